What follows belongs to an exercise in optimizing a design on an open flow for small area and a short achievable clock period; a production flow would make more cautious choices. RTL that was checked went through simulation tests only; none was proved equivalent to the original. Runs are listed by start time; runs that overlapped did not see each other's results, and the first one shown may already differ from the original design. Not every run is shown, and edits may drop behaviour that the tests do not exercise. The RTL of runs 6, 8, 9, 17, 18, 23, 26, 27 and 33 was laid out without a check of its function. Power and IR drop assume default switching activity.

==> flow/design.v <==
package alu_pkg;
    localparam int DATA_WIDTH   = 32;
    localparam int SHAMT_WIDTH  = 5;                           
    localparam int OPCODE_WIDTH = 6;
    localparam logic [OPCODE_WIDTH-1:0] OP_ADD    = 6'h00;
    localparam logic [OPCODE_WIDTH-1:0] OP_SUB    = 6'h01;
    localparam logic [OPCODE_WIDTH-1:0] OP_ADDSAT = 6'h02;
    localparam logic [OPCODE_WIDTH-1:0] OP_SUBSAT = 6'h03;
    localparam logic [OPCODE_WIDTH-1:0] OP_AND    = 6'h10;
    localparam logic [OPCODE_WIDTH-1:0] OP_OR     = 6'h11;
    localparam logic [OPCODE_WIDTH-1:0] OP_XOR    = 6'h12;
    localparam logic [OPCODE_WIDTH-1:0] OP_NOT    = 6'h13;
    localparam logic [OPCODE_WIDTH-1:0] OP_NOR    = 6'h14;
    localparam logic [OPCODE_WIDTH-1:0] OP_SHL    = 6'h15;
    localparam logic [OPCODE_WIDTH-1:0] OP_SHR    = 6'h16;
    localparam logic [OPCODE_WIDTH-1:0] OP_SAR    = 6'h17;
    localparam logic [OPCODE_WIDTH-1:0] OP_ROTL   = 6'h18;
    localparam logic [OPCODE_WIDTH-1:0] OP_ROTR   = 6'h19;
    localparam logic [OPCODE_WIDTH-1:0] OP_EQ     = 6'h20;
    localparam logic [OPCODE_WIDTH-1:0] OP_NE     = 6'h21;
    localparam logic [OPCODE_WIDTH-1:0] OP_LTS    = 6'h22;
    localparam logic [OPCODE_WIDTH-1:0] OP_LES    = 6'h23;
    localparam logic [OPCODE_WIDTH-1:0] OP_GTS    = 6'h24;
    localparam logic [OPCODE_WIDTH-1:0] OP_GES    = 6'h25;
    localparam logic [OPCODE_WIDTH-1:0] OP_LTU    = 6'h26;
    localparam logic [OPCODE_WIDTH-1:0] OP_LEU    = 6'h27;
    localparam logic [OPCODE_WIDTH-1:0] OP_GTU    = 6'h28;
    localparam logic [OPCODE_WIDTH-1:0] OP_GEU    = 6'h29;
endpackage
module operand_stage (
    input  logic        clk,
    input  logic        rst,
    input  logic        valid_instruction,
    input  logic [5:0]  opcode,
    input  logic [31:0] operand_a,
    input  logic [31:0] operand_b,
    input  logic        use_immediate,
    input  logic [31:0] immediate_value,
    output logic [31:0] p_q,
    output logic [31:0] g_q,
    output logic        cin_q,         
    output logic        inv_q,         
    output logic        valid_q,
    output logic        arith_q,       
    output logic        sat_q,         
    output logic [2:0]  lut_q,         
    output logic        rot_q,         
    output logic        shr_q,         
    output logic        shl_q,         
    output logic        fill_q,        
    output logic        cmpu_q,
    output logic        cmps_q,
    output logic        cmpeq_q
);
    logic [31:0] b_sel;
    logic [31:0] b_c;
    logic        invb, kill, left, cin, inv;
    logic        d_arith, d_sat, d_rot, d_shr, d_shl, d_fill, d_cmpu, d_cmps, d_cmpeq;
    logic [2:0]  d_lut;
    logic        shift;
    logic [4:0]  amt;
    assign b_sel = use_immediate ? immediate_value : operand_b;
    always_comb begin
        invb = 1'b0; kill = 1'b0; left = 1'b0; cin = 1'b0; inv = 1'b0;
        d_arith = 1'b0; d_sat = 1'b0; d_lut = 3'b000;
        d_rot = 1'b0; d_shr = 1'b0; d_shl = 1'b0; d_fill = 1'b0;
        d_cmpu = 1'b0; d_cmps = 1'b0; d_cmpeq = 1'b0;
        case (opcode)
            alu_pkg::OP_ADD:    d_arith = 1'b1;
            alu_pkg::OP_SUB:    begin d_arith = 1'b1; invb = 1'b1; cin = 1'b1; end
            alu_pkg::OP_ADDSAT: d_sat = 1'b1;
            alu_pkg::OP_SUBSAT: begin d_sat = 1'b1; invb = 1'b1; cin = 1'b1; end
            alu_pkg::OP_AND:    d_lut = 3'b100;
            alu_pkg::OP_OR:     d_lut = 3'b110;
            alu_pkg::OP_XOR:    d_lut = 3'b010;
            alu_pkg::OP_NOT:    begin d_lut = 3'b010; invb = 1'b1; kill = 1'b1; end
            alu_pkg::OP_NOR:    d_lut = 3'b001;
            alu_pkg::OP_SHL:    begin kill = 1'b1; left = 1'b1; d_shl = 1'b1; end
            alu_pkg::OP_SHR:    begin kill = 1'b1; d_shr = 1'b1; end
            alu_pkg::OP_SAR:    begin kill = 1'b1; d_shr = 1'b1; d_fill = 1'b1; end
            alu_pkg::OP_ROTL:   begin kill = 1'b1; left = 1'b1; d_rot = 1'b1; end
            alu_pkg::OP_ROTR:   begin kill = 1'b1; d_rot = 1'b1; end
            alu_pkg::OP_EQ:     begin invb = 1'b1; d_cmpeq = 1'b1; end
            alu_pkg::OP_NE:     begin invb = 1'b1; d_cmpeq = 1'b1; inv = 1'b1; end
            alu_pkg::OP_LTS:    begin invb = 1'b1; d_cmps = 1'b1; cin = 1'b1; inv = 1'b1; end
            alu_pkg::OP_LES:    begin invb = 1'b1; d_cmps = 1'b1; inv = 1'b1; end
            alu_pkg::OP_GTS:    begin invb = 1'b1; d_cmps = 1'b1; end
            alu_pkg::OP_GES:    begin invb = 1'b1; d_cmps = 1'b1; cin = 1'b1; end
            alu_pkg::OP_LTU:    begin invb = 1'b1; d_cmpu = 1'b1; cin = 1'b1; inv = 1'b1; end
            alu_pkg::OP_LEU:    begin invb = 1'b1; d_cmpu = 1'b1; inv = 1'b1; end
            alu_pkg::OP_GTU:    begin invb = 1'b1; d_cmpu = 1'b1; end
            alu_pkg::OP_GEU:    begin invb = 1'b1; d_cmpu = 1'b1; cin = 1'b1; end
            default: ;
        endcase
    end
    assign shift = kill & ~invb;
    assign amt   = left ? 5'd0 - b_sel[4:0] : b_sel[4:0];
    assign b_c   = (b_sel & {32{~kill}}) ^ {32{invb}};
    always_ff @(posedge clk) begin
        p_q        <= operand_a ^ b_c;
        g_q[31:5]  <= operand_a[31:5] & b_c[31:5];
        g_q[4:0]   <= shift ? amt : (operand_a[4:0] & b_c[4:0]);
        cin_q      <= cin;
        inv_q      <= inv;
    end
    always_ff @(posedge clk or posedge rst) begin
        if (rst) begin
            valid_q <= 1'b0;
            arith_q <= 1'b0;
            sat_q   <= 1'b0;
            lut_q   <= 3'b000;
            rot_q   <= 1'b0;
            shr_q   <= 1'b0;
            shl_q   <= 1'b0;
            fill_q  <= 1'b0;
            cmpu_q  <= 1'b0;
            cmps_q  <= 1'b0;
            cmpeq_q <= 1'b0;
        end else begin
            valid_q <= valid_instruction;
            arith_q <= valid_instruction & d_arith;
            sat_q   <= valid_instruction & d_sat;
            lut_q   <= {3{valid_instruction}} & d_lut;
            rot_q   <= valid_instruction & d_rot;
            shr_q   <= valid_instruction & d_shr;
            shl_q   <= valid_instruction & d_shl;
            fill_q  <= valid_instruction & d_fill;
            cmpu_q  <= valid_instruction & d_cmpu;
            cmps_q  <= valid_instruction & d_cmps;
            cmpeq_q <= valid_instruction & d_cmpeq;
        end
    end
endmodule
module adder_unit (
    input  logic [31:0] p,
    input  logic [31:0] g,
    input  logic        cin,
    output logic [31:0] sum,
    output logic        c31,          
    output logic        cout          
);
    logic [31:0] gl [0:5];
    logic [31:0] pl [0:5];
    always_comb begin
        gl[0] = g;
        pl[0] = p;
        gl[0][0] = g[0] | (p[0] & cin);
    end
    for (genvar l = 0; l < 5; l++) begin : g_level
        for (genvar i = 0; i < 32; i++) begin : g_bit
            if (i >= (1 << l)) begin : g_op
                assign gl[l+1][i] = gl[l][i] | (pl[l][i] & gl[l][i-(1<<l)]);
                assign pl[l+1][i] = pl[l][i] & pl[l][i-(1<<l)];
            end else begin : g_pass
                assign gl[l+1][i] = gl[l][i];
                assign pl[l+1][i] = pl[l][i];
            end
        end
    end
    assign sum  = p ^ {gl[5][30:0], cin};
    assign c31  = gl[5][30];
    assign cout = gl[5][31];
endmodule
module logic_shift_unit (
    input  logic [31:0] p,
    input  logic [31:0] g,
    input  logic [2:0]  lut,
    input  logic        rot,
    input  logic        shr,
    input  logic        shl,
    input  logic        fill,
    output logic [31:0] out
);
    logic [4:0]  m;
    logic [31:0] r [0:5];
    logic [31:0] hi;            
    logic [31:0] keep;
    logic        mz;
    assign m = g[4:0];
    assign r[0] = p;
    for (genvar k = 0; k < 5; k++) begin : g_rot
        assign r[k+1] = m[k] ? {r[k][(1<<k)-1:0], r[k][31:(1<<k)]} : r[k];
    end
    assign mz = (m == 5'd0);
    for (genvar i = 0; i < 32; i++) begin : g_mask
        assign hi[i] = ({1'b0, m} + 6'(i)) >= 6'd32;
    end
    assign keep = {32{rot}} | ({32{shr}} & ~hi) | ({32{shl}} & (hi | {32{mz}}));
    assign out = (r[5] & keep)
               | ({32{fill & p[31]}} & hi)
               | (g & {32{lut[2]}})
               | (p & {32{lut[1]}})
               | (~(g | p) & {32{lut[0]}});
endmodule
module compare_unit (
    input  logic [31:0] p,
    input  logic        g31,
    input  logic        c31,
    input  logic        cout,
    input  logic        inv,
    input  logic        cmpu,
    input  logic        cmps,
    input  logic        cmpeq,
    output logic        flag
);
    logic eq;
    logic cout_s;
    assign eq     = &p;                        
    assign cout_s = p[31] ? c31 : ~g31;
    assign flag   = ((cmpeq & eq) | (cmpu & cout) | (cmps & cout_s)) ^ (inv & (cmpeq | cmpu | cmps));
endmodule
module result_stage (
    input  logic        clk,
    input  logic        rst,
    input  logic        valid,
    input  logic        arith,
    input  logic        sat,
    input  logic        cin,
    input  logic        g31,
    input  logic        p31,
    input  logic [31:0] sum,
    input  logic        c31,
    input  logic        cout,
    input  logic [31:0] logic_shift,
    input  logic        flag,
    output logic        resp_valid,
    output logic [31:0] resp_result,
    output logic        resp_carry,
    output logic        resp_overflow,
    output logic        resp_zero,
    output logic        resp_negative
);
    logic        ovf;
    logic        clamp;
    logic [31:0] result_d;
    assign ovf   = ~p31 & (c31 ^ g31);
    assign clamp = sat & ovf;
    assign result_d = (sum & {32{arith | (sat & ~ovf)}})
                    | ({g31, {31{~g31}}} & {32{clamp}})
                    | logic_shift
                    | {32{flag}};
    always_ff @(posedge clk or posedge rst) begin
        if (rst) begin
            resp_valid    <= 1'b0;
            resp_result   <= '0;
            resp_carry    <= 1'b0;
            resp_overflow <= 1'b0;
        end else begin
            resp_valid    <= valid;
            resp_result   <= result_d;
            resp_carry    <= arith & (cout ^ cin);
            resp_overflow <= (arith | sat) & ovf;
        end
    end
    assign resp_zero     = resp_valid & ~|resp_result;
    assign resp_negative = resp_result[31];
endmodule
module int_alu_core (
    input  logic        clk,
    input  logic        rst,
    input  logic        valid_instruction,
    input  logic [5:0]  opcode,
    input  logic [31:0] operand_a,
    input  logic [31:0] operand_b,
    input  logic        use_immediate,
    input  logic [31:0] immediate_value,
    output logic        resp_valid,
    output logic [31:0] resp_result,
    output logic        resp_carry,
    output logic        resp_overflow,
    output logic        resp_zero,
    output logic        resp_negative
);
    logic [31:0] p, g, sum, ls_out;
    logic        cin, inv, valid, arith, sat, rot, shr, shl, fill, cmpu, cmps, cmpeq;
    logic [2:0]  lut;
    logic        c31, cout, flag;
    operand_stage u_operand_stage (
        .clk (clk), .rst (rst),
        .valid_instruction (valid_instruction), .opcode (opcode),
        .operand_a (operand_a), .operand_b (operand_b),
        .use_immediate (use_immediate), .immediate_value (immediate_value),
        .p_q (p), .g_q (g), .cin_q (cin), .inv_q (inv), .valid_q (valid),
        .arith_q (arith), .sat_q (sat), .lut_q (lut), .rot_q (rot), .shr_q (shr),
        .shl_q (shl), .fill_q (fill), .cmpu_q (cmpu), .cmps_q (cmps), .cmpeq_q (cmpeq)
    );
    adder_unit u_adder_unit (
        .p (p), .g (g), .cin (cin), .sum (sum), .c31 (c31), .cout (cout)
    );
    logic_shift_unit u_logic_shift_unit (
        .p (p), .g (g), .lut (lut), .rot (rot), .shr (shr), .shl (shl), .fill (fill),
        .out (ls_out)
    );
    compare_unit u_compare_unit (
        .p (p), .g31 (g[31]), .c31 (c31), .cout (cout), .inv (inv),
        .cmpu (cmpu), .cmps (cmps), .cmpeq (cmpeq), .flag (flag)
    );
    result_stage u_result_stage (
        .clk (clk), .rst (rst), .valid (valid), .arith (arith), .sat (sat), .cin (cin),
        .g31 (g[31]), .p31 (p[31]), .sum (sum), .c31 (c31), .cout (cout),
        .logic_shift (ls_out), .flag (flag),
        .resp_valid (resp_valid), .resp_result (resp_result), .resp_carry (resp_carry),
        .resp_overflow (resp_overflow), .resp_zero (resp_zero), .resp_negative (resp_negative)
    );
endmodule
module alu_top (
    input  logic        clk,
    input  logic        rst,
    input  logic        valid_instruction,
    input  logic [5:0]  opcode,
    input  logic [31:0] operand_a,
    input  logic [31:0] operand_b,
    input  logic        use_immediate,
    input  logic [31:0] immediate_value,
    output logic        resp_valid,
    output logic [31:0] resp_result,
    output logic        resp_carry,
    output logic        resp_overflow,
    output logic        resp_zero,
    output logic        resp_negative
);
    int_alu_core u_core (
        .clk               (clk),
        .rst               (rst),
        .valid_instruction (valid_instruction),
        .opcode            (opcode),
        .operand_a         (operand_a),
        .operand_b         (operand_b),
        .use_immediate     (use_immediate),
        .immediate_value   (immediate_value),
        .resp_valid        (resp_valid),
        .resp_result       (resp_result),
        .resp_carry        (resp_carry),
        .resp_overflow     (resp_overflow),
        .resp_zero         (resp_zero),
        .resp_negative     (resp_negative)
    );
endmodule
==> flow/run.sh <==
#!/bin/bash
# synth_recipe.tcl (not shown) runs the flow's synth.tcl, then flattens the netlist and writes it again
# the make line also repeats each setting of config.mk as NAME=value (left out here)
make -C /OpenROAD-flow-scripts/flow DESIGN_CONFIG=/design/flow/config.mk WORK_HOME=/design/flow/orfs CLKGATE_MAP_FILE= SYNTH_SCRIPT=/design/flow/synth_recipe.tcl finish
==> flow/config.mk <==
export PLATFORM = sky130hd
export DESIGN_NAME = alu_top
export DESIGN_NICKNAME = alu_top
export VERILOG_FILES = /design/flow/design.v
export SDC_FILE = /design/flow/constraint.sdc
export NUM_CORES = 4
export LEC_CHECK = 0
export CAP_MARGIN = 20
export CORE_MARGIN = 2
export CORE_UTILIZATION = 40
export SLEW_MARGIN = 20
==> flow/constraint.sdc <==
create_clock -name core_clock -period 6.0 [get_ports {clk}]
set_input_delay 1.2000 -clock core_clock [delete_from_list [all_inputs] [get_ports {clk}]]
set_output_delay 1.2000 -clock core_clock [all_outputs]
set_load 0.01 [all_outputs]
==> summary.txt, run 1 <==
Synth
  – Cell taking the most area after synthesis: dfxtp_1
  – Post-synthesis adder-cell area fraction: 0.0562
  – Seq cells post-synth: between 100 and 150
  – Post-Syn Area: about 9600 sq um
  – Synth top area share: 0.138
  – Post-synthesis sequential area ratio: 0.263
  – Top cells by area, synth: dfxtp_1, dfrtp_1, mux2i_1, mux4_2, ha_1
  – Xor and xnor fraction of the mapped netlist area: 0.0613
  – Largest family of logic cells by synthesized area: compound AO/OA/AOI/OAI gates
  – Post-Syn Instances: roughly 1100
  – Compound-Gate Fraction of Synth Area: 0.232
  – Post-synth EDFFs: 0
  – Mux contribution to synthesized area: 0.169
  – Synth warn: ~330
  – Synth Flop Type: dfxtp_1
  – Post-synthesis cell type count: 80
  – Mapped Nets: 1265
  – Fraction of registers with async set/reset: 0.421
  – Simple-gate share of the synthesized area: 0.163
  – Syn Area/Cell: 8.58 sq um

Timing
  – Final setup violation count: 0
  – Skew final: roughly 25 ps
  – Final setup TNS: 0 ps
  – Final Hold Vio Count: 0
  – Rel. slew slack: 0.395
  – Final Critical Period: ~4000 ps
  – Final hold slack: about 350 ps
  – Worst Tran Pin Value: between 900 and 1000 ps
  – Period utilization: 0.667
  – Final slew viol count: 0
  – RSZ-0062 raised after global routing: no
  – Fmax: roughly 0.25 GHz

Status
  – Status: finished clean

Layout
  – Seq. cell area: 2530 sq um
  – Nets: 1341
  – Syn-to-layout area delta: 21.6%
  – Most common cell after layout, fill and taps aside: clkdlybuf4s50_1
  – Antenna diodes: 0
  – Commonest cells after routing, fill and taps aside: clkdlybuf4s50_1, nor2_1, nand2_1, o21ai_0, mux2i_1
  – Final core occ: 0.496
  – Fraction of layout cells with a size suffix above 1: 0.104
  – Multi-input logic area: approximately 6600 sq um
  – Fill cell count: 2223

Clocking
  – Post-CTS Resized: 0
  – Root buffer cell: clkbuf_16
  – Clock Tree Buf Depth: 2
  – Post-CTS Setup Bufs: 0
  – CTS tree: done
  – TritonCTS Sinks: about 110
  – Clk Latency, worst-skew pair: 440 ps
  – # hold bufs at CTS: 0
  – Clock slew at reported path FFs: ~70 ps
  – TritonCTS Buffers: 17
  – # H-tree levels: 4

Place
  – Placer Congestion: around 1
  – Dpl hpwl: ~24 mm
  – IO Port Bufs: roughly 140

Critical path
  – Slowest-stage cell, CP: dfxtp_2
  – CP peak stage delay: a little over 900 ps
  – CP Max Fanout: 48
  – CP Cell Sequence: inv_2 -> nand2_1 -> a31o_2 -> a21oi_2 -> o41ai_4 -> nor2b_1 -> o31a_2 -> o211ai_1
  – Setup Crit Path Kind: register to register
  – Worst Path Arrival: 4220 ps
  – Crit path required time: just over 6000 ps
  – Setup crit start kind: register
  – Setup crit end kind: register

Global route
  – Number of global-route vias before repair: between 8000 and 9000
  – First-pass GRT wire length: 49.4 mm
  – Initial antenna violation count: 0
  – Largest net degree at the start of global routing: 49
  – Gr ovfl total: 0
  – Total GRT Usage: 0.253

Detailed routing
  – Final antenna-violating net count: 0
  – Total routed wirelength: between 30 and 40 mm
  – Via/cell ratio: 6.07
  – Total number of vias: slightly above 9000
  – TritonRoute pass-1 iters: 5
  – # DRC: 0
  – WL per Instance: 21.5 um
  – 1st-iter DRT viols: roughly 1100

Die
  – Die Area: ~25000 sq um
  – Ports: about 140
  – Die extent in y: about 160 um
  – Initial core utilization: 0.408
  – Core ar.: 23500 sq um
  – Site row count: between 50 and 60
  – Die width: 159 um

Pwr
  – Max rail drop VDD: approximately 150 uV
  – LEAKAGE: roughly 4.8 nW
  – Sw Share: 0.402
  – Total power: 3.37 mW
  – Internal: 2.01 mW
  – P_sw: 1.35 mW
  – Combinational Power Share: 0.383
  – Flop pwr share: 0.333
  – Cell Pwr Density: 289 nW/um^2
  – Clock share of power: 0.285

Min path
  – Hold Path Class: register to register

Job
  – Max-Cap Viols: 0
-- power by group through the flow --
stage / clock network, mW / registers (mW) / logic [mW]
2_1_floorplan: 0 / 0.947 / 0.957
3_3_place_gp: 0 / 1.12 / 1.24
3_5_place_dp: 0 / 1.12 / 1.25
4_1_cts: 0.974 / 1.11 / 1.26
5_1_grt: 1.01 / 1.13 / 1.38
6_report: 0.959 / 1.12 / 1.29
-- Yosys cell counts, drive strengths merged, types with 4 or more instances --
| cell | instances |
|---|---|
| nor2 | 111 |
| nand2 | 106 |
| o21ai | 93 |
| mux2i | 72 |
| a21oi | 69 |
| dfxtp | 66 |
| clkbuf | 59 |
| dfrtp | 48 |
| xor2 | 48 |
| ha | 43 |
| buf | 42 |
| a221oi | 32 |
| mux4 | 32 |
| o211ai | 29 |
| nor3b | 23 |
| xnor2 | 19 |
| inv | 16 |
| mux2 | 16 |
| nand4 | 15 |
| nand3 | 14 |
| nor3 | 14 |
| a21o | 13 |
| and2 | 11 |
| a31oi | 10 |
| nor2b | 9 |
| nor4 | 9 |
| a22o | 8 |
| a221o | 7 |
| o21bai | 7 |
| o22ai | 6 |
| a2111oi | 5 |
| and3 | 4 |
| and4 | 4 |
| nand2b | 4 |
| o21a | 4 |
-- critical path, delay by kind of cell (launching register included) --
family | cells | cell delay, ps
buffers and inverters | 1 | 500
flip-flops | 1 | 910
AO/OA/AOI/OAI | 5 | 1850
AND/OR/NAND/NOR | 2 | 490
-- layer usage --
layer,vias up,part of all wire,global-route usage
li1,4295,-,-
met1,4265,0.42,0.359
met2,610,0.42,0.354
met3,71,0.13,0.0692
met4,0,0.035,0.112
met5,-,0,0
-- final timing paths --
check / slack, ps / start / cells past startpoint / endpoint
setup / recovery: 2000 / u_core.u_operand_stage.g_q[3] / 8 / u_core.u_result_stage.resp_result[16]
hold / removal: 350 / u_core.u_operand_stage.valid_q / 0 / u_core.u_result_stage.resp_valid
setup reg to reg: 2000 / u_core.u_operand_stage.g_q[3] / 8 / u_core.u_result_stage.resp_result[16]
hold reg to reg: 350 / u_core.u_operand_stage.valid_q / 0 / u_core.u_result_stage.resp_valid
max in group asynchronous: 4290 / rst / 2 / u_core.u_result_stage.resp_result[15]
min in group asynchronous: 1220 / rst / 2 / u_core.u_result_stage.resp_result[5]
-- metrics by stage --
stage                     instance area (sq um)  instances  setup WS [ps]
final                                     11600       1522           2000
after global routing                      11600       1522           1820
after CTS                                 11600       1521           2100
after detailed placement                  11100       1491           1790
after global placement                    11100       1491           1790
after floorplan                            9580       1116           2790
-- layout make-up --
class | instances | share of cell area
Timing Repair Buffer | 158 | 0.132
Sequential cell | 114 | 0.217
Clock inverter | 10 | 0.00752
Multi-Input combinational cell | 885 | 0.564
Tap cell | 319 | 0.0343
Inverter | 16 | 0.00527
Clock buffer | 20 | 0.0393
-- cell families (layout without fill, tap and decap cells) --
kind of cell,after synthesis,in the layout
AO/OA/AOI/OAI,324,324
XOR/XNOR,67,67
adder cells (fa/ha/maj),43,43
buffers and inverters,117,204
flip-flops,114,114
multiplexers,120,120
AND/OR/NAND/NOR,331,331
-- flip-flops by register name (all words and copies together) (netlist names), 3 cells and up --
register,count
u_core.u_result_stage.resp_result,32
u_core.u_operand_stage.g_q,32
u_core.u_operand_stage.p_q,32
u_core.u_operand_stage.lut_q,3
==> run 2: changes to the inputs <==
--- a/flow/config.mk
+++ b/flow/config.mk
@@ -5,6 +5,7 @@
 export SDC_FILE = /design/flow/constraint.sdc
 export NUM_CORES = 4
 export LEC_CHECK = 0
+export ABC_AREA = 1
 export CAP_MARGIN = 20
 export CORE_MARGIN = 2
 export CORE_UTILIZATION = 40
==> summary.txt, run 2 <==
Die
  – Die Area: around 28000 sq um
  – Die width: 167 um
  – Die extent in y: about 170 um
  – Site row count: just under 60
  – Core ar.: roughly 26000 sq um
  – Initial core utilization: 0.408
  – Ports: 143

Layout
  – Fraction of layout cells with a size suffix above 1: 0.0996
  – Most common cell after layout, fill and taps aside: nand2_1
  – Design area: roughly 13000 sq um
  – Commonest cells after routing, fill and taps aside: nand2_1, nand3_1, clkdlybuf4s50_1, inv_1, nor2_1
  – Top flop regs: u_core.u_operand_stage.g_q: 32 flops, u_core.u_operand_stage.p_q: 32 flops, u_core.u_result_stage.resp_result: 32 flops
  – Fill cell count: roughly 2700
  – Syn-to-layout area delta: 18.7%
  – Antenna diodes: 0
  – Nets: between 1500 and 2000

Global route
  – Largest net degree at the start of global routing: just under 70
  – Number of global-route vias before repair: roughly 11000
  – First-pass GRT wire length: between 60 and 70 mm
  – Total GRT Usage: 0.327
  – Gr ovfl total: 0
  – Initial antenna violation count: 0

Detailed routing
  – Via/cell ratio: 5.80
  – WL per Instance: around 22 um
  – Total routed wirelength: 45.8 mm
  – Total number of vias: about 12000
  – 1st-iter DRT viols: roughly 1300
  – # DRC: 0
  – TritonRoute pass-1 iters: 27
  – Final antenna-violating net count: 0

Synth
  – Post-Syn Area: approximately 11000 sq um
  – Top cells by area, synth: nand2_1, dfxtp_1, nand3_1, dfrtp_1, ha_1
  – Synth warn: roughly 330
  – Mapped Nets: 1800
  – Post-Syn Instances: 1651
  – Post-synth EDFFs: 0
  – Fraction of registers with async set/reset: 0.421
  – Post-synthesis cell type count: 58
  – Synth Flop Type: dfxtp_1
  – Synth top area share: 0.162
  – Seq cells post-synth: 114
  – Syn Area/Cell: around 6.5 sq um
  – Count leader, synth: nand2_1
  – Cell taking the most area after synthesis: nand2_1
  – Post-synthesis sequential area ratio: 0.236
  – Post-synth top cells: nand2_1, nand3_1, inv_1

Place
  – Dpl hpwl: between 30 and 40 mm
  – Placer Congestion: ~1.0
  – IO Port Bufs: between 100 and 150
  – Dpl cell area: ~12000 sq um
  – Post-Place Setup Slack: 2010 ps

Timing
  – RSZ-0062 raised after global routing: no
  – Final Hold Vio Count: 0
  – Fmax: 0.276 GHz
  – Skew final: 15.5 ps
  – Final setup violation count: 0
  – Final hold slack: 349 ps
  – Final slew viol count: 0
  – Rel. slew slack: 0.301
  – Slack of the critical path: about 2400 ps
  – Final Critical Period: about 3600 ps
  – Period utilization: 0.603
  – Final setup TNS: 0 ps
  – Worst Tran Pin Value: around 1000 ps

Clocking
  – # hold bufs at CTS: 0
  – TritonCTS Sinks: between 100 and 150
  – Clock Tree Buf Depth: 2
  – Clock slew at reported path FFs: about 60 ps
  – # H-tree levels: 4
  – TritonCTS Buffers: 17
  – Clk Latency, worst-skew pair: around 440 ps
  – Post-CTS Resized: 0
  – CTS tree: done
  – Root buffer cell: clkbuf_16
  – Post-CTS Setup Bufs: 0

Pwr
  – LEAKAGE: about 6.1 nW
  – Cell Pwr Density: 286 nW/um^2
  – Max rail drop VDD: about 160 uV

Status
  – Status: finished clean

Critical path
  – Worst Path Arrival: between 2000 and 2500 ps
  – Setup crit end kind: output pin
  – CP Cell Sequence: or4_1 -> nor3_1 -> nor4b_1 -> clkdlybuf4s50_1
  – Slowest-stage cell, CP: clkdlybuf4s50_1
  – CP peak stage delay: just under 600 ps
  – CP Max Fanout: 2
  – Crit path required time: between 4000 and 5000 ps
  – Setup Crit Path Kind: register to output pin
  – Setup crit start kind: register

Job
  – Max-Cap Viols: 0

Min path
  – Hold Path Class: register to register
run 2: cell count changes in the layout (fill, tap and decap cells not counted), moves of 33 or more:
| cell | previous run | this run |
|---|---|---|
| inv_1 | 14 | 130 |
| mux2i_1 | 72 | 4 |
| nand2_1 | 104 | 460 |
| nand3_1 | 13 | 257 |
| nand3_2 | 1 | 34 |
| o21ai_0 | 83 | 45 |
run 2: stage by stage:
| step | instances | utilization | power [mW] |
|---|---|---|---|
| floorplan | 1651 | - | 1.98 |
| global placement | 2039 | 0.462 | 2.57 |
| detailed placement | 2039 | 0.462 | 2.57 |
| CTS | 2071 | 0.484 | 3.58 |
| global route | 2072 | 0.485 | 3.82 |
| finish | 2072 | 0.485 | 3.62 |
run 2: cell families after synthesis:
family / after synthesis / share of synthesized area
xor gates and xnor gates: 51 / 0.0418
DFF: 114 / 0.236
buffers and inverters: 248 / 0.101
AOI/OAI and AO/OA: 206 / 0.128
muxes: 32 / 0.0333
adders and majority gates: 43 / 0.0504
and+or+nand+nor: 957 / 0.409
run 2: worst paths after layout:
check	slack, ps	startpoint	cells past startpoint	to
worst max-delay path	2380	u_core.u_result_stage.resp_result[27]	4	resp_zero
worst min-delay path	350	u_core.u_operand_stage.valid_q	0	u_core.u_result_stage.resp_valid
worst max register to register	2890	u_core.u_operand_stage.g_q[1]	16	u_core.u_result_stage.resp_result[19]
worst min register to register	350	u_core.u_operand_stage.valid_q	0	u_core.u_result_stage.resp_valid
max in group asynchronous	4360	rst	3	u_core.u_operand_stage.cmpeq_q
min in group asynchronous	1140	rst	2	u_core.u_result_stage.resp_result[23]
run 2: per-layer routing:
metal / share of wire / vias up / GRT usage
met5: 0 / - / 0
met4: 0.058 / 0 / 0.160
met2: 0.44 / 695 / 0.514
li1: - / 5655 / -
met1: 0.41 / 5545 / 0.428
met3: 0.099 / 129 / 0.0674
run 2: report_power, final:
part           total (mW)  internal [mW]  leakage (nW)  switching [mW]
Clock                1.00          0.583         0.265           0.422
Combinational        1.56          0.503          4.63            1.06
Sequential           1.05          0.861          1.20           0.190
Total                3.62           1.95          6.10            1.67
run 2: area by class of cell:
class | count | area [sq um] | area share
inverters | 150 | 568 | 0.0448
well taps | 335 | 419 | 0.0331
multi-input cells | 1289 | 7080 | 0.559
clock buffers | 18 | 439 | 0.0347
repair buffers | 152 | 1520 | 0.120
flip-flops and latches | 114 | 2520 | 0.199
clock inverters | 14 | 125 | 0.00988
run 2: critical path, delay by kind of cell (launching register included):
kind,cells,cell delay (ps)
buf+inv,1,590
flops,1,380
simple gates,3,1020
==> run 3: changes to the inputs <==
==> flow/flow/run.sh (new file) <==
#!/bin/bash
# Own layout flow: the standard ORFS flow (standard.sh, standard synthesis
# unchanged), with the I/O port buffers inserted as buf_1 cells instead of the
# cell buffer_ports picks by default. The resizer still upsizes them as needed.
set -euo pipefail
export BUFFER_PORTS_ARGS="-buffer_cell sky130_fd_sc_hd__buf_1"
bash standard.sh finish > flow_make.log 2>&1
==> flow/standard.sh (new file) <==
#!/bin/bash
# synth_recipe.tcl (not shown) runs the flow's synth.tcl, then flattens the netlist and writes it again
# the make line also repeats each setting of config.mk as NAME=value (left out here)
make -C /OpenROAD-flow-scripts/flow DESIGN_CONFIG=/design/flow/config.mk WORK_HOME=/design/flow/orfs CLKGATE_MAP_FILE= SYNTH_SCRIPT=/design/flow/synth_recipe.tcl "${@:-finish}"
--- a/flow/config.mk
+++ b/flow/config.mk
@@ -5,8 +5,10 @@
 export SDC_FILE = /design/flow/constraint.sdc
 export NUM_CORES = 4
 export LEC_CHECK = 0
-export ABC_AREA = 1
+export ABC_CLOCK_PERIOD_IN_PS = 3000
 export CAP_MARGIN = 20
 export CORE_MARGIN = 2
-export CORE_UTILIZATION = 40
+export CORE_UTILIZATION = 60
+export CTS_BUF_LIST = sky130_fd_sc_hd__clkbuf_8
+export SETUP_SLACK_MARGIN = 3.0
 export SLEW_MARGIN = 20
removed: flow/run.sh
==> summary.txt, run 3 <==
Place
  – Dpl hpwl: 23.6 mm
  – IO Port Bufs: approximately 140
  – Placed insts: 1390
  – Dpl cell area: between 10000 and 15000 sq um
  – Placer Congestion: 1.00
  – Post-Place Setup Slack: around 2200 ps

Synth
  – Post-synthesis sequential area ratio: 0.263
  – Count leader, synth: nor2_1
  – Fraction of registers with async set/reset: 0.421
  – Top cells by area, synth: dfxtp_1, dfrtp_1, mux2i_1, mux4_2, ha_1
  – Seq cells post-synth: between 100 and 150
  – Mapped Nets: between 1000 and 1500
  – Synth top area share: 0.138
  – Post-Syn Instances: approximately 1100
  – Cell taking the most area after synthesis: dfxtp_1
  – Post-synth EDFFs: 0
  – Post-synth top cells: nor2_1, nand2_1, o21ai_0
  – Synth Flop Type: dfxtp_1
  – Synth warn: about 330
  – Post-Syn Area: roughly 9600 sq um
  – Post-synthesis cell type count: 80
  – Syn Area/Cell: 8.58 sq um

Clocking
  – # H-tree levels: 4
  – # hold bufs at CTS: 0
  – Clock slew at reported path FFs: approximately 90 ps
  – TritonCTS Buffers: 17
  – TritonCTS Sinks: 114
  – Clock Tree Buf Depth: 2
  – CTS tree: done
  – Clk Latency, worst-skew pair: roughly 460 ps
  – Root buffer cell: clkbuf_8

Critical path
  – Crit path required time: about 6300 ps
  – Setup crit end kind: register
  – Worst Path Arrival: approximately 3400 ps
  – R2r worst-path depth: 10
  – Setup Crit Path Kind: register to register
  – CP Max Fanout: 12
  – Setup crit start kind: register

Min path
  – Hold Path Class: register to register
  – Hold Path Depth: 0

Layout
  – Most common cell after layout, fill and taps aside: buf_1
  – Fraction of layout cells with a size suffix above 1: 0.145
  – Commonest cells after routing, fill and taps aside: buf_1, nor2_1, nand2_1, o21ai_0, mux2i_1
  – Fill cell count: 1307
  – Top flop regs: u_core.u_operand_stage.g_q: 32 flops, u_core.u_operand_stage.p_q: 32 flops, u_core.u_result_stage.resp_result: 32 flops
  – Final core occ: 0.694
  – Nets: about 1400
  – Syn-to-layout area delta: 14.2%
  – Antenna diodes: 0
  – Design area: between 10000 and 15000 sq um
  – Final std cells w/o fill: between 1000 and 1500

Global route
  – Total GRT Usage: 0.394
  – Largest net degree at the start of global routing: roughly 50
  – Gr ovfl total: 0
  – Number of global-route vias before repair: approximately 8500
  – First-pass GRT wire length: ~50 mm
  – Initial antenna violation count: 1

Die
  – Die Area: approximately 17000 sq um
  – Core ar.: 15800 sq um
  – Die extent in y: approximately 130 um
  – Site row count: 46
  – Initial core utilization: 0.607
  – Die width: between 100 and 150 um
  – Ports: approximately 140

Timing
  – RSZ-0062 raised after global routing: yes
  – Period utilization: 0.510
  – Final Hold Vio Count: 0
  – Final Critical Period: just over 3000 ps
  – Final setup violation count: 0
  – Fmax: between 0.3 and 0.4 GHz
  – Final slew viol count: 0
  – Rel. slew slack: 0.372
  – Final hold slack: 363 ps
  – Worst Tran Pin Value: about 940 ps
  – Final setup TNS: 0 ps
  – Slack of the critical path: about 2900 ps
  – Skew final: roughly 25 ps

Pwr
  – P_sw: around 1.4 mW
  – Total power: 3.21 mW
  – Internal: ~1.8 mW
  – Max rail drop VDD: between 200 and 250 uV
  – Combinational Power Share: 0.407
  – Clock share of power: 0.240
  – LEAKAGE: roughly 4.6 nW
  – Cell Pwr Density: about 290 nW/um^2
  – Sw Share: 0.435
  – Flop pwr share: 0.353

Detailed routing
  – TritonRoute pass-1 iters: 9
  – WL per Instance: around 23 um
  – Final antenna-violating net count: 0
  – Via/cell ratio: 6.75
  – Total number of vias: 9721
  – Total routed wirelength: roughly 33 mm
  – # DRC: 0
  – 1st-iter DRT viols: 1550

Job
  – Max-Cap Viols: 0

Status
  – Status: finished clean
==> run 3: cell types whose count changed in the layout (fill, tap and decap cells not counted), sizes merged, moves of 68 or more <==
cell	before	now
mux2i	4	72
clkdlybuf4s50	142	0
nand3	291	14
nand2	490	106
inv	153	19
buf	10	173
==> run 3: layer usage <==
| layer | routed length [um] | part of all wire | up-vias | global-route usage |
|---|---|---|---|---|
| met1 | 13200 | 0.40 | 4436 | 0.551 |
| li1 | - | - | 4334 | - |
| met4 | 1710 | 0.052 | 0 | 0.188 |
| met2 | 13800 | 0.42 | 819 | 0.565 |
| met5 | 0 | 0 | - | 0 |
| met3 | 4340 | 0.13 | 132 | 0.106 |
==> run 3: kinds of logic (layout without fill, tap and decap cells) <==
kind of cell / count (synthesis) / in the layout / share of synthesized area
compound gates: 324 / 326 / 0.232
xor+xnor: 67 / 67 / 0.0613
fa+ha+maj: 43 / 43 / 0.0562
buf+inv: 117 / 223 / 0.0541
flops: 114 / 114 / 0.263
mux: 120 / 120 / 0.169
simple gates: 331 / 331 / 0.163
==> run 3: area by class of cell <==
class / instances / area, sq um / area share
multi-input cells: 887 / 6790 / 0.621
well taps: 216 / 270 / 0.0247
repair buffers: 175 / 860 / 0.0786
clock inverters: 14 / 161 / 0.0148
flip-flops and latches: 114 / 2540 / 0.233
clock buffers: 18 / 248 / 0.0226
inverters: 16 / 63.8 / 0.00583
==> run 3: timing repair <==
item                                    4_1_cts  5_1_grt
endpoints found under the setup margin       33       53
gates resized for setup                      30       26
gates cloned                                  3        0
setup buffers                                11        4
pin swaps                                     8        7
==> run 3: path summary, 6_finish.rpt <==
| check | startpoint | to | slack (ps) |
|---|---|---|---|
| max | u_core.u_operand_stage.p_q[15] | u_core.u_result_stage.resp_result[11] | 2940 |
| min | u_core.u_operand_stage.valid_q | u_core.u_result_stage.resp_valid | 360 |
| max reg2reg | u_core.u_operand_stage.p_q[15] | u_core.u_result_stage.resp_result[11] | 2940 |
| min reg2reg | u_core.u_operand_stage.valid_q | u_core.u_result_stage.resp_valid | 360 |
| max in group asynchronous | rst | u_core.u_result_stage.resp_result[0] | 4580 |
| min in group asynchronous | rst | u_core.u_result_stage.resp_result[0] | 880 |
==> run 3: power by group through the flow <==
stage	combinational [mW]	clock, mW	sequential [mW]
floorplan	0.964	0	0.948
global placement	1.19	0	1.12
detailed placement	1.19	0	1.12
CTS	1.24	0.777	1.11
global route	1.39	0.819	1.14
finish	1.30	0.770	1.13
==> run 3: critical path, cell delays in order, from the launching register on <==
cell	delay, ps
dfxtp_1	470
a21oi_1	220
nor2_1	70
a211oi_1	570
nand3_2	240
a2111o_1	490
a32oi_4	280
o31a_4	220
buf_12	120
o221a_1	160
nand3_1	70
==> run 4: changes to the inputs <==
==> flow/config.mk (replaced) <==
export PLATFORM = sky130hd
export DESIGN_NAME = alu_top
export DESIGN_NICKNAME = alu_top
export VERILOG_FILES = /design/flow/design.v
export SDC_FILE = /design/flow/constraint.sdc
export NUM_CORES = 4
export LEC_CHECK = 0
export ABC_CLOCK_PERIOD_IN_PS = 2500
export CAP_MARGIN = 20
export CORE_MARGIN = 2
export CORE_UTILIZATION = 60
export CTS_BUF_LIST = sky130_fd_sc_hd__clkbuf_8
export SETUP_SLACK_MARGIN = 3.5
export SLEW_MARGIN = 20
==> summary.txt, run 4 <==
Synth
  – Syn Area/Cell: 8.58 sq um
  – Post-synthesis cell type count: 80
  – Mapped Nets: 1265
  – Post-synth top cells: nor2_1, nand2_1, o21ai_0
  – Post-synthesis sequential area ratio: 0.263
  – Cell taking the most area after synthesis: dfxtp_1
  – Fraction of registers with async set/reset: 0.421
  – Top cells by area, synth: dfxtp_1, dfrtp_1, mux2i_1, mux4_2, ha_1
  – Seq cells post-synth: roughly 110
  – Synth top area share: 0.138
  – Post-Syn Instances: 1116
  – Synth warn: 327
  – Post-synth EDFFs: 0
  – Post-Syn Area: 9580 sq um
  – Count leader, synth: nor2_1
  – Synth Flop Type: dfxtp_1

Clocking
  – TritonCTS Buffers: 17
  – # hold bufs at CTS: 0
  – CTS tree: done
  – TritonCTS Sinks: approximately 110
  – Clock Tree Buf Depth: 2
  – Clock slew at reported path FFs: 70 ps
  – Clk Latency, worst-skew pair: ~470 ps
  – # H-tree levels: 4
  – Root buffer cell: clkbuf_8

Timing
  – Worst Tran Pin Value: 848 ps
  – Final slew viol count: 0
  – Final Hold Vio Count: 0
  – Final hold slack: about 360 ps
  – Final Critical Period: 2980 ps
  – Rel. slew slack: 0.431
  – Final setup TNS: 0 ps
  – Skew final: 21.5 ps
  – Period utilization: 0.496
  – RSZ-0062 raised after global routing: yes
  – Fmax: approximately 0.34 GHz
  – Final setup violation count: 0

Layout
  – Commonest cells after routing, fill and taps aside: buf_1, nand2_1, nor2_1, o21ai_0, mux2i_1
  – Nets: 1372
  – Top flop regs: u_core.u_operand_stage.g_q: 32 flops, u_core.u_operand_stage.p_q: 32 flops, u_core.u_result_stage.resp_result: 32 flops
  – Final std cells w/o fill: about 1500
  – Fill cell count: between 1000 and 1500
  – Antenna diodes: 0
  – Syn-to-layout area delta: 21.6%
  – Most common cell after layout, fill and taps aside: buf_1
  – Fraction of layout cells with a size suffix above 1: 0.235
  – Final core occ: 0.738

Critical path
  – Setup crit end kind: register
  – Crit path required time: between 6000 and 7000 ps
  – Setup Crit Path Kind: register to register
  – Setup crit start kind: register
  – Worst Path Arrival: 3310 ps
  – CP Max Fanout: 39

Die
  – Site row count: 46
  – Initial core utilization: 0.607
  – Core ar.: roughly 16000 sq um
  – Die width: around 130 um
  – Ports: 143
  – Die Area: roughly 17000 sq um
  – Die extent in y: around 130 um

Detailed routing
  – Total routed wirelength: 34.6 mm
  – WL per Instance: approximately 24 um
  – TritonRoute pass-1 iters: 7
  – Total number of vias: between 9000 and 10000
  – 1st-iter DRT viols: 1898
  – Final antenna-violating net count: 0
  – Via/cell ratio: about 6.8
  – # DRC: 0

Global route
  – Initial antenna violation count: 0
  – Gr ovfl total: 0
  – Number of global-route vias before repair: between 8000 and 9000
  – Total GRT Usage: 0.399
  – Largest net degree at the start of global routing: ~50
  – First-pass GRT wire length: 51.0 mm

Pwr
  – LEAKAGE: between 4 and 5 nW
  – Max rail drop VDD: 152 uV
  – Cell Pwr Density: about 280 nW/um^2

Place
  – Dpl hpwl: 23.2 mm
  – IO Port Bufs: roughly 140
  – Placer Congestion: around 1.0
  – Placed insts: between 1000 and 1500

Status
  – Status: finished clean

Min path
  – Hold Path Class: register to register

Job
  – Max-Cap Viols: 0
## run 4: cell counts after synthesis
No cell type changed its count.
## run 4: through the flow
step | worst slack, ps | area (sq um) | power, mW
after global placement | 2260 | 10400 | 2.32
final | 3020 | 11600 | 3.28
after detailed placement | 2250 | 10400 | 2.33
after CTS | 3070 | 11300 | 3.16
after floorplan | 3030 | 10100 | 1.95
after global routing | 2960 | 11600 | 3.39
## run 4: path summary, 6_finish.rpt
check	from	end	slack (ps)	depth (start not counted)
max	u_core.u_operand_stage.g_q[3]	u_core.u_result_stage.resp_result[25]	3020	10
min	u_core.u_operand_stage.valid_q	u_core.u_result_stage.resp_valid	360	0
max reg2reg	u_core.u_operand_stage.g_q[3]	u_core.u_result_stage.resp_result[25]	3020	10
min reg2reg	u_core.u_operand_stage.valid_q	u_core.u_result_stage.resp_valid	360	0
max in group asynchronous	rst	u_core.u_result_stage.resp_result[5]	4670	2
min in group asynchronous	rst	u_core.u_result_stage.resp_result[16]	840	2
## run 4: routing by layer
metal,GRT usage,vias to the layer above,wire (um)
met5,0,-,0
met4,0.183,0,1940
met3,0.121,165,4580
met2,0.584,830,14600
met1,0.544,4529,13500
li1,-,4370,-
## run 4: critical path, stage by stage (launching register included)
cell	delay [ps]
dfxtp_2	390
buf_12	190
nor3_2	260
nand2_1	120
a31oi_2	280
o31ai_2	130
a311oi_2	470
o21ai_2	200
a21boi_0	280
xor2_1	410
o211ai_2	120
## run 4: final cells by class
class / instances / area (sq um) / share of cell area
flip-flops and latches: 114 / 2590 / 0.222
inverters: 16 / 86.3 / 0.00741
repair buffers: 187 / 1100 / 0.0949
clock buffers: 22 / 303 / 0.0260
multi-input cells: 887 / 7190 / 0.617
well taps: 216 / 270 / 0.0232
clock inverters: 10 / 106 / 0.00913
## run 4: kinds of logic (layout without fill, tap and decap cells)
logic type | Yosys count | after routing | synth area share
buf+inv | 117 | 235 | 0.0541
xor+xnor | 67 | 67 | 0.0613
flops | 114 | 114 | 0.263
simple gates | 331 | 331 | 0.163
compound gates | 324 | 326 | 0.232
fa+ha+maj | 43 | 43 | 0.0562
mux | 120 | 120 | 0.169
## run 4: timing repair
| action | 4_1_cts | 5_1_grt |
|---|---|---|
| endpoints found under the hold margin | 0 | 0 |
| setup endpoints to repair | 97 | 71 |
| pin swaps | 16 | 11 |
| setup buffers | 18 | 6 |
| cloned | 4 | 3 |
| resized for setup | 83 | 53 |
## run 4: power by group
| group | switching [mW] | internal [mW] |
|---|---|---|
| clock | 0.343 | 0.421 |
| combinational | 0.798 | 0.576 |
| sequential | 0.274 | 0.870 |
==> run 5: changes to the inputs <==
--- a/flow/design.v
+++ b/flow/design.v
@@ -38,6 +38,8 @@
     input  logic [31:0] immediate_value,
     output logic [31:0] p_q,
     output logic [31:0] g_q,
+    output logic [4:0]  m_q,           
+    output logic [4:0]  mn_q,          
     output logic        cin_q,         
     output logic        inv_q,         
     output logic        valid_q,
@@ -52,14 +54,12 @@
     output logic        cmps_q,
     output logic        cmpeq_q
 );
-    logic [31:0] b_sel;
+    logic        sel_imm, sel_reg;
     logic [31:0] b_c;
     logic        invb, kill, left, cin, inv;
     logic        d_arith, d_sat, d_rot, d_shr, d_shl, d_fill, d_cmpu, d_cmps, d_cmpeq;
     logic [2:0]  d_lut;
-    logic        shift;
-    logic [4:0]  amt;
-    assign b_sel = use_immediate ? immediate_value : operand_b;
+    logic [4:0]  n, amt;
     always_comb begin
         invb = 1'b0; kill = 1'b0; left = 1'b0; cin = 1'b0; inv = 1'b0;
         d_arith = 1'b0; d_sat = 1'b0; d_lut = 3'b000;
@@ -93,15 +93,18 @@
             default: ;
         endcase
     end
-    assign shift = kill & ~invb;
-    assign amt   = left ? 5'd0 - b_sel[4:0] : b_sel[4:0];
-    assign b_c   = (b_sel & {32{~kill}}) ^ {32{invb}};
+    assign sel_imm = use_immediate & ~kill;
+    assign sel_reg = ~use_immediate & ~kill;
+    assign b_c     = ((immediate_value & {32{sel_imm}}) | (operand_b & {32{sel_reg}})) ^ {32{invb}};
+    assign n   = use_immediate ? immediate_value[4:0] : operand_b[4:0];
+    assign amt = left ? 5'd0 - n : n;
     always_ff @(posedge clk) begin
-        p_q        <= operand_a ^ b_c;
-        g_q[31:5]  <= operand_a[31:5] & b_c[31:5];
-        g_q[4:0]   <= shift ? amt : (operand_a[4:0] & b_c[4:0]);
-        cin_q      <= cin;
-        inv_q      <= inv;
+        p_q   <= operand_a ^ b_c;
+        g_q   <= operand_a & b_c;
+        m_q   <= amt;
+        mn_q  <= ~amt;
+        cin_q <= cin;
+        inv_q <= inv;
     end
     always_ff @(posedge clk or posedge rst) begin
         if (rst) begin
@@ -135,9 +138,7 @@
     input  logic [31:0] p,
     input  logic [31:0] g,
     input  logic        cin,
-    output logic [31:0] sum,
-    output logic        c31,          
-    output logic        cout          
+    output logic [32:0] c
 );
     logic [31:0] gl [0:5];
     logic [31:0] pl [0:5];
@@ -157,13 +158,13 @@
             end
         end
     end
-    assign sum  = p ^ {gl[5][30:0], cin};
-    assign c31  = gl[5][30];
-    assign cout = gl[5][31];
+    assign c = {gl[5], cin};
 endmodule
 module logic_shift_unit (
     input  logic [31:0] p,
     input  logic [31:0] g,
+    input  logic [4:0]  m,
+    input  logic [4:0]  mn,
     input  logic [2:0]  lut,
     input  logic        rot,
     input  logic        shr,
@@ -171,20 +172,16 @@
     input  logic        fill,
     output logic [31:0] out
 );
-    logic [4:0]  m;
     logic [31:0] r [0:5];
     logic [31:0] hi;            
     logic [31:0] keep;
     logic        mz;
-    assign m = g[4:0];
     assign r[0] = p;
     for (genvar k = 0; k < 5; k++) begin : g_rot
-        assign r[k+1] = m[k] ? {r[k][(1<<k)-1:0], r[k][31:(1<<k)]} : r[k];
-    end
-    assign mz = (m == 5'd0);
-    for (genvar i = 0; i < 32; i++) begin : g_mask
-        assign hi[i] = ({1'b0, m} + 6'(i)) >= 6'd32;
+        assign r[k+1] = (r[k] | {32{m[k]}}) & ({r[k][(1<<k)-1:0], r[k][31:(1<<k)]} | {32{mn[k]}});
     end
+    assign mz   = ~|m;
+    assign hi   = ~(32'hFFFF_FFFF >> m);               
     assign keep = {32{rot}} | ({32{shr}} & ~hi) | ({32{shl}} & (hi | {32{mz}}));
     assign out = (r[5] & keep)
                | ({32{fill & p[31]}} & hi)
@@ -216,11 +213,9 @@
     input  logic        arith,
     input  logic        sat,
     input  logic        cin,
+    input  logic [31:0] p,
     input  logic        g31,
-    input  logic        p31,
-    input  logic [31:0] sum,
-    input  logic        c31,
-    input  logic        cout,
+    input  logic [32:0] c,
     input  logic [31:0] logic_shift,
     input  logic        flag,
     output logic        resp_valid,
@@ -232,13 +227,21 @@
 );
     logic        ovf;
     logic        clamp;
+    logic        add_en;
+    logic [31:0] r0, r1;        
     logic [31:0] result_d;
-    assign ovf   = ~p31 & (c31 ^ g31);
-    assign clamp = sat & ovf;
-    assign result_d = (sum & {32{arith | (sat & ~ovf)}})
-                    | ({g31, {31{~g31}}} & {32{clamp}})
-                    | logic_shift
-                    | {32{flag}};
+    assign ovf    = ~p[31] & (c[31] ^ g31);
+    assign clamp  = sat & ovf;
+    assign add_en = arith | sat;
+    assign r0 = logic_shift | (p & {32{add_en}});
+    assign r1 = logic_shift | (~p & {32{add_en}});
+    always_comb begin
+        for (int i = 0; i < 32; i++) begin
+            result_d[i] = c[i] ? r1[i] : r0[i];
+        end
+        if (clamp) result_d = {g31, {31{~g31}}};     
+        if (flag)  result_d = '1;
+    end
     always_ff @(posedge clk or posedge rst) begin
         if (rst) begin
             resp_valid    <= 1'b0;
@@ -248,8 +251,8 @@
         end else begin
             resp_valid    <= valid;
             resp_result   <= result_d;
-            resp_carry    <= arith & (cout ^ cin);
-            resp_overflow <= (arith | sat) & ovf;
+            resp_carry    <= arith & (c[32] ^ cin);
+            resp_overflow <= add_en & ovf;
         end
     end
     assign resp_zero     = resp_valid & ~|resp_result;
@@ -271,34 +274,35 @@
     output logic        resp_zero,
     output logic        resp_negative
 );
-    logic [31:0] p, g, sum, ls_out;
+    logic [31:0] p, g, ls_out;
+    logic [32:0] c;
+    logic [4:0]  m, mn;
     logic        cin, inv, valid, arith, sat, rot, shr, shl, fill, cmpu, cmps, cmpeq;
     logic [2:0]  lut;
-    logic        c31, cout, flag;
+    logic        flag;
     operand_stage u_operand_stage (
         .clk (clk), .rst (rst),
         .valid_instruction (valid_instruction), .opcode (opcode),
         .operand_a (operand_a), .operand_b (operand_b),
         .use_immediate (use_immediate), .immediate_value (immediate_value),
-        .p_q (p), .g_q (g), .cin_q (cin), .inv_q (inv), .valid_q (valid),
+        .p_q (p), .g_q (g), .m_q (m), .mn_q (mn), .cin_q (cin), .inv_q (inv), .valid_q (valid),
         .arith_q (arith), .sat_q (sat), .lut_q (lut), .rot_q (rot), .shr_q (shr),
         .shl_q (shl), .fill_q (fill), .cmpu_q (cmpu), .cmps_q (cmps), .cmpeq_q (cmpeq)
     );
     adder_unit u_adder_unit (
-        .p (p), .g (g), .cin (cin), .sum (sum), .c31 (c31), .cout (cout)
+        .p (p), .g (g), .cin (cin), .c (c)
     );
     logic_shift_unit u_logic_shift_unit (
-        .p (p), .g (g), .lut (lut), .rot (rot), .shr (shr), .shl (shl), .fill (fill),
-        .out (ls_out)
+        .p (p), .g (g), .m (m), .mn (mn), .lut (lut), .rot (rot), .shr (shr), .shl (shl),
+        .fill (fill), .out (ls_out)
     );
     compare_unit u_compare_unit (
-        .p (p), .g31 (g[31]), .c31 (c31), .cout (cout), .inv (inv),
+        .p (p), .g31 (g[31]), .c31 (c[31]), .cout (c[32]), .inv (inv),
         .cmpu (cmpu), .cmps (cmps), .cmpeq (cmpeq), .flag (flag)
     );
     result_stage u_result_stage (
         .clk (clk), .rst (rst), .valid (valid), .arith (arith), .sat (sat), .cin (cin),
-        .g31 (g[31]), .p31 (p[31]), .sum (sum), .c31 (c31), .cout (cout),
-        .logic_shift (ls_out), .flag (flag),
+        .p (p), .g31 (g[31]), .c (c), .logic_shift (ls_out), .flag (flag),
         .resp_valid (resp_valid), .resp_result (resp_result), .resp_carry (resp_carry),
         .resp_overflow (resp_overflow), .resp_zero (resp_zero), .resp_negative (resp_negative)
     );
--- a/flow/config.mk
+++ b/flow/config.mk
@@ -8,7 +8,7 @@
 export ABC_CLOCK_PERIOD_IN_PS = 2500
 export CAP_MARGIN = 20
 export CORE_MARGIN = 2
-export CORE_UTILIZATION = 60
+export CORE_UTILIZATION = 45
 export CTS_BUF_LIST = sky130_fd_sc_hd__clkbuf_8
 export SETUP_SLACK_MARGIN = 3.5
 export SLEW_MARGIN = 20
==> summary.txt, run 5 <==
Global route
  – Total GRT Usage: 0.356
  – Number of global-route vias before repair: ~9600
  – First-pass GRT wire length: between 50 and 60 mm
  – Initial antenna violation count: 0
  – Largest net degree at the start of global routing: a little under 50
  – Gr ovfl total: 0

Timing
  – Final Critical Period: around 2900 ps
  – Skew final: about 26 ps
  – Fmax: 0.350 GHz
  – Final slew viol count: 0
  – RSZ-0062 raised after global routing: yes
  – Worst Tran Pin Value: between 800 and 900 ps
  – Slack of the critical path: between 3000 and 4000 ps
  – Final Hold Vio Count: 0
  – Period utilization: 0.477
  – Final setup TNS: 0 ps
  – Rel. slew slack: 0.401
  – Final setup violation count: 0

Synth
  – Synth top area share: 0.158
  – Syn Area/Cell: slightly above 8 sq um
  – Post-Syn Instances: 1179
  – Post-synthesis sequential area ratio: 0.283
  – Post-synth top cells: nor2_1, o21ai_0, dfxtp_1
  – Count leader, synth: nor2_1
  – Post-synthesis cell type count: 77
  – Post-Syn Area: around 9600 sq um
  – Top cells by area, synth: dfxtp_1, dfrtp_1, ha_1, xnor2_1, mux2i_1
  – Fraction of registers with async set/reset: 0.387
  – Cell taking the most area after synthesis: dfxtp_1
  – Synth Flop Type: dfxtp_1
  – Post-synth EDFFs: 0
  – Synth warn: ~330
  – Seq cells post-synth: approximately 120
  – Mapped Nets: 1326

Job
  – Max-Cap Viols: 0

Clocking
  – TritonCTS Buffers: 17
  – # H-tree levels: 4
  – Root buffer cell: clkbuf_8
  – CTS tree: done
  – Clk Latency, worst-skew pair: 470 ps
  – Clock Tree Buf Depth: 2
  – # hold bufs at CTS: 0
  – TritonCTS Sinks: roughly 120
  – Clock slew at reported path FFs: approximately 90 ps

Status
  – Status: finished clean

Die
  – Ports: 143
  – Core ar.: 21000 sq um
  – Die Area: ~23000 sq um
  – Initial core utilization: 0.458
  – Die width: between 150 and 200 um
  – Site row count: 53
  – Die extent in y: 150 um

Pwr
  – Combinational Power Share: 0.423
  – Sw Share: 0.440
  – Cell Pwr Density: ~270 nW/um^2
  – P_sw: about 1.5 mW
  – Max rail drop VDD: approximately 220 uV
  – Clock share of power: 0.223
  – Internal: 1.96 mW
  – LEAKAGE: 4.85 nW
  – Flop pwr share: 0.354

Critical path
  – Buf/Inv on CP: 1
  – Setup crit start kind: register
  – Crit path required time: about 4800 ps
  – CP Cell Sequence: nor4_4 -> nand4_1 -> nor3_1 -> buf_2
  – Setup crit end kind: output pin
  – Setup Crit Path Kind: register to output pin
  – Slowest-stage cell, CP: dfrtp_1
  – CP Max Fanout: 2
  – CP delay by family, top: simple AND/OR/NAND/NOR gates
  – CP peak stage delay: around 420 ps
  – Worst Path Arrival: approximately 1700 ps

Layout
  – Most common cell after layout, fill and taps aside: buf_1
  – Fraction of layout cells with a size suffix above 1: 0.290
  – Seq. cell area: between 2000 and 3000 sq um
  – Syn-to-layout area delta: 33.0%
  – Fill cell count: 1866
  – Multi-input logic area: around 7600 sq um
  – Commonest cells after routing, fill and taps aside: buf_1, nand2_1, buf_4, a21oi_1, nor2_1
  – Nets: roughly 1500
  – Top flop regs: u_core.u_operand_stage.g_q: 32 flops, u_core.u_operand_stage.p_q: 32 flops, u_core.u_result_stage.resp_result: 32 flops
  – Antenna diodes: 0

Min path
  – Hold Path Class: register to register

Detailed routing
  – Via/cell ratio: about 6.7
  – TritonRoute pass-1 iters: 6
  – Total number of vias: ~11000
  – Total routed wirelength: slightly above 40 mm
  – # DRC: 0
  – 1st-iter DRT viols: about 1400
  – WL per Instance: approximately 26 um
  – Final antenna-violating net count: 0

Place
  – Dpl hpwl: about 29 mm
  – Post-Place Setup Slack: ~2400 ps
  – Placer Congestion: approximately 1.0
  – IO Port Bufs: about 140
[run 5: cell count changes after synthesis, moves of 21 or more]
cell / previous run / this run
a22oi_1: 3 / 31
mux2i_1: 72 / 39
mux4_2: 32 / 0
nand2_1: 104 / 71
nor2_1: 111 / 90
o22a_1: 0 / 41
o22ai_1: 6 / 59
xnor2_1: 19 / 47
xor2_1: 48 / 17
[run 5: layout make-up]
| cell class | instances | area share |
|---|---|---|
| clock buffer | 17 | 0.0183 |
| sequential | 124 | 0.220 |
| tap | 275 | 0.0269 |
| timing repair buffer | 234 | 0.118 |
| inverter | 22 | 0.00842 |
| multi-input combinational | 920 | 0.593 |
| clock inverter | 15 | 0.0137 |
| timing repair inverter | 4 | 0.00196 |
[run 5: path summary, 6_finish.rpt]
kind / from / to / slack (ps) / cells past startpoint
max: u_core.u_result_stage.resp_result[7] / resp_zero / 3140 / 4
min: u_core.u_operand_stage.valid_q / u_core.u_result_stage.resp_valid / 350 / 0
max reg2reg: u_core.u_operand_stage.g_q[1] / u_core.u_result_stage.resp_result[30] / 3440 / 11
min reg2reg: u_core.u_operand_stage.valid_q / u_core.u_result_stage.resp_valid / 350 / 0
max in group asynchronous: rst / u_core.u_operand_stage.lut_q[0] / 4620 / 2
min in group asynchronous: rst / u_core.u_operand_stage.valid_q / 830 / 2
[run 5: cell families (layout without fill, tap and decap cells)]
family,count (synthesis),count (layout),synth area share
adder cells (fa/ha/maj),41,41,0.0534
multiplexers,42,42,0.0442
AND/OR/NAND/NOR,303,306,0.156
flip-flops,124,124,0.283
buffers and inverters,140,292,0.0627
AO/OA/AOI/OAI,464,466,0.340
XOR/XNOR,65,65,0.0600
[run 5: power groups by stage]
stage	clock (mW)	combinational (mW)	sequential, mW
after global placement	0	1.12	1.21
after CTS	0.785	1.29	1.21
after global routing	0.830	1.57	1.25
after floorplan	0	0.909	1.04
after detailed placement	0	1.11	1.21
final	0.782	1.48	1.24
[run 5: per-layer routing]
layer	GRT usage	part of all wire	up-vias
met1	0.489	0.41	5080
met3	0.0682	0.098	154
met4	0.185	0.062	0
li1	-	-	4793
met5	0	0	-
met2	0.529	0.43	753
[run 5: per-stage QoR]
step	cells	power (mW)	hold WS [ps]	util	instance area [sq um]
5_1_grt	1611	3.65	367	0.610	12800
4_1_cts	1580	3.28	358	0.568	11900
3_3_place_gp	1496	2.33	332	0.496	10400
6_report	1611	3.50	355	0.610	12800
3_5_place_dp	1496	2.32	336	0.496	10400
2_1_floorplan	1179	1.95	331	-	9990
[run 5: timing repair]
item / in CTS / in global routing
cloned: 8 / 3
pin swaps: 35 / 51
setup endpoints to repair: 105 / 69
setup buffers: 44 / 28
gates resized for setup: 163 / 156
==> run 6: changes to the inputs <==
--- a/flow/design.v
+++ b/flow/design.v
@@ -170,7 +170,8 @@
     input  logic        shr,
     input  logic        shl,
     input  logic        fill,
-    output logic [31:0] out
+    output logic [31:0] out,
+    output logic        zero
 );
     logic [31:0] r [0:5];
     logic [31:0] hi;            
@@ -188,6 +189,7 @@
                | (g & {32{lut[2]}})
                | (p & {32{lut[1]}})
                | (~(g | p) & {32{lut[0]}});
+    assign zero = ~|out;
 endmodule
 module compare_unit (
     input  logic [31:0] p,
@@ -214,10 +216,11 @@
     input  logic        sat,
     input  logic        cin,
     input  logic [31:0] p,
-    input  logic        g31,
+    input  logic [31:0] g,
     input  logic [32:0] c,
     input  logic [31:0] logic_shift,
     input  logic        flag,
+    input  logic        zero_ls,      
     output logic        resp_valid,
     output logic [31:0] resp_result,
     output logic        resp_carry,
@@ -230,7 +233,11 @@
     logic        add_en;
     logic [31:0] r0, r1;        
     logic [31:0] result_d;
-    assign ovf    = ~p[31] & (c[31] ^ g31);
+    logic [31:0] t;
+    logic        zero_sum;
+    logic        zero_d;
+    logic        zero_q;
+    assign ovf    = ~p[31] & (c[31] ^ g[31]);
     assign clamp  = sat & ovf;
     assign add_en = arith | sat;
     assign r0 = logic_shift | (p & {32{add_en}});
@@ -239,23 +246,28 @@
         for (int i = 0; i < 32; i++) begin
             result_d[i] = c[i] ? r1[i] : r0[i];
         end
-        if (clamp) result_d = {g31, {31{~g31}}};     
+        if (clamp) result_d = {g[31], {31{~g[31]}}};     
         if (flag)  result_d = '1;
     end
+    assign t        = g | p;
+    assign zero_sum = (p[0] ~^ cin) & (&(p[31:1] ~^ t[30:0]));
+    assign zero_d = valid & zero_ls & ~flag & ~(add_en & ~(zero_sum & ~clamp));
     always_ff @(posedge clk or posedge rst) begin
         if (rst) begin
             resp_valid    <= 1'b0;
             resp_result   <= '0;
             resp_carry    <= 1'b0;
             resp_overflow <= 1'b0;
+            zero_q        <= 1'b0;
         end else begin
             resp_valid    <= valid;
             resp_result   <= result_d;
             resp_carry    <= arith & (c[32] ^ cin);
             resp_overflow <= add_en & ovf;
+            zero_q        <= zero_d;
         end
     end
-    assign resp_zero     = resp_valid & ~|resp_result;
+    assign resp_zero     = zero_q;
     assign resp_negative = resp_result[31];
 endmodule
 module int_alu_core (
@@ -279,7 +291,7 @@
     logic [4:0]  m, mn;
     logic        cin, inv, valid, arith, sat, rot, shr, shl, fill, cmpu, cmps, cmpeq;
     logic [2:0]  lut;
-    logic        flag;
+    logic        flag, zero_ls;
     operand_stage u_operand_stage (
         .clk (clk), .rst (rst),
         .valid_instruction (valid_instruction), .opcode (opcode),
@@ -294,7 +306,7 @@
     );
     logic_shift_unit u_logic_shift_unit (
         .p (p), .g (g), .m (m), .mn (mn), .lut (lut), .rot (rot), .shr (shr), .shl (shl),
-        .fill (fill), .out (ls_out)
+        .fill (fill), .out (ls_out), .zero (zero_ls)
     );
     compare_unit u_compare_unit (
         .p (p), .g31 (g[31]), .c31 (c[31]), .cout (c[32]), .inv (inv),
@@ -302,7 +314,7 @@
     );
     result_stage u_result_stage (
         .clk (clk), .rst (rst), .valid (valid), .arith (arith), .sat (sat), .cin (cin),
-        .p (p), .g31 (g[31]), .c (c), .logic_shift (ls_out), .flag (flag),
+        .p (p), .g (g), .c (c), .logic_shift (ls_out), .flag (flag), .zero_ls (zero_ls),
         .resp_valid (resp_valid), .resp_result (resp_result), .resp_carry (resp_carry),
         .resp_overflow (resp_overflow), .resp_zero (resp_zero), .resp_negative (resp_negative)
     );
--- a/flow/config.mk
+++ b/flow/config.mk
@@ -8,7 +8,7 @@
 export ABC_CLOCK_PERIOD_IN_PS = 2500
 export CAP_MARGIN = 20
 export CORE_MARGIN = 2
-export CORE_UTILIZATION = 45
+export CORE_UTILIZATION = 50
 export CTS_BUF_LIST = sky130_fd_sc_hd__clkbuf_8
-export SETUP_SLACK_MARGIN = 3.5
+export SETUP_SLACK_MARGIN = 3.2
 export SLEW_MARGIN = 20
==> summary.txt, run 6 <==
Detailed routing
  – 1st-iter DRT viols: between 2000 and 2500
  – Via/cell ratio: 6.93
  – # DRC: 0
  – Final antenna-violating net count: 0
  – TritonRoute pass-1 iters: 17
  – Total routed wirelength: roughly 45 mm
  – Total number of vias: 11790
  – WL per Instance: ~27 um

Critical path
  – Setup Crit Path Kind: register to register
  – Setup crit start kind: register
  – Setup crit end kind: register
  – Flop-to-flop setup slack: between 2000 and 3000 ps
  – CP Max Fanout: 22
  – Slowest-stage cell, CP: dfxtp_1
  – Worst Path Arrival: between 3000 and 4000 ps
  – Crit path required time: about 6400 ps
  – CP Cell Sequence: buf_12 -> nor4_2 -> buf_4 -> or2_2 -> a211oi_2 -> a221oi_1 -> a221o_1 -> or2_2 -> nor4_2 -> nand4_1 -> and4b_1
  – CP peak stage delay: approximately 510 ps

Clocking
  – TritonCTS Sinks: 125
  – # H-tree levels: 4
  – Clk Latency, worst-skew pair: 470 ps
  – Clock Tree Buf Depth: 2
  – Clock slew at reported path FFs: ~100 ps
  – TritonCTS Buffers: 17
  – CTS tree: done
  – Root buffer cell: clkbuf_8

Timing
  – Final hold slack: 381 ps
  – Skew final: ~20 ps
  – Final setup violation count: 0
  – Final Critical Period: about 3300 ps
  – Final slew viol count: 0
  – Final Hold Vio Count: 0
  – Worst Tran Pin Value: 913 ps
  – Rel. slew slack: 0.391
  – Fmax: between 0.3 and 0.4 GHz
  – RSZ-0062 raised after global routing: yes
  – Slack of the critical path: around 2700 ps
  – Final setup TNS: 0 ps
  – Period utilization: 0.550

Layout
  – Commonest cells after routing, fill and taps aside: buf_1, nand2_1, a21oi_1, nor2_1, a22oi_1
  – Most common cell after layout, fill and taps aside: buf_1
  – Nets: between 1500 and 2000
  – Top flop regs: u_core.u_operand_stage.g_q: 32 flops, u_core.u_operand_stage.p_q: 32 flops, u_core.u_result_stage.resp_result: 32 flops
  – Design area: around 12000 sq um
  – Syn-to-layout area delta: 22.2%
  – Fraction of layout cells with a size suffix above 1: 0.182

Synth
  – Post-synthesis cell type count: 73
  – Post-synth top cells: nand2_1, a21oi_1, nor2_1
  – Post-Syn Instances: ~1300
  – Mapped Nets: around 1400
  – Post-synth EDFFs: 0
  – Post-synthesis sequential area ratio: 0.276
  – Cell taking the most area after synthesis: dfxtp_1
  – Fraction of registers with async set/reset: 0.392
  – Syn Area/Cell: a little under 8 sq um
  – Top cells by area, synth: dfxtp_1, dfrtp_1, a22oi_1, a21oi_1, ha_1
  – Post-Syn Area: 9970 sq um
  – Synth warn: approximately 330
  – Synth Flop Type: dfxtp_1
  – Count leader, synth: nand2_1
  – Synth top area share: 0.153
  – Seq cells post-synth: roughly 130

Die
  – Core ar.: 19500 sq um
  – Initial core utilization: 0.511
  – Ports: between 100 and 150
  – Die extent in y: around 150 um
  – Site row count: between 50 and 60
  – Die width: roughly 150 um
  – Die Area: roughly 21000 sq um

Pwr
  – Sw Share: 0.459
  – Flop pwr share: 0.373
  – Clock share of power: 0.229
  – Cell Pwr Density: between 200 and 300 nW/um^2
  – Internal: between 1.5 and 2 mW
  – Max rail drop VDD: approximately 150 uV
  – LEAKAGE: 5.10 nW
  – P_sw: between 1.5 and 2 mW
  – Combinational Power Share: 0.398

Place
  – Dpl cell area: about 11000 sq um
  – Placer Congestion: 1.17
  – IO Port Bufs: 142
  – Dpl hpwl: 31.4 mm
  – Post-Place Setup Slack: roughly 2200 ps

Global route
  – Initial antenna violation count: 3
  – Number of global-route vias before repair: 10422
  – Largest net degree at the start of global routing: 50
  – First-pass GRT wire length: 66.1 mm
  – Gr ovfl total: 0
  – Total GRT Usage: 0.412

Min path
  – Hold Path Class: register to register

Status
  – Status: finished clean

Job
  – Max-Cap Viols: 0
==> run 6: layout make-up <==
| class | count | area, sq um |
|---|---|---|
| diodes | 1 | 2.50 |
| flip-flops and latches | 125 | 2830 |
| multi-input cells | 1027 | 7150 |
| inverters | 26 | 105 |
| well taps | 265 | 332 |
| repair buffers | 226 | 1390 |
| clock inverters | 15 | 148 |
| clock buffers | 17 | 234 |
| fillers | 1835 | 7340 |
==> run 6: final timing paths <==
| path | endpoint | from | cells past startpoint |
|---|---|---|---|
| max in group asynchronous | u_core.u_operand_stage.shl_q | rst | 2 |
| min in group asynchronous | u_core.u_result_stage.resp_result[30] | rst | 2 |
| hold / removal | u_core.u_result_stage.resp_valid | u_core.u_operand_stage.valid_q | 0 |
| hold reg to reg | u_core.u_result_stage.resp_valid | u_core.u_operand_stage.valid_q | 0 |
| setup / recovery | u_core.u_result_stage.zero_q | u_core.u_operand_stage.m_q[3] | 11 |
| setup reg to reg | u_core.u_result_stage.zero_q | u_core.u_operand_stage.m_q[3] | 11 |
==> run 6: worst max-delay path, delay by kind of cell (launching register included) <==
kind,cells,cell delay (ps)
and+or+nand+nor,6,1470
AOI/OAI and AO/OA,3,850
DFF,1,510
buffers and inverters,2,400
==> run 6: cells by family after synthesis <==
group,count (synthesis),share of synthesized area
and+or+nand+nor,366,0.171
DFF,125,0.276
AOI/OAI and AO/OA,505,0.340
buffers and inverters,144,0.0561
muxes,39,0.0394
xor gates and xnor gates,74,0.0650
adders and majority gates,42,0.0527
==> run 6: repair_timing <==
action                     CTS  global route
setup buffers               23            24
resized for setup          102            97
setup endpoints to repair  105            73
pin swaps                    4            18
hold buffers                 0             0
gates cloned                 5             2
==> run 6: per-stage QoR <==
step | total power, mW | utilization | std cells
after floorplan | 1.88 | - | 1295
after global placement | 2.31 | 0.547 | 1615
after detailed placement | 2.31 | 0.547 | 1615
after CTS | 3.13 | 0.595 | 1675
after global routing | 3.42 | 0.624 | 1701
final | 3.31 | 0.624 | 1702
==> run 6: power by group through the flow <==
stage               Combinational (mW)  Clock (mW)  Sequential [mW]
floorplan                        0.851           0             1.03
global placement                  1.10           0             1.21
detailed placement                1.10           0             1.21
CTS                               1.18       0.758             1.19
global route                      1.39       0.801             1.23
finish                            1.32       0.756             1.23
==> run 6: metal layers <==
metal	track usage	up-vias	wire [um]
met5	0	-	0
met2	0.574	1028	17900
li1	-	5121	-
met4	0.256	0	4020
met3	0.121	260	6310
met1	0.555	5381	17100
==> run 7: changes to the inputs <==
==> flow/design.v: back to that of run 5 <==
==> flow/flow/run.sh (replaced) <==
#!/bin/bash
# Own layout flow: the standard ORFS flow (standard.sh, standard synthesis
# unchanged) with two sizing changes: the I/O port buffers are inserted as
# buf_1 cells instead of the cell buffer_ports picks by default, and the
# resizer may swap cells across footprints (MATCH_CELL_FOOTPRINT=0), so those
# buffers and the logic can be upsized where timing needs it.
set -euo pipefail
export BUFFER_PORTS_ARGS="-buffer_cell sky130_fd_sc_hd__buf_1"
bash standard.sh MATCH_CELL_FOOTPRINT=0 finish > flow_make.log 2>&1
--- a/flow/config.mk
+++ b/flow/config.mk
@@ -10,5 +10,6 @@
 export CORE_MARGIN = 2
 export CORE_UTILIZATION = 50
 export CTS_BUF_LIST = sky130_fd_sc_hd__clkbuf_8
-export SETUP_SLACK_MARGIN = 3.2
+export SETUP_SLACK_MARGIN = 3.5
 export SLEW_MARGIN = 20
+export TNS_END_PERCENT = 0
==> summary.txt, run 7 <==
Detailed routing
  – Total routed wirelength: 35.9 mm
  – WL per Instance: ~24 um
  – Total number of vias: approximately 10000
  – TritonRoute pass-1 iters: 8
  – Final antenna-violating net count: 0
  – # DRC: 0
  – 1st-iter DRT viols: around 1300
  – Via/cell ratio: approximately 6.8

Timing
  – Final Hold Vio Count: 0
  – Worst Tran Pin Value: between 1000 and 1500 ps
  – Final slew viol count: 0
  – Slack of the critical path: 2950 ps
  – Rel. slew slack: 0.269
  – Fmax: roughly 0.33 GHz
  – Period utilization: 0.508
  – RSZ-0062 raised after global routing: yes
  – Final Critical Period: roughly 3100 ps
  – Skew final: around 26 ps
  – Final setup TNS: 0 ps
  – Final setup violation count: 0

Global route
  – Largest net degree at the start of global routing: 50
  – First-pass GRT wire length: 53.9 mm
  – Total GRT Usage: 0.351
  – Number of global-route vias before repair: 8944
  – Gr ovfl total: 0
  – Initial antenna violation count: 1

Place
  – Placer Congestion: around 1.0
  – IO Port Bufs: around 140
  – Post-Place Setup Slack: 2190 ps
  – Dpl hpwl: approximately 26 mm
  – Placed insts: 1455

Synth
  – Synth warn: 327
  – Top cells by area, synth: dfxtp_1, dfrtp_1, ha_1, xnor2_1, mux2i_1
  – Post-synth top cells: nor2_1, o21ai_0, dfxtp_1
  – Syn Area/Cell: slightly above 8 sq um
  – Mapped Nets: between 1000 and 1500
  – Count leader, synth: nor2_1
  – Post-synthesis sequential area ratio: 0.283
  – Synth Flop Type: dfxtp_1
  – Post-Syn Instances: 1179
  – Post-synthesis cell type count: 77
  – Synth top area share: 0.158
  – Fraction of registers with async set/reset: 0.387
  – Post-synth EDFFs: 0
  – Cell taking the most area after synthesis: dfxtp_1
  – Post-Syn Area: 9610 sq um
  – Seq cells post-synth: 124

Die
  – Core ar.: about 19000 sq um
  – Die Area: slightly above 20000 sq um
  – Initial core utilization: 0.512
  – Die width: ~140 um
  – Die extent in y: ~140 um
  – Site row count: 50
  – Ports: between 100 and 150

Layout
  – Top flop regs: u_core.u_operand_stage.g_q: 32 flops, u_core.u_operand_stage.p_q: 32 flops, u_core.u_result_stage.resp_result: 32 flops
  – Fill cell count: 1787
  – Most common cell after layout, fill and taps aside: buf_1
  – Multi-input logic area: between 6000 and 7000 sq um
  – Syn-to-layout area delta: 13.5%
  – Final std cells w/o fill: 1500
  – Seq. cell area: 2730 sq um
  – Commonest cells after routing, fill and taps aside: buf_1, o21ai_0, a21oi_1, dfxtp_1, nand2_1
  – Fraction of layout cells with a size suffix above 1: 0.129
  – Antenna diodes: 0
  – Nets: 1400

Critical path
  – CP Max Fanout: 29
  – R2r worst-path depth: 7
  – Worst Path Arrival: 3420 ps
  – Setup crit end kind: register
  – Crit path required time: 6370 ps
  – Setup Crit Path Kind: register to register
  – Setup crit start kind: register

Job
  – Max-Cap Viols: 0

Clocking
  – CTS tree: done
  – Clock Tree Buf Depth: 2
  – # H-tree levels: 4
  – # hold bufs at CTS: 0
  – TritonCTS Buffers: 17
  – Clk Latency, worst-skew pair: around 450 ps
  – Root buffer cell: clkbuf_8
  – TritonCTS Sinks: 124
  – Clock slew at reported path FFs: approximately 90 ps

Pwr
  – Max rail drop VDD: 185 uV
  – LEAKAGE: ~4.2 nW
  – Total power: a little over 3 mW
  – Cell Pwr Density: about 280 nW/um^2

Min path
  – Hold Path Depth: 0
  – Hold Path Class: register to register

Status
  – Status: finished clean
## run 7: power breakdown
part	total, mW	switching (mW)	internal, mW
logic	1.15	0.700	0.453
clock network	0.738	0.363	0.376
registers	1.19	0.249	0.945
total	3.09	1.31	1.77
## run 7: path summary, 6_finish.rpt
path / from / end / slack, ps
max: u_core.u_operand_stage.m_q[2] / u_core.u_result_stage.resp_result[16] / 2950
min: u_core.u_operand_stage.valid_q / u_core.u_result_stage.resp_valid / 360
max reg2reg: u_core.u_operand_stage.m_q[2] / u_core.u_result_stage.resp_result[16] / 2950
min reg2reg: u_core.u_operand_stage.valid_q / u_core.u_result_stage.resp_valid / 360
max in group asynchronous: rst / u_core.u_operand_stage.lut_q[0] / 4650
min in group asynchronous: rst / u_core.u_result_stage.resp_result[0] / 850
## run 7: worst max-delay path: stages, from the launching register on
cell and delay [ps]:
dfxtp_1 310, buf_4 360, clkinvlp_2 570, a22oi_1 370, o22ai_1 160, a222oi_1 700, a211oi_1 240, o21ai_0 230
## run 7: kinds of logic (layout without fill, tap and decap cells)
logic type / after synthesis / in the layout / share of synthesized area
compound gates: 464 / 465 / 0.340
xor+xnor: 65 / 65 / 0.0600
fa+ha+maj: 41 / 41 / 0.0534
buf+inv: 140 / 225 / 0.0627
flops: 124 / 124 / 0.283
mux: 42 / 42 / 0.0442
simple gates: 303 / 304 / 0.156
## run 7: final cells by class
| type | instances | area share |
|---|---|---|
| timing repair buffer | 170 | 0.0709 |
| timing repair inverter | 1 | 0.000459 |
| clock inverter | 15 | 0.0149 |
| inverter | 22 | 0.00872 |
| multi-input combinational | 917 | 0.607 |
| tap | 234 | 0.0268 |
| sequential | 124 | 0.250 |
| clock buffer | 17 | 0.0215 |
## run 7: layer usage
layer	GRT usage	up-vias	part of all wire
met5	0	-	0.00036
met4	0.132	2	0.041
met3	0.0757	97	0.10
met2	0.509	656	0.42
met1	0.508	4736	0.44
li1	-	4646	-
## run 7: what timing repair did
item | CTS | global route
pin swaps | 6 | 2
endpoints found under the setup margin | 105 | 105
gates resized for setup | 29 | 18
gates cloned | 2 | 1
setup buffers | 6 | 4
## run 7: per-stage QoR
step,hold slack [ps],instance area (sq um),util
final,358,10900,0.581
after global routing,367,10900,0.581
after CTS,358,10800,0.575
after detailed placement,338,10200,0.545
after global placement,334,10200,0.545
after floorplan,331,9840,-
==> run 8: changes to the inputs <==
--- a/flow/design.v
+++ b/flow/design.v
@@ -145,7 +145,7 @@
     always_comb begin
         gl[0] = g;
         pl[0] = p;
-        gl[0][0] = g[0] | (p[0] & cin);
+        gl[0][0] = cin ? (g[0] | p[0]) : g[0];
     end
     for (genvar l = 0; l < 5; l++) begin : g_level
         for (genvar i = 0; i < 32; i++) begin : g_bit
@@ -170,24 +170,39 @@
     input  logic        shr,
     input  logic        shl,
     input  logic        fill,
-    output logic [31:0] out
+    output logic [31:0] out,
+    output logic        zero
 );
-    logic [31:0] r [0:5];
+    logic [31:0] r [0:4];
     logic [31:0] hi;            
     logic [31:0] keep;
+    logic [31:0] k0, k1;        
     logic        mz;
     assign r[0] = p;
-    for (genvar k = 0; k < 5; k++) begin : g_rot
+    for (genvar k = 0; k < 4; k++) begin : g_rot
         assign r[k+1] = (r[k] | {32{m[k]}}) & ({r[k][(1<<k)-1:0], r[k][31:(1<<k)]} | {32{mn[k]}});
     end
     assign mz   = ~|m;
     assign hi   = ~(32'hFFFF_FFFF >> m);               
     assign keep = {32{rot}} | ({32{shr}} & ~hi) | ({32{shl}} & (hi | {32{mz}}));
-    assign out = (r[5] & keep)
+    assign k0   = keep & {32{mn[4]}};
+    assign k1   = keep & {32{m[4]}};
+    assign out = (r[4] & k0)
+               | ({r[4][15:0], r[4][31:16]} & k1)
                | ({32{fill & p[31]}} & hi)
                | (g & {32{lut[2]}})
                | (p & {32{lut[1]}})
                | (~(g | p) & {32{lut[0]}});
+    logic [31:0] ge;            
+    logic [31:0] src;
+    assign ge   = 32'hFFFF_FFFF << m;
+    assign src  = ({32{rot}})
+                | ({32{shr}} & ge)
+                | ({32{shl}} & (~ge | {32{mz}}));
+    assign zero = ~|((p & src)
+                   | (g & {32{lut[2]}})
+                   | (p & {32{lut[1]}})
+                   | (~(g | p) & {32{lut[0]}}));
 endmodule
 module compare_unit (
     input  logic [31:0] p,
@@ -214,10 +229,11 @@
     input  logic        sat,
     input  logic        cin,
     input  logic [31:0] p,
-    input  logic        g31,
+    input  logic [31:0] g,
     input  logic [32:0] c,
     input  logic [31:0] logic_shift,
     input  logic        flag,
+    input  logic        zero_ls,      
     output logic        resp_valid,
     output logic [31:0] resp_result,
     output logic        resp_carry,
@@ -230,7 +246,11 @@
     logic        add_en;
     logic [31:0] r0, r1;        
     logic [31:0] result_d;
-    assign ovf    = ~p[31] & (c[31] ^ g31);
+    logic [31:0] t;
+    logic        zero_sum;
+    logic        zero_d;
+    logic        zero_q;
+    assign ovf    = ~p[31] & (c[31] ^ g[31]);
     assign clamp  = sat & ovf;
     assign add_en = arith | sat;
     assign r0 = logic_shift | (p & {32{add_en}});
@@ -239,23 +259,28 @@
         for (int i = 0; i < 32; i++) begin
             result_d[i] = c[i] ? r1[i] : r0[i];
         end
-        if (clamp) result_d = {g31, {31{~g31}}};     
+        if (clamp) result_d = {g[31], {31{~g[31]}}};     
         if (flag)  result_d = '1;
     end
+    assign t        = g | p;
+    assign zero_sum = (p[0] ~^ cin) & (&(p[31:1] ~^ t[30:0]));
+    assign zero_d = valid & zero_ls & ~flag & ~(add_en & ~(zero_sum & ~clamp));
     always_ff @(posedge clk or posedge rst) begin
         if (rst) begin
             resp_valid    <= 1'b0;
             resp_result   <= '0;
             resp_carry    <= 1'b0;
             resp_overflow <= 1'b0;
+            zero_q        <= 1'b0;
         end else begin
             resp_valid    <= valid;
             resp_result   <= result_d;
             resp_carry    <= arith & (c[32] ^ cin);
             resp_overflow <= add_en & ovf;
+            zero_q        <= zero_d;
         end
     end
-    assign resp_zero     = resp_valid & ~|resp_result;
+    assign resp_zero     = zero_q;
     assign resp_negative = resp_result[31];
 endmodule
 module int_alu_core (
@@ -279,7 +304,7 @@
     logic [4:0]  m, mn;
     logic        cin, inv, valid, arith, sat, rot, shr, shl, fill, cmpu, cmps, cmpeq;
     logic [2:0]  lut;
-    logic        flag;
+    logic        flag, zero_ls;
     operand_stage u_operand_stage (
         .clk (clk), .rst (rst),
         .valid_instruction (valid_instruction), .opcode (opcode),
@@ -294,7 +319,7 @@
     );
     logic_shift_unit u_logic_shift_unit (
         .p (p), .g (g), .m (m), .mn (mn), .lut (lut), .rot (rot), .shr (shr), .shl (shl),
-        .fill (fill), .out (ls_out)
+        .fill (fill), .out (ls_out), .zero (zero_ls)
     );
     compare_unit u_compare_unit (
         .p (p), .g31 (g[31]), .c31 (c[31]), .cout (c[32]), .inv (inv),
@@ -302,7 +327,7 @@
     );
     result_stage u_result_stage (
         .clk (clk), .rst (rst), .valid (valid), .arith (arith), .sat (sat), .cin (cin),
-        .p (p), .g31 (g[31]), .c (c), .logic_shift (ls_out), .flag (flag),
+        .p (p), .g (g), .c (c), .logic_shift (ls_out), .flag (flag), .zero_ls (zero_ls),
         .resp_valid (resp_valid), .resp_result (resp_result), .resp_carry (resp_carry),
         .resp_overflow (resp_overflow), .resp_zero (resp_zero), .resp_negative (resp_negative)
     );
==> flow/flow/run.sh (replaced) <==
#!/bin/bash
# Own layout flow: the standard ORFS flow (standard.sh, standard synthesis
# unchanged), with the I/O port buffers inserted as buf_1 cells instead of the
# cell buffer_ports picks by default. The resizer still upsizes them as needed.
set -euo pipefail
export BUFFER_PORTS_ARGS="-buffer_cell sky130_fd_sc_hd__buf_1"
bash standard.sh finish > flow_make.log 2>&1
==> summary.txt, run 8 <==
Synth
  – Post-synth top cells: a21oi_1, nor2_1, dfxtp_1
  – Syn Area/Cell: around 8.0 sq um
  – Synth warn: 327
  – Post-synthesis sequential area ratio: 0.264
  – Synth Flop Type: dfxtp_1
  – Cell taking the most area after synthesis: dfxtp_1
  – Seq cells post-synth: approximately 130
  – Synth top area share: 0.146
  – Post-Syn Area: ~10000 sq um
  – Mapped Nets: between 1000 and 1500
  – Post-synthesis cell type count: a little over 80
  – Count leader, synth: a21oi_1
  – Top cells by area, synth: dfxtp_1, dfrtp_1, a21oi_1, a22o_1, ha_1
  – Fraction of registers with async set/reset: 0.392
  – Post-Syn Instances: approximately 1300
  – Post-synth EDFFs: 0

Critical path
  – CP peak stage delay: between 400 and 500 ps
  – CP Max Fanout: 46
  – CP delay by family, top: compound AO/OA/AOI/OAI gates
  – Setup Crit Path Kind: register to register
  – Slowest-stage cell, CP: a311oi_2
  – CP Cell Sequence: buf_12 -> o22ai_1 -> a22oi_1 -> a21oi_1 -> nor3_1 -> a311oi_2 -> mux2i_1 -> a211o_1 -> a21o_1
  – Buf/Inv on CP: 1
  – Setup crit end kind: register
  – Crit path required time: around 6400 ps
  – Worst Path Arrival: 3050 ps
  – Setup crit start kind: register

Global route
  – Number of global-route vias before repair: roughly 11000
  – Gr ovfl total: 0
  – First-pass GRT wire length: between 60 and 70 mm
  – Largest net degree at the start of global routing: 50
  – Initial antenna violation count: 1
  – Total GRT Usage: 0.392

Pwr
  – Max rail drop VDD: approximately 140 uV
  – LEAKAGE: between 5 and 6 nW
  – Cell Pwr Density: about 280 nW/um^2

Timing
  – Slack of the critical path: approximately 3300 ps
  – Skew final: about 21 ps
  – Final Critical Period: 2700 ps
  – Fmax: ~0.37 GHz
  – RSZ-0062 raised after global routing: yes
  – Worst Tran Pin Value: 1150 ps
  – Final setup violation count: 0
  – Final slew viol count: 0
  – Final Hold Vio Count: 0
  – Final setup TNS: 0 ps
  – Rel. slew slack: 0.234
  – Period utilization: 0.450

Layout
  – Syn-to-layout area delta: 19.2%
  – Top flop regs: u_core.u_operand_stage.g_q: 32 flops, u_core.u_operand_stage.p_q: 32 flops, u_core.u_result_stage.resp_result: 32 flops
  – Commonest cells after routing, fill and taps aside: buf_1, a21oi_1, nor2_1, a22o_1
  – Nets: about 1600
  – Antenna diodes: 0
  – Fraction of layout cells with a size suffix above 1: 0.185
  – Most common cell after layout, fill and taps aside: buf_1
  – Final core occ: 0.609

Status
  – Status: finished clean

Die
  – Die extent in y: roughly 150 um
  – Die width: around 150 um
  – Core ar.: between 20000 and 25000 sq um
  – Initial core utilization: 0.511
  – Die Area: ~22000 sq um
  – Site row count: 52
  – Ports: around 140

Detailed routing
  – Final antenna-violating net count: 0
  – Via/cell ratio: slightly below 7
  – TritonRoute pass-1 iters: 8
  – Total number of vias: 11772
  – Total routed wirelength: about 44 mm
  – 1st-iter DRT viols: around 1700
  – WL per Instance: between 20 and 30 um
  – # DRC: 0

Place
  – Dpl hpwl: ~32 mm
  – Post-Place Setup Slack: approximately 2300 ps
  – Placer Congestion: ~1.1
  – IO Port Bufs: between 100 and 150

Clocking
  – # hold bufs at CTS: 0
  – Clock slew at reported path FFs: around 90 ps
  – Root buffer cell: clkbuf_8
  – Clock Tree Buf Depth: 2
  – CTS tree: done
  – Clk Latency, worst-skew pair: 470 ps
  – # H-tree levels: 4
  – TritonCTS Buffers: 17
  – TritonCTS Sinks: between 100 and 150

Job
  – Max-Cap Viols: 0

Min path
  – Hold Path Class: register to register
run 8: logic make-up (layout without fill, tap and decap cells):
group	Yosys count	after routing	synth area share
buf+inv	156	279	0.0639
fa+ha+maj	41	41	0.0493
simple gates	329	331	0.158
compound gates	541	541	0.364
xor+xnor	75	75	0.0631
flops	125	125	0.264
mux	39	39	0.0377
run 8: metrics by stage:
stage	instance area, sq um	hold WS, ps	total power, mW	instances
floorplan	10600	354	1.99	1306
global placement	11000	440	2.42	1605
detailed placement	11000	450	2.42	1606
CTS	12100	469	3.32	1680
global route	12400	466	3.58	1701
finish	12400	468	3.44	1701
run 8: final cells by class:
class,instances,area (sq um)
fillers,1866,7960
clock inverters,15,160
repair buffers,218,1210
well taps,270,338
multi-input cells,1027,7450
repair inverters,1,5.00
inverters,28,118
flip-flops and latches,125,2900
clock buffers,17,234
run 8: power breakdown:
group          total, mW  internal, mW  switching, mW
clock              0.762         0.375          0.387
sequential          1.18         0.958          0.219
combinational       1.50         0.572          0.932
total               3.44          1.91           1.54
run 8: what timing repair did:
item / 4_1_cts / 5_1_grt
resized for setup: 128 / 41
endpoints found under the setup margin: 106 / 93
pin swaps: 13 / 9
setup buffers: 39 / 21
cloned: 3 / 0
run 8: routing by layer:
metal  track usage  wire, um  vias to the layer above  share of wire
met3        0.0794      5250                      198           0.12
met2         0.576     18200                      951           0.42
met4         0.250      3330                        2          0.076
met1         0.525     16800                     5398           0.39
li1              -         -                     5223              -
met5             0        13                        -        0.00030
run 8: path summary, 6_finish.rpt:
path	startpoint	to	slack (ps)	depth (start not counted)
min in group asynchronous	rst	u_core.u_result_stage.resp_result[12]	850	2
worst min register to register	u_core.u_operand_stage.valid_q	u_core.u_result_stage.resp_valid	470	0
max in group asynchronous	rst	u_core.u_operand_stage.shr_q	4590	2
worst max register to register	u_core.u_operand_stage.m_q[0]	u_core.u_result_stage.resp_result[31]	3300	9
worst min-delay path	u_core.u_operand_stage.valid_q	u_core.u_result_stage.resp_valid	470	0
worst max-delay path	u_core.u_operand_stage.m_q[0]	u_core.u_result_stage.resp_result[31]	3300	9
==> run 9: changes to the inputs <==
--- a/flow/design.v
+++ b/flow/design.v
@@ -61,38 +61,44 @@
     logic [2:0]  d_lut;
     logic [4:0]  n, amt;
     always_comb begin
-        invb = 1'b0; kill = 1'b0; left = 1'b0; cin = 1'b0; inv = 1'b0;
         d_arith = 1'b0; d_sat = 1'b0; d_lut = 3'b000;
         d_rot = 1'b0; d_shr = 1'b0; d_shl = 1'b0; d_fill = 1'b0;
         d_cmpu = 1'b0; d_cmps = 1'b0; d_cmpeq = 1'b0;
         case (opcode)
             alu_pkg::OP_ADD:    d_arith = 1'b1;
-            alu_pkg::OP_SUB:    begin d_arith = 1'b1; invb = 1'b1; cin = 1'b1; end
+            alu_pkg::OP_SUB:    d_arith = 1'b1;
             alu_pkg::OP_ADDSAT: d_sat = 1'b1;
-            alu_pkg::OP_SUBSAT: begin d_sat = 1'b1; invb = 1'b1; cin = 1'b1; end
+            alu_pkg::OP_SUBSAT: d_sat = 1'b1;
             alu_pkg::OP_AND:    d_lut = 3'b100;
             alu_pkg::OP_OR:     d_lut = 3'b110;
             alu_pkg::OP_XOR:    d_lut = 3'b010;
-            alu_pkg::OP_NOT:    begin d_lut = 3'b010; invb = 1'b1; kill = 1'b1; end
+            alu_pkg::OP_NOT:    d_lut = 3'b001;        
             alu_pkg::OP_NOR:    d_lut = 3'b001;
-            alu_pkg::OP_SHL:    begin kill = 1'b1; left = 1'b1; d_shl = 1'b1; end
-            alu_pkg::OP_SHR:    begin kill = 1'b1; d_shr = 1'b1; end
-            alu_pkg::OP_SAR:    begin kill = 1'b1; d_shr = 1'b1; d_fill = 1'b1; end
-            alu_pkg::OP_ROTL:   begin kill = 1'b1; left = 1'b1; d_rot = 1'b1; end
-            alu_pkg::OP_ROTR:   begin kill = 1'b1; d_rot = 1'b1; end
-            alu_pkg::OP_EQ:     begin invb = 1'b1; d_cmpeq = 1'b1; end
-            alu_pkg::OP_NE:     begin invb = 1'b1; d_cmpeq = 1'b1; inv = 1'b1; end
-            alu_pkg::OP_LTS:    begin invb = 1'b1; d_cmps = 1'b1; cin = 1'b1; inv = 1'b1; end
-            alu_pkg::OP_LES:    begin invb = 1'b1; d_cmps = 1'b1; inv = 1'b1; end
-            alu_pkg::OP_GTS:    begin invb = 1'b1; d_cmps = 1'b1; end
-            alu_pkg::OP_GES:    begin invb = 1'b1; d_cmps = 1'b1; cin = 1'b1; end
-            alu_pkg::OP_LTU:    begin invb = 1'b1; d_cmpu = 1'b1; cin = 1'b1; inv = 1'b1; end
-            alu_pkg::OP_LEU:    begin invb = 1'b1; d_cmpu = 1'b1; inv = 1'b1; end
-            alu_pkg::OP_GTU:    begin invb = 1'b1; d_cmpu = 1'b1; end
-            alu_pkg::OP_GEU:    begin invb = 1'b1; d_cmpu = 1'b1; cin = 1'b1; end
+            alu_pkg::OP_SHL:    d_shl = 1'b1;
+            alu_pkg::OP_SHR:    d_shr = 1'b1;
+            alu_pkg::OP_SAR:    begin d_shr = 1'b1; d_fill = 1'b1; end
+            alu_pkg::OP_ROTL:   d_rot = 1'b1;
+            alu_pkg::OP_ROTR:   d_rot = 1'b1;
+            alu_pkg::OP_EQ:     d_cmpeq = 1'b1;
+            alu_pkg::OP_NE:     d_cmpeq = 1'b1;
+            alu_pkg::OP_LTS:    d_cmps = 1'b1;
+            alu_pkg::OP_LES:    d_cmps = 1'b1;
+            alu_pkg::OP_GTS:    d_cmps = 1'b1;
+            alu_pkg::OP_GES:    d_cmps = 1'b1;
+            alu_pkg::OP_LTU:    d_cmpu = 1'b1;
+            alu_pkg::OP_LEU:    d_cmpu = 1'b1;
+            alu_pkg::OP_GTU:    d_cmpu = 1'b1;
+            alu_pkg::OP_GEU:    d_cmpu = 1'b1;
             default: ;
         endcase
     end
+    logic [3:0] lo;
+    assign lo   = opcode[3:0];
+    assign invb = opcode[5] | (~opcode[4] & lo[0]);
+    assign kill = opcode[4] & (lo[3] | (lo[1] & lo[0]) | (lo[2] & (lo[1] | lo[0])));
+    assign left = ~lo[1] & (lo[3] ^ lo[0]);
+    assign cin  = lo[0] ^ (opcode[5] & lo[1]);
+    assign inv  = lo[1] | (lo[0] & ~lo[2] & ~lo[3]);
     assign sel_imm = use_immediate & ~kill;
     assign sel_reg = ~use_immediate & ~kill;
     assign b_c     = ((immediate_value & {32{sel_imm}}) | (operand_b & {32{sel_reg}})) ^ {32{invb}};
@@ -140,25 +146,40 @@
     input  logic        cin,
     output logic [32:0] c
 );
-    logic [31:0] gl [0:5];
-    logic [31:0] pl [0:5];
+    logic [31:0] gu [0:5];      
+    logic [31:0] pu [0:5];
+    logic [31:0] gd [0:4];      
+    logic [31:0] pd [0:4];
     always_comb begin
-        gl[0] = g;
-        pl[0] = p;
-        gl[0][0] = cin ? (g[0] | p[0]) : g[0];
+        gu[0] = g;
+        pu[0] = p;
+        gu[0][0] = cin ? (g[0] | p[0]) : g[0];          
     end
-    for (genvar l = 0; l < 5; l++) begin : g_level
+    for (genvar l = 0; l < 5; l++) begin : g_up
         for (genvar i = 0; i < 32; i++) begin : g_bit
-            if (i >= (1 << l)) begin : g_op
-                assign gl[l+1][i] = gl[l][i] | (pl[l][i] & gl[l][i-(1<<l)]);
-                assign pl[l+1][i] = pl[l][i] & pl[l][i-(1<<l)];
+            if ((i % (2 << l)) == ((2 << l) - 1)) begin : g_op
+                assign gu[l+1][i] = gu[l][i] | (pu[l][i] & gu[l][i-(1<<l)]);
+                assign pu[l+1][i] = pu[l][i] & pu[l][i-(1<<l)];
             end else begin : g_pass
-                assign gl[l+1][i] = gl[l][i];
-                assign pl[l+1][i] = pl[l][i];
+                assign gu[l+1][i] = gu[l][i];
+                assign pu[l+1][i] = pu[l][i];
             end
         end
     end
-    assign c = {gl[5], cin};
+    assign gd[4] = gu[5];
+    assign pd[4] = pu[5];
+    for (genvar l = 3; l >= 0; l--) begin : g_dn
+        for (genvar i = 0; i < 32; i++) begin : g_bit
+            if ((i >= (3 << l) - 1) && ((i + 1) % (2 << l) == (1 << l))) begin : g_op
+                assign gd[l][i] = gd[l+1][i] | (pd[l+1][i] & gd[l+1][i-(1<<l)]);
+                assign pd[l][i] = pd[l+1][i] & pd[l+1][i-(1<<l)];
+            end else begin : g_pass
+                assign gd[l][i] = gd[l+1][i];
+                assign pd[l][i] = pd[l+1][i];
+            end
+        end
+    end
+    assign c = {gd[0], cin};
 endmodule
 module logic_shift_unit (
     input  logic [31:0] p,
==> summary.txt, run 9 <==
Synth
  – Post-Syn Area: ~10000 sq um
  – Seq cells post-synth: approximately 130
  – Post-synth top cells: nor2_1, a21oi_1, dfxtp_1
  – Syn Area/Cell: 8.12 sq um
  – Post-synthesis adder-cell area fraction: 0.0486
  – Top cells by area, synth: dfxtp_1, dfrtp_1, xnor2_1, ha_1, o22a_1
  – Synth Flop Type: dfxtp_1
  – Xor and xnor fraction of the mapped netlist area: 0.0672
  – Mapped Nets: 1381
  – Post-synthesis sequential area ratio: 0.274
  – Post-Syn Instances: 1236
  – Post-synthesis cell type count: 78
  – Largest family of logic cells by synthesized area: compound AO/OA/AOI/OAI gates
  – Synth top area share: 0.152
  – Cell taking the most area after synthesis: dfxtp_1
  – Simple-gate share of the synthesized area: 0.148
  – Compound-Gate Fraction of Synth Area: 0.361
  – Fraction of registers with async set/reset: 0.392
  – Count leader, synth: nor2_1
  – Post-synth EDFFs: 0
  – Mux contribution to synthesized area: 0.0359
  – Synth warn: roughly 330

Pwr
  – P_sw: about 1.5 mW
  – LEAKAGE: 4.79 nW
  – Clock share of power: 0.222
  – Total power: ~3.5 mW
  – Sw Share: 0.434
  – Internal: roughly 2 mW
  – Max rail drop VDD: around 180 uV
  – Flop pwr share: 0.338
  – Cell Pwr Density: between 200 and 300 nW/um^2
  – Combinational Power Share: 0.440

Critical path
  – Top cell by count, worst path: o22ai_1
  – Setup crit start kind: register
  – Slowest-stage cell, CP: o22ai_1
  – CP peak stage delay: approximately 500 ps
  – CP delay by family, top: compound AO/OA/AOI/OAI gates
  – Buf/Inv on CP: 1
  – Worst Path Arrival: between 3000 and 4000 ps
  – Setup Crit Path Kind: register to register
  – CP Max Fanout: 23
  – Setup crit end kind: register
  – CP Cell Sequence: clkbuf_16 -> o22a_1 -> o22ai_1 -> a22oi_1 -> o22ai_1 -> o22ai_1 -> a21oi_1 -> o31ai_1 -> a211o_1
  – Crit path required time: roughly 6300 ps

Detailed routing
  – Total routed wirelength: 43.3 mm
  – 1st-iter DRT viols: approximately 2000
  – Via/cell ratio: approximately 7
  – Total number of vias: about 11000
  – Final antenna-violating net count: 0
  – WL per Instance: approximately 26 um
  – # DRC: 0
  – TritonRoute pass-1 iters: 10

Timing
  – Rel. slew slack: 0.453
  – RSZ-0062 raised after global routing: yes
  – Final slew viol count: 0
  – Final setup violation count: 0
  – Fmax: between 0.3 and 0.4 GHz
  – Final setup TNS: 0 ps
  – Period utilization: 0.461
  – Skew final: 21.4 ps
  – Final Critical Period: between 2000 and 3000 ps
  – Final Hold Vio Count: 0
  – Worst Tran Pin Value: approximately 820 ps

Die
  – Core ar.: 19600 sq um
  – Die extent in y: roughly 150 um
  – Initial core utilization: 0.512
  – Die Area: ~21000 sq um
  – Site row count: 51
  – Die width: about 150 um
  – Ports: 143

Clocking
  – TritonCTS Sinks: between 100 and 150
  – # H-tree levels: 4
  – Clock slew at reported path FFs: roughly 80 ps
  – Clk Latency, worst-skew pair: approximately 460 ps
  – Root buffer cell: clkbuf_8
  – TritonCTS Buffers: 17
  – Clock Tree Buf Depth: 2
  – # hold bufs at CTS: 0
  – CTS tree: done

Layout
  – Nets: around 1500
  – Most common cell after layout, fill and taps aside: buf_1
  – Commonest cells after routing, fill and taps aside: buf_1, nor2_1, xnor2_1, buf_4, a21oi_1
  – Fraction of layout cells with a size suffix above 1: 0.172
  – Syn-to-layout area delta: 19.7%
  – Top flop regs: u_core.u_operand_stage.g_q: 32 flops, u_core.u_operand_stage.p_q: 32 flops, u_core.u_result_stage.resp_result: 32 flops

Job
  – Max-Cap Viols: 0

Global route
  – Number of global-route vias before repair: just over 10000
  – First-pass GRT wire length: ~64 mm
  – Total GRT Usage: 0.394
  – Largest net degree at the start of global routing: 50
  – Gr ovfl total: 0
  – Initial antenna violation count: 1

Status
  – Status: finished clean

Min path
  – Hold Path Class: register to register

Place
  – Dpl hpwl: 31.5 mm
  – Placer Congestion: 1.09
  – IO Port Bufs: between 100 and 150
## run 9: changes by cell type after synthesis, sizes merged, moves of 26 or more
| cell | previous run | this run |
|---|---|---|
| a21oi | 128 | 79 |
| o22a | 17 | 55 |
| xnor2 | 30 | 67 |
| xor2 | 45 | 10 |
| a22o | 69 | 42 |
| a221oi | 38 | 12 |
## run 9: stage by stage
stage | setup slack (ps) | hold WS, ps | cells | utilization | instance area [sq um]
finish | 3230 | 436 | 1635 | 0.613 | 12000
global route | 3230 | 450 | 1634 | 0.613 | 12000
CTS | 3350 | 431 | 1613 | 0.598 | 11700
detailed placement | 2700 | 413 | 1542 | 0.540 | 10600
global placement | 2690 | 412 | 1542 | 0.540 | 10600
floorplan | 3440 | 353 | 1236 | - | 10100
## run 9: per-layer routing
layer | up-vias | track usage | wire length [um]
met2 | 992 | 0.572 | 17800
met4 | 0 | 0.222 | 3100
li1 | 4970 | - | -
met1 | 5234 | 0.525 | 16600
met5 | - | 0 | 0
met3 | 228 | 0.114 | 5800
## run 9: repair_timing
item / 4_1_cts / 5_1_grt
setup buffers: 37 / 20
cloned: 2 / 1
endpoints found under the setup margin: 105 / 105
pin swaps: 13 / 13
gates resized for setup: 129 / 32
## run 9: area by class of cell
cell class	count	area, sq um
clock inverter	15	185
fill	1782	7580
antenna	1	2.50
tap	265	332
timing repair buffer	221	1280
sequential	125	2890
inverter	40	155
clock buffer	17	234
multi-input combinational	951	6940
## run 9: cells by family after synthesis
kind of cell,count (synthesis)
fa+ha+maj,39
compound gates,490
flops,125
mux,36
simple gates,309
buf+inv,160
xor+xnor,77
## run 9: power groups by stage
stage                     clock (mW)  combinational (mW)  sequential [mW]
after floorplan                    0               0.992             1.02
after global placement             0                1.25             1.20
after detailed placement           0                1.24             1.20
after CTS                      0.795                1.41             1.18
after global routing           0.830                1.62             1.19
final                          0.782                1.55             1.19
## run 9: final timing paths
check,startpoint,to,slack [ps],cells after the start
max,u_core.u_operand_stage.m_q[0],u_core.u_result_stage.resp_result[11],3230,9
min,u_core.u_operand_stage.valid_q,u_core.u_result_stage.resp_valid,440,0
max reg2reg,u_core.u_operand_stage.m_q[0],u_core.u_result_stage.resp_result[11],3230,9
min reg2reg,u_core.u_operand_stage.valid_q,u_core.u_result_stage.resp_valid,440,0
max in group asynchronous,rst,u_core.u_operand_stage.shl_q,4610,2
min in group asynchronous,rst,u_core.u_result_stage.resp_result[13],850,2
==> run 10: changes to the inputs <==
==> flow/design.v: back to that of run 5 <==
==> summary.txt, run 10 <==
Critical path
  – Crit path required time: between 6000 and 7000 ps
  – Setup crit end kind: register
  – Flop-to-flop setup slack: ~3100 ps
  – CP Max Fanout: 29
  – R2r worst-path depth: 8
  – Setup crit start kind: register
  – Critical Path End: u_core.u_result_stage.resp_result[25]
  – Worst Path Arrival: 3220 ps
  – Setup Crit Path Kind: register to register
  – RR Endpoint: u_core.u_result_stage.resp_result[25]
  – Critical path origin: u_core.u_operand_stage.m_q[2]
  – R2R Path Start: u_core.u_operand_stage.m_q[2]

Synth
  – Fraction of registers with async set/reset: 0.387
  – Post-synth top cells: nor2_1, o21ai_0, dfxtp_1
  – Post-Syn Area: 9610 sq um
  – Synth Flop Type: dfxtp_1
  – Synth warn: approximately 330
  – Post-synthesis sequential area ratio: 0.283
  – Synth top area share: 0.158
  – Post-Syn Instances: 1179
  – Syn Area/Cell: ~8 sq um
  – Mapped Nets: 1326
  – Post-synth EDFFs: 0
  – Count leader, synth: nor2_1
  – Post-synthesis cell type count: slightly below 80
  – Top cells by area, synth: dfxtp_1, dfrtp_1, ha_1, xnor2_1, mux2i_1
  – Seq cells post-synth: around 120
  – Cell taking the most area after synthesis: dfxtp_1

Detailed routing
  – Total number of vias: a little over 10000
  – WL per Instance: roughly 25 um
  – TritonRoute pass-1 iters: 6
  – Via/cell ratio: between 6 and 7
  – 1st-iter DRT viols: roughly 1400
  – Final antenna-violating net count: 0
  – # DRC: 0
  – Total routed wirelength: around 37 mm

Layout
  – Nets: between 1000 and 1500
  – Most common cell after layout, fill and taps aside: buf_1
  – Final core occ: 0.600
  – Syn-to-layout area delta: 17.2%
  – Fraction of layout cells with a size suffix above 1: 0.149
  – Top flop regs: u_core.u_operand_stage.g_q: 32 flops, u_core.u_operand_stage.p_q: 32 flops, u_core.u_result_stage.resp_result: 32 flops
  – Commonest cells after routing, fill and taps aside: buf_1, o21ai_0, nand2_1, a21oi_1, dfxtp_1

Place
  – IO Port Bufs: 142
  – Dpl hpwl: between 20 and 30 mm
  – Placer Congestion: approximately 1.0

Clocking
  – # H-tree levels: 4
  – Clk Latency, worst-skew pair: around 450 ps
  – Clock slew at reported path FFs: about 80 ps
  – # hold bufs at CTS: 0
  – TritonCTS Buffers: 17
  – Clock Tree Buf Depth: 2
  – TritonCTS Sinks: 124
  – CTS tree: done
  – Root buffer cell: clkbuf_8

Global route
  – First-pass GRT wire length: 55.4 mm
  – Total GRT Usage: 0.359
  – Gr ovfl total: 0
  – Number of global-route vias before repair: 9172
  – Initial antenna violation count: 0
  – Largest net degree at the start of global routing: 49

Pwr
  – Sw Share: 0.427
  – Flop pwr share: 0.385
  – Internal: roughly 1.8 mW
  – Cell Pwr Density: about 280 nW/um^2
  – P_sw: approximately 1.3 mW
  – Combinational Power Share: 0.381
  – Max rail drop VDD: around 150 uV
  – LEAKAGE: about 4.3 nW
  – Clock share of power: 0.234

Timing
  – Final Critical Period: ~2900 ps
  – RSZ-0062 raised after global routing: yes
  – Period utilization: 0.476
  – Final slew viol count: 0
  – Skew final: between 10 and 15 ps
  – Fmax: ~0.35 GHz
  – Final setup TNS: 0 ps
  – Worst Tran Pin Value: 1090 ps
  – Final Hold Vio Count: 0
  – Final setup violation count: 0
  – Rel. slew slack: 0.274

Die
  – Initial core utilization: 0.512
  – Die width: between 100 and 150 um
  – Ports: approximately 140
  – Core ar.: ~19000 sq um
  – Die Area: around 20000 sq um
  – Die extent in y: between 100 and 150 um
  – Site row count: 50

Status
  – Status: finished clean

Min path
  – Hold Path Class: register to register

Job
  – Max-Cap Viols: 0
-- run 10: cells by family after synthesis --
family                     share of synthesized area
DFF                                            0.283
adders and majority gates                     0.0534
buffers and inverters                         0.0627
AOI/OAI and AO/OA                              0.340
xor gates and xnor gates                      0.0600
muxes                                         0.0442
and+or+nand+nor                                0.156
-- run 10: layout make-up --
class | count | area, sq um
Antenna cell | 2 | 5.00
Clock buffer | 17 | 234
Clock inverter | 15 | 164
Fill cell | 1706 | 7510
Inverter | 22 | 90.1
Multi-Input combinational cell | 919 | 6840
Sequential cell | 124 | 2740
Tap cell | 234 | 293
Timing Repair Buffer | 178 | 891
Timing Repair inverter | 1 | 5.00
-- run 10: worst max-delay path: stages, from the launching register on --
cell	delay [ps]
dfxtp_1	310
buf_4	370
clkinvlp_4	240
buf_4	200
a22oi_1	500
o22ai_1	210
a221oi_1	530
nor2_1	180
o221ai_1	220
-- run 10: what timing repair did --
| action | in CTS | in global routing |
|---|---|---|
| setup buffers | 11 | 4 |
| cloned | 3 | 3 |
| resized for setup | 33 | 35 |
| pin swaps | 6 | 6 |
| endpoints found under the setup margin | 105 | 105 |
-- run 10: through the flow --
step / power [mW] / hold WS (ps) / area (sq um) / worst slack, ps / instances
floorplan: 1.95 / 331 / 9970 / 3330 / 1179
global placement: 2.28 / 332 / 10300 / 2390 / 1457
detailed placement: 2.28 / 358 / 10300 / 2360 / 1457
CTS: 3.06 / 376 / 11100 / 3140 / 1503
global route: 3.27 / 385 / 11300 / 3080 / 1510
finish: 3.12 / 368 / 11300 / 3140 / 1512
-- run 10: power groups by stage --
stage / logic [mW] / clock network (mW) / registers (mW)
after floorplan: 0.907 / 0 / 1.04
after global placement: 1.09 / 0 / 1.20
after detailed placement: 1.09 / 0 / 1.20
after CTS: 1.13 / 0.747 / 1.19
after global routing: 1.27 / 0.786 / 1.22
final: 1.19 / 0.731 / 1.20
-- run 10: how the worst min path moves through the flow --
stage | start | to | slack [ps] | cells past startpoint
finish | u_core.u_operand_stage.valid_q | u_core.u_result_stage.resp_valid | 370 | 0
global route | u_core.u_operand_stage.valid_q | u_core.u_result_stage.resp_valid | 390 | 0
floorplan | u_core.u_operand_stage.valid_q | u_core.u_result_stage.resp_valid | 330 | 0
CTS | u_core.u_operand_stage.valid_q | u_core.u_result_stage.resp_valid | 380 | 0
detailed placement | u_core.u_operand_stage.valid_q | u_core.u_result_stage.resp_valid | 360 | 0
global placement | u_core.u_operand_stage.valid_q | u_core.u_result_stage.resp_valid | 330 | 0
-- run 10: metal layers --
| layer | GRT usage | routed length, um | up-vias |
|---|---|---|---|
| met5 | 0 | 0 | - |
| met3 | 0.0902 | 3920 | 121 |
| met2 | 0.531 | 15900 | 717 |
| met1 | 0.500 | 15500 | 4816 |
| li1 | - | - | 4682 |
| met4 | 0.147 | 1850 | 0 |
==> run 11: changes to the inputs <==
--- a/flow/design.v
+++ b/flow/design.v
@@ -61,38 +61,44 @@
     logic [2:0]  d_lut;
     logic [4:0]  n, amt;
     always_comb begin
-        invb = 1'b0; kill = 1'b0; left = 1'b0; cin = 1'b0; inv = 1'b0;
         d_arith = 1'b0; d_sat = 1'b0; d_lut = 3'b000;
         d_rot = 1'b0; d_shr = 1'b0; d_shl = 1'b0; d_fill = 1'b0;
         d_cmpu = 1'b0; d_cmps = 1'b0; d_cmpeq = 1'b0;
         case (opcode)
             alu_pkg::OP_ADD:    d_arith = 1'b1;
-            alu_pkg::OP_SUB:    begin d_arith = 1'b1; invb = 1'b1; cin = 1'b1; end
+            alu_pkg::OP_SUB:    d_arith = 1'b1;
             alu_pkg::OP_ADDSAT: d_sat = 1'b1;
-            alu_pkg::OP_SUBSAT: begin d_sat = 1'b1; invb = 1'b1; cin = 1'b1; end
+            alu_pkg::OP_SUBSAT: d_sat = 1'b1;
             alu_pkg::OP_AND:    d_lut = 3'b100;
             alu_pkg::OP_OR:     d_lut = 3'b110;
             alu_pkg::OP_XOR:    d_lut = 3'b010;
-            alu_pkg::OP_NOT:    begin d_lut = 3'b010; invb = 1'b1; kill = 1'b1; end
+            alu_pkg::OP_NOT:    d_lut = 3'b001;        
             alu_pkg::OP_NOR:    d_lut = 3'b001;
-            alu_pkg::OP_SHL:    begin kill = 1'b1; left = 1'b1; d_shl = 1'b1; end
-            alu_pkg::OP_SHR:    begin kill = 1'b1; d_shr = 1'b1; end
-            alu_pkg::OP_SAR:    begin kill = 1'b1; d_shr = 1'b1; d_fill = 1'b1; end
-            alu_pkg::OP_ROTL:   begin kill = 1'b1; left = 1'b1; d_rot = 1'b1; end
-            alu_pkg::OP_ROTR:   begin kill = 1'b1; d_rot = 1'b1; end
-            alu_pkg::OP_EQ:     begin invb = 1'b1; d_cmpeq = 1'b1; end
-            alu_pkg::OP_NE:     begin invb = 1'b1; d_cmpeq = 1'b1; inv = 1'b1; end
-            alu_pkg::OP_LTS:    begin invb = 1'b1; d_cmps = 1'b1; cin = 1'b1; inv = 1'b1; end
-            alu_pkg::OP_LES:    begin invb = 1'b1; d_cmps = 1'b1; inv = 1'b1; end
-            alu_pkg::OP_GTS:    begin invb = 1'b1; d_cmps = 1'b1; end
-            alu_pkg::OP_GES:    begin invb = 1'b1; d_cmps = 1'b1; cin = 1'b1; end
-            alu_pkg::OP_LTU:    begin invb = 1'b1; d_cmpu = 1'b1; cin = 1'b1; inv = 1'b1; end
-            alu_pkg::OP_LEU:    begin invb = 1'b1; d_cmpu = 1'b1; inv = 1'b1; end
-            alu_pkg::OP_GTU:    begin invb = 1'b1; d_cmpu = 1'b1; end
-            alu_pkg::OP_GEU:    begin invb = 1'b1; d_cmpu = 1'b1; cin = 1'b1; end
+            alu_pkg::OP_SHL:    d_shl = 1'b1;
+            alu_pkg::OP_SHR:    d_shr = 1'b1;
+            alu_pkg::OP_SAR:    begin d_shr = 1'b1; d_fill = 1'b1; end
+            alu_pkg::OP_ROTL:   d_rot = 1'b1;
+            alu_pkg::OP_ROTR:   d_rot = 1'b1;
+            alu_pkg::OP_EQ:     d_cmpeq = 1'b1;
+            alu_pkg::OP_NE:     d_cmpeq = 1'b1;
+            alu_pkg::OP_LTS:    d_cmps = 1'b1;
+            alu_pkg::OP_LES:    d_cmps = 1'b1;
+            alu_pkg::OP_GTS:    d_cmps = 1'b1;
+            alu_pkg::OP_GES:    d_cmps = 1'b1;
+            alu_pkg::OP_LTU:    d_cmpu = 1'b1;
+            alu_pkg::OP_LEU:    d_cmpu = 1'b1;
+            alu_pkg::OP_GTU:    d_cmpu = 1'b1;
+            alu_pkg::OP_GEU:    d_cmpu = 1'b1;
             default: ;
         endcase
     end
+    logic [3:0] lo;
+    assign lo   = opcode[3:0];
+    assign invb = opcode[5] | (~opcode[4] & lo[0]);
+    assign kill = opcode[4] & (lo[3] | (lo[1] & lo[0]) | (lo[2] & (lo[1] | lo[0])));
+    assign left = ~lo[1] & (lo[3] ^ lo[0]);
+    assign cin  = lo[0] ^ (opcode[5] & lo[1]);
+    assign inv  = lo[1] | (lo[0] & ~lo[2] & ~lo[3]);
     assign sel_imm = use_immediate & ~kill;
     assign sel_reg = ~use_immediate & ~kill;
     assign b_c     = ((immediate_value & {32{sel_imm}}) | (operand_b & {32{sel_reg}})) ^ {32{invb}};
@@ -140,25 +146,40 @@
     input  logic        cin,
     output logic [32:0] c
 );
-    logic [31:0] gl [0:5];
-    logic [31:0] pl [0:5];
+    logic [31:0] gu [0:5];      
+    logic [31:0] pu [0:5];
+    logic [31:0] gd [0:4];      
+    logic [31:0] pd [0:4];
     always_comb begin
-        gl[0] = g;
-        pl[0] = p;
-        gl[0][0] = g[0] | (p[0] & cin);
+        gu[0] = g;
+        pu[0] = p;
+        gu[0][0] = cin ? (g[0] | p[0]) : g[0];          
     end
-    for (genvar l = 0; l < 5; l++) begin : g_level
+    for (genvar l = 0; l < 5; l++) begin : g_up
         for (genvar i = 0; i < 32; i++) begin : g_bit
-            if (i >= (1 << l)) begin : g_op
-                assign gl[l+1][i] = gl[l][i] | (pl[l][i] & gl[l][i-(1<<l)]);
-                assign pl[l+1][i] = pl[l][i] & pl[l][i-(1<<l)];
+            if ((i % (2 << l)) == ((2 << l) - 1)) begin : g_op
+                assign gu[l+1][i] = gu[l][i] | (pu[l][i] & gu[l][i-(1<<l)]);
+                assign pu[l+1][i] = pu[l][i] & pu[l][i-(1<<l)];
             end else begin : g_pass
-                assign gl[l+1][i] = gl[l][i];
-                assign pl[l+1][i] = pl[l][i];
+                assign gu[l+1][i] = gu[l][i];
+                assign pu[l+1][i] = pu[l][i];
             end
         end
     end
-    assign c = {gl[5], cin};
+    assign gd[4] = gu[5];
+    assign pd[4] = pu[5];
+    for (genvar l = 3; l >= 0; l--) begin : g_dn
+        for (genvar i = 0; i < 32; i++) begin : g_bit
+            if ((i >= (3 << l) - 1) && ((i + 1) % (2 << l) == (1 << l))) begin : g_op
+                assign gd[l][i] = gd[l+1][i] | (pd[l+1][i] & gd[l+1][i-(1<<l)]);
+                assign pd[l][i] = pd[l+1][i] & pd[l+1][i-(1<<l)];
+            end else begin : g_pass
+                assign gd[l][i] = gd[l+1][i];
+                assign pd[l][i] = pd[l+1][i];
+            end
+        end
+    end
+    assign c = {gd[0], cin};
 endmodule
 module logic_shift_unit (
     input  logic [31:0] p,
@@ -172,18 +193,26 @@
     input  logic        fill,
     output logic [31:0] out
 );
-    logic [31:0] r [0:5];
+    logic [31:0] r [0:4];
     logic [31:0] hi;            
     logic [31:0] keep;
+    logic [31:0] k0, k1;        
     logic        mz;
+    logic [31:0] ge;            
+    assign ge = 32'hFFFF_FFFF << m;
     assign r[0] = p;
-    for (genvar k = 0; k < 5; k++) begin : g_rot
+    for (genvar k = 0; k < 4; k++) begin : g_rot
         assign r[k+1] = (r[k] | {32{m[k]}}) & ({r[k][(1<<k)-1:0], r[k][31:(1<<k)]} | {32{mn[k]}});
     end
     assign mz   = ~|m;
-    assign hi   = ~(32'hFFFF_FFFF >> m);               
+    for (genvar i = 0; i < 32; i++) begin : g_hi
+        assign hi[i] = ~ge[31-i];                      
+    end
     assign keep = {32{rot}} | ({32{shr}} & ~hi) | ({32{shl}} & (hi | {32{mz}}));
-    assign out = (r[5] & keep)
+    assign k0   = keep & {32{mn[4]}};
+    assign k1   = keep & {32{m[4]}};
+    assign out = (r[4] & k0)
+               | ({r[4][15:0], r[4][31:16]} & k1)
                | ({32{fill & p[31]}} & hi)
                | (g & {32{lut[2]}})
                | (p & {32{lut[1]}})
@@ -214,7 +243,7 @@
     input  logic        sat,
     input  logic        cin,
     input  logic [31:0] p,
-    input  logic        g31,
+    input  logic [31:0] g,
     input  logic [32:0] c,
     input  logic [31:0] logic_shift,
     input  logic        flag,
@@ -230,7 +259,7 @@
     logic        add_en;
     logic [31:0] r0, r1;        
     logic [31:0] result_d;
-    assign ovf    = ~p[31] & (c[31] ^ g31);
+    assign ovf    = ~p[31] & (c[31] ^ g[31]);
     assign clamp  = sat & ovf;
     assign add_en = arith | sat;
     assign r0 = logic_shift | (p & {32{add_en}});
@@ -239,7 +268,7 @@
         for (int i = 0; i < 32; i++) begin
             result_d[i] = c[i] ? r1[i] : r0[i];
         end
-        if (clamp) result_d = {g31, {31{~g31}}};     
+        if (clamp) result_d = {g[31], {31{~g[31]}}};     
         if (flag)  result_d = '1;
     end
     always_ff @(posedge clk or posedge rst) begin
@@ -302,7 +331,7 @@
     );
     result_stage u_result_stage (
         .clk (clk), .rst (rst), .valid (valid), .arith (arith), .sat (sat), .cin (cin),
-        .p (p), .g31 (g[31]), .c (c), .logic_shift (ls_out), .flag (flag),
+        .p (p), .g (g), .c (c), .logic_shift (ls_out), .flag (flag),
         .resp_valid (resp_valid), .resp_result (resp_result), .resp_carry (resp_carry),
         .resp_overflow (resp_overflow), .resp_zero (resp_zero), .resp_negative (resp_negative)
     );
==> summary.txt, run 11 <==
Layout
  – Most common cell after layout, fill and taps aside: buf_1
  – Antenna diodes: 0
  – Fraction of layout cells with a size suffix above 1: 0.129
  – Nets: roughly 1300
  – Syn-to-layout area delta: 12.1%
  – Fill cell count: approximately 1700
  – Final core occ: 0.572
  – Top flop regs: u_core.u_operand_stage.g_q: 32 flops, u_core.u_operand_stage.p_q: 32 flops, u_core.u_result_stage.resp_result: 32 flops
  – Commonest cells after routing, fill and taps aside: buf_1, nor2_1, a22oi_1, a21oi_1, o22a_1

Critical path
  – CP peak stage delay: between 500 and 600 ps
  – RR Endpoint: u_core.u_result_stage.resp_result[14]
  – R2R Path Start: u_core.u_operand_stage.m_q[4]
  – CP Cell Sequence: buf_4 -> nor3_1 -> a31oi_4 -> a21oi_1 -> a211oi_1 -> o21ai_2
  – Slowest-stage cell, CP: a211oi_1
  – Flop-to-flop setup slack: 3120 ps
  – Crit path required time: around 6300 ps
  – Setup crit start kind: register
  – R2r worst-path depth: 6
  – Setup Crit Path Kind: register to register
  – CP Max Fanout: 41
  – Worst Path Arrival: between 3000 and 4000 ps
  – Setup crit end kind: register

Synth
  – Synth warn: 329
  – Post-Syn Area: between 9000 and 10000 sq um
  – Post-synth top cells: nor2_1, clkbuf_1, a22oi_1
  – Synth top area share: 0.166
  – Post-synthesis sequential area ratio: 0.296
  – Count leader, synth: nor2_1
  – Fraction of registers with async set/reset: 0.387
  – Mapped Nets: between 1000 and 1500
  – Post-Syn Instances: around 1100
  – Synth Flop Type: dfxtp_1
  – Post-synth EDFFs: 0
  – Top cells by area, synth: dfxtp_1, dfrtp_1, a22oi_1, o22a_1, ha_1
  – Cell taking the most area after synthesis: dfxtp_1
  – Post-synthesis cell type count: between 70 and 80
  – Seq cells post-synth: between 100 and 150
  – Syn Area/Cell: about 8.5 sq um

Global route
  – Largest net degree at the start of global routing: between 40 and 50
  – Initial antenna violation count: 0
  – Number of global-route vias before repair: 8166
  – Total GRT Usage: 0.317
  – Gr ovfl total: 0
  – First-pass GRT wire length: between 40 and 50 mm

Detailed routing
  – Total routed wirelength: between 30 and 40 mm
  – WL per Instance: about 22 um
  – Final antenna-violating net count: 0
  – Total number of vias: 9182
  – Via/cell ratio: 6.59
  – 1st-iter DRT viols: around 1400
  – TritonRoute pass-1 iters: 9
  – # DRC: 0

Die
  – Initial core utilization: 0.510
  – Die Area: 19500 sq um
  – Site row count: 49
  – Die width: between 100 and 150 um
  – Die extent in y: approximately 140 um
  – Ports: ~140
  – Core ar.: between 15000 and 20000 sq um

Timing
  – Final setup violation count: 0
  – Final Hold Vio Count: 0
  – Rel. slew slack: 0.331
  – Fmax: ~0.35 GHz
  – Final Critical Period: 2880 ps
  – Worst Tran Pin Value: about 1000 ps
  – Final setup TNS: 0 ps
  – Final slew viol count: 0
  – Skew final: around 17 ps
  – RSZ-0062 raised after global routing: yes
  – Period utilization: 0.479

Clocking
  – TritonCTS Sinks: roughly 120
  – Clock Tree Buf Depth: 2
  – Clock slew at reported path FFs: 80 ps
  – CTS tree: done
  – Clk Latency, worst-skew pair: 470 ps
  – # H-tree levels: 4
  – TritonCTS Buffers: 17
  – # hold bufs at CTS: 0
  – Root buffer cell: clkbuf_8

Min path
  – Hold Path Class: register to register
  – Hold Path Depth: 0
  – Worst Hold Path EP: u_core.u_result_stage.resp_valid
  – Hold Startpoint: u_core.u_operand_stage.valid_q

Status
  – Status: finished clean

Job
  – Max-Cap Viols: 0

Pwr
  – Cell Pwr Density: a little under 300 nW/um^2
  – Max rail drop VDD: ~150 uV
  – LEAKAGE: 4.03 nW

Place
  – IO Port Bufs: between 100 and 150
  – Dpl hpwl: approximately 22 mm
  – Placer Congestion: 0.982
## run 11: changes by cell type in the layout (fill, tap and decap cells not counted), sizes merged, moves of 8 or more
| cell | previous run | this run |
|---|---|---|
| nor3b | 27 | 3 |
| o22a | 45 | 57 |
| nor2 | 90 | 81 |
| buf | 175 | 160 |
| nand2 | 71 | 47 |
| and2 | 12 | 4 |
| o31a | 0 | 16 |
| o21ai | 83 | 73 |
| a22oi | 31 | 77 |
| o22ai | 59 | 49 |
| a221oi | 43 | 12 |
| a21o | 17 | 4 |
## run 11: area by class of cell
cell class                      count  area (sq um)  area share
Clock buffer                       17           234      0.0227
Inverter                           27           106      0.0103
Sequential cell                   124          2760       0.267
Multi-Input combinational cell    819          6050       0.587
Clock inverter                     15           138      0.0134
Tap cell                          229           287      0.0278
Timing Repair inverter              1          5.00    0.000486
Timing Repair Buffer              161           731      0.0709
## run 11: routing by layer
metal | part of all wire | vias up | GRT usage
met3 | 0.11 | 95 | 0.0785
met2 | 0.40 | 618 | 0.445
li1 | - | 4263 | -
met5 | 0 | - | 0
met1 | 0.44 | 4206 | 0.461
met4 | 0.044 | 0 | 0.138
## run 11: worst max path at each step
stage          slack [ps]                                  from  depth (start not counted)                               endpoint
2_1_floorplan        3460                         use_immediate                          6         u_core.u_operand_stage.p_q[11]
3_3_place_gp         2620                             opcode[0]                          8          u_core.u_operand_stage.p_q[0]
3_5_place_dp         2580                             opcode[0]                          8          u_core.u_operand_stage.p_q[3]
4_1_cts              3140  u_core.u_result_stage.resp_result[4]                          4                              resp_zero
5_1_grt              3130  u_core.u_result_stage.resp_result[3]                          4                              resp_zero
6_report             3120         u_core.u_operand_stage.m_q[4]                          6  u_core.u_result_stage.resp_result[14]
## run 11: cell families after synthesis
kind of cell | synth area share
xor+xnor | 0.0619
flops | 0.296
mux | 0.0468
buf+inv | 0.0674
compound gates | 0.352
fa+ha+maj | 0.0531
simple gates | 0.123
## run 11: power by group
part | total (mW) | internal, mW | switching, mW
combinational | 1.16 | 0.467 | 0.693
sequential | 1.19 | 0.951 | 0.234
clock | 0.711 | 0.333 | 0.378
## run 11: timing repair
action,in CTS,in global routing
pin swaps,9,1
endpoints found under the setup margin,105,104
gates resized for setup,21,29
gates cloned,3,1
setup buffers,6,0
## run 11: worst max-delay path, delay by kind of cell (launching register included)
kind,cells,cell delay [ps]
buf+inv,1,450
flops,1,510
compound gates,4,1510
simple gates,1,240
## run 11: through the flow
stage / hold WS [ps] / instance area (sq um) / setup WS [ps] / instances / total power, mW
detailed placement: 339 / 9630 / 2580 / 1351 / 2.25
global route: 365 / 10300 / 3130 / 1393 / 3.21
floorplan: 331 / 9260 / 3460 / 1080 / 1.93
global placement: 333 / 9630 / 2620 / 1351 / 2.25
CTS: 357 / 10200 / 3140 / 1392 / 3.00
finish: 354 / 10300 / 3120 / 1393 / 3.06
==> run 12: changes to the inputs <==
--- a/flow/config.mk
+++ b/flow/config.mk
@@ -10,6 +10,6 @@
 export CORE_MARGIN = 2
 export CORE_UTILIZATION = 50
 export CTS_BUF_LIST = sky130_fd_sc_hd__clkbuf_8
-export SETUP_SLACK_MARGIN = 3.5
+export SETUP_SLACK_MARGIN = 4.0
 export SLEW_MARGIN = 20
 export TNS_END_PERCENT = 0
==> summary.txt, run 12 <==
Layout
  – Antenna diodes: 0
  – Syn-to-layout area delta: 13.7%
  – Nets: ~1300
  – Final core occ: 0.580
  – Commonest cells after routing, fill and taps aside: buf_1, a22oi_1, nor2_1, dfxtp_1, a21oi_1
  – Final std cells w/o fill: around 1400
  – Most common cell after layout, fill and taps aside: buf_1
  – Top flop regs: u_core.u_operand_stage.g_q: 32 flops, u_core.u_operand_stage.p_q: 32 flops, u_core.u_result_stage.resp_result: 32 flops
  – Fraction of layout cells with a size suffix above 1: 0.129

Detailed routing
  – Final antenna-violating net count: 0
  – WL per Instance: 22.5 um
  – TritonRoute pass-1 iters: 6
  – Total routed wirelength: between 30 and 40 mm
  – Total number of vias: between 9000 and 10000
  – 1st-iter DRT viols: 1040
  – # DRC: 0
  – Via/cell ratio: between 6 and 7

Die
  – Die Area: roughly 20000 sq um
  – Die width: 140 um
  – Ports: between 100 and 150
  – Initial core utilization: 0.510
  – Die extent in y: ~140 um
  – Site row count: 49
  – Core ar.: 18000 sq um

Synth
  – Post-Syn Instances: 1080
  – Mapped Nets: between 1000 and 1500
  – Fraction of registers with async set/reset: 0.387
  – Top cells by area, synth: dfxtp_1, dfrtp_1, a22oi_1, o22a_1, ha_1
  – Post-synthesis sequential area ratio: 0.296
  – Synth warn: roughly 330
  – Post-Syn Area: ~9000 sq um
  – Synth top area share: 0.166
  – Synth Flop Type: dfxtp_1
  – Seq cells post-synth: 124
  – Syn Area/Cell: 8.51 sq um
  – Cell taking the most area after synthesis: dfxtp_1
  – Post-synth EDFFs: 0
  – Post-synth top cells: nor2_1, clkbuf_1, a22oi_1
  – Post-synthesis cell type count: 76
  – Count leader, synth: nor2_1

Place
  – Placed insts: 1355
  – IO Port Bufs: between 100 and 150
  – Post-Place Setup Slack: between 2000 and 2500 ps
  – Placer Congestion: 0.988
  – Dpl hpwl: about 23 mm

Global route
  – Number of global-route vias before repair: roughly 8200
  – Largest net degree at the start of global routing: 67
  – Initial antenna violation count: 0
  – Total GRT Usage: 0.321
  – Gr ovfl total: 0
  – First-pass GRT wire length: 48.3 mm

Critical path
  – Setup crit start kind: register
  – CP Cell Sequence: buf_4 -> nand4_1 -> o21ai_0 -> a21oi_1 -> nor3_1 -> o21ai_2
  – Setup Crit Path Kind: register to register
  – Crit path required time: ~6300 ps
  – CP Max Fanout: 66
  – Setup crit end kind: register
  – Worst Path Arrival: ~3300 ps
  – Buf/Inv on CP: 1
  – Slowest-stage cell, CP: nor3_1
  – CP delay by family, top: simple AND/OR/NAND/NOR gates
  – CP peak stage delay: ~630 ps

Clocking
  – Clock Tree Buf Depth: 2
  – Clk Latency, worst-skew pair: around 470 ps
  – # H-tree levels: 4
  – CTS tree: done
  – # hold bufs at CTS: 0
  – TritonCTS Buffers: 17
  – Root buffer cell: clkbuf_8
  – Clock slew at reported path FFs: 90 ps
  – TritonCTS Sinks: roughly 120

Timing
  – Slack of the critical path: just over 3000 ps
  – Final hold slack: between 300 and 400 ps
  – Fmax: around 0.34 GHz
  – Final setup TNS: 0 ps
  – Final Hold Vio Count: 0
  – Final setup violation count: 0
  – Worst Tran Pin Value: between 900 and 1000 ps
  – Skew final: about 21 ps
  – Period utilization: 0.490
  – RSZ-0062 raised after global routing: yes
  – Final Critical Period: 2940 ps
  – Final slew viol count: 0
  – Rel. slew slack: 0.338

Pwr
  – Cell Pwr Density: about 300 nW/um^2
  – LEAKAGE: slightly above 4 nW
  – Max rail drop VDD: about 140 uV

Min path
  – Hold Path Class: register to register

Status
  – Status: finished clean

Job
  – Max-Cap Viols: 0
run 12: cell counts after synthesis:
No cell type changed its count.
run 12: cell families after synthesis:
family | Yosys count | synth area share
compound gates | 441 | 0.352
xor+xnor | 65 | 0.0619
fa+ha+maj | 39 | 0.0531
buf+inv | 140 | 0.0674
flops | 124 | 0.296
mux | 43 | 0.0468
simple gates | 228 | 0.123
run 12: worst register-to-register path, delay by kind of cell, from the launching register on:
| kind | cells | cell delay [ps] |
|---|---|---|
| simple gates | 2 | 1200 |
| compound gates | 3 | 650 |
| flops | 1 | 390 |
| buf+inv | 1 | 560 |
run 12: path summary, 6_finish.rpt:
check                                                from                                     to  slack, ps  cells after the start
setup reg to reg            u_core.u_operand_stage.m_q[3]  u_core.u_result_stage.resp_result[17]       3060                      6
max in group asynchronous                             rst          u_core.u_operand_stage.fill_q       4690                      2
hold reg to reg            u_core.u_operand_stage.valid_q       u_core.u_result_stage.resp_valid        360                      0
min in group asynchronous                             rst   u_core.u_result_stage.resp_result[7]        830                      2
setup / recovery            u_core.u_operand_stage.m_q[3]  u_core.u_result_stage.resp_result[17]       3060                      6
hold / removal             u_core.u_operand_stage.valid_q       u_core.u_result_stage.resp_valid        360                      0
run 12: power breakdown:
part           total, mW  internal [mW]  switching [mW]  leakage, nW
Clock              0.789          0.385           0.404        0.209
Combinational       1.18          0.477           0.699         2.59
Sequential          1.17          0.945           0.223         1.28
run 12: layout make-up:
| type | instances | area (sq um) |
|---|---|---|
| fill | 1667 | 7570 |
| multi-input combinational | 818 | 6120 |
| sequential | 124 | 2730 |
| timing repair buffer | 165 | 783 |
| tap | 229 | 287 |
| clock buffer | 17 | 234 |
| clock inverter | 15 | 175 |
| inverter | 27 | 120 |
run 12: what timing repair did:
| item | in CTS | in global routing |
|---|---|---|
| pin swaps | 8 | 1 |
| cloned | 2 | 0 |
| hold endpoints to repair | 0 | 0 |
| setup buffers | 6 | 0 |
| endpoints found under the setup margin | 144 | 151 |
| gates resized for setup | 19 | 11 |
run 12: metal layers:
layer	global-route usage	vias to the layer above	share of wire
li1	-	4259	-
met1	0.468	4191	0.45
met2	0.451	531	0.41
met3	0.0668	83	0.099
met4	0.150	0	0.048
met5	0	-	0
run 12: through the flow:
stage,area [sq um],power [mW]
final,10500,3.13
after global routing,10500,3.30
after CTS,10400,3.11
after detailed placement,9780,2.28
after global placement,9780,2.27
after floorplan,9400,1.95
==> run 13: changes to the inputs <==
==> flow/flow/run.sh (replaced) <==
#!/bin/bash
# Own layout flow: the standard ORFS flow (standard.sh, standard synthesis
# unchanged) with two sizing changes: the I/O port buffers are inserted as
# buf_1 cells instead of the cell buffer_ports picks by default, and the
# resizer may swap cells across footprints (MATCH_CELL_FOOTPRINT=0), so those
# buffers and the logic can be upsized where timing needs it.
set -euo pipefail
export BUFFER_PORTS_ARGS="-buffer_cell sky130_fd_sc_hd__buf_1"
bash standard.sh MATCH_CELL_FOOTPRINT=0 finish > flow_make.log 2>&1
--- a/flow/config.mk
+++ b/flow/config.mk
@@ -10,6 +10,6 @@
 export CORE_MARGIN = 2
 export CORE_UTILIZATION = 50
 export CTS_BUF_LIST = sky130_fd_sc_hd__clkbuf_8
-export SETUP_SLACK_MARGIN = 4.0
+export SETUP_SLACK_MARGIN = 3.5
 export SLEW_MARGIN = 20
 export TNS_END_PERCENT = 0
==> summary.txt, run 13 <==
Status
  – Status: finished clean

Synth
  – Synth top area share: 0.166
  – Post-Syn Area: 9190 sq um
  – Post-synth top cells: nor2_1, clkbuf_1, a22oi_1
  – Post-synthesis cell type count: 76
  – Fraction of registers with async set/reset: 0.387
  – Synth warn: between 300 and 400
  – Top cells by area, synth: dfxtp_1, dfrtp_1, a22oi_1, o22a_1, ha_1
  – Seq cells post-synth: 124
  – Post-synthesis sequential area ratio: 0.296
  – Post-Syn Instances: 1080
  – Syn Area/Cell: 8.51 sq um
  – Cell taking the most area after synthesis: dfxtp_1
  – Count leader, synth: nor2_1
  – Synth Flop Type: dfxtp_1
  – Mapped Nets: 1225
  – Post-synth EDFFs: 0

Timing
  – Final setup violation count: 0
  – Final Hold Vio Count: 0
  – Final Critical Period: approximately 2900 ps
  – Final slew viol count: 0
  – Skew final: roughly 24 ps
  – Period utilization: 0.477
  – Fmax: 0.350 GHz
  – Final setup TNS: 0 ps
  – Worst Tran Pin Value: between 1000 and 1500 ps
  – Rel. slew slack: 0.269
  – RSZ-0062 raised after global routing: yes
  – Slack of the critical path: ~3100 ps

Layout
  – Fill cell count: approximately 1700
  – Multi-input logic area: slightly above 6000 sq um
  – Top flop regs: u_core.u_operand_stage.g_q: 32 flops, u_core.u_operand_stage.p_q: 32 flops, u_core.u_result_stage.resp_result: 32 flops
  – Antenna diodes: 0
  – Syn-to-layout area delta: 12.2%
  – Seq. cell area: about 2700 sq um
  – Most common cell after layout, fill and taps aside: buf_1
  – Fraction of layout cells with a size suffix above 1: 0.124
  – Commonest cells after routing, fill and taps aside: buf_1, nor2_1, a22oi_1, a21oi_1, o22a_1
  – Nets: around 1300

Clocking
  – Clock Tree Buf Depth: 2
  – CTS tree: done
  – TritonCTS Sinks: 124
  – Clk Latency, worst-skew pair: around 460 ps
  – Clock slew at reported path FFs: approximately 90 ps
  – # H-tree levels: 4
  – TritonCTS Buffers: 17
  – Root buffer cell: clkbuf_8

Detailed routing
  – # DRC: 0
  – Total number of vias: about 9200
  – Total routed wirelength: between 30 and 40 mm
  – TritonRoute pass-1 iters: 12
  – Met3 routed WL: roughly 3.5 mm
  – Final antenna-violating net count: 0
  – Highest Signal Layer: met4
  – Met2 WL: approximately 13 mm
  – 1st-iter DRT viols: 1236
  – Metal-1 WL: 13.8 mm
  – Via/cell ratio: 6.62
  – WL per Instance: 22.9 um

Critical path
  – Buf/Inv on CP: 1
  – CP Cell Sequence: buf_4 -> o22a_1 -> o22ai_1 -> a22oi_1 -> o22a_1 -> a22oi_1 -> a21oi_1 -> nor3_1 -> o21ai_2
  – CP delay by family, top: compound AO/OA/AOI/OAI gates
  – CP peak stage delay: 480 ps
  – Worst Path Arrival: around 3200 ps
  – Setup Crit Path Kind: register to register
  – Crit path required time: around 6300 ps
  – Setup crit start kind: register
  – Setup crit end kind: register
  – Slowest-stage cell, CP: dfxtp_2
  – CP Max Fanout: 28

Global route
  – Gr ovfl total: 0
  – Initial antenna violation count: 0
  – Number of global-route vias before repair: slightly above 8000
  – Total GRT Usage: 0.325
  – First-pass GRT wire length: about 49 mm
  – Largest net degree at the start of global routing: 67

Min path
  – Hold Path Class: register to register

Die
  – Die Area: ~20000 sq um
  – Ports: 143
  – Site row count: between 40 and 50
  – Initial core utilization: 0.510
  – Die width: around 140 um
  – Die extent in y: about 140 um
  – Core ar.: between 15000 and 20000 sq um

Pwr
  – Cell Pwr Density: 300 nW/um^2
  – Combinational Power Share: 0.378
  – LEAKAGE: ~4 nW
  – Total power: about 3.1 mW
  – Sw Share: 0.441
  – Clock share of power: 0.241
  – Internal: ~1.7 mW
  – Flop pwr share: 0.381
  – Max rail drop VDD: ~150 uV
  – P_sw: around 1.4 mW

Job
  – Max-Cap Viols: 0

Place
  – Placer Congestion: roughly 0.99
  – IO Port Bufs: 142
  – Post-Place Setup Slack: roughly 2600 ps
  – Dpl hpwl: approximately 23 mm
[run 13: cell counts after synthesis]
Identical to the previous run, type by type.
[run 13: metal layers]
layer	up-vias	GRT usage
met5	-	0
met4	0	0.141
met3	82	0.0781
met2	617	0.475
met1	4272	0.457
li1	4257	-
[run 13: area by class of cell]
type	count	share of cell area
well taps	229	0.0278
flip-flops and latches	124	0.266
clock inverters	15	0.0161
repair inverters	1	0.000485
repair buffers	161	0.0708
multi-input cells	819	0.585
inverters	27	0.0103
clock buffers	17	0.0227
[run 13: what timing repair did]
action,in CTS,in global routing
setup buffers,6,0
hold buffers,0,0
pin swaps,10,1
gates cloned,3,1
endpoints found under the setup margin,105,107
gates resized for setup,18,27
[run 13: kinds of logic after synthesis]
family                     share of synthesized area
AOI/OAI and AO/OA                              0.352
xor gates and xnor gates                      0.0619
adders and majority gates                     0.0531
buffers and inverters                         0.0674
DFF                                            0.296
muxes                                         0.0468
and+or+nand+nor                                0.123
[run 13: final timing paths]
| kind | from | to | cells after the start | slack (ps) |
|---|---|---|---|---|
| setup reg to reg | u_core.u_operand_stage.m_q[0] | u_core.u_result_stage.resp_result[17] | 9 | 3140 |
| min in group asynchronous | rst | u_core.u_result_stage.resp_valid | 2 | 830 |
| setup / recovery | u_core.u_operand_stage.m_q[0] | u_core.u_result_stage.resp_result[17] | 9 | 3140 |
| hold reg to reg | u_core.u_operand_stage.valid_q | u_core.u_result_stage.resp_valid | 0 | 360 |
| hold / removal | u_core.u_operand_stage.valid_q | u_core.u_result_stage.resp_valid | 0 | 360 |
| max in group asynchronous | rst | u_core.u_result_stage.resp_result[9] | 2 | 4670 |
[run 13: worst register-to-register path: stages (launching register included)]
cell	delay (ps)
dfxtp_2	480
buf_4	290
o22a_1	260
o22ai_1	310
a22oi_1	200
o22a_1	260
a22oi_1	380
a21oi_1	100
nor3_1	390
o21ai_2	80
[run 13: power groups by stage]
stage / Clock [mW] / Combinational (mW) / Sequential [mW]
2_1_floorplan: 0 / 0.900 / 1.03
3_3_place_gp: 0 / 1.10 / 1.16
3_5_place_dp: 0 / 1.10 / 1.17
4_1_cts: 0.755 / 1.12 / 1.16
5_1_grt: 0.790 / 1.26 / 1.19
6_report: 0.746 / 1.17 / 1.18
[run 13: metrics by stage]
stage | cell area, sq um | hold WS [ps] | instances | utilization
floorplan | 9240 | 331 | 1080 | -
global placement | 9630 | 334 | 1351 | 0.534
detailed placement | 9630 | 335 | 1351 | 0.534
CTS | 10200 | 356 | 1392 | 0.568
global route | 10300 | 378 | 1393 | 0.572
finish | 10300 | 355 | 1393 | 0.572
==> run 14: changes to the inputs <==
--- a/flow/config.mk
+++ b/flow/config.mk
@@ -10,6 +10,7 @@
 export CORE_MARGIN = 2
 export CORE_UTILIZATION = 50
 export CTS_BUF_LIST = sky130_fd_sc_hd__clkbuf_8
+export PLACE_DENSITY = 0.8
 export SETUP_SLACK_MARGIN = 3.5
 export SLEW_MARGIN = 20
 export TNS_END_PERCENT = 0
==> summary.txt, run 14 <==
Pwr
  – Flop pwr share: 0.366
  – Cell Pwr Density: between 200 and 300 nW/um^2
  – LEAKAGE: between 4 and 5 nW
  – Internal: ~1.8 mW
  – Combinational Power Share: 0.390
  – Max rail drop VDD: around 160 uV
  – Total power: approximately 3.1 mW
  – Clock share of power: 0.244
  – Sw Share: 0.408
  – P_sw: 1.26 mW

Place
  – IO Port Bufs: ~140
  – Placer Congestion: about 1.1
  – Post-Place Setup Slack: 2480 ps
  – Dpl hpwl: 21.8 mm
  – Placed insts: roughly 1400

Clocking
  – # H-tree levels: 4
  – CTS tree: done
  – TritonCTS Buffers: 17
  – Root buffer cell: clkbuf_8
  – TritonCTS Sinks: ~120
  – Clock slew at reported path FFs: around 80 ps
  – Clock Tree Buf Depth: 2
  – Clk Latency, worst-skew pair: 460 ps
  – # hold bufs at CTS: 0

Timing
  – Fmax: approximately 0.35 GHz
  – RSZ-0062 raised after global routing: yes
  – Final Hold Vio Count: 0
  – Final setup violation count: 0
  – Period utilization: 0.478
  – Final setup TNS: 0 ps
  – Final Critical Period: 2870 ps
  – Worst Tran Pin Value: ~1000 ps
  – Skew final: 7.61 ps
  – Final slew viol count: 0
  – Slack of the critical path: 3130 ps
  – Rel. slew slack: 0.297

Global route
  – Met2 usage: 0.445
  – Largest net degree at the start of global routing: 67
  – Gr ovfl total: 0
  – Initial antenna violation count: 0
  – GR peak layer: met2
  – GRT met3 Usage: 0.0988
  – Total GRT Usage: 0.306
  – Met1 Usage GRT: 0.421
  – First-pass GRT wire length: approximately 47 mm
  – Number of global-route vias before repair: 8259

Detailed routing
  – 1st-iter DRT viols: between 1500 and 2000
  – WL per Instance: 21.9 um
  – Total number of vias: 9251
  – TritonRoute pass-1 iters: 9
  – Total routed wirelength: 30.5 mm
  – Final antenna-violating net count: 0
  – Via/cell ratio: about 6.6
  – # DRC: 0

Layout
  – Antenna diodes: 0
  – Top flop regs: u_core.u_operand_stage.g_q: 32 flops, u_core.u_operand_stage.p_q: 32 flops, u_core.u_result_stage.resp_result: 32 flops
  – Final core occ: 0.574
  – Nets: roughly 1300
  – Syn-to-layout area delta: 12.6%
  – Final std cells w/o fill: between 1000 and 1500
  – Fraction of layout cells with a size suffix above 1: 0.123
  – Commonest cells after routing, fill and taps aside: buf_1, nor2_1, a22oi_1, a21oi_1, dfxtp_1
  – Most common cell after layout, fill and taps aside: buf_1

Synth
  – Post-Syn Instances: ~1100
  – Top cells by area, synth: dfxtp_1, dfrtp_1, a22oi_1, o22a_1, ha_1
  – Post-synthesis sequential area ratio: 0.296
  – Count leader, synth: nor2_1
  – Mapped Nets: between 1000 and 1500
  – Post-synth top cells: nor2_1, clkbuf_1, a22oi_1
  – Post-synthesis cell type count: 76
  – Cell taking the most area after synthesis: dfxtp_1
  – Post-Syn Area: 9190 sq um
  – Fraction of registers with async set/reset: 0.387
  – Synth Flop Type: dfxtp_1
  – Synth warn: between 300 and 400
  – Syn Area/Cell: 8.51 sq um
  – Seq cells post-synth: 124
  – Synth top area share: 0.166
  – Post-synth EDFFs: 0

Die
  – Initial core utilization: 0.510
  – Site row count: about 50
  – Die width: roughly 140 um
  – Die extent in y: ~140 um
  – Ports: ~140
  – Core ar.: around 18000 sq um
  – Die Area: 19500 sq um

Min path
  – Hold Path Class: register to register

Critical path
  – Setup crit end kind: register
  – Worst Path Arrival: 3200 ps
  – Setup Crit Path Kind: register to register
  – CP Max Fanout: 45
  – Crit path required time: ~6300 ps
  – Setup crit start kind: register

Status
  – Status: finished clean

Job
  – Max-Cap Viols: 0
[run 14: cell counts after synthesis]
No cell type changed its count.
[run 14: critical path, cell delays in order (launching register included)]
cell and delay [ps]:
dfxtp_1 300, buf_4 270, o22a_1 300, o22ai_1 370
a22oi_1 200, o22a_1 280, a22oi_1 310, a21oi_1 190
nor3_2 420, o21ai_2 80
[run 14: metrics by stage]
stage / area [sq um] / hold slack, ps
3_5_place_dp: 9630 / 350
5_1_grt: 10400 / 369
3_3_place_gp: 9630 / 337
6_report: 10400 / 359
4_1_cts: 10300 / 367
2_1_floorplan: 9240 / 331
[run 14: final timing paths]
check	slack (ps)	endpoint	depth (start not counted)	from
max	3130	u_core.u_result_stage.resp_result[17]	9	u_core.u_operand_stage.m_q[0]
min	360	u_core.u_result_stage.resp_valid	0	u_core.u_operand_stage.valid_q
max reg2reg	3130	u_core.u_result_stage.resp_result[17]	9	u_core.u_operand_stage.m_q[0]
min reg2reg	360	u_core.u_result_stage.resp_valid	0	u_core.u_operand_stage.valid_q
max in group asynchronous	4500	u_core.u_result_stage.resp_result[15]	2	rst
min in group asynchronous	920	u_core.u_result_stage.resp_valid	2	rst
[run 14: logic make-up (layout without fill, tap and decap cells)]
| family | Yosys count | after routing | share of synthesized area |
|---|---|---|---|
| AO/OA/AOI/OAI | 441 | 443 | 0.352 |
| XOR/XNOR | 65 | 65 | 0.0619 |
| adder cells (fa/ha/maj) | 39 | 39 | 0.0531 |
| buffers and inverters | 140 | 222 | 0.0674 |
| flip-flops | 124 | 124 | 0.296 |
| multiplexers | 43 | 43 | 0.0468 |
| AND/OR/NAND/NOR | 228 | 229 | 0.123 |
[run 14: final cells by class]
cell class / count / area, sq um
Timing Repair Buffer: 162 / 754
Clock buffer: 18 / 248
Fill cell: 1633 / 7670
Timing Repair inverter: 1 / 5.00
Tap cell: 229 / 287
Sequential cell: 124 / 2740
Inverter: 27 / 105
Multi-Input combinational cell: 819 / 6060
Clock inverter: 14 / 153
[run 14: per-layer routing]
metal	part of all wire	up-vias	routed length, um
met5	0	-	0
met2	0.41	665	12600
met4	0.046	0	1410
met1	0.41	4238	12400
met3	0.13	92	4060
li1	-	4256	-
[run 14: repair_timing]
action / CTS / global route
pin swaps: 12 / 4
setup endpoints to repair: 105 / 106
cloned: 4 / 0
setup buffers: 7 / 0
resized for setup: 24 / 23
[run 14: power groups by stage]
stage          Combinational, mW  Sequential [mW]  Clock [mW]
2_1_floorplan              0.900             1.03           0
3_5_place_dp                1.12             1.13           0
3_3_place_gp                1.10             1.12           0
5_1_grt                     1.29             1.15       0.804
4_1_cts                     1.15             1.12       0.762
6_report                    1.21             1.13       0.755
==> run 15: changes to the inputs <==
--- a/flow/config.mk
+++ b/flow/config.mk
@@ -10,6 +10,8 @@
 export CORE_MARGIN = 2
 export CORE_UTILIZATION = 50
 export CTS_BUF_LIST = sky130_fd_sc_hd__clkbuf_8
+export CTS_CLUSTER_DIAMETER = 80
+export CTS_CLUSTER_SIZE = 24
 export PLACE_DENSITY = 0.8
 export SETUP_SLACK_MARGIN = 3.5
 export SLEW_MARGIN = 20
==> summary.txt, run 15 <==
Status
  – Status: finished clean

Die
  – Die extent in y: around 140 um
  – Die width: roughly 140 um
  – Site row count: 49
  – Die Area: 19500 sq um
  – Initial core utilization: 0.510
  – Core ar.: 18000 sq um
  – Ports: 143

Pwr
  – Clock share of power: 0.244
  – Max rail drop VDD: about 160 uV
  – Flop pwr share: 0.366
  – Sw Share: 0.408
  – Combinational Power Share: 0.390
  – P_sw: roughly 1.3 mW
  – Cell Pwr Density: 299 nW/um^2
  – Internal: 1.83 mW
  – Total power: 3.09 mW
  – LEAKAGE: just over 4 nW

Synth
  – Post-Syn Instances: between 1000 and 1500
  – Synth warn: 329
  – Xor and xnor fraction of the mapped netlist area: 0.0619
  – Mux contribution to synthesized area: 0.0468
  – Count leader, synth: nor2_1
  – Post-synthesis adder-cell area fraction: 0.0531
  – Cell taking the most area after synthesis: dfxtp_1
  – Compound-Gate Fraction of Synth Area: 0.352
  – Post-synth top cells: nor2_1, clkbuf_1, a22oi_1
  – Seq cells post-synth: about 120
  – Post-synth EDFFs: 0
  – Fraction of registers with async set/reset: 0.387
  – Post-Syn Area: ~9200 sq um
  – Synth top area share: 0.166
  – Simple-gate share of the synthesized area: 0.123
  – Post-synthesis sequential area ratio: 0.296
  – Syn Area/Cell: 8.51 sq um
  – Synth Flop Type: dfxtp_1
  – Largest family of logic cells by synthesized area: compound AO/OA/AOI/OAI gates
  – Post-synthesis cell type count: 76
  – Mapped Nets: 1225
  – Top cells by area, synth: dfxtp_1, dfrtp_1, a22oi_1, o22a_1, ha_1

Global route
  – Gr ovfl total: 0
  – First-pass GRT wire length: 46.9 mm
  – Number of global-route vias before repair: about 8300
  – Total GRT Usage: 0.306
  – Largest net degree at the start of global routing: 67
  – Initial antenna violation count: 0

Timing
  – Final setup violation count: 0
  – Period utilization: 0.478
  – RSZ-0062 raised after global routing: yes
  – Final slew viol count: 0
  – Rel. slew slack: 0.297
  – Skew final: between 7 and 8 ps
  – Final Critical Period: between 2000 and 3000 ps
  – Final setup TNS: 0 ps
  – Final Hold Vio Count: 0
  – Fmax: roughly 0.35 GHz
  – Worst Tran Pin Value: around 1000 ps

Clocking
  – CTS tree: done
  – # hold bufs at CTS: 0
  – TritonCTS Buffers: 17
  – Clock slew at reported path FFs: approximately 80 ps
  – TritonCTS Sinks: about 120
  – Clk Latency, worst-skew pair: approximately 460 ps
  – # H-tree levels: 4
  – Clock Tree Buf Depth: 2
  – Root buffer cell: clkbuf_8

Critical path
  – Slowest-stage cell, CP: nor3_2
  – CP Cell Sequence: buf_4 -> o22a_1 -> o22ai_1 -> a22oi_1 -> o22a_1 -> a22oi_1 -> a21oi_1 -> nor3_2 -> o21ai_2
  – Setup crit start kind: register
  – Setup crit end kind: register
  – CP peak stage delay: about 420 ps
  – Crit path required time: approximately 6300 ps
  – Setup Crit Path Kind: register to register
  – Worst Path Arrival: approximately 3200 ps
  – CP Max Fanout: 45

Layout
  – Nets: between 1000 and 1500
  – Top flop regs: u_core.u_operand_stage.g_q: 32 flops, u_core.u_operand_stage.p_q: 32 flops, u_core.u_result_stage.resp_result: 32 flops
  – Final std cells w/o fill: 1394
  – Syn-to-layout area delta: 12.6%
  – Antenna diodes: 0
  – Seq. cell area: around 2700 sq um
  – Multi-input logic area: between 6000 and 7000 sq um
  – Fraction of layout cells with a size suffix above 1: 0.123
  – Commonest cells after routing, fill and taps aside: buf_1, nor2_1, a22oi_1, a21oi_1, dfxtp_1
  – Most common cell after layout, fill and taps aside: buf_1
  – Fill cell count: 1633
  – Design area: between 10000 and 15000 sq um

Detailed routing
  – WL per Instance: ~22 um
  – 1st-iter DRT viols: 1650
  – TritonRoute pass-1 iters: 9
  – # DRC: 0
  – Total number of vias: 9251
  – Total routed wirelength: 30.5 mm
  – Final antenna-violating net count: 0
  – Via/cell ratio: ~6.6

Place
  – Placed insts: between 1000 and 1500
  – Dpl hpwl: between 20 and 25 mm
  – IO Port Bufs: about 140
  – Placer Congestion: between 1 and 1.5
  – Dpl cell area: roughly 9600 sq um

Min path
  – Hold Path Class: register to register

Job
  – Max-Cap Viols: 0
## run 15: critical path: cells and delay by family, from the launching register on
family	cells	cell delay, ps
buffers and inverters	1	270
DFF	1	300
AOI/OAI and AO/OA	7	1730
and+or+nand+nor	1	420
## run 15: timing repair
item | CTS | global route
setup buffers | 7 | 0
endpoints found under the setup margin | 105 | 106
gates cloned | 4 | 0
gates resized for setup | 24 | 23
pin swaps | 12 | 4
## run 15: path summary, 6_finish.rpt
| check | end | slack (ps) | cells past startpoint | start |
|---|---|---|---|---|
| setup reg to reg | u_core.u_result_stage.resp_result[17] | 3130 | 9 | u_core.u_operand_stage.m_q[0] |
| max in group asynchronous | u_core.u_result_stage.resp_result[15] | 4500 | 2 | rst |
| setup / recovery | u_core.u_result_stage.resp_result[17] | 3130 | 9 | u_core.u_operand_stage.m_q[0] |
| hold / removal | u_core.u_result_stage.resp_valid | 360 | 0 | u_core.u_operand_stage.valid_q |
| hold reg to reg | u_core.u_result_stage.resp_valid | 360 | 0 | u_core.u_operand_stage.valid_q |
| min in group asynchronous | u_core.u_result_stage.resp_valid | 920 | 2 | rst |
## run 15: per-layer routing
layer | wire length [um] | part of all wire | global-route usage
met5 | 0 | 0 | 0
met4 | 1410 | 0.046 | 0.128
met3 | 4060 | 0.13 | 0.0988
met2 | 12600 | 0.41 | 0.445
met1 | 12400 | 0.41 | 0.421
## run 15: layout make-up
| class | count | area share |
|---|---|---|
| inverter | 27 | 0.0102 |
| sequential | 124 | 0.265 |
| timing repair inverter | 1 | 0.000483 |
| tap | 229 | 0.0277 |
| clock buffer | 18 | 0.0239 |
| multi-input combinational | 819 | 0.585 |
| timing repair buffer | 162 | 0.0729 |
| clock inverter | 14 | 0.0147 |
## run 15: kinds of logic (layout without fill, tap and decap cells)
kind of cell | after synthesis | after routing
AO/OA/AOI/OAI | 441 | 443
AND/OR/NAND/NOR | 228 | 229
buffers and inverters | 140 | 222
flip-flops | 124 | 124
XOR/XNOR | 65 | 65
multiplexers | 43 | 43
adder cells (fa/ha/maj) | 39 | 39
## run 15: stage by stage
step | hold slack, ps | utilization | setup WS (ps)
2_1_floorplan | 331 | - | 3500
3_3_place_gp | 337 | 0.534 | 2610
3_5_place_dp | 350 | 0.534 | 2480
4_1_cts | 367 | 0.570 | 3190
5_1_grt | 369 | 0.574 | 3100
6_report | 359 | 0.574 | 3130
## run 15: power groups by stage
stage | Clock (mW) | Combinational [mW] | Sequential [mW]
3_5_place_dp | 0 | 1.12 | 1.13
3_3_place_gp | 0 | 1.10 | 1.12
4_1_cts | 0.762 | 1.15 | 1.12
6_report | 0.755 | 1.21 | 1.13
2_1_floorplan | 0 | 0.900 | 1.03
5_1_grt | 0.804 | 1.29 | 1.15
==> run 16: changes to the inputs <==
--- a/flow/config.mk
+++ b/flow/config.mk
@@ -10,9 +10,7 @@
 export CORE_MARGIN = 2
 export CORE_UTILIZATION = 50
 export CTS_BUF_LIST = sky130_fd_sc_hd__clkbuf_8
-export CTS_CLUSTER_DIAMETER = 80
-export CTS_CLUSTER_SIZE = 24
 export PLACE_DENSITY = 0.8
-export SETUP_SLACK_MARGIN = 3.5
+export SETUP_SLACK_MARGIN = 3.2
 export SLEW_MARGIN = 20
 export TNS_END_PERCENT = 0
==> summary.txt, run 16 <==
Status
  – Status: finished clean

Synth
  – Post-Syn Instances: roughly 1100
  – Post-Syn Area: 9190 sq um
  – Post-synthesis cell type count: 76
  – Synth top area share: 0.166
  – Fraction of registers with async set/reset: 0.387
  – Syn Area/Cell: between 8 and 9 sq um
  – Post-synth top cells: nor2_1, clkbuf_1, a22oi_1
  – Post-synth EDFFs: 0
  – Seq cells post-synth: between 100 and 150
  – Count leader, synth: nor2_1
  – Cell taking the most area after synthesis: dfxtp_1
  – Synth Flop Type: dfxtp_1
  – Synth warn: about 330
  – Top cells by area, synth: dfxtp_1, dfrtp_1, a22oi_1, o22a_1, ha_1
  – Post-synthesis sequential area ratio: 0.296
  – Mapped Nets: roughly 1200

Place
  – IO Port Bufs: 142
  – Placed insts: between 1000 and 1500
  – Placer Congestion: 1.03
  – Dpl hpwl: 22.2 mm

Critical path
  – Setup Crit Path Kind: register to register
  – CP Max Fanout: 45
  – Slowest-stage cell, CP: nor4_2
  – Setup crit end kind: register
  – Critical path origin: u_core.u_operand_stage.m_q[0]
  – Buf/Inv on CP: 1
  – Worst Path Arrival: between 3000 and 4000 ps
  – Setup crit start kind: register
  – Flop-to-flop setup slack: slightly above 3000 ps
  – CP delay by family, top: compound AO/OA/AOI/OAI gates
  – RR Endpoint: u_core.u_result_stage.resp_result[23]
  – R2R Path Start: u_core.u_operand_stage.m_q[0]
  – Crit path required time: roughly 6400 ps
  – R2r worst-path depth: 9
  – CP Cell Sequence: buf_4 -> o22a_1 -> o32ai_1 -> a21oi_1 -> o22a_1 -> a22oi_1 -> a21oi_1 -> nor4_2 -> o21ai_2
  – CP peak stage delay: ~450 ps

Layout
  – Top flop regs: u_core.u_operand_stage.g_q: 32 flops, u_core.u_operand_stage.p_q: 32 flops, u_core.u_result_stage.resp_result: 32 flops
  – Final std cells w/o fill: approximately 1400
  – Most common cell after layout, fill and taps aside: buf_1
  – Nets: around 1300
  – Antenna diodes: 0
  – Multi-input logic area: between 5000 and 6000 sq um
  – Seq. cell area: 2730 sq um
  – Commonest cells after routing, fill and taps aside: buf_1, nor2_1, a22oi_1, dfxtp_1, a21oi_1
  – Syn-to-layout area delta: 12.0%
  – Fraction of layout cells with a size suffix above 1: 0.112
  – Fill cell count: between 1500 and 2000

Clocking
  – Clk Latency, worst-skew pair: between 400 and 500 ps
  – # H-tree levels: 4
  – Clock Tree Buf Depth: 2
  – Clock slew at reported path FFs: around 70 ps
  – Root buffer cell: clkbuf_8
  – TritonCTS Buffers: 17
  – TritonCTS Sinks: approximately 120
  – # hold bufs at CTS: 0
  – CTS tree: done

Global route
  – First-pass GRT wire length: around 47 mm
  – Largest net degree at the start of global routing: a little under 70
  – Number of global-route vias before repair: roughly 8200
  – Initial antenna violation count: 2
  – Total GRT Usage: 0.309
  – Gr ovfl total: 0

Min path
  – Hold Startpoint: u_core.u_operand_stage.valid_q
  – Worst Hold Path EP: u_core.u_result_stage.resp_valid
  – Hold Path Class: register to register
  – Hold Path Depth: 0

Timing
  – Final setup TNS: 0 ps
  – Fmax: 0.345 GHz
  – Skew final: 8.09 ps
  – Final hold slack: 359 ps
  – Final setup violation count: 0
  – Period utilization: 0.483
  – RSZ-0062 raised after global routing: yes
  – Worst Tran Pin Value: ~1100 ps
  – Rel. slew slack: 0.235
  – Final Critical Period: 2900 ps
  – Final Hold Vio Count: 0
  – Final slew viol count: 0

Detailed routing
  – 1st-iter DRT viols: 1559
  – Via/cell ratio: roughly 6.7
  – Total number of vias: about 9400
  – Final antenna-violating net count: 0
  – # DRC: 0
  – WL per Instance: around 22 um
  – TritonRoute pass-1 iters: 10
  – Total routed wirelength: roughly 31 mm

Pwr
  – Total power: around 3.1 mW
  – Cell Pwr Density: ~300 nW/um^2
  – LEAKAGE: approximately 4 nW
  – Max rail drop VDD: ~170 uV

Job
  – Max-Cap Viols: 0

Die
  – Initial core utilization: 0.510
  – Die extent in y: around 140 um
  – Die Area: between 15000 and 20000 sq um
  – Core ar.: approximately 18000 sq um
  – Site row count: ~50
  – Die width: roughly 140 um
  – Ports: ~140
run 16: cell count changes in the layout (fill, tap and decap cells not counted), sizes merged:
| cell | before | now |
|---|---|---|
| inv | 28 | 30 |
| clkinv | 7 | 4 |
| a21oi | 73 | 72 |
| clkbuf | 19 | 21 |
run 16: how the worst max path moves through the flow:
stage | endpoint | slack (ps) | cells past startpoint
floorplan | u_core.u_operand_stage.p_q[3] | 3200 | 6
global placement | u_core.u_operand_stage.mn_q[4] | 2720 | 7
detailed placement | u_core.u_result_stage.resp_result[0] | 2630 | 9
CTS | resp_zero | 3160 | 4
global route | resp_zero | 3040 | 4
finish | u_core.u_result_stage.resp_result[23] | 3100 | 9
run 16: power by group:
| part | total (mW) | switching (mW) | internal, mW | leakage (nW) |
|---|---|---|---|---|
| Clock | 0.772 | 0.345 | 0.428 | 0.219 |
| Combinational | 1.18 | 0.715 | 0.464 | 2.55 |
| Sequential | 1.16 | 0.212 | 0.946 | 1.28 |
run 16: cell type report:
class                           instances  area share
Inverter                               27      0.0106
Sequential cell                       124       0.265
Tap cell                              229      0.0278
Clock buffer                           19      0.0254
Timing Repair Buffer                  163      0.0748
Timing Repair inverter                  1    0.000486
Clock inverter                         13      0.0142
Multi-Input combinational cell        818       0.581
run 16: kinds of logic after synthesis:
family / share of synthesized area
multiplexers: 0.0468
buffers and inverters: 0.0674
adder cells (fa/ha/maj): 0.0531
flip-flops: 0.296
XOR/XNOR: 0.0619
AND/OR/NAND/NOR: 0.123
AO/OA/AOI/OAI: 0.352
run 16: timing repair:
item / 4_1_cts / 5_1_grt
pin swaps: 6 / 0
cloned: 2 / 1
resized for setup: 19 / 10
setup buffers: 5 / 0
endpoints found under the setup margin: 34 / 66
run 16: through the flow:
stage                     cell area [sq um]  utilization  setup WS [ps]
after global placement                 9630        0.534           2720
after CTS                             10200        0.568           3160
after floorplan                        9190            -           3200
after detailed placement               9630        0.534           2630
after global routing                  10300        0.571           3040
final                                 10300        0.571           3100
run 16: per-layer routing:
metal / track usage / up-vias / share of wire
met4: 0.138 / 4 / 0.049
met5: 0.0226 / - / 0.0023
met1: 0.428 / 4331 / 0.41
met2: 0.446 / 688 / 0.41
met3: 0.0908 / 110 / 0.13
li1: - / 4250 / -
==> run 17: changes to the inputs <==
--- a/flow/design.v
+++ b/flow/design.v
@@ -255,21 +255,25 @@
     output logic        resp_negative
 );
     logic        ovf;
-    logic        clamp;
     logic        add_en;
     logic [31:0] r0, r1;        
     logic [31:0] result_d;
     assign ovf    = ~p[31] & (c[31] ^ g[31]);
-    assign clamp  = sat & ovf;
     assign add_en = arith | sat;
     assign r0 = logic_shift | (p & {32{add_en}});
     assign r1 = logic_shift | (~p & {32{add_en}});
+    logic sat_same;
+    logic clr, set;
+    logic [31:0] x;
+    assign sat_same = sat & ~p[31];
+    assign clr      = sat_same & g[31] & ~c[31];      
+    assign set      = sat_same & ~g[31] & c[31];      
     always_comb begin
         for (int i = 0; i < 32; i++) begin
-            result_d[i] = c[i] ? r1[i] : r0[i];
+            x[i] = c[i] ? r1[i] : r0[i];
         end
-        if (clamp) result_d = {g[31], {31{~g[31]}}};     
-        if (flag)  result_d = '1;
+        result_d[30:0] = (x[30:0] & {31{~clr}}) | {31{set | flag}};
+        result_d[31]   = (x[31] ^ (clr | set)) | flag;    
     end
     always_ff @(posedge clk or posedge rst) begin
         if (rst) begin
--- a/flow/config.mk
+++ b/flow/config.mk
@@ -10,7 +10,6 @@
 export CORE_MARGIN = 2
 export CORE_UTILIZATION = 50
 export CTS_BUF_LIST = sky130_fd_sc_hd__clkbuf_8
-export PLACE_DENSITY = 0.8
 export SETUP_SLACK_MARGIN = 3.2
 export SLEW_MARGIN = 20
 export TNS_END_PERCENT = 0
==> summary.txt, run 17 <==
Global route
  – Number of global-route vias before repair: 8642
  – First-pass GRT wire length: around 51 mm
  – Total GRT Usage: 0.331
  – Gr ovfl total: 0
  – Largest net degree at the start of global routing: 49
  – Initial antenna violation count: 0

Status
  – Status: finished clean

Pwr
  – Clock share of power: 0.249
  – P_sw: roughly 1.4 mW
  – Combinational Power Share: 0.382
  – Cell Pwr Density: about 300 nW/um^2
  – LEAKAGE: roughly 4.1 nW
  – Max rail drop VDD: around 150 uV
  – Flop pwr share: 0.369
  – Internal: around 1.8 mW
  – Sw Share: 0.437

Place
  – Dpl hpwl: 25.0 mm
  – Placer Congestion: 1.05
  – Dpl cell area: 9890 sq um
  – Post-Place Setup Slack: 2750 ps
  – IO Port Bufs: 142

Die
  – Die width: between 100 and 150 um
  – Ports: around 140
  – Core ar.: ~19000 sq um
  – Die extent in y: around 140 um
  – Die Area: roughly 20000 sq um
  – Site row count: 50
  – Initial core utilization: 0.506

Timing
  – Period utilization: 0.488
  – Skew final: roughly 24 ps
  – Worst Tran Pin Value: 1090 ps
  – Final Critical Period: just under 3000 ps
  – Final setup TNS: 0 ps
  – Final slew viol count: 0
  – Final setup violation count: 0
  – Rel. slew slack: 0.270
  – Final hold slack: approximately 360 ps
  – Fmax: ~0.34 GHz
  – Slack of the critical path: 3070 ps
  – Final Hold Vio Count: 0
  – RSZ-0062 raised after global routing: yes

Synth
  – Synth Flop Type: dfxtp_1
  – Syn Area/Cell: just over 8 sq um
  – Count leader, synth: a21oi_1
  – Post-synthesis sequential area ratio: 0.288
  – Top cells by area, synth: dfxtp_1, dfrtp_1, a21oi_1, mux2i_1, ha_1
  – Cell taking the most area after synthesis: dfxtp_1
  – Post-Syn Area: 9440 sq um
  – Synth warn: 329
  – Post-synthesis cell type count: between 70 and 80
  – Fraction of registers with async set/reset: 0.387
  – Post-Syn Instances: 1136
  – Post-synth EDFFs: 0
  – Seq cells post-synth: 124
  – Mapped Nets: between 1000 and 1500
  – Synth top area share: 0.161
  – Post-synth top cells: a21oi_1, nor2_1, dfxtp_1

Detailed routing
  – # DRC: 0
  – Final antenna-violating net count: 0
  – WL per Instance: between 20 and 25 um
  – Total routed wirelength: 33.4 mm
  – Via/cell ratio: roughly 6.6
  – Total number of vias: approximately 9600
  – 1st-iter DRT viols: between 1500 and 2000
  – TritonRoute pass-1 iters: 7

Clocking
  – Clock Tree Buf Depth: 2
  – Root buffer cell: clkbuf_8
  – TritonCTS Buffers: 17
  – Clock slew at reported path FFs: about 90 ps
  – # hold bufs at CTS: 0
  – CTS tree: done
  – # H-tree levels: 4
  – Clk Latency, worst-skew pair: roughly 470 ps
  – Post-CTS Setup Bufs: 0
  – TritonCTS Sinks: ~120

Layout
  – Syn-to-layout area delta: 11.2%
  – Commonest cells after routing, fill and taps aside: buf_1, a21oi_1, nor2_1, dfxtp_1, a22oi_1
  – Fraction of layout cells with a size suffix above 1: 0.110
  – Design area: between 10000 and 15000 sq um
  – Antenna diodes: 0
  – Most common cell after layout, fill and taps aside: buf_1
  – Nets: 1348
  – Top flop regs: u_core.u_operand_stage.g_q: 32 flops, u_core.u_operand_stage.p_q: 32 flops, u_core.u_result_stage.resp_result: 32 flops

Critical path
  – Setup Crit Path Kind: register to register
  – Setup crit end kind: register
  – Worst Path Arrival: 3260 ps
  – Setup crit start kind: register
  – Crit path required time: between 6000 and 7000 ps
  – CP Max Fanout: 32

Job
  – Max-Cap Viols: 0

Min path
  – Hold Path Class: register to register
==> run 17: through the flow <==
stage          utilization  total power, mW  instances
2_1_floorplan            -             1.93       1136
3_3_place_gp         0.530             2.29       1415
3_5_place_dp         0.530             2.29       1415
4_1_cts              0.557             3.10       1447
5_1_grt              0.563             3.30       1450
6_report             0.563             3.15       1450
==> run 17: metal layers <==
metal | up-vias | routed length (um) | global-route usage | share of wire
li1 | 4437 | - | - | -
met1 | 4366 | 14700 | 0.471 | 0.44
met2 | 670 | 13400 | 0.467 | 0.40
met3 | 111 | 3450 | 0.0695 | 0.10
met4 | 0 | 1950 | 0.176 | 0.058
met5 | - | 0 | 0 | 0
==> run 17: layout make-up <==
cell class | count | area (sq um)
fill | 1827 | 8150
tap | 234 | 293
inverter | 21 | 78.8
sequential | 124 | 2740
multi-input combinational | 876 | 6260
timing repair buffer | 163 | 721
clock inverter | 15 | 174
clock buffer | 17 | 234
==> run 17: cells by family after synthesis <==
logic type	count (synthesis)	share of synthesized area
adder cells (fa/ha/maj)	39	0.0517
flip-flops	124	0.288
AO/OA/AOI/OAI	446	0.333
XOR/XNOR	60	0.0557
buffers and inverters	138	0.0672
multiplexers	49	0.0519
AND/OR/NAND/NOR	280	0.152
==> run 17: repair_timing <==
action | in CTS | in global routing
gates cloned | 0 | 2
endpoints found under the setup margin | 33 | 49
pin swaps | 4 | 2
gates resized for setup | 15 | 23
==> run 17: power groups by stage <==
stage / logic [mW] / registers, mW / clock network [mW]
floorplan: 0.913 / 1.02 / 0
global route: 1.29 / 1.17 / 0.835
global placement: 1.14 / 1.15 / 0
finish: 1.20 / 1.16 / 0.786
detailed placement: 1.14 / 1.15 / 0
CTS: 1.16 / 1.14 / 0.800
==> run 17: path summary, 6_finish.rpt <==
path / start / endpoint / slack (ps) / depth (start not counted)
max: u_core.u_operand_stage.mn_q[0] / u_core.u_result_stage.resp_result[16] / 3070 / 8
min: u_core.u_operand_stage.valid_q / u_core.u_result_stage.resp_valid / 360 / 0
max reg2reg: u_core.u_operand_stage.mn_q[0] / u_core.u_result_stage.resp_result[16] / 3070 / 8
min reg2reg: u_core.u_operand_stage.valid_q / u_core.u_result_stage.resp_valid / 360 / 0
max in group asynchronous: rst / u_core.u_result_stage.resp_result[3] / 4740 / 3
min in group asynchronous: rst / u_core.u_operand_stage.valid_q / 750 / 2
==> run 17: critical path: stages, from the launching register on <==
cell      delay [ps]
dfxtp_1          320
buf_4            240
o22ai_1          610
a22oi_1          170
o22a_1           260
o22ai_1          370
o32ai_1          220
a211oi_1         520
o21ai_2           90
==> run 18: changes to the inputs <==
--- a/flow/design.v
+++ b/flow/design.v
@@ -179,7 +179,15 @@
             end
         end
     end
-    assign c = {gd[0], cin};
+    logic g_30_28, p_30_28, g_27_16, p_27_16, g_30_16, p_30_16, c31_fast;
+    assign g_30_28  = gu[0][30] | (pu[0][30] & gu[2][29]);       
+    assign p_30_28  = pu[0][30] & pu[2][29];
+    assign g_27_16  = gu[3][27] | (pu[3][27] & gu[4][23]);       
+    assign p_27_16  = pu[3][27] & pu[4][23];
+    assign g_30_16  = g_30_28 | (p_30_28 & g_27_16);
+    assign p_30_16  = p_30_28 & p_27_16;
+    assign c31_fast = g_30_16 | (p_30_16 & gu[5][15]);           
+    assign c = {gd[0][31], c31_fast, gd[0][29:0], cin};
 endmodule
 module logic_shift_unit (
     input  logic [31:0] p,
==> summary.txt, run 18 <==
Clocking
  – # hold bufs at CTS: 0
  – Clock Tree Buf Depth: 2
  – Root buffer cell: clkbuf_8
  – TritonCTS Sinks: 124
  – Clock slew at reported path FFs: around 80 ps
  – CTS tree: done
  – # H-tree levels: 4
  – TritonCTS Buffers: 17
  – Clk Latency, worst-skew pair: approximately 460 ps

Critical path
  – Crit path required time: 6310 ps
  – Critical path origin: u_core.u_operand_stage.p_q[21]
  – R2R Path Start: u_core.u_operand_stage.p_q[21]
  – CP delay by family, top: compound AO/OA/AOI/OAI gates
  – Setup crit end kind: register
  – CP Cell Sequence: and3_1 -> a311o_2 -> a221o_1 -> a21o_1 -> a221oi_4 -> mux2i_4 -> buf_12 -> buf_12 -> o21ai_0
  – Setup Crit Path Kind: register to register
  – CP Max Fanout: 11
  – R2r worst-path depth: 9
  – Top cell by count, worst path: buf_12
  – Buf/Inv on CP: 2
  – Worst Path Arrival: approximately 3200 ps
  – CP peak stage delay: 450 ps
  – Flop-to-flop setup slack: around 3200 ps
  – Stages on worst setup path: 9
  – Slowest-stage cell, CP: a311o_2
  – Setup crit start kind: register

Status
  – Status: finished clean

Layout
  – Antenna diodes: 0
  – Syn-to-layout area delta: 12.6%
  – Commonest cells after routing, fill and taps aside: buf_1, nor2_1, a22oi_1, dfxtp_1, a21oi_1
  – Top flop regs: u_core.u_operand_stage.g_q: 32 flops, u_core.u_operand_stage.p_q: 32 flops, u_core.u_result_stage.resp_result: 32 flops
  – Fill cell count: 1675
  – Most common cell after layout, fill and taps aside: buf_1
  – Nets: 1305
  – Fraction of layout cells with a size suffix above 1: 0.118

Min path
  – Hold Path Depth: 0
  – Hold Startpoint: u_core.u_operand_stage.valid_q
  – Hold Path Class: register to register

Synth
  – Xor and xnor fraction of the mapped netlist area: 0.0566
  – Mux contribution to synthesized area: 0.0502
  – Synth warn: 329
  – Post-synthesis cell type count: 76
  – Syn Area/Cell: between 8 and 9 sq um
  – Post-synthesis sequential area ratio: 0.293
  – Seq cells post-synth: around 120
  – Cell taking the most area after synthesis: dfxtp_1
  – Largest family of logic cells by synthesized area: compound AO/OA/AOI/OAI gates
  – Compound-Gate Fraction of Synth Area: 0.367
  – Count leader, synth: clkbuf_1
  – Post-Syn Instances: roughly 1100
  – Mapped Nets: approximately 1200
  – Post-Syn Area: approximately 9300 sq um
  – Synth top area share: 0.164
  – Post-synthesis adder-cell area fraction: 0.0526
  – Synth Flop Type: dfxtp_1
  – Post-synth top cells: clkbuf_1, nor2_1, dfxtp_1
  – Fraction of registers with async set/reset: 0.387
  – Top cells by area, synth: dfxtp_1, dfrtp_1, a22oi_1, ha_1, o22a_1
  – Simple-gate share of the synthesized area: 0.121
  – Post-synth EDFFs: 0

Pwr
  – Internal: ~1.9 mW
  – Sw Share: 0.399
  – Clock share of power: 0.265
  – LEAKAGE: about 4.1 nW
  – Flop pwr share: 0.378
  – Combinational Power Share: 0.358
  – Cell Pwr Density: 299 nW/um^2
  – Max rail drop VDD: 152 uV
  – P_sw: 1.25 mW

Global route
  – Largest net degree at the start of global routing: 49
  – Total GRT Usage: 0.324
  – Gr ovfl total: 0
  – Initial antenna violation count: 1
  – First-pass GRT wire length: ~49 mm
  – Number of global-route vias before repair: roughly 8300

Die
  – Initial core utilization: 0.513
  – Site row count: slightly below 50
  – Core ar.: ~18000 sq um
  – Die Area: between 15000 and 20000 sq um
  – Die extent in y: roughly 140 um
  – Ports: about 140
  – Die width: 140 um

Timing
  – Period utilization: 0.473
  – Fmax: 0.353 GHz
  – RSZ-0062 raised after global routing: yes
  – Final setup violation count: 0
  – Rel. slew slack: 0.340
  – Final setup TNS: 0 ps
  – Final slew viol count: 0
  – Final Critical Period: 2840 ps
  – Final hold slack: 362 ps
  – Skew final: 18.6 ps
  – Worst Tran Pin Value: between 900 and 1000 ps
  – Final Hold Vio Count: 0

Detailed routing
  – # DRC: 0
  – WL per Instance: between 20 and 25 um
  – Total number of vias: around 9400
  – Total routed wirelength: approximately 32 mm
  – 1st-iter DRT viols: between 1000 and 1500
  – Via/cell ratio: roughly 6.7
  – Final antenna-violating net count: 0
  – TritonRoute pass-1 iters: 7

Place
  – Dpl hpwl: around 24 mm
  – Placer Congestion: between 1 and 1.5
  – IO Port Bufs: around 140

Job
  – Max-Cap Viols: 0
[run 18: cell types whose count changed after synthesis, moves of 11 or more]
cell and delta:
a221oi_1 -22, o21ai_2 +11, a21oi_1 -34, o31a_1 +13, o21ai_1 -15, clkbuf_1 +30
nor3b_1 -20, buf_2 -22, o22a_1 +34, nor2_1 -18
[run 18: power by group through the flow]
stage          clock network [mW]  logic (mW)  registers (mW)
2_1_floorplan                   0       0.874            1.02
3_3_place_gp                    0        1.06            1.17
3_5_place_dp                    0        1.06            1.17
4_1_cts                     0.841        1.09            1.16
5_1_grt                     0.876        1.21            1.19
6_report                    0.828        1.12            1.18
[run 18: path summary, 6_finish.rpt]
check                                                       end
max                        u_core.u_result_stage.resp_result[0]
min                            u_core.u_result_stage.resp_valid
max reg2reg                u_core.u_result_stage.resp_result[0]
min reg2reg                    u_core.u_result_stage.resp_valid
max in group asynchronous          u_core.u_operand_stage.shr_q
min in group asynchronous        u_core.u_operand_stage.valid_q
[run 18: per-layer routing]
metal | wire (um) | track usage
met1 | 13800 | 0.460
met2 | 13100 | 0.460
met3 | 3510 | 0.0766
met4 | 1440 | 0.159
met5 | 13 | 0
[run 18: kinds of logic (layout without fill, tap and decap cells)]
family | Yosys count | after routing
AOI/OAI and AO/OA | 459 | 459
xor gates and xnor gates | 60 | 60
adders and majority gates | 39 | 39
buffers and inverters | 136 | 217
DFF | 124 | 124
muxes | 46 | 46
and+or+nand+nor | 228 | 228
[run 18: cell type report]
type | instances | area (sq um) | share of cell area
inverters | 20 | 80.1 | 0.00767
repair buffers | 164 | 767 | 0.0734
multi-input cells | 832 | 6120 | 0.586
clock buffers | 19 | 262 | 0.0250
well taps | 229 | 287 | 0.0274
clock inverters | 13 | 186 | 0.0178
repair inverters | 1 | 7.51 | 0.000719
flip-flops and latches | 124 | 2740 | 0.262
[run 18: what timing repair did]
action,CTS,global route
setup buffers,3,0
gates resized for setup,30,5
pin swaps,7,1
cloned,4,0
setup endpoints to repair,34,41
endpoints found under the hold margin,0,0
[run 18: per-stage QoR]
step           power, mW   util  std cells  area, sq um  setup WS [ps]
4_1_cts             3.09  0.577       1402        10400           3150
2_1_floorplan       1.90      -       1092         9280           3200
6_report            3.13  0.578       1402        10400           3160
3_5_place_dp        2.23  0.540       1363         9770           2650
3_3_place_gp        2.22  0.540       1363         9770           2730
5_1_grt             3.28  0.578       1402        10400           3030
==> run 19: changes to the inputs <==
--- a/flow/design.v
+++ b/flow/design.v
@@ -179,15 +179,7 @@
             end
         end
     end
-    logic g_30_28, p_30_28, g_27_16, p_27_16, g_30_16, p_30_16, c31_fast;
-    assign g_30_28  = gu[0][30] | (pu[0][30] & gu[2][29]);       
-    assign p_30_28  = pu[0][30] & pu[2][29];
-    assign g_27_16  = gu[3][27] | (pu[3][27] & gu[4][23]);       
-    assign p_27_16  = pu[3][27] & pu[4][23];
-    assign g_30_16  = g_30_28 | (p_30_28 & g_27_16);
-    assign p_30_16  = p_30_28 & p_27_16;
-    assign c31_fast = g_30_16 | (p_30_16 & gu[5][15]);           
-    assign c = {gd[0][31], c31_fast, gd[0][29:0], cin};
+    assign c = {gd[0], cin};
 endmodule
 module logic_shift_unit (
     input  logic [31:0] p,
@@ -263,25 +255,21 @@
     output logic        resp_negative
 );
     logic        ovf;
+    logic        clamp;
     logic        add_en;
     logic [31:0] r0, r1;        
     logic [31:0] result_d;
     assign ovf    = ~p[31] & (c[31] ^ g[31]);
+    assign clamp  = sat & ovf;
     assign add_en = arith | sat;
     assign r0 = logic_shift | (p & {32{add_en}});
     assign r1 = logic_shift | (~p & {32{add_en}});
-    logic sat_same;
-    logic clr, set;
-    logic [31:0] x;
-    assign sat_same = sat & ~p[31];
-    assign clr      = sat_same & g[31] & ~c[31];      
-    assign set      = sat_same & ~g[31] & c[31];      
     always_comb begin
         for (int i = 0; i < 32; i++) begin
-            x[i] = c[i] ? r1[i] : r0[i];
+            result_d[i] = c[i] ? r1[i] : r0[i];
         end
-        result_d[30:0] = (x[30:0] & {31{~clr}}) | {31{set | flag}};
-        result_d[31]   = (x[31] ^ (clr | set)) | flag;    
+        if (clamp) result_d = {g[31], {31{~g[31]}}};     
+        if (flag)  result_d = '1;
     end
     always_ff @(posedge clk or posedge rst) begin
         if (rst) begin
==> summary.txt, run 19 <==
Pwr
  – Cell Pwr Density: 305 nW/um^2
  – LEAKAGE: approximately 4.0 nW
  – Max rail drop VDD: ~140 uV

Synth
  – Post-synth EDFFs: 0
  – Post-synthesis cell type count: 76
  – Synth Flop Type: dfxtp_1
  – Post-synthesis sequential area ratio: 0.296
  – Post-synth top cells: nor2_1, clkbuf_1, a22oi_1
  – Cell taking the most area after synthesis: dfxtp_1
  – Post-Syn Area: approximately 9200 sq um
  – Seq cells post-synth: around 120
  – Count leader, synth: nor2_1
  – Mapped Nets: between 1000 and 1500
  – Top cells by area, synth: dfxtp_1, dfrtp_1, a22oi_1, o22a_1, ha_1
  – Synth top area share: 0.166
  – Fraction of registers with async set/reset: 0.387
  – Synth warn: between 300 and 400
  – Post-Syn Instances: around 1100
  – Syn Area/Cell: approximately 8.5 sq um

Place
  – Placer Congestion: 0.973
  – Dpl hpwl: 22.9 mm
  – IO Port Bufs: 142

Detailed routing
  – WL per Instance: 22.5 um
  – TritonRoute pass-1 iters: 7
  – 1st-iter DRT viols: about 1400
  – Total number of vias: between 9000 and 10000
  – Final antenna-violating net count: 0
  – Via/cell ratio: 6.53
  – Total routed wirelength: roughly 31 mm
  – # DRC: 0

Critical path
  – Setup Crit Path Kind: register to output pin
  – Worst Path Arrival: roughly 1600 ps
  – CP Cell Sequence: nor4_1 -> nand4_1 -> nor3_1 -> buf_2
  – Slowest-stage cell, CP: dfrtp_1
  – CP Max Fanout: 2
  – Setup crit start kind: register
  – CP peak stage delay: 380 ps
  – Setup crit end kind: output pin
  – Crit path required time: 4800 ps

Layout
  – Top flop regs: u_core.u_operand_stage.g_q: 32 flops, u_core.u_operand_stage.p_q: 32 flops, u_core.u_result_stage.resp_result: 32 flops
  – Fill cell count: between 1500 and 2000
  – Commonest cells after routing, fill and taps aside: buf_1, nor2_1, a22oi_1, dfxtp_1, a21oi_1
  – Nets: 1295
  – Seq. cell area: 2730 sq um
  – Antenna diodes: 0
  – Multi-input logic area: 5980 sq um
  – Fraction of layout cells with a size suffix above 1: 0.106
  – Syn-to-layout area delta: 11.5%
  – Most common cell after layout, fill and taps aside: buf_1

Clocking
  – TritonCTS Sinks: ~120
  – Root buffer cell: clkbuf_8
  – Clock Tree Buf Depth: 2
  – CTS tree: done
  – # H-tree levels: 4
  – # hold bufs at CTS: 0
  – TritonCTS Buffers: 17
  – Clk Latency, worst-skew pair: about 470 ps
  – Clock slew at reported path FFs: 90 ps

Global route
  – Number of global-route vias before repair: 7979
  – Total GRT Usage: 0.314
  – Gr ovfl total: 0
  – First-pass GRT wire length: 47.3 mm
  – Largest net degree at the start of global routing: slightly below 70
  – Initial antenna violation count: 0

Die
  – Core ar.: between 15000 and 20000 sq um
  – Die Area: approximately 19000 sq um
  – Die extent in y: ~140 um
  – Die width: roughly 140 um
  – Site row count: 49
  – Initial core utilization: 0.510
  – Ports: between 100 and 150

Timing
  – Final setup TNS: 0 ps
  – Period utilization: 0.471
  – Final setup violation count: 0
  – Fmax: 0.354 GHz
  – Final Critical Period: roughly 2800 ps
  – Final hold slack: about 350 ps
  – RSZ-0062 raised after global routing: yes
  – Skew final: 17.5 ps
  – Final Hold Vio Count: 0
  – Worst Tran Pin Value: approximately 1100 ps
  – Rel. slew slack: 0.276
  – Final slew viol count: 0

Min path
  – Hold Path Class: register to register

Job
  – Max-Cap Viols: 0

Status
  – Status: finished clean
run 19: layout make-up:
type	count	share of cell area
clock buffer	17	0.0228
clock inverter	15	0.0170
inverter	27	0.0100
multi-input combinational	818	0.584
sequential	124	0.266
tap	229	0.0280
timing repair buffer	162	0.0720
run 19: path summary, 6_finish.rpt:
| kind | from | end | slack (ps) | cells past startpoint |
|---|---|---|---|---|
| min reg2reg | u_core.u_operand_stage.valid_q | u_core.u_result_stage.resp_valid | 350 | 0 |
| min | u_core.u_operand_stage.valid_q | u_core.u_result_stage.resp_valid | 350 | 0 |
| max reg2reg | u_core.u_operand_stage.p_q[0] | u_core.u_result_stage.resp_result[6] | 3210 | 10 |
| min in group asynchronous | rst | u_core.u_result_stage.resp_valid | 830 | 2 |
| max in group asynchronous | rst | u_core.u_result_stage.resp_result[6] | 4690 | 2 |
| max | u_core.u_result_stage.resp_result[17] | resp_zero | 3180 | 4 |
run 19: repair_timing:
item                       4_1_cts  5_1_grt
pin swaps                        7        0
resized for setup               18        5
setup buffers                    7        0
setup endpoints to repair       34       40
cloned                           2        0
run 19: metal layers:
layer / share of wire / track usage / vias to the layer above / wire [um]
li1: - / - / 4262 / -
met1: 0.45 / 0.462 / 4096 / 14000
met2: 0.40 / 0.425 / 641 / 12400
met3: 0.11 / 0.0730 / 86 / 3390
met4: 0.048 / 0.161 / 0 / 1490
met5: 0 / 0 / - / 0
run 19: through the flow:
step	cells	total power, mW	worst slack (ps)	instance area, sq um	util
floorplan	1080	1.93	3200	9190	-
global placement	1351	2.28	2700	9610	0.533
detailed placement	1351	2.27	2620	9610	0.533
CTS	1392	3.09	3150	10200	0.567
global route	1392	3.27	3100	10200	0.568
finish	1392	3.13	3180	10200	0.568
run 19: kinds of logic (layout without fill, tap and decap cells):
logic type               Yosys count  count (layout)  synth area share
buffers and inverters            140             221            0.0674
AND/OR/NAND/NOR                  228             229             0.123
multiplexers                      43              43            0.0468
AO/OA/AOI/OAI                    441             442             0.352
adder cells (fa/ha/maj)           39              39            0.0531
XOR/XNOR                          65              65            0.0619
flip-flops                       124             124             0.296
run 19: power breakdown:
part | total [mW] | internal, mW | switching [mW]
combinational | 1.17 | 0.463 | 0.704
clock | 0.794 | 0.385 | 0.409
sequential | 1.17 | 0.944 | 0.221
run 19: worst max-delay path, delay by kind of cell (launching register included):
family / cells / cell delay [ps]
buffers and inverters: 1 / 150
flip-flops: 1 / 380
AND/OR/NAND/NOR: 3 / 640
==> run 20: changes to the inputs <==
--- a/flow/config.mk
+++ b/flow/config.mk
@@ -5,11 +5,11 @@
 export SDC_FILE = /design/flow/constraint.sdc
 export NUM_CORES = 4
 export LEC_CHECK = 0
-export ABC_CLOCK_PERIOD_IN_PS = 2500
 export CAP_MARGIN = 20
 export CORE_MARGIN = 2
 export CORE_UTILIZATION = 50
 export CTS_BUF_LIST = sky130_fd_sc_hd__clkbuf_8
+export GPL_ROUTABILITY_DRIVEN = 0
 export SETUP_SLACK_MARGIN = 3.2
 export SLEW_MARGIN = 20
 export TNS_END_PERCENT = 0
==> summary.txt, run 20 <==
Timing
  – Skew final: ~19 ps
  – Worst Tran Pin Value: ~1100 ps
  – Period utilization: 0.486
  – Fmax: 0.343 GHz
  – Final setup TNS: 0 ps
  – Final slew viol count: 0
  – Final Hold Vio Count: 0
  – Final hold slack: 355 ps
  – Final setup violation count: 0
  – Final Critical Period: a little under 3000 ps
  – RSZ-0062 raised after global routing: yes
  – Rel. slew slack: 0.235

Min path
  – Hold Path Class: register to register

Clocking
  – TritonCTS Buffers: 17
  – Clk Latency, worst-skew pair: about 470 ps
  – CTS tree: done
  – # hold bufs at CTS: 0
  – Clock slew at reported path FFs: 80 ps
  – Clock Tree Buf Depth: 2
  – Root buffer cell: clkbuf_8
  – TritonCTS Sinks: ~120
  – # H-tree levels: 4

Layout
  – Antenna diodes: 0
  – Most common cell after layout, fill and taps aside: buf_1
  – Fill cell count: 1697
  – Design area: ~10000 sq um
  – Nets: 1296
  – Top flop regs: u_core.u_operand_stage.g_q: 32 flops, u_core.u_operand_stage.p_q: 32 flops, u_core.u_result_stage.resp_result: 32 flops
  – Syn-to-layout area delta: 11.4%
  – Final std cells w/o fill: between 1000 and 1500
  – Fraction of layout cells with a size suffix above 1: 0.108
  – Commonest cells after routing, fill and taps aside: buf_1, nor2_1, a22oi_1, dfxtp_1, a21oi_1

Detailed routing
  – Total routed wirelength: between 30 and 40 mm
  – # DRC: 0
  – 1st-iter DRT viols: around 1600
  – WL per Instance: ~22 um
  – Via/cell ratio: between 6 and 7
  – TritonRoute pass-1 iters: 7
  – Total number of vias: roughly 9100
  – Final antenna-violating net count: 0

Synth
  – Count leader, synth: nor2_1
  – Xor and xnor fraction of the mapped netlist area: 0.0619
  – Synth Flop Type: dfxtp_1
  – Post-synthesis sequential area ratio: 0.296
  – Seq cells post-synth: around 120
  – Post-synthesis adder-cell area fraction: 0.0531
  – Post-synth EDFFs: 0
  – Synth top area share: 0.166
  – Syn Area/Cell: around 8.5 sq um
  – Post-synthesis cell type count: 76
  – Post-synth top cells: nor2_1, clkbuf_1, a22oi_1
  – Mapped Nets: 1225
  – Compound-Gate Fraction of Synth Area: 0.352
  – Mux contribution to synthesized area: 0.0468
  – Top cells by area, synth: dfxtp_1, dfrtp_1, a22oi_1, o22a_1, ha_1
  – Synth warn: ~330
  – Cell taking the most area after synthesis: dfxtp_1
  – Fraction of registers with async set/reset: 0.387
  – Simple-gate share of the synthesized area: 0.123
  – Post-Syn Instances: between 1000 and 1500
  – Largest family of logic cells by synthesized area: compound AO/OA/AOI/OAI gates
  – Post-Syn Area: 9190 sq um

Critical path
  – CP peak stage delay: roughly 500 ps
  – Buf/Inv on CP: 1
  – Crit path required time: around 6300 ps
  – CP Cell Sequence: buf_4 -> o22a_1 -> o22ai_1 -> a22oi_1 -> o22a_1 -> a22oi_1 -> a21oi_1 -> nor3_1 -> o21ai_2
  – Setup Crit Path Kind: register to register
  – Slowest-stage cell, CP: nor3_1
  – Setup crit start kind: register
  – CP delay by family, top: compound AO/OA/AOI/OAI gates
  – Worst Path Arrival: 3240 ps
  – CP Max Fanout: 45
  – Setup crit end kind: register

Pwr
  – Max rail drop VDD: between 100 and 150 uV
  – LEAKAGE: a little over 4 nW
  – Cell Pwr Density: a little under 300 nW/um^2

Global route
  – Largest net degree at the start of global routing: 49
  – First-pass GRT wire length: roughly 47 mm
  – Total GRT Usage: 0.310
  – Number of global-route vias before repair: 7817
  – Initial antenna violation count: 0
  – Gr ovfl total: 0

Place
  – Dpl hpwl: ~23 mm
  – Placed insts: roughly 1400
  – Dpl cell area: between 9000 and 10000 sq um
  – IO Port Bufs: 142

Die
  – Ports: between 100 and 150
  – Core ar.: 18000 sq um
  – Die Area: 19500 sq um
  – Die width: 140 um
  – Initial core utilization: 0.510
  – Die extent in y: approximately 140 um
  – Site row count: between 40 and 50

Job
  – Max-Cap Viols: 0

Status
  – Status: finished clean
run 20: cell counts after synthesis:
No cell type changed its count.
run 20: what timing repair did:
| action | 4_1_cts | 5_1_grt |
|---|---|---|
| setup endpoints to repair | 33 | 54 |
| gates cloned | 2 | 0 |
| resized for setup | 19 | 8 |
| setup buffers | 6 | 0 |
| pin swaps | 8 | 0 |
run 20: report_power, final:
group,switching (mW),internal (mW),total [mW],leakage (nW)
Combinational,0.703,0.467,1.17,2.56
Sequential,0.221,0.944,1.17,1.28
Clock,0.378,0.334,0.713,0.193
run 20: logic make-up (layout without fill, tap and decap cells):
| kind of cell | Yosys count | after routing |
|---|---|---|
| AOI/OAI and AO/OA | 441 | 442 |
| and+or+nand+nor | 228 | 229 |
| buffers and inverters | 140 | 222 |
| DFF | 124 | 124 |
| xor gates and xnor gates | 65 | 65 |
| muxes | 43 | 43 |
| adders and majority gates | 39 | 39 |
run 20: final timing paths:
kind                                           startpoint                                    end  slack [ps]  depth (start not counted)
max                         u_core.u_operand_stage.m_q[0]  u_core.u_result_stage.resp_result[17]        3090                          9
min                        u_core.u_operand_stage.valid_q       u_core.u_result_stage.resp_valid         350                          0
max reg2reg                 u_core.u_operand_stage.m_q[0]  u_core.u_result_stage.resp_result[17]        3090                          9
min reg2reg                u_core.u_operand_stage.valid_q       u_core.u_result_stage.resp_valid         350                          0
max in group asynchronous                             rst  u_core.u_result_stage.resp_result[22]        4690                          2
min in group asynchronous                             rst         u_core.u_operand_stage.valid_q         830                          2
run 20: through the flow:
| stage | setup WS, ps | util | total power [mW] |
|---|---|---|---|
| after floorplan | 3200 | - | 1.93 |
| after global placement | 2700 | 0.534 | 2.27 |
| after detailed placement | 2650 | 0.534 | 2.26 |
| after CTS | 3150 | 0.567 | 3.01 |
| after global routing | 3070 | 0.568 | 3.20 |
| final | 3090 | 0.568 | 3.05 |
run 20: cell type report:
cell class | instances | area, sq um | area share
multi-input cells | 818 | 6000 | 0.586
flip-flops and latches | 124 | 2730 | 0.266
repair buffers | 163 | 746 | 0.0728
well taps | 229 | 287 | 0.0280
clock buffers | 17 | 234 | 0.0228
clock inverters | 15 | 140 | 0.0137
inverters | 27 | 103 | 0.0100
run 20: per-layer routing:
| layer | wire length [um] | share of wire | vias up | global-route usage |
|---|---|---|---|---|
| met5 | 0 | 0 | - | 0 |
| li1 | - | - | 4252 | - |
| met4 | 1220 | 0.040 | 0 | 0.121 |
| met3 | 3610 | 0.12 | 77 | 0.0592 |
| met1 | 13500 | 0.44 | 4138 | 0.466 |
| met2 | 12500 | 0.41 | 674 | 0.435 |
==> run 21: changes to the inputs <==
--- a/flow/config.mk
+++ b/flow/config.mk
@@ -7,9 +7,8 @@
 export LEC_CHECK = 0
 export CAP_MARGIN = 20
 export CORE_MARGIN = 2
-export CORE_UTILIZATION = 50
+export CORE_UTILIZATION = 40
 export CTS_BUF_LIST = sky130_fd_sc_hd__clkbuf_8
-export GPL_ROUTABILITY_DRIVEN = 0
 export SETUP_SLACK_MARGIN = 3.2
 export SLEW_MARGIN = 20
 export TNS_END_PERCENT = 0
==> summary.txt, run 21 <==
Place
  – Placer Congestion: ~1
  – Post-Place Setup Slack: roughly 2600 ps
  – IO Port Bufs: between 100 and 150
  – Dpl cell area: between 9000 and 10000 sq um
  – Dpl hpwl: between 20 and 25 mm
  – Placed insts: around 1400

Pwr
  – Total power: just over 3 mW
  – Flop pwr share: 0.378
  – P_sw: approximately 1.3 mW
  – Sw Share: 0.409
  – Internal: between 1.5 and 2 mW
  – Clock share of power: 0.244
  – Cell Pwr Density: between 200 and 300 nW/um^2
  – Combinational Power Share: 0.379
  – LEAKAGE: 4.04 nW
  – Max rail drop VDD: approximately 170 uV

Detailed routing
  – # DRC: 0
  – Final antenna-violating net count: 0
  – WL per Instance: between 20 and 25 um
  – TritonRoute pass-1 iters: 6
  – Via/cell ratio: 6.26
  – 1st-iter DRT viols: about 1200
  – Total routed wirelength: 31.5 mm
  – Total number of vias: just over 9000

Clocking
  – Clock Tree Buf Depth: 2
  – Clk Latency, worst-skew pair: about 450 ps
  – # H-tree levels: 4
  – # hold bufs at CTS: 0
  – Root buffer cell: clkbuf_8
  – Clock slew at reported path FFs: 80 ps
  – TritonCTS Buffers: 17
  – TritonCTS Sinks: about 120
  – CTS tree: done

Critical path
  – Flop-to-flop setup slack: between 3000 and 4000 ps
  – Setup crit start kind: register
  – CP Max Fanout: 34
  – Setup crit end kind: register
  – CP peak stage delay: between 700 and 800 ps
  – CP Cell Sequence: buf_4 -> o22ai_1 -> a22oi_1 -> o22ai_1 -> o31ai_1 -> a211oi_2 -> o21ai_2
  – Crit path required time: ~6400 ps
  – Worst Path Arrival: roughly 3200 ps
  – Top cell by count, worst path: o22ai_1
  – Slowest-stage cell, CP: dfxtp_1
  – Setup Crit Path Kind: register to register

Die
  – Die width: ~160 um
  – Ports: 143
  – Die Area: approximately 24000 sq um
  – Core ar.: around 23000 sq um
  – Site row count: 55
  – Die extent in y: roughly 160 um
  – Initial core utilization: 0.407

Timing
  – Final setup violation count: 0
  – Rel. slew slack: 0.275
  – Final setup TNS: 0 ps
  – Final hold slack: 353 ps
  – Fmax: about 0.35 GHz
  – Final Critical Period: 2850 ps
  – Final slew viol count: 0
  – RSZ-0062 raised after global routing: yes
  – Period utilization: 0.475
  – Slack of the critical path: around 3200 ps
  – Worst Tran Pin Value: 1090 ps
  – Final Hold Vio Count: 0
  – Skew final: 10.6 ps

Synth
  – Cell taking the most area after synthesis: dfxtp_1
  – Seq cells post-synth: roughly 120
  – Fraction of registers with async set/reset: 0.387
  – Post-synth EDFFs: 0
  – Synth Flop Type: dfxtp_1
  – Synth warn: approximately 330
  – Post-synth top cells: nor2_1, clkbuf_1, a22oi_1
  – Syn Area/Cell: 8.51 sq um
  – Synth top area share: 0.166
  – Top cells by area, synth: dfxtp_1, dfrtp_1, a22oi_1, o22a_1, ha_1
  – Post-Syn Area: about 9200 sq um
  – Post-synthesis cell type count: 76
  – Post-Syn Instances: approximately 1100
  – Post-synthesis sequential area ratio: 0.296
  – Mapped Nets: 1225
  – Count leader, synth: nor2_1

Layout
  – Final std cells w/o fill: around 1400
  – Syn-to-layout area delta: 13.1%
  – Fraction of layout cells with a size suffix above 1: 0.120
  – Seq. cell area: roughly 2700 sq um
  – Top flop regs: u_core.u_operand_stage.g_q: 32 flops, u_core.u_operand_stage.p_q: 32 flops, u_core.u_result_stage.resp_result: 32 flops
  – Commonest cells after routing, fill and taps aside: buf_1, nor2_1, a22oi_1, dfxtp_1, a21oi_1
  – Nets: ~1300
  – Design area: 10400 sq um
  – Final core occ: 0.460
  – Antenna diodes: 0
  – Multi-input logic area: roughly 6000 sq um
  – Fill cell count: between 2000 and 2500
  – Most common cell after layout, fill and taps aside: buf_1

Global route
  – Largest net degree at the start of global routing: 50
  – Initial antenna violation count: 1
  – Number of global-route vias before repair: just over 8000
  – First-pass GRT wire length: about 48 mm
  – GR peak layer: met2
  – Met1 Usage GRT: 0.364
  – Total GRT Usage: 0.256
  – GRT met3 Usage: 0.0689
  – Gr ovfl total: 0
  – Met2 usage: 0.367

Job
  – Max-Cap Viols: 0

Min path
  – Hold Path Class: register to register

Status
  – Status: finished clean
## run 21: cell types whose count changed in the layout (fill, tap and decap cells not counted), moves of 2 or more
cell        previous run  this run
inv_6                  4         1
clkinvlp_4             1         4
clkbuf_2               0         2
nor4_2                 0         3
a211oi_2               3         6
a211oi_1              12         9
nor4_1                 4         2
dfxtp_1               72        64
clkinv_4               4         0
bufinv_16              1         3
dfxtp_2                4        11
buf_4                 17        14
buf_6                  0         2
## run 21: critical path: cells and delay by family (launching register included)
family,cells,cell delay (ps)
DFF,1,770
AOI/OAI and AO/OA,6,1550
buffers and inverters,1,430
## run 21: cells by family after synthesis
kind of cell    share of synthesized area
fa+ha+maj                          0.0531
xor+xnor                           0.0619
mux                                0.0468
simple gates                        0.123
flops                               0.296
buf+inv                            0.0674
compound gates                      0.352
## run 21: what timing repair did
| item | CTS | global route |
|---|---|---|
| pin swaps | 11 | 0 |
| hold endpoints to repair | 0 | 0 |
| resized for setup | 23 | 23 |
| setup buffers | 6 | 0 |
| cloned | 2 | 1 |
| setup endpoints to repair | 33 | 66 |
## run 21: per-layer routing
metal	vias up	share of wire
met5	-	0.00041
met4	2	0.039
met3	60	0.11
met2	579	0.41
met1	4170	0.44
li1	4254	-
## run 21: power by group through the flow
stage	clock network, mW	registers, mW	logic (mW)
after global placement	0	1.16	1.11
after detailed placement	0	1.16	1.10
after CTS	0.767	1.15	1.13
after global routing	0.798	1.18	1.26
final	0.753	1.17	1.17
after floorplan	0	1.03	0.895
## run 21: final cells by class
class / count / share of cell area
Tap cell: 285 / 0.0343
Clock buffer: 18 / 0.0238
Inverter: 27 / 0.0106
Timing Repair inverter: 1 / 0.000482
Sequential cell: 124 / 0.264
Timing Repair Buffer: 162 / 0.0716
Clock inverter: 13 / 0.0143
Multi-Input combinational cell: 818 / 0.581
## run 21: final timing paths
check	start	endpoint	cells past startpoint
min in group asynchronous	rst	u_core.u_result_stage.resp_valid	2
max	u_core.u_operand_stage.m_q[1]	u_core.u_result_stage.resp_result[16]	7
min	u_core.u_operand_stage.valid_q	u_core.u_result_stage.resp_valid	0
max in group asynchronous	rst	u_core.u_result_stage.resp_result[29]	2
min reg2reg	u_core.u_operand_stage.valid_q	u_core.u_result_stage.resp_valid	0
max reg2reg	u_core.u_operand_stage.m_q[1]	u_core.u_result_stage.resp_result[16]	7
==> run 22: changes to the inputs <==
--- a/flow/config.mk
+++ b/flow/config.mk
@@ -7,8 +7,8 @@
 export LEC_CHECK = 0
 export CAP_MARGIN = 20
 export CORE_MARGIN = 2
-export CORE_UTILIZATION = 40
+export CORE_UTILIZATION = 50
 export CTS_BUF_LIST = sky130_fd_sc_hd__clkbuf_8
-export SETUP_SLACK_MARGIN = 3.2
+export SETUP_SLACK_MARGIN = 3.0
 export SLEW_MARGIN = 20
 export TNS_END_PERCENT = 0
==> summary.txt, run 22 <==
Status
  – Status: finished clean

Place
  – Placed insts: ~1400
  – Placer Congestion: approximately 0.97
  – Dpl hpwl: ~23 mm
  – IO Port Bufs: approximately 140

Critical path
  – RR Endpoint: u_core.u_result_stage.resp_result[6]
  – Setup Crit Path Kind: register to output pin
  – Setup crit end kind: output pin
  – Flop-to-flop setup slack: slightly above 3000 ps
  – R2R Path Start: u_core.u_operand_stage.p_q[0]
  – CP Max Fanout: 2
  – Setup crit start kind: register
  – Crit path required time: ~4800 ps
  – R2r worst-path depth: 10
  – Worst Path Arrival: about 1800 ps

Pwr
  – LEAKAGE: about 4 nW
  – Max rail drop VDD: 139 uV
  – Cell Pwr Density: around 300 nW/um^2

Synth
  – Post-synth EDFFs: 0
  – Post-Syn Instances: roughly 1100
  – Count leader, synth: nor2_1
  – Mapped Nets: around 1200
  – Synth warn: 329
  – Top cells by area, synth: dfxtp_1, dfrtp_1, a22oi_1, o22a_1, ha_1
  – Post-synthesis cell type count: 76
  – Fraction of registers with async set/reset: 0.387
  – Post-synth top cells: nor2_1, clkbuf_1, a22oi_1
  – Post-synthesis sequential area ratio: 0.296
  – Synth Flop Type: dfxtp_1
  – Synth top area share: 0.166
  – Post-Syn Area: between 9000 and 10000 sq um
  – Syn Area/Cell: between 8 and 9 sq um
  – Cell taking the most area after synthesis: dfxtp_1
  – Seq cells post-synth: 124

Timing
  – Final setup TNS: 0 ps
  – Final Hold Vio Count: 0
  – RSZ-0062 raised after global routing: yes
  – Worst Tran Pin Value: about 1100 ps
  – Fmax: about 0.34 GHz
  – Period utilization: 0.493
  – Final Critical Period: between 2000 and 3000 ps
  – Rel. slew slack: 0.285
  – Skew final: 18.2 ps
  – Final slew viol count: 0
  – Final setup violation count: 0

Global route
  – Number of global-route vias before repair: 7888
  – Gr ovfl total: 0
  – First-pass GRT wire length: approximately 47 mm
  – Total GRT Usage: 0.311
  – Initial antenna violation count: 0
  – Largest net degree at the start of global routing: a little under 70

Detailed routing
  – # DRC: 0
  – TritonRoute pass-1 iters: 7
  – WL per Instance: approximately 22 um
  – Final antenna-violating net count: 0
  – Via/cell ratio: about 6.5
  – 1st-iter DRT viols: around 1500
  – Total number of vias: approximately 9000
  – Total routed wirelength: 31.2 mm

Die
  – Die width: between 100 and 150 um
  – Site row count: slightly below 50
  – Core ar.: approximately 18000 sq um
  – Die Area: between 15000 and 20000 sq um
  – Initial core utilization: 0.510
  – Ports: between 100 and 150
  – Die extent in y: ~140 um

Layout
  – Most common cell after layout, fill and taps aside: buf_1
  – Fraction of layout cells with a size suffix above 1: 0.104
  – Nets: about 1300
  – Syn-to-layout area delta: 10.8%
  – Top flop regs: u_core.u_operand_stage.g_q: 32 flops, u_core.u_operand_stage.p_q: 32 flops, u_core.u_result_stage.resp_result: 32 flops
  – Antenna diodes: 0
  – Commonest cells after routing, fill and taps aside: buf_1, nor2_1, a22oi_1, dfxtp_1, a21oi_1
  – Final std cells w/o fill: approximately 1400

Clocking
  – Root buffer cell: clkbuf_8
  – # hold bufs at CTS: 0
  – Clock Tree Buf Depth: 2
  – Clock slew at reported path FFs: 100 ps
  – Clk Latency, worst-skew pair: around 460 ps
  – TritonCTS Sinks: between 100 and 150
  – CTS tree: done
  – TritonCTS Buffers: 17
  – # H-tree levels: 4

Min path
  – Hold Startpoint: u_core.u_operand_stage.valid_q
  – Worst Hold Path EP: u_core.u_result_stage.resp_valid
  – Hold Path Depth: 0
  – Hold Path Class: register to register

Job
  – Max-Cap Viols: 0
[run 22: changes by cell type in the layout (fill, tap and decap cells not counted), moves of 4 or more]
cell / delta
a211oi_2: -4
dfxtp_2: -4
dfxtp_1: +5
nor4_1: +4
inv_6: +5
a211oi_1: +4
[run 22: worst max-delay path, cell delays in order, from the launching register on]
cell and delay [ps]:
dfrtp_1 390, nor4_1 400, nand4_1 140, nor3_1 190, buf_1 170
[run 22: cell families after synthesis]
| group | after synthesis | share of synthesized area |
|---|---|---|
| buffers and inverters | 140 | 0.0674 |
| XOR/XNOR | 65 | 0.0619 |
| AO/OA/AOI/OAI | 441 | 0.352 |
| flip-flops | 124 | 0.296 |
| AND/OR/NAND/NOR | 228 | 0.123 |
| adder cells (fa/ha/maj) | 39 | 0.0531 |
| multiplexers | 43 | 0.0468 |
[run 22: cell type report]
cell class              instances  area (sq um)
clock buffers                  17           234
clock inverters                15           174
fillers                      1725          7840
inverters                      27           103
multi-input cells             818          5920
flip-flops and latches        124          2730
well taps                     229           287
repair buffers                162           734
[run 22: power breakdown]
part	switching, mW	total [mW]	internal (mW)
registers	0.213	1.16	0.945
clock network	0.404	0.789	0.385
logic	0.701	1.16	0.455
total	1.32	3.10	1.78
[run 22: per-stage QoR]
| stage | utilization | hold slack (ps) | setup slack, ps | cell area [sq um] | power (mW) |
|---|---|---|---|---|---|
| 5_1_grt | 0.565 | 364 | 2960 | 10200 | 3.25 |
| 4_1_cts | 0.560 | 355 | 2950 | 10100 | 3.07 |
| 2_1_floorplan | - | 331 | 3200 | 9190 | 1.93 |
| 6_report | 0.565 | 351 | 3040 | 10200 | 3.10 |
| 3_5_place_dp | 0.533 | 336 | 2620 | 9610 | 2.27 |
| 3_3_place_gp | 0.533 | 332 | 2700 | 9610 | 2.28 |
[run 22: per-layer routing]
| layer | share of wire | track usage |
|---|---|---|
| met5 | 0 | 0 |
| met4 | 0.046 | 0.148 |
| met3 | 0.11 | 0.0750 |
| met2 | 0.40 | 0.420 |
| met1 | 0.45 | 0.460 |
[run 22: what timing repair did]
item | 4_1_cts | 5_1_grt
gates resized for setup | 4 | 10
endpoints found under the setup margin | 32 | 34
pin swaps | 2 | 2
setup buffers | 4 | 3
gates cloned | 1 | 1
[run 22: how the worst max path moves through the flow]
stage	startpoint	endpoint	slack (ps)	cells after the start
2_1_floorplan	use_immediate	u_core.u_operand_stage.p_q[3]	3200	6
3_3_place_gp	u_core.u_operand_stage.p_q[7]	u_core.u_result_stage.resp_result[0]	2700	9
3_5_place_dp	u_core.u_operand_stage.p_q[7]	u_core.u_result_stage.resp_result[0]	2620	9
4_1_cts	u_core.u_operand_stage.p_q[7]	u_core.u_result_stage.resp_result[0]	2950	9
5_1_grt	u_core.u_operand_stage.p_q[5]	u_core.u_result_stage.resp_result[6]	2960	10
6_report	u_core.u_result_stage.resp_result[9]	resp_zero	3040	4
==> run 23: changes to the inputs <==
--- a/flow/design.v
+++ b/flow/design.v
@@ -193,27 +193,27 @@
     input  logic        fill,
     output logic [31:0] out
 );
-    logic [31:0] r [0:4];
+    logic [31:0] r [0:5];
     logic [31:0] hi;            
     logic [31:0] keep;
-    logic [31:0] k0, k1;        
     logic        mz;
+    logic        keep_hi, keep_lo, fill_hi;
     logic [31:0] ge;            
     assign ge = 32'hFFFF_FFFF << m;
     assign r[0] = p;
-    for (genvar k = 0; k < 4; k++) begin : g_rot
+    for (genvar k = 0; k < 5; k++) begin : g_rot
         assign r[k+1] = (r[k] | {32{m[k]}}) & ({r[k][(1<<k)-1:0], r[k][31:(1<<k)]} | {32{mn[k]}});
     end
-    assign mz   = ~|m;
+    assign mz      = ~|m;
+    assign keep_hi = rot | shl;                        
+    assign keep_lo = rot | shr | (shl & mz);           
+    assign fill_hi = fill & p[31];                     
     for (genvar i = 0; i < 32; i++) begin : g_hi
         assign hi[i] = ~ge[31-i];                      
     end
-    assign keep = {32{rot}} | ({32{shr}} & ~hi) | ({32{shl}} & (hi | {32{mz}}));
-    assign k0   = keep & {32{mn[4]}};
-    assign k1   = keep & {32{m[4]}};
-    assign out = (r[4] & k0)
-               | ({r[4][15:0], r[4][31:16]} & k1)
-               | ({32{fill & p[31]}} & hi)
+    assign keep = (hi & {32{keep_hi}}) | (~hi & {32{keep_lo}});
+    assign out = (r[5] & keep)
+               | (hi & {32{fill_hi}})
                | (g & {32{lut[2]}})
                | (p & {32{lut[1]}})
                | (~(g | p) & {32{lut[0]}});
--- a/flow/config.mk
+++ b/flow/config.mk
@@ -5,10 +5,11 @@
 export SDC_FILE = /design/flow/constraint.sdc
 export NUM_CORES = 4
 export LEC_CHECK = 0
+export ABC_CLOCK_PERIOD_IN_PS = 2500
 export CAP_MARGIN = 20
 export CORE_MARGIN = 2
 export CORE_UTILIZATION = 50
 export CTS_BUF_LIST = sky130_fd_sc_hd__clkbuf_8
-export SETUP_SLACK_MARGIN = 3.0
+export SETUP_SLACK_MARGIN = 3.2
 export SLEW_MARGIN = 20
 export TNS_END_PERCENT = 0
==> summary.txt, run 23 <==
Die
  – Core ar.: about 18000 sq um
  – Die extent in y: approximately 140 um
  – Site row count: between 40 and 50
  – Ports: 143
  – Initial core utilization: 0.507
  – Die width: ~140 um
  – Die Area: approximately 19000 sq um

Clocking
  – Root buffer cell: clkbuf_8
  – TritonCTS Sinks: around 120
  – # hold bufs at CTS: 0
  – Clock Tree Buf Depth: 2
  – Clk Latency, worst-skew pair: around 470 ps
  – CTS tree: done
  – TritonCTS Buffers: 17
  – # H-tree levels: 4
  – Clock slew at reported path FFs: approximately 90 ps

Detailed routing
  – TritonRoute pass-1 iters: 7
  – 1st-iter DRT viols: ~1100
  – WL per Instance: 22.9 um
  – Total routed wirelength: ~32 mm
  – Final antenna-violating net count: 0
  – # DRC: 0
  – Via/cell ratio: about 6.6
  – Total number of vias: a little over 9000

Synth
  – Post-synthesis sequential area ratio: 0.301
  – Post-Syn Area: between 9000 and 10000 sq um
  – Post-synthesis cell type count: 77
  – Count leader, synth: nor2_1
  – Mapped Nets: between 1000 and 1500
  – Synth top area share: 0.168
  – Fraction of registers with async set/reset: 0.387
  – Syn Area/Cell: 8.31 sq um
  – Synth warn: roughly 330
  – Post-Syn Instances: around 1100
  – Seq cells post-synth: between 100 and 150
  – Post-synth EDFFs: 0
  – Cell taking the most area after synthesis: dfxtp_1
  – Post-synth top cells: nor2_1, clkbuf_1, dfxtp_1
  – Top cells by area, synth: dfxtp_1, dfrtp_1, xnor2_1, ha_1, o22a_1
  – Synth Flop Type: dfxtp_1

Min path
  – Hold Path Depth: 0
  – Hold Path Class: register to register
  – Hold Startpoint: u_core.u_operand_stage.valid_q
  – Worst Hold Path EP: u_core.u_result_stage.resp_valid

Critical path
  – Flop-to-flop setup slack: approximately 3100 ps
  – Setup Crit Path Kind: register to register
  – Crit path required time: between 6000 and 7000 ps
  – Setup crit end kind: register
  – R2r worst-path depth: 8
  – R2R Path Start: u_core.u_operand_stage.p_q[31]
  – RR Endpoint: u_core.u_result_stage.resp_result[23]
  – Setup crit start kind: register
  – Worst Path Arrival: roughly 3300 ps
  – CP Max Fanout: 16

Place
  – Dpl hpwl: between 20 and 25 mm
  – Dpl cell area: between 9000 and 10000 sq um
  – Placer Congestion: 1.09
  – IO Port Bufs: 142

Job
  – Max-Cap Viols: 0

Pwr
  – P_sw: between 1 and 1.5 mW
  – LEAKAGE: 3.96 nW
  – Total power: 3.23 mW
  – Clock share of power: 0.244
  – Sw Share: 0.426
  – Flop pwr share: 0.367
  – Cell Pwr Density: 314 nW/um^2
  – Max rail drop VDD: 169 uV
  – Internal: 1.85 mW
  – Combinational Power Share: 0.390

Global route
  – GRT met3 Usage: 0.0738
  – Met1 Usage GRT: 0.482
  – Met2 usage: 0.487
  – Gr ovfl total: 0
  – First-pass GRT wire length: ~50 mm
  – GR peak layer: met2
  – Total GRT Usage: 0.335
  – Largest net degree at the start of global routing: 54
  – Initial antenna violation count: 0
  – Number of global-route vias before repair: approximately 8600

Timing
  – Final Critical Period: just under 3000 ps
  – Final Hold Vio Count: 0
  – Period utilization: 0.486
  – Final hold slack: ~360 ps
  – Final setup TNS: 0 ps
  – Fmax: ~0.34 GHz
  – Final slew viol count: 0
  – Worst Tran Pin Value: roughly 940 ps
  – RSZ-0062 raised after global routing: yes
  – Final setup violation count: 0
  – Rel. slew slack: 0.374
  – Skew final: between 10 and 15 ps

Layout
  – Antenna diodes: 0
  – Most common cell after layout, fill and taps aside: buf_1
  – Final core occ: 0.576
  – Top flop regs: u_core.u_operand_stage.g_q: 32 flops, u_core.u_operand_stage.p_q: 32 flops, u_core.u_result_stage.resp_result: 32 flops
  – Fraction of layout cells with a size suffix above 1: 0.109
  – Seq. cell area: approximately 2800 sq um
  – Fill cell count: 1700
  – Multi-input logic area: about 6000 sq um
  – Commonest cells after routing, fill and taps aside: buf_1, nor2_1, a21oi_1, nand2_1, xnor2_1
  – Syn-to-layout area delta: 13.6%
  – Design area: slightly above 10000 sq um
  – Nets: approximately 1300

Status
  – Status: finished clean
## run 23: cell types whose count changed in the layout (fill, tap and decap cells not counted), moves of 8 or more
cell	before	now
a22oi_1	77	45
buf_4	16	24
dfxtp_1	69	55
dfxtp_2	7	16
nand2_1	46	60
nand3_1	19	9
nor2_1	81	90
o21ai_1	5	31
o21ai_2	31	0
xnor2_1	49	59
xor2_1	16	5
## run 23: cell families after synthesis
logic type               after synthesis  share of synthesized area
buffers and inverters                142                     0.0636
AND/OR/NAND/NOR                      251                      0.134
flip-flops                           124                      0.301
adder cells (fa/ha/maj)               39                     0.0539
AO/OA/AOI/OAI                        432                      0.345
multiplexers                          37                     0.0409
XOR/XNOR                              64                     0.0620
## run 23: power groups by stage
stage               Clock [mW]  Combinational [mW]  Sequential [mW]
global placement             0                1.17             1.16
global route             0.836                1.35             1.20
detailed placement           0                1.17             1.17
CTS                      0.797                1.21             1.16
finish                   0.785                1.26             1.18
floorplan                    0               0.889             1.06
## run 23: worst max-delay path, stage by stage (launching register included)
cell and delay (ps):
dfxtp_1 830, o22a_1 320, o32a_1 170, o21a_1 300, o22ai_1 200, o311ai_2 400, a21oi_1 170, o311a_1 160
o31ai_1 270
## run 23: layout make-up
class                      instances  share of cell area
timing repair inverter             1            0.000487
clock inverter                    13              0.0149
tap                              229              0.0279
inverter                          30              0.0121
clock buffer                      19              0.0254
sequential                       124               0.269
timing repair buffer             169              0.0735
multi-input combinational        823               0.577
## run 23: metrics by stage
stage	setup WS (ps)	cells
finish	3080	1408
global route	3020	1408
CTS	3130	1404
detailed placement	2300	1364
global placement	1970	1363
floorplan	3200	1089
## run 23: layer usage
layer / wire, um / share of wire
met1: 14300 / 0.44
met3: 3140 / 0.097
met4: 1310 / 0.041
met2: 13600 / 0.42
met5: 0 / 0
## run 23: how the worst max path moves through the flow
stage	slack [ps]	cells after the start	start	end
6_report	3080	8	u_core.u_operand_stage.p_q[31]	u_core.u_result_stage.resp_result[23]
2_1_floorplan	3200	6	use_immediate	u_core.u_operand_stage.p_q[3]
4_1_cts	3130	9	u_core.u_operand_stage.p_q[0]	u_core.u_result_stage.resp_result[0]
3_3_place_gp	1970	7	u_core.u_operand_stage.p_q[14]	u_core.u_result_stage.resp_result[0]
5_1_grt	3020	10	u_core.u_operand_stage.p_q[5]	u_core.u_result_stage.resp_result[0]
3_5_place_dp	2300	8	u_core.u_operand_stage.p_q[14]	u_core.u_result_stage.resp_result[0]
## run 23: timing repair
action                                  in CTS  in global routing
gates cloned                                 0                  1
pin swaps                                   12                  6
endpoints found under the hold margin        0                  0
gates resized for setup                     41                 23
setup buffers                                8                  3
endpoints found under the setup margin      38                 71
==> run 24: changes to the inputs <==
--- a/flow/design.v
+++ b/flow/design.v
@@ -193,27 +193,27 @@
     input  logic        fill,
     output logic [31:0] out
 );
-    logic [31:0] r [0:5];
+    logic [31:0] r [0:4];
     logic [31:0] hi;            
     logic [31:0] keep;
+    logic [31:0] k0, k1;        
     logic        mz;
-    logic        keep_hi, keep_lo, fill_hi;
     logic [31:0] ge;            
     assign ge = 32'hFFFF_FFFF << m;
     assign r[0] = p;
-    for (genvar k = 0; k < 5; k++) begin : g_rot
+    for (genvar k = 0; k < 4; k++) begin : g_rot
         assign r[k+1] = (r[k] | {32{m[k]}}) & ({r[k][(1<<k)-1:0], r[k][31:(1<<k)]} | {32{mn[k]}});
     end
-    assign mz      = ~|m;
-    assign keep_hi = rot | shl;                        
-    assign keep_lo = rot | shr | (shl & mz);           
-    assign fill_hi = fill & p[31];                     
+    assign mz   = ~|m;
     for (genvar i = 0; i < 32; i++) begin : g_hi
         assign hi[i] = ~ge[31-i];                      
     end
-    assign keep = (hi & {32{keep_hi}}) | (~hi & {32{keep_lo}});
-    assign out = (r[5] & keep)
-               | (hi & {32{fill_hi}})
+    assign keep = {32{rot}} | ({32{shr}} & ~hi) | ({32{shl}} & (hi | {32{mz}}));
+    assign k0   = keep & {32{mn[4]}};
+    assign k1   = keep & {32{m[4]}};
+    assign out = (r[4] & k0)
+               | ({r[4][15:0], r[4][31:16]} & k1)
+               | ({32{fill & p[31]}} & hi)
                | (g & {32{lut[2]}})
                | (p & {32{lut[1]}})
                | (~(g | p) & {32{lut[0]}});
==> flow/config.mk (replaced) <==
export PLATFORM = sky130hd
export DESIGN_NAME = alu_top
export DESIGN_NICKNAME = alu_top
export VERILOG_FILES = /design/flow/design.v
export SDC_FILE = /design/flow/constraint.sdc
export NUM_CORES = 4
export LEC_CHECK = 0
export CAP_MARGIN = 20
export CORE_MARGIN = 2
export CORE_UTILIZATION = 50
export CTS_BUF_LIST = sky130_fd_sc_hd__clkbuf_8
export SETUP_SLACK_MARGIN = 3.12
export SLEW_MARGIN = 20
export TNS_END_PERCENT = 0
==> summary.txt, run 24 <==
Timing
  – Slack of the critical path: approximately 3100 ps
  – Final setup TNS: 0 ps
  – Final setup violation count: 0
  – Final Hold Vio Count: 0
  – Period utilization: 0.477
  – Rel. slew slack: 0.269
  – Final Critical Period: 2860 ps
  – Skew final: 17.5 ps
  – Final slew viol count: 0
  – RSZ-0062 raised after global routing: yes
  – Fmax: 0.349 GHz
  – Final hold slack: 351 ps
  – Worst Tran Pin Value: ~1100 ps

Synth
  – Mapped Nets: 1225
  – Fraction of registers with async set/reset: 0.387
  – Top cells by area, synth: dfxtp_1, dfrtp_1, a22oi_1, o22a_1, ha_1
  – Post-synth top cells: nor2_1, clkbuf_1, a22oi_1
  – Post-synthesis sequential area ratio: 0.296
  – Post-Syn Area: around 9000 sq um
  – Post-synth EDFFs: 0
  – Synth top area share: 0.166
  – Post-synthesis cell type count: 76
  – Seq cells post-synth: approximately 120
  – Syn Area/Cell: 8.51 sq um
  – Cell taking the most area after synthesis: dfxtp_1
  – Count leader, synth: nor2_1
  – Synth Flop Type: dfxtp_1
  – Synth warn: between 300 and 400
  – Post-Syn Instances: about 1100

Critical path
  – Worst Path Arrival: 3190 ps
  – R2R Path Start: u_core.u_operand_stage.p_q[0]
  – Setup crit end kind: register
  – Setup Crit Path Kind: register to register
  – Crit path required time: around 6300 ps
  – CP delay by family, top: compound AO/OA/AOI/OAI gates
  – Top cell by count, worst path: a21oi_2
  – Slowest-stage cell, CP: dfxtp_1
  – Buf/Inv on CP: 1
  – CP Cell Sequence: a21oi_2 -> o221ai_2 -> nand2_2 -> and3_4 -> a211o_2 -> a21oi_2 -> xor2_2 -> and3b_4 -> buf_12 -> o21ai_2
  – Critical path origin: u_core.u_operand_stage.p_q[0]
  – CP Max Fanout: 16
  – CP peak stage delay: about 500 ps
  – Setup crit start kind: register

Clocking
  – TritonCTS Sinks: ~120
  – Clk Latency, worst-skew pair: ~460 ps
  – # H-tree levels: 4
  – Clock Tree Buf Depth: 2
  – Root buffer cell: clkbuf_8
  – # hold bufs at CTS: 0
  – Clock slew at reported path FFs: around 100 ps
  – TritonCTS Buffers: 17
  – CTS tree: done

Place
  – Dpl hpwl: 22.9 mm
  – Placer Congestion: 0.973
  – Placed insts: about 1400
  – Dpl cell area: 9610 sq um
  – Post-Place Setup Slack: roughly 2600 ps
  – IO Port Bufs: about 140

Detailed routing
  – Final antenna-violating net count: 0
  – Total number of vias: approximately 9100
  – # DRC: 0
  – Total routed wirelength: 31.1 mm
  – TritonRoute pass-1 iters: 5
  – Via/cell ratio: approximately 6.5
  – WL per Instance: approximately 22 um
  – 1st-iter DRT viols: between 1500 and 2000

Layout
  – Final core occ: 0.568
  – Top flop regs: u_core.u_operand_stage.g_q: 32 flops, u_core.u_operand_stage.p_q: 32 flops, u_core.u_result_stage.resp_result: 32 flops
  – Fraction of layout cells with a size suffix above 1: 0.110
  – Most common cell after layout, fill and taps aside: buf_1
  – Syn-to-layout area delta: 11.5%
  – Design area: 10200 sq um
  – Antenna diodes: 0
  – Nets: approximately 1300
  – Final std cells w/o fill: 1392
  – Commonest cells after routing, fill and taps aside: buf_1, nor2_1, a22oi_1, dfxtp_1, a21oi_1

Pwr
  – Max rail drop VDD: between 100 and 150 uV
  – LEAKAGE: 4.04 nW
  – Total power: slightly above 3 mW
  – Cell Pwr Density: 304 nW/um^2

Status
  – Status: finished clean

Global route
  – First-pass GRT wire length: roughly 47 mm
  – Number of global-route vias before repair: 7984
  – Total GRT Usage: 0.314
  – Initial antenna violation count: 0
  – Gr ovfl total: 0
  – Largest net degree at the start of global routing: between 60 and 70

Min path
  – Hold Path Class: register to register
  – Hold Startpoint: u_core.u_operand_stage.valid_q

Die
  – Die Area: a little under 20000 sq um
  – Ports: about 140
  – Core ar.: approximately 18000 sq um
  – Initial core utilization: 0.510
  – Die extent in y: 140 um
  – Site row count: ~50
  – Die width: around 140 um

Job
  – Max-Cap Viols: 0
==> run 24: changes by cell type in the layout (fill, tap and decap cells not counted), sizes merged, moves of 8 or more <==
| cell | before | now |
|---|---|---|
| a221oi | 22 | 12 |
| xor2 | 5 | 16 |
| nand2 | 61 | 47 |
| xnor2 | 59 | 49 |
| a21oi | 64 | 72 |
| nand3 | 9 | 19 |
| a22oi | 45 | 77 |
| nor2 | 90 | 81 |
==> run 24: final cells by class <==
class / count / area [sq um]
clock buffer: 17 / 234
clock inverter: 15 / 174
fill: 1723 / 7780
inverter: 27 / 103
multi-input combinational: 818 / 5980
sequential: 124 / 2730
tap: 229 / 287
timing repair buffer: 162 / 738
==> run 24: path summary, 6_finish.rpt <==
kind                                                         to  slack, ps  depth (start not counted)
max in group asynchronous  u_core.u_result_stage.resp_result[6]       4680                          2
min                            u_core.u_result_stage.resp_valid        350                          0
max reg2reg                u_core.u_result_stage.resp_result[6]       3140                         10
min in group asynchronous  u_core.u_result_stage.resp_result[8]        840                          2
min reg2reg                    u_core.u_result_stage.resp_valid        350                          0
max                        u_core.u_result_stage.resp_result[6]       3140                         10
==> run 24: timing repair <==
action                                 4_1_cts  5_1_grt
gates resized for setup                     16       11
endpoints found under the hold margin        0        0
setup endpoints to repair                   32       38
setup buffers                                7        0
gates cloned                                 2        0
pin swaps                                    7        0
==> run 24: cells by family (layout without fill, tap and decap cells) <==
logic type | after synthesis | count (layout) | synth area share
AO/OA/AOI/OAI | 441 | 442 | 0.352
AND/OR/NAND/NOR | 228 | 229 | 0.123
buffers and inverters | 140 | 221 | 0.0674
flip-flops | 124 | 124 | 0.296
XOR/XNOR | 65 | 65 | 0.0619
multiplexers | 43 | 43 | 0.0468
adder cells (fa/ha/maj) | 39 | 39 | 0.0531
==> run 24: worst reg2reg max path, delay by kind of cell, from the launching register on <==
| family | cells | cell delay, ps |
|---|---|---|
| compound gates | 5 | 1230 |
| xor+xnor | 1 | 260 |
| simple gates | 3 | 590 |
| buf+inv | 1 | 170 |
| flops | 1 | 490 |
==> run 24: per-layer routing <==
layer	wire length, um	vias up	GRT usage
li1	-	4260	-
met1	13800	4092	0.462
met2	12400	653	0.426
met3	3430	87	0.0736
met4	1470	0	0.159
met5	0	-	0
==> run 24: report_power, final <==
part	switching, mW	internal, mW	total [mW]
clock	0.403	0.385	0.787
sequential	0.221	0.945	1.17
combinational	0.701	0.462	1.16
total	1.32	1.79	3.12
==> run 25: changes to the inputs <==
--- a/flow/config.mk
+++ b/flow/config.mk
@@ -11,4 +11,4 @@
 export CTS_BUF_LIST = sky130_fd_sc_hd__clkbuf_8
 export SETUP_SLACK_MARGIN = 3.12
 export SLEW_MARGIN = 20
-export TNS_END_PERCENT = 0
+export TNS_END_PERCENT = 100
==> summary.txt, run 25 <==
Die
  – Die width: ~140 um
  – Ports: between 100 and 150
  – Core ar.: around 18000 sq um
  – Initial core utilization: 0.510
  – Die extent in y: 140 um
  – Site row count: 49
  – Die Area: around 19000 sq um

Synth
  – Mapped Nets: approximately 1200
  – Seq cells post-synth: between 100 and 150
  – Synth top area share: 0.166
  – Synth Flop Type: dfxtp_1
  – Top cells by area, synth: dfxtp_1, dfrtp_1, a22oi_1, o22a_1, ha_1
  – Post-synth top cells: nor2_1, clkbuf_1, a22oi_1
  – Count leader, synth: nor2_1
  – Cell taking the most area after synthesis: dfxtp_1
  – Post-Syn Instances: around 1100
  – Fraction of registers with async set/reset: 0.387
  – Post-synthesis sequential area ratio: 0.296
  – Post-synthesis cell type count: 76
  – Post-Syn Area: between 9000 and 10000 sq um
  – Synth warn: roughly 330
  – Post-synth EDFFs: 0
  – Syn Area/Cell: around 8.5 sq um

Detailed routing
  – Total number of vias: between 9000 and 10000
  – # DRC: 0
  – Via/cell ratio: ~6.5
  – Final antenna-violating net count: 0
  – WL per Instance: roughly 22 um
  – Total routed wirelength: 31.2 mm
  – TritonRoute pass-1 iters: 6
  – 1st-iter DRT viols: roughly 1500

Timing
  – Final setup violation count: 0
  – Final hold slack: about 350 ps
  – Final Critical Period: 2800 ps
  – Period utilization: 0.467
  – Rel. slew slack: 0.294
  – Fmax: around 0.36 GHz
  – Final slew viol count: 0
  – Skew final: about 16 ps
  – Final Hold Vio Count: 0
  – Final setup TNS: 0 ps
  – Worst Tran Pin Value: 1060 ps
  – RSZ-0062 raised after global routing: yes

Clocking
  – TritonCTS Sinks: roughly 120
  – CTS tree: done
  – Clock Tree Buf Depth: 2
  – Clk Latency, worst-skew pair: roughly 460 ps
  – TritonCTS Buffers: 17
  – Root buffer cell: clkbuf_8
  – Clock slew at reported path FFs: 90 ps
  – # H-tree levels: 4

Global route
  – Largest net degree at the start of global routing: between 60 and 70
  – Total GRT Usage: 0.314
  – Initial antenna violation count: 0
  – First-pass GRT wire length: approximately 47 mm
  – Number of global-route vias before repair: 7979
  – Gr ovfl total: 0

Critical path
  – R2r worst-path depth: 10
  – Worst Path Arrival: roughly 1600 ps
  – CP Cell Sequence: nor4_4 -> nand4_1 -> nor3_1 -> buf_2
  – CP peak stage delay: between 400 and 500 ps
  – Setup crit end kind: output pin
  – CP Max Fanout: 2
  – Slowest-stage cell, CP: dfrtp_1
  – Crit path required time: about 4800 ps
  – Setup Crit Path Kind: register to output pin
  – Setup crit start kind: register

Layout
  – Syn-to-layout area delta: 11.6%
  – Most common cell after layout, fill and taps aside: buf_1
  – Top flop regs: u_core.u_operand_stage.g_q: 32 flops, u_core.u_operand_stage.p_q: 32 flops, u_core.u_result_stage.resp_result: 32 flops
  – Antenna diodes: 0
  – Fraction of layout cells with a size suffix above 1: 0.109
  – Nets: roughly 1300
  – Commonest cells after routing, fill and taps aside: buf_1, nor2_1, a22oi_1, dfxtp_1, a21oi_1

Pwr
  – Cell Pwr Density: 304 nW/um^2
  – Max rail drop VDD: 140 uV
  – LEAKAGE: 4.04 nW

Min path
  – Hold Path Class: register to register
  – Hold Path Depth: 0

Place
  – IO Port Bufs: around 140
  – Placer Congestion: between 0.9 and 1
  – Dpl hpwl: 22.9 mm

Status
  – Status: finished clean

Job
  – Max-Cap Viols: 0
-- run 25: cell counts after synthesis --
No cell type changed its count.
-- run 25: cell type report --
cell class              count  area [sq um]
clock buffers              17           234
clock inverters            15           174
fillers                  1724          7770
inverters                  27           103
multi-input cells         818          5990
flip-flops and latches    124          2730
well taps                 229           287
repair buffers            162           738
-- run 25: worst paths after layout --
check	start	end	slack [ps]
worst max-delay path	u_core.u_result_stage.resp_result[4]	resp_zero	3200
worst min-delay path	u_core.u_operand_stage.valid_q	u_core.u_result_stage.resp_valid	350
worst max register to register	u_core.u_operand_stage.p_q[0]	u_core.u_result_stage.resp_result[14]	3230
worst min register to register	u_core.u_operand_stage.valid_q	u_core.u_result_stage.resp_valid	350
max in group asynchronous	rst	u_core.u_result_stage.resp_result[6]	4680
min in group asynchronous	rst	u_core.u_result_stage.resp_valid	840
-- run 25: logic make-up after synthesis --
logic type,after synthesis,synth area share
DFF,124,0.296
xor gates and xnor gates,65,0.0619
and+or+nand+nor,228,0.123
buffers and inverters,140,0.0674
AOI/OAI and AO/OA,441,0.352
adders and majority gates,39,0.0531
muxes,43,0.0468
-- run 25: layer usage --
| metal | routed length (um) | global-route usage |
|---|---|---|
| met5 | 0 | 0 |
| met4 | 1520 | 0.161 |
| met3 | 3320 | 0.0730 |
| met2 | 12500 | 0.425 |
| met1 | 13900 | 0.462 |
-- run 25: worst max-delay path: cells and delay by family (launching register included) --
kind	cells	cell delay, ps
buffers and inverters	1	150
AND/OR/NAND/NOR	3	590
flip-flops	1	410
-- run 25: timing repair --
item | CTS | global route
setup buffers | 7 | 0
pin swaps | 7 | 1
resized for setup | 18 | 9
gates cloned | 2 | 0
hold buffers | 0 | 0
setup endpoints to repair | 32 | 37
-- run 25: per-stage QoR --
stage | power (mW) | std cells | area, sq um | setup WS, ps | utilization
finish | 3.12 | 1392 | 10300 | 3200 | 0.569
global route | 3.27 | 1392 | 10300 | 3110 | 0.569
CTS | 3.09 | 1392 | 10200 | 3150 | 0.567
detailed placement | 2.27 | 1351 | 9610 | 2620 | 0.533
global placement | 2.28 | 1351 | 9610 | 2700 | 0.533
floorplan | 1.93 | 1080 | 9190 | 3200 | -
-- run 25: power breakdown --
part | internal, mW | switching, mW
Clock | 0.385 | 0.402
Combinational | 0.464 | 0.701
Sequential | 0.945 | 0.223
Total | 1.79 | 1.33
==> run 26: changes to the inputs <==
--- a/flow/design.v
+++ b/flow/design.v
@@ -193,27 +193,27 @@
     input  logic        fill,
     output logic [31:0] out
 );
-    logic [31:0] r [0:4];
+    logic [31:0] r [0:5];
     logic [31:0] hi;            
     logic [31:0] keep;
-    logic [31:0] k0, k1;        
     logic        mz;
+    logic        keep_hi, keep_lo, fill_hi;
     logic [31:0] ge;            
     assign ge = 32'hFFFF_FFFF << m;
     assign r[0] = p;
-    for (genvar k = 0; k < 4; k++) begin : g_rot
+    for (genvar k = 0; k < 5; k++) begin : g_rot
         assign r[k+1] = (r[k] | {32{m[k]}}) & ({r[k][(1<<k)-1:0], r[k][31:(1<<k)]} | {32{mn[k]}});
     end
-    assign mz   = ~|m;
+    assign mz      = ~|m;
+    assign keep_hi = rot | shl;                        
+    assign keep_lo = rot | shr | (shl & mz);           
+    assign fill_hi = fill & p[31];                     
     for (genvar i = 0; i < 32; i++) begin : g_hi
         assign hi[i] = ~ge[31-i];                      
     end
-    assign keep = {32{rot}} | ({32{shr}} & ~hi) | ({32{shl}} & (hi | {32{mz}}));
-    assign k0   = keep & {32{mn[4]}};
-    assign k1   = keep & {32{m[4]}};
-    assign out = (r[4] & k0)
-               | ({r[4][15:0], r[4][31:16]} & k1)
-               | ({32{fill & p[31]}} & hi)
+    assign keep = (hi & {32{keep_hi}}) | (~hi & {32{keep_lo}});
+    assign out = (r[5] & keep)
+               | (hi & {32{fill_hi}})
                | (g & {32{lut[2]}})
                | (p & {32{lut[1]}})
                | (~(g | p) & {32{lut[0]}});
==> summary.txt, run 26 <==
Clocking
  – Clock Tree Buf Depth: 2
  – Root buffer cell: clkbuf_8
  – Clk Latency, worst-skew pair: around 470 ps
  – Clock slew at reported path FFs: around 90 ps
  – CTS tree: done
  – TritonCTS Buffers: 17
  – # H-tree levels: 4
  – TritonCTS Sinks: 124

Synth
  – Synth Flop Type: dfxtp_1
  – Synth warn: ~330
  – Post-Syn Area: around 9000 sq um
  – Top cells by area, synth: dfxtp_1, dfrtp_1, xnor2_1, ha_1, o22a_1
  – Count leader, synth: nor2_1
  – Post-synth EDFFs: 0
  – Mapped Nets: approximately 1200
  – Post-synthesis cell type count: a little under 80
  – Post-synthesis sequential area ratio: 0.301
  – Synth top area share: 0.168
  – Post-Syn Instances: 1089
  – Xor and xnor fraction of the mapped netlist area: 0.0620
  – Mux contribution to synthesized area: 0.0409
  – Seq cells post-synth: between 100 and 150
  – Post-synth top cells: nor2_1, clkbuf_1, dfxtp_1
  – Compound-Gate Fraction of Synth Area: 0.345
  – Cell taking the most area after synthesis: dfxtp_1
  – Fraction of registers with async set/reset: 0.387
  – Post-synthesis adder-cell area fraction: 0.0539
  – Largest family of logic cells by synthesized area: compound AO/OA/AOI/OAI gates
  – Simple-gate share of the synthesized area: 0.134
  – Syn Area/Cell: slightly above 8 sq um

Detailed routing
  – Final antenna-violating net count: 0
  – Total number of vias: between 9000 and 10000
  – WL per Instance: between 20 and 25 um
  – TritonRoute pass-1 iters: 5
  – # DRC: 0
  – 1st-iter DRT viols: 1231
  – Via/cell ratio: roughly 6.6
  – Total routed wirelength: 32.6 mm

Global route
  – Gr ovfl total: 0
  – Initial antenna violation count: 0
  – Met2 usage: 0.486
  – GR peak layer: met2
  – First-pass GRT wire length: ~50 mm
  – GRT met3 Usage: 0.0738
  – Number of global-route vias before repair: 8579
  – Largest net degree at the start of global routing: between 50 and 60
  – Met1 Usage GRT: 0.482
  – Total GRT Usage: 0.334

Pwr
  – LEAKAGE: about 4.0 nW
  – Clock share of power: 0.241
  – Max rail drop VDD: 172 uV
  – Combinational Power Share: 0.396
  – Internal: between 1.5 and 2 mW
  – P_sw: 1.39 mW
  – Cell Pwr Density: between 300 and 400 nW/um^2
  – Sw Share: 0.425
  – Flop pwr share: 0.363

Timing
  – Final setup TNS: 0 ps
  – Final slew viol count: 0
  – Rel. slew slack: 0.371
  – Period utilization: 0.474
  – Final Critical Period: approximately 2800 ps
  – Worst Tran Pin Value: ~940 ps
  – RSZ-0062 raised after global routing: yes
  – Final Hold Vio Count: 0
  – Slack of the critical path: 3160 ps
  – Fmax: around 0.35 GHz
  – Skew final: approximately 13 ps
  – Final setup violation count: 0

Layout
  – Syn-to-layout area delta: 15.2%
  – Most common cell after layout, fill and taps aside: buf_1
  – Nets: between 1000 and 1500
  – Commonest cells after routing, fill and taps aside: buf_1, nor2_1, a21oi_1, nand2_1, xnor2_1
  – Antenna diodes: 0
  – Top flop regs: u_core.u_operand_stage.g_q: 32 flops, u_core.u_operand_stage.p_q: 32 flops, u_core.u_result_stage.resp_result: 32 flops
  – Fraction of layout cells with a size suffix above 1: 0.124

Die
  – Site row count: 49
  – Initial core utilization: 0.507
  – Die Area: roughly 19000 sq um
  – Core ar.: around 18000 sq um
  – Ports: ~140
  – Die width: approximately 140 um
  – Die extent in y: ~140 um

Critical path
  – Slowest-stage cell, CP: dfrtp_1
  – Setup crit start kind: register
  – CP Max Fanout: 2
  – CP delay by family, top: simple AND/OR/NAND/NOR gates
  – Crit path required time: 4800 ps
  – CP Cell Sequence: nor4_4 -> nand4_1 -> nor3_2 -> buf_2
  – Setup Crit Path Kind: register to output pin
  – CP peak stage delay: 410 ps
  – Buf/Inv on CP: 1
  – Setup crit end kind: output pin
  – Worst Path Arrival: ~1600 ps

Status
  – Status: finished clean

Place
  – IO Port Bufs: 142
  – Placer Congestion: between 1 and 1.5
  – Post-Place Setup Slack: 2300 ps
  – Dpl hpwl: around 24 mm

Min path
  – Hold Path Class: register to register

Job
  – Max-Cap Viols: 0
[run 26: final cells by class]
class	instances	area [sq um]
Clock buffer	19	262
Inverter	30	124
Timing Repair Buffer	180	848
Tap cell	229	287
Timing Repair inverter	2	10.0
Clock inverter	13	153
Multi-Input combinational cell	823	5960
Sequential cell	124	2780
Fill cell	1692	7420
[run 26: what timing repair did]
action	4_1_cts	5_1_grt
setup buffers	7	15
pin swaps	11	13
resized for setup	35	45
hold buffers	0	0
cloned	0	2
endpoints found under the setup margin	34	47
[run 26: power groups by stage]
stage	combinational, mW	sequential [mW]	clock, mW
after global routing	1.37	1.20	0.837
after global placement	1.17	1.16	0
final	1.29	1.18	0.785
after floorplan	0.889	1.06	0
after CTS	1.20	1.16	0.797
after detailed placement	1.17	1.17	0
[run 26: layer usage]
layer / vias up / part of all wire
li1: 4306 / -
met4: 0 / 0.038
met1: 4412 / 0.44
met2: 567 / 0.42
met3: 81 / 0.097
met5: - / 0
[run 26: cell families after synthesis]
logic type                 Yosys count
xor gates and xnor gates            64
adders and majority gates           39
and+or+nand+nor                    251
AOI/OAI and AO/OA                  432
DFF                                124
buffers and inverters              142
muxes                               37
[run 26: final timing paths]
| check | start | endpoint | slack, ps | cells after the start |
|---|---|---|---|---|
| setup reg to reg | u_core.u_operand_stage.m_q[1] | u_core.u_result_stage.resp_result[23] | 3180 | 9 |
| hold / removal | u_core.u_operand_stage.valid_q | u_core.u_result_stage.resp_valid | 360 | 0 |
| max in group asynchronous | rst | u_core.u_result_stage.resp_result[9] | 4500 | 2 |
| setup / recovery | u_core.u_result_stage.resp_result[21] | resp_zero | 3160 | 4 |
| hold reg to reg | u_core.u_operand_stage.valid_q | u_core.u_result_stage.resp_valid | 360 | 0 |
| min in group asynchronous | rst | u_core.u_result_stage.resp_valid | 910 | 2 |
[run 26: worst reg2reg max path: cells and delay by family (launching register included)]
family	cells	cell delay, ps
buffers and inverters	1	410
flip-flops	1	320
AND/OR/NAND/NOR	1	330
AO/OA/AOI/OAI	7	1660
[run 26: stage by stage]
stage | utilization | std cells | hold slack, ps | instance area (sq um) | power (mW)
after floorplan | - | 1089 | 331 | 9040 | 1.95
after CTS | 0.568 | 1403 | 359 | 10100 | 3.16
after global routing | 0.584 | 1420 | 372 | 10400 | 3.41
after global placement | 0.535 | 1363 | 339 | 9540 | 2.33
after detailed placement | 0.536 | 1364 | 339 | 9560 | 2.33
final | 0.584 | 1420 | 357 | 10400 | 3.26
==> run 27: changes to the inputs <==
==> flow/design.v: back to that of run 18 <==
==> summary.txt, run 27 <==
Pwr
  – Internal: around 1.9 mW
  – Total power: around 3.1 mW
  – Combinational Power Share: 0.359
  – Clock share of power: 0.264
  – Max rail drop VDD: around 150 uV
  – Flop pwr share: 0.376
  – P_sw: 1.25 mW
  – LEAKAGE: roughly 4.2 nW
  – Sw Share: 0.399
  – Cell Pwr Density: roughly 300 nW/um^2

Place
  – IO Port Bufs: approximately 140
  – Placer Congestion: roughly 1
  – Dpl hpwl: ~24 mm

Synth
  – Post-synth EDFFs: 0
  – Mapped Nets: ~1200
  – Post-synthesis sequential area ratio: 0.293
  – Seq cells post-synth: about 120
  – Post-Syn Instances: 1092
  – Synth Flop Type: dfxtp_1
  – Count leader, synth: clkbuf_1
  – Post-synthesis cell type count: 76
  – Top cells by area, synth: dfxtp_1, dfrtp_1, a22oi_1, ha_1, o22a_1
  – Synth warn: about 330
  – Syn Area/Cell: roughly 8.5 sq um
  – Synth top area share: 0.164
  – Fraction of registers with async set/reset: 0.387
  – Post-Syn Area: around 9300 sq um
  – Cell taking the most area after synthesis: dfxtp_1
  – Post-synth top cells: clkbuf_1, nor2_1, dfxtp_1

Global route
  – Initial antenna violation count: 2
  – Gr ovfl total: 0
  – Number of global-route vias before repair: 8222
  – First-pass GRT wire length: between 40 and 50 mm
  – Total GRT Usage: 0.323
  – Largest net degree at the start of global routing: slightly below 50

Critical path
  – CP Max Fanout: 8
  – Buf/Inv on CP: 2
  – Setup crit end kind: register
  – RR Endpoint: u_core.u_result_stage.resp_result[12]
  – Worst Path Arrival: ~3200 ps
  – R2r worst-path depth: 10
  – Setup Crit Path Kind: register to register
  – R2R Path Start: u_core.u_operand_stage.g_q[16]
  – Top cell by count, worst path: a21o_1
  – Setup crit start kind: register
  – Flop-to-flop setup slack: roughly 3200 ps
  – CP peak stage delay: 440 ps
  – CP Cell Sequence: a21o_1 -> a31o_1 -> a311o_2 -> a221o_1 -> a21o_1 -> a221oi_4 -> mux2i_4 -> buf_12 -> clkbuf_16 -> o21ai_2
  – CP delay by family, top: compound AO/OA/AOI/OAI gates
  – Slowest-stage cell, CP: a311o_2
  – Crit path required time: ~6300 ps

Layout
  – Syn-to-layout area delta: 13.1%
  – Commonest cells after routing, fill and taps aside: buf_1, nor2_1, a22oi_1, dfxtp_1, a21oi_1
  – Multi-input logic area: about 6000 sq um
  – Fraction of layout cells with a size suffix above 1: 0.119
  – Top flop regs: u_core.u_operand_stage.g_q: 32 flops, u_core.u_operand_stage.p_q: 32 flops, u_core.u_result_stage.resp_result: 32 flops
  – Seq. cell area: approximately 2700 sq um
  – Nets: about 1300
  – Most common cell after layout, fill and taps aside: buf_1
  – Fill cell count: approximately 1700

Timing
  – Final setup violation count: 0
  – Period utilization: 0.472
  – Final Critical Period: approximately 2800 ps
  – RSZ-0062 raised after global routing: yes
  – Worst Tran Pin Value: between 900 and 1000 ps
  – Rel. slew slack: 0.343
  – Fmax: about 0.35 GHz
  – Final slew viol count: 0
  – Final Hold Vio Count: 0
  – Final setup TNS: 0 ps
  – Skew final: approximately 14 ps

Detailed routing
  – Total number of vias: slightly above 9000
  – 1st-iter DRT viols: between 1000 and 1500
  – Via/cell ratio: around 6.6
  – TritonRoute pass-1 iters: 6
  – Final antenna-violating net count: 0
  – Total routed wirelength: around 32 mm
  – WL per Instance: 22.7 um
  – # DRC: 0

Clocking
  – Clock Tree Buf Depth: 2
  – # H-tree levels: 4
  – TritonCTS Buffers: 17
  – Root buffer cell: clkbuf_8
  – TritonCTS Sinks: about 120
  – Clk Latency, worst-skew pair: approximately 460 ps
  – Clock slew at reported path FFs: roughly 80 ps
  – # hold bufs at CTS: 0
  – CTS tree: done

Die
  – Initial core utilization: 0.513
  – Die extent in y: ~140 um
  – Die width: about 140 um
  – Core ar.: about 18000 sq um
  – Ports: about 140
  – Die Area: between 15000 and 20000 sq um
  – Site row count: 49

Min path
  – Hold Path Depth: 0
  – Hold Path Class: register to register
  – Hold Startpoint: u_core.u_operand_stage.valid_q
  – Worst Hold Path EP: u_core.u_result_stage.resp_valid

Status
  – Status: finished clean

Job
  – Max-Cap Viols: 0
-- run 27: cell families (layout without fill, tap and decap cells) --
family / after synthesis / count (layout) / share of synthesized area
AO/OA/AOI/OAI: 459 / 459 / 0.367
multiplexers: 46 / 46 / 0.0502
adder cells (fa/ha/maj): 39 / 39 / 0.0526
AND/OR/NAND/NOR: 228 / 228 / 0.121
flip-flops: 124 / 124 / 0.293
other: 0 / 1 / 0
buffers and inverters: 136 / 219 / 0.0599
XOR/XNOR: 60 / 60 / 0.0566
-- run 27: worst max path at each step --
stage,start,slack (ps),cells after the start,end
6_report,u_core.u_operand_stage.g_q[16],3170,10,u_core.u_result_stage.resp_result[12]
5_1_grt,u_core.u_operand_stage.g_q[16],3040,10,u_core.u_result_stage.resp_result[6]
4_1_cts,u_core.u_operand_stage.p_q[27],3090,10,u_core.u_result_stage.resp_result[0]
3_5_place_dp,use_immediate,2650,7,u_core.u_operand_stage.mn_q[4]
3_3_place_gp,use_immediate,2730,7,u_core.u_operand_stage.mn_q[4]
2_1_floorplan,use_immediate,3200,6,u_core.u_operand_stage.p_q[3]
-- run 27: what timing repair did --
action	4_1_cts	5_1_grt
pin swaps	5	6
gates cloned	4	0
setup buffers	2	3
endpoints found under the setup margin	33	37
resized for setup	21	18
-- run 27: area by class of cell --
type                            instances  area share
Multi-Input combinational cell        832       0.584
Sequential cell                       124       0.261
Timing Repair Buffer                  166      0.0769
Tap cell                              229      0.0273
Clock buffer                           19      0.0249
Clock inverter                         13      0.0178
Inverter                               20     0.00763
Timing Repair inverter                  1    0.000477
Antenna cell                            1    0.000238
-- run 27: power by group through the flow --
| stage | Clock [mW] | Combinational (mW) | Sequential, mW |
|---|---|---|---|
| 2_1_floorplan | 0 | 0.874 | 1.02 |
| 3_3_place_gp | 0 | 1.06 | 1.17 |
| 3_5_place_dp | 0 | 1.06 | 1.17 |
| 4_1_cts | 0.841 | 1.08 | 1.16 |
| 5_1_grt | 0.876 | 1.21 | 1.19 |
| 6_report | 0.827 | 1.12 | 1.18 |
-- run 27: routing by layer --
layer  vias up  part of all wire  GRT usage
li1       4328                 -          -
met1      4306              0.43      0.461
met2       608              0.41      0.458
met3        76              0.11     0.0732
met4         2             0.048      0.161
met5         -           0.00041          0
-- run 27: metrics by stage --
step | area (sq um) | hold slack, ps | setup slack (ps) | util | cells
floorplan | 9280 | 331 | 3200 | - | 1092
global placement | 9770 | 332 | 2730 | 0.540 | 1363
detailed placement | 9770 | 345 | 2650 | 0.540 | 1363
CTS | 10400 | 363 | 3090 | 0.575 | 1401
global route | 10500 | 367 | 3040 | 0.580 | 1404
finish | 10500 | 361 | 3170 | 0.580 | 1405
==> run 28: changes to the inputs <==
--- a/flow/design.v
+++ b/flow/design.v
@@ -179,15 +179,7 @@
             end
         end
     end
-    logic g_30_28, p_30_28, g_27_16, p_27_16, g_30_16, p_30_16, c31_fast;
-    assign g_30_28  = gu[0][30] | (pu[0][30] & gu[2][29]);       
-    assign p_30_28  = pu[0][30] & pu[2][29];
-    assign g_27_16  = gu[3][27] | (pu[3][27] & gu[4][23]);       
-    assign p_27_16  = pu[3][27] & pu[4][23];
-    assign g_30_16  = g_30_28 | (p_30_28 & g_27_16);
-    assign p_30_16  = p_30_28 & p_27_16;
-    assign c31_fast = g_30_16 | (p_30_16 & gu[5][15]);           
-    assign c = {gd[0][31], c31_fast, gd[0][29:0], cin};
+    assign c = {gd[0], cin};
 endmodule
 module logic_shift_unit (
     input  logic [31:0] p,
@@ -263,25 +255,21 @@
     output logic        resp_negative
 );
     logic        ovf;
+    logic        clamp;
     logic        add_en;
     logic [31:0] r0, r1;        
     logic [31:0] result_d;
     assign ovf    = ~p[31] & (c[31] ^ g[31]);
+    assign clamp  = sat & ovf;
     assign add_en = arith | sat;
     assign r0 = logic_shift | (p & {32{add_en}});
     assign r1 = logic_shift | (~p & {32{add_en}});
-    logic sat_same;
-    logic clr, set;
-    logic [31:0] x;
-    assign sat_same = sat & ~p[31];
-    assign clr      = sat_same & g[31] & ~c[31];      
-    assign set      = sat_same & ~g[31] & c[31];      
     always_comb begin
         for (int i = 0; i < 32; i++) begin
-            x[i] = c[i] ? r1[i] : r0[i];
+            result_d[i] = c[i] ? r1[i] : r0[i];
         end
-        result_d[30:0] = (x[30:0] & {31{~clr}}) | {31{set | flag}};
-        result_d[31]   = (x[31] ^ (clr | set)) | flag;    
+        if (clamp) result_d = {g[31], {31{~g[31]}}};     
+        if (flag)  result_d = '1;
     end
     always_ff @(posedge clk or posedge rst) begin
         if (rst) begin
--- a/flow/config.mk
+++ b/flow/config.mk
@@ -9,6 +9,6 @@
 export CORE_MARGIN = 2
 export CORE_UTILIZATION = 50
 export CTS_BUF_LIST = sky130_fd_sc_hd__clkbuf_8
-export SETUP_SLACK_MARGIN = 3.12
+export SETUP_SLACK_MARGIN = 3.2
 export SLEW_MARGIN = 20
 export TNS_END_PERCENT = 100
==> summary.txt, run 28 <==
Synth
  – Seq cells post-synth: 124
  – Fraction of registers with async set/reset: 0.387
  – Synth top area share: 0.166
  – Post-synthesis cell type count: 76
  – Synth Flop Type: dfxtp_1
  – Syn Area/Cell: 8.51 sq um
  – Top cells by area, synth: dfxtp_1, dfrtp_1, a22oi_1, o22a_1, ha_1
  – Post-synth EDFFs: 0
  – Mapped Nets: 1225
  – Cell taking the most area after synthesis: dfxtp_1
  – Count leader, synth: nor2_1
  – Post-synth top cells: nor2_1, clkbuf_1, a22oi_1
  – Post-Syn Area: around 9200 sq um
  – Post-synthesis sequential area ratio: 0.296
  – Synth warn: ~330
  – Post-Syn Instances: approximately 1100

Layout
  – Final core occ: 0.570
  – Nets: between 1000 and 1500
  – Syn-to-layout area delta: 11.8%
  – Antenna diodes: 0
  – Fraction of layout cells with a size suffix above 1: 0.122
  – Fill cell count: ~1700
  – Most common cell after layout, fill and taps aside: buf_1
  – Top flop regs: u_core.u_operand_stage.g_q: 32 flops, u_core.u_operand_stage.p_q: 32 flops, u_core.u_result_stage.resp_result: 32 flops
  – Commonest cells after routing, fill and taps aside: buf_1, nor2_1, a22oi_1, a21oi_1, o22a_1

Timing
  – Rel. slew slack: 0.276
  – Final Critical Period: about 2800 ps
  – Final setup TNS: 0 ps
  – Final setup violation count: 0
  – Worst Tran Pin Value: 1080 ps
  – Final Hold Vio Count: 0
  – Period utilization: 0.467
  – Skew final: around 17 ps
  – RSZ-0062 raised after global routing: yes
  – Fmax: between 0.3 and 0.4 GHz
  – Final slew viol count: 0

Detailed routing
  – # DRC: 0
  – 1st-iter DRT viols: about 1400
  – TritonRoute pass-1 iters: 8
  – WL per Instance: between 20 and 25 um
  – Total routed wirelength: approximately 31 mm
  – Final antenna-violating net count: 0
  – Total number of vias: 9091
  – Via/cell ratio: around 6.5

Place
  – Placer Congestion: 0.973
  – Dpl hpwl: around 23 mm
  – IO Port Bufs: 142

Global route
  – GRT met3 Usage: 0.0709
  – Largest net degree at the start of global routing: between 60 and 70
  – GR peak layer: met1
  – Number of global-route vias before repair: about 8000
  – Met2 usage: 0.427
  – Met1 Usage GRT: 0.464
  – First-pass GRT wire length: ~47 mm
  – Initial antenna violation count: 0
  – Total GRT Usage: 0.314
  – Gr ovfl total: 0

Critical path
  – Worst Path Arrival: about 1600 ps
  – Setup crit start kind: register
  – Setup crit end kind: output pin
  – CP Max Fanout: 2
  – Crit path required time: between 4000 and 5000 ps
  – Setup Crit Path Kind: register to output pin
  – CP peak stage delay: about 410 ps
  – Slowest-stage cell, CP: dfrtp_1
  – CP Cell Sequence: nor4_4 -> nand4_1 -> nor3_1 -> buf_2

Clocking
  – Clock slew at reported path FFs: about 80 ps
  – # hold bufs at CTS: 0
  – Clk Latency, worst-skew pair: between 400 and 500 ps
  – Root buffer cell: clkbuf_8
  – TritonCTS Buffers: 17
  – Clock Tree Buf Depth: 2
  – CTS tree: done
  – # H-tree levels: 4
  – TritonCTS Sinks: between 100 and 150

Die
  – Site row count: just under 50
  – Core ar.: around 18000 sq um
  – Ports: 143
  – Die width: ~140 um
  – Die extent in y: between 100 and 150 um
  – Initial core utilization: 0.510
  – Die Area: ~19000 sq um

Pwr
  – Sw Share: 0.424
  – LEAKAGE: 4.04 nW
  – Clock share of power: 0.252
  – Cell Pwr Density: 304 nW/um^2
  – Internal: 1.80 mW
  – Combinational Power Share: 0.373
  – Flop pwr share: 0.375
  – Max rail drop VDD: 140 uV
  – P_sw: approximately 1.3 mW

Job
  – Max-Cap Viols: 0

Status
  – Status: finished clean

Min path
  – Hold Path Class: register to register
run 28: worst paths after layout:
path,from,endpoint,slack (ps),cells after the start
setup / recovery,u_core.u_result_stage.resp_result[4],resp_zero,3200,4
hold / removal,u_core.u_operand_stage.valid_q,u_core.u_result_stage.resp_valid,350,0
setup reg to reg,u_core.u_operand_stage.p_q[9],u_core.u_result_stage.resp_result[6],3290,10
hold reg to reg,u_core.u_operand_stage.valid_q,u_core.u_result_stage.resp_valid,350,0
max in group asynchronous,rst,u_core.u_result_stage.resp_result[6],4690,2
min in group asynchronous,rst,u_core.u_result_stage.resp_valid,840,2
run 28: area by class of cell:
class / instances / area, sq um / share of cell area
Timing Repair Buffer: 162 / 738 / 0.0718
Clock buffer: 17 / 234 / 0.0228
Inverter: 27 / 103 / 0.00998
Tap cell: 229 / 287 / 0.0279
Sequential cell: 124 / 2750 / 0.267
Clock inverter: 15 / 174 / 0.0169
Multi-Input combinational cell: 818 / 5990 / 0.583
run 28: cells by family (layout without fill, tap and decap cells):
| family | count (synthesis) | count (layout) | share of synthesized area |
|---|---|---|---|
| XOR/XNOR | 65 | 65 | 0.0619 |
| AO/OA/AOI/OAI | 441 | 442 | 0.352 |
| flip-flops | 124 | 124 | 0.296 |
| AND/OR/NAND/NOR | 228 | 229 | 0.123 |
| buffers and inverters | 140 | 221 | 0.0674 |
| multiplexers | 43 | 43 | 0.0468 |
| adder cells (fa/ha/maj) | 39 | 39 | 0.0531 |
run 28: repair_timing:
action | 4_1_cts | 5_1_grt
gates cloned | 2 | 0
setup buffers | 7 | 0
endpoints found under the hold margin | 0 | 0
pin swaps | 7 | 2
resized for setup | 21 | 22
setup endpoints to repair | 34 | 37
run 28: stage by stage:
step / hold slack, ps / instance area (sq um) / power (mW) / setup slack [ps] / cells
global placement: 332 / 9610 / 2.28 / 2700 / 1351
finish: 351 / 10300 / 3.13 / 3200 / 1392
CTS: 355 / 10200 / 3.09 / 3150 / 1392
detailed placement: 336 / 9610 / 2.27 / 2620 / 1351
floorplan: 331 / 9190 / 1.93 / 3200 / 1080
global route: 364 / 10300 / 3.28 / 3110 / 1392
run 28: power groups by stage:
stage | logic [mW] | clock network, mW | registers (mW)
CTS | 1.14 | 0.799 | 1.15
global placement | 1.12 | 0 | 1.16
finish | 1.17 | 0.787 | 1.17
global route | 1.26 | 0.834 | 1.19
detailed placement | 1.11 | 0 | 1.16
floorplan | 0.895 | 0 | 1.03
run 28: per-layer routing:
metal | up-vias | wire length (um)
met5 | - | 0
met3 | 83 | 3330
met4 | 0 | 1490
li1 | 4261 | -
met1 | 4097 | 13900
met2 | 650 | 12500
run 28: critical path, delay by kind of cell (launching register included):
kind,cells,cell delay (ps)
flip-flops,1,410
buffers and inverters,1,150
AND/OR/NAND/NOR,3,590
==> run 29: changes to the inputs <==
--- a/flow/config.mk
+++ b/flow/config.mk
@@ -9,6 +9,7 @@
 export CORE_MARGIN = 2
 export CORE_UTILIZATION = 50
 export CTS_BUF_LIST = sky130_fd_sc_hd__clkbuf_8
-export SETUP_SLACK_MARGIN = 3.2
+export PLACE_DENSITY = 0.8
+export SETUP_SLACK_MARGIN = 3.12
 export SLEW_MARGIN = 20
 export TNS_END_PERCENT = 100
==> summary.txt, run 29 <==
Layout
  – Syn-to-layout area delta: 12.3%
  – Top flop regs: u_core.u_operand_stage.g_q: 32 flops, u_core.u_operand_stage.p_q: 32 flops, u_core.u_result_stage.resp_result: 32 flops
  – Design area: just over 10000 sq um
  – Fill cell count: between 1500 and 2000
  – Nets: 1297
  – Most common cell after layout, fill and taps aside: buf_1
  – Commonest cells after routing, fill and taps aside: buf_1, nor2_1, a22oi_1, dfxtp_1, a21oi_1
  – Antenna diodes: 0
  – Fraction of layout cells with a size suffix above 1: 0.115

Timing
  – Final setup TNS: 0 ps
  – Final Hold Vio Count: 0
  – Final slew viol count: 0
  – Final setup violation count: 0
  – Period utilization: 0.473
  – Fmax: between 0.3 and 0.4 GHz
  – Rel. slew slack: 0.234
  – Final Critical Period: around 2800 ps
  – Worst Tran Pin Value: ~1100 ps
  – RSZ-0062 raised after global routing: yes
  – Skew final: a little over 7 ps

Global route
  – Total GRT Usage: 0.309
  – Gr ovfl total: 0
  – First-pass GRT wire length: roughly 47 mm
  – Initial antenna violation count: 2
  – Number of global-route vias before repair: 8220
  – Largest net degree at the start of global routing: 68

Synth
  – Cell taking the most area after synthesis: dfxtp_1
  – Mapped Nets: 1225
  – Top cells by area, synth: dfxtp_1, dfrtp_1, a22oi_1, o22a_1, ha_1
  – Syn Area/Cell: 8.51 sq um
  – Synth warn: ~330
  – Post-synth top cells: nor2_1, clkbuf_1, a22oi_1
  – Post-synthesis sequential area ratio: 0.296
  – Post-synthesis cell type count: 76
  – Seq cells post-synth: 124
  – Fraction of registers with async set/reset: 0.387
  – Post-Syn Area: between 9000 and 10000 sq um
  – Post-synth EDFFs: 0
  – Synth Flop Type: dfxtp_1
  – Synth top area share: 0.166
  – Post-Syn Instances: 1080
  – Count leader, synth: nor2_1

Critical path
  – Setup crit start kind: register
  – CP Max Fanout: 45
  – Setup Crit Path Kind: register to register
  – Setup crit end kind: register
  – CP Cell Sequence: buf_4 -> o22a_1 -> o32ai_1 -> a21oi_1 -> o22a_1 -> a22oi_1 -> o211a_1 -> mux2i_1 -> a211oi_1 -> o21ai_1
  – Worst Path Arrival: approximately 3200 ps
  – Top cell by count, worst path: o22a_1
  – CP peak stage delay: about 400 ps
  – Slowest-stage cell, CP: o32ai_1
  – Crit path required time: approximately 6400 ps

Die
  – Ports: 143
  – Initial core utilization: 0.510
  – Site row count: 49
  – Die extent in y: around 140 um
  – Die width: between 100 and 150 um
  – Die Area: a little under 20000 sq um
  – Core ar.: 18000 sq um

Detailed routing
  – Met3 routed WL: 3.88 mm
  – Metal-1 WL: ~13 mm
  – Total number of vias: between 9000 and 10000
  – 1st-iter DRT viols: roughly 1600
  – # DRC: 0
  – Met2 WL: approximately 13 mm
  – Final antenna-violating net count: 0
  – TritonRoute pass-1 iters: 9
  – WL per Instance: about 22 um
  – Highest Signal Layer: met5
  – Total routed wirelength: 31.1 mm
  – Via/cell ratio: slightly below 7

Clocking
  – CTS tree: done
  – # H-tree levels: 4
  – TritonCTS Buffers: 17
  – TritonCTS Sinks: around 120
  – Root buffer cell: clkbuf_8
  – # hold bufs at CTS: 0
  – Clock slew at reported path FFs: around 70 ps
  – Clock Tree Buf Depth: 2
  – Clk Latency, worst-skew pair: 460 ps

Job
  – Max-Cap Viols: 0

Place
  – IO Port Bufs: 142
  – Dpl cell area: 9630 sq um
  – Placer Congestion: ~1.0
  – Dpl hpwl: roughly 22 mm

Status
  – Status: finished clean

Pwr
  – LEAKAGE: slightly above 4 nW
  – Max rail drop VDD: 165 uV
  – Cell Pwr Density: a little over 300 nW/um^2

Min path
  – Hold Path Class: register to register
run 29: metal layers:
metal | up-vias | track usage
met5 | - | 0.0226
met4 | 4 | 0.138
met3 | 125 | 0.0908
met2 | 713 | 0.446
li1 | 4245 | -
met1 | 4332 | 0.428
run 29: final cells by class:
cell class / instances / area (sq um) / area share
inverter: 27 / 113 / 0.0109
timing repair inverter: 1 / 5.00 / 0.000485
clock inverter: 13 / 146 / 0.0142
clock buffer: 19 / 262 / 0.0253
timing repair buffer: 163 / 774 / 0.0750
multi-input combinational: 818 / 6010 / 0.582
tap: 229 / 287 / 0.0277
sequential: 124 / 2730 / 0.265
run 29: report_power, final:
group / total [mW] / switching (mW) / internal [mW]
sequential: 1.16 / 0.215 / 0.946
combinational: 1.18 / 0.718 / 0.467
clock: 0.770 / 0.342 / 0.428
run 29: final timing paths:
| kind | from | end | slack, ps | cells after the start |
|---|---|---|---|---|
| setup / recovery | u_core.u_operand_stage.m_q[0] | u_core.u_result_stage.resp_result[31] | 3160 | 10 |
| hold / removal | u_core.u_operand_stage.valid_q | u_core.u_result_stage.resp_valid | 360 | 0 |
| setup reg to reg | u_core.u_operand_stage.m_q[0] | u_core.u_result_stage.resp_result[31] | 3160 | 10 |
| hold reg to reg | u_core.u_operand_stage.valid_q | u_core.u_result_stage.resp_valid | 360 | 0 |
| max in group asynchronous | rst | u_core.u_result_stage.resp_result[4] | 4850 | 3 |
| min in group asynchronous | rst | u_core.u_result_stage.resp_carry | 680 | 2 |
run 29: kinds of logic after synthesis:
family	after synthesis	synth area share
AO/OA/AOI/OAI	441	0.352
XOR/XNOR	65	0.0619
adder cells (fa/ha/maj)	39	0.0531
buffers and inverters	140	0.0674
flip-flops	124	0.296
multiplexers	43	0.0468
AND/OR/NAND/NOR	228	0.123
run 29: worst max-delay path: cells and delay by family (launching register included):
family,cells,cell delay [ps]
AOI/OAI and AO/OA,8,2050
muxes,1,80
DFF,1,300
buffers and inverters,1,270
run 29: metrics by stage:
| stage | instances | setup slack, ps | util | total power, mW | hold WS, ps |
|---|---|---|---|---|---|
| final | 1394 | 3160 | 0.573 | 3.11 | 359 |
| after global routing | 1394 | 3090 | 0.573 | 3.25 | 379 |
| after CTS | 1392 | 3120 | 0.567 | 3.04 | 361 |
| after detailed placement | 1353 | 2630 | 0.534 | 2.25 | 345 |
| after global placement | 1353 | 2720 | 0.534 | 2.25 | 347 |
| after floorplan | 1080 | 3200 | - | 1.93 | 331 |
run 29: what timing repair did:
item / CTS / global route
gates cloned: 2 / 1
pin swaps: 6 / 2
endpoints found under the setup margin: 33 / 36
gates resized for setup: 15 / 20
setup buffers: 5 / 0
==> run 30: changes to the inputs <==
==> flow/flow/run.sh (replaced) <==
#!/bin/bash
# Own layout flow: the standard ORFS flow (standard.sh, standard synthesis
# unchanged) with three layout changes: the I/O port buffers are inserted as
# buf_1 cells instead of the cell buffer_ports picks by default, the resizer
# may swap cells across footprints (MATCH_CELL_FOOTPRINT=0), so those buffers
# and the logic can be upsized where timing needs it, and clock tree synthesis
# clusters more flip-flops per leaf buffer.
set -euo pipefail
export BUFFER_PORTS_ARGS="-buffer_cell sky130_fd_sc_hd__buf_1"
export CTS_ARGS="-sink_clustering_enable -repair_clock_nets -sink_clustering_size 30 -sink_clustering_max_diameter 200 -sink_clustering_levels 1 -buf_list sky130_fd_sc_hd__clkbuf_8"
bash standard.sh MATCH_CELL_FOOTPRINT=0 finish > flow_make.log 2>&1
--- a/flow/config.mk
+++ b/flow/config.mk
@@ -9,7 +9,6 @@
 export CORE_MARGIN = 2
 export CORE_UTILIZATION = 50
 export CTS_BUF_LIST = sky130_fd_sc_hd__clkbuf_8
-export PLACE_DENSITY = 0.8
-export SETUP_SLACK_MARGIN = 3.12
+export SETUP_SLACK_MARGIN = 3.2
 export SLEW_MARGIN = 20
 export TNS_END_PERCENT = 100
==> summary.txt, run 30 <==
Status
  – Status: finished clean

Min path
  – Hold Path Class: register to register
  – Hold Path Depth: 0
  – Worst Hold Path EP: u_core.u_result_stage.resp_valid
  – Hold Startpoint: u_core.u_operand_stage.valid_q

Synth
  – Top cells by area, synth: dfxtp_1, dfrtp_1, a22oi_1, o22a_1, ha_1
  – Post-synth top cells: nor2_1, clkbuf_1, a22oi_1
  – Post-Syn Area: approximately 9000 sq um
  – Post-Syn Instances: between 1000 and 1500
  – Synth top area share: 0.166
  – Fraction of registers with async set/reset: 0.387
  – Syn Area/Cell: around 8.5 sq um
  – Post-synthesis cell type count: between 70 and 80
  – Seq cells post-synth: around 120
  – Count leader, synth: nor2_1
  – Synth Flop Type: dfxtp_1
  – Post-synthesis sequential area ratio: 0.296
  – Cell taking the most area after synthesis: dfxtp_1
  – Mapped Nets: roughly 1200
  – Post-synth EDFFs: 0
  – Synth warn: between 300 and 400

Timing
  – Fmax: between 0.3 and 0.4 GHz
  – Final setup violation count: 0
  – Rel. slew slack: 0.276
  – Final Critical Period: around 2800 ps
  – Final slew viol count: 0
  – RSZ-0062 raised after global routing: yes
  – Period utilization: 0.467
  – Final setup TNS: 0 ps
  – Final Hold Vio Count: 0
  – Skew final: around 17 ps
  – Worst Tran Pin Value: 1080 ps

Detailed routing
  – Total number of vias: just over 9000
  – WL per Instance: approximately 22 um
  – Via/cell ratio: between 6 and 7
  – Met2 WL: ~12 mm
  – Met3 routed WL: about 3.3 mm
  – # DRC: 0
  – TritonRoute pass-1 iters: 8
  – Highest Signal Layer: met4
  – Total routed wirelength: ~31 mm
  – Final antenna-violating net count: 0
  – Metal-1 WL: roughly 14 mm
  – 1st-iter DRT viols: ~1400

Pwr
  – Total power: between 3 and 4 mW
  – LEAKAGE: 4.04 nW
  – Max rail drop VDD: approximately 140 uV
  – Cell Pwr Density: ~300 nW/um^2

Die
  – Die Area: 19500 sq um
  – Initial core utilization: 0.510
  – Core ar.: between 15000 and 20000 sq um
  – Site row count: 49
  – Ports: 143
  – Die width: ~140 um
  – Die extent in y: roughly 140 um

Critical path
  – Setup crit start kind: register
  – R2R Path Start: u_core.u_operand_stage.p_q[9]
  – CP peak stage delay: 410 ps
  – Slowest-stage cell, CP: dfrtp_1
  – Setup crit end kind: output pin
  – Flop-to-flop setup slack: 3290 ps
  – Setup Crit Path Kind: register to output pin
  – Crit path required time: ~4800 ps
  – R2r worst-path depth: 10
  – CP Max Fanout: 2
  – Worst Path Arrival: 1600 ps
  – RR Endpoint: u_core.u_result_stage.resp_result[6]
  – CP Cell Sequence: nor4_4 -> nand4_1 -> nor3_1 -> buf_2

Clocking
  – CTS tree: done
  – Clock slew at reported path FFs: about 80 ps
  – Clk Latency, worst-skew pair: roughly 460 ps
  – # hold bufs at CTS: 0
  – Clock Tree Buf Depth: 2
  – Root buffer cell: clkbuf_8
  – TritonCTS Buffers: 17
  – TritonCTS Sinks: 124
  – # H-tree levels: 4

Layout
  – Multi-input logic area: approximately 6000 sq um
  – Fraction of layout cells with a size suffix above 1: 0.122
  – Commonest cells after routing, fill and taps aside: buf_1, nor2_1, a22oi_1, a21oi_1, o22a_1
  – Top flop regs: u_core.u_operand_stage.g_q: 32 flops, u_core.u_operand_stage.p_q: 32 flops, u_core.u_result_stage.resp_result: 32 flops
  – Seq. cell area: about 2700 sq um
  – Fill cell count: roughly 1700
  – Syn-to-layout area delta: 11.8%
  – Nets: approximately 1300
  – Most common cell after layout, fill and taps aside: buf_1
  – Antenna diodes: 0

Global route
  – Number of global-route vias before repair: approximately 8000
  – Gr ovfl total: 0
  – Initial antenna violation count: 0
  – Total GRT Usage: 0.314
  – Largest net degree at the start of global routing: 68
  – First-pass GRT wire length: 47.4 mm

Place
  – Placer Congestion: just under 1
  – IO Port Bufs: approximately 140
  – Dpl hpwl: approximately 23 mm

Job
  – Max-Cap Viols: 0
-- run 30: cell counts after synthesis --
No cell type changed its count.
-- run 30: final cells by class --
type | instances | area share
inverters | 27 | 0.00998
clock buffers | 17 | 0.0228
flip-flops and latches | 124 | 0.267
repair buffers | 162 | 0.0718
clock inverters | 15 | 0.0169
well taps | 229 | 0.0279
multi-input cells | 818 | 0.583
-- run 30: how the worst max path moves through the flow --
stage / from / end / cells past startpoint
6_report: u_core.u_result_stage.resp_result[4] / resp_zero / 4
5_1_grt: u_core.u_result_stage.resp_result[4] / resp_zero / 4
4_1_cts: u_core.u_result_stage.resp_result[4] / resp_zero / 4
3_5_place_dp: u_core.u_operand_stage.p_q[7] / u_core.u_result_stage.resp_result[0] / 9
3_3_place_gp: u_core.u_operand_stage.p_q[7] / u_core.u_result_stage.resp_result[0] / 9
2_1_floorplan: use_immediate / u_core.u_operand_stage.p_q[3] / 6
-- run 30: cells by family (layout without fill, tap and decap cells) --
logic type	after synthesis	in the layout	share of synthesized area
compound gates	441	442	0.352
xor+xnor	65	65	0.0619
fa+ha+maj	39	39	0.0531
buf+inv	140	221	0.0674
flops	124	124	0.296
mux	43	43	0.0468
simple gates	228	229	0.123
-- run 30: timing repair --
item / 4_1_cts / 5_1_grt
endpoints found under the setup margin: 34 / 37
pin swaps: 7 / 2
resized for setup: 21 / 22
setup buffers: 7 / 0
cloned: 2 / 0
-- run 30: layer usage --
metal,global-route usage,vias to the layer above
met3,0.0709,83
met2,0.427,650
li1,-,4261
met4,0.158,0
met1,0.464,4097
met5,0,-
-- run 30: metrics by stage --
step                      hold slack [ps]  setup WS (ps)  instance area [sq um]  instances   util
after detailed placement              336           2620                   9610       1351  0.533
after CTS                             355           3150                  10200       1392  0.568
after global placement                332           2700                   9610       1351  0.533
after global routing                  364           3110                  10300       1392  0.570
final                                 351           3200                  10300       1392  0.570
after floorplan                       331           3200                   9190       1080      -
-- run 30: power by group --
part	total (mW)	switching [mW]	internal [mW]
logic	1.17	0.702	0.465
registers	1.17	0.223	0.949
clock network	0.787	0.402	0.385
total	3.13	1.33	1.80
-- run 30: critical path, delay by kind of cell, from the launching register on --
family	cells	cell delay, ps
AND/OR/NAND/NOR	3	590
flip-flops	1	410
buffers and inverters	1	150
==> run 31: changes to the inputs <==
--- a/flow/design.v
+++ b/flow/design.v
@@ -193,7 +193,7 @@
     input  logic        fill,
     output logic [31:0] out
 );
-    logic [31:0] r [0:4];
+    logic [31:0] r [0:4];       
     logic [31:0] hi;            
     logic [31:0] keep;
     logic [31:0] k0, k1;        
@@ -201,9 +201,10 @@
     logic [31:0] ge;            
     assign ge = 32'hFFFF_FFFF << m;
     assign r[0] = p;
-    for (genvar k = 0; k < 4; k++) begin : g_rot
-        assign r[k+1] = (r[k] | {32{m[k]}}) & ({r[k][(1<<k)-1:0], r[k][31:(1<<k)]} | {32{mn[k]}});
-    end
+    rot_by1 u_rot1 (.x (r[0]), .s (m[0]), .sn (mn[0]), .yn (r[1]));
+    rot_by2 u_rot2 (.x (r[1]), .s (m[1]), .sn (mn[1]), .yn (r[2]));
+    rot_by4 u_rot4 (.x (r[2]), .s (m[2]), .sn (mn[2]), .yn (r[3]));
+    rot_by8 u_rot8 (.x (r[3]), .s (m[3]), .sn (mn[3]), .yn (r[4]));
     assign mz   = ~|m;
     for (genvar i = 0; i < 32; i++) begin : g_hi
         assign hi[i] = ~ge[31-i];                      
@@ -218,6 +219,38 @@
                | (p & {32{lut[1]}})
                | (~(g | p) & {32{lut[0]}});
 endmodule
+module rot_by1 (
+    input  logic [31:0] x,
+    input  logic        s,
+    input  logic        sn,
+    output logic [31:0] yn
+);
+    assign yn = ~((x | {32{s}}) & ({x[0], x[31:1]} | {32{sn}}));
+endmodule
+module rot_by2 (
+    input  logic [31:0] x,
+    input  logic        s,
+    input  logic        sn,
+    output logic [31:0] yn
+);
+    assign yn = ~((x | {32{s}}) & ({x[1:0], x[31:2]} | {32{sn}}));
+endmodule
+module rot_by4 (
+    input  logic [31:0] x,
+    input  logic        s,
+    input  logic        sn,
+    output logic [31:0] yn
+);
+    assign yn = ~((x | {32{s}}) & ({x[3:0], x[31:4]} | {32{sn}}));
+endmodule
+module rot_by8 (
+    input  logic [31:0] x,
+    input  logic        s,
+    input  logic        sn,
+    output logic [31:0] yn
+);
+    assign yn = ~((x | {32{s}}) & ({x[7:0], x[31:8]} | {32{sn}}));
+endmodule
 module compare_unit (
     input  logic [31:0] p,
     input  logic        g31,
==> flow/flow/run.sh (replaced) <==
#!/bin/bash
# Own layout flow: the standard ORFS flow (standard.sh, standard synthesis
# unchanged) with two sizing changes: the I/O port buffers are inserted as
# buf_1 cells instead of the cell buffer_ports picks by default, and the
# resizer may swap cells across footprints (MATCH_CELL_FOOTPRINT=0), so those
# buffers and the logic can be upsized where timing needs it.
set -euo pipefail
export BUFFER_PORTS_ARGS="-buffer_cell sky130_fd_sc_hd__buf_1"
bash standard.sh MATCH_CELL_FOOTPRINT=0 finish > flow_make.log 2>&1
--- a/flow/config.mk
+++ b/flow/config.mk
@@ -11,4 +11,5 @@
 export CTS_BUF_LIST = sky130_fd_sc_hd__clkbuf_8
 export SETUP_SLACK_MARGIN = 3.2
 export SLEW_MARGIN = 20
+export SYNTH_HIERARCHICAL = 1
 export TNS_END_PERCENT = 100
==> summary.txt, run 31 <==
Synth
  – Post-synth top cells: o22ai_1, nor2_1, dfxtp_1
  – Synth Flop Type: dfxtp_1
  – Count leader, synth: o22ai_1
  – Post-synthesis cell type count: 71
  – Seq cells post-synth: 124
  – Synth warn: between 300 and 400
  – Post-synthesis sequential area ratio: 0.305
  – Post-Syn Area: between 8000 and 9000 sq um
  – Cell taking the most area after synthesis: dfxtp_1
  – Synth top area share: 0.170
  – Mapped Nets: between 1000 and 1500
  – Top cells by area, synth: dfxtp_1, dfrtp_1, o22ai_1, ha_1, xnor2_1
  – Fraction of registers with async set/reset: 0.387
  – Syn Area/Cell: about 8.7 sq um
  – Post-Syn Instances: between 1000 and 1500
  – Post-synth EDFFs: 0

Timing
  – Worst Tran Pin Value: roughly 1100 ps
  – Final Hold Vio Count: 0
  – Final Critical Period: between 3000 and 4000 ps
  – Final hold slack: around 380 ps
  – Final setup violation count: 0
  – Final setup TNS: 0 ps
  – Skew final: roughly 19 ps
  – Final slew viol count: 0
  – Period utilization: 0.513
  – Rel. slew slack: 0.253
  – Fmax: 0.325 GHz
  – RSZ-0062 raised after global routing: yes

Critical path
  – CP peak stage delay: between 500 and 600 ps
  – Top cell by count, worst path: a31oi_4
  – Setup crit end kind: register
  – CP Cell Sequence: nand4_1 -> a2111o_1 -> a21oi_4 -> o21ai_2 -> a31oi_4 -> a21o_1 -> nand2b_4 -> a32o_2 -> a31oi_4 -> xor2_2 -> nor2_4 -> buf_8 -> o21ai_1
  – CP delay by family, top: compound AO/OA/AOI/OAI gates
  – Setup crit start kind: register
  – Critical path origin: u_core.u_operand_stage.p_q[3]
  – Buf/Inv on CP: 1
  – Stages on worst setup path: 13
  – Setup Crit Path Kind: register to register
  – Flop-to-flop setup slack: approximately 3000 ps
  – Critical Path End: u_core.u_result_stage.resp_result[1]
  – Slowest-stage cell, CP: a2111o_1
  – R2R Path Start: u_core.u_operand_stage.p_q[3]
  – Crit path required time: roughly 6300 ps
  – CP Max Fanout: 8
  – R2r worst-path depth: 13
  – Worst Path Arrival: around 3400 ps
  – RR Endpoint: u_core.u_result_stage.resp_result[1]

Layout
  – Fraction of layout cells with a size suffix above 1: 0.145
  – Most common cell after layout, fill and taps aside: buf_1
  – Fill cell count: approximately 1600
  – Top flop regs: u_core.u_operand_stage.g_q: 32 flops, u_core.u_operand_stage.p_q: 32 flops, u_core.u_result_stage.resp_result: 32 flops
  – Commonest cells after routing, fill and taps aside: buf_1, o22ai_1, nor2_1, a21oi_1, dfxtp_1
  – Syn-to-layout area delta: 14.8%
  – Antenna diodes: 0
  – Nets: approximately 1300

Place
  – IO Port Bufs: between 100 and 150
  – Dpl hpwl: 23.6 mm
  – Placer Congestion: around 1

Pwr
  – Max rail drop VDD: 165 uV
  – Cell Pwr Density: roughly 290 nW/um^2
  – LEAKAGE: 4.12 nW
  – Total power: roughly 3 mW

Clocking
  – TritonCTS Sinks: approximately 120
  – CTS tree: done
  – Clk Latency, worst-skew pair: ~450 ps
  – # H-tree levels: 4
  – Root buffer cell: clkbuf_8
  – TritonCTS Buffers: 17
  – Clock Tree Buf Depth: 2
  – # hold bufs at CTS: 0
  – Clock slew at reported path FFs: 80 ps

Die
  – Core ar.: roughly 17000 sq um
  – Die extent in y: ~140 um
  – Initial core utilization: 0.514
  – Site row count: between 40 and 50
  – Ports: between 100 and 150
  – Die width: about 140 um
  – Die Area: between 15000 and 20000 sq um

Detailed routing
  – Total routed wirelength: roughly 33 mm
  – 1st-iter DRT viols: roughly 840
  – Total number of vias: roughly 9100
  – WL per Instance: about 24 um
  – Final antenna-violating net count: 0
  – Via/cell ratio: approximately 6.6
  – TritonRoute pass-1 iters: 5
  – # DRC: 0

Min path
  – Hold Path Class: register to register
  – Hold Startpoint: u_core.u_operand_stage.valid_q

Job
  – Max-Cap Viols: 0

Global route
  – Number of global-route vias before repair: 8060
  – Initial antenna violation count: 0
  – Gr ovfl total: 0
  – Total GRT Usage: 0.344
  – First-pass GRT wire length: around 49 mm
  – Largest net degree at the start of global routing: 62

Status
  – Status: finished clean
run 31: changes by cell type in the layout (fill, tap and decap cells not counted), moves of 16 or more:
cell,change
a21o_1,+27
a22oi_1,-43
o22a_1,-57
o21ai_0,-27
o21ai_1,+24
a221oi_1,+18
nor3b_1,+20
o22ai_1,+76
xor2_1,+18
o31a_1,-16
run 31: how the worst min path moves through the flow:
stage	end	slack, ps	cells after the start
6_report	u_core.u_result_stage.resp_valid	380	0
2_1_floorplan	u_core.u_result_stage.resp_valid	330	0
3_5_place_dp	u_core.u_result_stage.resp_valid	370	0
5_1_grt	u_core.u_result_stage.resp_valid	380	0
3_3_place_gp	u_core.u_result_stage.resp_valid	350	0
4_1_cts	u_core.u_result_stage.resp_valid	390	0
run 31: layout make-up:
| cell class | instances | area (sq um) | share of cell area |
|---|---|---|---|
| timing repair buffer | 180 | 877 | 0.0856 |
| clock inverter | 15 | 155 | 0.0151 |
| multi-input combinational | 804 | 5890 | 0.575 |
| tap | 225 | 282 | 0.0275 |
| inverter | 11 | 41.3 | 0.00403 |
| sequential | 124 | 2770 | 0.270 |
| clock buffer | 17 | 234 | 0.0228 |
run 31: modules after synthesis (local to each module, per instance), a selection:
module | times used | flip-flops and latches
rot_by1 | 1 | 0
rot_by2 | 1 | 0
result_stage | 1 | 35
adder_unit | 1 | 0
logic_shift_unit | 1 | 0
rot_by8 | 1 | 0
operand_stage | 1 | 89
compare_unit | 1 | 0
rot_by4 | 1 | 0
run 31: cell families (layout without fill, tap and decap cells):
| logic type | after synthesis | in the layout | share of synthesized area |
|---|---|---|---|
| AO/OA/AOI/OAI | 414 | 415 | 0.314 |
| AND/OR/NAND/NOR | 230 | 231 | 0.137 |
| flip-flops | 124 | 124 | 0.305 |
| buffers and inverters | 97 | 223 | 0.0636 |
| XOR/XNOR | 73 | 73 | 0.0716 |
| multiplexers | 46 | 46 | 0.0538 |
| adder cells (fa/ha/maj) | 39 | 39 | 0.0547 |
run 31: through the flow:
step                      setup WS, ps  instance area, sq um  utilization  std cells
final                             2920                 10200        0.590       1376
after global routing              2820                 10200        0.590       1376
after CTS                         2960                 10100        0.581       1373
after detailed placement          2120                  9350        0.539       1320
after global placement            2170                  9350        0.539       1320
after floorplan                   3240                  8930            -       1023
run 31: where the power goes:
group	internal [mW]	total [mW]	switching, mW
clock network	0.342	0.719	0.377
logic	0.441	1.11	0.671
registers	0.943	1.18	0.234
run 31: layer usage:
metal,global-route usage,part of all wire,wire length [um],up-vias
li1,-,-,-,4195
met1,0.495,0.44,14300,4221
met2,0.470,0.41,13400,572
met3,0.0692,0.092,3000,97
met4,0.206,0.056,1830,0
met5,0,0,0,-
run 31: what timing repair did:
item | 4_1_cts | 5_1_grt
gates cloned | 5 | 0
setup endpoints to repair | 99 | 60
resized for setup | 74 | 38
setup buffers | 16 | 3
pin swaps | 18 | 7
==> run 32: changes to the inputs <==
--- a/flow/config.mk
+++ b/flow/config.mk
@@ -11,5 +11,4 @@
 export CTS_BUF_LIST = sky130_fd_sc_hd__clkbuf_8
 export SETUP_SLACK_MARGIN = 3.2
 export SLEW_MARGIN = 20
-export SYNTH_HIERARCHICAL = 1
 export TNS_END_PERCENT = 100
==> summary.txt, run 32 <==
Die
  – Die extent in y: between 100 and 150 um
  – Die width: 136 um
  – Ports: approximately 140
  – Die Area: between 15000 and 20000 sq um
  – Initial core utilization: 0.506
  – Site row count: 48
  – Core ar.: roughly 17000 sq um

Global route
  – Gr ovfl total: 0
  – Number of global-route vias before repair: 7962
  – Initial antenna violation count: 0
  – Met1 Usage GRT: 0.468
  – GR peak layer: met2
  – Met2 usage: 0.507
  – Total GRT Usage: 0.336
  – Largest net degree at the start of global routing: 55
  – First-pass GRT wire length: approximately 47 mm
  – GRT met3 Usage: 0.0694

Layout
  – Seq. cell area: roughly 2700 sq um
  – Antenna diodes: 0
  – Syn-to-layout area delta: 15.2%
  – Final core occ: 0.583
  – Fill cell count: approximately 1600
  – Fraction of layout cells with a size suffix above 1: 0.0973
  – Multi-input logic area: approximately 5700 sq um
  – Commonest cells after routing, fill and taps aside: buf_1, o22ai_1, nor2_1, dfxtp_1, o21ai_0
  – Final std cells w/o fill: ~1400
  – Most common cell after layout, fill and taps aside: buf_1
  – Top flop regs: u_core.u_operand_stage.g_q: 32 flops, u_core.u_operand_stage.p_q: 32 flops, u_core.u_result_stage.resp_result: 32 flops
  – Nets: 1283

Detailed routing
  – # DRC: 0
  – Final antenna-violating net count: 0
  – Via/cell ratio: 6.53
  – TritonRoute pass-1 iters: 6
  – Total routed wirelength: around 32 mm
  – WL per Instance: between 20 and 25 um
  – 1st-iter DRT viols: roughly 1300
  – Total number of vias: 8987

Critical path
  – Setup crit end kind: output pin
  – Setup crit start kind: register
  – Setup Crit Path Kind: register to output pin
  – Worst Path Arrival: 1620 ps
  – CP Max Fanout: 2
  – Crit path required time: about 4800 ps

Timing
  – Slack of the critical path: 3180 ps
  – Final Hold Vio Count: 0
  – Worst Tran Pin Value: ~1100 ps
  – Final setup violation count: 0
  – Final slew viol count: 0
  – Final Critical Period: between 2000 and 3000 ps
  – Period utilization: 0.471
  – Rel. slew slack: 0.254
  – Final setup TNS: 0 ps
  – RSZ-0062 raised after global routing: yes
  – Skew final: between 20 and 25 ps
  – Fmax: 0.354 GHz

Clocking
  – Clock Tree Buf Depth: 2
  – TritonCTS Sinks: between 100 and 150
  – CTS tree: done
  – Clock slew at reported path FFs: roughly 90 ps
  – Root buffer cell: clkbuf_8
  – TritonCTS Buffers: 17
  – # H-tree levels: 4
  – Clk Latency, worst-skew pair: 470 ps

Synth
  – Fraction of registers with async set/reset: 0.387
  – Post-synth top cells: o22ai_1, clkbuf_1, nor2_1
  – Synth Flop Type: dfxtp_1
  – Syn Area/Cell: between 8 and 9 sq um
  – Seq cells post-synth: about 120
  – Simple-gate share of the synthesized area: 0.132
  – Count leader, synth: o22ai_1
  – Largest family of logic cells by synthesized area: compound AO/OA/AOI/OAI gates
  – Post-synth EDFFs: 0
  – Top cells by area, synth: dfxtp_1, dfrtp_1, o22ai_1, ha_1, mux2i_1
  – Mapped Nets: 1202
  – Post-synthesis cell type count: 60
  – Xor and xnor fraction of the mapped netlist area: 0.0675
  – Cell taking the most area after synthesis: dfxtp_1
  – Synth top area share: 0.175
  – Compound-Gate Fraction of Synth Area: 0.316
  – Post-Syn Instances: between 1000 and 1500
  – Post-synthesis adder-cell area fraction: 0.0561
  – Post-Syn Area: ~8700 sq um
  – Post-synthesis sequential area ratio: 0.313
  – Synth warn: 330
  – Mux contribution to synthesized area: 0.0541

Place
  – Dpl hpwl: 22.5 mm
  – Placed insts: 1331
  – Placer Congestion: approximately 0.99
  – Post-Place Setup Slack: 2560 ps
  – IO Port Bufs: 142

Pwr
  – Max rail drop VDD: between 150 and 200 uV
  – Cell Pwr Density: 303 nW/um^2
  – LEAKAGE: about 3.9 nW

Min path
  – Hold Path Class: register to register

Job
  – Max-Cap Viols: 0

Status
  – Status: finished clean
[run 32: cell count changes after synthesis, sizes merged, moves of 13 or more]
cell	before	now
xor2	34	17
a21o	32	10
mux2	13	0
nand2	35	53
clkbuf	32	94
buf	54	16
mux2i	33	47
[run 32: stage by stage]
stage	hold slack [ps]	cell area (sq um)	total power, mW
6_report	516	10000	3.03
5_1_grt	501	10000	3.18
4_1_cts	497	9820	2.97
3_5_place_dp	481	9200	2.17
3_3_place_gp	492	9200	2.16
2_1_floorplan	331	8690	1.85
[run 32: worst paths after layout]
check | from | depth (start not counted) | slack [ps] | endpoint
setup / recovery | u_core.u_result_stage.resp_result[13] | 4 | 3180 | resp_zero
hold / removal | u_core.u_operand_stage.valid_q | 0 | 520 | u_core.u_result_stage.resp_valid
setup reg to reg | u_core.u_operand_stage.p_q[22] | 9 | 3230 | u_core.u_result_stage.resp_result[19]
hold reg to reg | u_core.u_operand_stage.valid_q | 0 | 520 | u_core.u_result_stage.resp_valid
max in group asynchronous | rst | 2 | 4650 | u_core.u_operand_stage.fill_q
min in group asynchronous | rst | 2 | 840 | u_core.u_result_stage.resp_result[13]
[run 32: worst max-delay path, cell delays in order (launching register included)]
cell,delay (ps)
dfrtp_1,400
nor4_2,310
nand4_1,140
nor3_2,160
buf_2,140
[run 32: per-layer routing]
layer  wire length (um)  part of all wire
met1              13700              0.44
met2              13900              0.44
met3               2870             0.091
met4               1060             0.034
met5                  0                 0
[run 32: layout make-up]
type,count,share of cell area
multi-input combinational,804,0.573
sequential,124,0.273
timing repair buffer,169,0.0767
tap,225,0.0281
clock buffer,19,0.0261
clock inverter,13,0.0140
inverter,22,0.00837
[run 32: logic make-up after synthesis]
group,after synthesis
flops,124
simple gates,235
compound gates,413
xor+xnor,67
fa+ha+maj,39
buf+inv,132
mux,47
[run 32: what timing repair did]
item | 4_1_cts | 5_1_grt
hold buffers | 0 | 0
endpoints found under the setup margin | 74 | 58
endpoints found under the hold margin | 0 | 0
gates cloned | 2 | 2
pin swaps | 6 | 10
setup buffers | 4 | 5
gates resized for setup | 32 | 42
[run 32: power breakdown]
part           leakage, nW  switching [mW]  internal, mW
registers             1.29           0.225         0.944
clock network        0.212           0.369         0.393
logic                 2.42           0.662         0.439
==> run 33: changes to the inputs <==
--- a/flow/design.v
+++ b/flow/design.v
@@ -193,28 +193,29 @@
     input  logic        fill,
     output logic [31:0] out
 );
-    logic [31:0] r [0:4];       
+    logic [31:0] r [0:5];       
     logic [31:0] hi;            
     logic [31:0] keep;
-    logic [31:0] k0, k1;        
     logic        mz;
+    logic        keep_hi, keep_lo, fill_hi;
     logic [31:0] ge;            
-    assign ge = 32'hFFFF_FFFF << m;
     assign r[0] = p;
-    rot_by1 u_rot1 (.x (r[0]), .s (m[0]), .sn (mn[0]), .yn (r[1]));
-    rot_by2 u_rot2 (.x (r[1]), .s (m[1]), .sn (mn[1]), .yn (r[2]));
-    rot_by4 u_rot4 (.x (r[2]), .s (m[2]), .sn (mn[2]), .yn (r[3]));
-    rot_by8 u_rot8 (.x (r[3]), .s (m[3]), .sn (mn[3]), .yn (r[4]));
-    assign mz   = ~|m;
+    rot_by1  u_rot1  (.x (r[0]), .s (m[0]), .sn (mn[0]), .yn (r[1]));
+    rot_by2  u_rot2  (.x (r[1]), .s (m[1]), .sn (mn[1]), .yn (r[2]));
+    rot_by4  u_rot4  (.x (r[2]), .s (m[2]), .sn (mn[2]), .yn (r[3]));
+    rot_by8  u_rot8  (.x (r[3]), .s (m[3]), .sn (mn[3]), .yn (r[4]));
+    rot_by16 u_rot16 (.x (r[4]), .s (m[4]), .sn (mn[4]), .yn (r[5]));
+    assign ge      = 32'hFFFF_FFFF << m;
+    assign mz      = ~|m;
+    assign keep_hi = rot | shl;                        
+    assign keep_lo = rot | shr | (shl & mz);           
+    assign fill_hi = fill & p[31];                     
     for (genvar i = 0; i < 32; i++) begin : g_hi
         assign hi[i] = ~ge[31-i];                      
     end
-    assign keep = {32{rot}} | ({32{shr}} & ~hi) | ({32{shl}} & (hi | {32{mz}}));
-    assign k0   = keep & {32{mn[4]}};
-    assign k1   = keep & {32{m[4]}};
-    assign out = (r[4] & k0)
-               | ({r[4][15:0], r[4][31:16]} & k1)
-               | ({32{fill & p[31]}} & hi)
+    assign keep = (hi & {32{keep_hi}}) | (~hi & {32{keep_lo}});
+    assign out = (~r[5] & keep)
+               | (hi & {32{fill_hi}})
                | (g & {32{lut[2]}})
                | (p & {32{lut[1]}})
                | (~(g | p) & {32{lut[0]}});
@@ -251,6 +252,14 @@
 );
     assign yn = ~((x | {32{s}}) & ({x[7:0], x[31:8]} | {32{sn}}));
 endmodule
+module rot_by16 (
+    input  logic [31:0] x,
+    input  logic        s,
+    input  logic        sn,
+    output logic [31:0] yn
+);
+    assign yn = ~((x | {32{s}}) & ({x[15:0], x[31:16]} | {32{sn}}));
+endmodule
 module compare_unit (
     input  logic [31:0] p,
     input  logic        g31,
==> summary.txt, run 33 <==
Synth
  – Synth top area share: 0.170
  – Synth Flop Type: dfxtp_1
  – Post-synthesis sequential area ratio: 0.305
  – Cell taking the most area after synthesis: dfxtp_1
  – Post-Syn Area: around 9000 sq um
  – Post-synth EDFFs: 0
  – Syn Area/Cell: roughly 8 sq um
  – Seq cells post-synth: approximately 120
  – Post-synth top cells: o22ai_1, nor2_1, dfxtp_1
  – Fraction of registers with async set/reset: 0.387
  – Count leader, synth: o22ai_1
  – Post-Syn Instances: about 1100
  – Synth warn: 330
  – Top cells by area, synth: dfxtp_1, dfrtp_1, o22ai_1, ha_1, xnor2_1
  – Mapped Nets: roughly 1300
  – Post-synthesis cell type count: 81

Critical path
  – Crit path required time: between 4000 and 5000 ps
  – Setup crit start kind: register
  – R2R Path Start: u_core.u_operand_stage.p_q[23]
  – Setup Crit Path Kind: register to output pin
  – Critical path origin: u_core.u_result_stage.resp_result[29]
  – Setup crit end kind: output pin
  – CP Max Fanout: 2
  – Worst Path Arrival: between 1500 and 2000 ps

Timing
  – Final slew viol count: 0
  – Worst Tran Pin Value: roughly 1000 ps
  – Rel. slew slack: 0.306
  – Final Hold Vio Count: 0
  – RSZ-0062 raised after global routing: yes
  – Period utilization: 0.467
  – Final setup TNS: 0 ps
  – Fmax: roughly 0.36 GHz
  – Final Critical Period: roughly 2800 ps
  – Skew final: roughly 13 ps
  – Final setup violation count: 0

Clocking
  – Clk Latency, worst-skew pair: 460 ps
  – CTS tree: done
  – # H-tree levels: 4
  – Clock slew at reported path FFs: 70 ps
  – Clock Tree Buf Depth: 2
  – Root buffer cell: clkbuf_8
  – TritonCTS Buffers: 17
  – TritonCTS Sinks: roughly 120
  – # hold bufs at CTS: 0

Pwr
  – Max rail drop VDD: 192 uV
  – Cell Pwr Density: just under 300 nW/um^2
  – LEAKAGE: approximately 3.9 nW
  – Clock share of power: 0.247
  – Internal: 1.78 mW
  – Combinational Power Share: 0.369
  – P_sw: about 1.3 mW
  – Flop pwr share: 0.384
  – Sw Share: 0.414

Layout
  – Fill cell count: 1613
  – Nets: 1333
  – Top flop regs: u_core.u_operand_stage.g_q: 32 flops, u_core.u_operand_stage.p_q: 32 flops, u_core.u_result_stage.resp_result: 32 flops
  – Most common cell after layout, fill and taps aside: buf_1
  – Fraction of layout cells with a size suffix above 1: 0.110
  – Syn-to-layout area delta: 14.3%
  – Seq. cell area: around 2700 sq um
  – Multi-input logic area: about 5900 sq um
  – Commonest cells after routing, fill and taps aside: buf_1, o22ai_1, nor2_1, nand2_1, dfxtp_1
  – Final std cells w/o fill: between 1000 and 1500

Global route
  – Gr ovfl total: 0
  – Initial antenna violation count: 4
  – Number of global-route vias before repair: a little over 8000
  – Total GRT Usage: 0.340
  – Largest net degree at the start of global routing: 55
  – First-pass GRT wire length: slightly below 50 mm

Die
  – Initial core utilization: 0.514
  – Die extent in y: around 140 um
  – Ports: 143
  – Die Area: between 15000 and 20000 sq um
  – Site row count: 48
  – Core ar.: between 15000 and 20000 sq um
  – Die width: between 100 and 150 um

Detailed routing
  – TritonRoute pass-1 iters: 8
  – Total number of vias: 9481
  – # DRC: 0
  – Via/cell ratio: roughly 6.6
  – Final antenna-violating net count: 0
  – 1st-iter DRT viols: around 1200
  – WL per Instance: 22.4 um
  – Total routed wirelength: between 30 and 40 mm

Min path
  – Hold Startpoint: u_core.u_operand_stage.valid_q
  – Hold Path Class: register to register

Place
  – Placed insts: 1380
  – Placer Congestion: 1.02
  – IO Port Bufs: 142
  – Dpl hpwl: about 23 mm

Status
  – Status: finished clean

Job
  – Max-Cap Viols: 0
-- run 33: per-layer routing --
metal / vias to the layer above / wire (um) / global-route usage
met5: - / 0 / 0
li1: 4356 / - / -
met1: 4441 / 13700 / 0.474
met4: 0 / 1240 / 0.163
met3: 84 / 3400 / 0.0765
met2: 600 / 13700 / 0.496
-- run 33: worst max-delay path: stages, from the launching register on --
cell     delay (ps)
dfrtp_1         410
nor4_4          320
nand4_1         160
nor3_2          110
buf_2           140
-- run 33: cell type report --
class                   count  area share
multi-input cells         846       0.574
flip-flops and latches    124       0.269
repair buffers            173      0.0805
well taps                 225      0.0276
clock buffers              17      0.0229
clock inverters            15      0.0156
inverters                  26     0.00969
diodes                      4    0.000981
-- run 33: cell families after synthesis --
family          share of synthesized area
mux                                0.0416
buf+inv                            0.0639
compound gates                      0.323
flops                               0.305
fa+ha+maj                          0.0547
simple gates                        0.158
xor+xnor                           0.0540
-- run 33: what timing repair did --
item                                    in CTS  in global routing
setup buffers                               12                  1
pin swaps                                   11                  8
gates cloned                                 1                  0
resized for setup                           34                 25
endpoints found under the hold margin        0                  0
endpoints found under the setup margin      77                 69
-- run 33: through the flow --
step           cell area [sq um]  worst slack, ps  total power, mW   util  hold slack [ps]
2_1_floorplan               8930             3200             1.87      -              331
3_3_place_gp                9430             2550             2.19  0.543              472
3_5_place_dp                9430             2510             2.19  0.543              469
4_1_cts                    10100             3120             2.99  0.581              485
5_1_grt                    10200             3070             3.19  0.587              486
6_report                   10200             3200             3.03  0.588              495
-- run 33: final timing paths --
check / end / depth (start not counted) / slack (ps)
max in group asynchronous: u_core.u_result_stage.resp_result[14] / 2 / 4670
min: u_core.u_result_stage.resp_valid / 0 / 500
min in group asynchronous: u_core.u_result_stage.resp_valid / 2 / 850
max reg2reg: u_core.u_result_stage.resp_result[31] / 8 / 3230
min reg2reg: u_core.u_result_stage.resp_valid / 0 / 500
max: resp_zero / 4 / 3200
-- run 33: power by group through the flow --
stage               sequential, mW  combinational (mW)  clock [mW]
finish                        1.17                1.12       0.748
global route                  1.18                1.21       0.800
global placement              1.15                1.03           0
detailed placement            1.16                1.04           0
floorplan                     1.03               0.834           0
CTS                           1.15                1.08       0.760
==> run 34: changes to the inputs <==
--- a/flow/design.v
+++ b/flow/design.v
@@ -46,9 +46,8 @@
     output logic        arith_q,       
     output logic        sat_q,         
     output logic [2:0]  lut_q,         
-    output logic        rot_q,         
-    output logic        shr_q,         
-    output logic        shl_q,         
+    output logic        khi_q,         
+    output logic        klo_q,         
     output logic        fill_q,        
     output logic        cmpu_q,
     output logic        cmps_q,
@@ -118,9 +117,8 @@
             arith_q <= 1'b0;
             sat_q   <= 1'b0;
             lut_q   <= 3'b000;
-            rot_q   <= 1'b0;
-            shr_q   <= 1'b0;
-            shl_q   <= 1'b0;
+            khi_q   <= 1'b0;
+            klo_q   <= 1'b0;
             fill_q  <= 1'b0;
             cmpu_q  <= 1'b0;
             cmps_q  <= 1'b0;
@@ -130,9 +128,8 @@
             arith_q <= valid_instruction & d_arith;
             sat_q   <= valid_instruction & d_sat;
             lut_q   <= {3{valid_instruction}} & d_lut;
-            rot_q   <= valid_instruction & d_rot;
-            shr_q   <= valid_instruction & d_shr;
-            shl_q   <= valid_instruction & d_shl;
+            khi_q   <= valid_instruction & (d_rot | d_shl);
+            klo_q   <= valid_instruction & (d_rot | d_shr | (d_shl & ~|n));
             fill_q  <= valid_instruction & d_fill;
             cmpu_q  <= valid_instruction & d_cmpu;
             cmps_q  <= valid_instruction & d_cmps;
@@ -187,35 +184,31 @@
     input  logic [4:0]  m,
     input  logic [4:0]  mn,
     input  logic [2:0]  lut,
-    input  logic        rot,
-    input  logic        shr,
-    input  logic        shl,
+    input  logic        khi,           
+    input  logic        klo,           
     input  logic        fill,
     output logic [31:0] out
 );
-    logic [31:0] r [0:5];       
+    logic [31:0] r [0:4];       
     logic [31:0] hi;            
     logic [31:0] keep;
-    logic        mz;
-    logic        keep_hi, keep_lo, fill_hi;
+    logic [31:0] k0, k1;        
     logic [31:0] ge;            
+    assign ge = 32'hFFFF_FFFF << m;
     assign r[0] = p;
-    rot_by1  u_rot1  (.x (r[0]), .s (m[0]), .sn (mn[0]), .yn (r[1]));
-    rot_by2  u_rot2  (.x (r[1]), .s (m[1]), .sn (mn[1]), .yn (r[2]));
-    rot_by4  u_rot4  (.x (r[2]), .s (m[2]), .sn (mn[2]), .yn (r[3]));
-    rot_by8  u_rot8  (.x (r[3]), .s (m[3]), .sn (mn[3]), .yn (r[4]));
-    rot_by16 u_rot16 (.x (r[4]), .s (m[4]), .sn (mn[4]), .yn (r[5]));
-    assign ge      = 32'hFFFF_FFFF << m;
-    assign mz      = ~|m;
-    assign keep_hi = rot | shl;                        
-    assign keep_lo = rot | shr | (shl & mz);           
-    assign fill_hi = fill & p[31];                     
+    rot_by1 u_rot1 (.x (r[0]), .s (m[0]), .sn (mn[0]), .yn (r[1]));
+    rot_by2 u_rot2 (.x (r[1]), .s (m[1]), .sn (mn[1]), .yn (r[2]));
+    rot_by4 u_rot4 (.x (r[2]), .s (m[2]), .sn (mn[2]), .yn (r[3]));
+    rot_by8 u_rot8 (.x (r[3]), .s (m[3]), .sn (mn[3]), .yn (r[4]));
     for (genvar i = 0; i < 32; i++) begin : g_hi
         assign hi[i] = ~ge[31-i];                      
     end
-    assign keep = (hi & {32{keep_hi}}) | (~hi & {32{keep_lo}});
-    assign out = (~r[5] & keep)
-               | (hi & {32{fill_hi}})
+    assign keep = (hi & {32{khi}}) | (~hi & {32{klo}});
+    assign k0   = keep & {32{mn[4]}};
+    assign k1   = keep & {32{m[4]}};
+    assign out = (r[4] & k0)
+               | ({r[4][15:0], r[4][31:16]} & k1)
+               | ({32{fill & p[31]}} & hi)
                | (g & {32{lut[2]}})
                | (p & {32{lut[1]}})
                | (~(g | p) & {32{lut[0]}});
@@ -252,14 +245,6 @@
 );
     assign yn = ~((x | {32{s}}) & ({x[7:0], x[31:8]} | {32{sn}}));
 endmodule
-module rot_by16 (
-    input  logic [31:0] x,
-    input  logic        s,
-    input  logic        sn,
-    output logic [31:0] yn
-);
-    assign yn = ~((x | {32{s}}) & ({x[15:0], x[31:16]} | {32{sn}}));
-endmodule
 module compare_unit (
     input  logic [31:0] p,
     input  logic        g31,
@@ -348,7 +333,7 @@
     logic [31:0] p, g, ls_out;
     logic [32:0] c;
     logic [4:0]  m, mn;
-    logic        cin, inv, valid, arith, sat, rot, shr, shl, fill, cmpu, cmps, cmpeq;
+    logic        cin, inv, valid, arith, sat, khi, klo, fill, cmpu, cmps, cmpeq;
     logic [2:0]  lut;
     logic        flag;
     operand_stage u_operand_stage (
@@ -357,14 +342,14 @@
         .operand_a (operand_a), .operand_b (operand_b),
         .use_immediate (use_immediate), .immediate_value (immediate_value),
         .p_q (p), .g_q (g), .m_q (m), .mn_q (mn), .cin_q (cin), .inv_q (inv), .valid_q (valid),
-        .arith_q (arith), .sat_q (sat), .lut_q (lut), .rot_q (rot), .shr_q (shr),
-        .shl_q (shl), .fill_q (fill), .cmpu_q (cmpu), .cmps_q (cmps), .cmpeq_q (cmpeq)
+        .arith_q (arith), .sat_q (sat), .lut_q (lut), .khi_q (khi), .klo_q (klo),
+        .fill_q (fill), .cmpu_q (cmpu), .cmps_q (cmps), .cmpeq_q (cmpeq)
     );
     adder_unit u_adder_unit (
         .p (p), .g (g), .cin (cin), .c (c)
     );
     logic_shift_unit u_logic_shift_unit (
-        .p (p), .g (g), .m (m), .mn (mn), .lut (lut), .rot (rot), .shr (shr), .shl (shl),
+        .p (p), .g (g), .m (m), .mn (mn), .lut (lut), .khi (khi), .klo (klo),
         .fill (fill), .out (ls_out)
     );
     compare_unit u_compare_unit (
==> summary.txt, run 34 <==
Status
  – Status: finished clean

Die
  – Site row count: 48
  – Core ar.: 17200 sq um
  – Die Area: around 19000 sq um
  – Die extent in y: approximately 140 um
  – Initial core utilization: 0.511
  – Ports: 143
  – Die width: approximately 140 um

Place
  – IO Port Bufs: around 140
  – Placed insts: ~1300
  – Dpl hpwl: ~22 mm
  – Placer Congestion: 1.03

Timing
  – Final slew viol count: 0
  – Fmax: between 0.3 and 0.4 GHz
  – Worst Tran Pin Value: 1200 ps
  – Final setup TNS: 0 ps
  – Final hold slack: 355 ps
  – Rel. slew slack: 0.203
  – Final setup violation count: 0
  – Skew final: between 10 and 15 ps
  – Period utilization: 0.475
  – Final Hold Vio Count: 0
  – Final Critical Period: 2850 ps
  – RSZ-0062 raised after global routing: yes

Detailed routing
  – Total number of vias: between 8000 and 9000
  – Met3 routed WL: about 2.8 mm
  – Met2 WL: roughly 13 mm
  – Final antenna-violating net count: 0
  – Total routed wirelength: approximately 30 mm
  – WL per Instance: between 20 and 25 um
  – Highest Signal Layer: met4
  – Via/cell ratio: around 6.5
  – Metal-1 WL: between 10 and 15 mm
  – TritonRoute pass-1 iters: 6
  – 1st-iter DRT viols: roughly 1200
  – # DRC: 0

Clocking
  – Root buffer cell: clkbuf_8
  – TritonCTS Buffers: 17
  – Clock slew at reported path FFs: ~80 ps
  – # H-tree levels: 4
  – Clock Tree Buf Depth: 2
  – Clk Latency, worst-skew pair: between 400 and 500 ps
  – # hold bufs at CTS: 0
  – CTS tree: done
  – TritonCTS Sinks: 123

Layout
  – Antenna diodes: 0
  – Multi-input logic area: approximately 5700 sq um
  – Top flop regs: u_core.u_operand_stage.g_q: 32 flops, u_core.u_operand_stage.p_q: 32 flops, u_core.u_result_stage.resp_result: 32 flops
  – Final std cells w/o fill: 1361
  – Nets: ~1300
  – Fill cell count: 1573
  – Seq. cell area: ~2700 sq um
  – Most common cell after layout, fill and taps aside: buf_1
  – Syn-to-layout area delta: 13.4%
  – Fraction of layout cells with a size suffix above 1: 0.135
  – Commonest cells after routing, fill and taps aside: buf_1, o22ai_1, nor2_1, dfxtp_1, a21oi_1

Critical path
  – Setup crit end kind: output pin
  – CP delay by family, top: simple AND/OR/NAND/NOR gates
  – Setup Crit Path Kind: register to output pin
  – Crit path required time: about 4800 ps
  – Setup crit start kind: register
  – Buf/Inv on CP: 1
  – Worst Path Arrival: between 1500 and 2000 ps
  – CP Max Fanout: 2
  – CP peak stage delay: between 400 and 500 ps
  – Slowest-stage cell, CP: dfrtp_1
  – CP Cell Sequence: nor4_4 -> nand4_1 -> nor3_2 -> buf_2

Synth
  – Post-synth EDFFs: 0
  – Cell taking the most area after synthesis: dfxtp_1
  – Post-synthesis sequential area ratio: 0.306
  – Post-synthesis cell type count: 69
  – Mapped Nets: 1189
  – Count leader, synth: o22ai_1
  – Post-Syn Area: about 8800 sq um
  – Synth warn: 330
  – Post-Syn Instances: 1043
  – Fraction of registers with async set/reset: 0.382
  – Top cells by area, synth: dfxtp_1, dfrtp_1, o22ai_1, ha_1, mux2i_1
  – Syn Area/Cell: between 8 and 9 sq um
  – Post-synth top cells: o22ai_1, nor2_1, dfxtp_1
  – Synth Flop Type: dfxtp_1
  – Seq cells post-synth: 123
  – Synth top area share: 0.173

Job
  – Max-Cap Viols: 0

Pwr
  – Max rail drop VDD: 142 uV
  – Total power: around 2.9 mW
  – Cell Pwr Density: roughly 290 nW/um^2
  – LEAKAGE: roughly 3.9 nW

Min path
  – Hold Path Class: register to register

Global route
  – Total GRT Usage: 0.325
  – Number of global-route vias before repair: ~7700
  – First-pass GRT wire length: roughly 45 mm
  – Initial antenna violation count: 0
  – Gr ovfl total: 0
  – Largest net degree at the start of global routing: a little under 50
-- run 34: changes by cell type in the layout (fill, tap and decap cells not counted), sizes merged, moves of 7 or more --
cell   change
nor2      -33
o21ai     -22
mux2      +17
nand2     -17
mux2i     +12
a21oi     +11
buf        -7
-- run 34: worst register-to-register path: stages, from the launching register on --
cell and delay (ps):
dfxtp_1 550, nand3_2 240, o211ai_4 330, a22oi_2 170
a21o_1 220, and3_1 210, or3_1 460, and4_4 270
buf_12 160, o21ai_2 70
-- run 34: worst paths after layout --
path,from,endpoint,slack [ps],cells past startpoint
max reg2reg,u_core.u_operand_stage.p_q[2],u_core.u_result_stage.resp_result[15],3250,9
max,u_core.u_result_stage.resp_result[3],resp_zero,3150,4
min,u_core.u_operand_stage.valid_q,u_core.u_result_stage.resp_valid,360,0
min in group asynchronous,rst,u_core.u_result_stage.resp_valid,720,2
min reg2reg,u_core.u_operand_stage.valid_q,u_core.u_result_stage.resp_valid,360,0
max in group asynchronous,rst,u_core.u_result_stage.resp_result[21],4780,3
-- run 34: logic make-up after synthesis --
kind of cell | after synthesis | synth area share
compound gates | 387 | 0.303
simple gates | 244 | 0.141
buf+inv | 130 | 0.0621
flops | 123 | 0.306
mux | 66 | 0.0776
xor+xnor | 53 | 0.0527
fa+ha+maj | 40 | 0.0568
-- run 34: metal layers --
| layer | vias to the layer above | track usage |
|---|---|---|
| met4 | 0 | 0.143 |
| met3 | 67 | 0.0556 |
| met5 | - | 0 |
| met2 | 540 | 0.472 |
| li1 | 4143 | - |
| met1 | 4086 | 0.469 |
-- run 34: final cells by class --
cell class / instances / area share
Clock inverter: 15 / 0.0153
Tap cell: 225 / 0.0282
Clock buffer: 17 / 0.0234
Timing Repair Buffer: 167 / 0.0799
Inverter: 22 / 0.00827
Sequential cell: 123 / 0.271
Multi-Input combinational cell: 792 / 0.574
-- run 34: where the power goes --
| part | internal, mW | switching, mW |
|---|---|---|
| clock network | 0.368 | 0.354 |
| logic | 0.390 | 0.608 |
| registers | 0.928 | 0.212 |
-- run 34: stage by stage --
stage,worst slack (ps),utilization,cell area [sq um]
after floorplan,3240,-,8810
after global placement,2560,0.540,9310
after detailed placement,2570,0.540,9310
after CTS,3080,0.574,9900
after global routing,3040,0.579,9990
final,3150,0.579,9990
-- run 34: repair_timing --
action,CTS,global route
pin swaps,5,3
setup endpoints to repair,33,83
setup buffers,6,1
cloned,2,0
gates resized for setup,19,19
==> run 35: changes to the inputs <==
==> flow/flow/run.sh (replaced) <==
#!/bin/bash
# Own layout flow: the standard ORFS flow (standard.sh, standard synthesis
# unchanged), with the I/O port buffers inserted as buf_1 cells instead of the
# cell buffer_ports picks by default. The resizer still upsizes them as needed.
set -euo pipefail
export BUFFER_PORTS_ARGS="-buffer_cell sky130_fd_sc_hd__buf_1"
bash standard.sh finish > flow_make.log 2>&1
==> summary.txt, run 35 <==
Status
  – Status: finished clean

Detailed routing
  – Total routed wirelength: a little over 30 mm
  – Met2 WL: 12.8 mm
  – WL per Instance: around 22 um
  – Met3 routed WL: approximately 2.9 mm
  – Final antenna-violating net count: 0
  – Total number of vias: between 8000 and 9000
  – Via/cell ratio: between 6 and 7
  – 1st-iter DRT viols: 1259
  – Metal-1 WL: ~13 mm
  – TritonRoute pass-1 iters: 6
  – # DRC: 0
  – Highest Signal Layer: met4

Layout
  – Syn-to-layout area delta: 13.4%
  – Top flop regs: u_core.u_operand_stage.g_q: 32 flops, u_core.u_operand_stage.p_q: 32 flops, u_core.u_result_stage.resp_result: 32 flops
  – Final core occ: 0.579
  – Most common cell after layout, fill and taps aside: buf_1
  – Fill cell count: 1575
  – Fraction of layout cells with a size suffix above 1: 0.134
  – Design area: approximately 10000 sq um
  – Nets: ~1300
  – Commonest cells after routing, fill and taps aside: buf_1, o22ai_1, nor2_1, dfxtp_1, a21oi_1
  – Antenna diodes: 0

Place
  – Dpl hpwl: between 20 and 25 mm
  – Placer Congestion: approximately 1
  – Dpl cell area: 9310 sq um
  – IO Port Bufs: about 140
  – Post-Place Setup Slack: between 2000 and 3000 ps

Timing
  – Worst Tran Pin Value: between 1000 and 1500 ps
  – Final Critical Period: 2860 ps
  – Final Hold Vio Count: 0
  – RSZ-0062 raised after global routing: yes
  – Final slew viol count: 0
  – Skew final: between 10 and 15 ps
  – Rel. slew slack: 0.224
  – Fmax: 0.350 GHz
  – Slack of the critical path: 3140 ps
  – Final setup TNS: 0 ps
  – Final setup violation count: 0
  – Period utilization: 0.476

Critical path
  – Critical path origin: u_core.u_result_stage.resp_result[3]
  – CP Max Fanout: 2
  – Setup crit start kind: register
  – Crit path required time: about 4800 ps
  – R2R Path Start: u_core.u_operand_stage.p_q[2]
  – Setup crit end kind: output pin
  – Worst Path Arrival: between 1500 and 2000 ps
  – Setup Crit Path Kind: register to output pin

Die
  – Site row count: 48
  – Ports: approximately 140
  – Initial core utilization: 0.511
  – Die width: approximately 140 um
  – Die extent in y: roughly 140 um
  – Core ar.: about 17000 sq um
  – Die Area: ~19000 sq um

Clocking
  – # H-tree levels: 4
  – TritonCTS Buffers: 17
  – CTS tree: done
  – Clock Tree Buf Depth: 2
  – Clk Latency, worst-skew pair: 460 ps
  – Clock slew at reported path FFs: 80 ps
  – TritonCTS Sinks: 123
  – Root buffer cell: clkbuf_8

Job
  – Max-Cap Viols: 0

Synth
  – Post-synth EDFFs: 0
  – Post-synth top cells: o22ai_1, nor2_1, dfxtp_1
  – Cell taking the most area after synthesis: dfxtp_1
  – Seq cells post-synth: approximately 120
  – Count leader, synth: o22ai_1
  – Fraction of registers with async set/reset: 0.382
  – Synth warn: 330
  – Mapped Nets: roughly 1200
  – Synth top area share: 0.173
  – Synth Flop Type: dfxtp_1
  – Post-Syn Instances: between 1000 and 1500
  – Post-Syn Area: around 8800 sq um
  – Post-synthesis sequential area ratio: 0.306
  – Syn Area/Cell: 8.44 sq um
  – Post-synthesis cell type count: 69
  – Top cells by area, synth: dfxtp_1, dfrtp_1, o22ai_1, ha_1, mux2i_1

Pwr
  – Cell Pwr Density: between 200 and 300 nW/um^2
  – Max rail drop VDD: between 100 and 150 uV
  – Total power: between 2 and 3 mW
  – LEAKAGE: about 3.9 nW

Min path
  – Hold Startpoint: u_core.u_operand_stage.valid_q
  – Hold Path Class: register to register

Global route
  – First-pass GRT wire length: approximately 45 mm
  – Total GRT Usage: 0.325
  – Number of global-route vias before repair: slightly below 8000
  – Initial antenna violation count: 0
  – Largest net degree at the start of global routing: roughly 50
  – Gr ovfl total: 0
==> run 35: layer usage <==
| metal | up-vias | GRT usage |
|---|---|---|
| met5 | - | 0 |
| met4 | 0 | 0.143 |
| met3 | 65 | 0.0556 |
| met2 | 537 | 0.472 |
| met1 | 4101 | 0.469 |
| li1 | 4146 | - |
==> run 35: what timing repair did <==
| action | 4_1_cts | 5_1_grt |
|---|---|---|
| setup buffers | 6 | 1 |
| hold buffers | 0 | 0 |
| gates resized for setup | 19 | 17 |
| cloned | 2 | 0 |
| pin swaps | 5 | 2 |
| endpoints found under the setup margin | 33 | 83 |
==> run 35: cell families after synthesis <==
| kind of cell | Yosys count | share of synthesized area |
|---|---|---|
| mux | 66 | 0.0776 |
| xor+xnor | 53 | 0.0527 |
| flops | 123 | 0.306 |
| buf+inv | 130 | 0.0621 |
| simple gates | 244 | 0.141 |
| fa+ha+maj | 40 | 0.0568 |
| compound gates | 387 | 0.303 |
==> run 35: worst max-delay path, stage by stage (launching register included) <==
cell	delay [ps]
dfrtp_1	410
nor4_4	370
nand4_1	130
nor3_1	140
buf_2	150
==> run 35: metrics by stage <==
step / instances / hold WS, ps
global route: 1361 / 366
finish: 1361 / 356
CTS: 1359 / 360
floorplan: 1043 / 331
global placement: 1319 / 334
detailed placement: 1319 / 342
==> run 35: worst paths after layout <==
check	endpoint	slack, ps	cells past startpoint
min	u_core.u_result_stage.resp_valid	360	0
max reg2reg	u_core.u_result_stage.resp_result[15]	3240	9
max	resp_zero	3140	4
min reg2reg	u_core.u_result_stage.resp_valid	360	0
min in group asynchronous	u_core.u_result_stage.resp_valid	730	2
max in group asynchronous	u_core.u_result_stage.resp_result[21]	4780	3
==> run 35: power by group <==
| part | internal [mW] | switching, mW | total [mW] |
|---|---|---|---|
| clock | 0.368 | 0.355 | 0.723 |
| sequential | 0.928 | 0.211 | 1.14 |
| combinational | 0.390 | 0.608 | 0.998 |
| total | 1.69 | 1.17 | 2.86 |
==> run 35: area by class of cell <==
type	instances	area [sq um]	area share
clock inverter	15	153	0.0153
timing repair buffer	167	798	0.0800
inverter	22	82.6	0.00827
sequential	123	2710	0.271
tap	225	282	0.0282
multi-input combinational	792	5730	0.574
clock buffer	17	234	0.0234
==> run 36: changes to the inputs <==
==> flow/flow/run.sh (replaced) <==
#!/bin/bash
# Own layout flow: the standard ORFS flow (standard.sh, standard synthesis
# unchanged) with two sizing changes: the I/O port buffers are inserted as
# buf_1 cells instead of the cell buffer_ports picks by default, and the
# resizer may swap cells across footprints (MATCH_CELL_FOOTPRINT=0), so those
# buffers and the logic can be upsized where timing needs it.
set -euo pipefail
export BUFFER_PORTS_ARGS="-buffer_cell sky130_fd_sc_hd__buf_1"
bash standard.sh MATCH_CELL_FOOTPRINT=0 finish > flow_make.log 2>&1
--- a/flow/config.mk
+++ b/flow/config.mk
@@ -7,8 +7,9 @@
 export LEC_CHECK = 0
 export CAP_MARGIN = 20
 export CORE_MARGIN = 2
-export CORE_UTILIZATION = 50
+export CORE_UTILIZATION = 70
 export CTS_BUF_LIST = sky130_fd_sc_hd__clkbuf_8
+export PLACE_DENSITY = 0.8
 export SETUP_SLACK_MARGIN = 3.2
 export SLEW_MARGIN = 20
 export TNS_END_PERCENT = 100
==> summary.txt, run 36 <==
Detailed routing
  – Total number of vias: roughly 9400
  – WL per Instance: ~23 um
  – # DRC: 0
  – TritonRoute pass-1 iters: 12
  – Via/cell ratio: 7.23
  – 1st-iter DRT viols: ~1800
  – Total routed wirelength: roughly 30 mm
  – Final antenna-violating net count: 0

Pwr
  – Clock share of power: 0.270
  – Internal: between 1.5 and 2 mW
  – Max rail drop VDD: roughly 230 uV
  – LEAKAGE: approximately 3.9 nW
  – Flop pwr share: 0.397
  – Sw Share: 0.403
  – Combinational Power Share: 0.334
  – P_sw: approximately 1.2 mW
  – Total power: between 2 and 3 mW
  – Cell Pwr Density: 299 nW/um^2

Critical path
  – R2R Path Start: u_core.u_operand_stage.p_q[27]
  – Flop-to-flop setup slack: roughly 3200 ps
  – Setup crit end kind: output pin
  – Critical path origin: u_core.u_result_stage.resp_result[6]
  – CP Max Fanout: 2
  – Crit path required time: ~4800 ps
  – Worst Path Arrival: 1940 ps
  – RR Endpoint: u_core.u_result_stage.resp_result[25]
  – Setup crit start kind: register
  – R2r worst-path depth: 9
  – Setup Crit Path Kind: register to output pin

Timing
  – RSZ-0062 raised after global routing: yes
  – Final setup violation count: 0
  – Final setup TNS: 0 ps
  – Final Hold Vio Count: 0
  – Rel. slew slack: 0.180
  – Period utilization: 0.523
  – Final slew viol count: 0
  – Fmax: ~0.32 GHz
  – Skew final: roughly 11 ps
  – Worst Tran Pin Value: approximately 1200 ps
  – Final Critical Period: 3140 ps

Synth
  – Post-synth EDFFs: 0
  – Post-synthesis sequential area ratio: 0.306
  – Count leader, synth: o22ai_1
  – Top cells by area, synth: dfxtp_1, dfrtp_1, o22ai_1, ha_1, mux2i_1
  – Post-synth top cells: o22ai_1, nor2_1, dfxtp_1
  – Mapped Nets: approximately 1200
  – Fraction of registers with async set/reset: 0.382
  – Post-synthesis cell type count: 69
  – Post-Syn Area: between 8000 and 9000 sq um
  – Synth Flop Type: dfxtp_1
  – Seq cells post-synth: 123
  – Cell taking the most area after synthesis: dfxtp_1
  – Synth top area share: 0.173
  – Syn Area/Cell: about 8.4 sq um
  – Synth warn: 330
  – Post-Syn Instances: around 1000

Die
  – Die width: approximately 120 um
  – Site row count: 40
  – Die Area: between 10000 and 15000 sq um
  – Initial core utilization: 0.724
  – Ports: 143
  – Core ar.: between 10000 and 15000 sq um
  – Die extent in y: 116 um

Place
  – Dpl cell area: around 9200 sq um
  – Placer Congestion: 1.06
  – Placed insts: ~1300
  – IO Port Bufs: 142
  – Dpl hpwl: between 15 and 20 mm

Layout
  – Design area: a little under 10000 sq um
  – Fraction of layout cells with a size suffix above 1: 0.135
  – Final core occ: 0.814
  – Final std cells w/o fill: ~1300
  – Most common cell after layout, fill and taps aside: buf_1
  – Commonest cells after routing, fill and taps aside: buf_1, o22ai_1, nor2_1, dfxtp_1, a21oi_1
  – Top flop regs: u_core.u_operand_stage.g_q: 32 flops, u_core.u_operand_stage.p_q: 32 flops, u_core.u_result_stage.resp_result: 32 flops
  – Fill cell count: approximately 770
  – Nets: about 1300
  – Syn-to-layout area delta: 12.4%

Min path
  – Hold Path Class: register to register
  – Hold Startpoint: u_core.u_operand_stage.valid_q
  – Hold Path Depth: 0
  – Worst Hold Path EP: u_core.u_result_stage.resp_valid

Clocking
  – TritonCTS Sinks: around 120
  – # H-tree levels: 4
  – Clk Latency, worst-skew pair: about 460 ps
  – Clock slew at reported path FFs: approximately 70 ps
  – TritonCTS Buffers: 17
  – # hold bufs at CTS: 0
  – Clock Tree Buf Depth: 2
  – CTS tree: done
  – Root buffer cell: clkbuf_8

Job
  – Max-Cap Viols: 0

Global route
  – Gr ovfl total: 0
  – Initial antenna violation count: 1
  – Largest net degree at the start of global routing: 53
  – Total GRT Usage: 0.443
  – Number of global-route vias before repair: approximately 8000
  – First-pass GRT wire length: roughly 45 mm

Status
  – Status: finished clean
-- run 36: cell counts after synthesis --
No cell type changed its count.
-- run 36: area by class of cell --
class                           count  area (sq um)  area share
Inverter                           22          82.6     0.00834
Timing Repair Buffer              161           734      0.0742
Tap cell                          168           210      0.0212
Multi-Input combinational cell    792          5720       0.578
Clock inverter                     12           160      0.0162
Antenna cell                        1          2.50    0.000253
Sequential cell                   123          2710       0.274
Clock buffer                       20           275      0.0278
-- run 36: what timing repair did --
item / CTS / global route
pin swaps: 7 / 4
gates resized for setup: 17 / 25
setup buffers: 4 / 1
endpoints found under the setup margin: 37 / 42
cloned: 2 / 0
-- run 36: stage by stage --
step                hold slack [ps]  setup WS, ps
finish                          360          2860
global route                    368          2770
CTS                             364          3100
detailed placement              348          2520
global placement                334          2660
floorplan                       331          3240
-- run 36: worst max path at each step --
stage	endpoint	slack (ps)	cells after the start
final	resp_zero	2860	4
after global routing	resp_zero	2770	4
after CTS	resp_zero	3100	4
after detailed placement	u_core.u_operand_stage.klo_q	2520	8
after global placement	u_core.u_operand_stage.klo_q	2660	8
after floorplan	u_core.u_operand_stage.p_q[11]	3240	6
-- run 36: cells by family after synthesis --
family | count (synthesis) | share of synthesized area
xor gates and xnor gates | 53 | 0.0527
buffers and inverters | 130 | 0.0621
AOI/OAI and AO/OA | 387 | 0.303
adders and majority gates | 40 | 0.0568
muxes | 66 | 0.0776
DFF | 123 | 0.306
and+or+nand+nor | 244 | 0.141
-- run 36: worst max-delay path: stages, from the launching register on --
cell     delay (ps)
dfrtp_1         440
nor4_4          560
nand4_1         200
nor3_2          130
buf_2           140
-- run 36: routing by layer --
metal / track usage / part of all wire / up-vias
met5: 0 / 0 / -
met4: 0.279 / 0.072 / 0
met3: 0.165 / 0.14 / 201
met2: 0.642 / 0.42 / 843
met1: 0.557 / 0.37 / 4227
li1: - / - / 4126
-- run 36: power groups by stage --
stage,registers [mW],clock network [mW],logic (mW)
floorplan,1.01,0,0.769
global placement,1.15,0,0.875
detailed placement,1.16,0,0.890
CTS,1.15,0.802,0.915
global route,1.18,0.838,1.06
finish,1.17,0.797,0.987
==> run 37: changes to the inputs <==
--- a/flow/config.mk
+++ b/flow/config.mk
@@ -7,9 +7,9 @@
 export LEC_CHECK = 0
 export CAP_MARGIN = 20
 export CORE_MARGIN = 2
-export CORE_UTILIZATION = 70
+export CORE_UTILIZATION = 65
 export CTS_BUF_LIST = sky130_fd_sc_hd__clkbuf_8
-export PLACE_DENSITY = 0.8
+export PLACE_DENSITY = 0.75
 export SETUP_SLACK_MARGIN = 3.2
 export SLEW_MARGIN = 20
 export TNS_END_PERCENT = 100
==> summary.txt, run 37 <==
Die
  – Die Area: 14500 sq um
  – Die width: 120 um
  – Core ar.: 13200 sq um
  – Ports: about 140
  – Initial core utilization: 0.665
  – Site row count: 42
  – Die extent in y: between 100 and 150 um

Layout
  – Syn-to-layout area delta: 11.7%
  – Fill cell count: 1006
  – Fraction of layout cells with a size suffix above 1: 0.129
  – Most common cell after layout, fill and taps aside: buf_1
  – Multi-input logic area: 5720 sq um
  – Final std cells w/o fill: about 1300
  – Commonest cells after routing, fill and taps aside: buf_1, o22ai_1, nor2_1, dfxtp_1, a21oi_1
  – Nets: roughly 1300
  – Seq. cell area: 2710 sq um
  – Top flop regs: u_core.u_operand_stage.g_q: 32 flops, u_core.u_operand_stage.p_q: 32 flops, u_core.u_result_stage.resp_result: 32 flops
  – Final core occ: 0.743

Job
  – Max-Cap Viols: 0

Clocking
  – Clock Tree Buf Depth: 2
  – # hold bufs at CTS: 0
  – TritonCTS Buffers: 17
  – # H-tree levels: 4
  – Clk Latency, worst-skew pair: around 460 ps
  – Clock slew at reported path FFs: 80 ps
  – TritonCTS Sinks: 123
  – CTS tree: done
  – Root buffer cell: clkbuf_8

Detailed routing
  – WL per Instance: ~23 um
  – Total routed wirelength: 29.7 mm
  – Via/cell ratio: approximately 7.0
  – TritonRoute pass-1 iters: 7
  – Final antenna-violating net count: 0
  – # DRC: 0
  – 1st-iter DRT viols: approximately 1700
  – Total number of vias: 9176

Synth
  – Top cells by area, synth: dfxtp_1, dfrtp_1, o22ai_1, ha_1, mux2i_1
  – Syn Area/Cell: 8.44 sq um
  – Synth warn: 330
  – Post-synthesis cell type count: around 70
  – Post-Syn Instances: 1043
  – Seq cells post-synth: 123
  – Post-synthesis sequential area ratio: 0.306
  – Post-Syn Area: about 8800 sq um
  – Mapped Nets: approximately 1200
  – Synth top area share: 0.173
  – Fraction of registers with async set/reset: 0.382
  – Post-synth top cells: o22ai_1, nor2_1, dfxtp_1
  – Cell taking the most area after synthesis: dfxtp_1
  – Count leader, synth: o22ai_1
  – Post-synth EDFFs: 0
  – Synth Flop Type: dfxtp_1

Pwr
  – Flop pwr share: 0.409
  – Cell Pwr Density: roughly 290 nW/um^2
  – Max rail drop VDD: around 180 uV
  – Sw Share: 0.411
  – LEAKAGE: just under 4 nW
  – Combinational Power Share: 0.336
  – Clock share of power: 0.255
  – P_sw: approximately 1.2 mW
  – Internal: approximately 1.7 mW

Min path
  – Hold Path Class: register to register
  – Worst Hold Path EP: u_core.u_result_stage.resp_valid
  – Hold Path Depth: 0
  – Hold Startpoint: u_core.u_operand_stage.valid_q

Timing
  – Final Hold Vio Count: 0
  – Final setup violation count: 0
  – RSZ-0062 raised after global routing: yes
  – Final slew viol count: 0
  – Rel. slew slack: 0.288
  – Final hold slack: between 300 and 400 ps
  – Final Critical Period: 2830 ps
  – Final setup TNS: 0 ps
  – Skew final: 13.7 ps
  – Fmax: 0.354 GHz
  – Period utilization: 0.471
  – Worst Tran Pin Value: 1070 ps

Status
  – Status: finished clean

Place
  – Placer Congestion: about 1
  – IO Port Bufs: roughly 140
  – Placed insts: ~1300
  – Dpl hpwl: roughly 21 mm

Global route
  – Number of global-route vias before repair: approximately 8300
  – Gr ovfl total: 0
  – Largest net degree at the start of global routing: 52
  – Initial antenna violation count: 2
  – First-pass GRT wire length: roughly 46 mm
  – Total GRT Usage: 0.411

Critical path
  – RR Endpoint: u_core.u_result_stage.resp_result[27]
  – Setup Crit Path Kind: register to output pin
  – CP Max Fanout: 2
  – Worst Path Arrival: ~1600 ps
  – Setup crit end kind: output pin
  – Setup crit start kind: register
  – Crit path required time: approximately 4800 ps
  – Flop-to-flop setup slack: roughly 3200 ps
  – R2R Path Start: u_core.u_operand_stage.p_q[0]
  – R2r worst-path depth: 8
==> run 37: cell count changes in the layout (fill, tap and decap cells not counted), moves of 2 or more <==
cell	previous run	this run
clkinv_4	2	4
clkbuf_8	20	18
dfxtp_1	65	67
clkinv_2	1	3
==> run 37: area by class of cell <==
class,instances,share of cell area
multi-input cells,793,0.582
flip-flops and latches,123,0.275
repair buffers,159,0.0720
clock buffers,18,0.0252
well taps,176,0.0224
clock inverters,14,0.0148
inverters,22,0.00839
diodes,1,0.000254
==> run 37: power groups by stage <==
stage / registers (mW) / logic [mW] / clock network, mW
after floorplan: 1.01 / 0.769 / 0
after global placement: 1.16 / 0.886 / 0
after detailed placement: 1.16 / 0.897 / 0
after CTS: 1.15 / 0.921 / 0.736
after global routing: 1.19 / 1.04 / 0.773
final: 1.17 / 0.967 / 0.734
==> run 37: how the worst max path moves through the flow <==
| stage | start | end | slack, ps |
|---|---|---|---|
| floorplan | use_immediate | u_core.u_operand_stage.p_q[11] | 3240 |
| global placement | use_immediate | u_core.u_operand_stage.klo_q | 2630 |
| detailed placement | use_immediate | u_core.u_operand_stage.klo_q | 2560 |
| CTS | u_core.u_result_stage.resp_result[4] | resp_zero | 3140 |
| global route | u_core.u_result_stage.resp_result[14] | resp_zero | 3090 |
| finish | u_core.u_result_stage.resp_result[4] | resp_zero | 3170 |
==> run 37: per-stage QoR <==
| stage | total power [mW] | instance area, sq um | setup slack (ps) |
|---|---|---|---|
| 2_1_floorplan | 1.78 | 8810 | 3240 |
| 3_3_place_gp | 2.04 | 9210 | 2630 |
| 3_5_place_dp | 2.06 | 9210 | 2560 |
| 4_1_cts | 2.81 | 9730 | 3140 |
| 5_1_grt | 3.00 | 9840 | 3090 |
| 6_report | 2.88 | 9840 | 3170 |
==> run 37: worst max-delay path, stage by stage (launching register included) <==
cell     delay (ps)
dfrtp_1         430
nor4_4          330
nand4_1         120
nor3_1          140
buf_2           150
==> run 37: logic make-up (layout without fill, tap and decap cells) <==
| logic type | after synthesis | after routing | share of synthesized area |
|---|---|---|---|
| and+or+nand+nor | 244 | 247 | 0.141 |
| DFF | 123 | 123 | 0.306 |
| buffers and inverters | 130 | 213 | 0.0621 |
| muxes | 66 | 66 | 0.0776 |
| AOI/OAI and AO/OA | 387 | 387 | 0.303 |
| other | 0 | 1 | 0 |
| xor gates and xnor gates | 53 | 53 | 0.0527 |
| adders and majority gates | 40 | 40 | 0.0568 |
==> run 37: per-layer routing <==
layer	GRT usage	vias up	wire, um
li1	-	4140	-
met1	0.549	4187	11800
met2	0.615	724	12500
met3	0.107	125	3700
met4	0.203	0	1680
met5	0	-	0
==> run 37: repair_timing <==
item / 4_1_cts / 5_1_grt
setup buffers: 3 / 2
endpoints found under the setup margin: 36 / 62
pin swaps: 7 / 3
gates resized for setup: 17 / 20
cloned: 2 / 1
==> run 38: changes to the inputs <==
--- a/flow/config.mk
+++ b/flow/config.mk
@@ -7,9 +7,9 @@
 export LEC_CHECK = 0
 export CAP_MARGIN = 20
 export CORE_MARGIN = 2
-export CORE_UTILIZATION = 65
+export CORE_UTILIZATION = 60
 export CTS_BUF_LIST = sky130_fd_sc_hd__clkbuf_8
-export PLACE_DENSITY = 0.75
+export PLACE_DENSITY = 0.7
 export SETUP_SLACK_MARGIN = 3.2
 export SLEW_MARGIN = 20
 export TNS_END_PERCENT = 100
==> summary.txt, run 38 <==
Synth
  – Cell taking the most area after synthesis: dfxtp_1
  – Post-synthesis cell type count: 69
  – Post-synthesis sequential area ratio: 0.306
  – Top cells by area, synth: dfxtp_1, dfrtp_1, o22ai_1, ha_1, mux2i_1
  – Post-Syn Area: between 8000 and 9000 sq um
  – Count leader, synth: o22ai_1
  – Synth top area share: 0.173
  – Synth Flop Type: dfxtp_1
  – Seq cells post-synth: ~120
  – Post-Syn Instances: approximately 1000
  – Mapped Nets: approximately 1200
  – Fraction of registers with async set/reset: 0.382
  – Syn Area/Cell: 8.44 sq um
  – Post-synth EDFFs: 0
  – Post-synth top cells: o22ai_1, nor2_1, dfxtp_1
  – Synth warn: between 300 and 400

Timing
  – Skew final: 22.6 ps
  – Final hold slack: roughly 350 ps
  – RSZ-0062 raised after global routing: yes
  – Period utilization: 0.476
  – Final setup TNS: 0 ps
  – Final Hold Vio Count: 0
  – Final slew viol count: 0
  – Final setup violation count: 0
  – Rel. slew slack: 0.268
  – Worst Tran Pin Value: 1100 ps
  – Fmax: 0.350 GHz
  – Final Critical Period: about 2900 ps

Place
  – Dpl hpwl: 21.1 mm
  – Placed insts: 1274
  – IO Port Bufs: around 140
  – Placer Congestion: roughly 1

Detailed routing
  – TritonRoute pass-1 iters: 6
  – Final antenna-violating net count: 0
  – WL per Instance: ~22 um
  – Total number of vias: around 8800
  – # DRC: 0
  – 1st-iter DRT viols: 1237
  – Total routed wirelength: 29.4 mm
  – Via/cell ratio: around 6.7

Critical path
  – Setup crit end kind: output pin
  – Worst Path Arrival: between 1500 and 2000 ps
  – Critical Path End: resp_zero
  – Setup crit start kind: register
  – Crit path required time: 4800 ps
  – RR Endpoint: u_core.u_result_stage.resp_result[8]
  – Setup Crit Path Kind: register to output pin
  – Critical path origin: u_core.u_result_stage.resp_result[13]
  – R2r worst-path depth: 9
  – Flop-to-flop setup slack: around 3300 ps
  – CP Max Fanout: 2
  – R2R Path Start: u_core.u_operand_stage.p_q[2]

Clocking
  – # H-tree levels: 4
  – # hold bufs at CTS: 0
  – Root buffer cell: clkbuf_8
  – Clk Latency, worst-skew pair: 480 ps
  – CTS tree: done
  – Clock slew at reported path FFs: around 90 ps
  – Clock Tree Buf Depth: 2
  – TritonCTS Buffers: 17
  – TritonCTS Sinks: ~120

Die
  – Die width: between 100 and 150 um
  – Core ar.: ~14000 sq um
  – Site row count: 44
  – Ports: between 100 and 150
  – Die extent in y: around 130 um
  – Die Area: roughly 16000 sq um
  – Initial core utilization: 0.611

Layout
  – Nets: between 1000 and 1500
  – Top flop regs: u_core.u_operand_stage.g_q: 32 flops, u_core.u_operand_stage.p_q: 32 flops, u_core.u_result_stage.resp_result: 32 flops
  – Syn-to-layout area delta: 11.8%
  – Most common cell after layout, fill and taps aside: buf_1
  – Commonest cells after routing, fill and taps aside: buf_1, o22ai_1, nor2_1, dfxtp_1, a21oi_1
  – Final std cells w/o fill: around 1300
  – Fraction of layout cells with a size suffix above 1: 0.129
  – Antenna diodes: 0

Pwr
  – Internal: 1.68 mW
  – Total power: 2.86 mW
  – Sw Share: 0.411
  – Cell Pwr Density: between 200 and 300 nW/um^2
  – Clock share of power: 0.258
  – P_sw: 1.18 mW
  – LEAKAGE: roughly 3.9 nW
  – Combinational Power Share: 0.331
  – Max rail drop VDD: between 150 and 200 uV
  – Flop pwr share: 0.410

Global route
  – Number of global-route vias before repair: 7846
  – Gr ovfl total: 0
  – Total GRT Usage: 0.372
  – First-pass GRT wire length: 45.2 mm
  – Initial antenna violation count: 0
  – Largest net degree at the start of global routing: 53

Job
  – Max-Cap Viols: 0

Status
  – Status: finished clean

Min path
  – Hold Path Class: register to register
[run 38: cell counts after synthesis]
No cell type changed its count.
[run 38: critical path, stage by stage, from the launching register on]
cell	delay (ps)
dfrtp_1	420
nor4_4	310
nand4_1	120
nor3_1	180
buf_2	160
[run 38: power by group through the flow]
stage / combinational, mW / clock (mW) / sequential, mW
finish: 0.947 / 0.739 / 1.17
global route: 1.03 / 0.776 / 1.18
CTS: 0.917 / 0.738 / 1.15
detailed placement: 0.892 / 0 / 1.16
global placement: 0.884 / 0 / 1.16
floorplan: 0.769 / 0 / 1.01
[run 38: cells by family (layout without fill, tap and decap cells)]
group	count (synthesis)	in the layout	synth area share
AOI/OAI and AO/OA	387	387	0.303
and+or+nand+nor	244	246	0.141
buffers and inverters	130	214	0.0621
DFF	123	123	0.306
muxes	66	66	0.0776
xor gates and xnor gates	53	53	0.0527
adders and majority gates	40	40	0.0568
[run 38: worst min path at each step]
stage	slack [ps]	startpoint	endpoint	depth (start not counted)
3_3_place_gp	330	u_core.u_operand_stage.valid_q	u_core.u_result_stage.resp_valid	0
6_report	350	u_core.u_operand_stage.valid_q	u_core.u_result_stage.resp_valid	0
4_1_cts	350	u_core.u_operand_stage.valid_q	u_core.u_result_stage.resp_valid	0
3_5_place_dp	330	u_core.u_operand_stage.valid_q	u_core.u_result_stage.resp_valid	0
2_1_floorplan	330	u_core.u_operand_stage.valid_q	u_core.u_result_stage.resp_valid	0
5_1_grt	360	u_core.u_operand_stage.valid_q	u_core.u_result_stage.resp_valid	0
[run 38: repair_timing]
action / CTS / global route
pin swaps: 8 / 2
cloned: 2 / 0
resized for setup: 22 / 18
setup buffers: 4 / 1
endpoints found under the setup margin: 36 / 51
[run 38: through the flow]
| stage | area, sq um | setup slack [ps] | utilization |
|---|---|---|---|
| 5_1_grt | 9840 | 3070 | 0.682 |
| 3_5_place_dp | 9230 | 2560 | 0.640 |
| 2_1_floorplan | 8810 | 3240 | - |
| 6_report | 9840 | 3140 | 0.682 |
| 4_1_cts | 9770 | 3150 | 0.677 |
| 3_3_place_gp | 9230 | 2650 | 0.640 |
[run 38: per-layer routing]
metal / global-route usage / share of wire
met1: 0.505 / 0.42
met2: 0.549 / 0.42
met4: 0.155 / 0.041
met5: 0 / 0
met3: 0.115 / 0.12
[run 38: layout make-up]
type / count / area [sq um]
Clock buffer: 17 / 234
Clock inverter: 15 / 144
Fill cell: 1238 / 4580
Inverter: 22 / 83.8
Multi-Input combinational cell: 792 / 5730
Sequential cell: 123 / 2710
Tap cell: 184 / 230
Timing Repair Buffer: 160 / 714

## what the ideal ports hide
How much do the figures lean on ideal ports? The routed layouts below were timed once more, with nothing changed but the port constraints.
Step 1 sets driving cells, clkbuf_16 on the clock port and buf_2 on the other inputs (assumed; they add their load-dependent delay and slew).
Step 2 adds t to the input delays and takes it off the output delays; t is the mean of the earliest and latest rising clock arrival at the registers after step 1. Input paths then give back, and output paths get back, about the clock's delay inside the block.
a / b / c = ideal ports / drivers / drivers and shift; a / b = the first two.
run | t (ns) | setup WS [ns] | hold WS [ns] | latest minus earliest clock arrival (ns)
run 1 | 0.474 | 1.999 / 1.999 / 1.999 | 0.349 / 0.349 / 0.349 | 0.025 / 0.025
run 2 | 0.481 | 2.383 / 2.332 / 2.047 | 0.349 / 0.349 / 0.349 | 0.016 / 0.016
run 3 | 0.487 | 2.938 / 2.938 / 2.702 | 0.363 / 0.363 / 0.363 | 0.025 / 0.024
run 4 | 0.502 | 3.025 / 3.025 / 2.998 | 0.356 / 0.356 / 0.356 | 0.022 / 0.022
run 5 | 0.498 | 3.141 / 3.098 / 3.078 | 0.355 / 0.355 / 0.355 | 0.026 / 0.026
run 6 | 0.495 | 2.700 / 2.700 / 2.700 | 0.381 / 0.381 / 0.381 | 0.020 / 0.021
run 7 | 0.482 | 2.950 / 2.950 / 2.792 | 0.358 / 0.358 / 0.358 | 0.027 / 0.027
run 8 | 0.502 | 3.301 / 3.301 / 2.894 | 0.468 / 0.468 / 0.468 | 0.022 / 0.021
run 9 | 0.495 | 3.232 / 3.232 / 2.903 | 0.436 / 0.436 / 0.436 | 0.021 / 0.021
run 10 | 0.489 | 3.143 / 3.143 / 2.740 | 0.368 / 0.368 / 0.368 | 0.017 / 0.017
run 11 | 0.504 | 3.124 / 3.124 / 2.811 | 0.354 / 0.354 / 0.354 | 0.017 / 0.017
run 12 | 0.500 | 3.061 / 3.061 / 2.743 | 0.355 / 0.355 / 0.355 | 0.022 / 0.022
run 13 | 0.497 | 3.140 / 3.113 / 2.825 | 0.355 / 0.355 / 0.355 | 0.025 / 0.025
run 14 | 0.487 | 3.133 / 3.133 / 2.732 | 0.359 / 0.359 / 0.359 | 0.008 / 0.008
run 15 | 0.487 | 3.133 / 3.133 / 2.732 | 0.359 / 0.359 / 0.359 | 0.008 / 0.008
run 16 | 0.504 | 3.102 / 3.102 / 2.798 | 0.359 / 0.359 / 0.359 | 0.008 / 0.008
run 17 | 0.498 | 3.074 / 3.074 / 2.782 | 0.362 / 0.362 / 0.362 | 0.024 / 0.024
run 18 | 0.496 | 3.165 / 3.159 / 2.845 | 0.362 / 0.362 / 0.362 | 0.019 / 0.019
run 19 | 0.503 | 3.176 / 3.134 / 2.828 | 0.353 / 0.353 / 0.353 | 0.018 / 0.018
run 20 | 0.504 | 3.086 / 3.086 / 2.820 | 0.355 / 0.355 / 0.355 | 0.021 / 0.021
run 21 | 0.486 | 3.151 / 3.151 / 2.894 | 0.353 / 0.353 / 0.353 | 0.010 / 0.011
run 22 | 0.494 | 3.044 / 3.000 / 2.729 | 0.351 / 0.351 / 0.351 | 0.018 / 0.018
run 23 | 0.509 | 3.084 / 3.084 / 2.738 | 0.357 / 0.357 / 0.357 | 0.014 / 0.014
run 24 | 0.497 | 3.136 / 3.136 / 2.823 | 0.351 / 0.351 / 0.351 | 0.018 / 0.018
run 25 | 0.495 | 3.199 / 3.157 / 2.824 | 0.352 / 0.352 / 0.352 | 0.017 / 0.017
run 26 | 0.508 | 3.157 / 3.112 / 2.799 | 0.357 / 0.357 / 0.357 | 0.013 / 0.013
run 27 | 0.493 | 3.165 / 3.157 / 2.848 | 0.361 / 0.361 / 0.361 | 0.014 / 0.015
run 28 | 0.500 | 3.197 / 3.153 / 2.819 | 0.351 / 0.351 / 0.351 | 0.017 / 0.018
run 29 | 0.497 | 3.162 / 3.125 / 2.868 | 0.359 / 0.359 / 0.359 | 0.007 / 0.007
run 30 | 0.500 | 3.197 / 3.153 / 2.819 | 0.351 / 0.351 / 0.351 | 0.017 / 0.018
run 31 | 0.483 | 2.920 / 2.920 / 2.865 | 0.379 / 0.379 / 0.379 | 0.020 / 0.020
run 32 | 0.502 | 3.177 / 3.137 / 2.908 | 0.516 / 0.516 / 0.516 | 0.023 / 0.023
run 33 | 0.491 | 3.200 / 3.157 / 2.976 | 0.495 / 0.495 / 0.495 | 0.013 / 0.013
run 34 | 0.492 | 3.148 / 3.108 / 2.887 | 0.355 / 0.355 / 0.355 | 0.013 / 0.012
run 35 | 0.489 | 3.144 / 3.104 / 2.886 | 0.356 / 0.356 / 0.356 | 0.012 / 0.011
run 36 | 0.500 | 2.862 / 2.821 / 2.814 | 0.360 / 0.360 / 0.360 | 0.010 / 0.010
run 37 | 0.494 | 3.173 / 3.134 / 2.818 | 0.363 / 0.363 / 0.363 | 0.014 / 0.014
run 38 | 0.506 | 3.144 / 3.103 / 2.806 | 0.351 / 0.351 / 0.351 | 0.023 / 0.022
After both steps setup and hold are still met in every run listed. For run 8, which loses most, drivers alone change the setup slack by 0.000 ns; drivers and shift together by -0.407 ns.
